Context: an optimization exercise on an open-source flow, tuned for small area and a short achievable clock period. The choices shown serve that exercise and are no tape-out recipe.
RTL that was checked went through simulation tests only; none was proved equivalent to the original.
The runs stand in the order in which they began. Some may have run side by side, so a run need not build on the results above it, and the first need not be the original design.
Not every run is shown, and edits may drop behaviour that the tests do not exercise.
For runs 2 to 8, 10 to 15, 17 and 19, only the layout was checked, not whether the RTL still works.
Power figures rest on the tool's default switching activity, not on a simulated workload.

==> design/flow/design.v <==
`default_nettype none
package arm_exec_pkg;
    typedef logic [32-1:0] word_t;
    typedef struct packed {
        logic n;
        logic z;
        logic c;
        logic v;
    } flags_t;
    typedef enum logic [3:0] {
        OP_EOR = 4'd1,
        OP_SUB = 4'd2,
        OP_ADD = 4'd4,
        OP_TST = 4'd8,
        OP_TEQ = 4'd9,
        OP_CMP = 4'd10,
        OP_ORR = 4'd12,
        OP_MOV = 4'd13,
        OP_BIC = 4'd14,
        OP_MVN = 4'd15
    } opcode_t;
    typedef enum logic [3:0] {
        COND_EQ = 4'd0,
        COND_NE = 4'd1,
        COND_CS = 4'd2,
        COND_CC = 4'd3,
        COND_MI = 4'd4,
        COND_PL = 4'd5,
        COND_VS = 4'd6,
        COND_VC = 4'd7,
        COND_HI = 4'd8,
        COND_LS = 4'd9,
        COND_GE = 4'd10,
        COND_LT = 4'd11,
        COND_GT = 4'd12,
        COND_LE = 4'd13,
        COND_AL = 4'd14
    } cond_t;
    typedef enum logic [1:0] {
        SHIFT_LSL = 2'd0,
        SHIFT_LSR = 2'd1,
        SHIFT_ASR = 2'd2,
        SHIFT_ROR = 2'd3
    } shift_t;
    typedef enum logic [1:0] {
        FMT_DATA   = 2'd0,
        FMT_MEMORY = 2'd1,
        FMT_BRANCH = 2'd2
    } format_t;
endpackage
`default_nettype wire
`timescale 1ns/1ps
`default_nettype none
module operand_shifter (
    input  arm_exec_pkg::word_t inst,
    input  arm_exec_pkg::word_t rm_value,
    input  logic                is_memory,
    output arm_exec_pkg::word_t operand
);
    function automatic arm_exec_pkg::word_t rotate_right(
        input arm_exec_pkg::word_t value,
        input logic [4:0]          amount
    );
        logic [2*32-1:0] doubled;
        doubled = {value, value} >> amount;
        rotate_right = doubled[32-1:0];
    endfunction
    logic [4:0]           shift_amount;
    arm_exec_pkg::shift_t shift_type;
    arm_exec_pkg::word_t  shifted_rm;
    arm_exec_pkg::word_t  rotated_imm;
    arm_exec_pkg::word_t  offset;
    assign shift_amount = inst[11:7];
    assign shift_type   = arm_exec_pkg::shift_t'(inst[6:5]);
    always_comb begin
        case (shift_type)
            arm_exec_pkg::SHIFT_LSL: shifted_rm = rm_value << shift_amount;
            arm_exec_pkg::SHIFT_LSR: shifted_rm = rm_value >> shift_amount;
            arm_exec_pkg::SHIFT_ASR:
                shifted_rm = arm_exec_pkg::word_t'($signed(rm_value) >>> shift_amount);
            default: shifted_rm = rotate_right(rm_value, shift_amount);  
        endcase
    end
    assign rotated_imm = rotate_right({{(32-8){1'b0}}, inst[7:0]},
                                      {inst[11:8], 1'b0});
    assign offset = inst[25] ? shifted_rm
                                       : {{(32-12){1'b0}}, inst[11:0]};
    always_comb begin
        if (is_memory) begin
            operand = inst[23] ? offset : -offset;  
        end else begin
            operand = inst[25] ? rotated_imm : shifted_rm;
        end
    end
endmodule
`default_nettype wire
`timescale 1ns/1ps
`default_nettype none
module dataproc_alu (
    input  arm_exec_pkg::opcode_t opcode,
    input  arm_exec_pkg::word_t   rn_value,
    input  arm_exec_pkg::word_t   operand2,
    input  arm_exec_pkg::flags_t  flags_in,
    output arm_exec_pkg::word_t   result,
    output logic                  writes_rd,
    output arm_exec_pkg::flags_t  flags_out
);
    localparam int W = 32;
    logic [W:0] sum;
    logic [W:0] diff;
    logic       add_overflow;
    logic       sub_overflow;
    logic       carry;
    logic       overflow;
    logic       supported;
    assign sum  = {1'b0, rn_value} + {1'b0, operand2};
    assign diff = {1'b0, rn_value} - {1'b0, operand2};
    assign add_overflow = (rn_value[W-1] == operand2[W-1]) && (sum[W-1] != rn_value[W-1]);
    assign sub_overflow = (rn_value[W-1] != operand2[W-1]) && (diff[W-1] != rn_value[W-1]);
    always_comb begin
        result    = rn_value;
        writes_rd = 1'b1;
        carry     = 1'b0;    
        overflow  = 1'b0;
        supported = 1'b1;
        case (opcode)
            arm_exec_pkg::OP_EOR: result = rn_value ^ operand2;
            arm_exec_pkg::OP_SUB: begin
                result   = diff[W-1:0];
                carry    = ~diff[W];     
                overflow = sub_overflow;
            end
            arm_exec_pkg::OP_ADD: begin
                result   = sum[W-1:0];
                carry    = sum[W];
                overflow = add_overflow;
            end
            arm_exec_pkg::OP_TST: begin
                result    = rn_value & operand2;
                writes_rd = 1'b0;
            end
            arm_exec_pkg::OP_TEQ: begin
                result    = rn_value ^ operand2;
                writes_rd = 1'b0;
            end
            arm_exec_pkg::OP_CMP: begin
                result    = diff[W-1:0];
                writes_rd = 1'b0;
                carry     = ~diff[W];
                overflow  = sub_overflow;
            end
            arm_exec_pkg::OP_ORR: result = rn_value | operand2;
            arm_exec_pkg::OP_MOV: result = operand2;
            arm_exec_pkg::OP_BIC: result = rn_value & ~operand2;
            arm_exec_pkg::OP_MVN: result = ~operand2;
            default: begin
                writes_rd = 1'b0;
                supported = 1'b0;
            end
        endcase
    end
    always_comb begin
        if (supported) begin
            flags_out.n = result[W-1];
            flags_out.z = (result == '0);
            flags_out.c = carry;
            flags_out.v = overflow;
        end else begin
            flags_out = flags_in;    
        end
    end
endmodule
`default_nettype wire
`timescale 1ns/1ps
`default_nettype none
module condition_check (
    input  arm_exec_pkg::flags_t flags,
    input  arm_exec_pkg::cond_t  cond,
    output logic                 passes
);
    always_comb begin
        case (cond)
            arm_exec_pkg::COND_EQ: passes = flags.z;
            arm_exec_pkg::COND_NE: passes = ~flags.z;
            arm_exec_pkg::COND_CS: passes = flags.c;
            arm_exec_pkg::COND_CC: passes = ~flags.c;
            arm_exec_pkg::COND_MI: passes = flags.n;
            arm_exec_pkg::COND_PL: passes = ~flags.n;
            arm_exec_pkg::COND_VS: passes = flags.v;
            arm_exec_pkg::COND_VC: passes = ~flags.v;
            arm_exec_pkg::COND_HI: passes = flags.c & ~flags.z;      
            arm_exec_pkg::COND_LS: passes = ~flags.c | flags.z;      
            arm_exec_pkg::COND_GE: passes = (flags.n == flags.v);
            arm_exec_pkg::COND_LT: passes = (flags.n != flags.v);
            arm_exec_pkg::COND_GT: passes = ~flags.z & (flags.n == flags.v);
            arm_exec_pkg::COND_LE: passes = flags.z | (flags.n != flags.v);
            default: passes = 1'b1;
        endcase
    end
endmodule
`default_nettype wire
`timescale 1ns/1ps
`default_nettype none
module data_memory (
    input  logic                            clk,
    input  logic                            nreset,
    input  logic                            write_en,
    input  logic [8-1:0] write_addr,
    input  arm_exec_pkg::word_t             write_data,
    input  logic                            read_en,
    input  logic [8-1:0] read_addr,
    output arm_exec_pkg::word_t             read_data
);
    localparam int AW = 8;
    logic [7:0]    mem [0:256-1];
    logic [AW-1:0] read_addr_q;
    always_ff @(posedge clk) begin
        if (write_en) begin
            mem[write_addr]                 <= write_data[31:24];
            mem[write_addr + AW'(1)]        <= write_data[23:16];
            mem[write_addr + AW'(2)]        <= write_data[15:8];
            mem[write_addr + AW'(3)]        <= write_data[7:0];
        end
    end
    always_ff @(posedge clk) begin
        if (nreset) begin
            read_addr_q <= '0;
        end else if (read_en) begin
            read_addr_q <= read_addr;
        end
    end
    assign read_data = {mem[read_addr_q],
                        mem[read_addr_q + AW'(1)],
                        mem[read_addr_q + AW'(2)],
                        mem[read_addr_q + AW'(3)]};
endmodule
`default_nettype wire
`timescale 1ns/1ps
`default_nettype none
module executor (
    input  logic                 clk,
    input  logic                 nreset,
    input  logic                 enable,
    input  arm_exec_pkg::word_t  decoder_inst,
    input  arm_exec_pkg::word_t  rn_value,
    input  arm_exec_pkg::word_t  rd_rm_value,    
    input  arm_exec_pkg::word_t  pc,
    output logic                 ready,
    output arm_exec_pkg::flags_t cpsr,
    output logic                 condition_passes,
    output arm_exec_pkg::word_t  executor_inst,
    output logic                 update_pc,
    output arm_exec_pkg::word_t  new_pc,
    output logic                 update_rd,
    output arm_exec_pkg::word_t  rd_value
);
    localparam int BOW = 24;
    arm_exec_pkg::format_t fmt;
    arm_exec_pkg::word_t   operand;
    arm_exec_pkg::word_t   alu_result;
    arm_exec_pkg::flags_t  alu_flags;
    arm_exec_pkg::word_t   mem_addr_sum;
    arm_exec_pkg::word_t   mem_read_data;
    arm_exec_pkg::word_t   branch_offset;
    arm_exec_pkg::word_t   branch_target;
    arm_exec_pkg::word_t   link_value;
    arm_exec_pkg::word_t   next_result;
    arm_exec_pkg::word_t   result_q;
    logic                  alu_writes_rd;
    logic                  execute;
    logic                  is_data;
    logic                  is_memory_op;
    logic                  is_branch;
    logic                  is_link;
    logic                  mem_read_en;
    logic                  mem_write_en;
    logic                  next_update_rd;
    logic                  result_is_load;
    assign fmt = arm_exec_pkg::format_t'(decoder_inst[27:26]);
    condition_check u_condition_check (
        .flags  (cpsr),
        .cond   (arm_exec_pkg::cond_t'(decoder_inst[31:28])),
        .passes (condition_passes)
    );
    assign execute      = enable && condition_passes;
    assign is_data      = execute && (fmt == arm_exec_pkg::FMT_DATA);
    assign is_memory_op = execute && (fmt == arm_exec_pkg::FMT_MEMORY);
    assign is_branch    = execute && (fmt == arm_exec_pkg::FMT_BRANCH);
    assign is_link      = is_branch && decoder_inst[24];
    operand_shifter u_operand_shifter (
        .inst      (decoder_inst),
        .rm_value  (rd_rm_value),
        .is_memory (fmt == arm_exec_pkg::FMT_MEMORY),
        .operand   (operand)
    );
    dataproc_alu u_dataproc_alu (
        .opcode    (arm_exec_pkg::opcode_t'(decoder_inst[24:21])),
        .rn_value  (rn_value),
        .operand2  (operand),
        .flags_in  (cpsr),
        .result    (alu_result),
        .writes_rd (alu_writes_rd),
        .flags_out (alu_flags)
    );
    assign mem_addr_sum = rn_value + operand;
    assign mem_read_en  = is_memory_op && decoder_inst[20];
    assign mem_write_en = is_memory_op && !decoder_inst[20]
                          && !decoder_inst[25];
    data_memory u_data_memory (
        .clk        (clk),
        .nreset     (nreset),
        .write_en   (mem_write_en),
        .write_addr (mem_addr_sum[8-1:0]),
        .write_data (rd_rm_value),
        .read_en    (mem_read_en),
        .read_addr  (mem_addr_sum[8-1:0]),
        .read_data  (mem_read_data)
    );
    assign branch_offset = {{(32-BOW-2){decoder_inst[BOW-1]}},
                            decoder_inst[23:0], 2'b00};
    assign branch_target = pc + arm_exec_pkg::word_t'(8) + branch_offset;
    assign link_value    = pc + arm_exec_pkg::word_t'(4);
    assign next_update_rd = (is_data && alu_writes_rd) || is_link || mem_read_en;
    assign next_result    = is_branch ? link_value : alu_result;
    always_ff @(posedge clk) begin
        if (nreset) begin
            ready          <= 1'b0;
            executor_inst  <= '0;
            cpsr           <= '0;
            update_pc      <= 1'b0;
            new_pc         <= '0;
            update_rd      <= 1'b0;
            result_is_load <= 1'b0;
        end else begin
            ready <= enable;
            if (enable) begin
                executor_inst <= decoder_inst;
            end
            if (is_data && decoder_inst[20]) begin
                cpsr <= alu_flags;
            end
            update_pc <= is_branch;
            if (is_branch) begin
                new_pc <= branch_target;     
            end
            update_rd      <= next_update_rd;
            result_is_load <= mem_read_en;
        end
    end
    always_ff @(posedge clk) begin
        result_q <= next_result;
    end
    assign rd_value = !update_rd    ? '0 :
                      result_is_load ? mem_read_data : result_q;
endmodule
`default_nettype wire
==> design/flow/run.sh <==
#!/bin/bash
# synth_recipe.tcl (not shown) runs the flow's synth.tcl, then flattens the netlist and writes it again
# the make line also repeats each setting of config.mk as NAME=value (left out here)
make -C /OpenROAD-flow-scripts/flow DESIGN_CONFIG=/design/flow/config.mk WORK_HOME=/design/flow/orfs CLKGATE_MAP_FILE= SYNTH_SCRIPT=/design/flow/synth_recipe.tcl finish
==> design/flow/config.mk <==
export PLATFORM = sky130hd
export DESIGN_NAME = executor
export DESIGN_NICKNAME = executor
export VERILOG_FILES = /design/flow/design.v
export SDC_FILE = /design/flow/constraint.sdc
export NUM_CORES = 8
export LEC_CHECK = 0
export CAP_MARGIN = 20
export CORE_MARGIN = 2
export CORE_UTILIZATION = 30
export PLACE_DENSITY = 0.45
export SLEW_MARGIN = 20
==> design/flow/constraint.sdc <==
create_clock -name core_clock -period 10.0 [get_ports {clk}]
set_input_delay 2.0000 -clock core_clock [delete_from_list [all_inputs] [get_ports {clk}]]
set_output_delay 2.0000 -clock core_clock [all_outputs]
set_load 0.01 [all_outputs]
==> run summary, run 1 <==
run status -> complete, no violations
CP max stage delay -> 1060 ps
Slew @ Worst Pin -> 1260 ps
layout net count -> 24100
count leader, synth -> nand2_1
post-CTS sizing -> 0
peak supply drop -> 0.134 mV
number of synthesized register bits -> 2168
Critical Path, Cell by Cell -> inv_1, ha_4, buf_12, buf_4, mux4_2, mux4_2, mux4_2, mux4_2, mux2i_1, nor2b_1, clkdlybuf4s50_1
Mapped Cells -> 24000
Max-slew headroom -> 0.154
Routed WL per cell -> 40.9 um
Total Routing Usage GR -> 0.362
Critical Path End Type -> primary output
share of layout cells above drive strength 1 -> 0.232
number of routed nets with antenna violations -> 0
Vias -> 232000
P&R area growth vs syn -> 16.0%
IO Count -> 235
register area share after synthesis -> 0.294
top cells by count, synth -> 4619 x nand2_1, 3748 x a21oi_1, 3516 x o21ai_0
hold slack -> 452 ps
CTS root buf -> clkbuf_16
first-pass GRT wire length -> 1830 mm
RR Endpoint -> u_data_memory.mem[30][5]$_DFFE_PP_
core footprint -> 0.721 sq mm
RR Startpoint -> cpsr[0]$_SDFFE_PP0P_
Ys Warns -> 5
P per Cell Area -> 123 mW/mm^2
setup bufs post-CTS -> 0
FP Rows -> 312
Clock Sinks -> 2168
CP Launch Type -> flip-flop
total placed cells including tap cells -> 33100
Hold Vio Cnt, Final -> 0
maximum number of pins on one net before global-route repair -> 138
syn avg cell area -> 9.04 sq um
CTS Buffer Depth -> 4
worst r2r path cells -> 17
starting density of the core -> 0.301
Max FO, Critical Path -> 30
setup violators final -> 0
final core utilization -> 0.349
register area -> 0.0639 sq mm
Setup Crit Path Kind -> reg2out
largest area contributor in the netlist -> mux4_2
worst hold path depth -> 2
Mapped Area -> 0.217 sq mm
cell area after layout -> 0.252 sq mm
Hold Path Class -> reg2reg
Post-synth EDFFs -> 2048
Worst Min Path Start -> new_pc[31]$_SDFFE_PP0P_
Post-synth top flop -> edfxtp_1
fmax -> 104 MHz
final clock skew -> 65.1 ps
H-Tree Depth -> 5
fillers -> 73100
CTS tree -> done
vias in the first global route -> 201000
WL final -> 1380 mm
hold_buf cts -> 0
WP data required -> 8000 ps
Residual DRC -> 0
CTS Buf Count -> 292
Max Cap Viol -> 0
worst hold endpoint -> new_pc[31]$_SDFFE_PP0P_
RSZ-0062 raised after global routing -> false
post-layout min period -> 9660 ps
Worst EP arrival -> 7660 ps
Placed Instance Area -> 0.241 sq mm
Netlist cell types -> 114
Slew Limit Fails -> 0
Lkg Pwr -> 77.9 nW
die area -> 0.731 sq mm
CP dominant cell by count -> mux4_2
initial drt markers -> 43800
Synth area leaders -> mux4_2 29%, edfxtp_1 28%, a21oi_1 8.6%, o21ai_0 8.1%, nand2_1 8.0%
GP Congestion -> 1.06
Tcrit/Tclk final -> 0.966
worst-skew pair later-pin latency -> 1120 ps
asr flop ratio synth -> 0
top cell type's share of synthesized area -> 0.289
post-route insts no fill -> 33900
post-DP HPWL -> 921 mm
Die Y -> 855 um
Final Total Pwr -> 31.0 mW
R2R setup slack -> 3620 ps
multi-input combinational cell area -> 0.143 sq mm
vias per cell -> 6.85
CTS clk-pin slew, worst paths -> 60 ps
IO Port Bufs -> 234
Initial DRT Pass Iterations -> 10
die width -> 855 um
Slowest cell on crit path -> ha_4
global route total overflow -> 0
initial antenna violation count -> 226
## logic make-up (layout without fill, tap and decap cells)
| logic type | after synthesis | after routing | share of synthesized area |
|---|---|---|---|
| other cells | 0 | 265 | 0 |
| mux | 3034 | 3034 | 0.301 |
| xor+xnor | 119 | 119 | 0.00480 |
| fa+ha+maj | 166 | 166 | 0.00967 |
| compound gates | 7818 | 7818 | 0.189 |
| flops | 2168 | 2168 | 0.294 |
| buf+inv | 2992 | 2981 | 0.0525 |
| simple gates | 7727 | 7727 | 0.149 |
## worst max-delay path by stage
stage	from	endpoint
2_1_floorplan	decoder_inst[25]	cpsr[2]$_SDFFE_PP0P_
3_3_place_gp	decoder_inst[6]	cpsr[2]$_SDFFE_PP0P_
3_5_place_dp	decoder_inst[7]	cpsr[2]$_SDFFE_PP0P_
4_1_cts	u_data_memory.read_addr_q[0]$_SDFFE_PP0P_	rd_value[17]
5_1_grt	u_data_memory.read_addr_q[0]$_SDFFE_PP0P_	rd_value[20]
6_report	u_data_memory.read_addr_q[0]$_SDFFE_PP0P_	rd_value[20]
## registers in the layout, summed over array words and instances (netlist names), named ones only
signal,count
update_pc,1
cpsr,4
u_data_memory.mem,2048
update_rd,1
result_is_load,1
result_q,32
executor_inst,32
u_data_memory.read_addr_q,8
new_pc,32
ready,1
## through the flow
stage          setup WS, ps  TNS [ps]
2_1_floorplan          87.2         0
3_3_place_gp          -38.0     -38.0
3_5_place_dp           56.3         0
4_1_cts                 544         0
5_1_grt                 476         0
6_report                340         0
## layout make-up
class | count | share of cell area
multi-input cells | 18900 | 0.567
clock buffers | 353 | 0.0310
repair buffers | 2302 | 0.0869
clock inverters | 180 | 0.00844
inverters | 146 | 0.00218
flip-flops and latches | 2168 | 0.254
well taps | 9577 | 0.0476
diodes | 265 | 0.00263
## critical path, delay by kind of cell, from the launching register on
family / cells / cell delay, ps
buffers and inverters: 4 / 1510
muxes: 5 / 3070
and+or+nand+nor: 1 / 80
DFF: 1 / 740
adders and majority gates: 1 / 1060
## cells in the final DEF (no fill, tap or decap), types with 54 or more instances in the layout
master           count
o21ai_0           3516
mux2i_1            202
nor3_1              71
or4_1              125
nand2_1           4571
inv_1              142
a21oi_1           3748
clkbuf_16          303
dfxtp_1            111
clkdlybuf4s50_1    192
xnor2_1             66
edfxtp_1          2048
nand3_1           1382
buf_12             310
nor2b_1             54
nor2_1            1145
mux4_2            2783
ha_1               161
or3_1               74
diode_2            265
buf_4             1763
## per-layer routing
layer,wire length (um),vias up,share of wire,GRT usage
li1,-,90900,-,-
met1,493000,115000,0.36,0.459
met2,559000,21700,0.40,0.498
met3,226000,4297,0.16,0.156
met4,106000,154,0.077,0.237
met5,1090,-,0.00079,0.00256
## power breakdown
part / switching [mW] / total (mW) / internal [mW]
clock: 5.02 / 11.6 / 6.60
combinational: 6.45 / 9.33 / 2.88
sequential: 0.0553 / 10.0 / 9.98
total: 11.5 / 31.0 / 19.5
==> run 2: changes to the inputs <==
==> design/flow/design.v (replaced) <==
`default_nettype none
package arm_exec_pkg;
    typedef logic [32-1:0] word_t;
    typedef struct packed {
        logic n;
        logic z;
        logic c;
        logic v;
    } flags_t;
    typedef enum logic [3:0] {
        OP_EOR = 4'd1,
        OP_SUB = 4'd2,
        OP_ADD = 4'd4,
        OP_TST = 4'd8,
        OP_TEQ = 4'd9,
        OP_CMP = 4'd10,
        OP_ORR = 4'd12,
        OP_MOV = 4'd13,
        OP_BIC = 4'd14,
        OP_MVN = 4'd15
    } opcode_t;
    typedef enum logic [3:0] {
        COND_EQ = 4'd0,
        COND_NE = 4'd1,
        COND_CS = 4'd2,
        COND_CC = 4'd3,
        COND_MI = 4'd4,
        COND_PL = 4'd5,
        COND_VS = 4'd6,
        COND_VC = 4'd7,
        COND_HI = 4'd8,
        COND_LS = 4'd9,
        COND_GE = 4'd10,
        COND_LT = 4'd11,
        COND_GT = 4'd12,
        COND_LE = 4'd13,
        COND_AL = 4'd14
    } cond_t;
    typedef enum logic [1:0] {
        SHIFT_LSL = 2'd0,
        SHIFT_LSR = 2'd1,
        SHIFT_ASR = 2'd2,
        SHIFT_ROR = 2'd3
    } shift_t;
    typedef enum logic [1:0] {
        FMT_DATA   = 2'd0,
        FMT_MEMORY = 2'd1,
        FMT_BRANCH = 2'd2
    } format_t;
endpackage
`default_nettype wire
`timescale 1ns/1ps
`default_nettype none
module operand_shifter (
    input  logic [31:0] rm_value,
    input  logic [4:0]  amount,
    input  logic [1:0]  shift_type,
    output logic [31:0] shifted
);
    logic [62:0] field;
    logic [4:0]  s;
    always_comb begin
        case (shift_type)
            2'd0:    field = {rm_value, 31'd0};                  
            2'd1:    field = {31'd0, rm_value};                  
            2'd2:    field = {{31{rm_value[31]}}, rm_value};     
            default: field = {rm_value[30:0], rm_value};         
        endcase
    end
    assign s = (shift_type == 2'd0) ? ~amount : amount;
    logic [46:0] st16;
    logic [38:0] st8;
    logic [34:0] st4;
    logic [32:0] st2;
    assign st16    = s[4] ? field[62:16] : field[46:0];
    assign st8     = s[3] ? st16[46:8]   : st16[38:0];
    assign st4     = s[2] ? st8[38:4]    : st8[34:0];
    assign st2     = s[1] ? st4[34:2]    : st4[32:0];
    assign shifted = s[0] ? st2[32:1]    : st2[31:0];
endmodule
`default_nettype wire
`timescale 1ns/1ps
`default_nettype none
module dataproc_alu (
    input  logic [3:0]  opcode,
    input  logic [31:0] rn_value,
    input  logic [31:0] operand2,
    output logic [31:0] result,
    output logic        writes_rd,
    output logic        supported,
    output logic [3:0]  flags_out    
);
    logic        is_sub;
    logic        is_add;
    logic [31:0] b;
    logic [32:0] sum;
    logic [31:0] logic_res;
    logic        z_arith;
    logic        z_logic;
    logic        z;
    assign is_sub = (opcode == 4'd2) || (opcode == 4'd10);
    assign is_add = (opcode == 4'd4);
    assign b   = is_sub ? ~operand2 : operand2;
    assign sum = {1'b0, rn_value} + {1'b0, b} + {32'd0, is_sub};
    logic [31:0] half;
    logic [31:0] cin_if_zero;
    assign half        = rn_value ^ b;
    assign cin_if_zero = {rn_value[30:0] | b[30:0], is_sub};
    assign z_arith     = ((half ^ cin_if_zero) == 32'd0);
    always_comb begin
        case (opcode)
            4'd8:    logic_res = rn_value & operand2;    
            4'd12:   logic_res = rn_value | operand2;    
            4'd13:   logic_res = operand2;               
            4'd14:   logic_res = rn_value & ~operand2;   
            4'd15:   logic_res = ~operand2;              
            default: logic_res = rn_value ^ operand2;    
        endcase
    end
    assign z_logic = (logic_res == 32'd0);
    assign result = (is_sub || is_add) ? sum[31:0] : logic_res;
    assign z      = (is_sub || is_add) ? z_arith : z_logic;
    always_comb begin
        case (opcode)
            4'd1, 4'd2, 4'd4, 4'd12, 4'd13, 4'd14, 4'd15: begin
                writes_rd = 1'b1;
                supported = 1'b1;
            end
            4'd8, 4'd9, 4'd10: begin
                writes_rd = 1'b0;
                supported = 1'b1;
            end
            default: begin
                writes_rd = 1'b0;
                supported = 1'b0;
            end
        endcase
    end
    assign flags_out[3] = result[31];
    assign flags_out[2] = z;
    assign flags_out[1] = (is_sub || is_add) & sum[32];
    assign flags_out[0] = (is_sub || is_add)
                          & (rn_value[31] == b[31]) & (sum[31] != rn_value[31]);
endmodule
`default_nettype wire
`timescale 1ns/1ps
`default_nettype none
module condition_check (
    input  logic [3:0] flags,    
    input  logic [3:0] cond,
    output logic       passes
);
    logic n, z, c, v;
    assign {n, z, c, v} = flags;
    always_comb begin
        case (cond)
            4'd0:    passes = z;
            4'd1:    passes = ~z;
            4'd2:    passes = c;
            4'd3:    passes = ~c;
            4'd4:    passes = n;
            4'd5:    passes = ~n;
            4'd6:    passes = v;
            4'd7:    passes = ~v;
            4'd8:    passes = c & ~z;
            4'd9:    passes = ~c | z;
            4'd10:   passes = (n == v);
            4'd11:   passes = (n != v);
            4'd12:   passes = ~z & (n == v);
            4'd13:   passes = z | (n != v);
            default: passes = 1'b1;
        endcase
    end
endmodule
`default_nettype wire
`timescale 1ns/1ps
`default_nettype none
module mem_row_decode (
    input  logic [7:0]  addr,
    input  logic        en,
    output logic [31:0] hi,      
    output logic [31:0] lo
);
    logic [7:0] hi0;
    logic [7:0] lo0;
    logic [7:0] hi1;
    logic [7:0] lo1;
    for (genvar i = 0; i < 8; i++) begin : g_line
        assign hi0[i] = en && (addr[7:5] == 3'(i));
        assign lo0[i] = (addr[4:2] == 3'(i));
    end
    assign lo1 = {lo0[6:0], lo0[7]};
    assign hi1 = lo0[7] ? {hi0[6:0], hi0[7]} : hi0;
    for (genvar k = 0; k < 4; k++) begin : g_bank
        logic next;
        assign next = (addr[1:0] > 2'(k));
        assign hi[8*k +: 8] = next ? hi1 : hi0;
        assign lo[8*k +: 8] = next ? lo1 : lo0;
    end
endmodule
module bank_read_mux (
    input  logic [511:0] bank,
    input  logic [7:0]   hi,
    input  logic [7:0]   lo,
    output logic [7:0]   data
);
    always_comb begin
        data = '0;
        for (int h = 0; h < 8; h++) begin
            logic [7:0] group;
            group = '0;
            for (int l = 0; l < 8; l++) begin
                group = group | (bank[8*(8*h + l) +: 8] & {8{lo[l]}});
            end
            data = data | (group & {8{hi[h]}});
        end
    end
endmodule
module mem_read_port (
    input  logic [2047:0] mem,       
    input  logic [7:0]    addr,
    input  logic          en,
    output logic [31:0]   bytes      
);
    logic [31:0] hi;
    logic [31:0] lo;
    mem_row_decode u_decode (
        .addr (addr),
        .en   (en),
        .hi   (hi),
        .lo   (lo)
    );
    for (genvar k = 0; k < 4; k++) begin : g_bank
        bank_read_mux u_mux (
            .bank (mem[512*k +: 512]),
            .hi   (hi[8*k +: 8]),
            .lo   (lo[8*k +: 8]),
            .data (bytes[8*k +: 8])
        );
    end
endmodule
module mem_word_rotate (
    input  logic [31:0] bytes,       
    input  logic [1:0]  lane,        
    output logic [31:0] word
);
    for (genvar j = 0; j < 4; j++) begin : g_lane
        logic [1:0] k;
        assign k = lane + 2'(j);
        assign word[8*(3-j) +: 8] = bytes[8*k +: 8];
    end
endmodule
module mem_write_port (
    input  logic [7:0]   addr,
    input  logic         en,
    input  logic [31:0]  word,
    output logic [255:0] row_en,     
    output logic [255:0] row_hold,   
    output logic [31:0]  bytes       
);
    logic [31:0] hi;
    logic [31:0] lo;
    mem_row_decode u_decode (
        .addr (addr),
        .en   (en),
        .hi   (hi),
        .lo   (lo)
    );
    for (genvar k = 0; k < 4; k++) begin : g_bank
        logic [1:0] j;
        assign j = 2'(k) - addr[1:0];
        assign bytes[8*k +: 8] = word[8*(3-j) +: 8];
        for (genvar r = 0; r < 64; r++) begin : g_row
            assign row_en[64*k + r]   = hi[8*k + r/8] & lo[8*k + r%8];
            assign row_hold[64*k + r] = ~(hi[8*k + r/8] & lo[8*k + r%8]);
        end
    end
endmodule
`default_nettype wire
`timescale 1ns/1ps
`default_nettype none
module executor (
    input  logic        clk,
    input  logic        nreset,
    input  logic        enable,
    input  logic [31:0] decoder_inst,
    input  logic [31:0] rn_value,
    input  logic [31:0] rd_rm_value,    
    input  logic [31:0] pc,
    output logic        ready,
    output logic [3:0]  cpsr,
    output logic        condition_passes,
    output logic [31:0] executor_inst,
    output logic        update_pc,
    output logic [31:0] new_pc,
    output logic        update_rd,
    output logic [31:0] rd_value
);
    logic [31:0] inst;
    logic [1:0]  fmt;
    assign inst = decoder_inst;
    assign fmt  = inst[27:26];
    condition_check u_condition_check (
        .flags  (cpsr),
        .cond   (inst[31:28]),
        .passes (condition_passes)
    );
    logic execute;
    logic is_data;
    logic is_memory;
    logic is_branch;
    assign execute   = enable && condition_passes;
    assign is_data   = execute && (fmt == 2'd0);
    assign is_memory = execute && (fmt == 2'd1);
    assign is_branch = execute && (fmt == 2'd2);
    logic [31:0] shifted;
    operand_shifter u_operand_shifter (
        .rm_value   (rd_rm_value),
        .amount     (inst[11:7]),
        .shift_type (inst[6:5]),
        .shifted    (shifted)
    );
    logic [31:0] rotated_imm;
    assign rotated_imm = 32'({24'd0, inst[7:0], 24'd0, inst[7:0]} >> {inst[11:8], 1'b0});
    logic [31:0] operand2;
    assign operand2 = inst[25] ? rotated_imm : shifted;
    logic [31:0] alu_result;
    logic        alu_writes_rd;
    logic        alu_supported;
    logic [3:0]  alu_flags;
    dataproc_alu u_dataproc_alu (
        .opcode    (inst[24:21]),
        .rn_value  (rn_value),
        .operand2  (operand2),
        .result    (alu_result),
        .writes_rd (alu_writes_rd),
        .supported (alu_supported),
        .flags_out (alu_flags)
    );
    logic [7:0] offset8;
    logic [7:0] load_addr;
    logic [7:0] store_addr;
    assign offset8    = inst[25] ? shifted[7:0] : inst[7:0];
    assign load_addr  = inst[23] ? rn_value[7:0] + offset8 : rn_value[7:0] - offset8;
    assign store_addr = inst[23] ? rn_value[7:0] + inst[7:0] : rn_value[7:0] - inst[7:0];
    logic mem_read_en;
    logic mem_write_en;
    assign mem_read_en  = is_memory && inst[20];
    assign mem_write_en = is_memory && !inst[20] && !inst[25];
    logic [2047:0] mem;          
    logic [255:0]  mem_row_en;
    logic [255:0]  mem_row_hold;
    logic [31:0]   mem_bytes;
    mem_write_port u_mem_write (
        .addr   (store_addr),
        .en     (mem_write_en),
        .word   (rd_rm_value),
        .row_en (mem_row_en),
        .row_hold (mem_row_hold),
        .bytes  (mem_bytes)
    );
    always_ff @(posedge clk) begin
        for (int i = 0; i < 256; i++) begin
            mem[8*i +: 8] <= (mem_bytes[8*(i/64) +: 8] & {8{mem_row_en[i]}})
                             | (mem[8*i +: 8] & {8{mem_row_hold[i]}});
        end
    end
    logic [31:0] load_bytes;
    logic [31:0] load_bytes_q;
    logic [1:0]  load_lane_q;
    logic [31:0] load_word;
    mem_read_port u_mem_read (
        .mem   (mem),
        .addr  (load_addr),
        .en    (mem_read_en),
        .bytes (load_bytes)
    );
    always_ff @(posedge clk) begin
        load_bytes_q <= load_bytes;
        load_lane_q  <= load_addr[1:0];
    end
    mem_word_rotate u_mem_rotate (
        .bytes (load_bytes_q),
        .lane  (load_lane_q),
        .word  (load_word)
    );
    logic [29:0] branch_word;
    logic [31:0] branch_target;
    logic [31:0] link_value;
    assign branch_word   = pc[31:2] + ({{6{inst[23]}}, inst[23:0]} + 30'd2);
    assign branch_target = {branch_word, pc[1:0]};
    assign link_value    = {pc[31:2] + 30'd1, pc[1:0]};
    logic        result_valid;
    logic [31:0] next_result;
    logic [31:0] result_q;
    assign result_valid = (is_data && alu_writes_rd) || (is_branch && inst[24]);
    assign next_result  = (is_branch ? link_value : alu_result) & {32{result_valid}};
    always_ff @(posedge clk) begin
        if (nreset) begin
            ready         <= 1'b0;
            executor_inst <= '0;
            cpsr          <= '0;
            update_pc     <= 1'b0;
            new_pc        <= '0;
            update_rd     <= 1'b0;
            result_q      <= '0;
        end else begin
            ready <= enable;
            if (enable) begin
                executor_inst <= inst;
            end
            if (is_data && inst[20] && alu_supported) begin
                cpsr <= alu_flags;
            end
            update_pc <= is_branch;
            if (is_branch) begin
                new_pc <= branch_target;     
            end
            update_rd <= result_valid || mem_read_en;
            result_q  <= next_result;
        end
    end
    assign rd_value = result_q | load_word;
endmodule
`default_nettype wire
--- a/design/flow/config.mk
+++ b/design/flow/config.mk
@@ -9,4 +9,7 @@
 export CORE_MARGIN = 2
 export CORE_UTILIZATION = 30
 export PLACE_DENSITY = 0.45
+export SETUP_SLACK_MARGIN = 5
 export SLEW_MARGIN = 20
+export SYNTH_HIERARCHICAL = 1
+export TNS_END_PERCENT = 5
==> run 2 against run 1 <==
Against the previous run:
- still clean
- clock power down 23%
- global-route usage fell by 12 points
- combinational power down 7.0%
- fmax rose by 53%
- flip-flop and latch count increased by 17
- utilization increased by 2.9 points
- via count decreased by 62%
- die area fell by 54%
- first-iteration DRC count shrank 80%
- critical path depth grew 15
- sequential power decreased by 8%
- wire length decreased by 69%
- largest cell class unchanged
- largest power group is now registers
==> run summary, run 2 <==
Slew @ Worst Pin -> 1200 ps (was 1260 ps)
layout net count -> 10200 (was 24100)
Worst EP arrival -> 7060 ps (was 7660 ps)
Max-slew headroom -> 0.203 (was 0.154)
Hold Vio Cnt, Final -> 0 (unchanged)
die area -> 0.337 sq mm (was 0.731 sq mm)
Die Y -> 580 um (was 855 um)
count leader, synth -> dfxtp_1 (was nand2_1)
top cell type's share of synthesized area -> 0.439 (was 0.289)
P per Cell Area -> 215 mW/mm^2 (was 123 mW/mm^2)
WP data required -> 10750 ps (was 8000 ps)
Routed WL per cell -> 30.1 um (was 40.9 um)
hold_buf cts -> 0 (unchanged)
CP Launch Type -> input port (was flip-flop)
cell area after layout -> 0.125 sq mm (was 0.252 sq mm)
Seq pwr share -> 0.343 (was 0.324)
Slowest cell on crit path -> fa_2 (was ha_4)
initial drt markers -> 8861 (was 43800)
number of routed nets with antenna violations -> 0 (unchanged)
share of layout cells above drive strength 1 -> 0.250 (was 0.232)
Clock Sinks -> 2185 (was 2168)
Post-synth EDFFs -> 0 (was 2048)
largest area contributor in the netlist -> dfxtp_1 (was mux4_2)
FP Rows -> 211 (was 312)
IO Count -> 235 (unchanged)
Slew Limit Fails -> 0 (unchanged)
RR Endpoint -> mem[1093]$_DFF_P_ (was u_data_memory.mem[30][5]$_DFFE_PP_)
Vias -> 87500 (was 232000)
RSZ-0062 raised after global routing -> true (was false)
P&R area growth vs syn -> 25.4% (was 16.0%)
post-DP HPWL -> 268 mm (was 921 mm)
Met3 Routed Length -> 33.9 mm (was 226 mm)
Max FO, Critical Path -> 11 (was 30)
cell count along the critical path -> 26 (was 11)
multi-input combinational cell area -> 0.0552 sq mm (was 0.143 sq mm)
Setup Crit Path Kind -> in2reg (was reg2out)
run status -> complete, no violations (unchanged)
total placed cells including tap cells -> 13500 (was 33100)
CTS tree -> done (unchanged)
core footprint -> 0.331 sq mm (was 0.721 sq mm)
Hold Path Class -> reg2reg (unchanged)
fmax -> 159 MHz (was 104 MHz)
Sw Ratio -> 0.361 (was 0.372)
vias in the first global route -> 82900 (was 201000)
clock network power share -> 0.333 (was 0.375)
starting density of the core -> 0.301 (about the same)
maximum number of pins on one net before global-route repair -> 65 (was 138)
crit path launch -> rd_rm_value[8] (was u_data_memory.read_addr_q[0]$_SDFFE_PP0P_)
worst r2r path cells -> 15 (was 17)
Mapped Cells -> 9938 (was 24000)
M1 wire length -> 190 mm (was 493 mm)
Tcrit/Tclk final -> 0.631 (was 0.966)
Largest register FFs -> 2048 (unchanged)
WL final -> 436 mm (was 1380 mm)
fillers -> 32200 (was 73100)
most common cell after layout, fill and taps aside -> dfxtp_1 (was nand2_1)
P_sw -> 9.69 mW (was 11.5 mW)
routed wl met2 -> 192 mm (was 559 mm)
GP Congestion -> 0.940 (was 1.06)
post-route insts no fill -> 14500 (was 33900)
H-Tree Depth -> 4 (was 5)
Int Pwr -> 17.2 mW (was 19.5 mW)
Comb pwr share -> 0.323 (was 0.301)
most frequent cells in the layout -> 2182 x dfxtp_1, 2052 x a22o_1, 687 x a22oi_1, 490 x nand2_1, 488 x a22oi_2 (was 4571 x nand2_1, 3748 x a21oi_1, 3516 x o21ai_0, 2783 x mux4_2, 2048 x edfxtp_1)
CTS root buf -> clkbuf_16 (unchanged)
Max Cap Viol -> 0 (unchanged)
Residual DRC -> 0 (unchanged)
peak supply drop -> 0.223 mV (was 0.134 mV)
global route total overflow -> 0 (unchanged)
crit path capture -> load_bytes_q[21]$_DFF_P_ (was rd_value[20])
max layer used -> met5 (unchanged)
register area share after synthesis -> 0.439 (was 0.294)
Ys Warns -> 11 (was 5)
IO Port Bufs -> 234 (unchanged)
Worst Path Buf+Inv -> 4 (unchanged)
setup violators final -> 0 (unchanged)
R2R setup slack -> 5930 ps (was 3620 ps)
top cells by count, synth -> 2185 x dfxtp_1, 2053 x a22o_1, 1054 x a22oi_1 (was 4619 x nand2_1, 3748 x a21oi_1, 3516 x o21ai_0)
Netlist cell types -> 128 (was 114)
Placed Instance Area -> 0.104 sq mm (was 0.241 sq mm)
Post-synth top flop -> dfxtp_1 (was edfxtp_1)
final clock skew -> 75.7 ps (was 65.1 ps)
number of synthesized register bits -> 2185 (was 2168)
register area -> 0.0437 sq mm (was 0.0639 sq mm)
asr flop ratio synth -> 0 (unchanged)
worst-skew pair later-pin latency -> 960 ps (was 1120 ps)
CTS clk-pin slew, worst paths -> 70 ps (was 60 ps)
Mapped Area -> 0.0996 sq mm (was 0.217 sq mm)
Critical Path End Type -> flip-flop (was primary output)
CP max stage delay -> 350 ps (was 1060 ps)
CTS Buf Count -> 238 (was 292)
vias per cell -> 6.03 (was 6.85)
CTS Buffer Depth -> 4 (unchanged)
Crit path max-delay family -> compound AO/OA/AOI/OAI gates (was multiplexers)
Total Routing Usage GR -> 0.238 (was 0.362)
Initial DRT Pass Iterations -> 8 (was 10)
RR Startpoint -> cpsr[3]$_SDFFE_PP0P_ (was cpsr[0]$_SDFFE_PP0P_)
die width -> 580 um (was 855 um)
Setup TNS -> 0 ps (unchanged)
initial antenna violation count -> 41 (was 226)
Lkg Pwr -> 45.6 nW (was 77.9 nW)
Synth area leaders -> dfxtp_1 44%, a22o_1 18%, a22oi_1 7.9%, buf_1 2.2%, nand4_1 2.0% (was mux4_2 29%, edfxtp_1 28%, a21oi_1 8.6%, o21ai_0 8.1%, nand2_1 8.0%)
Largest Register -> mem (was u_data_memory.mem)
post-layout min period -> 6310 ps (was 9660 ps)
syn avg cell area -> 10.0 sq um (was 9.04 sq um)
first-pass GRT wire length -> 607 mm (was 1830 mm)
## run 2: logic make-up after synthesis
logic type,synth area share
AND/OR/NAND/NOR,0.0890
XOR/XNOR,0.0202
AO/OA/AOI/OAI,0.325
adder cells (fa/ha/maj),0.0199
multiplexers,0.0354
buffers and inverters,0.0714
flip-flops,0.439
## run 2: worst min-delay path by stage
stage,from,to,slack (ps),cells past startpoint
3_5_place_dp,new_pc[8]$_SDFFE_PP0P_,new_pc[8]$_SDFFE_PP0P_,450,2
4_1_cts,new_pc[20]$_SDFFE_PP0P_,new_pc[20]$_SDFFE_PP0P_,460,2
3_3_place_gp,new_pc[9]$_SDFFE_PP0P_,new_pc[9]$_SDFFE_PP0P_,450,2
2_1_floorplan,mem[1015]$_DFF_P_,mem[1015]$_DFF_P_,440,1
5_1_grt,new_pc[20]$_SDFFE_PP0P_,new_pc[20]$_SDFFE_PP0P_,470,2
6_report,new_pc[20]$_SDFFE_PP0P_,new_pc[20]$_SDFFE_PP0P_,460,2
## run 2: stage by stage
step | util | hold slack [ps] | worst slack (ps) | total power [mW]
after detailed placement | 0.314 | 451 | 1010 | 15.0
after global routing | 0.378 | 468 | 3620 | 27.6
final | 0.378 | 458 | 3690 | 26.8
after global placement | 0.314 | 446 | 791 | 15.0
after CTS | 0.367 | 459 | 3910 | 25.8
after floorplan | - | 440 | 3620 | 13.1
## run 2: power by group through the flow
| stage | registers, mW | logic (mW) | clock network, mW |
|---|---|---|---|
| global placement | 9.40 | 5.58 | 0 |
| detailed placement | 9.39 | 5.61 | 0 |
| floorplan | 9.33 | 3.77 | 0 |
| finish | 9.22 | 8.68 | 8.95 |
| CTS | 9.21 | 7.45 | 9.11 |
| global route | 9.24 | 8.87 | 9.45 |
## run 2: area by class of cell
cell class,instances,share of cell area
multi-input cells,6297,0.442
flip-flops and latches,2185,0.350
repair buffers,1003,0.0940
clock buffers,348,0.0559
well taps,4366,0.0437
inverters,191,0.00696
clock inverters,87,0.00695
diodes,25,0.000501
repair inverters,1,0.0000601
## run 2: per-module statistics from Yosys (local to each module, per instance), excerpt
module           times used  cells  flip-flops and latches  area [sq um]
dataproc_alu              1    769                       0          5400
mem_word_rotate           1     40                       0           825
operand_shifter           1    662                       0          4620
condition_check           1     23                       0           165
bank_read_mux             4    424                       0          3270
executor                  1   5898                    2185         70400
mem_write_port            1    616                       0          3630
mem_row_decode            2    117                       0           732
## run 2: repair_timing
action | in CTS | in global routing
gates resized for setup | 1153 | 410
setup endpoints to repair | 2159 | 2158
cloned | 54 | 40
setup buffers | 368 | 119
pin swaps | 339 | 314
## run 2: metal layers
metal  up-vias  GRT usage
met1     44400      0.330
met5         -    0.00283
li1      38100          -
met2      4102      0.365
met4         4     0.0947
met3       870     0.0422
## run 2: tightest hold or removal path, cell delays in order, from the launching register on
cell and delay, ps:
dfxtp_1 310, nand2_1 50, a21oi_1 50
==> run 3: changes to the inputs <==
--- a/design/flow/config.mk
+++ b/design/flow/config.mk
@@ -7,8 +7,8 @@
 export LEC_CHECK = 0
 export CAP_MARGIN = 20
 export CORE_MARGIN = 2
-export CORE_UTILIZATION = 30
-export PLACE_DENSITY = 0.45
+export CORE_UTILIZATION = 55
+export PLACE_DENSITY = 0.65
 export SETUP_SLACK_MARGIN = 5
 export SLEW_MARGIN = 20
 export SYNTH_HIERARCHICAL = 1
==> run 3 against run 2 <==
Against the previous run:
- clock skew is 4.0 ps higher
- largest cell class unchanged
- fmax decreased by 1.3%
- largest power group unchanged
- synthesized cell count did not move
==> run summary, run 3 <==
global route total overflow -> 0 (unchanged)
Total Routing Usage GR -> 0.386 (was 0.238)
vias in the first global route -> 81800 (was 82900)
Setup Crit Path Kind -> in2reg (unchanged)
CTS root buf -> clkbuf_16 (unchanged)
Tcrit/Tclk final -> 0.639 (was 0.631)
initial antenna violation count -> 14 (was 41)
multiplexer area fraction after synthesis -> 0.0354 (unchanged)
Initial DRT Pass Iterations -> 6 (was 8)
Setup TNS -> 0 ps (unchanged)
Synth area leaders -> dfxtp_1 44%, a22o_1 18%, a22oi_1 7.9%, buf_1 2.2%, nand4_1 2.0% (unchanged)
die width -> 430 um (was 580 um)
Worst EP arrival -> 7130 ps (was 7060 ps)
Routed WL per cell -> 31.3 um (was 30.1 um)
Mapped Cells -> 9938 (unchanged)
Die Y -> 430 um (was 580 um)
Vias -> 88400 (was 87500)
number of synthesized register bits -> 2185 (unchanged)
Max Cap Viol -> 0 (unchanged)
fmax -> 157 MHz (was 159 MHz)
WL final -> 387 mm (was 436 mm)
hold slack -> 457 ps (was 458 ps)
CTS tree -> done (unchanged)
met2 Track Usage GR -> 0.570 (was 0.365)
Adder-Cell Fraction of Synth Area -> 0.0199 (unchanged)
GP Congestion -> 0.979 (was 0.940)
Largest register FFs -> 2048 (unchanged)
core footprint -> 0.180 sq mm (was 0.331 sq mm)
first-pass GRT wire length -> 549 mm (was 607 mm)
most frequent cells in the layout -> 2184 x dfxtp_1, 2053 x a22o_1, 777 x a22oi_1, 482 x nand2_1, 398 x a22oi_2 (was 2182 x dfxtp_1, 2052 x a22o_1, 687 x a22oi_1, 490 x nand2_1, 488 x a22oi_2)
Netlist cell types -> 128 (unchanged)
starting density of the core -> 0.552 (was 0.301)
IO Count -> 235 (unchanged)
Clock Sinks -> 2185 (unchanged)
run status -> complete, no violations (unchanged)
top cells by count, synth -> 2185 x dfxtp_1, 2053 x a22o_1, 1054 x a22oi_1 (unchanged)
post-route insts no fill -> 12300 (was 14500)
Hold Vio Cnt, Final -> 0 (unchanged)
P per Cell Area -> 217 mW/mm^2 (was 215 mW/mm^2)
number of routed nets with antenna violations -> 0 (unchanged)
CP Launch Type -> input port (unchanged)
top cell type's share of synthesized area -> 0.439 (unchanged)
GR Layer Usage met1 -> 0.528 (was 0.330)
Post-synth EDFFs -> 0 (unchanged)
CTS clk-pin slew, worst paths -> 60 ps (was 70 ps)
Ys Warns -> 11 (unchanged)
post-layout min period -> 6390 ps (was 6310 ps)
Post-synth top flop -> dfxtp_1 (unchanged)
initial drt markers -> 11300 (was 8861)
most common cell after layout, fill and taps aside -> dfxtp_1 (unchanged)
vias per cell -> 7.16 (was 6.03)
register area share after synthesis -> 0.439 (unchanged)
largest area contributor in the netlist -> dfxtp_1 (unchanged)
P&R area growth vs syn -> 20.2% (was 25.4%)
asr flop ratio synth -> 0 (unchanged)
syn avg cell area -> 10.0 sq um (unchanged)
CTS Buf Count -> 216 (was 238)
layout net count -> 10100 (was 10200)
FP Rows -> 156 (was 211)
maximum number of pins on one net before global-route repair -> 78 (was 65)
post-DP HPWL -> 229 mm (was 268 mm)
total placed cells including tap cells -> 11400 (was 13500)
Max FO, Critical Path -> 10 (was 11)
Residual DRC -> 0 (unchanged)
Max-slew headroom -> 0.183 (was 0.203)
multi-input combinational cell area -> 0.0545 sq mm (was 0.0552 sq mm)
busiest metal layer after global routing -> met2 (unchanged)
die area -> 0.185 sq mm (was 0.337 sq mm)
Lkg Pwr -> 44.7 nW (was 45.6 nW)
main combinational cell family by area after synthesis -> compound AO/OA/AOI/OAI gates (unchanged)
final clock skew -> 79.8 ps (was 75.7 ps)
RSZ-0062 raised after global routing -> true (unchanged)
Mapped Area -> 0.0996 sq mm (unchanged)
share of layout cells above drive strength 1 -> 0.225 (was 0.250)
Slew @ Worst Pin -> 1230 ps (was 1200 ps)
XOR/XNOR share of the synthesized area -> 0.0202 (unchanged)
register area -> 0.0437 sq mm (about the same)
peak supply drop -> 0.212 mV (was 0.223 mV)
count leader, synth -> dfxtp_1 (unchanged)
Critical Path End Type -> flip-flop (unchanged)
simple-gate area share of the yosys netlist -> 0.0890 (unchanged)
M3 GR Usage -> 0.0903 (was 0.0422)
Largest Register -> mem (unchanged)
Hold Path Class -> reg2reg (unchanged)
WP data required -> 10740 ps (was 10750 ps)
IO Port Bufs -> 234 (unchanged)
setup violators final -> 0 (unchanged)
CTS Buffer Depth -> 3 (was 4)
Compound-Gate Fraction of Synth Area -> 0.325 (unchanged)
Slew Limit Fails -> 0 (unchanged)
fillers -> 13800 (was 32200)
H-Tree Depth -> 4 (unchanged)
worst-skew pair later-pin latency -> 900 ps (was 960 ps)
run 3: where the power goes:
| group | internal (mW) | leakage (nW) | total, mW | switching [mW] |
|---|---|---|---|---|
| Clock | 4.96 | 3.74 | 8.59 | 3.62 |
| Sequential | 9.01 | 17.6 | 9.22 | 0.213 |
| Combinational | 2.77 | 23.3 | 8.19 | 5.42 |
| Total | 16.7 | 44.7 | 26.0 | 9.25 |
run 3: final timing paths:
kind	start	endpoint	slack (ps)	cells past startpoint
setup / recovery	rd_rm_value[6]	load_bytes_q[8]$_DFF_P_	3610	27
hold reg to reg	new_pc[1]$_SDFFE_PP0P_	new_pc[1]$_SDFFE_PP0P_	460	2
setup reg to reg	cpsr[2]$_SDFFE_PP0P_	mem[761]$_DFF_P_	5970	18
hold / removal	new_pc[1]$_SDFFE_PP0P_	new_pc[1]$_SDFFE_PP0P_	460	2
run 3: cell type report:
type                            instances  area share
Inverter                              191     0.00739
Sequential cell                      2185       0.365
Timing Repair inverter                  1   0.0000731
Clock inverter                         96     0.00948
Clock buffer                          310      0.0534
Antenna cell                            9    0.000188
Multi-Input combinational cell       6300       0.455
Tap cell                             2370      0.0248
Timing Repair Buffer                  874      0.0845
run 3: per-module statistics from Yosys, one instance, submodules excluded, excerpt:
module,flops+latches,copies in the design,cell area [sq um]
executor,2185,1,70400
condition_check,0,1,165
bank_read_mux,0,4,3270
mem_write_port,0,1,3630
dataproc_alu,0,1,5400
operand_shifter,0,1,4620
mem_word_rotate,0,1,825
mem_row_decode,0,2,732
run 3: kinds of logic (layout without fill, tap and decap cells):
logic type	Yosys count	count (layout)
AO/OA/AOI/OAI	3959	3969
adder cells (fa/ha/maj)	156	156
multiplexers	260	260
flip-flops	2185	2185
AND/OR/NAND/NOR	1687	1688
buffers and inverters	1464	1472
XOR/XNOR	227	227
other	0	9
run 3: critical path, cell delays in order:
cell      delay (ps)
buf_2            200
mux4_2           530
mux2i_2          230
nor2_2            70
a31oi_4          140
o22ai_2          100
nor2_1           130
a21oi_2           50
mux2i_1          210
ha_2             330
nor2_2            90
a21oi_2           70
fa_2             370
a21o_1           200
a21oi_4          210
xnor2_4          140
or3b_4           320
clkinv_8         110
nand2_8           70
o21ai_4          140
buf_12           200
buf_12           120
buf_16           140
a22oi_2          280
nand4_1          190
a22oi_2          330
nand4_1          130
run 3: per-layer routing:
metal  vias to the layer above  wire length [um]
met3                      1232             45800
met2                      5901            165000
met4                         8             23300
li1                      37800                 -
met5                         -                52
met1                     43400            153000
run 3: per-stage QoR:
stage	instance area [sq um]	worst slack, ps	power, mW	util
5_1_grt	120000	3540	26.5	0.664
3_3_place_gp	101000	847	14.5	0.559
3_5_place_dp	101000	887	14.5	0.559
6_report	120000	3610	26.0	0.664
2_1_floorplan	101000	3620	13.1	-
4_1_cts	116000	3790	24.8	0.646
run 3: what timing repair did:
| action | CTS | global route |
|---|---|---|
| endpoints found under the setup margin | 2163 | 2157 |
| pin swaps | 287 | 242 |
| hold buffers | 0 | 0 |
| gates resized for setup | 1003 | 394 |
| gates cloned | 56 | 33 |
| setup buffers | 277 | 128 |
==> run 4: changes to the inputs <==
--- a/design/flow/design.v
+++ b/design/flow/design.v
@@ -51,62 +51,200 @@
 `default_nettype wire
 `timescale 1ns/1ps
 `default_nettype none
+module shift_step #(
+    parameter int W = 32,
+    parameter int D = 1
+) (
+    input  logic [W+D-1:0] in,
+    input  logic           s,
+    output logic [W-1:0]   out
+);
+    assign out = ~(s ? in[W+D-1:D] : in[W-1:0]);
+endmodule
+module shift_ctl (
+    input  logic [4:0] amount,
+    input  logic [1:0] shift_type,
+    output logic       lsl,
+    output logic       asr,
+    output logic       ror,
+    output logic [4:0] s
+);
+    assign lsl = (shift_type == 2'd0);
+    assign asr = (shift_type == 2'd2);
+    assign ror = (shift_type == 2'd3);
+    assign s   = amount ^ {5{lsl}};
+endmodule
+module shift_field (
+    input  logic [31:0] rm_value,
+    input  logic        lsl,
+    input  logic        asr,
+    input  logic        ror,
+    output logic [62:0] field_n
+);
+    for (genvar i = 0; i < 31; i++) begin : g_bit
+        assign field_n[i]      = ~(rm_value[i] & ~lsl);
+        assign field_n[32 + i] = ~((lsl & rm_value[i + 1]) | (ror & rm_value[i])
+                                   | (asr & rm_value[31]));
+    end
+    assign field_n[31] = ~(lsl ? rm_value[0] : rm_value[31]);
+endmodule
 module operand_shifter (
     input  logic [31:0] rm_value,
     input  logic [4:0]  amount,
     input  logic [1:0]  shift_type,
     output logic [31:0] shifted
 );
-    logic [62:0] field;
+    logic        lsl;
+    logic        asr;
+    logic        ror;
     logic [4:0]  s;
-    always_comb begin
-        case (shift_type)
-            2'd0:    field = {rm_value, 31'd0};                  
-            2'd1:    field = {31'd0, rm_value};                  
-            2'd2:    field = {{31{rm_value[31]}}, rm_value};     
-            default: field = {rm_value[30:0], rm_value};         
-        endcase
-    end
-    assign s = (shift_type == 2'd0) ? ~amount : amount;
+    logic [62:0] field_n;
     logic [46:0] st16;
-    logic [38:0] st8;
+    logic [38:0] st8_n;
     logic [34:0] st4;
-    logic [32:0] st2;
-    assign st16    = s[4] ? field[62:16] : field[46:0];
-    assign st8     = s[3] ? st16[46:8]   : st16[38:0];
-    assign st4     = s[2] ? st8[38:4]    : st8[34:0];
-    assign st2     = s[1] ? st4[34:2]    : st4[32:0];
-    assign shifted = s[0] ? st2[32:1]    : st2[31:0];
+    logic [32:0] st2_n;
+    shift_ctl u_ctl (
+        .amount     (amount),
+        .shift_type (shift_type),
+        .lsl        (lsl),
+        .asr        (asr),
+        .ror        (ror),
+        .s          (s)
+    );
+    shift_field u_field (
+        .rm_value (rm_value),
+        .lsl      (lsl),
+        .asr      (asr),
+        .ror      (ror),
+        .field_n  (field_n)
+    );
+    shift_step #(.W(47), .D(16)) u_st16 (.in(field_n), .s(s[4]), .out(st16));
+    shift_step #(.W(39), .D(8))  u_st8  (.in(st16),    .s(s[3]), .out(st8_n));
+    shift_step #(.W(35), .D(4))  u_st4  (.in(st8_n),   .s(s[2]), .out(st4));
+    shift_step #(.W(33), .D(2))  u_st2  (.in(st4),     .s(s[1]), .out(st2_n));
+    shift_step #(.W(32), .D(1))  u_st1  (.in(st2_n),   .s(s[0]), .out(shifted));
 endmodule
 `default_nettype wire
 `timescale 1ns/1ps
 `default_nettype none
+module pg_start (
+    input  logic a,
+    input  logic b,
+    output logic gn,     
+    output logic tn      
+);
+    assign gn = ~(a & b);
+    assign tn = ~(a | b);
+endmodule
+module pg_n2p (
+    input  logic gn,
+    input  logic tn,
+    input  logic gpn,
+    input  logic tpn,
+    output logic g,
+    output logic t
+);
+    assign g = ~(gn & (tn | gpn));
+    assign t = ~(tn | tpn);
+endmodule
+module pg_p2n (
+    input  logic g,
+    input  logic t,
+    input  logic gp,
+    input  logic tp,
+    output logic gn,
+    output logic tn
+);
+    assign gn = ~(g | (t & gp));
+    assign tn = ~(t & tp);
+endmodule
+module g_n2p (
+    input  logic gn,
+    input  logic tn,
+    input  logic gpn,
+    output logic g
+);
+    assign g = ~(gn & (tn | gpn));
+endmodule
+module g_p2n (
+    input  logic g,
+    input  logic t,
+    input  logic gp,
+    output logic gn
+);
+    assign gn = ~(g | (t & gp));
+endmodule
+module inv_cell (
+    input  logic a,
+    output logic y
+);
+    assign y = ~a;
+endmodule
+module prefix_carry #(
+    parameter int W = 32
+) (
+    input  logic [W-1:0] a,
+    input  logic [W-1:0] b,
+    output logic [W-1:0] gen
+);
+    localparam int L = $clog2(W);
+    logic [W-1:0] g [L+1];
+    logic [W-1:0] t [L+1];
+    for (genvar i = 0; i < W; i++) begin : g_start
+        pg_start u_cell (.a(a[i]), .b(b[i]), .gn(g[0][i]), .tn(t[0][i]));
+    end
+    for (genvar l = 0; l < L; l++) begin : g_level
+        localparam int D = 1 << l;
+        for (genvar i = 0; i < W; i++) begin : g_bit
+            if (i >= 2 * D) begin : g_pg
+                if (l % 2 == 0) begin : g_n
+                    pg_n2p u_cell (.gn(g[l][i]), .tn(t[l][i]), .gpn(g[l][i-D]), .tpn(t[l][i-D]),
+                                   .g(g[l+1][i]), .t(t[l+1][i]));
+                end else begin : g_p
+                    pg_p2n u_cell (.g(g[l][i]), .t(t[l][i]), .gp(g[l][i-D]), .tp(t[l][i-D]),
+                                   .gn(g[l+1][i]), .tn(t[l+1][i]));
+                end
+            end else if (i >= D) begin : g_g
+                if (l % 2 == 0) begin : g_n
+                    g_n2p u_cell (.gn(g[l][i]), .tn(t[l][i]), .gpn(g[l][i-D]), .g(g[l+1][i]));
+                end else begin : g_p
+                    g_p2n u_cell (.g(g[l][i]), .t(t[l][i]), .gp(g[l][i-D]), .gn(g[l+1][i]));
+                end
+                assign t[l+1][i] = 1'b0;
+            end else begin : g_pass
+                inv_cell u_cell (.a(g[l][i]), .y(g[l+1][i]));
+                assign t[l+1][i] = 1'b0;
+            end
+        end
+    end
+    assign gen = g[L];
+endmodule
 module dataproc_alu (
     input  logic [3:0]  opcode,
     input  logic [31:0] rn_value,
     input  logic [31:0] operand2,
-    output logic [31:0] result,
+    output logic        is_arith,
+    output logic [31:0] sum,
+    output logic [31:0] logic_res,
     output logic        writes_rd,
     output logic        supported,
     output logic [3:0]  flags_out    
 );
     logic        is_sub;
-    logic        is_add;
-    logic [31:0] b;
-    logic [32:0] sum;
-    logic [31:0] logic_res;
+    logic [31:0] a;
+    logic [31:0] gen;
+    logic [31:0] hs;
+    logic [31:0] zero_bits;
     logic        z_arith;
     logic        z_logic;
-    logic        z;
-    assign is_sub = (opcode == 4'd2) || (opcode == 4'd10);
-    assign is_add = (opcode == 4'd4);
-    assign b   = is_sub ? ~operand2 : operand2;
-    assign sum = {1'b0, rn_value} + {1'b0, b} + {32'd0, is_sub};
-    logic [31:0] half;
-    logic [31:0] cin_if_zero;
-    assign half        = rn_value ^ b;
-    assign cin_if_zero = {rn_value[30:0] | b[30:0], is_sub};
-    assign z_arith     = ((half ^ cin_if_zero) == 32'd0);
+    assign is_sub   = (opcode == 4'd2) || (opcode == 4'd10);
+    assign is_arith = is_sub || (opcode == 4'd4);
+    assign a  = rn_value ^ {32{is_sub}};
+    assign hs = rn_value ^ operand2;
+    prefix_carry #(.W(32)) u_carry (.a(a), .b(operand2), .gen(gen));
+    assign sum = hs ^ {gen[30:0], 1'b0};
+    assign zero_bits = hs ^ ({rn_value[30:0] | operand2[30:0], 1'b0} & {32{~is_sub}});
+    assign z_arith   = (zero_bits == 32'd0);
     always_comb begin
         case (opcode)
             4'd8:    logic_res = rn_value & operand2;    
@@ -114,12 +252,10 @@
             4'd13:   logic_res = operand2;               
             4'd14:   logic_res = rn_value & ~operand2;   
             4'd15:   logic_res = ~operand2;              
-            default: logic_res = rn_value ^ operand2;    
+            default: logic_res = hs;                     
         endcase
     end
     assign z_logic = (logic_res == 32'd0);
-    assign result = (is_sub || is_add) ? sum[31:0] : logic_res;
-    assign z      = (is_sub || is_add) ? z_arith : z_logic;
     always_comb begin
         case (opcode)
             4'd1, 4'd2, 4'd4, 4'd12, 4'd13, 4'd14, 4'd15: begin
@@ -136,41 +272,66 @@
             end
         endcase
     end
-    assign flags_out[3] = result[31];
-    assign flags_out[2] = z;
-    assign flags_out[1] = (is_sub || is_add) & sum[32];
-    assign flags_out[0] = (is_sub || is_add)
-                          & (rn_value[31] == b[31]) & (sum[31] != rn_value[31]);
+    assign flags_out[3] = is_arith ? sum[31] : logic_res[31];
+    assign flags_out[2] = is_arith ? z_arith : z_logic;
+    assign flags_out[1] = is_arith & (gen[31] ^ is_sub);
+    assign flags_out[0] = is_arith & ((rn_value[31] ^ operand2[31]) == is_sub)
+                          & (operand2[31] ^ gen[30]);
 endmodule
 `default_nettype wire
 `timescale 1ns/1ps
 `default_nettype none
+module mux2i_cell (
+    input  logic a,
+    input  logic b,
+    input  logic s,
+    output logic y
+);
+    assign y = ~(s ? b : a);
+endmodule
+module condition_values (
+    input  logic [3:0]  flags,   
+    output logic [15:0] value
+);
+    logic n, z, c, v;
+    assign {n, z, c, v} = flags;
+    assign value[0]  = z;
+    assign value[1]  = ~z;
+    assign value[2]  = c;
+    assign value[3]  = ~c;
+    assign value[4]  = n;
+    assign value[5]  = ~n;
+    assign value[6]  = v;
+    assign value[7]  = ~v;
+    assign value[8]  = c & ~z;                   
+    assign value[9]  = ~c | z;                   
+    assign value[10] = (n == v);                 
+    assign value[11] = (n != v);                 
+    assign value[12] = ~z & (n == v);            
+    assign value[13] = z | (n != v);             
+    assign value[14] = 1'b1;                     
+    assign value[15] = 1'b1;                     
+endmodule
 module condition_check (
     input  logic [3:0] flags,    
     input  logic [3:0] cond,
     output logic       passes
 );
-    logic n, z, c, v;
-    assign {n, z, c, v} = flags;
-    always_comb begin
-        case (cond)
-            4'd0:    passes = z;
-            4'd1:    passes = ~z;
-            4'd2:    passes = c;
-            4'd3:    passes = ~c;
-            4'd4:    passes = n;
-            4'd5:    passes = ~n;
-            4'd6:    passes = v;
-            4'd7:    passes = ~v;
-            4'd8:    passes = c & ~z;
-            4'd9:    passes = ~c | z;
-            4'd10:   passes = (n == v);
-            4'd11:   passes = (n != v);
-            4'd12:   passes = ~z & (n == v);
-            4'd13:   passes = z | (n != v);
-            default: passes = 1'b1;
-        endcase
+    logic [15:0] value;
+    logic [7:0]  m1_n;
+    logic [3:0]  m2;
+    logic [1:0]  m3_n;
+    condition_values u_values (.flags(flags), .value(value));
+    for (genvar j = 0; j < 8; j++) begin : g_m1
+        mux2i_cell u_mux (.a(value[2*j]), .b(value[2*j+1]), .s(cond[0]), .y(m1_n[j]));
+    end
+    for (genvar j = 0; j < 4; j++) begin : g_m2
+        mux2i_cell u_mux (.a(m1_n[2*j]), .b(m1_n[2*j+1]), .s(cond[1]), .y(m2[j]));
     end
+    for (genvar j = 0; j < 2; j++) begin : g_m3
+        mux2i_cell u_mux (.a(m2[2*j]), .b(m2[2*j+1]), .s(cond[2]), .y(m3_n[j]));
+    end
+    mux2i_cell u_m4 (.a(m3_n[0]), .b(m3_n[1]), .s(cond[3]), .y(passes));
 endmodule
 `default_nettype wire
 `timescale 1ns/1ps
@@ -198,23 +359,64 @@
         assign lo[8*k +: 8] = next ? lo1 : lo0;
     end
 endmodule
+module aoi22_cell (
+    input  logic a1,
+    input  logic a2,
+    input  logic b1,
+    input  logic b2,
+    output logic y
+);
+    assign y = ~((a1 & a2) | (b1 & b2));
+endmodule
+module nand4_cell (
+    input  logic a,
+    input  logic b,
+    input  logic c,
+    input  logic d,
+    output logic y
+);
+    assign y = ~(a & b & c & d);
+endmodule
+module byte_select8 (
+    input  logic [63:0] data,    
+    input  logic [7:0]  sel,
+    output logic [7:0]  y
+);
+    for (genvar b = 0; b < 8; b++) begin : g_bit
+        logic [3:0] t_n;
+        for (genvar q = 0; q < 4; q++) begin : g_pair
+            aoi22_cell u_aoi (
+                .a1 (sel[2*q]),
+                .a2 (data[8*(2*q) + b]),
+                .b1 (sel[2*q+1]),
+                .b2 (data[8*(2*q+1) + b]),
+                .y  (t_n[q])
+            );
+        end
+        nand4_cell u_nand (.a(t_n[0]), .b(t_n[1]), .c(t_n[2]), .d(t_n[3]), .y(y[b]));
+    end
+endmodule
 module bank_read_mux (
     input  logic [511:0] bank,
     input  logic [7:0]   hi,
     input  logic [7:0]   lo,
     output logic [7:0]   data
 );
-    always_comb begin
-        data = '0;
-        for (int h = 0; h < 8; h++) begin
-            logic [7:0] group;
-            group = '0;
-            for (int l = 0; l < 8; l++) begin
-                group = group | (bank[8*(8*h + l) +: 8] & {8{lo[l]}});
-            end
-            data = data | (group & {8{hi[h]}});
-        end
+    logic [63:0] group;      
+    for (genvar h = 0; h < 8; h++) begin : g_group
+        byte_select8 u_lo (.data(bank[64*h +: 64]), .sel(lo), .y(group[8*h +: 8]));
     end
+    byte_select8 u_hi (.data(group), .sel(hi), .y(data));
+endmodule
+module addr_adder (
+    input  logic [7:0] rn,
+    input  logic [7:0] offset,
+    input  logic       up,
+    output logic [7:0] addr
+);
+    logic [7:0] gen;
+    prefix_carry #(.W(8)) u_carry (.a(rn ^ {8{~up}}), .b(offset), .gen(gen));
+    assign addr = rn ^ offset ^ {gen[6:0], 1'b0};
 endmodule
 module mem_read_port (
     input  logic [2047:0] mem,       
@@ -324,7 +526,9 @@
     assign rotated_imm = 32'({24'd0, inst[7:0], 24'd0, inst[7:0]} >> {inst[11:8], 1'b0});
     logic [31:0] operand2;
     assign operand2 = inst[25] ? rotated_imm : shifted;
-    logic [31:0] alu_result;
+    logic        alu_is_arith;
+    logic [31:0] alu_sum;
+    logic [31:0] alu_logic;
     logic        alu_writes_rd;
     logic        alu_supported;
     logic [3:0]  alu_flags;
@@ -332,7 +536,9 @@
         .opcode    (inst[24:21]),
         .rn_value  (rn_value),
         .operand2  (operand2),
-        .result    (alu_result),
+        .is_arith  (alu_is_arith),
+        .sum       (alu_sum),
+        .logic_res (alu_logic),
         .writes_rd (alu_writes_rd),
         .supported (alu_supported),
         .flags_out (alu_flags)
@@ -340,9 +546,19 @@
     logic [7:0] offset8;
     logic [7:0] load_addr;
     logic [7:0] store_addr;
-    assign offset8    = inst[25] ? shifted[7:0] : inst[7:0];
-    assign load_addr  = inst[23] ? rn_value[7:0] + offset8 : rn_value[7:0] - offset8;
-    assign store_addr = inst[23] ? rn_value[7:0] + inst[7:0] : rn_value[7:0] - inst[7:0];
+    assign offset8 = inst[25] ? shifted[7:0] : inst[7:0];
+    addr_adder u_load_addr (
+        .rn     (rn_value[7:0]),
+        .offset (offset8),
+        .up     (inst[23]),
+        .addr   (load_addr)
+    );
+    addr_adder u_store_addr (
+        .rn     (rn_value[7:0]),
+        .offset (inst[7:0]),
+        .up     (inst[23]),
+        .addr   (store_addr)
+    );
     logic mem_read_en;
     logic mem_write_en;
     assign mem_read_en  = is_memory && inst[20];
@@ -352,12 +568,12 @@
     logic [255:0]  mem_row_hold;
     logic [31:0]   mem_bytes;
     mem_write_port u_mem_write (
-        .addr   (store_addr),
-        .en     (mem_write_en),
-        .word   (rd_rm_value),
-        .row_en (mem_row_en),
+        .addr     (store_addr),
+        .en       (mem_write_en),
+        .word     (rd_rm_value),
+        .row_en   (mem_row_en),
         .row_hold (mem_row_hold),
-        .bytes  (mem_bytes)
+        .bytes    (mem_bytes)
     );
     always_ff @(posedge clk) begin
         for (int i = 0; i < 256; i++) begin
@@ -391,33 +607,46 @@
     assign branch_target = {branch_word, pc[1:0]};
     assign link_value    = {pc[31:2] + 30'd1, pc[1:0]};
     logic        result_valid;
+    logic        take_sum;
+    logic        take_logic;
+    logic        take_link;
     logic [31:0] next_result;
     logic [31:0] result_q;
+    assign take_sum     = !nreset && is_data && alu_writes_rd && alu_is_arith;
+    assign take_logic   = !nreset && is_data && alu_writes_rd && !alu_is_arith;
+    assign take_link    = !nreset && is_branch && inst[24];
     assign result_valid = (is_data && alu_writes_rd) || (is_branch && inst[24]);
-    assign next_result  = (is_branch ? link_value : alu_result) & {32{result_valid}};
+    assign next_result  = (alu_sum & {32{take_sum}}) | (alu_logic & {32{take_logic}})
+                          | (link_value & {32{take_link}});
+    always_ff @(posedge clk) begin
+        result_q <= next_result;
+    end
+    logic       flags_take;
+    logic       flags_hold;
+    logic [3:0] next_cpsr;
+    assign flags_take = !nreset && is_data && inst[20] && alu_supported;
+    assign flags_hold = !nreset && !(is_data && inst[20] && alu_supported);
+    assign next_cpsr  = (alu_flags & {4{flags_take}}) | (cpsr & {4{flags_hold}});
+    always_ff @(posedge clk) begin
+        cpsr <= next_cpsr;
+    end
     always_ff @(posedge clk) begin
         if (nreset) begin
             ready         <= 1'b0;
             executor_inst <= '0;
-            cpsr          <= '0;
             update_pc     <= 1'b0;
             new_pc        <= '0;
             update_rd     <= 1'b0;
-            result_q      <= '0;
         end else begin
             ready <= enable;
             if (enable) begin
                 executor_inst <= inst;
             end
-            if (is_data && inst[20] && alu_supported) begin
-                cpsr <= alu_flags;
-            end
             update_pc <= is_branch;
             if (is_branch) begin
                 new_pc <= branch_target;     
             end
             update_rd <= result_valid || mem_read_en;
-            result_q  <= next_result;
         end
     end
     assign rd_value = result_q | load_word;
==> run 4 against run 3 <==
Against the previous run:
- non-clock buffer count shrank 152
- final area down 1.0%
- wire length decreased by 2.7%
- clock skew down 6.0 ps
- count of clock-buffer cells in the layout grew 11
- setup slack improved by 150 ps
- cell count fell by 2.3%
- synthesized area increased by 1.8%
- register-to-register slack worse by 270 ps
- via count shrank 5.0%
- critical path depth decreased by 2
- first-iteration DRC count down 27%
- critical path type unchanged
- largest power group unchanged
- highest routed layer unchanged
==> run summary, run 4 <==
run status -> complete, no violations (unchanged)
CTS clk-pin slew, worst paths -> 60 ps (about the same)
hold slack -> 453 ps (was 457 ps)
WP data required -> 10740 ps (about the same)
share of layout cells above drive strength 1 -> 0.282 (was 0.225)
Sw Ratio -> 0.359 (was 0.356)
CP Launch Type -> input port (unchanged)
Max-slew headroom -> 0.215 (was 0.183)
starting density of the core -> 0.554 (was 0.552)
RSZ-0062 raised after global routing -> true (unchanged)
WL final -> 376 mm (was 387 mm)
Critical Path End Type -> flip-flop (unchanged)
CTS root buf -> clkbuf_16 (unchanged)
final core utilization -> 0.647 (was 0.664)
vias in the first global route -> 79600 (was 81800)
Max FO, Critical Path -> 15 (was 10)
post-route insts no fill -> 12100 (was 12300)
first-pass GRT wire length -> 549 mm (about the same)
FP Rows -> 157 (was 156)
post-DP HPWL -> 242 mm (was 229 mm)
Mapped Area -> 0.101 sq mm (was 0.0996 sq mm)
peak supply drop -> 0.182 mV (was 0.212 mV)
maximum number of pins on one net before global-route repair -> 65 (was 78)
layout net count -> 9589 (was 10100)
post-layout min period -> 6240 ps (was 6390 ps)
IO Count -> 235 (unchanged)
Slew Limit Fails -> 0 (unchanged)
Clock Sinks -> 2185 (unchanged)
Hold Vio Cnt, Final -> 0 (unchanged)
Setup Crit Path Kind -> in2reg (unchanged)
CTS Buf Count -> 217 (was 216)
routed wl met2 -> 165 mm (about the same)
Slew @ Worst Pin -> 1180 ps (was 1230 ps)
Ys Warns -> 16 (was 11)
Residual DRC -> 0 (unchanged)
initial antenna violation count -> 44 (was 14)
P per Cell Area -> 212 mW/mm^2 (was 217 mW/mm^2)
worst-skew pair later-pin latency -> 900 ps (about the same)
CTS Buffer Depth -> 3 (unchanged)
fmax -> 160 MHz (was 157 MHz)
Setup TNS -> 0 ps (unchanged)
Lkg Pwr -> 42.9 nW (was 44.7 nW)
Met3 Routed Length -> 32.2 mm (was 45.8 mm)
clock network power share -> 0.336 (was 0.330)
Seq pwr share -> 0.365 (was 0.355)
Initial DRT Pass Iterations -> 5 (was 6)
most common cell after layout, fill and taps aside -> dfxtp_1 (unchanged)
Max Cap Viol -> 0 (unchanged)
total placed cells including tap cells -> 11300 (was 11400)
Largest Register -> mem (unchanged)
max layer used -> met5 (unchanged)
setup violators final -> 0 (unchanged)
core footprint -> 0.183 sq mm (was 0.180 sq mm)
initial drt markers -> 8224 (was 11300)
fillers -> 14400 (was 13800)
Worst EP arrival -> 6980 ps (was 7130 ps)
Mapped Cells -> 9392 (was 9938)
P_sw -> 9.01 mW (was 9.25 mW)
Placed Instance Area -> 0.105 sq mm (was 0.101 sq mm)
Int Pwr -> 16.1 mW (was 16.7 mW)
global route total overflow -> 0 (unchanged)
vias per cell -> 6.96 (was 7.16)
Vias -> 83900 (was 88400)
most frequent cells in the layout -> 2184 x dfxtp_1, 2058 x a22o_1, 1153 x a22oi_2, 493 x nand2_1, 314 x nand4_1 (was 2184 x dfxtp_1, 2053 x a22o_1, 777 x a22oi_1, 482 x nand2_1, 398 x a22oi_2)
Die Y -> 433 um (was 430 um)
die area -> 0.188 sq mm (was 0.185 sq mm)
cell area after layout -> 0.119 sq mm (was 0.120 sq mm)
M1 wire length -> 155 mm (was 153 mm)
Routed WL per cell -> 31.2 um (was 31.3 um)
number of routed nets with antenna violations -> 0 (unchanged)
IO Port Bufs -> 234 (unchanged)
CTS tree -> done (unchanged)
P&R area growth vs syn -> 16.9% (was 20.2%)
H-Tree Depth -> 4 (unchanged)
Tcrit/Tclk final -> 0.624 (was 0.639)
hold_buf cts -> 0 (unchanged)
Largest register FFs -> 2048 (unchanged)
Hold Path Class -> reg2reg (unchanged)
die width -> 433 um (was 430 um)
final clock skew -> 73.7 ps (was 79.8 ps)
Total Routing Usage GR -> 0.385 (was 0.386)
GP Congestion -> 0.982 (was 0.979)
syn avg cell area -> 10.8 sq um (was 10.0 sq um)
Comb pwr share -> 0.299 (was 0.315)
==> run 4: power groups by stage <==
stage,Sequential (mW),Clock (mW),Combinational [mW]
final,9.17,8.43,7.50
after global routing,9.19,8.87,7.68
after detailed placement,9.35,0,5.68
after global placement,9.35,0,5.63
after floorplan,9.29,0,3.62
after CTS,9.17,8.49,7.14
==> run 4: final timing paths <==
path,slack [ps],end,depth (start not counted),start
setup / recovery,3760,load_bytes_q[22]$_DFF_P_,25,rd_rm_value[23]
hold / removal,450,new_pc[9]$_SDFFE_PP0P_,2,new_pc[9]$_SDFFE_PP0P_
setup reg to reg,5700,mem[97]$_DFF_P_,20,cpsr[3]$_DFF_P_
hold reg to reg,450,new_pc[9]$_SDFFE_PP0P_,2,new_pc[9]$_SDFFE_PP0P_
==> run 4: routing by layer <==
layer  up-vias  track usage
li1      36400            -
met1     42100        0.520
met2      4373        0.584
met3       968       0.0688
met4        18        0.212
met5         -            0
==> run 4: final cells by class <==
class	instances	area (sq um)	area share
tap	2464	3080	0.0260
antenna	24	60.1	0.000507
timing repair inverter	1	5.00	0.0000422
multi-input combinational	6073	55300	0.467
sequential	2185	43700	0.369
clock inverter	81	972	0.00820
clock buffer	321	6420	0.0542
timing repair buffer	722	8140	0.0687
inverter	184	798	0.00673
==> run 4: through the flow <==
| step | setup slack, ps | power [mW] |
|---|---|---|
| finish | 3760 | 25.1 |
| floorplan | 2430 | 12.9 |
| CTS | 4080 | 24.8 |
| detailed placement | 1040 | 15.0 |
| global route | 3670 | 25.7 |
| global placement | 1080 | 15.0 |
==> run 4: timing repair <==
item | in CTS | in global routing
cloned | 42 | 7
resized for setup | 556 | 156
pin swaps | 143 | 51
setup buffers | 210 | 43
setup endpoints to repair | 2163 | 2153
==> run 4: worst max-delay path, stage by stage <==
cell and delay (ps):
clkdlybuf4s50_1 780, nand2b_1 170, mux2i_1 190, mux2i_1 120, mux2i_1 270, mux2i_1 210, mux2i_1 220, nand2_1 130
o21ai_4 150, nand2_2 110, o21ai_2 200, a21oi_2 70, inv_1 70, xor3_2 310, buf_6 150, nand3b_1 160
clkinvlp_4 190, nand2_2 110, o21ai_4 190, buf_12 220, buf_16 160, a22oi_2 220, nand4_1 190, a22oi_2 260
nand4_1 110
==> run 5: changes to the inputs <==
--- a/design/flow/config.mk
+++ b/design/flow/config.mk
@@ -8,6 +8,8 @@
 export CAP_MARGIN = 20
 export CORE_MARGIN = 2
 export CORE_UTILIZATION = 55
+export CTS_CLUSTER_DIAMETER = 100
+export CTS_CLUSTER_SIZE = 28
 export PLACE_DENSITY = 0.65
 export SETUP_SLACK_MARGIN = 5
 export SLEW_MARGIN = 20
==> run 5 against run 4 <==
Against the previous run:
- synthesized area unchanged
- critical path depth increased by 2
- first-iteration DRC count is 3.6% higher
- combinational power increased by 12%
- still clean on timing, DRC and antenna
- global-route usage about the same
==> run summary, run 5 <==
run status -> complete, no violations (unchanged)
layout net count -> 9543 (was 9589)
number of routed nets with antenna violations -> 0 (unchanged)
CP Launch Type -> input port (unchanged)
Routed WL per cell -> 32.1 um (was 31.2 um)
H-Tree Depth -> 3 (was 4)
CTS clk-pin slew, worst paths -> 110 ps (was 60 ps)
fillers -> 14600 (was 14400)
syn avg cell area -> 10.8 sq um (unchanged)
maximum number of pins on one net before global-route repair -> 65 (unchanged)
core footprint -> 0.183 sq mm (unchanged)
FP Rows -> 157 (unchanged)
Critical Path End Type -> flip-flop (unchanged)
vias per cell -> 7.06 (was 6.96)
first-pass GRT wire length -> 548 mm (was 549 mm)
Slew @ Worst Pin -> 1240 ps (was 1180 ps)
Placed Instance Area -> 0.105 sq mm (unchanged)
die width -> 433 um (unchanged)
final core utilization -> 0.631 (was 0.647)
most frequent cells in the layout -> 2184 x dfxtp_1, 2058 x a22o_1, 1153 x a22oi_2, 485 x nand2_1, 332 x buf_4 (was 2184 x dfxtp_1, 2058 x a22o_1, 1153 x a22oi_2, 493 x nand2_1, 314 x nand4_1)
Die Y -> 433 um (unchanged)
peak supply drop -> 0.184 mV (was 0.182 mV)
setup violators final -> 0 (unchanged)
RSZ-0062 raised after global routing -> true (unchanged)
Ys Warns -> 16 (unchanged)
Initial DRT Pass Iterations -> 6 (was 5)
WL final -> 380 mm (was 376 mm)
P&R area growth vs syn -> 13.8% (was 16.9%)
vias in the first global route -> 78500 (was 79600)
Largest register FFs -> 2048 (unchanged)
GP Congestion -> 0.982 (unchanged)
initial antenna violation count -> 44 (unchanged)
CTS tree -> done (unchanged)
Slew Limit Fails -> 0 (unchanged)
Vias -> 83600 (was 83900)
starting density of the core -> 0.554 (unchanged)
die area -> 0.188 sq mm (unchanged)
IO Port Bufs -> 234 (unchanged)
Hold Vio Cnt, Final -> 0 (unchanged)
Mapped Area -> 0.101 sq mm (unchanged)
CTS root buf -> clkbuf_16 (unchanged)
initial drt markers -> 8519 (was 8224)
post-DP HPWL -> 242 mm (unchanged)
worst-skew pair later-pin latency -> 820 ps (was 900 ps)
final clock skew -> 71.9 ps (was 73.7 ps)
Max FO, Critical Path -> 7 (was 15)
CTS Buffer Depth -> 3 (unchanged)
fmax -> 160 MHz (about the same)
WP data required -> 10690 ps (was 10740 ps)
global route total overflow -> 0 (unchanged)
Setup Crit Path Kind -> in2reg (unchanged)
most common cell after layout, fill and taps aside -> dfxtp_1 (unchanged)
Largest Register -> mem (unchanged)
Worst EP arrival -> 6940 ps (was 6980 ps)
cell area after layout -> 0.115 sq mm (was 0.119 sq mm)
Tcrit/Tclk final -> 0.625 (was 0.624)
Residual DRC -> 0 (unchanged)
Setup TNS -> 0 ps (unchanged)
CTS Buf Count -> 91 (was 217)
IO Count -> 235 (unchanged)
post-layout min period -> 6250 ps (was 6240 ps)
Total Routing Usage GR -> 0.386 (was 0.385)
Hold Path Class -> reg2reg (unchanged)
share of layout cells above drive strength 1 -> 0.271 (was 0.282)
Mapped Cells -> 9392 (unchanged)
Final Total Pwr -> 22.2 mW (was 25.1 mW)
Max Cap Viol -> 0 (unchanged)
P per Cell Area -> 192 mW/mm^2 (was 212 mW/mm^2)
Lkg Pwr -> 41.4 nW (was 42.9 nW)
Clock Sinks -> 2185 (unchanged)
Max-slew headroom -> 0.175 (was 0.215)
## run 5: layer usage
metal | up-vias | wire length (um) | GRT usage
met4 | 14 | 24600 | 0.220
met1 | 42100 | 156000 | 0.522
met5 | - | 97 | 0
met2 | 4402 | 167000 | 0.581
met3 | 899 | 33000 | 0.0660
li1 | 36200 | - | -
## run 5: worst paths after layout
path | startpoint | to | slack [ps] | cells after the start
max | rd_rm_value[27] | load_bytes_q[13]$_DFF_P_ | 3750 | 27
min | new_pc[9]$_SDFFE_PP0P_ | new_pc[9]$_SDFFE_PP0P_ | 460 | 2
max reg2reg | cpsr[0]$_DFF_P_ | mem[1063]$_DFF_P_ | 5710 | 19
min reg2reg | new_pc[9]$_SDFFE_PP0P_ | new_pc[9]$_SDFFE_PP0P_ | 460 | 2
## run 5: timing repair
| item | in CTS | in global routing |
|---|---|---|
| hold buffers | 0 | 0 |
| pin swaps | 215 | 161 |
| setup buffers | 202 | 96 |
| hold endpoints to repair | 0 | 0 |
| resized for setup | 506 | 312 |
| endpoints found under the setup margin | 2164 | 2161 |
| gates cloned | 67 | 17 |
## run 5: where the power goes
group	switching (mW)	internal, mW
Clock	2.87	1.75
Combinational	5.53	2.88
Sequential	0.208	8.96
Total	8.61	13.6
## run 5: stage by stage
stage	hold slack, ps	std cells	setup slack (ps)
finish	457	11800	3750
global route	486	11800	3690
CTS	461	11700	3950
detailed placement	447	11300	1040
global placement	441	11300	1080
floorplan	459	9393	2430
## run 5: worst max-delay path, stage by stage
cell	delay [ps]
clkdlybuf4s50_1	700
nand2b_1	160
mux2i_2	230
mux2i_1	150
mux2i_1	240
mux2i_1	170
mux2i_1	220
nand2_1	140
o21ai_4	190
nor2_4	100
o21ai_4	180
inv_2	70
inv_2	60
xor3_2	400
buf_6	160
nand3_4	90
clkinv_8	70
buf_16	140
nand2_8	60
o21ai_4	60
buf_12	160
buf_12	130
buf_16	140
a22oi_2	230
nand4_1	260
a22oi_2	290
nand4_1	100
## run 5: area by class of cell
cell class / instances / area [sq um] / share of cell area
multi-input combinational: 6077 / 55500 / 0.481
inverter: 184 / 798 / 0.00691
tap: 2464 / 3080 / 0.0267
clock buffer: 96 / 2370 / 0.0205
clock inverter: 12 / 225 / 0.00195
timing repair buffer: 799 / 9680 / 0.0838
antenna: 27 / 67.6 / 0.000585
sequential: 2185 / 43700 / 0.379
==> run 6: changes to the inputs <==
--- a/design/flow/design.v
+++ b/design/flow/design.v
@@ -174,6 +174,13 @@
 );
     assign gn = ~(g | (t & gp));
 endmodule
+module xor2_cell (
+    input  logic a,
+    input  logic b,
+    output logic y
+);
+    assign y = a ^ b;
+endmodule
 module inv_cell (
     input  logic a,
     output logic y
@@ -242,7 +249,10 @@
     assign a  = rn_value ^ {32{is_sub}};
     assign hs = rn_value ^ operand2;
     prefix_carry #(.W(32)) u_carry (.a(a), .b(operand2), .gen(gen));
-    assign sum = hs ^ {gen[30:0], 1'b0};
+    assign sum[0] = hs[0];
+    for (genvar i = 1; i < 32; i++) begin : g_sum
+        xor2_cell u_sum (.a(hs[i]), .b(gen[i-1]), .y(sum[i]));
+    end
     assign zero_bits = hs ^ ({rn_value[30:0] | operand2[30:0], 1'b0} & {32{~is_sub}});
     assign z_arith   = (zero_bits == 32'd0);
     always_comb begin
@@ -415,30 +425,63 @@
     output logic [7:0] addr
 );
     logic [7:0] gen;
+    logic [7:0] hs;
     prefix_carry #(.W(8)) u_carry (.a(rn ^ {8{~up}}), .b(offset), .gen(gen));
-    assign addr = rn ^ offset ^ {gen[6:0], 1'b0};
+    for (genvar i = 0; i < 8; i++) begin : g_bit
+        xor2_cell u_hs  (.a(rn[i]), .b(offset[i]), .y(hs[i]));
+    end
+    assign addr[0] = hs[0];
+    for (genvar i = 1; i < 8; i++) begin : g_sum
+        xor2_cell u_sum (.a(hs[i]), .b(gen[i-1]), .y(addr[i]));
+    end
+endmodule
+module bank_row_decode (
+    input  logic [7:0] addr,
+    input  logic       en,
+    output logic [7:0] hi,
+    output logic [7:0] lo
+);
+    for (genvar i = 0; i < 8; i++) begin : g_line
+        assign hi[i] = en && (addr[7:5] == 3'(i));
+        assign lo[i] = (addr[4:2] == 3'(i));
+    end
 endmodule
 module mem_read_port (
     input  logic [2047:0] mem,       
-    input  logic [7:0]    addr,
+    input  logic [7:0]    rn,
+    input  logic [7:0]    offset,
+    input  logic          up,
     input  logic          en,
-    output logic [31:0]   bytes      
+    output logic [31:0]   bytes,     
+    output logic [1:0]    lane       
 );
-    logic [31:0] hi;
-    logic [31:0] lo;
-    mem_row_decode u_decode (
-        .addr (addr),
-        .en   (en),
-        .hi   (hi),
-        .lo   (lo)
-    );
     for (genvar k = 0; k < 4; k++) begin : g_bank
+        logic [7:0] base;
+        logic [7:0] addr;
+        logic [7:0] hi;
+        logic [7:0] lo;
+        assign base = rn + 8'(3 - k);
+        addr_adder u_add (
+            .rn     (base),
+            .offset (offset),
+            .up     (up),
+            .addr   (addr)
+        );
+        bank_row_decode u_decode (
+            .addr (addr),
+            .en   (en),
+            .hi   (hi),
+            .lo   (lo)
+        );
         bank_read_mux u_mux (
             .bank (mem[512*k +: 512]),
-            .hi   (hi[8*k +: 8]),
-            .lo   (lo[8*k +: 8]),
+            .hi   (hi),
+            .lo   (lo),
             .data (bytes[8*k +: 8])
         );
+        if (k == 3) begin : g_lane
+            assign lane = addr[1:0];
+        end
     end
 endmodule
 module mem_word_rotate (
@@ -544,15 +587,8 @@
         .flags_out (alu_flags)
     );
     logic [7:0] offset8;
-    logic [7:0] load_addr;
     logic [7:0] store_addr;
     assign offset8 = inst[25] ? shifted[7:0] : inst[7:0];
-    addr_adder u_load_addr (
-        .rn     (rn_value[7:0]),
-        .offset (offset8),
-        .up     (inst[23]),
-        .addr   (load_addr)
-    );
     addr_adder u_store_addr (
         .rn     (rn_value[7:0]),
         .offset (inst[7:0]),
@@ -585,15 +621,19 @@
     logic [31:0] load_bytes_q;
     logic [1:0]  load_lane_q;
     logic [31:0] load_word;
+    logic [1:0]  load_lane;
     mem_read_port u_mem_read (
-        .mem   (mem),
-        .addr  (load_addr),
-        .en    (mem_read_en),
-        .bytes (load_bytes)
+        .mem    (mem),
+        .rn     (rn_value[7:0]),
+        .offset (offset8),
+        .up     (inst[23]),
+        .en     (mem_read_en),
+        .bytes  (load_bytes),
+        .lane   (load_lane)
     );
     always_ff @(posedge clk) begin
         load_bytes_q <= load_bytes;
-        load_lane_q  <= load_addr[1:0];
+        load_lane_q  <= load_lane;
     end
     mem_word_rotate u_mem_rotate (
         .bytes (load_bytes_q),
==> design/flow/flow/run.sh (new file) <==
#!/bin/bash
# Standard ORFS layout (standard.sh), except that the port buffers
# are a real buffer cell instead of the delay cell buffer_ports picks.
set -e
export BUFFER_PORTS_ARGS="-buffer_cell sky130_fd_sc_hd__buf_4"
bash standard.sh > standard.log 2>&1
==> design/flow/standard.sh (new file) <==
#!/bin/bash
# synth_recipe.tcl (not shown) runs the flow's synth.tcl, then flattens the netlist and writes it again
# the make line also repeats each setting of config.mk as NAME=value (left out here)
make -C /OpenROAD-flow-scripts/flow DESIGN_CONFIG=/design/flow/config.mk WORK_HOME=/design/flow/orfs CLKGATE_MAP_FILE= SYNTH_SCRIPT=/design/flow/synth_recipe.tcl "${@:-finish}"
removed: design/flow/run.sh
==> run 6 against run 5 <==
Against the previous run:
- register-to-register slack got worse by 310 ps
- first-iteration DRC count grew 6.2%
- wire length fell by 0.83%
- count of clock-buffer cells in the layout did not move
- cell count rose by 1.1%
- non-clock buffer count down 95
- flip-flop and latch count is the same
- largest power group unchanged
==> run summary, run 6 <==
vias per cell -> 7.08 (was 7.06)
setup violators final -> 0 (unchanged)
cell area after layout -> 0.115 sq mm (about the same)
Die Y -> 436 um (was 433 um)
layout net count -> 9671 (was 9543)
maximum number of pins on one net before global-route repair -> 66 (was 65)
Placed Instance Area -> 0.106 sq mm (was 0.105 sq mm)
IO Count -> 235 (unchanged)
most common cell after layout, fill and taps aside -> dfxtp_1 (unchanged)
Hold Path Class -> reg2reg (unchanged)
fillers -> 14800 (was 14600)
post-layout min period -> 5980 ps (was 6250 ps)
Lkg Pwr -> 41.2 nW (was 41.4 nW)
core footprint -> 0.186 sq mm (was 0.183 sq mm)
Mapped Area -> 0.103 sq mm (was 0.101 sq mm)
H-Tree Depth -> 3 (unchanged)
first-pass GRT wire length -> 540 mm (was 548 mm)
Crit path max-delay family -> compound AO/OA/AOI/OAI gates (was buffers and inverters)
hold slack -> 462 ps (was 457 ps)
Worst EP arrival -> 6630 ps (was 6940 ps)
CTS tree -> done (unchanged)
worst-skew pair later-pin latency -> 800 ps (was 820 ps)
Routed WL per cell -> 31.5 um (was 32.1 um)
initial antenna violation count -> 15 (was 44)
CP dominant cell by count -> buf_12 (was mux2i_1)
FP Rows -> 158 (was 157)
Max FO, Critical Path -> 15 (was 7)
RSZ-0062 raised after global routing -> true (unchanged)
CP max stage delay -> 450 ps (was 700 ps)
vias in the first global route -> 78800 (was 78500)
CTS clk-pin slew, worst paths -> 110 ps (about the same)
Ys Warns -> 16 (unchanged)
peak supply drop -> 0.195 mV (was 0.184 mV)
Slew @ Worst Pin -> 1430 ps (was 1240 ps)
die width -> 436 um (was 433 um)
syn avg cell area -> 10.7 sq um (was 10.8 sq um)
initial drt markers -> 9044 (was 8519)
starting density of the core -> 0.554 (about the same)
Hold Vio Cnt, Final -> 0 (unchanged)
Max Cap Viol -> 0 (unchanged)
CTS Buffer Depth -> 3 (unchanged)
P&R area growth vs syn -> 12.3% (was 13.8%)
Total Routing Usage GR -> 0.369 (was 0.386)
post-DP HPWL -> 243 mm (was 242 mm)
Largest Register -> mem (unchanged)
final clock skew -> 44.1 ps (was 71.9 ps)
Initial DRT Pass Iterations -> 6 (unchanged)
most frequent cells in the layout -> 2185 x dfxtp_1, 2051 x a22o_1, 1153 x a22oi_2, 528 x buf_4, 500 x nand2_1 (was 2184 x dfxtp_1, 2058 x a22o_1, 1153 x a22oi_2, 485 x nand2_1, 332 x buf_4)
WP data required -> 10650 ps (was 10690 ps)
Slowest cell on crit path -> a22oi_2 (was clkdlybuf4s50_1)
Critical Path, Cell by Cell -> buf_12, nor2_4, buf_12, xor2_4, buf_6, buf_12, mux2i_4, mux2i_2, mux2i_1, mux2i_1, mux2i_1, nand2_2, o21ai_4, nor2_4, o21ai_2, a21oi_2, inv_4, xor2_4, and3b_4, buf_12, a22oi_2, nand4_1, a22oi_2, nand4_1
Worst Path Buf+Inv -> 6 (was 9)
share of layout cells above drive strength 1 -> 0.296 (was 0.271)
Tcrit/Tclk final -> 0.598 (was 0.625)
WL final -> 377 mm (was 380 mm)
fmax -> 167 MHz (was 160 MHz)
post-route insts no fill -> 12000 (was 11800)
CP Launch Type -> input port (unchanged)
number of routed nets with antenna violations -> 0 (unchanged)
IO Port Bufs -> 234 (unchanged)
Vias -> 84700 (was 83600)
CTS root buf -> clkbuf_16 (unchanged)
global route total overflow -> 0 (unchanged)
Critical Path End Type -> flip-flop (unchanged)
Max-slew headroom -> 0.0485 (was 0.175)
Mapped Cells -> 9593 (was 9392)
Setup TNS -> 0 ps (unchanged)
Slew Limit Fails -> 0 (unchanged)
Residual DRC -> 0 (unchanged)
GP Congestion -> 1.02 (was 0.982)
die area -> 0.190 sq mm (was 0.188 sq mm)
Clock Sinks -> 2185 (unchanged)
R2R setup slack -> 5400 ps (was 5710 ps)
P per Cell Area -> 193 mW/mm^2 (was 192 mW/mm^2)
run status -> complete, no violations (unchanged)
Setup Crit Path Kind -> in2reg (unchanged)
total placed cells including tap cells -> 11500 (was 11300)
Largest register FFs -> 2048 (unchanged)
CTS Buf Count -> 91 (unchanged)
==> run 6: final cells by class <==
cell class	count	area [sq um]	share of cell area
Sequential cell	2185	43700	0.379
Tap cell	2480	3100	0.0269
Antenna cell	12	30.0	0.000260
Clock inverter	12	211	0.00183
Multi-Input combinational cell	6283	58000	0.503
Clock buffer	96	2360	0.0204
Inverter	200	793	0.00687
Timing Repair Buffer	704	7210	0.0624
==> run 6: routing by layer <==
layer | share of wire | vias up | GRT usage
met4 | 0.063 | 6 | 0.191
li1 | - | 36700 | -
met2 | 0.43 | 4659 | 0.550
met5 | 0.00011 | - | 0.00605
met1 | 0.41 | 42400 | 0.507
met3 | 0.094 | 1008 | 0.0721
==> run 6: path summary, 6_finish.rpt <==
| check | cells after the start | end | start |
|---|---|---|---|
| setup / recovery | 24 | load_bytes_q[2]$_DFF_P_ | decoder_inst[6] |
| hold / removal | 2 | new_pc[20]$_SDFFE_PP0P_ | new_pc[20]$_SDFFE_PP0P_ |
| setup reg to reg | 16 | mem[1231]$_DFF_P_ | cpsr[0]$_DFF_P_ |
| hold reg to reg | 2 | new_pc[20]$_SDFFE_PP0P_ | new_pc[20]$_SDFFE_PP0P_ |
==> run 6: report_power, final <==
| group | internal (mW) | switching (mW) |
|---|---|---|
| Clock | 1.76 | 2.85 |
| Combinational | 2.74 | 5.83 |
| Sequential | 8.96 | 0.191 |
==> run 6: timing repair <==
action | 4_1_cts | 5_1_grt
pin swaps | 96 | 192
setup buffers | 169 | 109
gates cloned | 45 | 30
endpoints found under the setup margin | 2126 | 2080
hold buffers | 0 | 0
endpoints found under the hold margin | 0 | 0
gates resized for setup | 358 | 408
==> run 6: tightest hold or removal path: cells and delay by family (launching register included) <==
kind,cells,cell delay (ps)
AO/OA/AOI/OAI,1,50
flip-flops,1,330
AND/OR/NAND/NOR,1,50
==> run 6: stage by stage <==
step | setup WS, ps | utilization | total power, mW
after CTS | 4320 | 0.604 | 21.2
final | 4020 | 0.622 | 22.3
after detailed placement | 1720 | 0.569 | 15.4
after global placement | 1830 | 0.568 | 15.3
after floorplan | 2690 | - | 13.2
after global routing | 3990 | 0.622 | 22.8
==> run 7: changes to the inputs <==
--- a/design/flow/design.v
+++ b/design/flow/design.v
@@ -62,17 +62,14 @@
     assign out = ~(s ? in[W+D-1:D] : in[W-1:0]);
 endmodule
 module shift_ctl (
-    input  logic [4:0] amount,
     input  logic [1:0] shift_type,
     output logic       lsl,
     output logic       asr,
-    output logic       ror,
-    output logic [4:0] s
+    output logic       ror
 );
     assign lsl = (shift_type == 2'd0);
     assign asr = (shift_type == 2'd2);
     assign ror = (shift_type == 2'd3);
-    assign s   = amount ^ {5{lsl}};
 endmodule
 module shift_field (
     input  logic [31:0] rm_value,
@@ -81,35 +78,32 @@
     input  logic        ror,
     output logic [62:0] field_n
 );
-    for (genvar i = 0; i < 31; i++) begin : g_bit
-        assign field_n[i]      = ~(rm_value[i] & ~lsl);
-        assign field_n[32 + i] = ~((lsl & rm_value[i + 1]) | (ror & rm_value[i])
-                                   | (asr & rm_value[31]));
+    for (genvar i = 0; i < 32; i++) begin : g_low
+        assign field_n[i] = ~(lsl ? rm_value[31 - i] : rm_value[i]);
+    end
+    for (genvar i = 0; i < 31; i++) begin : g_high
+        assign field_n[32 + i] = ~((ror & rm_value[i]) | (asr & rm_value[31]));
     end
-    assign field_n[31] = ~(lsl ? rm_value[0] : rm_value[31]);
 endmodule
 module operand_shifter (
     input  logic [31:0] rm_value,
     input  logic [4:0]  amount,
     input  logic [1:0]  shift_type,
-    output logic [31:0] shifted
+    output logic        lsl,
+    output logic [31:0] shifted      
 );
-    logic        lsl;
     logic        asr;
     logic        ror;
-    logic [4:0]  s;
     logic [62:0] field_n;
     logic [46:0] st16;
     logic [38:0] st8_n;
     logic [34:0] st4;
     logic [32:0] st2_n;
     shift_ctl u_ctl (
-        .amount     (amount),
         .shift_type (shift_type),
         .lsl        (lsl),
         .asr        (asr),
-        .ror        (ror),
-        .s          (s)
+        .ror        (ror)
     );
     shift_field u_field (
         .rm_value (rm_value),
@@ -118,11 +112,24 @@
         .ror      (ror),
         .field_n  (field_n)
     );
-    shift_step #(.W(47), .D(16)) u_st16 (.in(field_n), .s(s[4]), .out(st16));
-    shift_step #(.W(39), .D(8))  u_st8  (.in(st16),    .s(s[3]), .out(st8_n));
-    shift_step #(.W(35), .D(4))  u_st4  (.in(st8_n),   .s(s[2]), .out(st4));
-    shift_step #(.W(33), .D(2))  u_st2  (.in(st4),     .s(s[1]), .out(st2_n));
-    shift_step #(.W(32), .D(1))  u_st1  (.in(st2_n),   .s(s[0]), .out(shifted));
+    shift_step #(.W(47), .D(16)) u_st16 (.in(field_n), .s(amount[4]), .out(st16));
+    shift_step #(.W(39), .D(8))  u_st8  (.in(st16),    .s(amount[3]), .out(st8_n));
+    shift_step #(.W(35), .D(4))  u_st4  (.in(st8_n),   .s(amount[2]), .out(st4));
+    shift_step #(.W(33), .D(2))  u_st2  (.in(st4),     .s(amount[1]), .out(st2_n));
+    shift_step #(.W(32), .D(1))  u_st1  (.in(st2_n),   .s(amount[0]), .out(shifted));
+endmodule
+module operand_select #(
+    parameter int W = 32
+) (
+    input  logic [W-1:0] imm,
+    input  logic [W-1:0] fwd,
+    input  logic [W-1:0] rev,
+    input  logic         take_imm,
+    input  logic         take_fwd,
+    input  logic         take_rev,
+    output logic [W-1:0] y
+);
+    assign y = (imm & {W{take_imm}}) | (fwd & {W{take_fwd}}) | (rev & {W{take_rev}});
 endmodule
 `default_nettype wire
 `timescale 1ns/1ps
@@ -516,8 +523,8 @@
         assign j = 2'(k) - addr[1:0];
         assign bytes[8*k +: 8] = word[8*(3-j) +: 8];
         for (genvar r = 0; r < 64; r++) begin : g_row
-            assign row_en[64*k + r]   = hi[8*k + r/8] & lo[8*k + r%8];
             assign row_hold[64*k + r] = ~(hi[8*k + r/8] & lo[8*k + r%8]);
+            inv_cell u_en (.a(row_hold[64*k + r]), .y(row_en[64*k + r]));
         end
     end
 endmodule
@@ -559,16 +566,30 @@
     assign is_memory = execute && (fmt == 2'd1);
     assign is_branch = execute && (fmt == 2'd2);
     logic [31:0] shifted;
+    logic [31:0] shifted_rev;
+    logic        shift_lsl;
     operand_shifter u_operand_shifter (
         .rm_value   (rd_rm_value),
         .amount     (inst[11:7]),
         .shift_type (inst[6:5]),
+        .lsl        (shift_lsl),
         .shifted    (shifted)
     );
+    for (genvar i = 0; i < 32; i++) begin : g_rev
+        assign shifted_rev[i] = shifted[31 - i];
+    end
     logic [31:0] rotated_imm;
     assign rotated_imm = 32'({24'd0, inst[7:0], 24'd0, inst[7:0]} >> {inst[11:8], 1'b0});
     logic [31:0] operand2;
-    assign operand2 = inst[25] ? rotated_imm : shifted;
+    operand_select #(.W(32)) u_operand2 (
+        .imm      (rotated_imm),
+        .fwd      (shifted),
+        .rev      (shifted_rev),
+        .take_imm (inst[25]),
+        .take_fwd (!inst[25] && !shift_lsl),
+        .take_rev (!inst[25] && shift_lsl),
+        .y        (operand2)
+    );
     logic        alu_is_arith;
     logic [31:0] alu_sum;
     logic [31:0] alu_logic;
@@ -588,7 +609,15 @@
     );
     logic [7:0] offset8;
     logic [7:0] store_addr;
-    assign offset8 = inst[25] ? shifted[7:0] : inst[7:0];
+    operand_select #(.W(8)) u_offset (
+        .imm      (inst[7:0]),
+        .fwd      (shifted[7:0]),
+        .rev      (shifted_rev[7:0]),
+        .take_imm (!inst[25]),
+        .take_fwd (inst[25] && !shift_lsl),
+        .take_rev (inst[25] && shift_lsl),
+        .y        (offset8)
+    );
     addr_adder u_store_addr (
         .rn     (rn_value[7:0]),
         .offset (inst[7:0]),
@@ -640,12 +669,14 @@
         .lane  (load_lane_q),
         .word  (load_word)
     );
-    logic [29:0] branch_word;
+    logic [29:0] link_word;
+    logic [30:0] branch_sum;
     logic [31:0] branch_target;
     logic [31:0] link_value;
-    assign branch_word   = pc[31:2] + ({{6{inst[23]}}, inst[23:0]} + 30'd2);
-    assign branch_target = {branch_word, pc[1:0]};
-    assign link_value    = {pc[31:2] + 30'd1, pc[1:0]};
+    assign link_word     = pc[31:2] + 30'd1;
+    assign branch_sum    = {link_word, 1'b1} + {{6{inst[23]}}, inst[23:0], 1'b1};
+    assign branch_target = {branch_sum[30:1], pc[1:0]};
+    assign link_value    = {link_word, pc[1:0]};
     logic        result_valid;
     logic        take_sum;
     logic        take_logic;
@@ -670,22 +701,26 @@
     always_ff @(posedge clk) begin
         cpsr <= next_cpsr;
     end
+    logic inst_take;
+    logic inst_hold;
+    logic pc_take;
+    logic pc_hold;
+    assign inst_take = !nreset && enable;
+    assign inst_hold = !nreset && !enable;
+    assign pc_take   = !nreset && is_branch;
+    assign pc_hold   = !nreset && !is_branch;
+    always_ff @(posedge clk) begin
+        executor_inst <= (inst & {32{inst_take}}) | (executor_inst & {32{inst_hold}});
+        new_pc        <= (branch_target & {32{pc_take}}) | (new_pc & {32{pc_hold}});
+    end
     always_ff @(posedge clk) begin
         if (nreset) begin
-            ready         <= 1'b0;
-            executor_inst <= '0;
-            update_pc     <= 1'b0;
-            new_pc        <= '0;
-            update_rd     <= 1'b0;
+            ready     <= 1'b0;
+            update_pc <= 1'b0;
+            update_rd <= 1'b0;
         end else begin
-            ready <= enable;
-            if (enable) begin
-                executor_inst <= inst;
-            end
+            ready     <= enable;
             update_pc <= is_branch;
-            if (is_branch) begin
-                new_pc <= branch_target;     
-            end
             update_rd <= result_valid || mem_read_en;
         end
     end
==> design/flow/flow/run.sh (replaced) <==
#!/bin/bash
# The standard layout (standard.sh), with two changes:
# - port buffers are a real buffer cell, not the delay cell buffer_ports
#   picks by default;
# - after synthesis every combinational cell is set to its smallest drive
#   (downsize.py), and placement and timing repair size up what needs it.
set -euo pipefail
export BUFFER_PORTS_ARGS="-buffer_cell sky130_fd_sc_hd__buf_4"
bash standard.sh synth > synth.log 2>&1
R=orfs/results/sky130hd/executor/base
python3 flow/downsize.py "$FLOW_HOME/platforms/sky130hd/lib/sky130_fd_sc_hd__tt_025C_1v80.lib" \
    $R/1_2_yosys.v $R/1_2_yosys_small.v > downsize.log 2>&1
mv $R/1_2_yosys_small.v $R/1_2_yosys.v
rm -f $R/1_synth.odb $R/1_synth.sdc
bash standard.sh > standard.log 2>&1
==> design/flow/flow/downsize.py (new file) <==
#!/usr/bin/env python3
"""Set every combinational cell of a netlist to the smallest drive of its type.

Reads the liberty file for cell areas; cells whose names differ only in the
drive suffix (_0, _1, _2, ...) share function and pins. Sequential cells,
tie cells and anything without a smaller variant are left alone. The placer
and the timing repair size cells up again where slew, load or timing need it.
usage: downsize.py LIB NETLIST_IN NETLIST_OUT
"""
import re
import sys

lib, src, dst = sys.argv[1:4]
text = open(lib).read()
area = {}
for m in re.finditer(r'cell\s*\(\s*"?(sky130_fd_sc_hd__\w+)"?\s*\)\s*\{\s*(.*?)area\s*:\s*([\d.]+)', text, re.S):
    area[m.group(1)] = float(m.group(3))

keep = ('df', 'edf', 'sdf', 'dl', 'sedf', 'conb', 'tap', 'fill', 'decap', 'lpflow', 'probe',
        'clkbuf', 'clkinv', 'clkdly', 'dlygate', 'dlymetal', 'buf', 'inv', 'bufinv', 'bufbuf')
groups = {}
for cell in area:
    m = re.match(r'sky130_fd_sc_hd__(\w+?)_(\d+)$', cell)
    if not m:
        continue
    base = m.group(1)
    if base.startswith(keep):
        continue
    groups.setdefault(base, []).append(cell)

best = {}
for base, cells in groups.items():
    # smallest area; among equal areas the larger drive
    cells.sort(key=lambda c: (area[c], -int(c.rsplit('_', 1)[1])))
    for c in cells:
        best[c] = cells[0]

count = 0
out = []
for line in open(src):
    m = re.match(r'(\s*)(sky130_fd_sc_hd__\w+)(\s.*)', line)
    if m and m.group(2) in best and best[m.group(2)] != m.group(2):
        line = m.group(1) + best[m.group(2)] + m.group(3) + '\n'
        count += 1
    out.append(line)
open(dst, 'w').write(''.join(out))
print(f'downsized {count} cells')
==> run 7 against run 6 <==
Against the previous run:
- largest cell class unchanged
- critical path type unchanged
- register-to-register slack worse by 910 ps
- wire length down 4.6%
- clock power down 1%
- count of clock-buffer cells in the layout down 2
- global-route usage up 0.99 points
- hold slack worse by 1.8 ps
- final area down 8.6%
- setup slack worse by 220 ps
- utilization down 1.4 points
- sequential power about the same
- first-iteration DRC count up 17%
- synthesized cell count up 0.36%
==> run summary, run 7 <==
run status -> complete, no violations (unchanged)
Placed Instance Area -> 0.0978 sq mm (was 0.106 sq mm)
CTS clk-pin slew, worst paths -> 110 ps (about the same)
post-layout min period -> 6200 ps (was 5980 ps)
vias per cell -> 7.17 (was 7.08)
Clock Sinks -> 2185 (unchanged)
FP Rows -> 153 (was 158)
Hold Path Class -> reg2reg (unchanged)
Final Total Pwr -> 19.5 mW (was 22.3 mW)
H-Tree Depth -> 3 (unchanged)
final core utilization -> 0.609 (was 0.622)
Largest register FFs -> 2048 (unchanged)
Max Cap Viol -> 0 (unchanged)
peak supply drop -> 0.148 mV (was 0.195 mV)
post-route insts no fill -> 11700 (was 12000)
Tcrit/Tclk final -> 0.620 (was 0.598)
Setup Crit Path Kind -> in2reg (unchanged)
CTS root buf -> clkbuf_16 (unchanged)
Mapped Cells -> 9628 (was 9593)
Slew Limit Fails -> 0 (unchanged)
most frequent cells in the layout -> 2184 x dfxtp_1, 2051 x a22o_1, 919 x a22oi_1, 489 x nand2_1, 446 x buf_4 (was 2185 x dfxtp_1, 2051 x a22o_1, 1153 x a22oi_2, 528 x buf_4, 500 x nand2_1)
hold_buf cts -> 0 (unchanged)
CP max stage delay -> 450 ps (about the same)
share of layout cells above drive strength 1 -> 0.150 (was 0.296)
Routed WL per cell -> 30.8 um (was 31.5 um)
worst-skew pair later-pin latency -> 800 ps (about the same)
Slowest cell on crit path -> mux2i_1 (was a22oi_2)
Total Routing Usage GR -> 0.379 (was 0.369)
Largest Register -> mem (unchanged)
Ys Warns -> 16 (unchanged)
most common cell after layout, fill and taps aside -> dfxtp_1 (unchanged)
layout net count -> 9540 (was 9671)
Hold Vio Cnt, Final -> 0 (unchanged)
die area -> 0.178 sq mm (was 0.190 sq mm)
IO Port Bufs -> 234 (unchanged)
WP data required -> 10640 ps (was 10650 ps)
RSZ-0062 raised after global routing -> true (unchanged)
cell area after layout -> 0.106 sq mm (was 0.115 sq mm)
Worst EP arrival -> 6840 ps (was 6630 ps)
P per Cell Area -> 185 mW/mm^2 (was 193 mW/mm^2)
starting density of the core -> 0.552 (was 0.554)
post-DP HPWL -> 225 mm (was 243 mm)
Die Y -> 421 um (was 436 um)
core footprint -> 0.173 sq mm (was 0.186 sq mm)
maximum number of pins on one net before global-route repair -> 72 (was 66)
number of routed nets with antenna violations -> 0 (unchanged)
hold slack -> 460 ps (was 462 ps)
Mapped Area -> 0.0958 sq mm (was 0.103 sq mm)
CP Launch Type -> input port (unchanged)
GP Congestion -> 1.01 (was 1.02)
Lkg Pwr -> 41.6 nW (was 41.2 nW)
WL final -> 360 mm (was 377 mm)
CTS Buffer Depth -> 3 (unchanged)
initial antenna violation count -> 14 (was 15)
fmax -> 161 MHz (was 167 MHz)
dpl ws -> 1680 ps (was 1720 ps)
Max FO, Critical Path -> 15 (unchanged)
total placed cells including tap cells -> 11300 (was 11500)
initial drt markers -> 10600 (was 9044)
P&R area growth vs syn -> 10.2% (was 12.3%)
global route total overflow -> 0 (unchanged)
CP dominant cell by count -> mux2i_1 (was buf_12)
Critical Path End Type -> flip-flop (unchanged)
Initial DRT Pass Iterations -> 10 (was 6)
Vias -> 83800 (was 84700)
Max-slew headroom -> 0.192 (was 0.0485)
CTS tree -> done (unchanged)
Critical Path, Cell by Cell -> buf_16, and2b_4, buf_16, a22oi_1, mux2i_1, mux2i_1, mux2i_1, mux2i_1, mux2i_1, a222oi_1, inv_2, nor2_1, nor2_1, nand2_1, o21ai_1, xor2_4, and4b_1, a22oi_2, nand4_1 (was buf_12, nor2_4, buf_12, xor2_4, buf_6, buf_12, mux2i_4, mux2i_2, mux2i_1, mux2i_1, mux2i_1, nand2_2, o21ai_4, nor2_4, o21ai_2, a21oi_2, inv_4, xor2_4, and3b_4, buf_12, a22oi_2, nand4_1, a22oi_2, nand4_1)
syn avg cell area -> 9.95 sq um (was 10.7 sq um)
Setup TNS -> 0 ps (unchanged)
setup ws final -> 3800 ps (was 4020 ps)
Residual DRC -> 0 (unchanged)
first-pass GRT wire length -> 519 mm (was 540 mm)
setup violators final -> 0 (unchanged)
vias in the first global route -> 77000 (was 78800)
final clock skew -> 49.6 ps (was 44.1 ps)
IO Count -> 235 (unchanged)
CTS Buf Count -> 90 (was 91)
Slew @ Worst Pin -> 1210 ps (was 1430 ps)
die width -> 421 um (was 436 um)
run 7: path summary, 6_finish.rpt:
kind,from,endpoint,slack (ps),cells past startpoint
min reg2reg,new_pc[23]$_DFF_P_,new_pc[23]$_DFF_P_,460,2
min,new_pc[23]$_DFF_P_,new_pc[23]$_DFF_P_,460,2
max,decoder_inst[5],load_bytes_q[28]$_DFF_P_,3800,19
max reg2reg,cpsr[3]$_DFF_P_,mem[1088]$_DFF_P_,4490,18
run 7: worst max-delay path, delay by kind of cell:
kind / cells / cell delay (ps)
xor gates and xnor gates: 1 / 420
AOI/OAI and AO/OA: 4 / 980
buffers and inverters: 3 / 590
muxes: 5 / 1440
and+or+nand+nor: 6 / 1370
run 7: timing repair:
item | CTS | global route
setup buffers | 149 | 41
resized for setup | 435 | 231
setup endpoints to repair | 2073 | 2128
cloned | 32 | 8
pin swaps | 104 | 82
run 7: cell type report:
cell class | count | area [sq um]
repair buffers | 545 | 5080
clock inverters | 11 | 210
inverters | 480 | 1830
well taps | 2325 | 2910
clock buffers | 94 | 2330
fillers | 14400 | 67900
multi-input cells | 6028 | 49400
repair inverters | 1 | 7.51
flip-flops and latches | 2185 | 43700
diodes | 9 | 22.5
run 7: power by group:
part,internal [mW],switching (mW),total (mW)
clock network,1.71,2.84,4.55
registers,8.96,0.166,9.12
logic,1.72,4.14,5.86
total,12.4,7.15,19.5
run 7: metal layers:
metal,wire length [um],share of wire,GRT usage,vias up
met2,152000,0.42,0.558,4808
met3,39100,0.11,0.0830,826
li1,-,-,-,36300
met5,64,0.00018,0,-
met4,20900,0.058,0.183,12
met1,147000,0.41,0.526,41900
==> run 8: changes to the inputs <==
--- a/design/flow/design.v
+++ b/design/flow/design.v
@@ -552,16 +552,22 @@
     logic [1:0]  fmt;
     assign inst = decoder_inst;
     assign fmt  = inst[27:26];
+    logic cond_passes;
     condition_check u_condition_check (
         .flags  (cpsr),
         .cond   (inst[31:28]),
         .passes (condition_passes)
     );
+    condition_check u_condition_internal (
+        .flags  (cpsr),
+        .cond   (inst[31:28]),
+        .passes (cond_passes)
+    );
     logic execute;
     logic is_data;
     logic is_memory;
     logic is_branch;
-    assign execute   = enable && condition_passes;
+    assign execute   = enable && cond_passes;
     assign is_data   = execute && (fmt == 2'd0);
     assign is_memory = execute && (fmt == 2'd1);
     assign is_branch = execute && (fmt == 2'd2);
==> run 8 against run 7 <==
Against the previous run:
- non-clock buffer count shrank 30
- sequential power is essentially flat
- die area grew 0.25%
- clock skew shrank 12 ps
- cell count is essentially flat
- final area grew 0.56%
- count of clock-buffer cells in the layout grew 1
- utilization grew 0.27 points
- combinational power shrank 3%
- global-route usage shrank 0.65 points
==> run summary, run 8 <==
run status -> complete, no violations (unchanged)
P_sw -> 7.00 mW (was 7.15 mW)
share of layout cells above drive strength 1 -> 0.161 (was 0.150)
Worst EP arrival -> 6930 ps (was 6840 ps)
most common cell after layout, fill and taps aside -> dfxtp_1 (unchanged)
initial antenna violation count -> 18 (was 14)
Lkg Pwr -> 41.6 nW (about the same)
fillers -> 14500 (was 14400)
syn avg cell area -> 9.94 sq um (was 9.95 sq um)
IO Port Bufs -> 234 (unchanged)
Clock Sinks -> 2185 (unchanged)
Int Pwr -> 12.4 mW (about the same)
die width -> 422 um (was 421 um)
RSZ-0062 raised after global routing -> true (unchanged)
peak supply drop -> 0.165 mV (was 0.148 mV)
CTS Buffer Depth -> 3 (unchanged)
P per Cell Area -> 183 mW/mm^2 (was 185 mW/mm^2)
Die Y -> 422 um (was 421 um)
Slew Limit Fails -> 0 (unchanged)
Final Total Pwr -> 19.4 mW (was 19.5 mW)
fmax -> 159 MHz (was 161 MHz)
global route total overflow -> 0 (unchanged)
CTS clk-pin slew, worst paths -> 100 ps (was 110 ps)
GP Congestion -> 0.985 (was 1.01)
Max FO, Critical Path -> 64 (was 15)
Setup TNS -> 0 ps (unchanged)
Slew @ Worst Pin -> 1200 ps (was 1210 ps)
CTS root buf -> clkbuf_16 (unchanged)
Tcrit/Tclk final -> 0.627 (was 0.620)
Mapped Cells -> 9660 (was 9628)
Largest Register -> mem (unchanged)
FP Rows -> 153 (unchanged)
maximum number of pins on one net before global-route repair -> 75 (was 72)
initial drt markers -> 10700 (was 10600)
vias per cell -> 7.13 (was 7.17)
worst-skew pair later-pin latency -> 800 ps (about the same)
Critical Path End Type -> flip-flop (unchanged)
layout net count -> 9530 (was 9540)
final clock skew -> 37.7 ps (was 49.6 ps)
WP data required -> 10650 ps (was 10640 ps)
Hold Path Class -> reg2reg (unchanged)
P&R area growth vs syn -> 10.5% (was 10.2%)
CP Launch Type -> input port (unchanged)
Seq pwr share -> 0.471 (was 0.467)
post-DP HPWL -> 225 mm (about the same)
starting density of the core -> 0.553 (was 0.552)
IO Count -> 235 (unchanged)
Hold Vio Cnt, Final -> 0 (unchanged)
setup ws final -> 3730 ps (was 3800 ps)
Residual DRC -> 0 (unchanged)
Mapped Area -> 0.0961 sq mm (was 0.0958 sq mm)
H-Tree Depth -> 3 (unchanged)
Ys Warns -> 16 (unchanged)
core footprint -> 0.174 sq mm (was 0.173 sq mm)
post-route insts no fill -> 11700 (about the same)
setup violators final -> 0 (unchanged)
Setup Crit Path Kind -> in2reg (unchanged)
clock network power share -> 0.237 (was 0.233)
vias in the first global route -> 76900 (was 77000)
Total Routing Usage GR -> 0.373 (was 0.379)
Sw Ratio -> 0.361 (was 0.366)
most frequent cells in the layout -> 2184 x dfxtp_1, 2051 x a22o_1, 877 x a22oi_1, 489 x nand2_1, 424 x buf_4 (was 2184 x dfxtp_1, 2051 x a22o_1, 919 x a22oi_1, 489 x nand2_1, 446 x buf_4)
die area -> 0.178 sq mm (about the same)
Vias -> 83200 (was 83800)
CTS tree -> done (unchanged)
number of routed nets with antenna violations -> 0 (unchanged)
hold slack -> 458 ps (was 460 ps)
Largest register FFs -> 2048 (unchanged)
CTS Buf Count -> 91 (was 90)
dpl ws -> 1690 ps (was 1680 ps)
post-layout min period -> 6270 ps (was 6200 ps)
first-pass GRT wire length -> 514 mm (was 519 mm)
WL final -> 356 mm (was 360 mm)
Max-slew headroom -> 0.198 (was 0.192)
total placed cells including tap cells -> 11400 (was 11300)
Routed WL per cell -> 30.5 um (was 30.8 um)
Initial DRT Pass Iterations -> 14 (was 10)
Max Cap Viol -> 0 (unchanged)
Comb pwr share -> 0.292 (was 0.300)
## run 8: critical path, cell delays in order
cell	delay [ps]
buf_12	130
nor2_4	120
buf_12	130
buf_4	110
buf_6	120
mux2i_2	230
mux2i_1	150
mux2i_1	280
mux2i_2	140
mux2i_2	250
mux2i_2	150
a222oi_1	540
inv_2	100
buf_12	180
nor2_4	110
o21ai_1	90
a21oi_2	140
inv_2	80
xor2_4	190
buf_12	170
and3b_2	240
buf_12	200
a22oi_1	350
nand4_1	160
a22oi_2	310
nand4_1	130
## run 8: worst paths after layout
kind	startpoint	slack [ps]	to	cells past startpoint
setup / recovery	decoder_inst[5]	3730	load_bytes_q[19]$_DFF_P_	26
hold / removal	new_pc[10]$_DFF_P_	460	new_pc[10]$_DFF_P_	2
setup reg to reg	cpsr[3]$_DFF_P_	5040	mem[1336]$_DFF_P_	19
hold reg to reg	new_pc[10]$_DFF_P_	460	new_pc[10]$_DFF_P_	2
## run 8: stage by stage
step / instance area [sq um] / util
6_report: 106000 / 0.611
4_1_cts: 103000 / 0.595
2_1_floorplan: 96600 / -
3_5_place_dp: 98000 / 0.564
3_3_place_gp: 98000 / 0.564
5_1_grt: 106000 / 0.611
## run 8: layout make-up
cell class / count / area [sq um] / area share
antenna: 14 / 35.0 / 0.000330
clock buffer: 95 / 2380 / 0.0224
clock inverter: 10 / 208 / 0.00196
inverter: 485 / 1860 / 0.0175
multi-input combinational: 6042 / 50300 / 0.473
sequential: 2185 / 43700 / 0.412
tap: 2325 / 2910 / 0.0274
timing repair buffer: 515 / 4770 / 0.0449
timing repair inverter: 1 / 7.51 / 0.0000707
## run 8: timing repair
| action | 4_1_cts | 5_1_grt |
|---|---|---|
| pin swaps | 49 | 146 |
| cloned | 21 | 9 |
| setup endpoints to repair | 2114 | 2087 |
| gates resized for setup | 383 | 431 |
| setup buffers | 88 | 75 |
| hold buffers | 0 | 0 |
## run 8: routing by layer
| layer | GRT usage | share of wire | up-vias |
|---|---|---|---|
| li1 | - | - | 36200 |
| met1 | 0.524 | 0.41 | 41400 |
| met2 | 0.558 | 0.43 | 4819 |
| met3 | 0.0729 | 0.11 | 772 |
| met4 | 0.156 | 0.049 | 10 |
| met5 | 0 | 0.00019 | - |
## run 8: power groups by stage
stage,sequential [mW],combinational (mW),clock [mW]
6_report,9.13,5.66,4.60
5_1_grt,9.16,5.79,4.95
4_1_cts,9.11,5.03,4.65
3_5_place_dp,9.31,4.36,0
3_3_place_gp,9.31,4.32,0
2_1_floorplan,9.26,2.66,0
==> run 9: changes to the inputs <==
--- a/design/flow/design.v
+++ b/design/flow/design.v
@@ -201,7 +201,7 @@
     input  logic [W-1:0] b,
     output logic [W-1:0] gen
 );
-    localparam int L = $clog2(W);
+    localparam int L = (W > 8) ? 5 : 3;    
     logic [W-1:0] g [L+1];
     logic [W-1:0] t [L+1];
     for (genvar i = 0; i < W; i++) begin : g_start
@@ -552,22 +552,16 @@
     logic [1:0]  fmt;
     assign inst = decoder_inst;
     assign fmt  = inst[27:26];
-    logic cond_passes;
     condition_check u_condition_check (
         .flags  (cpsr),
         .cond   (inst[31:28]),
         .passes (condition_passes)
     );
-    condition_check u_condition_internal (
-        .flags  (cpsr),
-        .cond   (inst[31:28]),
-        .passes (cond_passes)
-    );
     logic execute;
     logic is_data;
     logic is_memory;
     logic is_branch;
-    assign execute   = enable && cond_passes;
+    assign execute   = enable && condition_passes;
     assign is_data   = execute && (fmt == 2'd0);
     assign is_memory = execute && (fmt == 2'd1);
     assign is_branch = execute && (fmt == 2'd2);
==> run 9 against run 8 <==
Against the previous run:
- sequential share of layout area increased by 0.23 points
- power is 0.77% higher
- sequential power about the same
==> run summary, run 9 <==
run status -> complete, no violations (unchanged)
core footprint -> 0.173 sq mm (was 0.174 sq mm)
global route total overflow -> 0 (unchanged)
die area -> 0.178 sq mm (about the same)
Hold Vio Cnt, Final -> 0 (unchanged)
Residual DRC -> 0 (unchanged)
Total Routing Usage GR -> 0.379 (was 0.373)
vias per cell -> 7.17 (was 7.13)
Critical Path End Type -> flip-flop (unchanged)
Slowest cell on crit path -> mux2i_1 (was a222oi_1)
die width -> 421 um (was 422 um)
first-pass GRT wire length -> 519 mm (was 514 mm)
Routed WL per cell -> 30.8 um (was 30.5 um)
CTS tree -> done (unchanged)
Critical Path, Cell by Cell -> buf_16, and2b_4, buf_16, a22oi_1, mux2i_1, mux2i_1, mux2i_1, mux2i_1, mux2i_1, a222oi_1, inv_2, nor2_1, nor2_1, nand2_1, o21ai_1, xor2_4, and4b_1, a22oi_2, nand4_1
final clock skew -> 49.6 ps (was 37.7 ps)
total placed cells including tap cells -> 11300 (was 11400)
share of layout cells above drive strength 1 -> 0.150 (was 0.161)
CTS root buf -> clkbuf_16 (unchanged)
P&R area growth vs syn -> 10.2% (was 10.5%)
RSZ-0062 raised after global routing -> true (unchanged)
FP Rows -> 153 (unchanged)
post-layout min period -> 6200 ps (was 6270 ps)
Max Cap Viol -> 0 (unchanged)
Largest Register -> mem (unchanged)
P_sw -> 7.15 mW (was 7.00 mW)
Ys Warns -> 16 (unchanged)
hold slack -> 460 ps (was 458 ps)
CTS Buf Count -> 90 (was 91)
Initial DRT Pass Iterations -> 10 (was 14)
most frequent cells in the layout -> 2184 x dfxtp_1, 2051 x a22o_1, 919 x a22oi_1, 489 x nand2_1, 446 x buf_4 (was 2184 x dfxtp_1, 2051 x a22o_1, 877 x a22oi_1, 489 x nand2_1, 424 x buf_4)
H-Tree Depth -> 3 (unchanged)
initial antenna violation count -> 14 (was 18)
Vias -> 83800 (was 83200)
initial drt markers -> 10600 (was 10700)
hold_buf cts -> 0 (unchanged)
Largest register FFs -> 2048 (unchanged)
Worst Path Buf+Inv -> 3 (was 9)
setup violators final -> 0 (unchanged)
Worst EP arrival -> 6840 ps (was 6930 ps)
most common cell after layout, fill and taps aside -> dfxtp_1 (unchanged)
Mapped Cells -> 9628 (was 9660)
worst-skew pair later-pin latency -> 800 ps (about the same)
P per Cell Area -> 185 mW/mm^2 (was 183 mW/mm^2)
Hold Path Class -> reg2reg (unchanged)
cell area after layout -> 0.106 sq mm (about the same)
Mapped Area -> 0.0958 sq mm (was 0.0961 sq mm)
Clock Sinks -> 2185 (unchanged)
GP Congestion -> 1.01 (was 0.985)
Placed Instance Area -> 0.0978 sq mm (was 0.0980 sq mm)
CP Launch Type -> input port (unchanged)
Crit path max-delay family -> multiplexers (was compound AO/OA/AOI/OAI gates)
WP data required -> 10640 ps (was 10650 ps)
Tcrit/Tclk final -> 0.620 (was 0.627)
fmax -> 161 MHz (was 159 MHz)
syn avg cell area -> 9.95 sq um (was 9.94 sq um)
Int Pwr -> 12.4 mW (about the same)
CP max stage delay -> 450 ps (was 540 ps)
Max FO, Critical Path -> 15 (was 64)
Comb pwr share -> 0.300 (was 0.292)
starting density of the core -> 0.552 (was 0.553)
CP dominant cell by count -> mux2i_1 (was buf_12)
maximum number of pins on one net before global-route repair -> 72 (was 75)
IO Count -> 235 (unchanged)
Seq pwr share -> 0.467 (was 0.471)
Die Y -> 421 um (was 422 um)
peak supply drop -> 0.148 mV (was 0.165 mV)
vias in the first global route -> 77000 (was 76900)
post-route insts no fill -> 11700 (about the same)
Slew @ Worst Pin -> 1210 ps (was 1200 ps)
number of routed nets with antenna violations -> 0 (unchanged)
CTS Buffer Depth -> 3 (unchanged)
clock network power share -> 0.233 (was 0.237)
Setup Crit Path Kind -> in2reg (unchanged)
CTS clk-pin slew, worst paths -> 110 ps (was 100 ps)
WL final -> 360 mm (was 356 mm)
Final Total Pwr -> 19.5 mW (was 19.4 mW)
Sw Ratio -> 0.366 (was 0.361)
post-DP HPWL -> 225 mm (about the same)
Setup TNS -> 0 ps (unchanged)
Lkg Pwr -> 41.6 nW (about the same)
IO Port Bufs -> 234 (unchanged)
Max-slew headroom -> 0.192 (was 0.198)
Slew Limit Fails -> 0 (unchanged)
layout net count -> 9540 (was 9530)
## run 9: routing by layer
metal  global-route usage  up-vias  routed length, um
met5                    0        -                 64
met2                0.558     4808             152000
met4                0.183       12              20900
li1                     -    36300                  -
met3               0.0830      826              39100
met1                0.526    41900             147000
## run 9: path summary, 6_finish.rpt
check / start / endpoint / slack [ps] / depth (start not counted)
setup reg to reg: cpsr[3]$_DFF_P_ / mem[1088]$_DFF_P_ / 4490 / 18
setup / recovery: decoder_inst[5] / load_bytes_q[28]$_DFF_P_ / 3800 / 19
hold reg to reg: new_pc[23]$_DFF_P_ / new_pc[23]$_DFF_P_ / 460 / 2
hold / removal: new_pc[23]$_DFF_P_ / new_pc[23]$_DFF_P_ / 460 / 2
## run 9: worst min-delay path: cells and delay by family (launching register included)
family | cells | cell delay, ps
AO/OA/AOI/OAI | 1 | 50
flip-flops | 1 | 330
AND/OR/NAND/NOR | 1 | 50
## run 9: final cells by class
class                      count  area, sq um
sequential                  2185        43700
clock inverter                11          210
fill                       14400        67900
timing repair buffer         545         5080
clock buffer                  94         2330
inverter                     480         1830
antenna                        9         22.5
timing repair inverter         1         7.51
tap                         2325         2910
multi-input combinational   6028        49400
## run 9: through the flow
stage / worst slack (ps) / util
after CTS: 4070 / 0.600
after global placement: 1850 / 0.564
after global routing: 3750 / 0.609
final: 3800 / 0.609
after detailed placement: 1680 / 0.564
after floorplan: 3510 / -
## run 9: power groups by stage
| stage | combinational [mW] | clock (mW) | sequential [mW] |
|---|---|---|---|
| after floorplan | 2.66 | 0 | 9.26 |
| after CTS | 5.36 | 4.59 | 9.11 |
| after global placement | 4.33 | 0 | 9.30 |
| after global routing | 5.97 | 4.90 | 9.15 |
| after detailed placement | 4.36 | 0 | 9.30 |
| final | 5.86 | 4.55 | 9.12 |
## run 9: repair_timing
| item | 4_1_cts | 5_1_grt |
|---|---|---|
| gates resized for setup | 435 | 231 |
| setup buffers | 149 | 41 |
| endpoints found under the setup margin | 2073 | 2128 |
| pin swaps | 104 | 82 |
| cloned | 32 | 8 |
==> run 10: changes to the inputs <==
--- a/design/flow/design.v
+++ b/design/flow/design.v
@@ -188,6 +188,36 @@
 );
     assign y = a ^ b;
 endmodule
+module nor4_cell (
+    input  logic a,
+    input  logic b,
+    input  logic c,
+    input  logic d,
+    output logic y
+);
+    assign y = ~(a | b | c | d);
+endmodule
+module nor2_cell (
+    input  logic a,
+    input  logic b,
+    output logic y
+);
+    assign y = ~(a | b);
+endmodule
+module zero32 (
+    input  logic [31:0] x,
+    output logic        zero
+);
+    logic [7:0] q;
+    logic [1:0] h_n;
+    for (genvar i = 0; i < 8; i++) begin : g_q
+        nor4_cell u_nor (.a(x[4*i]), .b(x[4*i+1]), .c(x[4*i+2]), .d(x[4*i+3]), .y(q[i]));
+    end
+    for (genvar i = 0; i < 2; i++) begin : g_h
+        nand4_cell u_nand (.a(q[4*i]), .b(q[4*i+1]), .c(q[4*i+2]), .d(q[4*i+3]), .y(h_n[i]));
+    end
+    nor2_cell u_all (.a(h_n[0]), .b(h_n[1]), .y(zero));
+endmodule
 module inv_cell (
     input  logic a,
     output logic y
@@ -254,14 +284,20 @@
     assign is_sub   = (opcode == 4'd2) || (opcode == 4'd10);
     assign is_arith = is_sub || (opcode == 4'd4);
     assign a  = rn_value ^ {32{is_sub}};
-    assign hs = rn_value ^ operand2;
+    for (genvar i = 0; i < 32; i++) begin : g_hs
+        xor2_cell u_hs (.a(rn_value[i]), .b(operand2[i]), .y(hs[i]));
+    end
     prefix_carry #(.W(32)) u_carry (.a(a), .b(operand2), .gen(gen));
     assign sum[0] = hs[0];
     for (genvar i = 1; i < 32; i++) begin : g_sum
         xor2_cell u_sum (.a(hs[i]), .b(gen[i-1]), .y(sum[i]));
     end
-    assign zero_bits = hs ^ ({rn_value[30:0] | operand2[30:0], 1'b0} & {32{~is_sub}});
-    assign z_arith   = (zero_bits == 32'd0);
+    logic [31:0] zero_carry;
+    assign zero_carry = {rn_value[30:0] | operand2[30:0], 1'b0} & {32{~is_sub}};
+    for (genvar i = 0; i < 32; i++) begin : g_zb
+        xor2_cell u_zb (.a(hs[i]), .b(zero_carry[i]), .y(zero_bits[i]));
+    end
+    zero32 u_z_arith (.x(zero_bits), .zero(z_arith));
     always_comb begin
         case (opcode)
             4'd8:    logic_res = rn_value & operand2;    
@@ -272,7 +308,7 @@
             default: logic_res = hs;                     
         endcase
     end
-    assign z_logic = (logic_res == 32'd0);
+    zero32 u_z_logic (.x(logic_res), .zero(z_logic));
     always_comb begin
         case (opcode)
             4'd1, 4'd2, 4'd4, 4'd12, 4'd13, 4'd14, 4'd15: begin
@@ -355,7 +391,6 @@
 `default_nettype none
 module mem_row_decode (
     input  logic [7:0]  addr,
-    input  logic        en,
     output logic [31:0] hi,      
     output logic [31:0] lo
 );
@@ -364,7 +399,7 @@
     logic [7:0] hi1;
     logic [7:0] lo1;
     for (genvar i = 0; i < 8; i++) begin : g_line
-        assign hi0[i] = en && (addr[7:5] == 3'(i));
+        assign hi0[i] = (addr[7:5] == 3'(i));
         assign lo0[i] = (addr[4:2] == 3'(i));
     end
     assign lo1 = {lo0[6:0], lo0[7]};
@@ -385,6 +420,14 @@
 );
     assign y = ~((a1 & a2) | (b1 & b2));
 endmodule
+module nand3_cell (
+    input  logic a,
+    input  logic b,
+    input  logic c,
+    output logic y
+);
+    assign y = ~(a & b & c);
+endmodule
 module nand4_cell (
     input  logic a,
     input  logic b,
@@ -442,16 +485,77 @@
         xor2_cell u_sum (.a(hs[i]), .b(gen[i-1]), .y(addr[i]));
     end
 endmodule
-module bank_row_decode (
-    input  logic [7:0] addr,
+module field_select (
+    input  logic [7:0] line0,    
+    input  logic       carry,
+    input  logic       up,
+    output logic [7:0] line
+);
+    logic keep;
+    logic turn_up;
+    logic turn_down;
+    assign keep      = ~carry;
+    assign turn_up   = carry & up;
+    assign turn_down = carry & ~up;
+    for (genvar i = 0; i < 8; i++) begin : g_line
+        logic y_n;
+        a222oi_cell u_sel (
+            .a1 (keep),      .a2 (line0[i]),
+            .b1 (turn_up),   .b2 (line0[(i + 7) % 8]),
+            .c1 (turn_down), .c2 (line0[(i + 1) % 8]),
+            .y  (y_n)
+        );
+        inv_cell u_inv (.a(y_n), .y(line[i]));
+    end
+endmodule
+module bank_row_address (
+    input  logic [7:0] base,
+    input  logic [7:0] offset,
+    input  logic       up,
     input  logic       en,
     output logic [7:0] hi,
-    output logic [7:0] lo
+    output logic [7:0] lo,
+    output logic [1:0] lane      
 );
+    logic [7:0] x;
+    logic [7:0] g;
+    logic [7:0] t;
+    logic [7:0] hs;
+    assign x  = base ^ {8{~up}};
+    assign g  = x & offset;
+    assign t  = x | offset;
+    assign hs = base ^ offset;
+    logic [4:0] gen;
+    prefix_carry #(.W(5)) u_carry (.a(x[4:0]), .b(offset[4:0]), .gen(gen));
+    logic [2:0] lo_field;
+    logic [2:0] hi_field;
+    assign lo_field[0] = hs[2];
+    assign lo_field[1] = hs[3] ^ g[2];
+    assign lo_field[2] = hs[4] ^ (g[3] | (t[3] & g[2]));
+    assign hi_field[0] = hs[5];
+    assign hi_field[1] = hs[6] ^ g[5];
+    assign hi_field[2] = hs[7] ^ (g[6] | (t[6] & g[5]));
+    logic [7:0] lo0;
+    logic [7:0] hi0;
     for (genvar i = 0; i < 8; i++) begin : g_line
-        assign hi[i] = en && (addr[7:5] == 3'(i));
-        assign lo[i] = (addr[4:2] == 3'(i));
+        assign lo0[i] = (lo_field == 3'(i));
+        assign hi0[i] = en && (hi_field == 3'(i));
     end
+    field_select u_lo (.line0(lo0), .carry(gen[1]), .up(up), .line(lo));
+    field_select u_hi (.line0(hi0), .carry(gen[4]), .up(up), .line(hi));
+    assign lane[0] = hs[0];
+    assign lane[1] = hs[1] ^ g[0];
+endmodule
+module a222oi_cell (
+    input  logic a1,
+    input  logic a2,
+    input  logic b1,
+    input  logic b2,
+    input  logic c1,
+    input  logic c2,
+    output logic y
+);
+    assign y = ~((a1 & a2) | (b1 & b2) | (c1 & c2));
 endmodule
 module mem_read_port (
     input  logic [2047:0] mem,       
@@ -464,21 +568,18 @@
 );
     for (genvar k = 0; k < 4; k++) begin : g_bank
         logic [7:0] base;
-        logic [7:0] addr;
         logic [7:0] hi;
         logic [7:0] lo;
+        logic [1:0] bank_lane;
         assign base = rn + 8'(3 - k);
-        addr_adder u_add (
-            .rn     (base),
+        bank_row_address u_row (
+            .base   (base),
             .offset (offset),
             .up     (up),
-            .addr   (addr)
-        );
-        bank_row_decode u_decode (
-            .addr (addr),
-            .en   (en),
-            .hi   (hi),
-            .lo   (lo)
+            .en     (en),
+            .hi     (hi),
+            .lo     (lo),
+            .lane   (bank_lane)
         );
         bank_read_mux u_mux (
             .bank (mem[512*k +: 512]),
@@ -487,7 +588,7 @@
             .data (bytes[8*k +: 8])
         );
         if (k == 3) begin : g_lane
-            assign lane = addr[1:0];
+            assign lane = bank_lane;
         end
     end
 endmodule
@@ -514,7 +615,6 @@
     logic [31:0] lo;
     mem_row_decode u_decode (
         .addr (addr),
-        .en   (en),
         .hi   (hi),
         .lo   (lo)
     );
@@ -523,7 +623,12 @@
         assign j = 2'(k) - addr[1:0];
         assign bytes[8*k +: 8] = word[8*(3-j) +: 8];
         for (genvar r = 0; r < 64; r++) begin : g_row
-            assign row_hold[64*k + r] = ~(hi[8*k + r/8] & lo[8*k + r%8]);
+            nand3_cell u_hold (
+                .a (hi[8*k + r/8]),
+                .b (lo[8*k + r%8]),
+                .c (en),
+                .y (row_hold[64*k + r])
+            );
             inv_cell u_en (.a(row_hold[64*k + r]), .y(row_en[64*k + r]));
         end
     end
@@ -552,19 +657,27 @@
     logic [1:0]  fmt;
     assign inst = decoder_inst;
     assign fmt  = inst[27:26];
+    logic cond_passes;
     condition_check u_condition_check (
         .flags  (cpsr),
         .cond   (inst[31:28]),
         .passes (condition_passes)
     );
-    logic execute;
+    condition_check u_condition_internal (
+        .flags  (cpsr),
+        .cond   (inst[31:28]),
+        .passes (cond_passes)
+    );
+    logic data_op;
+    logic memory_op;
+    logic branch_op;
     logic is_data;
-    logic is_memory;
     logic is_branch;
-    assign execute   = enable && condition_passes;
-    assign is_data   = execute && (fmt == 2'd0);
-    assign is_memory = execute && (fmt == 2'd1);
-    assign is_branch = execute && (fmt == 2'd2);
+    assign data_op   = enable && (fmt == 2'd0);
+    assign memory_op = enable && (fmt == 2'd1);
+    assign branch_op = enable && (fmt == 2'd2);
+    assign is_data   = cond_passes && data_op;
+    assign is_branch = cond_passes && branch_op;
     logic [31:0] shifted;
     logic [31:0] shifted_rev;
     logic        shift_lsl;
@@ -626,8 +739,8 @@
     );
     logic mem_read_en;
     logic mem_write_en;
-    assign mem_read_en  = is_memory && inst[20];
-    assign mem_write_en = is_memory && !inst[20] && !inst[25];
+    assign mem_read_en  = cond_passes && (memory_op && inst[20]);
+    assign mem_write_en = cond_passes && (memory_op && !inst[20] && !inst[25]);
     logic [2047:0] mem;          
     logic [255:0]  mem_row_en;
     logic [255:0]  mem_row_hold;
@@ -683,10 +796,10 @@
     logic        take_link;
     logic [31:0] next_result;
     logic [31:0] result_q;
-    assign take_sum     = !nreset && is_data && alu_writes_rd && alu_is_arith;
-    assign take_logic   = !nreset && is_data && alu_writes_rd && !alu_is_arith;
-    assign take_link    = !nreset && is_branch && inst[24];
-    assign result_valid = (is_data && alu_writes_rd) || (is_branch && inst[24]);
+    assign take_sum     = cond_passes && (!nreset && data_op && alu_writes_rd && alu_is_arith);
+    assign take_logic   = cond_passes && (!nreset && data_op && alu_writes_rd && !alu_is_arith);
+    assign take_link    = cond_passes && (!nreset && branch_op && inst[24]);
+    assign result_valid = cond_passes && ((data_op && alu_writes_rd) || (branch_op && inst[24]));
     assign next_result  = (alu_sum & {32{take_sum}}) | (alu_logic & {32{take_logic}})
                           | (link_value & {32{take_link}});
     always_ff @(posedge clk) begin
@@ -695,8 +808,10 @@
     logic       flags_take;
     logic       flags_hold;
     logic [3:0] next_cpsr;
-    assign flags_take = !nreset && is_data && inst[20] && alu_supported;
-    assign flags_hold = !nreset && !(is_data && inst[20] && alu_supported);
+    logic flags_op;
+    assign flags_op   = !nreset && data_op && inst[20] && alu_supported;
+    assign flags_take = cond_passes && flags_op;
+    assign flags_hold = !nreset && !(cond_passes && flags_op);
     assign next_cpsr  = (alu_flags & {4{flags_take}}) | (cpsr & {4{flags_hold}});
     always_ff @(posedge clk) begin
         cpsr <= next_cpsr;
@@ -707,8 +822,8 @@
     logic pc_hold;
     assign inst_take = !nreset && enable;
     assign inst_hold = !nreset && !enable;
-    assign pc_take   = !nreset && is_branch;
-    assign pc_hold   = !nreset && !is_branch;
+    assign pc_take   = cond_passes && (!nreset && branch_op);
+    assign pc_hold   = !nreset && !(cond_passes && branch_op);
     always_ff @(posedge clk) begin
         executor_inst <= (inst & {32{inst_take}}) | (executor_inst & {32{inst_hold}});
         new_pc        <= (branch_target & {32{pc_take}}) | (new_pc & {32{pc_hold}});
==> run 10 against run 9 <==
Against the previous run:
- still clean on timing, DRC and antenna
- count of clock-buffer cells in the layout shrank 2
- register-to-register slack gained 880 ps
- setup slack lost 880 ps
- hold slack lost 6.4 ps
- die area grew 1.3%
- sequential share of layout area shrank 1.0 points
- power shrank 4.2%
- largest cell class unchanged
==> run summary, run 10 <==
worst-skew pair later-pin latency -> 810 ps (was 800 ps)
Worst Path Buf+Inv -> 9 (was 3)
Residual DRC -> 0 (unchanged)
vias per cell -> 7.22 (was 7.17)
Worst EP arrival -> 7720 ps (was 6840 ps)
worst r2r path cells -> 17 (was 18)
Lkg Pwr -> 43.2 nW (was 41.6 nW)
number of routed nets with antenna violations -> 0 (unchanged)
Die Y -> 424 um (was 421 um)
Largest Register -> mem (unchanged)
Met3 Routed Length -> 40.1 mm (was 39.1 mm)
GP Congestion -> 0.984 (was 1.01)
RSZ-0062 raised after global routing -> true (unchanged)
CP max stage delay -> 480 ps (was 450 ps)
worst hold endpoint -> new_pc[28]$_DFF_P_ (was new_pc[23]$_DFF_P_)
P&R area growth vs syn -> 11.5% (was 10.2%)
IO Count -> 235 (unchanged)
routed wl met2 -> 159 mm (was 152 mm)
Hold Vio Cnt, Final -> 0 (unchanged)
initial drt markers -> 12900 (was 10600)
Setup Crit Path Kind -> in2reg (unchanged)
hold_buf cts -> 0 (unchanged)
core footprint -> 0.176 sq mm (was 0.173 sq mm)
Slew @ Worst Pin -> 1240 ps (was 1210 ps)
worst hold path depth -> 2 (unchanged)
most frequent cells in the layout -> 2184 x dfxtp_1, 2051 x a22o_1, 894 x a22oi_1, 516 x buf_4, 382 x inv_1 (was 2184 x dfxtp_1, 2051 x a22o_1, 919 x a22oi_1, 489 x nand2_1, 446 x buf_4)
H-Tree Depth -> 3 (unchanged)
CTS root buf -> clkbuf_16 (unchanged)
Crit path max-delay family -> multiplexers (unchanged)
Slowest cell on crit path -> mux4_2 (was mux2i_1)
Setup TNS -> 0 ps (unchanged)
Max FO, Critical Path -> 28 (was 15)
vias in the first global route -> 79000 (was 77000)
FP Rows -> 154 (was 153)
fmax -> 141 MHz (was 161 MHz)
Tcrit/Tclk final -> 0.708 (was 0.620)
global route total overflow -> 0 (unchanged)
CP Launch Type -> input port (unchanged)
max layer used -> met5 (unchanged)
Hold Path Class -> reg2reg (unchanged)
die area -> 0.180 sq mm (was 0.178 sq mm)
die width -> 424 um (was 421 um)
Total Routing Usage GR -> 0.391 (was 0.379)
maximum number of pins on one net before global-route repair -> 152 (was 72)
Max Cap Viol -> 0 (unchanged)
run status -> complete, no violations (unchanged)
IO Port Bufs -> 234 (unchanged)
Max-slew headroom -> 0.171 (was 0.192)
starting density of the core -> 0.553 (was 0.552)
first-pass GRT wire length -> 539 mm (was 519 mm)
Mapped Cells -> 9768 (was 9628)
CTS Buffer Depth -> 3 (unchanged)
Ys Warns -> 21 (was 16)
CTS clk-pin slew, worst paths -> 110 ps (about the same)
dpl ws -> 935 ps (was 1680 ps)
Worst Min Path Start -> new_pc[28]$_DFF_P_ (was new_pc[23]$_DFF_P_)
M1 wire length -> 149 mm (was 147 mm)
Routed WL per cell -> 30.9 um (was 30.8 um)
Initial DRT Pass Iterations -> 13 (was 10)
P per Cell Area -> 173 mW/mm^2 (was 185 mW/mm^2)
Mapped Area -> 0.0971 sq mm (was 0.0958 sq mm)
RR Startpoint -> cpsr[3]$_DFF_P_ (unchanged)
CTS Buf Count -> 90 (unchanged)
syn avg cell area -> 9.94 sq um (was 9.95 sq um)
setup ws final -> 2920 ps (was 3800 ps)
peak supply drop -> 0.141 mV (was 0.148 mV)
Largest register FFs -> 2048 (unchanged)
most common cell after layout, fill and taps aside -> dfxtp_1 (unchanged)
setup violators final -> 0 (unchanged)
Vias -> 86700 (was 83800)
initial antenna violation count -> 38 (was 14)
CTS tree -> done (unchanged)
WL final -> 371 mm (was 360 mm)
share of layout cells above drive strength 1 -> 0.161 (was 0.150)
Critical Path End Type -> flip-flop (unchanged)
post-DP HPWL -> 232 mm (was 225 mm)
layout net count -> 9788 (was 9540)
RR Endpoint -> load_bytes_q[7]$_DFF_P_ (was mem[1088]$_DFF_P_)
CP dominant cell by count -> mux2i_1 (unchanged)
WP data required -> 10640 ps (about the same)
Clock Sinks -> 2185 (unchanged)
final clock skew -> 38.9 ps (was 49.6 ps)
post-layout min period -> 7080 ps (was 6200 ps)
Slew Limit Fails -> 0 (unchanged)
R2R setup slack -> 5370 ps (was 4490 ps)
[run 10: timing repair]
item	in CTS	in global routing
resized for setup	454	401
hold endpoints to repair	0	0
endpoints found under the setup margin	2118	2101
setup buffers	166	99
cloned	52	12
pin swaps	153	243
[run 10: cell type report]
type,instances,area [sq um]
clock inverters,14,203
inverters,469,2020
clock buffers,92,2300
repair inverters,42,398
repair buffers,642,6170
well taps,2340,2930
multi-input cells,6180,50400
diodes,42,105
fillers,14600,67500
flip-flops and latches,2185,43700
[run 10: worst min-delay path, stage by stage (launching register included)]
cell     delay [ps]
dfxtp_1         330
nand2_1          50
o21ai_1          50
[run 10: where the power goes]
part           switching [mW]  internal [mW]
clock network            2.82           1.72
registers               0.171           8.96
logic                    3.52           1.53
[run 10: worst max-delay path by stage]
stage                startpoint                        to  slack (ps)  cells past startpoint
6_report        decoder_inst[5]  load_bytes_q[25]$_DFF_P_        2920                     26
3_3_place_gp    decoder_inst[6]  load_bytes_q[12]$_DFF_P_        1080                     22
4_1_cts         decoder_inst[6]   load_bytes_q[7]$_DFF_P_        3430                     28
2_1_floorplan  decoder_inst[28]         mem[1015]$_DFF_P_        2140                      9
3_5_place_dp    decoder_inst[6]   load_bytes_q[9]$_DFF_P_         930                     21
5_1_grt         decoder_inst[5]  load_bytes_q[16]$_DFF_P_        2840                     29
[run 10: layer usage]
metal  vias up  GRT usage
met5         -          0
met4         6      0.205
met3      1001     0.0783
met2      5650      0.578
met1     42700      0.539
li1      37300          -
[run 10: per-stage QoR]
stage               cells  cell area (sq um)   util  total power [mW]  hold slack [ps]
finish              12000             108000  0.616              18.7              454
global route        12000             108000  0.616              19.2              474
CTS                 11900             105000  0.600              18.2              458
detailed placement  11500              98800  0.562              13.2              443
global placement    11500              98700  0.562              13.1              439
floorplan            9770              97100      -              11.6              440
==> run 11: changes to the inputs <==
--- a/design/flow/design.v
+++ b/design/flow/design.v
@@ -73,13 +73,19 @@
 endmodule
 module shift_field (
     input  logic [31:0] rm_value,
-    input  logic        lsl,
+    input  logic [1:0]  shift_type,
     input  logic        asr,
     input  logic        ror,
     output logic [62:0] field_n
 );
-    for (genvar i = 0; i < 32; i++) begin : g_low
-        assign field_n[i] = ~(lsl ? rm_value[31 - i] : rm_value[i]);
+    for (genvar b = 0; b < 4; b++) begin : g_low
+        logic lsl_b;
+        logic asr_b;
+        logic ror_b;
+        shift_ctl u_ctl (.shift_type(shift_type), .lsl(lsl_b), .asr(asr_b), .ror(ror_b));
+        for (genvar i = 8 * b; i < 8 * b + 8; i++) begin : g_bit
+            assign field_n[i] = ~(lsl_b ? rm_value[31 - i] : rm_value[i]);
+        end
     end
     for (genvar i = 0; i < 31; i++) begin : g_high
         assign field_n[32 + i] = ~((ror & rm_value[i]) | (asr & rm_value[31]));
@@ -106,8 +112,8 @@
         .ror        (ror)
     );
     shift_field u_field (
-        .rm_value (rm_value),
-        .lsl      (lsl),
+        .rm_value   (rm_value),
+        .shift_type (shift_type),
         .asr      (asr),
         .ror      (ror),
         .field_n  (field_n)
@@ -118,6 +124,13 @@
     shift_step #(.W(33), .D(2))  u_st2  (.in(st4),     .s(amount[1]), .out(st2_n));
     shift_step #(.W(32), .D(1))  u_st1  (.in(st2_n),   .s(amount[0]), .out(shifted));
 endmodule
+module nand2_cell (
+    input  logic a,
+    input  logic b,
+    output logic y
+);
+    assign y = ~(a & b);
+endmodule
 module operand_select #(
     parameter int W = 32
 ) (
@@ -129,7 +142,15 @@
     input  logic         take_rev,
     output logic [W-1:0] y
 );
-    assign y = (imm & {W{take_imm}}) | (fwd & {W{take_fwd}}) | (rev & {W{take_rev}});
+    for (genvar i = 0; i < W; i++) begin : g_bit
+        logic imm_n;
+        logic fwd_n;
+        logic rev_n;
+        nand2_cell u_imm (.a(imm[i]), .b(take_imm), .y(imm_n));
+        nand2_cell u_fwd (.a(fwd[i]), .b(take_fwd), .y(fwd_n));
+        nand2_cell u_rev (.a(rev[i]), .b(take_rev), .y(rev_n));
+        nand3_cell u_or  (.a(imm_n), .b(fwd_n), .c(rev_n), .y(y[i]));
+    end
 endmodule
 `default_nettype wire
 `timescale 1ns/1ps
@@ -491,21 +512,19 @@
     input  logic       up,
     output logic [7:0] line
 );
-    logic keep;
-    logic turn_up;
-    logic turn_down;
-    assign keep      = ~carry;
-    assign turn_up   = carry & up;
-    assign turn_down = carry & ~up;
+    logic [7:0] line1;
     for (genvar i = 0; i < 8; i++) begin : g_line
-        logic y_n;
-        a222oi_cell u_sel (
-            .a1 (keep),      .a2 (line0[i]),
-            .b1 (turn_up),   .b2 (line0[(i + 7) % 8]),
-            .c1 (turn_down), .c2 (line0[(i + 1) % 8]),
-            .y  (y_n)
-        );
-        inv_cell u_inv (.a(y_n), .y(line[i]));
+        assign line1[i] = up ? line0[(i + 7) % 8] : line0[(i + 1) % 8];
+        assign line[i]  = carry ? line1[i] : line0[i];
+    end
+endmodule
+module decode3 (
+    input  logic [2:0] x,
+    input  logic       en,
+    output logic [7:0] y
+);
+    for (genvar i = 0; i < 8; i++) begin : g_line
+        assign y[i] = en && (x == 3'(i));
     end
 endmodule
 module bank_row_address (
@@ -524,23 +543,27 @@
     assign x  = base ^ {8{~up}};
     assign g  = x & offset;
     assign t  = x | offset;
-    assign hs = base ^ offset;
+    for (genvar i = 0; i < 8; i++) begin : g_hs
+        xor2_cell u_hs (.a(base[i]), .b(offset[i]), .y(hs[i]));
+    end
     logic [4:0] gen;
     prefix_carry #(.W(5)) u_carry (.a(x[4:0]), .b(offset[4:0]), .gen(gen));
+    logic [2:0] lo_carry;
+    logic [2:0] hi_carry;
     logic [2:0] lo_field;
     logic [2:0] hi_field;
+    assign lo_carry = {g[3] | (t[3] & g[2]), g[2], 1'b0};
+    assign hi_carry = {g[6] | (t[6] & g[5]), g[5], 1'b0};
     assign lo_field[0] = hs[2];
-    assign lo_field[1] = hs[3] ^ g[2];
-    assign lo_field[2] = hs[4] ^ (g[3] | (t[3] & g[2]));
     assign hi_field[0] = hs[5];
-    assign hi_field[1] = hs[6] ^ g[5];
-    assign hi_field[2] = hs[7] ^ (g[6] | (t[6] & g[5]));
+    for (genvar i = 1; i < 3; i++) begin : g_field
+        xor2_cell u_lo (.a(hs[2 + i]), .b(lo_carry[i]), .y(lo_field[i]));
+        xor2_cell u_hi (.a(hs[5 + i]), .b(hi_carry[i]), .y(hi_field[i]));
+    end
     logic [7:0] lo0;
     logic [7:0] hi0;
-    for (genvar i = 0; i < 8; i++) begin : g_line
-        assign lo0[i] = (lo_field == 3'(i));
-        assign hi0[i] = en && (hi_field == 3'(i));
-    end
+    decode3 u_lo_dec (.x(lo_field), .en(1'b1), .y(lo0));
+    decode3 u_hi_dec (.x(hi_field), .en(en),   .y(hi0));
     field_select u_lo (.line0(lo0), .carry(gen[1]), .up(up), .line(lo));
     field_select u_hi (.line0(hi0), .carry(gen[4]), .up(up), .line(hi));
     assign lane[0] = hs[0];
--- a/design/flow/flow/downsize.py
+++ b/design/flow/flow/downsize.py
@@ -5,12 +5,14 @@
 drive suffix (_0, _1, _2, ...) share function and pins. Sequential cells,
 tie cells and anything without a smaller variant are left alone. The placer
 and the timing repair size cells up again where slew, load or timing need it.
-usage: downsize.py LIB NETLIST_IN NETLIST_OUT
+usage: downsize.py LIB NETLIST_IN NETLIST_OUT [TYPE ...]
+With TYPEs (such as a22oi), only cells of those types are downsized.
 """
 import re
 import sys
 
 lib, src, dst = sys.argv[1:4]
+only = set(sys.argv[4:])
 text = open(lib).read()
 area = {}
 for m in re.finditer(r'cell\s*\(\s*"?(sky130_fd_sc_hd__\w+)"?\s*\)\s*\{\s*(.*?)area\s*:\s*([\d.]+)', text, re.S):
@@ -24,7 +26,9 @@
     if not m:
         continue
     base = m.group(1)
-    if base.startswith(keep):
+    if base.startswith(keep) and base not in only:
+        continue
+    if only and base not in only:
         continue
     groups.setdefault(base, []).append(cell)
 
==> run 11 against run 10 <==
Against the previous run:
- cell count decreased by 0.46%
- critical path type unchanged
- still clean
- fmax increased by 14%
- via count decreased by 0.96%
- utilization increased by 0.80 points
- clock skew increased by 1.6 ps
- synthesized cell count increased by 0.18%
- combinational power increased by 18%
- final area increased by 0.53%
==> run summary, run 11 <==
most common cell after layout, fill and taps aside -> dfxtp_1 (unchanged)
most frequent cells in the layout -> 2184 x dfxtp_1, 2055 x a22o_1, 764 x a22oi_1, 428 x buf_4, 421 x a22oi_2 (was 2184 x dfxtp_1, 2051 x a22o_1, 894 x a22oi_1, 516 x buf_4, 382 x inv_1)
worst-skew pair later-pin latency -> 820 ps (was 810 ps)
Lkg Pwr -> 42.6 nW (was 43.2 nW)
Slew @ Worst Pin -> 1250 ps (was 1240 ps)
worst r2r path cells -> 14 (was 17)
Comb pwr share -> 0.300 (was 0.270)
IO Port Bufs -> 234 (unchanged)
fmax -> 161 MHz (was 141 MHz)
starting density of the core -> 0.555 (was 0.553)
Tcrit/Tclk final -> 0.621 (was 0.708)
RR Endpoint -> mem[93]$_DFF_P_ (was load_bytes_q[7]$_DFF_P_)
setup violators final -> 0 (unchanged)
Mapped Cells -> 9786 (was 9768)
first-pass GRT wire length -> 539 mm (about the same)
Critical Path, Cell by Cell -> buf_16, nor2_4, buf_12, mux2i_4, mux2i_1, mux2i_1, buf_4, buf_4, mux2i_1, mux2i_1, mux2i_2, nand2_1, nand3_4, xor2_2, xor2_4, and4b_2, buf_4, nor2_4, a21oi_4, buf_4, a22oi_1, nand4_1, a22oi_2, nand4_1
Mapped Area -> 0.0967 sq mm (was 0.0971 sq mm)
CP max stage delay -> 360 ps (was 480 ps)
Vias -> 85900 (was 86700)
RSZ-0062 raised after global routing -> true (unchanged)
GP Congestion -> 0.996 (was 0.984)
R2R setup slack -> 5240 ps (was 5370 ps)
Int Pwr -> 12.5 mW (was 12.2 mW)
post-layout min period -> 6210 ps (was 7080 ps)
CTS clk-pin slew, worst paths -> 110 ps (about the same)
Seq pwr share -> 0.465 (was 0.488)
global route total overflow -> 0 (unchanged)
FP Rows -> 153 (was 154)
Routed WL per cell -> 31.3 um (was 30.9 um)
initial antenna violation count -> 22 (was 38)
syn avg cell area -> 9.89 sq um (was 9.94 sq um)
Slew Limit Fails -> 0 (unchanged)
maximum number of pins on one net before global-route repair -> 136 (was 152)
CTS tree -> done (unchanged)
Max Cap Viol -> 0 (unchanged)
Max FO, Critical Path -> 12 (was 28)
CTS root buf -> clkbuf_16 (unchanged)
clock network power share -> 0.235 (was 0.242)
P per Cell Area -> 182 mW/mm^2 (was 173 mW/mm^2)
vias in the first global route -> 79000 (about the same)
Die Y -> 423 um (was 424 um)
peak supply drop -> 0.144 mV (was 0.141 mV)
Total Routing Usage GR -> 0.392 (was 0.391)
RR Startpoint -> cpsr[3]$_DFF_P_ (unchanged)
final clock skew -> 40.5 ps (was 38.9 ps)
core footprint -> 0.174 sq mm (was 0.176 sq mm)
hold_buf cts -> 0 (unchanged)
Ys Warns -> 21 (unchanged)
share of layout cells above drive strength 1 -> 0.163 (was 0.161)
WP data required -> 10670 ps (was 10640 ps)
run status -> complete, no violations (unchanged)
Largest register FFs -> 2048 (unchanged)
Setup TNS -> 0 ps (unchanged)
WL final -> 374 mm (was 371 mm)
CTS Buf Count -> 93 (was 90)
CP Launch Type -> input port (unchanged)
post-DP HPWL -> 235 mm (was 232 mm)
Largest Register -> mem (unchanged)
multi-input combinational cell area -> 0.0521 sq mm (was 0.0504 sq mm)
Sw Ratio -> 0.371 (was 0.348)
layout net count -> 9764 (was 9788)
die area -> 0.179 sq mm (was 0.180 sq mm)
Clock Sinks -> 2185 (unchanged)
vias per cell -> 7.19 (was 7.22)
Worst Min Path Start -> new_pc[19]$_DFF_P_ (was new_pc[28]$_DFF_P_)
number of routed nets with antenna violations -> 0 (unchanged)
register area -> 0.0437 sq mm (unchanged)
Initial DRT Pass Iterations -> 6 (was 13)
initial drt markers -> 11300 (was 12900)
Hold Path Class -> reg2reg (unchanged)
CTS Buffer Depth -> 3 (unchanged)
worst hold path depth -> 2 (unchanged)
IO Count -> 235 (unchanged)
Worst EP arrival -> 6870 ps (was 7720 ps)
worst hold endpoint -> new_pc[19]$_DFF_P_ (was new_pc[28]$_DFF_P_)
Setup Crit Path Kind -> in2reg (unchanged)
Hold Vio Cnt, Final -> 0 (unchanged)
Max-slew headroom -> 0.169 (was 0.171)
dpl ws -> 1270 ps (was 935 ps)
setup ws final -> 3790 ps (was 2920 ps)
die width -> 423 um (was 424 um)
fillers -> 14200 (was 14600)
P_sw -> 7.36 mW (was 6.51 mW)
H-Tree Depth -> 3 (unchanged)
P&R area growth vs syn -> 12.5% (was 11.5%)
Critical Path End Type -> flip-flop (unchanged)
Residual DRC -> 0 (unchanged)
Slowest cell on crit path -> a22oi_2 (was mux4_2)
## run 11: layout make-up
class | count | share of cell area
Inverter | 361 | 0.0127
Timing Repair inverter | 2 | 0.000138
Timing Repair Buffer | 578 | 0.0543
Clock buffer | 95 | 0.0217
Clock inverter | 20 | 0.00283
Antenna cell | 20 | 0.000460
Tap cell | 2325 | 0.0267
Sequential cell | 2185 | 0.402
Multi-Input combinational cell | 6365 | 0.479
## run 11: power by group through the flow
stage	registers [mW]	logic, mW	clock network, mW
after floorplan	9.29	2.68	0
after global placement	9.41	4.52	0
after detailed placement	9.41	4.57	0
after CTS	9.22	5.50	4.69
after global routing	9.26	6.10	4.98
final	9.24	5.96	4.66
## run 11: worst max path at each step
stage / startpoint / to
floorplan: decoder_inst[28] / mem[1015]$_DFF_P_
global placement: decoder_inst[6] / load_bytes_q[19]$_DFF_P_
detailed placement: decoder_inst[6] / load_bytes_q[31]$_DFF_P_
CTS: decoder_inst[5] / load_bytes_q[12]$_DFF_P_
global route: decoder_inst[5] / load_bytes_q[11]$_DFF_P_
finish: decoder_inst[6] / load_bytes_q[12]$_DFF_P_
## run 11: timing repair
action,4_1_cts,5_1_grt
gates resized for setup,698,203
cloned,39,14
setup buffers,157,29
pin swaps,212,139
endpoints found under the setup margin,2121,2113
## run 11: through the flow
step	cells	util	power [mW]	instance area [sq um]	hold WS, ps
after floorplan	9816	-	12.0	97000	440
after global placement	11600	0.567	13.9	98900	438
after detailed placement	11600	0.567	14.0	98900	442
after CTS	11900	0.615	19.4	107000	457
after global routing	11900	0.624	20.3	109000	478
final	12000	0.624	19.9	109000	454
## run 11: critical path, delay by kind of cell
kind                      cells  cell delay [ps]
buffers and inverters         6              910
AOI/OAI and AO/OA             3              670
and+or+nand+nor               7             1370
muxes                         6             1210
xor gates and xnor gates      2              660
## run 11: metal layers
metal  up-vias  GRT usage  wire length [um]
met4        10      0.214             25100
met2      5203      0.587            161000
met1     42500      0.531            150000
met5         -          0                70
met3      1047     0.0803             38700
li1      37100          -                 -
==> run 12: changes to the inputs <==
==> design/flow/flow/run.sh (replaced) <==
#!/bin/bash
# The standard layout (standard.sh), with two changes:
# - port buffers are a real buffer cell, not the delay cell buffer_ports
#   picks by default;
# - after synthesis the memory's cells (a22oi, nand4, nand3, a22o) are set to
#   their smallest drive
#   (downsize.py), and placement and timing repair size up what needs it.
set -euo pipefail
export BUFFER_PORTS_ARGS="-buffer_cell sky130_fd_sc_hd__buf_4"
bash standard.sh synth > synth.log 2>&1
R=orfs/results/sky130hd/executor/base
python3 flow/downsize.py "$FLOW_HOME/platforms/sky130hd/lib/sky130_fd_sc_hd__tt_025C_1v80.lib" \
    $R/1_2_yosys.v $R/1_2_yosys_small.v a22oi nand4 nand3 a22o > downsize.log 2>&1
mv $R/1_2_yosys_small.v $R/1_2_yosys.v
rm -f $R/1_synth.odb $R/1_synth.sdc
bash standard.sh > standard.log 2>&1
==> run 12 against run 11 <==
Against the previous run:
- still clean on timing, DRC and antenna
- final area increased by 0.50%
- sequential power about the same
- power about the same
- largest power group unchanged
==> run summary, run 12 <==
CTS Buf Count -> 91 (was 93)
Die Y -> 425 um (was 423 um)
Met3 Routed Length -> 34.1 mm (was 38.7 mm)
CP dominant cell by count -> mux2i_1
final clock skew -> 55.4 ps (was 40.5 ps)
initial drt markers -> 10500 (was 11300)
Mapped Area -> 0.0977 sq mm (was 0.0967 sq mm)
Tcrit/Tclk final -> 0.627 (was 0.621)
Total Routing Usage GR -> 0.370 (was 0.392)
Slowest cell on crit path -> xor2_2 (was a22oi_2)
FP Rows -> 154 (was 153)
multi-input combinational cell area -> 0.0526 sq mm (was 0.0521 sq mm)
Largest Register -> mem (unchanged)
H-Tree Depth -> 3 (unchanged)
first-pass GRT wire length -> 516 mm (was 539 mm)
M1 wire length -> 146 mm (was 150 mm)
max layer used -> met5 (unchanged)
vias in the first global route -> 78300 (was 79000)
layout net count -> 9742 (was 9764)
die area -> 0.181 sq mm (was 0.179 sq mm)
CTS root buf -> clkbuf_16 (unchanged)
most common cell after layout, fill and taps aside -> dfxtp_1 (unchanged)
syn avg cell area -> 9.98 sq um (was 9.89 sq um)
Critical Path End Type -> flip-flop (unchanged)
hold_buf cts -> 0 (unchanged)
register area -> 0.0437 sq mm (unchanged)
run status -> complete, no violations (unchanged)
post-DP HPWL -> 225 mm (was 235 mm)
WL final -> 359 mm (was 374 mm)
maximum number of pins on one net before global-route repair -> 122 (was 136)
fmax -> 159 MHz (was 161 MHz)
peak supply drop -> 0.161 mV (was 0.144 mV)
hold slack -> 468 ps (was 454 ps)
core footprint -> 0.176 sq mm (was 0.174 sq mm)
cell area after layout -> 0.109 sq mm (about the same)
Setup Crit Path Kind -> in2reg (unchanged)
global route total overflow -> 0 (unchanged)
Largest register FFs -> 2048 (unchanged)
Slew @ Worst Pin -> 1200 ps (was 1250 ps)
Initial DRT Pass Iterations -> 8 (was 6)
Ys Warns -> 21 (unchanged)
Mapped Cells -> 9786 (unchanged)
RSZ-0062 raised after global routing -> true (unchanged)
Worst Min Path Start -> new_pc[24]$_DFF_P_ (was new_pc[19]$_DFF_P_)
total placed cells including tap cells -> 11600 (about the same)
Vias -> 84800 (was 85900)
CTS tree -> done (unchanged)
Clock Sinks -> 2185 (unchanged)
setup violators final -> 0 (unchanged)
Hold Path Class -> reg2reg (unchanged)
starting density of the core -> 0.554 (was 0.555)
vias per cell -> 7.11 (was 7.19)
post-layout min period -> 6270 ps (was 6210 ps)
share of layout cells above drive strength 1 -> 0.177 (was 0.163)
Worst EP arrival -> 6890 ps (was 6870 ps)
IO Count -> 235 (unchanged)
WP data required -> 10610 ps (was 10670 ps)
Max FO, Critical Path -> 64 (was 12)
GP Congestion -> 0.973 (was 0.996)
worst-skew pair later-pin latency -> 820 ps (about the same)
Critical Path, Cell by Cell -> buf_16, nor2_4, buf_12, mux2i_2, mux2i_1, mux2i_1, mux2i_1, mux2i_1, mux2i_1, nand2_1, nand3_4, buf_12, nor2b_4, o21bai_1, a32oi_2, xor2_2, and4b_2, mux2i_4, a21oi_4, buf_12, a22oi_2, nand4_1, a22oi_2, nand4_1 (was buf_16, nor2_4, buf_12, mux2i_4, mux2i_1, mux2i_1, buf_4, buf_4, mux2i_1, mux2i_1, mux2i_2, nand2_1, nand3_4, xor2_2, xor2_4, and4b_2, buf_4, nor2_4, a21oi_4, buf_4, a22oi_1, nand4_1, a22oi_2, nand4_1)
Slew Limit Fails -> 0 (unchanged)
CP max stage delay -> 430 ps (was 360 ps)
RR Startpoint -> cpsr[0]$_DFF_P_ (was cpsr[3]$_DFF_P_)
Max Cap Viol -> 0 (unchanged)
Routed WL per cell -> 30.1 um (was 31.3 um)
Setup TNS -> 0 ps (unchanged)
number of routed nets with antenna violations -> 0 (unchanged)
fillers -> 14500 (was 14200)
die width -> 425 um (was 423 um)
Lkg Pwr -> 42.9 nW (was 42.6 nW)
CTS clk-pin slew, worst paths -> 100 ps (was 110 ps)
routed wl met2 -> 157 mm (was 161 mm)
Max-slew headroom -> 0.193 (was 0.169)
crit path launch -> decoder_inst[5] (was decoder_inst[6])
P per Cell Area -> 182 mW/mm^2 (about the same)
final core utilization -> 0.620 (was 0.624)
post-route insts no fill -> 11900 (was 12000)
Hold Vio Cnt, Final -> 0 (unchanged)
CP Launch Type -> input port (unchanged)
IO Port Bufs -> 234 (unchanged)
Residual DRC -> 0 (unchanged)
Placed Instance Area -> 0.0998 sq mm (was 0.0989 sq mm)
most frequent cells in the layout -> 2184 x dfxtp_1, 2055 x a22o_1, 827 x a22oi_1, 419 x buf_4, 378 x nand2_1 (was 2184 x dfxtp_1, 2055 x a22o_1, 764 x a22oi_1, 428 x buf_4, 421 x a22oi_2)
initial antenna violation count -> 26 (was 22)
CTS Buffer Depth -> 3 (unchanged)
P&R area growth vs syn -> 12.0% (was 12.5%)
-- run 12: metal layers --
metal  vias up  global-route usage
li1      37000                   -
met1     42100               0.502
met2      4815               0.564
met3       884              0.0640
met4         2               0.191
met5         -                   0
-- run 12: critical path, delay by kind of cell --
kind                   cells  cell delay (ps)
multiplexers               7             1380
AND/OR/NAND/NOR            7             1330
buffers and inverters      4              650
AO/OA/AOI/OAI              5             1020
XOR/XNOR                   1              430
-- run 12: stage by stage --
step / total power [mW] / worst slack [ps]
after floorplan: 12.1 / 2140
after global placement: 14.0 / 1390
after detailed placement: 14.0 / 1360
after CTS: 19.2 / 3950
after global routing: 20.4 / 3600
final: 19.9 / 3730
-- run 12: what timing repair did --
item,4_1_cts,5_1_grt
hold endpoints to repair,0,0
setup buffers,117,40
resized for setup,448,441
pin swaps,149,242
setup endpoints to repair,1921,1934
gates cloned,32,28
-- run 12: path summary, 6_finish.rpt --
kind	end	slack, ps	cells past startpoint
setup / recovery	load_bytes_q[2]$_DFF_P_	3730	24
hold / removal	new_pc[24]$_DFF_P_	470	2
setup reg to reg	mem[1212]$_DFF_P_	5660	14
hold reg to reg	new_pc[24]$_DFF_P_	470	2
-- run 12: area by class of cell --
class	instances	area share
tap	2340	0.0268
sequential	2185	0.400
timing repair buffer	573	0.0558
multi-input combinational	6352	0.481
antenna	15	0.000343
inverter	361	0.0126
clock buffer	92	0.0209
clock inverter	16	0.00241
-- run 12: report_power, final --
part	leakage, nW	internal [mW]	total [mW]	switching (mW)
clock	1.25	1.73	4.59	2.86
combinational	24.0	1.84	6.04	4.20
sequential	17.6	8.98	9.24	0.261
==> run 13: changes to the inputs <==
--- a/design/flow/design.v
+++ b/design/flow/design.v
@@ -73,19 +73,13 @@
 endmodule
 module shift_field (
     input  logic [31:0] rm_value,
-    input  logic [1:0]  shift_type,
+    input  logic        lsl,
     input  logic        asr,
     input  logic        ror,
     output logic [62:0] field_n
 );
-    for (genvar b = 0; b < 4; b++) begin : g_low
-        logic lsl_b;
-        logic asr_b;
-        logic ror_b;
-        shift_ctl u_ctl (.shift_type(shift_type), .lsl(lsl_b), .asr(asr_b), .ror(ror_b));
-        for (genvar i = 8 * b; i < 8 * b + 8; i++) begin : g_bit
-            assign field_n[i] = ~(lsl_b ? rm_value[31 - i] : rm_value[i]);
-        end
+    for (genvar i = 0; i < 32; i++) begin : g_low
+        assign field_n[i] = ~(lsl ? rm_value[31 - i] : rm_value[i]);
     end
     for (genvar i = 0; i < 31; i++) begin : g_high
         assign field_n[32 + i] = ~((ror & rm_value[i]) | (asr & rm_value[31]));
@@ -112,8 +106,8 @@
         .ror        (ror)
     );
     shift_field u_field (
-        .rm_value   (rm_value),
-        .shift_type (shift_type),
+        .rm_value (rm_value),
+        .lsl      (lsl),
         .asr      (asr),
         .ror      (ror),
         .field_n  (field_n)
@@ -124,13 +118,6 @@
     shift_step #(.W(33), .D(2))  u_st2  (.in(st4),     .s(amount[1]), .out(st2_n));
     shift_step #(.W(32), .D(1))  u_st1  (.in(st2_n),   .s(amount[0]), .out(shifted));
 endmodule
-module nand2_cell (
-    input  logic a,
-    input  logic b,
-    output logic y
-);
-    assign y = ~(a & b);
-endmodule
 module operand_select #(
     parameter int W = 32
 ) (
@@ -142,15 +129,7 @@
     input  logic         take_rev,
     output logic [W-1:0] y
 );
-    for (genvar i = 0; i < W; i++) begin : g_bit
-        logic imm_n;
-        logic fwd_n;
-        logic rev_n;
-        nand2_cell u_imm (.a(imm[i]), .b(take_imm), .y(imm_n));
-        nand2_cell u_fwd (.a(fwd[i]), .b(take_fwd), .y(fwd_n));
-        nand2_cell u_rev (.a(rev[i]), .b(take_rev), .y(rev_n));
-        nand3_cell u_or  (.a(imm_n), .b(fwd_n), .c(rev_n), .y(y[i]));
-    end
+    assign y = (imm & {W{take_imm}}) | (fwd & {W{take_fwd}}) | (rev & {W{take_rev}});
 endmodule
 `default_nettype wire
 `timescale 1ns/1ps
@@ -284,41 +263,42 @@
     end
     assign gen = g[L];
 endmodule
-module dataproc_alu (
+module opcode_decode (
+    input  logic [3:0] opcode,
+    output logic       writes_rd,
+    output logic       supported
+);
+    always_comb begin
+        case (opcode)
+            4'd1, 4'd2, 4'd4, 4'd12, 4'd13, 4'd14, 4'd15: begin
+                writes_rd = 1'b1;
+                supported = 1'b1;
+            end
+            4'd8, 4'd9, 4'd10: begin
+                writes_rd = 1'b0;
+                supported = 1'b1;
+            end
+            default: begin
+                writes_rd = 1'b0;
+                supported = 1'b0;
+            end
+        endcase
+    end
+endmodule
+module dataproc_logic (
     input  logic [3:0]  opcode,
+    input  logic        sub,         
     input  logic [31:0] rn_value,
     input  logic [31:0] operand2,
-    output logic        is_arith,
-    output logic [31:0] sum,
     output logic [31:0] logic_res,
-    output logic        writes_rd,
-    output logic        supported,
-    output logic [3:0]  flags_out    
+    output logic        z_logic,
+    output logic        z_arith
 );
-    logic        is_sub;
-    logic [31:0] a;
-    logic [31:0] gen;
     logic [31:0] hs;
     logic [31:0] zero_bits;
-    logic        z_arith;
-    logic        z_logic;
-    assign is_sub   = (opcode == 4'd2) || (opcode == 4'd10);
-    assign is_arith = is_sub || (opcode == 4'd4);
-    assign a  = rn_value ^ {32{is_sub}};
     for (genvar i = 0; i < 32; i++) begin : g_hs
         xor2_cell u_hs (.a(rn_value[i]), .b(operand2[i]), .y(hs[i]));
     end
-    prefix_carry #(.W(32)) u_carry (.a(a), .b(operand2), .gen(gen));
-    assign sum[0] = hs[0];
-    for (genvar i = 1; i < 32; i++) begin : g_sum
-        xor2_cell u_sum (.a(hs[i]), .b(gen[i-1]), .y(sum[i]));
-    end
-    logic [31:0] zero_carry;
-    assign zero_carry = {rn_value[30:0] | operand2[30:0], 1'b0} & {32{~is_sub}};
-    for (genvar i = 0; i < 32; i++) begin : g_zb
-        xor2_cell u_zb (.a(hs[i]), .b(zero_carry[i]), .y(zero_bits[i]));
-    end
-    zero32 u_z_arith (.x(zero_bits), .zero(z_arith));
     always_comb begin
         case (opcode)
             4'd8:    logic_res = rn_value & operand2;    
@@ -330,27 +310,37 @@
         endcase
     end
     zero32 u_z_logic (.x(logic_res), .zero(z_logic));
-    always_comb begin
-        case (opcode)
-            4'd1, 4'd2, 4'd4, 4'd12, 4'd13, 4'd14, 4'd15: begin
-                writes_rd = 1'b1;
-                supported = 1'b1;
-            end
-            4'd8, 4'd9, 4'd10: begin
-                writes_rd = 1'b0;
-                supported = 1'b1;
-            end
-            default: begin
-                writes_rd = 1'b0;
-                supported = 1'b0;
-            end
-        endcase
+    logic [31:0] zero_carry;
+    assign zero_carry = {rn_value[30:0] | operand2[30:0], 1'b0} & {32{~sub}};
+    for (genvar i = 0; i < 32; i++) begin : g_zb
+        xor2_cell u_zb (.a(hs[i]), .b(zero_carry[i]), .y(zero_bits[i]));
     end
-    assign flags_out[3] = is_arith ? sum[31] : logic_res[31];
-    assign flags_out[2] = is_arith ? z_arith : z_logic;
-    assign flags_out[1] = is_arith & (gen[31] ^ is_sub);
-    assign flags_out[0] = is_arith & ((rn_value[31] ^ operand2[31]) == is_sub)
-                          & (operand2[31] ^ gen[30]);
+    zero32 u_z_arith (.x(zero_bits), .zero(z_arith));
+endmodule
+module dataproc_adder (
+    input  logic        sub,         
+    input  logic [31:0] x,
+    input  logic [31:0] operand2,
+    output logic [31:0] sum,
+    output logic        c_arith,
+    output logic        v_arith,     
+    output logic        v_gate
+);
+    logic [31:0] gen;
+    logic [31:0] hx;
+    logic [31:0] hxs;
+    for (genvar i = 0; i < 32; i++) begin : g_hx
+        xor2_cell u_hx  (.a(x[i]), .b(operand2[i]), .y(hx[i]));
+        xor2_cell u_hxs (.a(hx[i]), .b(sub), .y(hxs[i]));
+    end
+    prefix_carry #(.W(32)) u_carry (.a(x), .b(operand2), .gen(gen));
+    assign sum[0] = hxs[0];
+    for (genvar i = 1; i < 32; i++) begin : g_sum
+        xor2_cell u_sum (.a(hxs[i]), .b(gen[i-1]), .y(sum[i]));
+    end
+    xor2_cell u_c (.a(gen[31]), .b(sub), .y(c_arith));
+    xor2_cell u_v (.a(operand2[31]), .b(gen[30]), .y(v_arith));
+    assign v_gate = ~hx[31];
 endmodule
 `default_nettype wire
 `timescale 1ns/1ps
@@ -363,49 +353,64 @@
 );
     assign y = ~(s ? b : a);
 endmodule
-module condition_values (
-    input  logic [3:0]  flags,   
-    output logic [15:0] value
-);
-    logic n, z, c, v;
-    assign {n, z, c, v} = flags;
-    assign value[0]  = z;
-    assign value[1]  = ~z;
-    assign value[2]  = c;
-    assign value[3]  = ~c;
-    assign value[4]  = n;
-    assign value[5]  = ~n;
-    assign value[6]  = v;
-    assign value[7]  = ~v;
-    assign value[8]  = c & ~z;                   
-    assign value[9]  = ~c | z;                   
-    assign value[10] = (n == v);                 
-    assign value[11] = (n != v);                 
-    assign value[12] = ~z & (n == v);            
-    assign value[13] = z | (n != v);             
-    assign value[14] = 1'b1;                     
-    assign value[15] = 1'b1;                     
+module condition_table (
+    input  logic [3:0]  cond,
+    output logic [15:0] table_out
+);
+    for (genvar f = 0; f < 16; f++) begin : g_flags
+        localparam logic N = f[3];
+        localparam logic Z = f[2];
+        localparam logic C = f[1];
+        localparam logic V = f[0];
+        always_comb begin
+            case (cond)
+                4'd0:    table_out[f] = Z;
+                4'd1:    table_out[f] = ~Z;
+                4'd2:    table_out[f] = C;
+                4'd3:    table_out[f] = ~C;
+                4'd4:    table_out[f] = N;
+                4'd5:    table_out[f] = ~N;
+                4'd6:    table_out[f] = V;
+                4'd7:    table_out[f] = ~V;
+                4'd8:    table_out[f] = C & ~Z;             
+                4'd9:    table_out[f] = ~C | Z;             
+                4'd10:   table_out[f] = (N == V);           
+                4'd11:   table_out[f] = (N != V);           
+                4'd12:   table_out[f] = ~Z & (N == V);      
+                4'd13:   table_out[f] = Z | (N != V);       
+                default: table_out[f] = 1'b1;               
+            endcase
+        end
+    end
 endmodule
 module condition_check (
     input  logic [3:0] flags,    
     input  logic [3:0] cond,
     output logic       passes
 );
-    logic [15:0] value;
-    logic [7:0]  m1_n;
-    logic [3:0]  m2;
-    logic [1:0]  m3_n;
-    condition_values u_values (.flags(flags), .value(value));
+    logic n, z, c, v;
+    assign {n, z, c, v} = flags;
+    logic [15:0] table_out;
+    condition_table u_table (.cond(cond), .table_out(table_out));
+    logic [7:0] m1_n;    
+    logic [3:0] m2;      
+    logic [1:0] m3_n;    
     for (genvar j = 0; j < 8; j++) begin : g_m1
-        mux2i_cell u_mux (.a(value[2*j]), .b(value[2*j+1]), .s(cond[0]), .y(m1_n[j]));
+        localparam int NN = j / 4;
+        localparam int CC = (j / 2) % 2;
+        localparam int VV = j % 2;
+        mux2i_cell u_mux (.a(table_out[8*NN + 0 + 2*CC + VV]), .b(table_out[8*NN + 4 + 2*CC + VV]),
+                          .s(z), .y(m1_n[j]));
     end
     for (genvar j = 0; j < 4; j++) begin : g_m2
-        mux2i_cell u_mux (.a(m1_n[2*j]), .b(m1_n[2*j+1]), .s(cond[1]), .y(m2[j]));
+        localparam int NN = j / 2;
+        localparam int VV = j % 2;
+        mux2i_cell u_mux (.a(m1_n[4*NN + VV]), .b(m1_n[4*NN + 2 + VV]), .s(c), .y(m2[j]));
     end
     for (genvar j = 0; j < 2; j++) begin : g_m3
-        mux2i_cell u_mux (.a(m2[2*j]), .b(m2[2*j+1]), .s(cond[2]), .y(m3_n[j]));
+        mux2i_cell u_mux (.a(m2[j]), .b(m2[2 + j]), .s(n), .y(m3_n[j]));
     end
-    mux2i_cell u_m4 (.a(m3_n[0]), .b(m3_n[1]), .s(cond[3]), .y(passes));
+    mux2i_cell u_m4 (.a(m3_n[0]), .b(m3_n[1]), .s(v), .y(passes));
 endmodule
 `default_nettype wire
 `timescale 1ns/1ps
@@ -506,124 +511,73 @@
         xor2_cell u_sum (.a(hs[i]), .b(gen[i-1]), .y(addr[i]));
     end
 endmodule
-module field_select (
-    input  logic [7:0] line0,    
-    input  logic       carry,
-    input  logic       up,
-    output logic [7:0] line
-);
-    logic [7:0] line1;
-    for (genvar i = 0; i < 8; i++) begin : g_line
-        assign line1[i] = up ? line0[(i + 7) % 8] : line0[(i + 1) % 8];
-        assign line[i]  = carry ? line1[i] : line0[i];
-    end
-endmodule
-module decode3 (
-    input  logic [2:0] x,
-    input  logic       en,
-    output logic [7:0] y
-);
-    for (genvar i = 0; i < 8; i++) begin : g_line
-        assign y[i] = en && (x == 3'(i));
-    end
-endmodule
-module bank_row_address (
-    input  logic [7:0] base,
-    input  logic [7:0] offset,
-    input  logic       up,
-    input  logic       en,
-    output logic [7:0] hi,
-    output logic [7:0] lo,
-    output logic [1:0] lane      
-);
-    logic [7:0] x;
-    logic [7:0] g;
-    logic [7:0] t;
-    logic [7:0] hs;
-    assign x  = base ^ {8{~up}};
-    assign g  = x & offset;
-    assign t  = x | offset;
-    for (genvar i = 0; i < 8; i++) begin : g_hs
-        xor2_cell u_hs (.a(base[i]), .b(offset[i]), .y(hs[i]));
-    end
-    logic [4:0] gen;
-    prefix_carry #(.W(5)) u_carry (.a(x[4:0]), .b(offset[4:0]), .gen(gen));
-    logic [2:0] lo_carry;
-    logic [2:0] hi_carry;
-    logic [2:0] lo_field;
-    logic [2:0] hi_field;
-    assign lo_carry = {g[3] | (t[3] & g[2]), g[2], 1'b0};
-    assign hi_carry = {g[6] | (t[6] & g[5]), g[5], 1'b0};
-    assign lo_field[0] = hs[2];
-    assign hi_field[0] = hs[5];
-    for (genvar i = 1; i < 3; i++) begin : g_field
-        xor2_cell u_lo (.a(hs[2 + i]), .b(lo_carry[i]), .y(lo_field[i]));
-        xor2_cell u_hi (.a(hs[5 + i]), .b(hi_carry[i]), .y(hi_field[i]));
-    end
-    logic [7:0] lo0;
-    logic [7:0] hi0;
-    decode3 u_lo_dec (.x(lo_field), .en(1'b1), .y(lo0));
-    decode3 u_hi_dec (.x(hi_field), .en(en),   .y(hi0));
-    field_select u_lo (.line0(lo0), .carry(gen[1]), .up(up), .line(lo));
-    field_select u_hi (.line0(hi0), .carry(gen[4]), .up(up), .line(hi));
-    assign lane[0] = hs[0];
-    assign lane[1] = hs[1] ^ g[0];
-endmodule
-module a222oi_cell (
-    input  logic a1,
-    input  logic a2,
-    input  logic b1,
-    input  logic b2,
-    input  logic c1,
-    input  logic c2,
-    output logic y
+module mem_read_addr (
+    input  logic [7:0]  rn,
+    input  logic [7:0]  offset,
+    input  logic        up,
+    input  logic        en,
+    output logic [31:0] hi,      
+    output logic [31:0] lo,
+    output logic [1:0]  lane
 );
-    assign y = ~((a1 & a2) | (b1 & b2) | (c1 & c2));
+    logic [7:0]  addr;
+    logic [31:0] hi_any;
+    addr_adder u_add (
+        .rn     (rn),
+        .offset (offset),
+        .up     (up),
+        .addr   (addr)
+    );
+    mem_row_decode u_decode (
+        .addr (addr),
+        .hi   (hi_any),
+        .lo   (lo)
+    );
+    assign hi   = hi_any & {32{en}};
+    assign lane = addr[1:0];
 endmodule
 module mem_read_port (
     input  logic [2047:0] mem,       
-    input  logic [7:0]    rn,
-    input  logic [7:0]    offset,
-    input  logic          up,
-    input  logic          en,
-    output logic [31:0]   bytes,     
-    output logic [1:0]    lane       
+    input  logic [31:0]   hi,        
+    input  logic [31:0]   lo,
+    output logic [31:0]   bytes      
 );
     for (genvar k = 0; k < 4; k++) begin : g_bank
-        logic [7:0] base;
-        logic [7:0] hi;
-        logic [7:0] lo;
-        logic [1:0] bank_lane;
-        assign base = rn + 8'(3 - k);
-        bank_row_address u_row (
-            .base   (base),
-            .offset (offset),
-            .up     (up),
-            .en     (en),
-            .hi     (hi),
-            .lo     (lo),
-            .lane   (bank_lane)
-        );
         bank_read_mux u_mux (
             .bank (mem[512*k +: 512]),
-            .hi   (hi),
-            .lo   (lo),
+            .hi   (hi[8*k +: 8]),
+            .lo   (lo[8*k +: 8]),
             .data (bytes[8*k +: 8])
         );
-        if (k == 3) begin : g_lane
-            assign lane = bank_lane;
-        end
     end
 endmodule
-module mem_word_rotate (
+module mem_word_merge (
     input  logic [31:0] bytes,       
-    input  logic [1:0]  lane,        
+    input  logic [3:0]  lane,        
+    input  logic [31:0] other_n,     
     output logic [31:0] word
 );
     for (genvar j = 0; j < 4; j++) begin : g_lane
-        logic [1:0] k;
-        assign k = lane + 2'(j);
-        assign word[8*(3-j) +: 8] = bytes[8*k +: 8];
+        for (genvar b = 0; b < 8; b++) begin : g_bit
+            logic t01_n;
+            logic t23_n;
+            aoi22_cell u_t01 (
+                .a1 (lane[(0 - j) & 3]), .a2 (bytes[8*0 + b]),
+                .b1 (lane[(1 - j) & 3]), .b2 (bytes[8*1 + b]),
+                .y  (t01_n)
+            );
+            aoi22_cell u_t23 (
+                .a1 (lane[(2 - j) & 3]), .a2 (bytes[8*2 + b]),
+                .b1 (lane[(3 - j) & 3]), .b2 (bytes[8*3 + b]),
+                .y  (t23_n)
+            );
+            nand3_cell u_or (
+                .a (t01_n),
+                .b (t23_n),
+                .c (other_n[8*(3-j) + b]),
+                .y (word[8*(3-j) + b])
+            );
+        end
     end
 endmodule
 module mem_write_port (
@@ -694,12 +648,10 @@
     logic data_op;
     logic memory_op;
     logic branch_op;
-    logic is_data;
     logic is_branch;
     assign data_op   = enable && (fmt == 2'd0);
     assign memory_op = enable && (fmt == 2'd1);
     assign branch_op = enable && (fmt == 2'd2);
-    assign is_data   = cond_passes && data_op;
     assign is_branch = cond_passes && branch_op;
     logic [31:0] shifted;
     logic [31:0] shifted_rev;
@@ -716,33 +668,100 @@
     end
     logic [31:0] rotated_imm;
     assign rotated_imm = 32'({24'd0, inst[7:0], 24'd0, inst[7:0]} >> {inst[11:8], 1'b0});
+    logic [29:0] link_word;
+    logic [30:0] branch_sum;
+    logic [31:0] branch_target;
+    logic [31:0] link_value;
+    assign link_word     = pc[31:2] + 30'd1;
+    assign branch_sum    = {link_word, 1'b1} + {{6{inst[23]}}, inst[23:0], 1'b1};
+    assign branch_target = {branch_sum[30:1], pc[1:0]};
+    assign link_value    = {link_word, pc[1:0]};
+    logic        link_op;
     logic [31:0] operand2;
+    assign link_op = !data_op;
     operand_select #(.W(32)) u_operand2 (
-        .imm      (rotated_imm),
+        .imm      (link_op ? link_value : rotated_imm),
         .fwd      (shifted),
         .rev      (shifted_rev),
-        .take_imm (inst[25]),
-        .take_fwd (!inst[25] && !shift_lsl),
-        .take_rev (!inst[25] && shift_lsl),
+        .take_imm (inst[25] || link_op),
+        .take_fwd (!inst[25] && !link_op && !shift_lsl),
+        .take_rev (!inst[25] && !link_op && shift_lsl),
         .y        (operand2)
     );
-    logic        alu_is_arith;
-    logic [31:0] alu_sum;
-    logic [31:0] alu_logic;
-    logic        alu_writes_rd;
-    logic        alu_supported;
-    logic [3:0]  alu_flags;
-    dataproc_alu u_dataproc_alu (
+    logic alu_writes_rd;
+    logic alu_supported;
+    opcode_decode u_opcode_decode (
         .opcode    (inst[24:21]),
-        .rn_value  (rn_value),
-        .operand2  (operand2),
-        .is_arith  (alu_is_arith),
-        .sum       (alu_sum),
-        .logic_res (alu_logic),
         .writes_rd (alu_writes_rd),
-        .supported (alu_supported),
-        .flags_out (alu_flags)
+        .supported (alu_supported)
     );
+    logic op_sub;
+    logic op_arith;
+    assign op_sub   = data_op && ((inst[24:21] == 4'd2) || (inst[24:21] == 4'd10));
+    assign op_arith = data_op && ((inst[24:21] == 4'd2) || (inst[24:21] == 4'd10)
+                                  || (inst[24:21] == 4'd4));
+    logic take_op;
+    logic flags_op;
+    assign take_op  = !nreset && ((data_op && alu_writes_rd) || (branch_op && inst[24]));
+    assign flags_op = !nreset && data_op && inst[20] && alu_supported;
+    logic [31:0] logic_res;
+    logic        z_logic;
+    logic        z_arith;
+    dataproc_logic u_dataproc_logic (
+        .opcode    (data_op ? inst[24:21] : 4'd13),      
+        .sub       (op_sub),
+        .rn_value  (rn_value),
+        .operand2  (operand2),
+        .logic_res (logic_res),
+        .z_logic   (z_logic),
+        .z_arith   (z_arith)
+    );
+    logic [31:0] alu_x_q;
+    logic [31:0] alu_op2_q;
+    logic        alu_sub_q;
+    logic [31:0] logic_q;
+    logic        z_logic_q;
+    logic        z_arith_q;
+    logic        res_arith_q;    
+    logic        res_logic_q;    
+    logic        flag_arith_q;   
+    logic        flag_logic_q;   
+    logic [3:0]  cpsr_q;         
+    always_ff @(posedge clk) begin
+        alu_x_q      <= rn_value ^ {32{op_sub}};
+        alu_op2_q    <= operand2;
+        alu_sub_q    <= op_sub;
+        logic_q      <= logic_res;
+        z_logic_q    <= z_logic;
+        z_arith_q    <= z_arith;
+        res_arith_q  <= cond_passes && take_op && op_arith;
+        res_logic_q  <= cond_passes && take_op && !op_arith;
+        flag_arith_q <= cond_passes && flags_op && op_arith;
+        flag_logic_q <= cond_passes && flags_op && !op_arith;
+        cpsr_q       <= nreset ? 4'd0 : cpsr;
+    end
+    logic [31:0] alu_sum;
+    logic        c_arith;
+    logic        v_arith;
+    logic        v_gate;
+    dataproc_adder u_dataproc_adder (
+        .sub      (alu_sub_q),
+        .x        (alu_x_q),
+        .operand2 (alu_op2_q),
+        .sum      (alu_sum),
+        .c_arith  (c_arith),
+        .v_arith  (v_arith),
+        .v_gate   (v_gate)
+    );
+    logic [3:0] cpsr_other;
+    assign cpsr_other[3] = flag_logic_q ? logic_q[31] : cpsr_q[3];
+    assign cpsr_other[2] = flag_logic_q ? z_logic_q   : cpsr_q[2];
+    assign cpsr_other[1] = !flag_logic_q && cpsr_q[1];
+    assign cpsr_other[0] = !flag_logic_q && cpsr_q[0];
+    assign cpsr[3] = flag_arith_q ? alu_sum[31] : cpsr_other[3];
+    assign cpsr[2] = flag_arith_q ? z_arith_q   : cpsr_other[2];
+    assign cpsr[1] = flag_arith_q ? c_arith     : cpsr_other[1];
+    assign cpsr[0] = (flag_arith_q && v_gate && v_arith) || (!flag_arith_q && cpsr_other[0]);
     logic [7:0] offset8;
     logic [7:0] store_addr;
     operand_select #(.W(8)) u_offset (
@@ -760,9 +779,11 @@
         .up     (inst[23]),
         .addr   (store_addr)
     );
+    logic mem_read_op;
     logic mem_read_en;
     logic mem_write_en;
-    assign mem_read_en  = cond_passes && (memory_op && inst[20]);
+    assign mem_read_op  = !nreset && memory_op && inst[20];
+    assign mem_read_en  = cond_passes && mem_read_op;
     assign mem_write_en = cond_passes && (memory_op && !inst[20] && !inst[25]);
     logic [2047:0] mem;          
     logic [255:0]  mem_row_en;
@@ -782,63 +803,41 @@
                              | (mem[8*i +: 8] & {8{mem_row_hold[i]}});
         end
     end
-    logic [31:0] load_bytes;
-    logic [31:0] load_bytes_q;
-    logic [1:0]  load_lane_q;
-    logic [31:0] load_word;
+    logic [31:0] load_hi;
+    logic [31:0] load_lo;
     logic [1:0]  load_lane;
-    mem_read_port u_mem_read (
-        .mem    (mem),
+    logic [31:0] load_hi_q;
+    logic [31:0] load_lo_q;
+    logic [3:0]  load_lane_q;    
+    logic [31:0] load_bytes;
+    mem_read_addr u_mem_read_addr (
         .rn     (rn_value[7:0]),
         .offset (offset8),
         .up     (inst[23]),
         .en     (mem_read_en),
-        .bytes  (load_bytes),
+        .hi     (load_hi),
+        .lo     (load_lo),
         .lane   (load_lane)
     );
     always_ff @(posedge clk) begin
-        load_bytes_q <= load_bytes;
-        load_lane_q  <= load_lane;
+        load_hi_q   <= load_hi;
+        load_lo_q   <= load_lo;
+        load_lane_q <= 4'b0001 << load_lane;
     end
-    mem_word_rotate u_mem_rotate (
-        .bytes (load_bytes_q),
-        .lane  (load_lane_q),
-        .word  (load_word)
+    mem_read_port u_mem_read (
+        .mem   (mem),
+        .hi    (load_hi_q),
+        .lo    (load_lo_q),
+        .bytes (load_bytes)
+    );
+    logic [31:0] alu_word_n;
+    assign alu_word_n = ~((alu_sum & {32{res_arith_q}}) | (logic_q & {32{res_logic_q}}));
+    mem_word_merge u_mem_merge (
+        .bytes   (load_bytes),
+        .lane    (load_lane_q),
+        .other_n (alu_word_n),
+        .word    (rd_value)
     );
-    logic [29:0] link_word;
-    logic [30:0] branch_sum;
-    logic [31:0] branch_target;
-    logic [31:0] link_value;
-    assign link_word     = pc[31:2] + 30'd1;
-    assign branch_sum    = {link_word, 1'b1} + {{6{inst[23]}}, inst[23:0], 1'b1};
-    assign branch_target = {branch_sum[30:1], pc[1:0]};
-    assign link_value    = {link_word, pc[1:0]};
-    logic        result_valid;
-    logic        take_sum;
-    logic        take_logic;
-    logic        take_link;
-    logic [31:0] next_result;
-    logic [31:0] result_q;
-    assign take_sum     = cond_passes && (!nreset && data_op && alu_writes_rd && alu_is_arith);
-    assign take_logic   = cond_passes && (!nreset && data_op && alu_writes_rd && !alu_is_arith);
-    assign take_link    = cond_passes && (!nreset && branch_op && inst[24]);
-    assign result_valid = cond_passes && ((data_op && alu_writes_rd) || (branch_op && inst[24]));
-    assign next_result  = (alu_sum & {32{take_sum}}) | (alu_logic & {32{take_logic}})
-                          | (link_value & {32{take_link}});
-    always_ff @(posedge clk) begin
-        result_q <= next_result;
-    end
-    logic       flags_take;
-    logic       flags_hold;
-    logic [3:0] next_cpsr;
-    logic flags_op;
-    assign flags_op   = !nreset && data_op && inst[20] && alu_supported;
-    assign flags_take = cond_passes && flags_op;
-    assign flags_hold = !nreset && !(cond_passes && flags_op);
-    assign next_cpsr  = (alu_flags & {4{flags_take}}) | (cpsr & {4{flags_hold}});
-    always_ff @(posedge clk) begin
-        cpsr <= next_cpsr;
-    end
     logic inst_take;
     logic inst_hold;
     logic pc_take;
@@ -859,9 +858,9 @@
         end else begin
             ready     <= enable;
             update_pc <= is_branch;
-            update_rd <= result_valid || mem_read_en;
+            update_rd <= cond_passes && ((data_op && alu_writes_rd) || (branch_op && inst[24])
+                                         || mem_read_op);
         end
     end
-    assign rd_value = result_q | load_word;
 endmodule
 `default_nettype wire
==> design/flow/flow/run.sh (replaced) <==
#!/bin/bash
# The standard layout (standard.sh), with two changes:
# - port buffers are a real buffer cell, not the delay cell buffer_ports
#   picks by default;
# - after synthesis every combinational cell is set to its smallest drive
#   (downsize.py), and placement and timing repair size up what needs it.
set -euo pipefail
export BUFFER_PORTS_ARGS="-buffer_cell sky130_fd_sc_hd__buf_4"
bash standard.sh synth > synth.log 2>&1
R=orfs/results/sky130hd/executor/base
python3 flow/downsize.py "$FLOW_HOME/platforms/sky130hd/lib/sky130_fd_sc_hd__tt_025C_1v80.lib" \
    $R/1_2_yosys.v $R/1_2_yosys_small.v > downsize.log 2>&1
mv $R/1_2_yosys_small.v $R/1_2_yosys.v
rm -f $R/1_synth.odb $R/1_synth.sdc
bash standard.sh > standard.log 2>&1
--- a/design/flow/flow/downsize.py
+++ b/design/flow/flow/downsize.py
@@ -5,14 +5,12 @@
 drive suffix (_0, _1, _2, ...) share function and pins. Sequential cells,
 tie cells and anything without a smaller variant are left alone. The placer
 and the timing repair size cells up again where slew, load or timing need it.
-usage: downsize.py LIB NETLIST_IN NETLIST_OUT [TYPE ...]
-With TYPEs (such as a22oi), only cells of those types are downsized.
+usage: downsize.py LIB NETLIST_IN NETLIST_OUT
 """
 import re
 import sys
 
 lib, src, dst = sys.argv[1:4]
-only = set(sys.argv[4:])
 text = open(lib).read()
 area = {}
 for m in re.finditer(r'cell\s*\(\s*"?(sky130_fd_sc_hd__\w+)"?\s*\)\s*\{\s*(.*?)area\s*:\s*([\d.]+)', text, re.S):
@@ -26,9 +24,7 @@
     if not m:
         continue
     base = m.group(1)
-    if base.startswith(keep) and base not in only:
-        continue
-    if only and base not in only:
+    if base.startswith(keep):
         continue
     groups.setdefault(base, []).append(cell)
 
==> run 13 against run 12 <==
Against the previous run:
- sequential share of layout area grew 2.7 points
- count of clock-buffer cells in the layout grew 6
- clock power grew 5.2%
- fmax grew 11%
- flip-flop and latch count grew 105
- sequential power grew 6.4%
- critical endpoint is now condition_passes
- still clean
- non-clock buffer count grew 7
==> run summary, run 13 <==
Tcrit/Tclk final -> 0.565 (was 0.627)
Critical Path End Type -> primary output (was flip-flop)
CP Launch Type -> input port (unchanged)
fillers -> 14500 (about the same)
initial antenna violation count -> 29 (was 26)
Largest Register -> mem (unchanged)
cell area after layout -> 0.108 sq mm (was 0.109 sq mm)
peak supply drop -> 0.200 mV (was 0.161 mV)
setup violators final -> 0 (unchanged)
WP data required -> 8000 ps (was 10610 ps)
P per Cell Area -> 185 mW/mm^2 (was 182 mW/mm^2)
GP Congestion -> 0.963 (was 0.973)
Residual DRC -> 0 (unchanged)
IO Count -> 235 (unchanged)
CTS Buf Count -> 96 (was 91)
CTS clk-pin slew, worst paths -> 70 ps (was 100 ps)
IO Port Bufs -> 234 (unchanged)
Largest register FFs -> 2048 (unchanged)
Die Y -> 424 um (was 425 um)
Clock Sinks -> 2290 (was 2185)
syn avg cell area -> 10.0 sq um (was 9.98 sq um)
Routed WL per cell -> 30.3 um (was 30.1 um)
core footprint -> 0.176 sq mm (about the same)
Hold Vio Cnt, Final -> 0 (unchanged)
Slew Limit Fails -> 0 (unchanged)
CTS Buffer Depth -> 3 (unchanged)
Total Routing Usage GR -> 0.378 (was 0.370)
CTS root buf -> clkbuf_16 (unchanged)
CTS tree -> done (unchanged)
most common cell after layout, fill and taps aside -> dfxtp_1 (unchanged)
Setup Crit Path Kind -> in2out (was in2reg)
fmax -> 177 MHz (was 159 MHz)
number of routed nets with antenna violations -> 0 (unchanged)
post-DP HPWL -> 221 mm (was 225 mm)
worst-skew pair later-pin latency -> 830 ps (was 820 ps)
most frequent cells in the layout -> 2253 x dfxtp_1, 2052 x a22o_1, 1016 x a22oi_1, 395 x buf_4, 344 x inv_1 (was 2184 x dfxtp_1, 2055 x a22o_1, 827 x a22oi_1, 419 x buf_4, 378 x nand2_1)
CP dominant cell by count -> mux2i_1 (unchanged)
share of layout cells above drive strength 1 -> 0.138 (was 0.177)
total placed cells including tap cells -> 11400 (was 11600)
Crit path max-delay family -> multiplexers (unchanged)
Initial DRT Pass Iterations -> 11 (was 8)
vias in the first global route -> 79000 (was 78300)
Mapped Cells -> 9654 (was 9786)
H-Tree Depth -> 3 (unchanged)
die area -> 0.180 sq mm (was 0.181 sq mm)
Max-slew headroom -> 0.143 (was 0.193)
Worst EP arrival -> 3650 ps (was 6890 ps)
run status -> complete, no violations (unchanged)
Lkg Pwr -> 42.3 nW (was 42.9 nW)
die width -> 424 um (was 425 um)
maximum number of pins on one net before global-route repair -> 76 (was 122)
final clock skew -> 59.0 ps (was 55.4 ps)
first-pass GRT wire length -> 522 mm (was 516 mm)
global route total overflow -> 0 (unchanged)
CP max stage delay -> 360 ps (was 430 ps)
initial drt markers -> 10900 (was 10500)
post-route insts no fill -> 11800 (was 11900)
P&R area growth vs syn -> 10.9% (was 12.0%)
vias per cell -> 7.12 (was 7.11)
Slowest cell on crit path -> buf_4 (was xor2_2)
Placed Instance Area -> 0.0987 sq mm (was 0.0998 sq mm)
post-layout min period -> 5650 ps (was 6270 ps)
Slew @ Worst Pin -> 1290 ps (was 1200 ps)
Critical Path, Cell by Cell -> buf_4, xor2_1, a221oi_1, mux2i_1, mux2i_1, mux2i_1, mux2i_1, buf_4 (was buf_16, nor2_4, buf_12, mux2i_2, mux2i_1, mux2i_1, mux2i_1, mux2i_1, mux2i_1, nand2_1, nand3_4, buf_12, nor2b_4, o21bai_1, a32oi_2, xor2_2, and4b_2, mux2i_4, a21oi_4, buf_12, a22oi_2, nand4_1, a22oi_2, nand4_1)
Vias -> 84100 (was 84800)
FP Rows -> 154 (unchanged)
layout net count -> 9600 (was 9742)
Max FO, Critical Path -> 45 (was 64)
Worst Path Buf+Inv -> 2 (was 4)
Max Cap Viol -> 0 (unchanged)
starting density of the core -> 0.552 (was 0.554)
Hold Path Class -> reg2reg (unchanged)
Mapped Area -> 0.0969 sq mm (was 0.0977 sq mm)
WL final -> 358 mm (was 359 mm)
RSZ-0062 raised after global routing -> true (unchanged)
Ys Warns -> 18 (was 21)
run 13: layout make-up:
| cell class | count | area, sq um | area share |
|---|---|---|---|
| Antenna cell | 27 | 67.6 | 0.000628 |
| Clock buffer | 98 | 2440 | 0.0227 |
| Clock inverter | 17 | 268 | 0.00249 |
| Inverter | 392 | 1560 | 0.0145 |
| Multi-Input combinational cell | 6067 | 48000 | 0.447 |
| Sequential cell | 2290 | 45900 | 0.427 |
| Tap cell | 2340 | 2930 | 0.0272 |
| Timing Repair Buffer | 580 | 6280 | 0.0584 |
run 13: tightest hold or removal path: stages (launching register included):
cell and delay [ps]:
dfxtp_1 320, nand2_1 50, o21ai_1 50
run 13: worst paths after layout:
check / startpoint / endpoint / slack (ps) / cells after the start
min reg2reg: new_pc[8]$_DFF_P_ / new_pc[8]$_DFF_P_ / 460 / 2
max reg2reg: alu_op2_q[1]$_DFF_P_ / mem[245]$_DFF_P_ / 5000 / 21
max: decoder_inst[30] / condition_passes / 4350 / 8
min: new_pc[8]$_DFF_P_ / new_pc[8]$_DFF_P_ / 460 / 2
run 13: layer usage:
metal / track usage / part of all wire / wire [um] / vias up
li1: - / - / - / 36700
met4: 0.212 / 0.065 / 23400 / 8
met3: 0.0682 / 0.099 / 35600 / 885
met5: 0 / 0.00015 / 54 / -
met1: 0.510 / 0.40 / 144000 / 41700
met2: 0.570 / 0.43 / 156000 / 4813
run 13: repair_timing:
action,in CTS,in global routing
setup buffers,167,28
hold buffers,0,0
endpoints found under the setup margin,2154,2157
cloned,33,8
pin swaps,249,1
gates resized for setup,647,109
run 13: report_power, final:
| group | switching [mW] | internal, mW |
|---|---|---|
| clock | 2.98 | 1.85 |
| sequential | 0.346 | 9.48 |
| combinational | 3.70 | 1.53 |
run 13: per-stage QoR:
step | hold slack, ps | utilization | power (mW) | setup slack (ps) | setup TNS, ps
global route | 475 | 0.612 | 20.4 | 4280 | 0
detailed placement | 445 | 0.562 | 13.9 | 3040 | 0
floorplan | 440 | - | 12.2 | -387 | -760060
finish | 456 | 0.613 | 19.9 | 4350 | 0
global placement | 437 | 0.562 | 13.9 | 2870 | 0
CTS | 461 | 0.607 | 19.7 | 4420 | 0
==> run 14: changes to the inputs <==
--- a/design/flow/design.v
+++ b/design/flow/design.v
@@ -118,6 +118,13 @@
     shift_step #(.W(33), .D(2))  u_st2  (.in(st4),     .s(amount[1]), .out(st2_n));
     shift_step #(.W(32), .D(1))  u_st1  (.in(st2_n),   .s(amount[0]), .out(shifted));
 endmodule
+module nand2_cell (
+    input  logic a,
+    input  logic b,
+    output logic y
+);
+    assign y = ~(a & b);
+endmodule
 module operand_select #(
     parameter int W = 32
 ) (
@@ -129,7 +136,15 @@
     input  logic         take_rev,
     output logic [W-1:0] y
 );
-    assign y = (imm & {W{take_imm}}) | (fwd & {W{take_fwd}}) | (rev & {W{take_rev}});
+    for (genvar i = 0; i < W; i++) begin : g_bit
+        logic imm_n;
+        logic fwd_n;
+        logic rev_n;
+        nand2_cell u_imm (.a(imm[i]), .b(take_imm), .y(imm_n));
+        nand2_cell u_fwd (.a(fwd[i]), .b(take_fwd), .y(fwd_n));
+        nand2_cell u_rev (.a(rev[i]), .b(take_rev), .y(rev_n));
+        nand3_cell u_or  (.a(imm_n), .b(fwd_n), .c(rev_n), .y(y[i]));
+    end
 endmodule
 `default_nettype wire
 `timescale 1ns/1ps
@@ -353,34 +368,41 @@
 );
     assign y = ~(s ? b : a);
 endmodule
+module condition_entry #(
+    parameter logic [3:0] F = 4'd0
+) (
+    input  logic [3:0] cond,
+    output logic       passes
+);
+    localparam logic N = F[3];
+    localparam logic Z = F[2];
+    localparam logic C = F[1];
+    localparam logic V = F[0];
+    logic [2:0] pair;
+    logic       even;
+    logic       odd;
+    assign pair = cond[3:1];
+    always_comb begin
+        case (pair)
+            3'd0:    even = Z;
+            3'd1:    even = C;
+            3'd2:    even = N;
+            3'd3:    even = V;
+            3'd4:    even = C & ~Z;             
+            3'd5:    even = (N == V);           
+            3'd6:    even = ~Z & (N == V);      
+            default: even = 1'b1;               
+        endcase
+        odd = (pair == 3'd7) | ~even;
+    end
+    mux2i_cell u_mux (.a(~even), .b(~odd), .s(cond[0]), .y(passes));
+endmodule
 module condition_table (
     input  logic [3:0]  cond,
     output logic [15:0] table_out
 );
     for (genvar f = 0; f < 16; f++) begin : g_flags
-        localparam logic N = f[3];
-        localparam logic Z = f[2];
-        localparam logic C = f[1];
-        localparam logic V = f[0];
-        always_comb begin
-            case (cond)
-                4'd0:    table_out[f] = Z;
-                4'd1:    table_out[f] = ~Z;
-                4'd2:    table_out[f] = C;
-                4'd3:    table_out[f] = ~C;
-                4'd4:    table_out[f] = N;
-                4'd5:    table_out[f] = ~N;
-                4'd6:    table_out[f] = V;
-                4'd7:    table_out[f] = ~V;
-                4'd8:    table_out[f] = C & ~Z;             
-                4'd9:    table_out[f] = ~C | Z;             
-                4'd10:   table_out[f] = (N == V);           
-                4'd11:   table_out[f] = (N != V);           
-                4'd12:   table_out[f] = ~Z & (N == V);      
-                4'd13:   table_out[f] = Z | (N != V);       
-                default: table_out[f] = 1'b1;               
-            endcase
-        end
+        condition_entry #(.F(4'(f))) u_entry (.cond(cond), .passes(table_out[f]));
     end
 endmodule
 module condition_check (
@@ -581,34 +603,56 @@
     end
 endmodule
 module mem_write_port (
-    input  logic [7:0]   addr,
+    input  logic [7:0]   rn,
+    input  logic [7:0]   offset,
+    input  logic         up,
     input  logic         en,
     input  logic [31:0]  word,
     output logic [255:0] row_en,     
     output logic [255:0] row_hold,   
     output logic [31:0]  bytes       
 );
-    logic [31:0] hi;
-    logic [31:0] lo;
-    mem_row_decode u_decode (
-        .addr (addr),
-        .hi   (hi),
-        .lo   (lo)
-    );
+    logic [1:0] lane;
     for (genvar k = 0; k < 4; k++) begin : g_bank
-        logic [1:0] j;
-        assign j = 2'(k) - addr[1:0];
-        assign bytes[8*k +: 8] = word[8*(3-j) +: 8];
+        logic [7:0] base;
+        logic [7:0] addr;
+        logic [7:0] hi;
+        logic [7:0] lo;
+        assign base = rn + 8'(3 - k);
+        addr_adder u_add (
+            .rn     (base),
+            .offset (offset),
+            .up     (up),
+            .addr   (addr)
+        );
+        decode3 u_hi (.x(addr[7:5]), .y(hi));
+        decode3 u_lo (.x(addr[4:2]), .y(lo));
+        if (k == 3) begin : g_lane
+            assign lane = addr[1:0];
+        end
         for (genvar r = 0; r < 64; r++) begin : g_row
             nand3_cell u_hold (
-                .a (hi[8*k + r/8]),
-                .b (lo[8*k + r%8]),
+                .a (hi[r / 8]),
+                .b (lo[r % 8]),
                 .c (en),
                 .y (row_hold[64*k + r])
             );
             inv_cell u_en (.a(row_hold[64*k + r]), .y(row_en[64*k + r]));
         end
     end
+    for (genvar k = 0; k < 4; k++) begin : g_byte
+        logic [1:0] j;
+        assign j = 2'(k) - lane;
+        assign bytes[8*k +: 8] = word[8*(3-j) +: 8];
+    end
+endmodule
+module decode3 (
+    input  logic [2:0] x,
+    output logic [7:0] y
+);
+    for (genvar i = 0; i < 8; i++) begin : g_line
+        assign y[i] = (x == 3'(i));
+    end
 endmodule
 `default_nettype wire
 `timescale 1ns/1ps
@@ -763,7 +807,6 @@
     assign cpsr[1] = flag_arith_q ? c_arith     : cpsr_other[1];
     assign cpsr[0] = (flag_arith_q && v_gate && v_arith) || (!flag_arith_q && cpsr_other[0]);
     logic [7:0] offset8;
-    logic [7:0] store_addr;
     operand_select #(.W(8)) u_offset (
         .imm      (inst[7:0]),
         .fwd      (shifted[7:0]),
@@ -773,12 +816,6 @@
         .take_rev (inst[25] && shift_lsl),
         .y        (offset8)
     );
-    addr_adder u_store_addr (
-        .rn     (rn_value[7:0]),
-        .offset (inst[7:0]),
-        .up     (inst[23]),
-        .addr   (store_addr)
-    );
     logic mem_read_op;
     logic mem_read_en;
     logic mem_write_en;
@@ -790,7 +827,9 @@
     logic [255:0]  mem_row_hold;
     logic [31:0]   mem_bytes;
     mem_write_port u_mem_write (
-        .addr     (store_addr),
+        .rn       (rn_value[7:0]),
+        .offset   (inst[7:0]),
+        .up       (inst[23]),
         .en       (mem_write_en),
         .word     (rd_rm_value),
         .row_en   (mem_row_en),
==> run 14 against run 13 <==
Against the previous run:
- sequential power grew 0.5%
- count of clock-buffer cells in the layout increased by 4
- non-clock buffer count down 112
- via count increased by 1.5%
- largest cell class unchanged
- synthesized cell count grew 2.5%
- clock skew fell by 13 ps
- combinational power fell by 3%
- setup slack worse by 26 ps
- global-route usage grew 0.090 points
- flip-flop and latch count unchanged
- synthesized area rose by 1.4%
- critical path depth increased by 2
==> run summary, run 14 <==
die area -> 0.182 sq mm (was 0.180 sq mm)
vias per cell -> 7.14 (was 7.12)
core footprint -> 0.178 sq mm (was 0.176 sq mm)
H-Tree Depth -> 3 (unchanged)
Max-slew headroom -> 0.183 (was 0.143)
Max FO, Critical Path -> 7 (was 45)
hold slack -> 453 ps (was 456 ps)
Max Cap Viol -> 0 (unchanged)
run status -> complete, no violations (unchanged)
hold_buf cts -> 0 (unchanged)
Slew @ Worst Pin -> 1220 ps (was 1290 ps)
CTS Buffer Depth -> 3 (unchanged)
Slew Limit Fails -> 0 (unchanged)
Hold Path Class -> reg2reg (unchanged)
CP Launch Type -> input port (unchanged)
Routed WL per cell -> 30.1 um (was 30.3 um)
FP Rows -> 155 (was 154)
post-layout min period -> 5670 ps (was 5650 ps)
die width -> 427 um (was 424 um)
Vias -> 85400 (was 84100)
WL final -> 361 mm (was 358 mm)
setup violators final -> 0 (unchanged)
syn avg cell area -> 9.94 sq um (was 10.0 sq um)
most frequent cells in the layout -> 2224 x dfxtp_1, 2052 x a22o_1, 1123 x a22oi_1, 394 x nand2_1, 365 x buf_4 (was 2253 x dfxtp_1, 2052 x a22o_1, 1016 x a22oi_1, 395 x buf_4, 344 x inv_1)
final core utilization -> 0.602 (was 0.613)
Lkg Pwr -> 42.6 nW (was 42.3 nW)
peak supply drop -> 0.200 mV (about the same)
Int Pwr -> 12.8 mW (was 12.9 mW)
P_sw -> 6.97 mW (was 7.03 mW)
RSZ-0062 raised after global routing -> true (unchanged)
Total Routing Usage GR -> 0.379 (was 0.378)
Worst EP arrival -> 3670 ps (was 3650 ps)
starting density of the core -> 0.552 (about the same)
Largest register FFs -> 2048 (unchanged)
initial antenna violation count -> 6 (was 29)
clock network power share -> 0.244 (was 0.243)
Final Total Pwr -> 19.8 mW (was 19.9 mW)
setup ws final -> 4330 ps (was 4350 ps)
P&R area growth vs syn -> 9.05% (was 10.9%)
Largest Register -> mem (unchanged)
Comb pwr share -> 0.256 (was 0.263)
Mapped Cells -> 9895 (was 9654)
first-pass GRT wire length -> 530 mm (was 522 mm)
worst-skew pair later-pin latency -> 800 ps (was 830 ps)
Critical Path End Type -> primary output (unchanged)
Hold Vio Cnt, Final -> 0 (unchanged)
initial drt markers -> 10800 (was 10900)
WP data required -> 8000 ps (about the same)
final clock skew -> 46.4 ps (was 59.0 ps)
Setup Crit Path Kind -> in2out (unchanged)
Initial DRT Pass Iterations -> 7 (was 11)
vias in the first global route -> 79400 (was 79000)
global route total overflow -> 0 (unchanged)
Sw Ratio -> 0.353 (about the same)
post-DP HPWL -> 232 mm (was 221 mm)
Ys Warns -> 34 (was 18)
IO Count -> 235 (unchanged)
CTS root buf -> clkbuf_16 (unchanged)
dpl ws -> 1920 ps (was 3040 ps)
Residual DRC -> 0 (unchanged)
layout net count -> 9758 (was 9600)
Die Y -> 427 um (was 424 um)
CTS tree -> done (unchanged)
fmax -> 176 MHz (was 177 MHz)
number of routed nets with antenna violations -> 0 (unchanged)
IO Port Bufs -> 234 (unchanged)
CTS Buf Count -> 95 (was 96)
maximum number of pins on one net before global-route repair -> 79 (was 76)
fillers -> 15000 (was 14500)
Setup TNS -> 0 ps (unchanged)
GP Congestion -> 0.962 (was 0.963)
Seq pwr share -> 0.500 (was 0.494)
Mapped Area -> 0.0983 sq mm (was 0.0969 sq mm)
Tcrit/Tclk final -> 0.567 (was 0.565)
P per Cell Area -> 184 mW/mm^2 (was 185 mW/mm^2)
Clock Sinks -> 2290 (unchanged)
share of layout cells above drive strength 1 -> 0.120 (was 0.138)
most common cell after layout, fill and taps aside -> dfxtp_1 (unchanged)
CTS clk-pin slew, worst paths -> 110 ps (was 70 ps)
==> run 14: layer usage <==
layer | routed length (um) | track usage | vias up
met4 | 22300 | 0.199 | 4
met3 | 34100 | 0.0657 | 822
met1 | 148000 | 0.525 | 42400
li1 | - | - | 37200
met5 | 25 | 0 | -
met2 | 156000 | 0.563 | 4900
==> run 14: what timing repair did <==
item,in CTS,in global routing
setup buffers,86,10
pin swaps,123,12
resized for setup,509,106
cloned,28,3
endpoints found under the setup margin,2230,2144
==> run 14: metrics by stage <==
stage | area, sq um | std cells
after floorplan | 98300 | 9895
after global placement | 100000 | 11700
after CTS | 107000 | 11900
after detailed placement | 100000 | 11700
after global routing | 107000 | 12000
final | 107000 | 12000
==> run 14: power groups by stage <==
stage,sequential (mW),clock [mW],combinational [mW]
after CTS,9.86,4.87,4.82
after global routing,9.92,5.16,5.20
after floorplan,10.4,0,1.94
after global placement,10.1,0,4.14
after detailed placement,10.1,0,4.19
final,9.88,4.82,5.06
==> run 14: final timing paths <==
check / startpoint / endpoint / slack, ps / cells past startpoint
setup reg to reg: alu_op2_q[0]$_DFF_P_ / mem[1896]$_DFF_P_ / 4910 / 19
setup / recovery: decoder_inst[29] / condition_passes / 4330 / 10
hold reg to reg: new_pc[7]$_DFF_P_ / new_pc[7]$_DFF_P_ / 450 / 2
hold / removal: new_pc[7]$_DFF_P_ / new_pc[7]$_DFF_P_ / 450 / 2
==> run 14: worst max-delay path, stage by stage <==
cell and delay (ps):
buf_16 130, buf_4 140, nor3_2 160, a21oi_1 70, mux2i_1 200, mux2i_1 150
mux2i_2 180, mux2i_2 110, mux2i_2 330, buf_4 190
==> run 14: cell type report <==
type / instances / area (sq um) / share of cell area
inverters: 369 / 1390 / 0.0130
clock buffers: 102 / 2470 / 0.0230
repair buffers: 468 / 4750 / 0.0443
clock inverters: 13 / 249 / 0.00232
multi-input cells: 6361 / 49400 / 0.461
well taps: 2355 / 2950 / 0.0275
diodes: 4 / 10.0 / 0.0000934
flip-flops and latches: 2290 / 46000 / 0.429
==> run 15: changes to the inputs <==
--- a/design/flow/design.v
+++ b/design/flow/design.v
@@ -71,30 +71,38 @@
     assign asr = (shift_type == 2'd2);
     assign ror = (shift_type == 2'd3);
 endmodule
-module shift_field (
+module shift_fill (
     input  logic [31:0] rm_value,
-    input  logic        lsl,
     input  logic        asr,
     input  logic        ror,
-    output logic [62:0] field_n
+    output logic [30:0] fill_n
 );
-    for (genvar i = 0; i < 32; i++) begin : g_low
-        assign field_n[i] = ~(lsl ? rm_value[31 - i] : rm_value[i]);
-    end
     for (genvar i = 0; i < 31; i++) begin : g_high
-        assign field_n[32 + i] = ~((ror & rm_value[i]) | (asr & rm_value[31]));
+        assign fill_n[i] = ~((ror & rm_value[i]) | (asr & rm_value[31]));
     end
 endmodule
+module shift_left_step #(
+    parameter int   D     = 1,
+    parameter logic ZERO  = 1'b0     
+) (
+    input  logic [31:0] in,
+    input  logic        s,
+    output logic [31:0] out
+);
+    assign out[D-1:0]  = s ? {D{ZERO}} : ~in[D-1:0];
+    assign out[31:D]   = ~(s ? in[31-D:0] : in[31:D]);
+endmodule
 module operand_shifter (
     input  logic [31:0] rm_value,
     input  logic [4:0]  amount,
     input  logic [1:0]  shift_type,
     output logic        lsl,
-    output logic [31:0] shifted      
+    output logic [31:0] right,       
+    output logic [31:0] left         
 );
     logic        asr;
     logic        ror;
-    logic [62:0] field_n;
+    logic [30:0] fill_n;
     logic [46:0] st16;
     logic [38:0] st8_n;
     logic [34:0] st4;
@@ -105,18 +113,26 @@
         .asr        (asr),
         .ror        (ror)
     );
-    shift_field u_field (
+    shift_fill u_fill (
         .rm_value (rm_value),
-        .lsl      (lsl),
         .asr      (asr),
         .ror      (ror),
-        .field_n  (field_n)
+        .fill_n   (fill_n)
     );
-    shift_step #(.W(47), .D(16)) u_st16 (.in(field_n), .s(amount[4]), .out(st16));
+    shift_step #(.W(47), .D(16)) u_st16 (.in({fill_n, ~rm_value}), .s(amount[4]), .out(st16));
     shift_step #(.W(39), .D(8))  u_st8  (.in(st16),    .s(amount[3]), .out(st8_n));
     shift_step #(.W(35), .D(4))  u_st4  (.in(st8_n),   .s(amount[2]), .out(st4));
     shift_step #(.W(33), .D(2))  u_st2  (.in(st4),     .s(amount[1]), .out(st2_n));
-    shift_step #(.W(32), .D(1))  u_st1  (.in(st2_n),   .s(amount[0]), .out(shifted));
+    shift_step #(.W(32), .D(1))  u_st1  (.in(st2_n),   .s(amount[0]), .out(right));
+    logic [31:0] l16;
+    logic [31:0] l8_n;
+    logic [31:0] l4;
+    logic [31:0] l2_n;
+    shift_left_step #(.D(16), .ZERO(1'b0)) u_l16 (.in(~rm_value), .s(amount[4]), .out(l16));
+    shift_left_step #(.D(8),  .ZERO(1'b1)) u_l8  (.in(l16),       .s(amount[3]), .out(l8_n));
+    shift_left_step #(.D(4),  .ZERO(1'b0)) u_l4  (.in(l8_n),      .s(amount[2]), .out(l4));
+    shift_left_step #(.D(2),  .ZERO(1'b1)) u_l2  (.in(l4),        .s(amount[1]), .out(l2_n));
+    shift_left_step #(.D(1),  .ZERO(1'b0)) u_l1  (.in(l2_n),      .s(amount[0]), .out(left));
 endmodule
 module nand2_cell (
     input  logic a,
@@ -697,19 +713,17 @@
     assign memory_op = enable && (fmt == 2'd1);
     assign branch_op = enable && (fmt == 2'd2);
     assign is_branch = cond_passes && branch_op;
-    logic [31:0] shifted;
-    logic [31:0] shifted_rev;
+    logic [31:0] shift_right;
+    logic [31:0] shift_left;
     logic        shift_lsl;
     operand_shifter u_operand_shifter (
         .rm_value   (rd_rm_value),
         .amount     (inst[11:7]),
         .shift_type (inst[6:5]),
         .lsl        (shift_lsl),
-        .shifted    (shifted)
+        .right      (shift_right),
+        .left       (shift_left)
     );
-    for (genvar i = 0; i < 32; i++) begin : g_rev
-        assign shifted_rev[i] = shifted[31 - i];
-    end
     logic [31:0] rotated_imm;
     assign rotated_imm = 32'({24'd0, inst[7:0], 24'd0, inst[7:0]} >> {inst[11:8], 1'b0});
     logic [29:0] link_word;
@@ -725,8 +739,8 @@
     assign link_op = !data_op;
     operand_select #(.W(32)) u_operand2 (
         .imm      (link_op ? link_value : rotated_imm),
-        .fwd      (shifted),
-        .rev      (shifted_rev),
+        .fwd      (shift_right),
+        .rev      (shift_left),
         .take_imm (inst[25] || link_op),
         .take_fwd (!inst[25] && !link_op && !shift_lsl),
         .take_rev (!inst[25] && !link_op && shift_lsl),
@@ -809,8 +823,8 @@
     logic [7:0] offset8;
     operand_select #(.W(8)) u_offset (
         .imm      (inst[7:0]),
-        .fwd      (shifted[7:0]),
-        .rev      (shifted_rev[7:0]),
+        .fwd      (shift_right[7:0]),
+        .rev      (shift_left[7:0]),
         .take_imm (!inst[25]),
         .take_fwd (inst[25] && !shift_lsl),
         .take_rev (inst[25] && shift_lsl),
==> run 15 against run 14 <==
Against the previous run:
- still clean on timing, DRC and antenna
- first-iteration DRC count decreased by 0.87%
- fmax is 1.4% higher
- cell count is 1.7% higher
- hold slack gained 5.6 ps
- wire length increased by 2.1%
- critical path depth rose by 6
- clock skew grew 57 ps
- utilization increased by 0.16 points
- sequential share of layout area is 0.73 points lower
- power about the same
- critical path type is now in2reg
- largest power group unchanged
==> run summary, run 15 <==
run status -> complete, no violations (unchanged)
setup violators final -> 0 (unchanged)
die width -> 430 um (was 427 um)
Sw Ratio -> 0.350 (was 0.353)
most common cell after layout, fill and taps aside -> dfxtp_1 (unchanged)
CTS root buf -> clkbuf_16 (unchanged)
Worst Path Buf+Inv -> 5 (was 3)
layout net count -> 9936 (was 9758)
syn avg cell area -> 9.90 sq um (was 9.94 sq um)
post-DP HPWL -> 232 mm (about the same)
Setup Crit Path Kind -> in2reg (was in2out)
Worst EP arrival -> 6340 ps (was 3670 ps)
Comb pwr share -> 0.257 (was 0.256)
IO Count -> 235 (unchanged)
dpl ws -> 2860 ps (was 1920 ps)
Clock Sinks -> 2290 (unchanged)
IO Port Bufs -> 234 (unchanged)
Vias -> 86700 (was 85400)
WL final -> 368 mm (was 361 mm)
initial drt markers -> 10700 (was 10800)
Mapped Area -> 0.0998 sq mm (was 0.0983 sq mm)
Largest register FFs -> 2048 (unchanged)
CP Launch Type -> input port (unchanged)
setup ws final -> 4410 ps (was 4330 ps)
CTS Buf Count -> 95 (unchanged)
Critical Path, Cell by Cell -> bufbuf_16, nor2b_1, mux2_2, mux2i_1, mux2i_1, mux2i_1, mux2i_1, mux2i_1, nand2b_1, nor4_4, buf_4, buf_8, buf_8, nand3_1, inv_1, a22o_1 (was buf_16, buf_4, nor3_2, a21oi_1, mux2i_1, mux2i_1, mux2i_2, mux2i_2, mux2i_2, buf_4)
CP dominant cell by count -> mux2i_1 (was mux2i_2)
P per Cell Area -> 181 mW/mm^2 (was 184 mW/mm^2)
GP Congestion -> 0.984 (was 0.962)
initial antenna violation count -> 20 (was 6)
Max-slew headroom -> 0.282 (was 0.183)
P_sw -> 6.91 mW (was 6.97 mW)
Setup TNS -> 0 ps (unchanged)
Initial DRT Pass Iterations -> 9 (was 7)
CTS clk-pin slew, worst paths -> 110 ps (about the same)
RSZ-0062 raised after global routing -> true (unchanged)
CTS tree -> done (unchanged)
Largest Register -> mem (unchanged)
Max FO, Critical Path -> 54 (was 7)
RR Startpoint -> alu_op2_q[5]$_DFF_P_ (was alu_op2_q[0]$_DFF_P_)
worst-skew pair later-pin latency -> 810 ps (was 800 ps)
Ys Warns -> 34 (unchanged)
maximum number of pins on one net before global-route repair -> 157 (was 79)
vias per cell -> 7.12 (was 7.14)
share of layout cells above drive strength 1 -> 0.122 (was 0.120)
starting density of the core -> 0.553 (was 0.552)
Slowest cell on crit path -> mux2i_1 (was mux2i_2)
Critical Path End Type -> flip-flop (was primary output)
crit path launch -> decoder_inst[31] (was decoder_inst[29])
Mapped Cells -> 10100 (was 9895)
core footprint -> 0.181 sq mm (was 0.178 sq mm)
fmax -> 179 MHz (was 176 MHz)
post-layout min period -> 5590 ps (was 5670 ps)
most frequent cells in the layout -> 2240 x dfxtp_1, 2053 x a22o_1, 1025 x a22oi_1, 410 x mux2i_1, 389 x inv_1 (was 2224 x dfxtp_1, 2052 x a22o_1, 1123 x a22oi_1, 394 x nand2_1, 365 x buf_4)
Lkg Pwr -> 43.6 nW (was 42.6 nW)
Slew @ Worst Pin -> 1080 ps (was 1220 ps)
R2R setup slack -> 4480 ps (was 4910 ps)
Residual DRC -> 0 (unchanged)
number of routed nets with antenna violations -> 0 (unchanged)
Worst Min Path Start -> new_pc[3]$_DFF_P_ (was new_pc[7]$_DFF_P_)
first-pass GRT wire length -> 535 mm (was 530 mm)
Int Pwr -> 12.9 mW (was 12.8 mW)
hold_buf cts -> 0 (unchanged)
cell area after layout -> 0.109 sq mm (was 0.107 sq mm)
Hold Path Class -> reg2reg (unchanged)
peak supply drop -> 0.172 mV (was 0.200 mV)
CP max stage delay -> 480 ps (was 330 ps)
Total Routing Usage GR -> 0.376 (was 0.379)
Placed Instance Area -> 0.102 sq mm (was 0.100 sq mm)
vias in the first global route -> 80500 (was 79400)
P&R area growth vs syn -> 9.26% (was 9.05%)
WP data required -> 10740 ps (was 8000 ps)
die area -> 0.185 sq mm (was 0.182 sq mm)
final clock skew -> 103 ps (was 46.4 ps)
global route total overflow -> 0 (unchanged)
Slew Limit Fails -> 0 (unchanged)
Max Cap Viol -> 0 (unchanged)
Die Y -> 430 um (was 427 um)
Routed WL per cell -> 30.3 um (was 30.1 um)
H-Tree Depth -> 3 (unchanged)
clock network power share -> 0.244 (about the same)
fillers -> 15100 (was 15000)
Hold Vio Cnt, Final -> 0 (unchanged)
CTS Buffer Depth -> 3 (unchanged)
Crit path max-delay family -> buffers and inverters (was multiplexers)
final core utilization -> 0.604 (was 0.602)
Seq pwr share -> 0.499 (was 0.500)
FP Rows -> 156 (was 155)
Tcrit/Tclk final -> 0.559 (was 0.567)
==> run 15: power groups by stage <==
stage	sequential [mW]	combinational (mW)	clock [mW]
global placement	10.1	3.96	0
detailed placement	10.1	4.00	0
finish	9.87	5.08	4.82
CTS	9.86	4.83	4.86
floorplan	10.4	1.97	0
global route	9.91	5.21	5.16
==> run 15: area by class of cell <==
type | count | area, sq um | area share
antenna | 17 | 42.5 | 0.000390
multi-input combinational | 6488 | 50600 | 0.465
clock inverter | 20 | 319 | 0.00293
timing repair inverter | 1 | 7.51 | 0.0000689
tap | 2370 | 2970 | 0.0272
sequential | 2290 | 45900 | 0.421
timing repair buffer | 482 | 5160 | 0.0474
clock buffer | 98 | 2420 | 0.0222
inverter | 405 | 1520 | 0.0140
==> run 15: what timing repair did <==
action	in CTS	in global routing
pin swaps	173	6
cloned	31	7
hold endpoints to repair	0	0
resized for setup	540	109
endpoints found under the setup margin	2165	2174
setup buffers	89	9
==> run 15: metrics by stage <==
stage / power [mW] / hold WS [ps] / instances
6_report: 19.8 / 459 / 12200
5_1_grt: 20.3 / 481 / 12200
3_3_place_gp: 14.0 / 434 / 11900
3_5_place_dp: 14.1 / 443 / 11900
2_1_floorplan: 12.3 / 440 / 10100
4_1_cts: 19.6 / 459 / 12100
==> run 15: worst min-delay path, cell delays in order (launching register included) <==
cell and delay, ps:
dfxtp_1 320, nand2_1 50, o21ai_1 50
==> run 15: worst paths after layout <==
| check | depth (start not counted) | end |
|---|---|---|
| setup / recovery | 16 | mem[42]$_DFF_P_ |
| setup reg to reg | 20 | mem[42]$_DFF_P_ |
| hold reg to reg | 2 | new_pc[3]$_DFF_P_ |
| hold / removal | 2 | new_pc[3]$_DFF_P_ |
==> run 15: per-layer routing <==
metal	GRT usage	wire [um]	up-vias
met5	0.00312	150	-
met2	0.575	162000	4890
li1	-	-	37800
met1	0.507	148000	43000
met4	0.200	22700	12
met3	0.0656	35100	922
==> run 16: changes to the inputs <==
--- a/design/flow/design.v
+++ b/design/flow/design.v
@@ -71,38 +71,30 @@
     assign asr = (shift_type == 2'd2);
     assign ror = (shift_type == 2'd3);
 endmodule
-module shift_fill (
+module shift_field (
     input  logic [31:0] rm_value,
+    input  logic        lsl,
     input  logic        asr,
     input  logic        ror,
-    output logic [30:0] fill_n
+    output logic [62:0] field_n
 );
+    for (genvar i = 0; i < 32; i++) begin : g_low
+        assign field_n[i] = ~(lsl ? rm_value[31 - i] : rm_value[i]);
+    end
     for (genvar i = 0; i < 31; i++) begin : g_high
-        assign fill_n[i] = ~((ror & rm_value[i]) | (asr & rm_value[31]));
+        assign field_n[32 + i] = ~((ror & rm_value[i]) | (asr & rm_value[31]));
     end
 endmodule
-module shift_left_step #(
-    parameter int   D     = 1,
-    parameter logic ZERO  = 1'b0     
-) (
-    input  logic [31:0] in,
-    input  logic        s,
-    output logic [31:0] out
-);
-    assign out[D-1:0]  = s ? {D{ZERO}} : ~in[D-1:0];
-    assign out[31:D]   = ~(s ? in[31-D:0] : in[31:D]);
-endmodule
 module operand_shifter (
     input  logic [31:0] rm_value,
     input  logic [4:0]  amount,
     input  logic [1:0]  shift_type,
     output logic        lsl,
-    output logic [31:0] right,       
-    output logic [31:0] left         
+    output logic [31:0] shifted      
 );
     logic        asr;
     logic        ror;
-    logic [30:0] fill_n;
+    logic [62:0] field_n;
     logic [46:0] st16;
     logic [38:0] st8_n;
     logic [34:0] st4;
@@ -113,33 +105,18 @@
         .asr        (asr),
         .ror        (ror)
     );
-    shift_fill u_fill (
+    shift_field u_field (
         .rm_value (rm_value),
+        .lsl      (lsl),
         .asr      (asr),
         .ror      (ror),
-        .fill_n   (fill_n)
+        .field_n  (field_n)
     );
-    shift_step #(.W(47), .D(16)) u_st16 (.in({fill_n, ~rm_value}), .s(amount[4]), .out(st16));
+    shift_step #(.W(47), .D(16)) u_st16 (.in(field_n), .s(amount[4]), .out(st16));
     shift_step #(.W(39), .D(8))  u_st8  (.in(st16),    .s(amount[3]), .out(st8_n));
     shift_step #(.W(35), .D(4))  u_st4  (.in(st8_n),   .s(amount[2]), .out(st4));
     shift_step #(.W(33), .D(2))  u_st2  (.in(st4),     .s(amount[1]), .out(st2_n));
-    shift_step #(.W(32), .D(1))  u_st1  (.in(st2_n),   .s(amount[0]), .out(right));
-    logic [31:0] l16;
-    logic [31:0] l8_n;
-    logic [31:0] l4;
-    logic [31:0] l2_n;
-    shift_left_step #(.D(16), .ZERO(1'b0)) u_l16 (.in(~rm_value), .s(amount[4]), .out(l16));
-    shift_left_step #(.D(8),  .ZERO(1'b1)) u_l8  (.in(l16),       .s(amount[3]), .out(l8_n));
-    shift_left_step #(.D(4),  .ZERO(1'b0)) u_l4  (.in(l8_n),      .s(amount[2]), .out(l4));
-    shift_left_step #(.D(2),  .ZERO(1'b1)) u_l2  (.in(l4),        .s(amount[1]), .out(l2_n));
-    shift_left_step #(.D(1),  .ZERO(1'b0)) u_l1  (.in(l2_n),      .s(amount[0]), .out(left));
-endmodule
-module nand2_cell (
-    input  logic a,
-    input  logic b,
-    output logic y
-);
-    assign y = ~(a & b);
+    shift_step #(.W(32), .D(1))  u_st1  (.in(st2_n),   .s(amount[0]), .out(shifted));
 endmodule
 module operand_select #(
     parameter int W = 32
@@ -152,15 +129,7 @@
     input  logic         take_rev,
     output logic [W-1:0] y
 );
-    for (genvar i = 0; i < W; i++) begin : g_bit
-        logic imm_n;
-        logic fwd_n;
-        logic rev_n;
-        nand2_cell u_imm (.a(imm[i]), .b(take_imm), .y(imm_n));
-        nand2_cell u_fwd (.a(fwd[i]), .b(take_fwd), .y(fwd_n));
-        nand2_cell u_rev (.a(rev[i]), .b(take_rev), .y(rev_n));
-        nand3_cell u_or  (.a(imm_n), .b(fwd_n), .c(rev_n), .y(y[i]));
-    end
+    assign y = (imm & {W{take_imm}}) | (fwd & {W{take_fwd}}) | (rev & {W{take_rev}});
 endmodule
 `default_nettype wire
 `timescale 1ns/1ps
@@ -619,56 +588,34 @@
     end
 endmodule
 module mem_write_port (
-    input  logic [7:0]   rn,
-    input  logic [7:0]   offset,
-    input  logic         up,
+    input  logic [7:0]   addr,
     input  logic         en,
     input  logic [31:0]  word,
     output logic [255:0] row_en,     
     output logic [255:0] row_hold,   
     output logic [31:0]  bytes       
 );
-    logic [1:0] lane;
+    logic [31:0] hi;
+    logic [31:0] lo;
+    mem_row_decode u_decode (
+        .addr (addr),
+        .hi   (hi),
+        .lo   (lo)
+    );
     for (genvar k = 0; k < 4; k++) begin : g_bank
-        logic [7:0] base;
-        logic [7:0] addr;
-        logic [7:0] hi;
-        logic [7:0] lo;
-        assign base = rn + 8'(3 - k);
-        addr_adder u_add (
-            .rn     (base),
-            .offset (offset),
-            .up     (up),
-            .addr   (addr)
-        );
-        decode3 u_hi (.x(addr[7:5]), .y(hi));
-        decode3 u_lo (.x(addr[4:2]), .y(lo));
-        if (k == 3) begin : g_lane
-            assign lane = addr[1:0];
-        end
+        logic [1:0] j;
+        assign j = 2'(k) - addr[1:0];
+        assign bytes[8*k +: 8] = word[8*(3-j) +: 8];
         for (genvar r = 0; r < 64; r++) begin : g_row
             nand3_cell u_hold (
-                .a (hi[r / 8]),
-                .b (lo[r % 8]),
+                .a (hi[8*k + r/8]),
+                .b (lo[8*k + r%8]),
                 .c (en),
                 .y (row_hold[64*k + r])
             );
             inv_cell u_en (.a(row_hold[64*k + r]), .y(row_en[64*k + r]));
         end
     end
-    for (genvar k = 0; k < 4; k++) begin : g_byte
-        logic [1:0] j;
-        assign j = 2'(k) - lane;
-        assign bytes[8*k +: 8] = word[8*(3-j) +: 8];
-    end
-endmodule
-module decode3 (
-    input  logic [2:0] x,
-    output logic [7:0] y
-);
-    for (genvar i = 0; i < 8; i++) begin : g_line
-        assign y[i] = (x == 3'(i));
-    end
 endmodule
 `default_nettype wire
 `timescale 1ns/1ps
@@ -713,17 +660,19 @@
     assign memory_op = enable && (fmt == 2'd1);
     assign branch_op = enable && (fmt == 2'd2);
     assign is_branch = cond_passes && branch_op;
-    logic [31:0] shift_right;
-    logic [31:0] shift_left;
+    logic [31:0] shifted;
+    logic [31:0] shifted_rev;
     logic        shift_lsl;
     operand_shifter u_operand_shifter (
         .rm_value   (rd_rm_value),
         .amount     (inst[11:7]),
         .shift_type (inst[6:5]),
         .lsl        (shift_lsl),
-        .right      (shift_right),
-        .left       (shift_left)
+        .shifted    (shifted)
     );
+    for (genvar i = 0; i < 32; i++) begin : g_rev
+        assign shifted_rev[i] = shifted[31 - i];
+    end
     logic [31:0] rotated_imm;
     assign rotated_imm = 32'({24'd0, inst[7:0], 24'd0, inst[7:0]} >> {inst[11:8], 1'b0});
     logic [29:0] link_word;
@@ -739,8 +688,8 @@
     assign link_op = !data_op;
     operand_select #(.W(32)) u_operand2 (
         .imm      (link_op ? link_value : rotated_imm),
-        .fwd      (shift_right),
-        .rev      (shift_left),
+        .fwd      (shifted),
+        .rev      (shifted_rev),
         .take_imm (inst[25] || link_op),
         .take_fwd (!inst[25] && !link_op && !shift_lsl),
         .take_rev (!inst[25] && !link_op && shift_lsl),
@@ -821,15 +770,22 @@
     assign cpsr[1] = flag_arith_q ? c_arith     : cpsr_other[1];
     assign cpsr[0] = (flag_arith_q && v_gate && v_arith) || (!flag_arith_q && cpsr_other[0]);
     logic [7:0] offset8;
+    logic [7:0] store_addr;
     operand_select #(.W(8)) u_offset (
         .imm      (inst[7:0]),
-        .fwd      (shift_right[7:0]),
-        .rev      (shift_left[7:0]),
+        .fwd      (shifted[7:0]),
+        .rev      (shifted_rev[7:0]),
         .take_imm (!inst[25]),
         .take_fwd (inst[25] && !shift_lsl),
         .take_rev (inst[25] && shift_lsl),
         .y        (offset8)
     );
+    addr_adder u_store_addr (
+        .rn     (rn_value[7:0]),
+        .offset (inst[7:0]),
+        .up     (inst[23]),
+        .addr   (store_addr)
+    );
     logic mem_read_op;
     logic mem_read_en;
     logic mem_write_en;
@@ -841,9 +797,7 @@
     logic [255:0]  mem_row_hold;
     logic [31:0]   mem_bytes;
     mem_write_port u_mem_write (
-        .rn       (rn_value[7:0]),
-        .offset   (inst[7:0]),
-        .up       (inst[23]),
+        .addr     (store_addr),
         .en       (mem_write_en),
         .word     (rd_rm_value),
         .row_en   (mem_row_en),
==> run 16 against run 15 <==
Against the previous run:
- fmax grew 0.97%
- first-iteration DRC count grew 1.3%
- power is 1.5% lower
- via count fell by 3.5%
- still clean on timing, DRC and antenna
- critical path type unchanged
- non-clock buffer count is 43 higher
- utilization about the same
- flip-flop and latch count stayed put
- global-route usage decreased by 1.2 points
- setup slack improved by 54 ps
- synthesized area decreased by 2.6%
==> run summary, run 16 <==
FP Rows -> 154 (was 156)
CTS Buffer Depth -> 3 (unchanged)
cell area after layout -> 0.106 sq mm (was 0.109 sq mm)
Max-slew headroom -> 0.190 (was 0.282)
hold slack -> 461 ps (was 459 ps)
global route total overflow -> 0 (unchanged)
CTS clk-pin slew, worst paths -> 110 ps (about the same)
Largest Register -> mem (unchanged)
Initial DRT Pass Iterations -> 8 (was 9)
hold_buf cts -> 0 (unchanged)
most common cell after layout, fill and taps aside -> dfxtp_1 (unchanged)
CTS root buf -> clkbuf_16 (unchanged)
setup violators final -> 0 (unchanged)
final clock skew -> 53.6 ps (was 103 ps)
CTS tree -> done (unchanged)
Max Cap Viol -> 0 (unchanged)
Final Total Pwr -> 19.5 mW (was 19.8 mW)
post-layout min period -> 5540 ps (was 5590 ps)
Hold Path Class -> reg2reg (unchanged)
Hold Vio Cnt, Final -> 0 (unchanged)
Routed WL per cell -> 29.4 um (was 30.3 um)
Setup Crit Path Kind -> in2reg (unchanged)
CP max stage delay -> 630 ps (was 480 ps)
run status -> complete, no violations (unchanged)
number of routed nets with antenna violations -> 0 (unchanged)
starting density of the core -> 0.552 (was 0.553)
Slowest cell on crit path -> a222oi_1 (was mux2i_1)
worst-skew pair later-pin latency -> 800 ps (was 810 ps)
dpl ws -> 2070 ps (was 2860 ps)
CTS Buf Count -> 95 (unchanged)
core footprint -> 0.176 sq mm (was 0.181 sq mm)
R2R setup slack -> 4820 ps (was 4480 ps)
GP Congestion -> 0.976 (was 0.984)
Crit path max-delay family -> multiplexers (was buffers and inverters)
Largest register FFs -> 2048 (unchanged)
die area -> 0.180 sq mm (was 0.185 sq mm)
Mapped Cells -> 9660 (was 10100)
Critical Path End Type -> flip-flop (unchanged)
share of layout cells above drive strength 1 -> 0.125 (was 0.122)
peak supply drop -> 0.172 mV (about the same)
initial antenna violation count -> 34 (was 20)
die width -> 424 um (was 430 um)
syn avg cell area -> 10.1 sq um (was 9.90 sq um)
Ys Warns -> 33 (was 34)
Placed Instance Area -> 0.0989 sq mm (was 0.102 sq mm)
Vias -> 83700 (was 86700)
Mapped Area -> 0.0972 sq mm (was 0.0998 sq mm)
setup ws final -> 4460 ps (was 4410 ps)
P&R area growth vs syn -> 9.39% (was 9.26%)
Max FO, Critical Path -> 7 (was 54)
CP Launch Type -> input port (unchanged)
vias in the first global route -> 78100 (was 80500)
IO Port Bufs -> 234 (unchanged)
Setup TNS -> 0 ps (unchanged)
Die Y -> 424 um (was 430 um)
vias per cell -> 7.11 (was 7.12)
layout net count -> 9561 (was 9936)
WP data required -> 10700 ps (was 10740 ps)
Worst EP arrival -> 6240 ps (was 6340 ps)
Clock Sinks -> 2290 (unchanged)
Worst Path Buf+Inv -> 5 (unchanged)
Slew Limit Fails -> 0 (unchanged)
CP dominant cell by count -> mux2i_1 (unchanged)
Critical Path, Cell by Cell -> buf_12, nor2_4, buf_12, buf_16, mux2i_2, mux2i_1, mux2i_2, mux2i_1, mux2i_1, mux2i_1, buf_4, a222oi_1, inv_1, xor2_1, o221a_2, nor4_1, nand4_1, nor2_1 (was bufbuf_16, nor2b_1, mux2_2, mux2i_1, mux2i_1, mux2i_1, mux2i_1, mux2i_1, nand2b_1, nor4_4, buf_4, buf_8, buf_8, nand3_1, inv_1, a22o_1)
Total Routing Usage GR -> 0.364 (was 0.376)
WL final -> 346 mm (was 368 mm)
Residual DRC -> 0 (unchanged)
RSZ-0062 raised after global routing -> true (unchanged)
Slew @ Worst Pin -> 1210 ps (was 1080 ps)
Lkg Pwr -> 42.0 nW (was 43.6 nW)
Tcrit/Tclk final -> 0.554 (was 0.559)
first-pass GRT wire length -> 510 mm (was 535 mm)
initial drt markers -> 10900 (was 10700)
H-Tree Depth -> 3 (unchanged)
P per Cell Area -> 183 mW/mm^2 (was 181 mW/mm^2)
maximum number of pins on one net before global-route repair -> 147 (was 157)
IO Count -> 235 (unchanged)
fmax -> 180 MHz (was 179 MHz)
most frequent cells in the layout -> 2253 x dfxtp_1, 2052 x a22o_1, 1119 x a22oi_1, 402 x buf_4, 352 x inv_1 (was 2240 x dfxtp_1, 2053 x a22o_1, 1025 x a22oi_1, 410 x mux2i_1, 389 x inv_1)
post-DP HPWL -> 218 mm (was 232 mm)
## run 16: timing repair
action | CTS | global route
pin swaps | 153 | 10
setup buffers | 137 | 24
endpoints found under the setup margin | 2173 | 2150
gates cloned | 30 | 4
resized for setup | 524 | 62
## run 16: report_power, final
part	internal [mW]	switching (mW)
logic	1.38	3.50
clock network	1.78	2.97
registers	9.51	0.336
## run 16: final timing paths
check        cells after the start                 end                  start
max reg2reg                     19   mem[1358]$_DFF_P_  alu_op2_q[17]$_DFF_P_
min                              2  new_pc[24]$_DFF_P_     new_pc[24]$_DFF_P_
max                             18   z_logic_q$_DFF_P_        decoder_inst[5]
min reg2reg                      2  new_pc[24]$_DFF_P_     new_pc[24]$_DFF_P_
## run 16: routing by layer
metal,vias to the layer above,global-route usage,part of all wire
met2,4732,0.542,0.43
met3,788,0.0721,0.10
met4,34,0.161,0.050
li1,36700,-,-
met1,41400,0.510,0.42
met5,-,0,0.00064
## run 16: area by class of cell
cell class,count,area [sq um]
Fill cell,14700,69600
Antenna cell,15,37.5
Clock inverter,16,234
Timing Repair Buffer,525,5280
Tap cell,2340,2930
Inverter,396,1530
Clock buffer,97,2410
Multi-Input combinational cell,6083,48000
Timing Repair inverter,1,5.00
Sequential cell,2290,45900
## run 16: tightest hold or removal path, delay by kind of cell (launching register included)
| family | cells | cell delay [ps] |
|---|---|---|
| AOI/OAI and AO/OA | 1 | 50 |
| DFF | 1 | 330 |
| and+or+nand+nor | 1 | 50 |
## run 16: stage by stage
step | cells | util
final | 11800 | 0.604
after global routing | 11800 | 0.604
after CTS | 11700 | 0.601
after detailed placement | 11400 | 0.562
after global placement | 11400 | 0.562
after floorplan | 9660 | -
==> run 17: changes to the inputs <==
--- a/design/flow/design.v
+++ b/design/flow/design.v
@@ -118,6 +118,13 @@
     shift_step #(.W(33), .D(2))  u_st2  (.in(st4),     .s(amount[1]), .out(st2_n));
     shift_step #(.W(32), .D(1))  u_st1  (.in(st2_n),   .s(amount[0]), .out(shifted));
 endmodule
+module nand2_cell (
+    input  logic a,
+    input  logic b,
+    output logic y
+);
+    assign y = ~(a & b);
+endmodule
 module operand_select #(
     parameter int W = 32
 ) (
@@ -129,7 +136,15 @@
     input  logic         take_rev,
     output logic [W-1:0] y
 );
-    assign y = (imm & {W{take_imm}}) | (fwd & {W{take_fwd}}) | (rev & {W{take_rev}});
+    for (genvar i = 0; i < W; i++) begin : g_bit
+        logic imm_n;
+        logic fwd_n;
+        logic rev_n;
+        nand2_cell u_imm (.a(imm[i]), .b(take_imm), .y(imm_n));
+        nand2_cell u_fwd (.a(fwd[i]), .b(take_fwd), .y(fwd_n));
+        nand2_cell u_rev (.a(rev[i]), .b(take_rev), .y(rev_n));
+        nand3_cell u_or  (.a(imm_n), .b(fwd_n), .c(rev_n), .y(y[i]));
+    end
 endmodule
 `default_nettype wire
 `timescale 1ns/1ps
@@ -588,15 +603,24 @@
     end
 endmodule
 module mem_write_port (
-    input  logic [7:0]   addr,
+    input  logic [7:0]   rn,
+    input  logic [7:0]   offset,
+    input  logic         up,
     input  logic         en,
     input  logic [31:0]  word,
     output logic [255:0] row_en,     
     output logic [255:0] row_hold,   
     output logic [31:0]  bytes       
 );
+    logic [7:0]  addr;
     logic [31:0] hi;
     logic [31:0] lo;
+    addr_adder u_add (
+        .rn     (rn),
+        .offset (offset),
+        .up     (up),
+        .addr   (addr)
+    );
     mem_row_decode u_decode (
         .addr (addr),
         .hi   (hi),
@@ -606,11 +630,14 @@
         logic [1:0] j;
         assign j = 2'(k) - addr[1:0];
         assign bytes[8*k +: 8] = word[8*(3-j) +: 8];
+        logic [7:0] lo_en;
+        for (genvar l = 0; l < 8; l++) begin : g_lo
+            assign lo_en[l] = lo[8*k + l] & en;
+        end
         for (genvar r = 0; r < 64; r++) begin : g_row
-            nand3_cell u_hold (
-                .a (hi[8*k + r/8]),
-                .b (lo[8*k + r%8]),
-                .c (en),
+            nand2_cell u_hold (
+                .a (hi[8*k + r / 8]),
+                .b (lo_en[r % 8]),
                 .y (row_hold[64*k + r])
             );
             inv_cell u_en (.a(row_hold[64*k + r]), .y(row_en[64*k + r]));
@@ -770,7 +797,6 @@
     assign cpsr[1] = flag_arith_q ? c_arith     : cpsr_other[1];
     assign cpsr[0] = (flag_arith_q && v_gate && v_arith) || (!flag_arith_q && cpsr_other[0]);
     logic [7:0] offset8;
-    logic [7:0] store_addr;
     operand_select #(.W(8)) u_offset (
         .imm      (inst[7:0]),
         .fwd      (shifted[7:0]),
@@ -780,12 +806,6 @@
         .take_rev (inst[25] && shift_lsl),
         .y        (offset8)
     );
-    addr_adder u_store_addr (
-        .rn     (rn_value[7:0]),
-        .offset (inst[7:0]),
-        .up     (inst[23]),
-        .addr   (store_addr)
-    );
     logic mem_read_op;
     logic mem_read_en;
     logic mem_write_en;
@@ -797,7 +817,9 @@
     logic [255:0]  mem_row_hold;
     logic [31:0]   mem_bytes;
     mem_write_port u_mem_write (
-        .addr     (store_addr),
+        .rn       (rn_value[7:0]),
+        .offset   (inst[7:0]),
+        .up       (inst[23]),
         .en       (mem_write_en),
         .word     (rd_rm_value),
         .row_en   (mem_row_en),
==> run 17 against run 16 <==
Against the previous run:
- non-clock buffer count unchanged
- cell count up 1.0%
- sequential share of layout area down 0.33 points
- highest routed layer unchanged
- count of clock-buffer cells in the layout up 4
- synthesized cell count up 1.2%
- still clean on timing, DRC and antenna
- setup slack better by 78 ps
==> run summary, run 17 <==
Max FO, Critical Path -> 15 (was 7)
post-layout min period -> 5460 ps (was 5540 ps)
share of layout cells above drive strength 1 -> 0.135 (was 0.125)
die area -> 0.180 sq mm (about the same)
RSZ-0062 raised after global routing -> true (unchanged)
final clock skew -> 57.3 ps (was 53.6 ps)
Hold Path Class -> reg2reg (unchanged)
CTS clk-pin slew, worst paths -> 110 ps (about the same)
Critical Path End Type -> flip-flop (unchanged)
Total Routing Usage GR -> 0.373 (was 0.364)
P&R area growth vs syn -> 10.5% (was 9.39%)
global route total overflow -> 0 (unchanged)
post-route insts no fill -> 11900 (was 11800)
CTS root buf -> clkbuf_16 (unchanged)
fmax -> 183 MHz (was 180 MHz)
maximum number of pins on one net before global-route repair -> 68 (was 147)
setup violators final -> 0 (unchanged)
Initial DRT Pass Iterations -> 6 (was 8)
layout net count -> 9685 (was 9561)
Slew @ Worst Pin -> 1170 ps (was 1210 ps)
FP Rows -> 154 (unchanged)
peak supply drop -> 0.167 mV (was 0.172 mV)
Residual DRC -> 0 (unchanged)
syn avg cell area -> 9.94 sq um (was 10.1 sq um)
Clock Sinks -> 2290 (unchanged)
starting density of the core -> 0.552 (about the same)
Vias -> 83500 (was 83700)
Largest Register -> mem (unchanged)
CTS Buf Count -> 95 (unchanged)
Mapped Area -> 0.0972 sq mm (about the same)
Max-slew headroom -> 0.221 (was 0.190)
total placed cells including tap cells -> 11600 (was 11400)
CTS Buffer Depth -> 3 (unchanged)
IO Count -> 235 (unchanged)
vias in the first global route -> 78400 (was 78100)
WP data required -> 10690 ps (was 10700 ps)
most common cell after layout, fill and taps aside -> dfxtp_1 (unchanged)
die width -> 424 um (about the same)
H-Tree Depth -> 3 (unchanged)
GP Congestion -> 1.04 (was 0.976)
Worst EP arrival -> 6150 ps (was 6240 ps)
initial drt markers -> 11000 (was 10900)
Mapped Cells -> 9774 (was 9660)
IO Port Bufs -> 234 (unchanged)
worst-skew pair later-pin latency -> 810 ps (was 800 ps)
Hold Vio Cnt, Final -> 0 (unchanged)
CP Launch Type -> input port (unchanged)
vias per cell -> 7.02 (was 7.11)
Setup Crit Path Kind -> in2reg (unchanged)
first-pass GRT wire length -> 519 mm (was 510 mm)
initial antenna violation count -> 17 (was 34)
hold_buf cts -> 0 (unchanged)
WL final -> 353 mm (was 346 mm)
Routed WL per cell -> 29.7 um (was 29.4 um)
CTS tree -> done (unchanged)
run status -> complete, no violations (unchanged)
Max Cap Viol -> 0 (unchanged)
Largest register FFs -> 2048 (unchanged)
Lkg Pwr -> 42.6 nW (was 42.0 nW)
most frequent cells in the layout -> 2214 x dfxtp_1, 2058 x a22o_1, 1072 x a22oi_1, 633 x nand2_1, 361 x buf_4 (was 2253 x dfxtp_1, 2052 x a22o_1, 1119 x a22oi_1, 402 x buf_4, 352 x inv_1)
post-DP HPWL -> 222 mm (was 218 mm)
core footprint -> 0.176 sq mm (unchanged)
Die Y -> 424 um (about the same)
Tcrit/Tclk final -> 0.546 (was 0.554)
Ys Warns -> 34 (was 33)
Setup TNS -> 0 ps (unchanged)
Slew Limit Fails -> 0 (unchanged)
number of routed nets with antenna violations -> 0 (unchanged)
P per Cell Area -> 185 mW/mm^2 (was 183 mW/mm^2)
-- run 17: changes by cell type in the layout (fill, tap and decap cells not counted), sizes merged, moves of 5 or more --
cell / before / now
inv: 393 / 358
a21oi: 151 / 168
and2: 48 / 79
a222oi: 40 / 0
bufbuf: 10 / 24
a22o: 2053 / 2060
nand2b: 21 / 16
nand3: 317 / 105
buf: 513 / 501
nand2: 262 / 639
o21ai: 281 / 259
xor2: 227 / 221
-- run 17: path summary, 6_finish.rpt --
kind / start / depth (start not counted) / to / slack, ps
max: decoder_inst[5] / 17 / z_logic_q$_DFF_P_ / 4540
min: new_pc[13]$_DFF_P_ / 2 / new_pc[13]$_DFF_P_ / 470
max reg2reg: alu_op2_q[5]$_DFF_P_ / 18 / mem[1353]$_DFF_P_ / 4980
min reg2reg: new_pc[13]$_DFF_P_ / 2 / new_pc[13]$_DFF_P_ / 470
-- run 17: area by class of cell --
type                            count  area (sq um)
Antenna cell                       12          30.0
Clock buffer                      101          2440
Clock inverter                     14           280
Fill cell                       14700         68600
Inverter                          359          1370
Multi-Input combinational cell   6244         48400
Sequential cell                  2290         46000
Tap cell                         2340          2930
Timing Repair Buffer              525          5890
Timing Repair inverter              1          5.00
-- run 17: report_power, final --
part,internal [mW],switching (mW),leakage [nW],total [mW]
Sequential,9.52,0.369,18.5,9.89
Combinational,1.62,3.48,22.7,5.10
Clock,1.85,2.97,1.32,4.82
Total,13.0,6.82,42.6,19.8
-- run 17: metrics by stage --
stage	power (mW)	area [sq um]	hold WS, ps	utilization	worst slack (ps)
after detailed placement	13.8	98900	453	0.562	2000
after global placement	13.8	98900	443	0.562	2090
after CTS	19.7	107000	472	0.608	4630
final	19.8	107000	471	0.610	4540
after global routing	20.4	107000	493	0.610	4450
after floorplan	12.2	97200	440	-	4880
-- run 17: metal layers --
metal | global-route usage | wire length (um)
met1 | 0.514 | 147000
met2 | 0.561 | 153000
met3 | 0.0712 | 33400
met4 | 0.184 | 20200
met5 | 0.00159 | 139
-- run 17: worst max-delay path, cell delays in order --
cell and delay (ps):
buf_6 140, nor2_4 190, buf_4 170, buf_16 130
mux2i_1 280, mux2i_1 150, mux2i_1 240, mux2i_1 230
mux2i_1 380, mux2i_1 150, nand2_1 100, nand3_1 360
xor2_1 320, o221a_2 330, nor4_1 390, nand4_1 260
nor2_1 310
-- run 17: what timing repair did --
action	in CTS	in global routing
cloned	49	3
setup buffers	141	8
gates resized for setup	671	80
pin swaps	177	7
setup endpoints to repair	2151	2149
==> run 18: changes to the inputs <==
==> design/flow/design.v: back to that of run 16 <==
--- a/design/flow/flow/run.sh
+++ b/design/flow/flow/run.sh
@@ -5,7 +5,7 @@
 # - after synthesis every combinational cell is set to its smallest drive
 #   (downsize.py), and placement and timing repair size up what needs it.
 set -euo pipefail
-export BUFFER_PORTS_ARGS="-buffer_cell sky130_fd_sc_hd__buf_4"
+export BUFFER_PORTS_ARGS="-buffer_cell sky130_fd_sc_hd__buf_2"
 bash standard.sh synth > synth.log 2>&1
 R=orfs/results/sky130hd/executor/base
 python3 flow/downsize.py "$FLOW_HOME/platforms/sky130hd/lib/sky130_fd_sc_hd__tt_025C_1v80.lib" \
==> run 18 against run 17 <==
Against the previous run:
- synthesized area barely moved
- synthesized cell count fell by 1.2%
- hold slack got worse by 20 ps
- combinational power is 1% lower
==> run summary, run 18 <==
GP Congestion -> 0.963 (was 1.04)
worst r2r path cells -> 20 (was 18)
CTS clk-pin slew, worst paths -> 100 ps (was 110 ps)
Critical Path, Cell by Cell -> buf_16, nor2_4, buf_12, buf_12, buf_16, mux2i_1, mux2i_1, mux2i_1, mux2i_1, mux2i_1, mux2i_1, buf_4, a222oi_1, inv_1, xor2_1, o221a_2, nor4_1, nand4_1, nor2_1 (was buf_6, nor2_4, buf_4, buf_16, mux2i_1, mux2i_1, mux2i_1, mux2i_1, mux2i_1, mux2i_1, nand2_1, nand3_1, xor2_1, o221a_2, nor4_1, nand4_1, nor2_1)
Slew Limit Fails -> 0 (unchanged)
worst hold path depth -> 2 (unchanged)
post-layout min period -> 5510 ps (was 5460 ps)
hold slack -> 451 ps (was 471 ps)
Max Cap Viol -> 0 (unchanged)
run status -> complete, no violations (unchanged)
Tcrit/Tclk final -> 0.551 (was 0.546)
total placed cells including tap cells -> 11500 (was 11600)
WP data required -> 10690 ps (about the same)
CP max stage delay -> 450 ps (was 390 ps)
first-pass GRT wire length -> 519 mm (about the same)
Largest register FFs -> 2048 (unchanged)
Slew @ Worst Pin -> 1060 ps (was 1170 ps)
peak supply drop -> 0.155 mV (was 0.167 mV)
CTS root buf -> clkbuf_16 (unchanged)
Ys Warns -> 33 (was 34)
number of routed nets with antenna violations -> 0 (unchanged)
syn avg cell area -> 10.1 sq um (was 9.94 sq um)
Max FO, Critical Path -> 8 (was 15)
P&R area growth vs syn -> 9.97% (was 10.5%)
setup violators final -> 0 (unchanged)
CTS Buf Count -> 95 (unchanged)
worst-skew pair later-pin latency -> 810 ps (about the same)
Worst Path Buf+Inv -> 6 (was 3)
post-route insts no fill -> 11800 (was 11900)
Hold Path Class -> reg2reg (unchanged)
hold_buf cts -> 0 (unchanged)
Largest Register -> mem (unchanged)
Setup TNS -> 0 ps (unchanged)
Hold Vio Cnt, Final -> 0 (unchanged)
IO Port Bufs -> 234 (unchanged)
H-Tree Depth -> 3 (unchanged)
Initial DRT Pass Iterations -> 13 (was 6)
CTS Buffer Depth -> 3 (unchanged)
Critical Path End Type -> flip-flop (unchanged)
vias in the first global route -> 78500 (was 78400)
initial drt markers -> 10600 (was 11000)
starting density of the core -> 0.552 (about the same)
final core utilization -> 0.607 (was 0.610)
Routed WL per cell -> 29.7 um (about the same)
Slowest cell on crit path -> a222oi_1 (was nor4_1)
IO Count -> 235 (unchanged)
share of layout cells above drive strength 1 -> 0.136 (was 0.135)
P per Cell Area -> 184 mW/mm^2 (was 185 mW/mm^2)
maximum number of pins on one net before global-route repair -> 72 (was 68)
initial antenna violation count -> 41 (was 17)
Die Y -> 424 um (about the same)
CTS tree -> done (unchanged)
FP Rows -> 154 (unchanged)
Lkg Pwr -> 42.2 nW (was 42.6 nW)
Mapped Cells -> 9660 (was 9774)
Mapped Area -> 0.0972 sq mm (about the same)
Residual DRC -> 0 (unchanged)
Worst EP arrival -> 6210 ps (was 6150 ps)
most frequent cells in the layout -> 2253 x dfxtp_1, 2052 x a22o_1, 1014 x a22oi_1, 364 x inv_1, 309 x mux2i_1 (was 2214 x dfxtp_1, 2058 x a22o_1, 1072 x a22oi_1, 633 x nand2_1, 361 x buf_4)
R2R setup slack -> 4880 ps (was 4980 ps)
core footprint -> 0.176 sq mm (unchanged)
fmax -> 181 MHz (was 183 MHz)
Clock Sinks -> 2290 (unchanged)
die width -> 424 um (about the same)
worst hold endpoint -> new_pc[7]$_DFF_P_ (was new_pc[13]$_DFF_P_)
global route total overflow -> 0 (unchanged)
Final Total Pwr -> 19.6 mW (was 19.8 mW)
Worst Min Path Start -> new_pc[7]$_DFF_P_ (was new_pc[13]$_DFF_P_)
layout net count -> 9589 (was 9685)
Total Routing Usage GR -> 0.372 (was 0.373)
RSZ-0062 raised after global routing -> true (unchanged)
RR Endpoint -> mem[484]$_DFF_P_ (was mem[1353]$_DFF_P_)
most common cell after layout, fill and taps aside -> dfxtp_1 (unchanged)
Setup Crit Path Kind -> in2reg (unchanged)
CP dominant cell by count -> mux2i_1 (unchanged)
Max-slew headroom -> 0.292 (was 0.221)
post-DP HPWL -> 219 mm (was 222 mm)
die area -> 0.180 sq mm (about the same)
Vias -> 83900 (was 83500)
CP Launch Type -> input port (unchanged)
vias per cell -> 7.11 (was 7.02)
RR Startpoint -> alu_op2_q[4]$_DFF_P_ (was alu_op2_q[5]$_DFF_P_)
Crit path max-delay family -> multiplexers (was simple AND/OR/NAND/NOR gates)
WL final -> 350 mm (was 353 mm)
final clock skew -> 47.8 ps (was 57.3 ps)
run 18: worst max path at each step:
stage	from	end	slack, ps	cells after the start
final	decoder_inst[6]	z_logic_q$_DFF_P_	4490	19
after global placement	decoder_inst[5]	load_hi_q[1]$_DFF_P_	2350	20
after detailed placement	decoder_inst[5]	load_hi_q[19]$_DFF_P_	2550	21
after CTS	decoder_inst[29]	condition_passes	4620	10
after global routing	decoder_inst[8]	z_logic_q$_DFF_P_	4430	14
after floorplan	decoder_inst[31]	mem[1007]$_DFF_P_	100	12
run 18: area by class of cell:
class / count / area, sq um
clock buffers: 98 / 2390
well taps: 2340 / 2930
clock inverters: 17 / 235
flip-flops and latches: 2290 / 45900
inverters: 396 / 1530
repair buffers: 556 / 5450
diodes: 16 / 40.0
multi-input cells: 6081 / 48400
fillers: 14600 / 69100
run 18: timing repair:
item                                    4_1_cts  5_1_grt
endpoints found under the setup margin     2168     2150
cloned                                       37        1
setup buffers                               154        9
hold endpoints to repair                      0        0
resized for setup                           655       57
pin swaps                                   217        3
run 18: tightest hold or removal path, stage by stage, from the launching register on:
cell     delay [ps]
dfxtp_1         320
nand2_1          50
o21ai_1          50
run 18: per-stage QoR:
step	area, sq um	setup WS [ps]
final	107000	4490
after CTS	106000	4620
after floorplan	97200	95.0
after global routing	107000	4430
after global placement	98500	2350
after detailed placement	98500	2550
run 18: report_power, final:
group          switching, mW  internal [mW]  total [mW]
registers              0.361           9.51        9.87
logic                   3.59           1.44        5.03
clock network           2.97           1.77        4.74
total                   6.93           12.7        19.6
run 18: metal layers:
metal	wire [um]	vias up	GRT usage
li1	-	36700	-
met1	146000	41800	0.515
met2	149000	4528	0.550
met3	35900	812	0.0807
met4	19500	44	0.182
met5	268	-	0
==> run 19: changes to the inputs <==
--- a/design/flow/design.v
+++ b/design/flow/design.v
@@ -71,30 +71,38 @@
     assign asr = (shift_type == 2'd2);
     assign ror = (shift_type == 2'd3);
 endmodule
-module shift_field (
+module shift_fill (
     input  logic [31:0] rm_value,
-    input  logic        lsl,
     input  logic        asr,
     input  logic        ror,
-    output logic [62:0] field_n
+    output logic [30:0] fill_n
 );
-    for (genvar i = 0; i < 32; i++) begin : g_low
-        assign field_n[i] = ~(lsl ? rm_value[31 - i] : rm_value[i]);
-    end
     for (genvar i = 0; i < 31; i++) begin : g_high
-        assign field_n[32 + i] = ~((ror & rm_value[i]) | (asr & rm_value[31]));
+        assign fill_n[i] = ~((ror & rm_value[i]) | (asr & rm_value[31]));
     end
 endmodule
+module shift_left_step #(
+    parameter int   D     = 1,
+    parameter logic ZERO  = 1'b0     
+) (
+    input  logic [31:0] in,
+    input  logic        s,
+    output logic [31:0] out
+);
+    assign out[D-1:0]  = s ? {D{ZERO}} : ~in[D-1:0];
+    assign out[31:D]   = ~(s ? in[31-D:0] : in[31:D]);
+endmodule
 module operand_shifter (
     input  logic [31:0] rm_value,
     input  logic [4:0]  amount,
     input  logic [1:0]  shift_type,
     output logic        lsl,
-    output logic [31:0] shifted      
+    output logic [31:0] right,       
+    output logic [31:0] left         
 );
     logic        asr;
     logic        ror;
-    logic [62:0] field_n;
+    logic [30:0] fill_n;
     logic [46:0] st16;
     logic [38:0] st8_n;
     logic [34:0] st4;
@@ -105,18 +113,33 @@
         .asr        (asr),
         .ror        (ror)
     );
-    shift_field u_field (
+    shift_fill u_fill (
         .rm_value (rm_value),
-        .lsl      (lsl),
         .asr      (asr),
         .ror      (ror),
-        .field_n  (field_n)
+        .fill_n   (fill_n)
     );
-    shift_step #(.W(47), .D(16)) u_st16 (.in(field_n), .s(amount[4]), .out(st16));
+    shift_step #(.W(47), .D(16)) u_st16 (.in({fill_n, ~rm_value}), .s(amount[4]), .out(st16));
     shift_step #(.W(39), .D(8))  u_st8  (.in(st16),    .s(amount[3]), .out(st8_n));
     shift_step #(.W(35), .D(4))  u_st4  (.in(st8_n),   .s(amount[2]), .out(st4));
     shift_step #(.W(33), .D(2))  u_st2  (.in(st4),     .s(amount[1]), .out(st2_n));
-    shift_step #(.W(32), .D(1))  u_st1  (.in(st2_n),   .s(amount[0]), .out(shifted));
+    shift_step #(.W(32), .D(1))  u_st1  (.in(st2_n),   .s(amount[0]), .out(right));
+    logic [31:0] l16;
+    logic [31:0] l8_n;
+    logic [31:0] l4;
+    logic [31:0] l2_n;
+    shift_left_step #(.D(16), .ZERO(1'b0)) u_l16 (.in(~rm_value), .s(amount[4]), .out(l16));
+    shift_left_step #(.D(8),  .ZERO(1'b1)) u_l8  (.in(l16),       .s(amount[3]), .out(l8_n));
+    shift_left_step #(.D(4),  .ZERO(1'b0)) u_l4  (.in(l8_n),      .s(amount[2]), .out(l4));
+    shift_left_step #(.D(2),  .ZERO(1'b1)) u_l2  (.in(l4),        .s(amount[1]), .out(l2_n));
+    shift_left_step #(.D(1),  .ZERO(1'b0)) u_l1  (.in(l2_n),      .s(amount[0]), .out(left));
+endmodule
+module nand2_cell (
+    input  logic a,
+    input  logic b,
+    output logic y
+);
+    assign y = ~(a & b);
 endmodule
 module operand_select #(
     parameter int W = 32
@@ -129,7 +152,15 @@
     input  logic         take_rev,
     output logic [W-1:0] y
 );
-    assign y = (imm & {W{take_imm}}) | (fwd & {W{take_fwd}}) | (rev & {W{take_rev}});
+    for (genvar i = 0; i < W; i++) begin : g_bit
+        logic imm_n;
+        logic fwd_n;
+        logic rev_n;
+        nand2_cell u_imm (.a(imm[i]), .b(take_imm), .y(imm_n));
+        nand2_cell u_fwd (.a(fwd[i]), .b(take_fwd), .y(fwd_n));
+        nand2_cell u_rev (.a(rev[i]), .b(take_rev), .y(rev_n));
+        nand3_cell u_or  (.a(imm_n), .b(fwd_n), .c(rev_n), .y(y[i]));
+    end
 endmodule
 `default_nettype wire
 `timescale 1ns/1ps
@@ -588,15 +619,24 @@
     end
 endmodule
 module mem_write_port (
-    input  logic [7:0]   addr,
+    input  logic [7:0]   rn,
+    input  logic [7:0]   offset,
+    input  logic         up,
     input  logic         en,
     input  logic [31:0]  word,
     output logic [255:0] row_en,     
     output logic [255:0] row_hold,   
     output logic [31:0]  bytes       
 );
+    logic [7:0]  addr;
     logic [31:0] hi;
     logic [31:0] lo;
+    addr_adder u_add (
+        .rn     (rn),
+        .offset (offset),
+        .up     (up),
+        .addr   (addr)
+    );
     mem_row_decode u_decode (
         .addr (addr),
         .hi   (hi),
@@ -606,17 +646,28 @@
         logic [1:0] j;
         assign j = 2'(k) - addr[1:0];
         assign bytes[8*k +: 8] = word[8*(3-j) +: 8];
+        logic [7:0] lo_en;
+        for (genvar l = 0; l < 8; l++) begin : g_lo
+            assign lo_en[l] = lo[8*k + l] & en;
+        end
         for (genvar r = 0; r < 64; r++) begin : g_row
-            nand3_cell u_hold (
-                .a (hi[8*k + r/8]),
-                .b (lo[8*k + r%8]),
-                .c (en),
+            nand2_cell u_hold (
+                .a (hi[8*k + r / 8]),
+                .b (lo_en[r % 8]),
                 .y (row_hold[64*k + r])
             );
             inv_cell u_en (.a(row_hold[64*k + r]), .y(row_en[64*k + r]));
         end
     end
 endmodule
+module decode3 (
+    input  logic [2:0] x,
+    output logic [7:0] y
+);
+    for (genvar i = 0; i < 8; i++) begin : g_line
+        assign y[i] = (x == 3'(i));
+    end
+endmodule
 `default_nettype wire
 `timescale 1ns/1ps
 `default_nettype none
@@ -660,19 +711,17 @@
     assign memory_op = enable && (fmt == 2'd1);
     assign branch_op = enable && (fmt == 2'd2);
     assign is_branch = cond_passes && branch_op;
-    logic [31:0] shifted;
-    logic [31:0] shifted_rev;
+    logic [31:0] shift_right;
+    logic [31:0] shift_left;
     logic        shift_lsl;
     operand_shifter u_operand_shifter (
         .rm_value   (rd_rm_value),
         .amount     (inst[11:7]),
         .shift_type (inst[6:5]),
         .lsl        (shift_lsl),
-        .shifted    (shifted)
+        .right      (shift_right),
+        .left       (shift_left)
     );
-    for (genvar i = 0; i < 32; i++) begin : g_rev
-        assign shifted_rev[i] = shifted[31 - i];
-    end
     logic [31:0] rotated_imm;
     assign rotated_imm = 32'({24'd0, inst[7:0], 24'd0, inst[7:0]} >> {inst[11:8], 1'b0});
     logic [29:0] link_word;
@@ -688,8 +737,8 @@
     assign link_op = !data_op;
     operand_select #(.W(32)) u_operand2 (
         .imm      (link_op ? link_value : rotated_imm),
-        .fwd      (shifted),
-        .rev      (shifted_rev),
+        .fwd      (shift_right),
+        .rev      (shift_left),
         .take_imm (inst[25] || link_op),
         .take_fwd (!inst[25] && !link_op && !shift_lsl),
         .take_rev (!inst[25] && !link_op && shift_lsl),
@@ -770,22 +819,15 @@
     assign cpsr[1] = flag_arith_q ? c_arith     : cpsr_other[1];
     assign cpsr[0] = (flag_arith_q && v_gate && v_arith) || (!flag_arith_q && cpsr_other[0]);
     logic [7:0] offset8;
-    logic [7:0] store_addr;
     operand_select #(.W(8)) u_offset (
         .imm      (inst[7:0]),
-        .fwd      (shifted[7:0]),
-        .rev      (shifted_rev[7:0]),
+        .fwd      (shift_right[7:0]),
+        .rev      (shift_left[7:0]),
         .take_imm (!inst[25]),
         .take_fwd (inst[25] && !shift_lsl),
         .take_rev (inst[25] && shift_lsl),
         .y        (offset8)
     );
-    addr_adder u_store_addr (
-        .rn     (rn_value[7:0]),
-        .offset (inst[7:0]),
-        .up     (inst[23]),
-        .addr   (store_addr)
-    );
     logic mem_read_op;
     logic mem_read_en;
     logic mem_write_en;
@@ -797,7 +839,9 @@
     logic [255:0]  mem_row_hold;
     logic [31:0]   mem_bytes;
     mem_write_port u_mem_write (
-        .addr     (store_addr),
+        .rn       (rn_value[7:0]),
+        .offset   (inst[7:0]),
+        .up       (inst[23]),
         .en       (mem_write_en),
         .word     (rd_rm_value),
         .row_en   (mem_row_en),
--- a/design/flow/flow/run.sh
+++ b/design/flow/flow/run.sh
@@ -5,7 +5,7 @@
 # - after synthesis every combinational cell is set to its smallest drive
 #   (downsize.py), and placement and timing repair size up what needs it.
 set -euo pipefail
-export BUFFER_PORTS_ARGS="-buffer_cell sky130_fd_sc_hd__buf_2"
+export BUFFER_PORTS_ARGS="-buffer_cell sky130_fd_sc_hd__buf_4"
 bash standard.sh synth > synth.log 2>&1
 R=orfs/results/sky130hd/executor/base
 python3 flow/downsize.py "$FLOW_HOME/platforms/sky130hd/lib/sky130_fd_sc_hd__tt_025C_1v80.lib" \
==> run 19 against run 18 <==
Against the previous run:
- synthesized area up 1.4%
- cell count up 1.3%
- wire length down 1.4%
- power down 3.4%
==> run summary, run 19 <==
CTS clk-pin slew, worst paths -> 110 ps (was 100 ps)
Hold Vio Cnt, Final -> 0 (unchanged)
Largest register FFs -> 2048 (unchanged)
Initial DRT Pass Iterations -> 8 (was 13)
Lkg Pwr -> 42.6 nW (was 42.2 nW)
run status -> complete, no violations (unchanged)
hold_buf cts -> 0 (unchanged)
Worst EP arrival -> 6340 ps (was 6210 ps)
GP Congestion -> 0.993 (was 0.963)
P per Cell Area -> 178 mW/mm^2 (was 184 mW/mm^2)
Mapped Area -> 0.0985 sq mm (was 0.0972 sq mm)
Clock Sinks -> 2290 (unchanged)
Die Y -> 427 um (was 424 um)
global route total overflow -> 0 (unchanged)
final core utilization -> 0.598 (was 0.607)
Residual DRC -> 0 (unchanged)
Ys Warns -> 34 (was 33)
post-route insts no fill -> 11900 (was 11800)
worst-skew pair later-pin latency -> 820 ps (was 810 ps)
fmax -> 178 MHz (was 181 MHz)
CTS Buffer Depth -> 3 (unchanged)
WP data required -> 10730 ps (was 10690 ps)
share of layout cells above drive strength 1 -> 0.108 (was 0.136)
number of routed nets with antenna violations -> 0 (unchanged)
IO Port Bufs -> 234 (unchanged)
P&R area growth vs syn -> 8.12% (was 9.97%)
Critical Path End Type -> flip-flop (unchanged)
most common cell after layout, fill and taps aside -> dfxtp_1 (unchanged)
starting density of the core -> 0.553 (was 0.552)
WL final -> 345 mm (was 350 mm)
vias in the first global route -> 78100 (was 78500)
CP Launch Type -> input port (unchanged)
die area -> 0.183 sq mm (was 0.180 sq mm)
Max FO, Critical Path -> 32 (was 8)
Tcrit/Tclk final -> 0.561 (was 0.551)
Max-slew headroom -> 0.241 (was 0.292)
RSZ-0062 raised after global routing -> true (unchanged)
Vias -> 83600 (was 83900)
most frequent cells in the layout -> 2252 x dfxtp_1, 2052 x a22o_1, 1062 x a22oi_1, 635 x nand2_1, 413 x mux2i_1 (was 2253 x dfxtp_1, 2052 x a22o_1, 1014 x a22oi_1, 364 x inv_1, 309 x mux2i_1)
initial drt markers -> 9834 (was 10600)
die width -> 427 um (was 424 um)
Total Routing Usage GR -> 0.360 (was 0.372)
Largest Register -> mem (unchanged)
Slew Limit Fails -> 0 (unchanged)
post-layout min period -> 5610 ps (was 5510 ps)
Final Total Pwr -> 19.0 mW (was 19.6 mW)
H-Tree Depth -> 3 (unchanged)
Hold Path Class -> reg2reg (unchanged)
vias per cell -> 7.00 (was 7.11)
Max Cap Viol -> 0 (unchanged)
Slew @ Worst Pin -> 1140 ps (was 1060 ps)
Setup Crit Path Kind -> in2reg (unchanged)
peak supply drop -> 0.168 mV (was 0.155 mV)
syn avg cell area -> 9.91 sq um (was 10.1 sq um)
CTS root buf -> clkbuf_16 (unchanged)
total placed cells including tap cells -> 11700 (was 11500)
initial antenna violation count -> 20 (was 41)
CTS tree -> done (unchanged)
Mapped Cells -> 9939 (was 9660)
post-DP HPWL -> 219 mm (about the same)
layout net count -> 9728 (was 9589)
maximum number of pins on one net before global-route repair -> 68 (was 72)
core footprint -> 0.178 sq mm (was 0.176 sq mm)
Setup TNS -> 0 ps (unchanged)
first-pass GRT wire length -> 507 mm (was 519 mm)
CTS Buf Count -> 95 (unchanged)
Routed WL per cell -> 28.9 um (was 29.7 um)
setup violators final -> 0 (unchanged)
final clock skew -> 54.6 ps (was 47.8 ps)
IO Count -> 235 (unchanged)
FP Rows -> 155 (was 154)
-- run 19: worst paths after layout --
check | start | end | slack, ps | cells past startpoint
setup reg to reg | alu_op2_q[19]$_DFF_P_ | mem[651]$_DFF_P_ | 4520 | 19
setup / recovery | decoder_inst[31] | mem[651]$_DFF_P_ | 4390 | 16
hold reg to reg | new_pc[24]$_DFF_P_ | new_pc[24]$_DFF_P_ | 460 | 2
hold / removal | new_pc[24]$_DFF_P_ | new_pc[24]$_DFF_P_ | 460 | 2
-- run 19: critical path, stage by stage --
cell and delay, ps:
buf_16 120, buf_8 130, buf_6 120, mux2_2 250
mux2i_1 190, mux2i_1 130, mux2i_1 170, mux2i_1 80
mux2i_1 470, nand2b_1 130, nor4_2 200, buf_4 430
and2_1 830, nand2_1 470, inv_1 390, a22o_1 210
-- run 19: repair_timing --
| action | 4_1_cts | 5_1_grt |
|---|---|---|
| setup endpoints to repair | 2145 | 2131 |
| pin swaps | 174 | 6 |
| resized for setup | 496 | 53 |
| cloned | 24 | 0 |
| setup buffers | 63 | 10 |
-- run 19: layer usage --
metal / routed length [um] / track usage
met1: 144000 / 0.492
met2: 151000 / 0.548
met3: 29900 / 0.0612
met4: 19900 / 0.183
met5: 61 / 0
-- run 19: report_power, final --
part / switching, mW / leakage, nW / internal (mW)
combinational: 3.16 / 22.8 / 1.21
sequential: 0.325 / 18.5 / 9.50
clock: 2.97 / 1.31 / 1.82
total: 6.45 / 42.6 / 12.5
-- run 19: layout make-up --
cell class	count	area, sq um
Antenna cell	16	40.0
Clock inverter	17	258
Sequential cell	2290	45900
Multi-Input combinational cell	6362	49000
Fill cell	15000	71700
Inverter	388	1470
Clock buffer	98	2440
Tap cell	2355	2950
Timing Repair Buffer	422	4420
-- run 19: through the flow --
| stage | area (sq um) | hold slack, ps | setup slack (ps) |
|---|---|---|---|
| 6_report | 107000 | 459 | 4390 |
| 5_1_grt | 107000 | 483 | 4390 |
| 4_1_cts | 106000 | 460 | 4600 |
| 3_5_place_dp | 100000 | 441 | 2470 |
| 3_3_place_gp | 100000 | 434 | 2460 |
| 2_1_floorplan | 98500 | 440 | 4930 |
==> run 20: changes to the inputs <==
==> design/flow/design.v: back to that of run 16 <==
--- a/design/flow/config.mk
+++ b/design/flow/config.mk
@@ -14,4 +14,4 @@
 export SETUP_SLACK_MARGIN = 5
 export SLEW_MARGIN = 20
 export SYNTH_HIERARCHICAL = 1
-export TNS_END_PERCENT = 5
+export TNS_END_PERCENT = 1
==> run 20 against run 19 <==
Against the previous run:
- still clean on timing, DRC and antenna
- global-route usage is 0.25 points higher
- register-to-register slack better by 120 ps
- synthesized cell count is 2.8% lower
- critical endpoint is now z_logic_q$_DFF_P_
- largest cell class unchanged
==> run summary, run 20 <==
run status -> complete, no violations (unchanged)
Critical Path, Cell by Cell -> buf_12, nor2_4, buf_6, buf_16, mux2i_1, mux2i_1, mux2i_1, mux2i_1, mux2i_1, mux2i_1, buf_4, buf_4, buf_4, buf_4, a222oi_1, inv_1, xor2_1, o221a_2, nor4_1, nand4_1, nor2_1 (was buf_16, buf_8, buf_6, mux2_2, mux2i_1, mux2i_1, mux2i_1, mux2i_1, mux2i_1, nand2b_1, nor4_2, buf_4, and2_1, nand2_1, inv_1, a22o_1)
peak supply drop -> 0.166 mV (was 0.168 mV)
post-layout min period -> 5840 ps (was 5610 ps)
maximum number of pins on one net before global-route repair -> 119 (was 68)
final clock skew -> 48.1 ps (was 54.6 ps)
layout net count -> 9517 (was 9728)
Largest Register -> mem (unchanged)
CTS clk-pin slew, worst paths -> 110 ps (about the same)
post-DP HPWL -> 220 mm (was 219 mm)
Max FO, Critical Path -> 6 (was 32)
Crit path max-delay family -> multiplexers (was simple AND/OR/NAND/NOR gates)
Lkg Pwr -> 41.7 nW (was 42.6 nW)
M3 GR Usage -> 0.0710 (was 0.0612)
die width -> 424 um (was 427 um)
FP Rows -> 154 (was 155)
Ys Warns -> 33 (was 34)
Vias -> 83000 (was 83600)
vias per cell -> 7.07 (was 7.00)
fmax -> 171 MHz (was 178 MHz)
Max Cap Viol -> 0 (unchanged)
syn avg cell area -> 10.1 sq um (was 9.91 sq um)
Max-slew headroom -> 0.196 (was 0.241)
setup violators final -> 0 (unchanged)
number of routed nets with antenna violations -> 0 (unchanged)
CP max stage delay -> 380 ps (was 830 ps)
IO Port Bufs -> 234 (unchanged)
most common cell after layout, fill and taps aside -> dfxtp_1 (unchanged)
Initial DRT Pass Iterations -> 13 (was 8)
global route total overflow -> 0 (unchanged)
CTS Buffer Depth -> 3 (unchanged)
RR Endpoint -> mem[1646]$_DFF_P_ (was mem[651]$_DFF_P_)
Hold Vio Cnt, Final -> 0 (unchanged)
Setup Crit Path Kind -> in2reg (unchanged)
first-pass GRT wire length -> 507 mm (about the same)
vias in the first global route -> 77500 (was 78100)
CP dominant cell by count -> mux2i_1 (unchanged)
CTS root buf -> clkbuf_16 (unchanged)
Hold Path Class -> reg2reg (unchanged)
Worst Min Path Start -> new_pc[14]$_DFF_P_ (was new_pc[24]$_DFF_P_)
Clock Sinks -> 2290 (unchanged)
WL final -> 342 mm (was 345 mm)
CTS Buf Count -> 96 (was 95)
P&R area growth vs syn -> 8.20% (was 8.12%)
most frequent cells in the layout -> 2250 x dfxtp_1, 2052 x a22o_1, 1166 x a22oi_1, 394 x buf_4, 376 x inv_1 (was 2252 x dfxtp_1, 2052 x a22o_1, 1062 x a22oi_1, 635 x nand2_1, 413 x mux2i_1)
met2 Track Usage GR -> 0.543 (was 0.548)
worst-skew pair later-pin latency -> 800 ps (was 820 ps)
H-Tree Depth -> 3 (unchanged)
worst hold path depth -> 2 (unchanged)
Slowest cell on crit path -> a222oi_1 (was and2_1)
Worst Path Buf+Inv -> 8 (was 5)
R2R setup slack -> 4640 ps (was 4520 ps)
Routed WL per cell -> 29.2 um (was 28.9 um)
Worst EP arrival -> 6520 ps (was 6340 ps)
core footprint -> 0.176 sq mm (was 0.178 sq mm)
P per Cell Area -> 185 mW/mm^2 (was 178 mW/mm^2)
RR Startpoint -> alu_op2_q[4]$_DFF_P_ (was alu_op2_q[19]$_DFF_P_)
post-route insts no fill -> 11700 (was 11900)
Largest register FFs -> 2048 (unchanged)
GP Congestion -> 0.984 (was 0.993)
Slew @ Worst Pin -> 1210 ps (was 1140 ps)
Total Routing Usage GR -> 0.363 (was 0.360)
GR Layer Usage met1 -> 0.513 (was 0.492)
CP Launch Type -> input port (unchanged)
IO Count -> 235 (unchanged)
starting density of the core -> 0.552 (was 0.553)
share of layout cells above drive strength 1 -> 0.107 (was 0.108)
Slew Limit Fails -> 0 (unchanged)
worst hold endpoint -> new_pc[14]$_DFF_P_ (was new_pc[24]$_DFF_P_)
CTS tree -> done (unchanged)
die area -> 0.180 sq mm (was 0.183 sq mm)
Residual DRC -> 0 (unchanged)
worst r2r path cells -> 19 (unchanged)
RSZ-0062 raised after global routing -> true (unchanged)
WP data required -> 10690 ps (was 10730 ps)
total placed cells including tap cells -> 11400 (was 11700)
busiest metal layer after global routing -> met2 (unchanged)
Setup TNS -> 0 ps (unchanged)
initial antenna violation count -> 34 (was 20)
multi-input combinational cell area -> 0.0473 sq mm (was 0.0490 sq mm)
Tcrit/Tclk final -> 0.584 (was 0.561)
initial drt markers -> 10800 (was 9834)
Mapped Area -> 0.0972 sq mm (was 0.0985 sq mm)
Critical Path End Type -> flip-flop (unchanged)
register area -> 0.0459 sq mm (about the same)
Mapped Cells -> 9660 (was 9939)
fillers -> 14900 (was 15000)
Die Y -> 424 um (was 427 um)
## run 20: cell types whose count changed in the layout (fill, tap and decap cells not counted), sizes merged, moves of 32 or more
cell / change
nand2: -376
a222oi: +40
mux2i: -97
nand3: +216
buf: +60
and2: -32
## run 20: through the flow
step | instance area [sq um] | setup WS (ps) | util | power, mW | hold slack [ps]
after floorplan | 97200 | 95.0 | - | 12.3 | 440
after global placement | 99000 | 2190 | 0.562 | 13.9 | 437
after detailed placement | 99000 | 2080 | 0.563 | 14.0 | 447
after CTS | 105000 | 4680 | 0.596 | 19.3 | 463
after global routing | 105000 | 4150 | 0.598 | 20.0 | 481
final | 105000 | 4160 | 0.598 | 19.4 | 461
## run 20: how the worst max path moves through the flow
stage,cells past startpoint,startpoint,end,slack [ps]
after floorplan,12,decoder_inst[31],mem[1007]$_DFF_P_,100
after global routing,22,decoder_inst[5],load_hi_q[3]$_DFF_P_,4150
after global placement,20,decoder_inst[5],load_hi_q[19]$_DFF_P_,2190
after detailed placement,19,decoder_inst[6],load_hi_q[19]$_DFF_P_,2080
final,21,decoder_inst[5],z_logic_q$_DFF_P_,4160
after CTS,12,alu_op2_q[10]$_DFF_P_,condition_passes,4680
## run 20: tightest hold or removal path: stages (launching register included)
cell and delay, ps:
dfxtp_1 320, nand2_1 50, o21ai_1 50
## run 20: per-layer routing
metal  wire length (um)  part of all wire
met1             145000              0.42
met2             148000              0.43
met3              33400             0.097
met4              15700             0.046
met5                226           0.00066
## run 20: timing repair
| item | 4_1_cts | 5_1_grt |
|---|---|---|
| hold endpoints to repair | 0 | 0 |
| pin swaps | 107 | 12 |
| endpoints found under the setup margin | 2150 | 2150 |
| hold buffers | 0 | 0 |
| resized for setup | 365 | 35 |
| setup buffers | 122 | 11 |
| gates cloned | 16 | 0 |
## run 20: report_power, final
group          leakage, nW  internal, mW  switching [mW]  total [mW]
Combinational         21.8          1.29            3.43        4.72
Sequential            18.5          9.51           0.333        9.84
Clock                 1.36          1.87            2.98        4.85
## run 20: area by class of cell
cell class              count  share of cell area
well taps                2340              0.0278
multi-input cells        6080               0.450
clock buffers             105              0.0243
inverters                 396              0.0145
diodes                     17            0.000405
repair buffers            484              0.0441
flip-flops and latches   2290               0.437
clock inverters            15             0.00234
==> run 21: changes to the inputs <==
--- a/design/flow/config.mk
+++ b/design/flow/config.mk
@@ -11,7 +11,7 @@
 export CTS_CLUSTER_DIAMETER = 100
 export CTS_CLUSTER_SIZE = 28
 export PLACE_DENSITY = 0.65
-export SETUP_SLACK_MARGIN = 5
+export SETUP_SLACK_MARGIN = 4.6
 export SLEW_MARGIN = 20
 export SYNTH_HIERARCHICAL = 1
-export TNS_END_PERCENT = 1
+export TNS_END_PERCENT = 5
==> run 21 against run 20 <==
Against the previous run:
- sequential share of layout area increased by 0.65 points
- flip-flop and latch count stayed put
- wire length down 1.9%
- setup slack better by 100 ps
- fmax increased by 1.8%
- clock power is 2% lower
- synthesized cell count unchanged
- die area is the same
- via count down 0.54%
- non-clock buffer count fell by 46
- final area down 1.5%
- largest power group unchanged
- highest routed layer unchanged
==> run summary, run 21 <==
worst hold endpoint -> new_pc[24]$_DFF_P_ (was new_pc[14]$_DFF_P_)
Mapped Area -> 0.0972 sq mm (unchanged)
initial drt markers -> 10300 (was 10800)
Critical Path, Cell by Cell -> buf_12, nor2_4, clkbuf_16, mux2i_4, mux2i_1, mux2i_1, mux2i_1, mux2i_1, mux2i_1, buf_4, buf_4, a222oi_1, inv_1, xor2_1, o221a_2, nor4_1, nand4_1, nor2_1 (was buf_12, nor2_4, buf_6, buf_16, mux2i_1, mux2i_1, mux2i_1, mux2i_1, mux2i_1, mux2i_1, buf_4, buf_4, buf_4, buf_4, a222oi_1, inv_1, xor2_1, o221a_2, nor4_1, nand4_1, nor2_1)
share of layout cells above drive strength 1 -> 0.0934 (was 0.107)
CTS Buf Count -> 95 (was 96)
most frequent cells in the layout -> 2255 x dfxtp_1, 2052 x a22o_1, 1240 x a22oi_1, 391 x buf_4, 380 x inv_1 (was 2250 x dfxtp_1, 2052 x a22o_1, 1166 x a22oi_1, 394 x buf_4, 376 x inv_1)
IO Count -> 235 (unchanged)
post-layout min period -> 5730 ps (was 5840 ps)
most common cell after layout, fill and taps aside -> dfxtp_1 (unchanged)
fmax -> 174 MHz (was 171 MHz)
Worst EP arrival -> 6430 ps (was 6520 ps)
R2R setup slack -> 4680 ps (was 4640 ps)
Max Cap Viol -> 0 (unchanged)
first-pass GRT wire length -> 498 mm (was 507 mm)
peak supply drop -> 0.163 mV (was 0.166 mV)
CTS tree -> done (unchanged)
worst-skew pair later-pin latency -> 800 ps (about the same)
syn avg cell area -> 10.1 sq um (unchanged)
Ys Warns -> 33 (unchanged)
Total Routing Usage GR -> 0.354 (was 0.363)
M3 GR Usage -> 0.0678 (was 0.0710)
core footprint -> 0.176 sq mm (unchanged)
RSZ-0062 raised after global routing -> true (unchanged)
Hold Vio Cnt, Final -> 0 (unchanged)
Initial DRT Pass Iterations -> 14 (was 13)
Residual DRC -> 0 (unchanged)
register area -> 0.0459 sq mm (about the same)
global route total overflow -> 0 (unchanged)
Slew Limit Fails -> 0 (unchanged)
multi-input combinational cell area -> 0.0469 sq mm (was 0.0473 sq mm)
CTS Buffer Depth -> 3 (unchanged)
Worst Min Path Start -> new_pc[24]$_DFF_P_ (was new_pc[14]$_DFF_P_)
run status -> complete, no violations (unchanged)
P per Cell Area -> 183 mW/mm^2 (was 185 mW/mm^2)
Final Total Pwr -> 18.9 mW (was 19.4 mW)
Vias -> 82500 (was 83000)
initial antenna violation count -> 31 (was 34)
WL final -> 336 mm (was 342 mm)
starting density of the core -> 0.552 (unchanged)
RR Endpoint -> mem[604]$_DFF_P_ (was mem[1646]$_DFF_P_)
vias in the first global route -> 77100 (was 77500)
CP Launch Type -> input port (unchanged)
post-DP HPWL -> 218 mm (was 220 mm)
WP data required -> 10700 ps (was 10690 ps)
CP dominant cell by count -> mux2i_1 (unchanged)
P&R area growth vs syn -> 6.56% (was 8.20%)
Die Y -> 424 um (unchanged)
worst hold path depth -> 2 (unchanged)
maximum number of pins on one net before global-route repair -> 147 (was 119)
die width -> 424 um (unchanged)
Tcrit/Tclk final -> 0.573 (was 0.584)
H-Tree Depth -> 3 (unchanged)
Largest Register -> mem (unchanged)
Setup Crit Path Kind -> in2reg (unchanged)
Critical Path End Type -> flip-flop (unchanged)
final core utilization -> 0.589 (was 0.598)
GP Congestion -> 0.976 (was 0.984)
CTS clk-pin slew, worst paths -> 110 ps (about the same)
final clock skew -> 56.9 ps (was 48.1 ps)
worst r2r path cells -> 18 (was 19)
FP Rows -> 154 (unchanged)
die area -> 0.180 sq mm (unchanged)
CP max stage delay -> 560 ps (was 380 ps)
Max FO, Critical Path -> 11 (was 6)
setup ws final -> 4270 ps (was 4160 ps)
Largest register FFs -> 2048 (unchanged)
busiest metal layer after global routing -> met2 (unchanged)
Setup TNS -> 0 ps (unchanged)
Mapped Cells -> 9660 (unchanged)
GR Layer Usage met1 -> 0.502 (was 0.513)
Lkg Pwr -> 41.1 nW (was 41.7 nW)
dpl ws -> 2070 ps (was 2080 ps)
met2 Track Usage GR -> 0.528 (was 0.543)
IO Port Bufs -> 234 (unchanged)
Routed WL per cell -> 28.8 um (was 29.2 um)
hold slack -> 461 ps (about the same)
Slew @ Worst Pin -> 1190 ps (was 1210 ps)
Clock Sinks -> 2290 (unchanged)
RR Startpoint -> alu_op2_q[15]$_DFF_P_ (was alu_op2_q[4]$_DFF_P_)
CTS root buf -> clkbuf_16 (unchanged)
Hold Path Class -> reg2reg (unchanged)
layout net count -> 9472 (was 9517)
setup violators final -> 0 (unchanged)
number of routed nets with antenna violations -> 0 (unchanged)
hold_buf cts -> 0 (unchanged)
Max-slew headroom -> 0.205 (was 0.196)
fillers -> 15000 (was 14900)
Slowest cell on crit path -> a222oi_1 (unchanged)
vias per cell -> 7.07 (about the same)
[run 21: routing by layer]
| layer | wire, um | vias up |
|---|---|---|
| li1 | - | 36500 |
| met1 | 142000 | 40800 |
| met2 | 145000 | 4521 |
| met3 | 34200 | 666 |
| met4 | 14900 | 36 |
| met5 | 230 | - |
[run 21: worst max-delay path, delay by kind of cell]
kind | cells | cell delay [ps]
xor+xnor | 1 | 260
compound gates | 2 | 890
buf+inv | 5 | 970
simple gates | 4 | 1070
mux | 6 | 1240
[run 21: how the worst max path moves through the flow]
stage | start | to | slack [ps] | depth (start not counted)
CTS | decoder_inst[23] | mem[1074]$_DFF_P_ | 4340 | 14
global placement | decoder_inst[5] | load_hi_q[19]$_DFF_P_ | 2080 | 20
global route | decoder_inst[6] | load_hi_q[16]$_DFF_P_ | 4260 | 22
detailed placement | decoder_inst[5] | load_hi_q[19]$_DFF_P_ | 2070 | 20
finish | decoder_inst[5] | z_logic_q$_DFF_P_ | 4270 | 18
floorplan | decoder_inst[31] | mem[1007]$_DFF_P_ | 100 | 12
[run 21: power breakdown]
| part | leakage (nW) | total, mW | switching, mW | internal [mW] |
|---|---|---|---|---|
| logic | 21.3 | 4.31 | 3.25 | 1.07 |
| clock network | 1.28 | 4.74 | 2.96 | 1.78 |
| registers | 18.5 | 9.85 | 0.346 | 9.51 |
[run 21: metrics by stage]
step	area (sq um)	instances
4_1_cts	103000	11600
6_report	104000	11700
2_1_floorplan	97200	9660
5_1_grt	104000	11700
3_5_place_dp	98900	11400
3_3_place_gp	98900	11400
[run 21: cell type report]
type,instances,area share
Multi-Input combinational cell,6081,0.453
Sequential cell,2290,0.443
Timing Repair Buffer,438,0.0351
Tap cell,2340,0.0283
Clock buffer,97,0.0232
Inverter,396,0.0147
Clock inverter,16,0.00226
Antenna cell,14,0.000338
Timing Repair inverter,1,0.0000483
[run 21: repair_timing]
item	in CTS	in global routing
hold endpoints to repair	0	0
setup buffers	59	38
pin swaps	50	17
setup endpoints to repair	2099	2131
cloned	4	4
gates resized for setup	126	105
==> run 22: changes to the inputs <==
--- a/design/flow/config.mk
+++ b/design/flow/config.mk
@@ -11,7 +11,7 @@
 export CTS_CLUSTER_DIAMETER = 100
 export CTS_CLUSTER_SIZE = 28
 export PLACE_DENSITY = 0.65
-export SETUP_SLACK_MARGIN = 4.6
+export SETUP_SLACK_MARGIN = 4.8
 export SLEW_MARGIN = 20
 export SYNTH_HIERARCHICAL = 1
 export TNS_END_PERCENT = 5
==> run 22 against run 21 <==
Against the previous run:
- count of clock-buffer cells in the layout did not move
- utilization rose by 1.0 points
- via count rose by 0.94%
- die area did not move
- first-iteration DRC count rose by 2.3%
- still clean on timing, DRC and antenna
==> run summary, run 22 <==
most common cell after layout, fill and taps aside -> dfxtp_1 (unchanged)
Slew Limit Fails -> 0 (unchanged)
Worst Path Buf+Inv -> 6 (was 5)
CTS clk-pin slew, worst paths -> 110 ps (about the same)
setup violators final -> 0 (unchanged)
core footprint -> 0.176 sq mm (unchanged)
hold_buf cts -> 0 (unchanged)
register area -> 0.0459 sq mm (about the same)
initial antenna violation count -> 33 (was 31)
P&R area growth vs syn -> 8.44% (was 6.56%)
run status -> complete, no violations (unchanged)
Seq pwr share -> 0.511 (was 0.521)
vias in the first global route -> 77700 (was 77100)
P_sw -> 6.71 mW (was 6.55 mW)
layout net count -> 9529 (was 9472)
crit path launch -> decoder_inst[5] (unchanged)
Initial DRT Pass Iterations -> 8 (was 14)
die area -> 0.180 sq mm (unchanged)
Total Routing Usage GR -> 0.360 (was 0.354)
post-layout min period -> 5540 ps (was 5730 ps)
Sw Ratio -> 0.349 (was 0.347)
RR Startpoint -> alu_op2_q[7]$_DFF_P_ (was alu_op2_q[15]$_DFF_P_)
clock network power share -> 0.246 (was 0.251)
first-pass GRT wire length -> 505 mm (was 498 mm)
Largest Register -> mem (unchanged)
Int Pwr -> 12.5 mW (was 12.4 mW)
Mapped Area -> 0.0972 sq mm (unchanged)
starting density of the core -> 0.552 (unchanged)
number of routed nets with antenna violations -> 0 (unchanged)
die width -> 424 um (unchanged)
final core utilization -> 0.599 (was 0.589)
Largest register FFs -> 2048 (unchanged)
WP data required -> 10690 ps (was 10700 ps)
Slew @ Worst Pin -> 1150 ps (was 1190 ps)
H-Tree Depth -> 3 (unchanged)
vias per cell -> 7.10 (was 7.07)
CP Launch Type -> input port (unchanged)
Lkg Pwr -> 41.7 nW (was 41.1 nW)
CTS root buf -> clkbuf_16 (unchanged)
Routed WL per cell -> 29.2 um (was 28.8 um)
Placed Instance Area -> 0.0989 sq mm (unchanged)
Worst EP arrival -> 6230 ps (was 6430 ps)
Tcrit/Tclk final -> 0.554 (was 0.573)
post-DP HPWL -> 218 mm (unchanged)
fillers -> 14800 (was 15000)
Max Cap Viol -> 0 (unchanged)
maximum number of pins on one net before global-route repair -> 147 (unchanged)
Crit path max-delay family -> multiplexers (unchanged)
Clock Sinks -> 2290 (unchanged)
P per Cell Area -> 183 mW/mm^2 (about the same)
share of layout cells above drive strength 1 -> 0.116 (was 0.0934)
cell area after layout -> 0.105 sq mm (was 0.104 sq mm)
FP Rows -> 154 (unchanged)
fmax -> 181 MHz (was 174 MHz)
RSZ-0062 raised after global routing -> true (unchanged)
Mapped Cells -> 9660 (unchanged)
multi-input combinational cell area -> 0.0477 sq mm (was 0.0469 sq mm)
Setup Crit Path Kind -> in2reg (unchanged)
Max FO, Critical Path -> 8 (was 11)
global route total overflow -> 0 (unchanged)
CTS tree -> done (unchanged)
CTS Buffer Depth -> 3 (unchanged)
syn avg cell area -> 10.1 sq um (unchanged)
most frequent cells in the layout -> 2253 x dfxtp_1, 2052 x a22o_1, 1121 x a22oi_1, 394 x buf_4, 374 x inv_1 (was 2255 x dfxtp_1, 2052 x a22o_1, 1240 x a22oi_1, 391 x buf_4, 380 x inv_1)
WL final -> 343 mm (was 336 mm)
CP max stage delay -> 480 ps (was 560 ps)
Residual DRC -> 0 (unchanged)
IO Count -> 235 (unchanged)
Critical Path, Cell by Cell -> buf_16, nor2_4, buf_12, buf_16, mux2i_1, mux2i_1, mux2i_1, buf_4, buf_4, mux2i_1, mux2i_1, mux2i_1, a222oi_1, inv_1, xor2_1, o221a_2, nor4_1, nand4_1, nor2_1 (was buf_12, nor2_4, clkbuf_16, mux2i_4, mux2i_1, mux2i_1, mux2i_1, mux2i_1, mux2i_1, buf_4, buf_4, a222oi_1, inv_1, xor2_1, o221a_2, nor4_1, nand4_1, nor2_1)
initial drt markers -> 10500 (was 10300)
Setup TNS -> 0 ps (unchanged)
Vias -> 83300 (was 82500)
IO Port Bufs -> 234 (unchanged)
Worst Min Path Start -> new_pc[24]$_DFF_P_ (unchanged)
Comb pwr share -> 0.243 (was 0.228)
CP dominant cell by count -> mux2i_1 (unchanged)
Die Y -> 424 um (unchanged)
CTS Buf Count -> 95 (unchanged)
Slowest cell on crit path -> a222oi_1 (unchanged)
Ys Warns -> 33 (unchanged)
Critical Path End Type -> flip-flop (unchanged)
peak supply drop -> 0.173 mV (was 0.163 mV)
Max-slew headroom -> 0.231 (was 0.205)
Hold Path Class -> reg2reg (unchanged)
GP Congestion -> 0.976 (unchanged)
Hold Vio Cnt, Final -> 0 (unchanged)
final clock skew -> 53.2 ps (was 56.9 ps)
worst-skew pair later-pin latency -> 790 ps (was 800 ps)
run 22: power groups by stage:
stage          sequential (mW)  combinational, mW  clock (mW)
6_report                  9.83               4.67        4.74
3_5_place_dp              10.0               3.92           0
3_3_place_gp              10.0               3.88           0
2_1_floorplan             10.4               1.85           0
4_1_cts                   9.81               4.47        4.81
5_1_grt                   9.87               4.83        5.12
run 22: metal layers:
metal / share of wire / track usage
met1: 0.42 / 0.507
met2: 0.43 / 0.534
met3: 0.099 / 0.0711
met4: 0.050 / 0.161
met5: 0.00085 / 0
run 22: final timing paths:
kind | to | slack (ps) | cells past startpoint
setup reg to reg | mem[316]$_DFF_P_ | 4670 | 19
hold reg to reg | new_pc[24]$_DFF_P_ | 460 | 2
hold / removal | new_pc[24]$_DFF_P_ | 460 | 2
setup / recovery | z_logic_q$_DFF_P_ | 4460 | 19
run 22: repair_timing:
action	4_1_cts	5_1_grt
setup buffers	117	25
cloned	17	4
pin swaps	141	13
setup endpoints to repair	2152	2147
gates resized for setup	409	63
run 22: worst register-to-register path, stage by stage, from the launching register on:
cell and delay [ps]:
dfxtp_1 410, nor2_1 100, nor2_1 230, nand2_1 170
o21ai_2 220, a21oi_1 140, o21ai_1 240, xor2_1 230
a22o_4 250, buf_4 170, mux2i_1 190, mux2i_1 100
mux2i_1 330, nand2b_1 150, nor4_4 360, buf_4 400
buf_4 550, nand3_1 430, inv_1 430, a22o_1 200
run 22: metrics by stage:
step	cells	setup WS (ps)	total power, mW	hold slack [ps]
final	11700	4460	19.2	461
after global routing	11700	4320	19.8	475
after CTS	11700	4600	19.1	464
after detailed placement	11400	2070	14.0	442
after global placement	11400	2080	13.9	437
after floorplan	9660	95.0	12.3	440
run 22: final cells by class:
class | count | area share
clock inverters | 16 | 0.00222
repair inverters | 1 | 0.0000475
repair buffers | 493 | 0.0441
inverters | 396 | 0.0144
well taps | 2340 | 0.0278
flip-flops and latches | 2290 | 0.436
diodes | 17 | 0.000404
multi-input cells | 6083 | 0.453
clock buffers | 97 | 0.0228

separate check: timing with driven ports:
The results above use ideal ports. As a check the final layouts listed here were re-extracted and re-timed, cells and wires unchanged. Step 1, drivers: a clkbuf_16 drives clk and a buf_2 each remaining input, both assumed. Step 2 times the ports against the registers' clock, not the clock port: input delays grow and output delays shrink by t, the midpoint of the rising clock arrivals with the driver on. Slacks: no drivers / after step 1 / after step 2; pairs: no drivers / after step 1.
run | t (ns) | slack for setup (ns) | worst setup path at the end
run 1 | 1.224 | 0.340 / 0.183 / -0.121 | input to register
run 2 | 1.039 | 3.692 / 3.529 / 2.490 | input to register
run 3 | 0.948 | 3.611 / 3.509 / 2.562 | input to register
run 4 | 0.942 | 3.760 / 3.681 / 2.739 | input to register
run 5 | 0.869 | 3.745 / 3.685 / 2.816 | input to register
run 6 | 0.867 | 4.025 / 4.064 / 3.198 | input to register
run 7 | 0.867 | 3.800 / 3.824 / 2.957 | input to register
run 8 | 0.859 | 3.729 / 3.669 / 2.810 | input to register
run 9 | 0.867 | 3.800 / 3.824 / 2.957 | input to register
run 10 | 0.888 | 2.924 / 2.959 / 2.071 | input to register
run 11 | 0.896 | 3.794 / 3.624 / 2.728 | input to register
run 12 | 0.877 | 3.728 / 3.692 / 2.815 | input to register
run 13 | 0.893 | 4.353 / 4.307 / 3.634 | input to register
run 14 | 0.883 | 4.327 / 4.116 / 3.610 | input to register
run 15 | 0.861 | 4.405 / 4.171 / 3.401 | input to register
run 16 | 0.871 | 4.459 / 4.447 / 3.640 | input to register
run 17 | 0.875 | 4.537 / 4.365 / 3.723 | input to register
run 18 | 0.885 | 4.488 / 4.472 / 3.640 | input to register
run 19 | 0.897 | 4.388 / 4.289 / 3.393 | input to register
run 20 | 0.874 | 4.163 / 4.208 / 3.334 | input to register
run 21 | 0.862 | 4.265 / 4.313 / 3.451 | input to register
run 22 | 0.863 | 4.463 / 4.467 / 3.636 | input to register
Met with ideal ports but missed after step 2: setup timing in run 1. For run 2, which loses most, drivers alone change the setup slack by -0.163 ns; drivers and shift together by -1.202 ns.
